Context: an optimization exercise on an open-source flow, tuned for a short achievable clock period and few clock cycles per item. The choices shown serve that exercise and are no tape-out recipe.
Function was checked by simulation only, so behaviour that the tests miss may differ from the original.
Runs are listed by start time; runs that overlapped did not see each other's results, and the first one shown may already differ from the original design.
The series may have gaps, and a smaller design here may also do less where the tests do not look.
The clock port is modelled as an ideal driver; clocking choices that lean on that would not hold on a real chip.
No activity file was given, so power comes from the tool's default toggle rates.

### flow/design.v
package dma_pkg;
  localparam int W_D           = 32;
  localparam int W_EXT_A       = 32;   
  localparam int ADDR_OFFSET   = 2;    
  localparam int W_BOUNDARY_A  = 12;   
  localparam int MAX_BURST_LEN = 256;
  localparam int W_BLEN        = 9;    
  localparam int BOUNDARY_WORDS = 1 << (W_BOUNDARY_A - ADDR_OFFSET);
  localparam int W_BWORDS       = W_BOUNDARY_A - ADDR_OFFSET + 1;
  localparam int CMD_FIFO_AW  = 4;
  localparam int CMD_SLOTS    = 1 << CMD_FIFO_AW;
  localparam int CMD_USABLE   = CMD_SLOTS - 1;   
  localparam int CMD_AF_LEVEL = CMD_USABLE - 2;   
  typedef logic [W_D-1:0]      data_t;
  typedef logic [W_EXT_A-1:0]  ext_addr_t;
  typedef logic [W_EXT_A:0]    word_count_t;
  typedef logic [W_BLEN-1:0]   blen_t;
  typedef logic [W_BWORDS-1:0] bwords_t;
  typedef struct packed {
    ext_addr_t   ext_addr;
    logic        read_enable;    
    logic        write_enable;   
    word_count_t word_size;      
  } dma_cmd_t;
  typedef struct packed {
    ext_addr_t addr;
    logic      read_enable;
    logic      write_enable;
    blen_t     word_size;
  } ext_burst_t;
  typedef enum logic [1:0] {
    ST_IDLE,
    ST_WRITE_TO_BRAM,
    ST_READ_FROM_BRAM
  } dma_state_t;
endpackage
module cmd_fifo
(
  input  logic     CLK0,
  input  logic     RST0,
  input  logic     enq,
  input  dma_pkg::dma_cmd_t din,
  output logic     full,
  output logic     almost_full,
  input  logic     deq,
  output dma_pkg::dma_cmd_t dout,
  output logic     empty
);
  typedef logic [dma_pkg::CMD_FIFO_AW-1:0] ptr_t;
  logic [dma_pkg::W_EXT_A+2+dma_pkg::W_EXT_A:0] mem [0:dma_pkg::CMD_SLOTS-1];   
  ptr_t     head;
  ptr_t     tail;
  ptr_t     rd_addr;   
  ptr_t     head_nx;
  ptr_t     tail_nx;
  ptr_t     used_nx;
  logic     do_enq;
  logic     do_deq;
  assign do_enq = enq && !full;
  assign do_deq = deq && !empty;
  assign head_nx = do_deq ? head + 1'b1 : head;
  assign tail_nx = do_enq ? tail + 1'b1 : tail;
  assign used_nx = tail_nx - head_nx;   
  always_ff @(posedge CLK0) begin
    if (do_enq) begin
      mem[tail] <= din;
    end
    rd_addr <= head;
  end
  assign dout = mem[rd_addr];
  always_ff @(posedge CLK0) begin
    if (RST0) begin
      head        <= '0;
      tail        <= '0;
      empty       <= 1'b1;
      full        <= 1'b0;
      almost_full <= 1'b0;
    end else begin
      head        <= head_nx;
      tail        <= tail_nx;
      empty       <= (used_nx == '0);
      full        <= (used_nx == ptr_t'(dma_pkg::CMD_USABLE));
      almost_full <= (used_nx >= ptr_t'(dma_pkg::CMD_AF_LEVEL));
    end
  end
endmodule
module burst_planner
(
  input  logic        CLK0,
  input  logic        RST0,
  input  logic        plan_load,
  input  dma_pkg::ext_addr_t   cmd_addr,
  input  dma_pkg::word_count_t cmd_words,
  input  logic        plan_advance,
  output dma_pkg::ext_addr_t   cur_addr,
  output dma_pkg::blen_t       burst_len,
  output logic        plan_done
);
  dma_pkg::ext_addr_t   addr_q;
  dma_pkg::word_count_t words_q;       
  dma_pkg::bwords_t     to_boundary;   
  dma_pkg::word_count_t len_min;
  assign to_boundary = dma_pkg::bwords_t'(dma_pkg::BOUNDARY_WORDS) -
                       {1'b0, addr_q[dma_pkg::W_BOUNDARY_A-1:dma_pkg::ADDR_OFFSET]};
  always_comb begin
    len_min = words_q;
    if (dma_pkg::word_count_t'(to_boundary) < len_min) begin
      len_min = dma_pkg::word_count_t'(to_boundary);
    end
    if (dma_pkg::word_count_t'(dma_pkg::MAX_BURST_LEN) < len_min) begin
      len_min = dma_pkg::word_count_t'(dma_pkg::MAX_BURST_LEN);
    end
  end
  assign burst_len = dma_pkg::blen_t'(len_min);   
  assign cur_addr  = addr_q;
  assign plan_done = (words_q == '0);
  always_ff @(posedge CLK0) begin
    if (RST0) begin
      addr_q  <= '0;
      words_q <= '0;
    end else if (plan_load) begin
      addr_q  <= cmd_addr;
      words_q <= cmd_words;
    end else if (plan_advance) begin
      addr_q  <= addr_q + (dma_pkg::ext_addr_t'(burst_len) << dma_pkg::ADDR_OFFSET);   
      words_q <= words_q - dma_pkg::word_count_t'(burst_len);
    end
  end
endmodule
module stream_mover
(
  input  logic       CLK0,
  input  logic       RST0,
  input  dma_pkg::dma_state_t dir,
  input  logic       burst_start,
  input  dma_pkg::blen_t      burst_len,
  output logic       burst_drained,
  input  dma_pkg::data_t      ext_read_data,
  input  logic       ext_read_empty,
  output logic       ext_read_deq,
  output dma_pkg::data_t      ext_write_data,
  output logic       ext_write_enq,
  input  logic       ext_write_almost_full,
  input  dma_pkg::data_t      core_read_data,
  input  logic       core_read_empty,
  output logic       core_read_enable,
  output dma_pkg::data_t      core_write_data,
  output logic       core_write_enable,
  input  logic       core_write_almost_full
);
  dma_pkg::blen_t count;        
  logic  push_pend;    
  logic  wr_move;
  logic  rd_move;
  assign wr_move = (dir == dma_pkg::ST_WRITE_TO_BRAM) && (count != '0) &&
                   !ext_read_empty && !core_write_almost_full;
  assign rd_move = (dir == dma_pkg::ST_READ_FROM_BRAM) && (count != '0) &&
                   !ext_write_almost_full && !core_read_empty;
  assign ext_read_deq      = wr_move;
  assign core_write_enable = wr_move;
  assign core_write_data   = ext_read_data;
  assign core_read_enable = rd_move;
  assign ext_write_enq    = push_pend;
  assign ext_write_data   = core_read_data;
  assign burst_drained = (count == '0);
  always_ff @(posedge CLK0) begin
    if (RST0) begin
      count     <= '0;
      push_pend <= 1'b0;
    end else begin
      push_pend <= rd_move;
      if (burst_start) begin
        count <= burst_len;
      end else if (wr_move || rd_move) begin
        count <= count - 1'b1;
      end
    end
  end
endmodule
module dma_ctrl
(
  input  logic        CLK0,
  input  logic        RST0,
  input  dma_pkg::dma_cmd_t    cmd,
  input  logic        cmd_empty,
  output logic        cmd_deq,
  output logic        plan_load,
  output logic        plan_advance,
  output dma_pkg::ext_addr_t   cmd_addr,
  output dma_pkg::word_count_t cmd_words,
  input  dma_pkg::ext_addr_t   cur_addr,
  input  dma_pkg::blen_t       burst_len,
  input  logic        plan_done,
  output dma_pkg::dma_state_t  state,
  output logic        burst_start,
  input  logic        burst_drained,
  output dma_pkg::ext_burst_t  ext_burst,
  input  logic        ext_ready,
  output logic        busy
);
  logic      in_burst;      
  logic      cmd_ok;
  logic      ext_en;
  logic      ext_rd_en;
  logic      ext_wr_en;
  dma_pkg::ext_addr_t burst_addr;
  dma_pkg::blen_t     burst_words;
  assign cmd_addr  = {cmd.ext_addr[dma_pkg::W_EXT_A-1:dma_pkg::ADDR_OFFSET], {dma_pkg::ADDR_OFFSET{1'b0}}};
  assign cmd_words = cmd.word_size;
  assign cmd_ok    = (cmd.word_size != '0) && (cmd.read_enable || cmd.write_enable);
  assign plan_load = cmd_deq && cmd_ok;   
  assign ext_en       = ext_rd_en || ext_wr_en;
  assign burst_start  = (state != dma_pkg::ST_IDLE) && !in_burst;
  assign plan_advance = in_burst && ext_en && ext_ready;
  assign ext_burst = {burst_addr, ext_rd_en, ext_wr_en, burst_words};
  always_ff @(posedge CLK0) begin
    if (RST0) begin
      state     <= dma_pkg::ST_IDLE;
      cmd_deq   <= 1'b0;
      in_burst  <= 1'b0;
      ext_rd_en <= 1'b0;
      ext_wr_en <= 1'b0;
    end else begin
      cmd_deq <= 1'b0;
      case (state)
        dma_pkg::ST_IDLE: begin
          if (!cmd_deq && !cmd_empty) begin
            cmd_deq <= 1'b1;
          end
          if (plan_load) begin
            state <= cmd.write_enable ? dma_pkg::ST_WRITE_TO_BRAM : dma_pkg::ST_READ_FROM_BRAM;
          end
        end
        dma_pkg::ST_WRITE_TO_BRAM, dma_pkg::ST_READ_FROM_BRAM: begin
          if (burst_start) begin
            ext_rd_en <= (state == dma_pkg::ST_WRITE_TO_BRAM);   
            ext_wr_en <= (state == dma_pkg::ST_READ_FROM_BRAM);
            in_burst  <= 1'b1;
          end
          if (plan_advance) begin
            ext_rd_en <= 1'b0;
            ext_wr_en <= 1'b0;
          end
          if (in_burst && !ext_en && burst_drained) begin
            in_burst <= 1'b0;
            if (plan_done) begin
              state <= dma_pkg::ST_IDLE;
            end
          end
        end
        default: state <= dma_pkg::ST_IDLE;
      endcase
    end
  end
  always_ff @(posedge CLK0) begin
    if (burst_start) begin
      burst_addr  <= cur_addr;
      burst_words <= burst_len;
    end
  end
  always_ff @(posedge CLK0) begin
    if (RST0) begin
      busy <= 1'b0;
    end else begin
      busy <= (state != dma_pkg::ST_IDLE) || !cmd_empty;
    end
  end
endmodule
module dma_stream_top
(
  input  logic       CLK0,
  input  logic       RST0,
  input  dma_pkg::dma_cmd_t   req_cmd,
  input  logic       req_valid,
  output logic       req_ready,
  output logic       req_busy,
  output dma_pkg::ext_burst_t ext_burst,
  input  logic       ext_ready,
  input  dma_pkg::data_t      ext_read_data,
  input  logic       ext_read_empty,
  output logic       ext_read_deq,
  output dma_pkg::data_t      ext_write_data,
  output logic       ext_write_enq,
  input  logic       ext_write_almost_full,
  input  dma_pkg::data_t      core_read_data,
  input  logic       core_read_empty,
  output logic       core_read_enable,
  output dma_pkg::data_t      core_write_data,
  output logic       core_write_enable,
  input  logic       core_write_almost_full
);
  dma_pkg::dma_cmd_t    head_cmd;
  logic        cmd_empty;
  logic        cmd_almost_full;
  logic        cmd_deq;
  logic        plan_load;
  logic        plan_advance;
  logic        plan_done;
  dma_pkg::ext_addr_t   cmd_addr;
  dma_pkg::ext_addr_t   cur_addr;
  dma_pkg::word_count_t cmd_words;
  dma_pkg::blen_t       burst_len;
  dma_pkg::dma_state_t  state;
  logic        burst_start;
  logic        burst_drained;
  assign req_ready = !cmd_almost_full;
  cmd_fifo u_cmd_fifo (
    .CLK0        (CLK0),
    .RST0        (RST0),
    .enq         (req_valid),
    .din         (req_cmd),
    .full        (),
    .almost_full (cmd_almost_full),
    .deq         (cmd_deq),
    .dout        (head_cmd),
    .empty       (cmd_empty)
  );
  dma_ctrl u_dma_ctrl (
    .CLK0          (CLK0),
    .RST0          (RST0),
    .cmd           (head_cmd),
    .cmd_empty     (cmd_empty),
    .cmd_deq       (cmd_deq),
    .plan_load     (plan_load),
    .plan_advance  (plan_advance),
    .cmd_addr      (cmd_addr),
    .cmd_words     (cmd_words),
    .cur_addr      (cur_addr),
    .burst_len     (burst_len),
    .plan_done     (plan_done),
    .state         (state),
    .burst_start   (burst_start),
    .burst_drained (burst_drained),
    .ext_burst     (ext_burst),
    .ext_ready     (ext_ready),
    .busy          (req_busy)
  );
  burst_planner u_burst_planner (
    .CLK0         (CLK0),
    .RST0         (RST0),
    .plan_load    (plan_load),
    .cmd_addr     (cmd_addr),
    .cmd_words    (cmd_words),
    .plan_advance (plan_advance),
    .cur_addr     (cur_addr),
    .burst_len    (burst_len),
    .plan_done    (plan_done)
  );
  stream_mover u_stream_mover (
    .CLK0                   (CLK0),
    .RST0                   (RST0),
    .dir                    (state),
    .burst_start            (burst_start),
    .burst_len              (burst_len),
    .burst_drained          (burst_drained),
    .ext_read_data          (ext_read_data),
    .ext_read_empty         (ext_read_empty),
    .ext_read_deq           (ext_read_deq),
    .ext_write_data         (ext_write_data),
    .ext_write_enq          (ext_write_enq),
    .ext_write_almost_full  (ext_write_almost_full),
    .core_read_data         (core_read_data),
    .core_read_empty        (core_read_empty),
    .core_read_enable       (core_read_enable),
    .core_write_data        (core_write_data),
    .core_write_enable      (core_write_enable),
    .core_write_almost_full (core_write_almost_full)
  );
endmodule
### flow/run.sh
#!/bin/bash
# synth_recipe.tcl (not shown) runs the flow's synth.tcl, then flattens the netlist and writes it again
# the make line also repeats each setting of config.mk as NAME=value (left out here)
make -C /OpenROAD-flow-scripts/flow DESIGN_CONFIG=/design/flow/config.mk WORK_HOME=/design/flow/orfs CLKGATE_MAP_FILE= SYNTH_SCRIPT=/design/flow/synth_recipe.tcl finish
### flow/config.mk
export PLATFORM = sky130hd
export DESIGN_NAME = dma_stream_top
export DESIGN_NICKNAME = dma_stream_top
export VERILOG_FILES = /design/flow/design.v
export SDC_FILE = /design/flow/constraint.sdc
export NUM_CORES = 4
export LEC_CHECK = 0
export CAP_MARGIN = 20
export CORE_MARGIN = 2
export CORE_UTILIZATION = 40
export SLEW_MARGIN = 20
### flow/constraint.sdc
create_clock -name core_clock -period 5.5 [get_ports {CLK0}]
set_input_delay 1.1000 -clock core_clock [delete_from_list [all_inputs] [get_ports {CLK0}]]
set_output_delay 1.1000 -clock core_clock [all_outputs]
set_load 0.01 [all_outputs]
==> run notes, run 1 <==
final setup fails 0; DP Cell Count 3921; global-route usage over all layers 18.56%; clock power share slightly below 40%; Detailed Place HPWL 61930 microns; register area 34320 sq um; Most Crowded Layer GR met2; Distinct cells, synth 62; share of post-route cells with drive strength above 1 23.70%; skew final 0.02855 ns; die height 346.6 microns; WL final 112100 microns; final std cells w/o fill between 4k and 5k; Pre-antenna DRT Iters 5; most frequent cells in the layout edfxtp_1 (1079), mux4_2 (301), clkbuf_16 (119), clkdlybuf4s50_1 (118), nor2_1 (110); Die Area 120200 sq um; TritonCTS buffer count 115; initial antenna violation count 6; commonest non-fill, non-tap cell in the layout edfxtp_1; critical path required time ~6 ns; first-pass GRT wire length between 150000 and 200000 microns; final worst-path setup slack 0.2716 ns; Cell Rows between 100 and 150; Worst-Skew Late Latency 0.69 ns; hold buffer count at CTS 0; vias in the first global route 23.81k; total design power slightly above 20 mW; met3 usage 3.005%; Int Pwr 15.44 mW; crit path max fanout 10; async set-reset flop share out of synthesis 0%; post-route cell area 53800 sq um; final number of hold-violating endpoints 0; CTS Buffer Depth 3; Seq/Total Area, Yosys roughly 73%; utilization after layout a little under half; Synth Register Bits 1174; mux cell area share after synthesis between 10% and 20%; H-tree level count 3; xor/xnor share of the synthesized area 1.473%; Final min period 5.228 ns; pwr/cell area between 300 and 400 nW/um^2; post-synthesis compound-gate area fraction roughly 2.3%; clock root buffer clkbuf_16; antenna viol nets, final 0; Psw 4.745 mW; Starting DRT DRC Count 2596; drt wl/cell between 20 and 30 microns; Sw Ratio 23.50%; grt met1 use ~26%; Syn-to-layout area delta 14.55%; GRT met2 Usage between 30% and 40%; Worst slew margin 31.24%; Least-Margin Pin Slew between 1 and 1.5 ns; Min Hold Slack ~0.36 ns; Arrival @ worst endpoint between 5 and 6 ns; Crit. End Element flop; Syn Std Cell Area approximately 47000 sq um; EDFF count, synth about 1.1k; clk slew on worst S/H paths 0.06 ns; status no timing/DRC/antenna violations; routability congestion estimate 0.8685; fin crit share 95.06%; static leakage 16.92 nW; Layout Nets 2697; setup TNS 0 ns; Multi-input gate area 11580 sq um; Ys Warns 4; filler instances 9702; Max Freq around 190 MHz; post-synthesis adder-cell area fraction 1.220%; Die W 346.6 microns; cell count after synthesis 2374; crit path kind flop to flop; max-cap violations 0; max-slew violations 0; boundary pin count 252; total clock sinks about 1.2k; placed cell areas 49960 sq um; largest net degree at the start of global routing 89; peak supply drop 245.8 uV; part of the power in registers about 50%; DR DRC count 0; GR Overflow Total 0; simple-gate share of the synthesized area 3.551%; Logic pwr share between 10 and 15%; main combinational cell family by area after synthesis multiplexers; Mean Syn Cell Area 19.78 sq um; HP Class flop to flop; total core area 116400 sq um; vias around 23k; Initial Util between 40% and 50%; crit start category flop; worst slack at placement -0.03912 ns; Main synth FF type edfxtp_1; CTS tree done; Vias/cell 5.577; # port buffers 119
==> worst max-delay path, cell delays in order, from the launching register on <==
cell	delay, ns
dfxtp_1	0.31
or3_1	0.41
nor3_2	0.17
nor3b_2	0.22
xnor2_1	0.17
ha_1	0.28
a21o_1	0.20
a21oi_2	0.17
nand2_1	0.09
a21o_1	0.20
a21oi_2	0.20
nor2b_1	0.07
nand4_1	0.16
buf_4	0.17
mux2_2	0.40
ha_1	0.23
or2_2	0.41
nor4_1	0.35
a21boi_0	0.28
a31o_4	0.19
nand3_1	0.10
xnor2_1	0.13
mux2i_1	0.13
nor2_1	0.06
==> synthesized netlist by cell type (8+ instances only) <==
| cell type | count | share of area, % |
|---|---|---|
| mux4_2 | 301 | 14 |
| nor4_1 | 11 | 0.15 |
| nor2_1 | 113 | 0.90 |
| or4_1 | 8 | 0.13 |
| o21ai_0 | 20 | 0.21 |
| buf_6 | 12 | 0.29 |
| a221oi_1 | 11 | 0.21 |
| mux2_2 | 9 | 0.22 |
| xnor2_1 | 35 | 0.65 |
| nor2b_1 | 8 | 0.11 |
| a22o_1 | 11 | 0.21 |
| a21oi_1 | 24 | 0.26 |
| mux2i_1 | 54 | 1.2 |
| nor3_1 | 37 | 0.39 |
| nor3b_1 | 9 | 0.14 |
| buf_4 | 74 | 1.2 |
| a21o_1 | 10 | 0.16 |
| edfxtp_1 | 1079 | 69 |
| ha_1 | 41 | 1.1 |
| xor2_1 | 44 | 0.82 |
| or3_1 | 10 | 0.13 |
| nand2_1 | 72 | 0.58 |
| inv_1 | 41 | 0.33 |
| a211oi_1 | 14 | 0.22 |
| and2_1 | 20 | 0.27 |
| nand3_1 | 18 | 0.19 |
| nand4_1 | 11 | 0.15 |
| clkbuf_1 | 59 | 0.47 |
| dfxtp_1 | 95 | 4.0 |
| a22oi_1 | 26 | 0.42 |
| buf_2 | 25 | 0.27 |
==> kinds of logic (layout without fill, tap and decap cells) <==
family	after synthesis	in the layout
AO/OA/AOI/OAI	151	151
adder cells (fa/ha/maj)	44	44
other	1	3
buffers and inverters	217	454
multiplexers	364	364
flip-flops	1174	1174
XOR/XNOR	79	79
AND/OR/NAND/NOR	344	344
==> cell type report <==
type / instances / share of cell area [%]
repair buffers: 198 / 3.831
well taps: 1524 / 3.544
flip-flops and latches: 1174 / 63.79
clock buffers: 145 / 5.773
diodes: 1 / 0.004651
clock inverters: 70 / 1.242
inverters: 41 / 0.2861
multi-input cells: 984 / 21.53
==> sequential cells by signal, summed over array words and instances (netlist names), named ones only <==
register / cells
u_dma_ctrl.burst_addr: 30
u_dma_ctrl.busy: 1
u_cmd_fifo.mem: 1040
u_dma_ctrl.ext_wr_en: 1
u_burst_planner.words_q: 33
u_dma_ctrl.burst_words: 9
u_cmd_fifo.full: 1
u_cmd_fifo.empty: 1
u_stream_mover.count: 9
u_cmd_fifo.head: 4
u_cmd_fifo.almost_full: 1
u_stream_mover.push_pend: 1
u_dma_ctrl.in_burst: 1
u_burst_planner.addr_q: 30
u_dma_ctrl.state: 2
u_cmd_fifo.tail: 4
u_dma_ctrl.cmd_deq: 1
u_dma_ctrl.ext_rd_en: 1
==> layer usage <==
metal,vias up,part of all wire [%]
met1,12200,42
li1,9861,-
met3,211,6.6
met5,-,0.036
met4,6,2.3
met2,790,49
==> power groups by stage <==
stage          Sequential (mW)  Combinational, mW  Clock [mW]
2_1_floorplan             10.3               1.45           0
3_3_place_gp              10.3               2.16           0
3_5_place_dp              10.3               2.21           0
4_1_cts                   10.1               2.23        7.98
5_1_grt                   10.1               2.43        8.31
6_report                  10.1               2.25        7.82
==> worst paths after layout <==
path,start,endpoint,slack (ns),cells past startpoint
worst max-delay path,u_burst_planner.addr_q[4]$_SDFFE_PP0P_,u_burst_planner.words_q[24]$_SDFFE_PP0P_,0.27,23
worst min-delay path,u_cmd_fifo.head[3]$_SDFF_PP0_,flop,0.36,0
worst max register to register,u_burst_planner.addr_q[4]$_SDFFE_PP0P_,u_burst_planner.words_q[24]$_SDFFE_PP0P_,0.27,23
worst min register to register,u_cmd_fifo.head[3]$_SDFF_PP0_,flop,0.36,0
==> repair_timing <==
item                                    in CTS  in global routing
setup buffers                                0                  0
pin swaps                                    0                  1
endpoints found under the setup margin       8                 49
resized for setup                            2                 14
endpoints found under the hold margin        0                  0
Testbench counts, summed over its fixed seeds: cycles 34,155, words 25,338.
==> inputs of run 2 (changes only) <==
==> flow/design.v (replaced) <==
package dma_pkg;
  localparam int W_D           = 32;
  localparam int W_EXT_A       = 32;   
  localparam int ADDR_OFFSET   = 2;    
  localparam int W_WA          = W_EXT_A - ADDR_OFFSET;   
  localparam int W_BLEN        = 9;    
  localparam int CMD_FIFO_AW  = 4;
  localparam int CMD_SLOTS    = 1 << CMD_FIFO_AW;
  localparam int CMD_MARGIN   = 4;     
  localparam int W_OWED       = 14;
  localparam int W_QCMD       = W_WA + 1 + W_EXT_A + 1;   
  localparam int RD_BUF       = 8;     
  localparam int WR_BUF       = 4;     
  typedef logic [W_D-1:0]      data_t;
  typedef logic [W_EXT_A-1:0]  ext_addr_t;
  typedef logic [W_EXT_A:0]    word_count_t;
  typedef logic [W_BLEN-1:0]   blen_t;
  typedef logic [W_WA-1:0]     waddr_t;
  typedef logic [W_OWED-1:0]   owed_t;
  typedef struct packed {
    ext_addr_t   ext_addr;
    logic        read_enable;    
    logic        write_enable;   
    word_count_t word_size;      
  } dma_cmd_t;
  typedef struct packed {
    ext_addr_t addr;
    logic      read_enable;
    logic      write_enable;
    blen_t     word_size;
  } ext_burst_t;
  typedef struct packed {
    waddr_t      waddr;
    logic        to_bram;
    word_count_t words;
  } qcmd_t;
endpackage
module cmd_fifo
(
  input  logic     CLK0,
  input  logic     RST0,
  input  logic     req_valid,
  input  dma_pkg::dma_cmd_t req_cmd,
  output logic     req_ready,
  input  logic     deq,
  output dma_pkg::qcmd_t dout,
  output logic     empty,
  output logic     busy         
);
  typedef logic [dma_pkg::CMD_FIFO_AW-1:0] ptr_t;
  typedef logic [dma_pkg::CMD_FIFO_AW:0]   cnt_t;
  logic              in_v;
  dma_pkg::dma_cmd_t in_cmd;
  logic              in_ok;
  dma_pkg::qcmd_t    in_q;
  logic [dma_pkg::W_QCMD-1:0] mem [0:dma_pkg::CMD_SLOTS-1];
  ptr_t  head;
  ptr_t  tail;
  cnt_t  used;
  logic  do_enq;
  logic  do_deq;
  always_ff @(posedge CLK0) begin
    if (RST0) begin
      in_v <= 1'b0;
    end else begin
      in_v <= req_valid;
    end
    in_cmd <= req_cmd;
  end
  assign in_ok = (in_cmd.word_size != '0) && (in_cmd.read_enable || in_cmd.write_enable);
  assign in_q  = {in_cmd.ext_addr[dma_pkg::W_EXT_A-1:dma_pkg::ADDR_OFFSET],
                  in_cmd.write_enable, in_cmd.word_size};
  assign do_enq = in_v && in_ok;
  assign do_deq = deq && !empty;
  always_ff @(posedge CLK0) begin
    if (do_enq) begin
      mem[tail] <= in_q;
    end
  end
  assign dout  = mem[head];
  assign empty = (used == '0);
  always_ff @(posedge CLK0) begin
    if (RST0) begin
      head      <= '0;
      tail      <= '0;
      used      <= '0;
      req_ready <= 1'b0;
    end else begin
      if (do_deq) head <= head + 1'b1;
      if (do_enq) tail <= tail + 1'b1;
      used <= used + cnt_t'(do_enq) - cnt_t'(do_deq);
      req_ready <= (used <= cnt_t'(dma_pkg::CMD_SLOTS - dma_pkg::CMD_MARGIN));
    end
  end
  assign busy = in_v || !empty;
endmodule
module burst_planner
(
  input  logic            CLK0,
  input  logic            RST0,
  input  dma_pkg::qcmd_t  cmd,
  input  logic            cmd_empty,
  output logic            cmd_deq,
  input  logic            hold,         
  input  logic            nb_free,      
  output logic            nb_load,
  output dma_pkg::waddr_t nb_addr,
  output dma_pkg::blen_t  nb_len,
  output logic            nb_to_bram,
  output logic            busy
);
  logic                 act;        
  logic                 phase;      
  logic                 to_bram;
  dma_pkg::waddr_t      addr_q;     
  dma_pkg::word_count_t words_q;    
  dma_pkg::blen_t       len_q;
  logic                 last_q;     
  dma_pkg::blen_t       cap;        
  logic                 big;        
  logic                 fits;       
  logic                 load;
  assign cap  = (addr_q[9:8] == 2'b11) ? dma_pkg::blen_t'({1'b0, ~addr_q[7:0]}) + 1'b1
                                       : dma_pkg::blen_t'(256);
  assign big  = (words_q[dma_pkg::W_EXT_A:dma_pkg::W_BLEN] != '0);
  assign fits = !big && (words_q[dma_pkg::W_BLEN-1:0] <= cap);
  assign nb_load    = act && phase && nb_free;
  assign nb_addr    = addr_q;
  assign nb_len     = len_q;
  assign nb_to_bram = to_bram;
  assign load    = !cmd_empty && (!act || (nb_load && last_q));
  assign cmd_deq = load;
  assign busy    = act;
  always_ff @(posedge CLK0) begin
    if (RST0) begin
      act   <= 1'b0;
      phase <= 1'b0;
    end else begin
      if (load) begin
        act   <= 1'b1;
        phase <= 1'b0;
      end else if (act && !phase) begin
        if (!hold) phase <= 1'b1;
      end else if (nb_load) begin
        phase <= 1'b0;
        if (last_q) act <= 1'b0;
      end
    end
  end
  always_ff @(posedge CLK0) begin
    if (load) begin
      addr_q  <= cmd.waddr;
      words_q <= cmd.words;
      to_bram <= cmd.to_bram;
    end else if (nb_load) begin
      addr_q  <= addr_q + dma_pkg::waddr_t'(len_q);
      words_q <= words_q - dma_pkg::word_count_t'(len_q);
    end
    if (act && !phase) begin
      len_q  <= fits ? words_q[dma_pkg::W_BLEN-1:0] : cap;
      last_q <= fits;
    end
  end
endmodule
module sr_fifo #(
  parameter int W = 32,
  parameter int D = 4
) (
  input  logic         CLK0,
  input  logic         RST0,
  input  logic         push,       
  input  logic [W-1:0] din,
  input  logic         pop,        
  output logic [W-1:0] head,
  output logic [D-1:0] fill,       
  output logic [D-1:0] fill_nx     
);
  logic [W-1:0] e [0:D-1];
  logic [D:0]   f;
  assign f = {1'b0, fill};
  always_comb begin
    fill_nx = fill;
    if (push && !pop) fill_nx = {fill[D-2:0], 1'b1};
    if (pop && !push) fill_nx = f[D:1];
  end
  always_ff @(posedge CLK0) begin
    if (RST0) fill <= '0;
    else      fill <= fill_nx;
  end
  for (genvar i = 0; i < D; i++) begin : g_e
    always_ff @(posedge CLK0) begin
      if (pop) begin
        if (i + 1 < D && f[i+1]) e[i] <= e[(i + 1 < D) ? i + 1 : i];
        else                     e[i] <= din;
      end else if (!f[i]) begin
        e[i] <= din;
      end
    end
  end
  assign head = e[0];
endmodule
module owed_count
(
  input  logic           CLK0,
  input  logic           RST0,
  input  dma_pkg::blen_t credit,
  input  logic           move,
  output logic           nz,        
  output logic           nz_nx,     
  output logic           high       
);
  dma_pkg::owed_t cnt;
  dma_pkg::owed_t sum0;
  dma_pkg::owed_t sum1;
  assign sum0 = cnt + dma_pkg::owed_t'(credit);
  assign sum1 = sum0 - 1'b1;
  assign high = (cnt[dma_pkg::W_OWED-1:12] != 0);   
  assign nz_nx = move ? (sum1 != '0) : (sum0 != '0);
  always_ff @(posedge CLK0) begin
    if (RST0) begin
      cnt <= '0;
      nz  <= 1'b0;
    end else begin
      cnt <= move ? sum1 : sum0;
      nz  <= nz_nx;
    end
  end
endmodule
module stream_mover
(
  input  logic       CLK0,
  input  logic       RST0,
  input  dma_pkg::blen_t credit_rd,
  input  dma_pkg::blen_t credit_wr,
  output logic       hold,
  output logic       busy,
  input  dma_pkg::data_t      ext_read_data,
  input  logic       ext_read_empty,
  output logic       ext_read_deq,
  output dma_pkg::data_t      ext_write_data,
  output logic       ext_write_enq,
  input  logic       ext_write_almost_full,
  input  dma_pkg::data_t      core_read_data,
  input  logic       core_read_empty,
  output logic       core_read_enable,
  output dma_pkg::data_t      core_write_data,
  output logic       core_write_enable,
  input  logic       core_write_almost_full
);
  localparam int DR = dma_pkg::RD_BUF;
  localparam int DW = dma_pkg::WR_BUF;
  logic          rd_nz;
  logic          rd_nz_nx;
  logic          rd_high;
  logic          rd_ok;      
  logic [DR-1:0] rd_fill;
  logic [DR-1:0] rd_fill_nx;
  assign ext_read_deq      = rd_ok && !ext_read_empty;
  assign core_write_enable = rd_fill[0] && !core_write_almost_full;
  owed_count u_rd_owed (
    .CLK0   (CLK0),
    .RST0   (RST0),
    .credit (credit_rd),
    .move   (ext_read_deq),
    .nz     (rd_nz),
    .nz_nx  (rd_nz_nx),
    .high   (rd_high)
  );
  sr_fifo #(.W(dma_pkg::W_D), .D(DR)) u_rd_buf (
    .CLK0    (CLK0),
    .RST0    (RST0),
    .push    (ext_read_deq),
    .din     (ext_read_data),
    .pop     (core_write_enable),
    .head    (core_write_data),
    .fill    (rd_fill),
    .fill_nx (rd_fill_nx)
  );
  logic          wr_nz;
  logic          wr_nz_nx;
  logic          wr_high;
  logic          wr_ok;
  logic          wr_pend;    
  logic          af_q;
  logic [DW-1:0] wr_fill;
  logic [DW-1:0] wr_fill_nx;
  assign core_read_enable = wr_ok && !core_read_empty;
  assign ext_write_enq    = wr_fill[0] && (!ext_write_almost_full || !af_q);
  owed_count u_wr_owed (
    .CLK0   (CLK0),
    .RST0   (RST0),
    .credit (credit_wr),
    .move   (core_read_enable),
    .nz     (wr_nz),
    .nz_nx  (wr_nz_nx),
    .high   (wr_high)
  );
  sr_fifo #(.W(dma_pkg::W_D), .D(DW)) u_wr_buf (
    .CLK0    (CLK0),
    .RST0    (RST0),
    .push    (wr_pend),
    .din     (core_read_data),
    .pop     (ext_write_enq),
    .head    (ext_write_data),
    .fill    (wr_fill),
    .fill_nx (wr_fill_nx)
  );
  logic rd_room;
  logic wr_room;
  assign rd_room = !rd_fill_nx[DR-1];
  assign wr_room = core_read_enable ? !wr_fill_nx[DW-2] : !wr_fill_nx[DW-1];
  always_ff @(posedge CLK0) begin
    if (RST0) begin
      rd_ok   <= 1'b0;
      wr_ok   <= 1'b0;
      wr_pend <= 1'b0;
      af_q    <= 1'b0;
    end else begin
      rd_ok   <= rd_room && rd_nz_nx;
      wr_ok   <= wr_room && wr_nz_nx;
      wr_pend <= core_read_enable;
      af_q    <= ext_write_almost_full;
    end
  end
  assign hold = rd_high || wr_high;
  assign busy = rd_nz || wr_nz || wr_pend || rd_fill[0] || wr_fill[0];
endmodule
module dma_ctrl
(
  input  logic            CLK0,
  input  logic            RST0,
  input  logic            nb_load,
  input  dma_pkg::waddr_t nb_addr,
  input  dma_pkg::blen_t  nb_len,
  input  logic            nb_to_bram,
  output logic            nb_free,
  output dma_pkg::ext_burst_t ext_burst,
  input  logic            ext_ready,
  output dma_pkg::blen_t  credit_rd,    
  output dma_pkg::blen_t  credit_wr,    
  output logic            busy
);
  logic            sv;
  dma_pkg::waddr_t s_addr;
  dma_pkg::blen_t  s_len;
  logic            s_to_bram;
  logic            o_rd;
  logic            o_wr;
  dma_pkg::waddr_t o_addr;
  dma_pkg::blen_t  o_len;
  logic            o_free;
  logic            s_take;
  assign o_free  = !(o_rd || o_wr) || ext_ready;
  assign s_take  = sv && o_free;
  assign nb_free = !sv || o_free;
  assign ext_burst = {o_addr, {dma_pkg::ADDR_OFFSET{1'b0}}, o_rd, o_wr, o_len};
  always_ff @(posedge CLK0) begin
    if (RST0) begin
      sv        <= 1'b0;
      o_rd      <= 1'b0;
      o_wr      <= 1'b0;
      credit_rd <= '0;
      credit_wr <= '0;
    end else begin
      if (nb_load) sv <= 1'b1;
      else if (s_take) sv <= 1'b0;
      if (s_take) begin
        o_rd <= s_to_bram;
        o_wr <= !s_to_bram;
      end else if (ext_ready) begin
        o_rd <= 1'b0;
        o_wr <= 1'b0;
      end
      credit_rd <= (o_rd && ext_ready) ? o_len : '0;
      credit_wr <= (o_wr && ext_ready) ? o_len : '0;
    end
  end
  always_ff @(posedge CLK0) begin
    if (nb_load) begin
      s_addr    <= nb_addr;
      s_len     <= nb_len;
      s_to_bram <= nb_to_bram;
    end
    if (s_take) begin
      o_addr <= s_addr;
      o_len  <= s_len;
    end
  end
  assign busy = sv || o_rd || o_wr || (credit_rd != '0) || (credit_wr != '0);
endmodule
module dma_stream_top
(
  input  logic       CLK0,
  input  logic       RST0,
  input  dma_pkg::dma_cmd_t   req_cmd,
  input  logic       req_valid,
  output logic       req_ready,
  output logic       req_busy,
  output dma_pkg::ext_burst_t ext_burst,
  input  logic       ext_ready,
  input  dma_pkg::data_t      ext_read_data,
  input  logic       ext_read_empty,
  output logic       ext_read_deq,
  output dma_pkg::data_t      ext_write_data,
  output logic       ext_write_enq,
  input  logic       ext_write_almost_full,
  input  dma_pkg::data_t      core_read_data,
  input  logic       core_read_empty,
  output logic       core_read_enable,
  output dma_pkg::data_t      core_write_data,
  output logic       core_write_enable,
  input  logic       core_write_almost_full
);
  dma_pkg::qcmd_t  head_cmd;
  logic            cmd_empty;
  logic            cmd_deq;
  logic            hold;
  logic            nb_free;
  logic            nb_load;
  dma_pkg::waddr_t nb_addr;
  dma_pkg::blen_t  nb_len;
  logic            nb_to_bram;
  dma_pkg::blen_t  credit_rd;
  dma_pkg::blen_t  credit_wr;
  logic            busy_q;
  logic            busy_p;
  logic            busy_c;
  logic            busy_m;
  cmd_fifo u_cmd_fifo (
    .CLK0      (CLK0),
    .RST0      (RST0),
    .req_valid (req_valid),
    .req_cmd   (req_cmd),
    .req_ready (req_ready),
    .deq       (cmd_deq),
    .dout      (head_cmd),
    .empty     (cmd_empty),
    .busy      (busy_q)
  );
  burst_planner u_burst_planner (
    .CLK0       (CLK0),
    .RST0       (RST0),
    .cmd        (head_cmd),
    .cmd_empty  (cmd_empty),
    .cmd_deq    (cmd_deq),
    .hold       (hold),
    .nb_free    (nb_free),
    .nb_load    (nb_load),
    .nb_addr    (nb_addr),
    .nb_len     (nb_len),
    .nb_to_bram (nb_to_bram),
    .busy       (busy_p)
  );
  dma_ctrl u_dma_ctrl (
    .CLK0       (CLK0),
    .RST0       (RST0),
    .nb_load    (nb_load),
    .nb_addr    (nb_addr),
    .nb_len     (nb_len),
    .nb_to_bram (nb_to_bram),
    .nb_free    (nb_free),
    .ext_burst  (ext_burst),
    .ext_ready  (ext_ready),
    .credit_rd  (credit_rd),
    .credit_wr  (credit_wr),
    .busy       (busy_c)
  );
  stream_mover u_stream_mover (
    .CLK0                   (CLK0),
    .RST0                   (RST0),
    .credit_rd              (credit_rd),
    .credit_wr              (credit_wr),
    .hold                   (hold),
    .busy                   (busy_m),
    .ext_read_data          (ext_read_data),
    .ext_read_empty         (ext_read_empty),
    .ext_read_deq           (ext_read_deq),
    .ext_write_data         (ext_write_data),
    .ext_write_enq          (ext_write_enq),
    .ext_write_almost_full  (ext_write_almost_full),
    .core_read_data         (core_read_data),
    .core_read_empty        (core_read_empty),
    .core_read_enable       (core_read_enable),
    .core_write_data        (core_write_data),
    .core_write_enable      (core_write_enable),
    .core_write_almost_full (core_write_almost_full)
  );
  always_ff @(posedge CLK0) begin
    if (RST0) req_busy <= 1'b0;
    else      req_busy <= busy_q || busy_p || busy_c || busy_m;
  end
endmodule
==> run 2 against run 1 <==
Net effect: wire length increased by 39%; global-route usage down 0.27 points; via count rose by 57%; cell area increased by 44%; clock-buffer cell count grew 110; sequential cell count grew 541; critical path depth shrank 15; non-clock buffer count is 132 higher; final cell count is 65% higher; still clean; worst hold slack better by 0.051 ns; combinational power grew to 2.9 times the previous value.
==> run notes, run 2 <==
status no timing/DRC/antenna violations (unchanged); Cell Rows 149 (was 125); # port buffers 247 (was 119); crit path kind flop to flop (unchanged); crit path max fanout 31 (was 10); skew final 0.03881 ns (was 0.02855 ns); Biggest register u_cmd_fifo.mem (unchanged); Least-Margin Pin Slew 1.088 ns (was 1.029 ns); boundary pin count 252 (unchanged); hold buffer count at CTS 0 (unchanged); number of flip-flops under the largest register name 1024 (was 1040); utilization after layout 46.91% (was 46.23%); total design power 33.88 mW (was 20.19 mW); Distinct cells, synth 84 (was 62); max-cap violations 0 (unchanged); vias in the first global route 36.71k (was 23.81k); CP delay by family, top simple AND/OR/NAND/NOR gates (unchanged); pwr/cell area 438.2 nW/um^2 (was 375.3 nW/um^2); CTS Buffer Depth 3 (unchanged); Starting DRT DRC Count 3018 (was 2596); vias 36.33k (was 23.07k); antenna viol nets, final 0 (unchanged); total clock sinks 1715 (was 1174); share of the synthesized area in the top cell type 56.21% (was 68.99%); routability congestion estimate 0.8074 (was 0.8685); async set-reset flop share out of synthesis 0% (unchanged); Die Area 169000 sq um (was 120200 sq um); drt wl/cell 22.77 microns (was 27.09 microns); Vias/cell 5.328 (was 5.577); top cells by count, synth edfxtp_1 (1241), nor2_1 (673), dfxtp_1 (474) (was edfxtp_1 (1079), mux4_2 (301), nor2_1 (113)); H-tree level count 4 (was 3); crit start category flop (unchanged); cell count after synthesis 4217 (was 2374); Syn-to-layout area delta 16.61% (was 14.55%); most common cell in the netlist edfxtp_1 (unchanged); most frequent cells in the layout edfxtp_1 (1241), nor2_1 (661), dfxtp_1 (470), mux4_2 (320), o22ai_1 (257) (was edfxtp_1 (1079), mux4_2 (301), clkbuf_16 (119), clkdlybuf4s50_1 (118), nor2_1 (110)); DR DRC count 0 (unchanged); commonest non-fill, non-tap cell in the layout edfxtp_1 (unchanged); static leakage 25.84 nW (was 16.92 nW); max-slew violations 0 (unchanged); global-route usage over all layers 18.29% (was 18.56%); peak supply drop 287.3 uV (was 245.8 uV); Worst-Skew Late Latency 0.80 ns (was 0.69 ns); Pre-antenna DRT Iters 7 (was 5); Ys Warns 10 (was 4); critical path required time 5.92 ns (was 6.04 ns); crit-path cells nor4_1 > nand4_1 > nor4_1 > a21oi_1 > buf_4 > nand2_1 > nor3_4 > buf_4 (was or3_1 > nor3_2 > nor3b_2 > xnor2_1 > ha_1 > a21o_1 > a21oi_2 > nand2_1 > a21o_1 > a21oi_2 > nor2b_1 > nand4_1 > buf_4 > mux2_2 > ha_1 > or2_2 > nor4_1 > a21boi_0 > a31o_4 > nand3_1 > xnor2_1 > mux2i_1 > nor2_1); Max Freq 239.6 MHz (was 191.3 MHz); Synth Register Bits 1715 (was 1174); Syn Std Cell Area 66290 sq um (was 46960 sq um); RSZ-0062 raised after global routing no; slowest stage delay, CP 0.92 ns (was 0.41 ns); final setup fails 0 (unchanged); clk slew on worst S/H paths 0.07 ns (was 0.06 ns); CTS resizes 0 (was 2); clock root buffer clkbuf_16 (unchanged); DP Cell Count 6495 (was 3921); Final min period 4.175 ns (was 5.228 ns); post-route cell area 77310 sq um (was 53800 sq um); Initial Util 40.23% (was 40.36%); largest net degree at the start of global routing 81 (was 89); total core area 164800 sq um (was 116400 sq um); final std cells w/o fill 6819 (was 4137); Post-CTS Setup Bufs 0 (unchanged); initial antenna violation count 4 (was 6); WL final 155300 microns (was 112100 microns); Arrival @ worst endpoint 4.59 ns (was 5.76 ns); CTS tree done (unchanged); EDFF count, synth 1241 (was 1079); CP startpoint u_cmd_fifo.in_cmd[21]$_DFF_P_ (was u_burst_planner.addr_q[4]$_SDFFE_PP0P_); Largest regs u_cmd_fifo.mem (1024), u_stream_mover.u_rd_buf.e (256), u_stream_mover.u_wr_buf.e (128) (was u_cmd_fifo.mem (1040), u_burst_planner.words_q (33)); setup TNS 0 ns (unchanged); die height 411.1 microns (was 346.6 microns); Mean Syn Cell Area 15.72 sq um (was 19.78 sq um); Detailed Place HPWL 89280 microns (was 61930 microns); hold path start u_dma_ctrl.s_addr[5]$_DFFE_PP_ (was u_cmd_fifo.head[3]$_SDFF_PP0_); Worst slew margin 27.24% (was 31.24%); fin crit share 75.90% (was 95.06%); first-pass GRT wire length 233000 microns (was 163300 microns); worst path buffer plus inverter count 2 (was 1); HP Class flop to flop (unchanged); TritonCTS buffer count 175 (was 115); Crit. End Element flop (unchanged); Layout Nets 4697 (was 2697); GR Overflow Total 0 (unchanged); share of post-route cells with drive strength above 1 17.70% (was 23.70%); top post-synthesis cells by area edfxtp_1 (56%), dfxtp_1 (14%), mux4_2 (11%) (was edfxtp_1 (69%), mux4_2 (14%), dfxtp_1 (4.0%)); Seq/Total Area, Yosys 70.53% (was 73.04%); Main synth FF type edfxtp_1 (unchanged); Die W 411.1 microns (was 346.6 microns); placed cell areas 71600 sq um (was 49960 sq um); largest area contributor in the netlist edfxtp_1 (unchanged); final number of hold-violating endpoints 0 (unchanged); r2r startpoint u_cmd_fifo.in_cmd[21]$_DFF_P_ (was u_burst_planner.addr_q[4]$_SDFFE_PP0P_); CP max stage cell nor3_4 (was or3_1)
run 2: kinds of logic (layout without fill, tap and decap cells):
family          count (synthesis)  in the layout  share of synthesized area, %
compound gates                500            500                         4.811
other cells                     1              4                      0.005657
flops                        1715           1715                         70.53
fa+ha+maj                      74             74                         1.453
simple gates                 1054           1054                         6.730
mux                           464            464                         13.29
buf+inv                       303            713                         1.770
xor+xnor                      106            106                         1.412
run 2: stage by stage:
step | hold slack, ns | worst slack, ns
CTS | 0.4164 | 1.302
floorplan | 0.4003 | 0.5209
global route | 0.4252 | 1.104
finish | 0.4148 | 1.326
detailed placement | 0.4045 | 1.319
global placement | 0.4042 | 1.364
run 2: worst paths after layout:
check | endpoint | slack (ns) | depth (start not counted)
max reg2reg | u_cmd_fifo.mem[3][53]$_DFFE_PP_ | 1.33 | 8
min | u_dma_ctrl.o_addr[5]$_DFFE_PP_ | 0.41 | 0
max | u_cmd_fifo.mem[3][53]$_DFFE_PP_ | 1.33 | 8
min reg2reg | u_dma_ctrl.o_addr[5]$_DFFE_PP_ | 0.41 | 0
run 2: cell type report:
| cell class | count | area [sq um] |
|---|---|---|
| fillers | 14080 | 87500 |
| repair buffers | 330 | 3344 |
| diodes | 2 | 5.005 |
| flip-flops and latches | 1715 | 46770 |
| clock buffers | 255 | 4903 |
| multi-input cells | 2200 | 18530 |
| well taps | 2189 | 2739 |
| inverters | 62 | 235.2 |
| clock inverters | 66 | 782.0 |
run 2: metal layers:
| layer | up-vias | share of wire, % | track usage [%] |
|---|---|---|---|
| met3 | 203 | 4.9 | 2.829 |
| li1 | 16660 | - | - |
| met2 | 889 | 49 | 30.96 |
| met1 | 18580 | 44 | 24.62 |
| met4 | 0 | 2.0 | 4.787 |
| met5 | - | 0 | 0 |
run 2: report_power, final:
part	switching [mW]	internal, mW
Sequential	0.736	14.9
Combinational	3.42	3.21
Clock	4.95	6.70
Testbench counts for the RTL of run 2, summed over its fixed seeds: cycles 17,374, words 25,338.
==> inputs of run 3 (changes only) <==
--- a/flow/config.mk
+++ b/flow/config.mk
@@ -7,2 +7,3 @@
 export LEC_CHECK = 0
+export ABC_CLOCK_PERIOD_IN_PS = 2500
 export CAP_MARGIN = 20
@@ -10,2 +11,3 @@
 export CORE_UTILIZATION = 40
+export SETUP_SLACK_MARGIN = 3.0
 export SLEW_MARGIN = 20
==> run 3 against run 2 <==
Net effect: worst setup slack gained 1.1 ns; clock-buffer cell count did not move; cell area increased by 10%; combinational power grew 34%; sequential share of layout area fell by 5.4 points.
==> run notes, run 3 <==
post-route cell area 85050 sq um (was 77310 sq um); DR DRC count 0 (unchanged); largest area contributor in the netlist edfxtp_1 (unchanged); clk slew on worst S/H paths 0.06 ns (was 0.07 ns); worst slack at placement 1.083 ns (was 1.319 ns); pwr/cell area 425.7 nW/um^2 (was 438.2 nW/um^2); share of the synthesized area in the top cell type 56.21% (unchanged); crit path kind flop to flop (unchanged); routability congestion estimate 0.7986 (was 0.8074); crit-path cells inv_1 > ha_2 > nand2b_1 > or4_4 > o31a_1 > ha_4 > nand2_4 > nor3_4 > o21ai_1 > nor2_1 > o31a_4 > mux2_4 (was nor4_1 > nand4_1 > nor4_1 > a21oi_1 > buf_4 > nand2_1 > nor3_4 > buf_4); CTS Buffer Depth 3 (unchanged); most common cell in the netlist edfxtp_1 (unchanged); final setup fails 0 (unchanged); top cells by count, synth edfxtp_1 (1241), nor2_1 (673), dfxtp_1 (474) (unchanged); Syn-to-layout area delta 28.29% (was 16.61%); Largest regs u_cmd_fifo.mem (1024), u_stream_mover.u_rd_buf.e (256), u_stream_mover.u_wr_buf.e (128) (unchanged); Syn Std Cell Area 66290 sq um (unchanged); Crit. End Element flop (unchanged); largest net degree at the start of global routing 65 (was 81); drt wl/cell 26.19 microns (was 22.77 microns); H-tree level count 4 (unchanged); status no timing/DRC/antenna violations (unchanged); Worst slew margin 36.59% (was 27.24%); Reg2Reg Setup Slack 2.40 ns (was 1.33 ns); skew final 0.04928 ns (was 0.03881 ns); CP delay by family, top simple AND/OR/NAND/NOR gates (unchanged); number of flip-flops under the largest register name 1024 (unchanged); critical path required time 6.04 ns (was 5.92 ns); max-cap violations 0 (unchanged); crit path max fanout 3 (was 31); static leakage 29.24 nW (was 25.84 nW); Die W 411.1 microns (unchanged); Distinct cells, synth 84 (unchanged); Synth Register Bits 1715 (unchanged); GR Overflow Total 0 (unchanged); peak supply drop 407.4 uV (was 287.3 uV); Worst-Skew Late Latency 0.82 ns (was 0.80 ns); cell count after synthesis 4217 (unchanged); RSZ-0062 raised after global routing yes (was no); total clock sinks 1715 (unchanged); async set-reset flop share out of synthesis 0% (unchanged); max-slew violations 0 (unchanged); Max Freq 322.8 MHz (was 239.6 MHz); Initial Util 40.23% (unchanged); Die Area 169000 sq um (unchanged); Main synth FF type edfxtp_1 (unchanged); Vias/cell 5.555 (was 5.328); first-pass GRT wire length 255000 microns (was 233000 microns); slowest stage delay, CP 0.43 ns (was 0.92 ns); initial antenna violation count 9 (was 4); utilization after layout 51.61% (was 46.91%); final worst-path setup slack 2.402 ns (was 1.326 ns); DP Cell Count 6494 (was 6495); Least-Margin Pin Slew 0.9511 ns (was 1.088 ns); clock root buffer clkbuf_16 (unchanged); vias in the first global route 38.14k (was 36.71k); Mean Syn Cell Area 15.72 sq um (unchanged); worst path buffer plus inverter count 1 (was 2); boundary pin count 252 (unchanged); crit path capture u_burst_planner.len_q[0]$_DFFE_PP_ (was u_cmd_fifo.mem[3][53]$_DFFE_PP_); Cell Rows 149 (unchanged); WL final 189200 microns (was 155300 microns); Biggest register u_cmd_fifo.mem (unchanged); HP Class flop to flop (unchanged); placed cell areas 71540 sq um (was 71600 sq um); setup TNS 0 ns (unchanged); total core area 164800 sq um (unchanged); Reg2Reg Depth 12 (was 8); vias 40.12k (was 36.33k); CP max stage cell edfxtp_1 (was nor3_4); Pre-antenna DRT Iters 6 (was 7); EDFF count, synth 1241 (unchanged); FF-to-FF End u_burst_planner.len_q[0]$_DFFE_PP_ (was u_cmd_fifo.mem[3][53]$_DFFE_PP_); most frequent cells in the layout edfxtp_1 (1241), nor2_1 (640), dfxtp_1 (426), mux4_2 (320), o22ai_1 (256) (was edfxtp_1 (1241), nor2_1 (661), dfxtp_1 (470), mux4_2 (320), o22ai_1 (257)); global-route usage over all layers 20.35% (was 18.29%); Starting DRT DRC Count 4450 (was 3018); final std cells w/o fill 7222 (was 6819); CP startpoint u_burst_planner.addr_q[0]$_DFFE_PP_ (was u_cmd_fifo.in_cmd[21]$_DFF_P_); Ys Warns 10 (unchanged); # port buffers 247 (unchanged); r2r startpoint u_burst_planner.addr_q[0]$_DFFE_PP_ (was u_cmd_fifo.in_cmd[21]$_DFF_P_); Levels on crit path 12 (was 8); antenna viol nets, final 0 (unchanged); CTS tree done (unchanged); crit start category flop (unchanged); share of post-route cells with drive strength above 1 32.00% (was 17.70%); TritonCTS buffer count 174 (was 175); fin crit share 56.32% (was 75.90%); Arrival @ worst endpoint 3.63 ns (was 4.59 ns); Seq/Total Area, Yosys 70.53% (unchanged); top post-synthesis cells by area edfxtp_1 (56%), dfxtp_1 (14%), mux4_2 (11%) (unchanged); Final min period 3.098 ns (was 4.175 ns); Layout Nets 5095 (was 4697); Detailed Place HPWL 89800 microns (was 89280 microns); final number of hold-violating endpoints 0 (unchanged); commonest non-fill, non-tap cell in the layout edfxtp_1 (unchanged); die height 411.1 microns (unchanged)
## run 3: worst register-to-register path: stages (launching register included)
cell and delay, ns:
edfxtp_1 0.43, inv_1 0.09, ha_2 0.17, nand2b_1 0.08
or4_4 0.43, o31a_1 0.34, ha_4 0.32, nand2_4 0.06
nor3_4 0.18, o21ai_1 0.08, nor2_1 0.17, o31a_4 0.20
mux2_4 0.31
## run 3: logic make-up after synthesis
family	synth area share [%]
AOI/OAI and AO/OA	4.811
xor gates and xnor gates	1.412
adders and majority gates	1.453
buffers and inverters	1.770
DFF	70.53
muxes	13.29
other	0.005657
and+or+nand+nor	6.730
## run 3: cell type report
| class | instances | area, sq um |
|---|---|---|
| Clock buffer | 255 | 4911 |
| Multi-Input combinational cell | 2212 | 20400 |
| Timing Repair inverter | 1 | 8.758 |
| Antenna cell | 1 | 2.502 |
| Tap cell | 2189 | 2739 |
| Timing Repair Buffer | 716 | 9042 |
| Clock inverter | 71 | 794.5 |
| Fill cell | 13130 | 79750 |
| Sequential cell | 1715 | 46900 |
| Inverter | 62 | 261.5 |
## run 3: report_power, final
group | internal (mW) | switching, mW | total (mW)
registers | 14.8 | 0.720 | 15.6
clock network | 6.72 | 5.06 | 11.8
logic | 4.42 | 4.44 | 8.86
total | 26.0 | 10.2 | 36.2
## run 3: what timing repair did
| item | in CTS | in global routing |
|---|---|---|
| resized for setup | 981 | 296 |
| pin swaps | 131 | 110 |
| endpoints found under the setup margin | 1464 | 1147 |
| setup buffers | 191 | 93 |
| gates cloned | 51 | 66 |
| hold buffers | 0 | 0 |
## run 3: worst min path at each step
stage / depth (start not counted) / startpoint / endpoint / slack [ns]
floorplan: 0 / u_dma_ctrl.s_addr[0]$_DFFE_PP_ / u_dma_ctrl.o_addr[0]$_DFFE_PP_ / 0.40
global placement: 0 / u_dma_ctrl.s_addr[13]$_DFFE_PP_ / u_dma_ctrl.o_addr[13]$_DFFE_PP_ / 0.40
detailed placement: 0 / u_dma_ctrl.s_addr[18]$_DFFE_PP_ / u_dma_ctrl.o_addr[18]$_DFFE_PP_ / 0.40
CTS: 0 / u_dma_ctrl.s_addr[25]$_DFFE_PP_ / u_dma_ctrl.o_addr[25]$_DFFE_PP_ / 0.39
global route: 0 / u_dma_ctrl.s_addr[9]$_DFFE_PP_ / u_dma_ctrl.o_addr[9]$_DFFE_PP_ / 0.41
finish: 0 / u_dma_ctrl.s_addr[25]$_DFFE_PP_ / u_dma_ctrl.o_addr[25]$_DFFE_PP_ / 0.39
## run 3: metal layers
metal	GRT usage, %	wire length [microns]	vias up	part of all wire, %
li1	-	-	17520	-
met1	27.44	76150	20540	40
met2	34.07	90890	1731	48
met3	3.559	14970	323	7.9
met4	5.393	7152	2	3.8
met5	0	7	-	0.0037
## run 3: metrics by stage
step / power, mW / hold WS, ns
finish: 36.21 / 0.3942
global placement: 22.53 / 0.4044
floorplan: 20.67 / 0.4003
CTS: 35.60 / 0.3894
detailed placement: 22.61 / 0.4045
global route: 37.66 / 0.4120
==> inputs of run 4 (changes only) <==
--- a/flow/design.v
+++ b/flow/design.v
@@ -6,3 +6,3 @@
   localparam int W_BLEN        = 9;    
-  localparam int CMD_FIFO_AW  = 4;
+  localparam int CMD_FIFO_AW  = 2;
   localparam int CMD_SLOTS    = 1 << CMD_FIFO_AW;
@@ -53,3 +53,3 @@
   dma_pkg::dma_cmd_t in_cmd;
-  logic              in_ok;
+  logic              in_ok;      
   dma_pkg::qcmd_t    in_q;
@@ -63,5 +63,8 @@
     if (RST0) begin
-      in_v <= 1'b0;
+      in_v  <= 1'b0;
+      in_ok <= 1'b0;
     end else begin
-      in_v <= req_valid;
+      in_v  <= req_valid;
+      in_ok <= req_valid && (req_cmd.word_size != '0) &&
+               (req_cmd.read_enable || req_cmd.write_enable);
     end
@@ -69,6 +72,5 @@
   end
-  assign in_ok = (in_cmd.word_size != '0) && (in_cmd.read_enable || in_cmd.write_enable);
   assign in_q  = {in_cmd.ext_addr[dma_pkg::W_EXT_A-1:dma_pkg::ADDR_OFFSET],
                   in_cmd.write_enable, in_cmd.word_size};
-  assign do_enq = in_v && in_ok;
+  assign do_enq = in_ok;
   assign do_deq = deq && !empty;
@@ -118,3 +120,5 @@
   logic                 last_q;     
-  dma_pkg::blen_t       cap;        
+  dma_pkg::blen_t       cap_q;      
+  dma_pkg::blen_t       rem_q;      
+  dma_pkg::blen_t       rem_ld;
   logic                 big;        
@@ -122,6 +126,5 @@
   logic                 load;
-  assign cap  = (addr_q[9:8] == 2'b11) ? dma_pkg::blen_t'({1'b0, ~addr_q[7:0]}) + 1'b1
-                                       : dma_pkg::blen_t'(256);
-  assign big  = (words_q[dma_pkg::W_EXT_A:dma_pkg::W_BLEN] != '0);
-  assign fits = !big && (words_q[dma_pkg::W_BLEN-1:0] <= cap);
+  assign rem_ld = dma_pkg::blen_t'({1'b0, ~cmd.waddr[7:0]}) + 1'b1;
+  assign big    = (words_q[dma_pkg::W_EXT_A:dma_pkg::W_BLEN] != '0);
+  assign fits   = !big && (words_q[dma_pkg::W_BLEN-1:0] <= cap_q);
   assign nb_load    = act && phase && nb_free;
@@ -154,2 +157,4 @@
       to_bram <= cmd.to_bram;
+      rem_q   <= rem_ld;
+      cap_q   <= (cmd.waddr[9:8] == 2'b11) ? rem_ld : dma_pkg::blen_t'(256);
     end else if (nb_load) begin
@@ -157,5 +162,7 @@
       words_q <= words_q - dma_pkg::word_count_t'(len_q);
+      if (addr_q[9:8] == 2'b11) rem_q <= dma_pkg::blen_t'(256);
+      cap_q <= (addr_q[9:8] == 2'b10) ? rem_q : dma_pkg::blen_t'(256);
     end
     if (act && !phase) begin
-      len_q  <= fits ? words_q[dma_pkg::W_BLEN-1:0] : cap;
+      len_q  <= fits ? words_q[dma_pkg::W_BLEN-1:0] : cap_q;
       last_q <= fits;
@@ -217,3 +224,3 @@
   assign high = (cnt[dma_pkg::W_OWED-1:12] != 0);   
-  assign nz_nx = move ? (sum1 != '0) : (sum0 != '0);
+  assign nz_nx = move ? (sum0[dma_pkg::W_OWED-1:1] != '0) : (sum0 != '0);
   always_ff @(posedge CLK0) begin
@@ -354,3 +361,3 @@
   assign s_take  = sv && o_free;
-  assign nb_free = !sv || o_free;
+  assign nb_free = !sv;   
   assign ext_burst = {o_addr, {dma_pkg::ADDR_OFFSET{1'b0}}, o_rd, o_wr, o_len};
==> run 4 against run 3 <==
Net effect: combinational power is 36% lower; cell area is 45% lower; area after synthesis is 43% lower; worst setup slack worse by 0.29 ns; critical path type unchanged; sequential share of layout area is 3.7 points lower; final cell count is 33% lower; clock skew is 0.016 ns lower; still clean on timing, DRC and antenna; wire length is 51% lower; die area is 43% lower; maximum frequency is 8.7% lower.
==> run notes, run 4 <==
status no timing/DRC/antenna violations (unchanged); antenna viol nets, final 0 (unchanged); Initial Util 40.35% (was 40.23%); CTS Buffer Depth 3 (unchanged); Detailed Place HPWL 55110 microns (was 89800 microns); Cell Rows 112 (was 149); total clock sinks 957 (was 1715); filler instances 8124 (was 13.13k); Mean Syn Cell Area 12.01 sq um (was 15.72 sq um); clock root buffer clkbuf_16 (unchanged); pwr/cell area 459.4 nW/um^2 (was 425.7 nW/um^2); async set-reset flop share out of synthesis 0% (unchanged); final setup fails 0 (unchanged); Arrival @ worst endpoint 3.82 ns (was 3.63 ns); top cells by count, synth nor2_1 (638), edfxtp_1 (491), dfxtp_1 (466) (was edfxtp_1 (1241), nor2_1 (673), dfxtp_1 (474)); CP max stage cell or4_4 (was edfxtp_1); drt wl/cell 19.39 microns (was 26.19 microns); final number of hold-violating endpoints 0 (unchanged); WL final 93180 microns (was 189200 microns); slowest stage delay, CP 0.46 ns (was 0.43 ns); most common cell in the netlist nor2_1 (was edfxtp_1); routability congestion estimate 0.8071 (was 0.7986); peak supply drop 286.8 uV (was 407.4 uV); largest net degree at the start of global routing 73 (was 65); Least-Margin Pin Slew 1.070 ns (was 0.9511 ns); max-cap violations 0 (unchanged); crit start category flop (unchanged); CTS tree done (unchanged); initial antenna violation count 6 (was 9); # port buffers 247 (unchanged); total core area 93190 sq um (was 164800 sq um); most frequent cells in the layout nor2_1 (633), edfxtp_1 (491), dfxtp_1 (456), o22ai_1 (256) (was edfxtp_1 (1241), nor2_1 (640), dfxtp_1 (426), mux4_2 (320), o22ai_1 (256)); Distinct cells, synth 76 (was 84); static leakage 17.32 nW (was 29.24 nW); Pre-antenna DRT Iters 5 (was 6); fin crit share 61.67% (was 56.32%); Die W 310.6 microns (was 411.1 microns); HP Class flop to flop (unchanged); Syn-to-layout area delta 24.63% (was 28.29%); first-pass GRT wire length 143300 microns (was 255000 microns); crit path max fanout 5 (was 3); RSZ-0062 raised after global routing yes (unchanged); Seq/Total Area, Yosys 64.02% (was 70.53%); largest area contributor in the netlist edfxtp_1 (unchanged); critical path required time 5.92 ns (was 6.04 ns); cell count after synthesis 3130 (was 4217); GR Overflow Total 0 (unchanged); TritonCTS buffer count 100 (was 174); Largest regs u_cmd_fifo.mem (256), u_stream_mover.u_rd_buf.e (256), u_stream_mover.u_wr_buf.e (128) (was u_cmd_fifo.mem (1024), u_stream_mover.u_rd_buf.e (256), u_stream_mover.u_wr_buf.e (128)); Worst-Skew Late Latency 0.67 ns (was 0.82 ns); vias 25.41k (was 40.12k); clk slew on worst S/H paths 0.06 ns (about the same); register area 24090 sq um (was 46900 sq um); Most common cell on crit path or3_4; max-slew violations 0 (unchanged); Synth Register Bits 957 (was 1715); Vias/cell 5.287 (was 5.555); Die Area 96470 sq um (was 169000 sq um); Layout Nets 3668 (was 5095); boundary pin count 252 (unchanged); EDFF count, synth 491 (was 1241); crit-path cells or3_4 > or3_4 > or4_4 > or4_4 > or3_4 > nor3_4 > buf_4 > buf_12 > mux2_4 (was inv_1 > ha_2 > nand2b_1 > or4_4 > o31a_1 > ha_4 > nand2_4 > nor3_4 > o21ai_1 > nor2_1 > o31a_4 > mux2_4); Ys Warns 10 (unchanged); Starting DRT DRC Count 1680 (was 4450); setup TNS 0 ns (unchanged); Crit. End Element flop (unchanged); skew final 0.03345 ns (was 0.04928 ns); Main synth FF type edfxtp_1 (unchanged); top post-synthesis cells by area edfxtp_1 (39%), dfxtp_1 (25%), nor2_1 (6.4%) (was edfxtp_1 (56%), dfxtp_1 (14%), mux4_2 (11%)); Final min period 3.392 ns (was 3.098 ns); global-route usage over all layers 18.70% (was 20.35%); share of the synthesized area in the top cell type 39.21% (was 56.21%); vias in the first global route 24.77k (was 38.14k); Max Freq 294.8 MHz (was 322.8 MHz); crit path kind flop to flop (unchanged); Syn Std Cell Area 37600 sq um (was 66290 sq um); H-tree level count 3 (was 4); total design power 21.53 mW (was 36.21 mW); share of post-route cells with drive strength above 1 21.46% (was 32.00%); Multi-input gate area 13740 sq um (was 20400 sq um); die height 310.6 microns (was 411.1 microns); DR DRC count 0 (unchanged); commonest non-fill, non-tap cell in the layout nor2_1 (was edfxtp_1); Worst slew margin 28.51% (was 36.59%)
run 4: cell types whose count changed in the layout (fill, tap and decap cells not counted), moves of 56 or more:
cell and delta:
buf_2 -82, mux4_2 -256, clkbuf_16 -118, buf_6 -56, dlygate4sd2_1 +67, buf_16 -58
edfxtp_1 -750, buf_12 -72
run 4: metrics by stage:
| step | hold slack (ns) | utilization, % | instances | instance area [sq um] | worst slack (ns) |
|---|---|---|---|---|---|
| finish | 0.4095 | 50.29 | 4806 | 46860 | 2.108 |
| global route | 0.4274 | 50.29 | 4805 | 46860 | 2.047 |
| CTS | 0.4105 | 49.06 | 4744 | 45720 | 2.145 |
| detailed placement | 0.4052 | 44.36 | 4471 | 41340 | 1.673 |
| global placement | 0.4025 | 44.36 | 4471 | 41340 | 1.699 |
| floorplan | 0.4003 | - | 3131 | 37820 | 1.937 |
run 4: what timing repair did:
item / CTS / global route
pin swaps: 49 / 86
hold buffers: 0 / 0
setup endpoints to repair: 443 / 301
gates resized for setup: 351 / 139
gates cloned: 4 / 3
hold endpoints to repair: 0 / 0
setup buffers: 80 / 57
run 4: path summary, 6_finish.rpt:
kind / startpoint / endpoint / slack (ns) / depth (start not counted)
max: u_burst_planner.words_q[18]$_DFFE_PP_ / u_burst_planner.len_q[3]$_DFFE_PP_ / 2.11 / 9
min: u_dma_ctrl.s_addr[20]$_DFFE_PP_ / u_dma_ctrl.o_addr[20]$_DFFE_PP_ / 0.41 / 0
max reg2reg: u_burst_planner.words_q[18]$_DFFE_PP_ / u_burst_planner.len_q[3]$_DFFE_PP_ / 2.11 / 9
min reg2reg: u_dma_ctrl.s_addr[20]$_DFFE_PP_ / u_dma_ctrl.o_addr[20]$_DFFE_PP_ / 0.41 / 0
run 4: cell type report:
| class | instances | area share [%] |
|---|---|---|
| timing repair buffer | 424 | 8.365 |
| clock inverter | 42 | 0.8303 |
| sequential | 957 | 51.41 |
| timing repair inverter | 1 | 0.01869 |
| clock buffer | 147 | 6.173 |
| inverter | 60 | 0.5393 |
| antenna | 1 | 0.005340 |
| multi-input combinational | 1920 | 29.31 |
| tap | 1254 | 3.348 |
run 4: cell families (layout without fill, tap and decap cells):
| kind of cell | after synthesis | after routing | share of synthesized area, % |
|---|---|---|---|
| fa+ha+maj | 65 | 65 | 2.263 |
| xor+xnor | 53 | 53 | 1.271 |
| simple gates | 1048 | 1050 | 12.28 |
| mux | 220 | 220 | 8.459 |
| compound gates | 528 | 530 | 9.078 |
| buf+inv | 258 | 674 | 2.619 |
| other cells | 1 | 3 | 0.009973 |
| flops | 957 | 957 | 64.02 |
run 4: where the power goes:
group | switching (mW) | total [mW] | internal (mW)
Sequential | 0.626 | 9.24 | 8.61
Combinational | 3.04 | 5.64 | 2.60
Clock | 2.83 | 6.65 | 3.82
run 4: routing by layer:
metal  routed length, microns  share of wire, %  global-route usage (%)
met1                    40890                44                   24.50
met2                    45880                49                   31.93
met3                     4242               4.6                   2.766
met4                     2169               2.3                   5.792
met5                        0                 0                       0
run 4: critical path: cells and delay by family (launching register included):
kind,cells,cell delay [ns]
buffers and inverters,2,0.25
AND/OR/NAND/NOR,6,2.21
flip-flops,1,0.42
multiplexers,1,0.29
Testbench counts for the RTL of run 4, summed over its fixed seeds: cycles 17,374, words 25,338.
==> inputs of run 5 (changes only) <==
--- a/flow/config.mk
+++ b/flow/config.mk
@@ -7,7 +7,7 @@
 export LEC_CHECK = 0
-export ABC_CLOCK_PERIOD_IN_PS = 2500
+export ABC_CLOCK_PERIOD_IN_PS = 2000
 export CAP_MARGIN = 20
 export CORE_MARGIN = 2
-export CORE_UTILIZATION = 40
-export SETUP_SLACK_MARGIN = 3.0
+export CORE_UTILIZATION = 60
+export SETUP_SLACK_MARGIN = 3.2
 export SLEW_MARGIN = 20
==> run 5 against run 4 <==
Net effect: critical path depth did not move; die area fell by 33%; combinational power rose by 4.4%; sequential power barely moved; sequential cell count did not move; register-to-register slack got worse by 0.06 ns; largest power group unchanged.
==> run notes, run 5 <==
status no timing/DRC/antenna violations (unchanged); Min Hold Slack 0.4167 ns (was 0.4095 ns); Pre-antenna DRT Iters 6 (was 5); share of post-route cells with drive strength above 1 24.63% (was 21.46%); Die W 254.3 microns (was 310.6 microns); most frequent cells in the layout nor2_1 (633), edfxtp_1 (491), dfxtp_1 (452), o22ai_1 (256), mux2_2 (133) (was nor2_1 (633), edfxtp_1 (491), dfxtp_1 (456), o22ai_1 (256)); DP Cell Count 4057 (was 4471); vias 26.01k (was 25.41k); Arrival @ worst endpoint 3.85 ns (was 3.82 ns); commonest non-fill, non-tap cell in the layout nor2_1 (unchanged); Vias/cell 5.934 (was 5.287); Initial Util 60.82% (was 40.35%); share of the synthesized area in the top cell type 39.21% (unchanged); Worst slew margin 33.23% (was 28.51%); boundary pin count 252 (unchanged); EDFF count, synth 491 (unchanged); WL final 92240 microns (was 93180 microns); Mean Syn Cell Area 12.01 sq um (unchanged); initial antenna violation count 3 (was 6); final worst-path setup slack 2.049 ns (was 2.108 ns); total core area 61830 sq um (was 93190 sq um); Final min period 3.451 ns (was 3.392 ns); final setup fails 0 (unchanged); Least-Margin Pin Slew 1.000 ns (was 1.070 ns); critical path required time 5.90 ns (was 5.92 ns); setup TNS 0 ns (unchanged); clock root buffer clkbuf_16 (unchanged); DR DRC count 0 (unchanged); hold buffer count at CTS 0 (unchanged); most common cell in the netlist nor2_1 (unchanged); routability congestion estimate 0.8390 (was 0.8071); Main synth FF type edfxtp_1 (unchanged); crit-path cells or3_4 > or3_4 > or4_4 > or4_4 > or3_4 > nor3_4 > buf_4 > buf_16 > mux2_4 (was or3_4 > or3_4 > or4_4 > or4_4 > or3_4 > nor3_4 > buf_4 > buf_12 > mux2_4); Seq/Total Area, Yosys 64.02% (unchanged); largest area contributor in the netlist edfxtp_1 (unchanged); final number of hold-violating endpoints 0 (unchanged); Synth Register Bits 957 (unchanged); top post-synthesis cells by area edfxtp_1 (39%), dfxtp_1 (25%), nor2_1 (6.4%) (unchanged); first-pass GRT wire length 140200 microns (was 143300 microns); largest net degree at the start of global routing 97 (was 73); Syn Std Cell Area 37600 sq um (unchanged); fin crit share 62.74% (was 61.67%); GR Overflow Total 0 (unchanged); Syn-to-layout area delta 23.06% (was 24.63%); global-route usage over all layers 27.78% (was 18.70%); Starting DRT DRC Count 2029 (was 1680); Ys Warns 10 (unchanged); worst path buffer plus inverter count 2 (unchanged); Most common cell on crit path or3_4 (unchanged); # port buffers 247 (unchanged); Worst-Skew Late Latency 0.66 ns (was 0.67 ns); Crit. End Element flop (unchanged); worst slack at placement 1.597 ns (was 1.673 ns); antenna viol nets, final 0 (unchanged); CTS tree done (unchanged); CTS Buffer Depth 3 (unchanged); static leakage 17.29 nW (was 17.32 nW); clk slew on worst S/H paths 0.07 ns (was 0.06 ns); HP Class flop to flop (unchanged); Largest regs u_cmd_fifo.mem (256), u_stream_mover.u_rd_buf.e (256), u_stream_mover.u_wr_buf.e (128) (unchanged); slowest stage delay, CP 0.47 ns (was 0.46 ns); pwr/cell area 465.3 nW/um^2 (was 459.4 nW/um^2); TritonCTS buffer count 93 (was 100); H-tree level count 3 (unchanged); die height 254.3 microns (was 310.6 microns); top cells by count, synth nor2_1 (638), edfxtp_1 (491), dfxtp_1 (466) (unchanged); cell count after synthesis 3130 (unchanged); final std cells w/o fill 4384 (was 4806); Layout Nets 3669 (was 3668); crit path kind flop to flop (unchanged); Cell Rows 91 (was 112); vias in the first global route 25.74k (was 24.77k); drt wl/cell 21.04 microns (was 19.39 microns); total clock sinks 957 (unchanged); total design power 21.53 mW (about the same); peak supply drop 358.1 uV (was 286.8 uV); crit start category flop (unchanged); RSZ-0062 raised after global routing yes (unchanged); skew final 0.02827 ns (was 0.03345 ns); Die Area 64690 sq um (was 96470 sq um); crit path max fanout 4 (was 5); CP delay by family, top simple AND/OR/NAND/NOR gates (unchanged); CP max stage cell or4_4 (unchanged); Distinct cells, synth 76 (unchanged); Detailed Place HPWL 54130 microns (was 55110 microns); Max Freq 289.8 MHz (was 294.8 MHz); async set-reset flop share out of synthesis 0% (unchanged); max-cap violations 0 (unchanged); max-slew violations 0 (unchanged)
==> run 5: area by class of cell <==
cell class                      count  area [sq um]
Clock buffer                      132          2660
Sequential cell                   957         24100
Tap cell                          837          1047
Antenna cell                        2         5.005
Clock inverter                     43         427.9
Fill cell                        3961         15550
Inverter                           60         260.3
Multi-Input combinational cell   1921         14020
Timing Repair Buffer              432          3746
==> run 5: what timing repair did <==
item                                    CTS  global route
cloned                                    7             1
gates resized for setup                 668           127
endpoints found under the setup margin  688           294
pin swaps                                89            79
setup buffers                           107            35
==> run 5: cells by family (layout without fill, tap and decap cells) <==
family	count (synthesis)	count (layout)	share of synthesized area [%]
XOR/XNOR	53	53	1.271
flip-flops	957	957	64.02
adder cells (fa/ha/maj)	65	65	2.263
other	1	4	0.009973
AND/OR/NAND/NOR	1048	1049	12.28
multiplexers	220	220	8.459
AO/OA/AOI/OAI	528	532	9.078
buffers and inverters	258	667	2.619
==> run 5: report_power, final <==
| group | leakage (nW) | switching [mW] | internal, mW | total (mW) |
|---|---|---|---|---|
| logic | 7.28 | 3.19 | 2.70 | 5.89 |
| registers | 8.49 | 0.626 | 8.62 | 9.24 |
| clock network | 1.52 | 2.68 | 3.71 | 6.40 |
==> run 5: final timing paths <==
check	end	start	cells after the start	slack, ns
worst max-delay path	u_burst_planner.len_q[0]$_DFFE_PP_	u_burst_planner.words_q[18]$_DFFE_PP_	9	2.05
worst min-delay path	u_dma_ctrl.o_addr[26]$_DFFE_PP_	u_dma_ctrl.s_addr[26]$_DFFE_PP_	0	0.42
worst max register to register	u_burst_planner.len_q[0]$_DFFE_PP_	u_burst_planner.words_q[18]$_DFFE_PP_	9	2.05
worst min register to register	u_dma_ctrl.o_addr[26]$_DFFE_PP_	u_dma_ctrl.s_addr[26]$_DFFE_PP_	0	0.42
==> run 5: routing by layer <==
layer	wire (microns)	GRT usage [%]	vias to the layer above	part of all wire (%)
li1	-	-	12130	-
met1	37310	35.65	12780	40
met2	46660	47.53	912	51
met3	5578	4.429	185	6.0
met4	2639	10.87	6	2.9
met5	44	0	-	0.048
==> run 5: per-stage QoR <==
stage	cell area, sq um	utilization, %
after floorplan	38060	-
after global placement	40970	66.27
after detailed placement	40970	66.27
after CTS	45390	73.42
after global routing	46270	74.83
final	46270	74.84
==> inputs of run 6 (changes only) <==
--- a/flow/design.v
+++ b/flow/design.v
@@ -116,6 +116,12 @@
   logic                 to_bram;
-  dma_pkg::waddr_t      addr_q;     
-  dma_pkg::word_count_t words_q;    
   dma_pkg::blen_t       len_q;
   logic                 last_q;     
+  logic [9:0]           al_q;       
+  logic [dma_pkg::W_WA-11:0] ah_q;  
+  logic                 a_cy;       
+  logic [dma_pkg::W_BLEN-1:0] rl_q;           
+  logic [dma_pkg::W_EXT_A-dma_pkg::W_BLEN:0] rh_q;   
+  logic                 r_bw;       
+  logic [10:0]          al_sum;
+  logic [9:0]           rl_dif;
   dma_pkg::blen_t       cap_q;      
@@ -127,6 +133,8 @@
   assign rem_ld = dma_pkg::blen_t'({1'b0, ~cmd.waddr[7:0]}) + 1'b1;
-  assign big    = (words_q[dma_pkg::W_EXT_A:dma_pkg::W_BLEN] != '0);
-  assign fits   = !big && (words_q[dma_pkg::W_BLEN-1:0] <= cap_q);
+  assign big    = (rh_q[dma_pkg::W_EXT_A-dma_pkg::W_BLEN:1] != '0) || (rh_q[0] && !r_bw);
+  assign fits   = !big && (rl_q <= cap_q);
+  assign al_sum = {1'b0, al_q} + 11'(len_q);
+  assign rl_dif = {1'b0, rl_q} - 10'(len_q);
   assign nb_load    = act && phase && nb_free;
-  assign nb_addr    = addr_q;
+  assign nb_addr    = {ah_q, al_q};
   assign nb_len     = len_q;
@@ -154,4 +162,8 @@
     if (load) begin
-      addr_q  <= cmd.waddr;
-      words_q <= cmd.words;
+      al_q    <= cmd.waddr[9:0];
+      ah_q    <= cmd.waddr[dma_pkg::W_WA-1:10];
+      a_cy    <= 1'b0;
+      rl_q    <= cmd.words[dma_pkg::W_BLEN-1:0];
+      rh_q    <= cmd.words[dma_pkg::W_EXT_A:dma_pkg::W_BLEN];
+      r_bw    <= 1'b0;
       to_bram <= cmd.to_bram;
@@ -160,9 +172,14 @@
     end else if (nb_load) begin
-      addr_q  <= addr_q + dma_pkg::waddr_t'(len_q);
-      words_q <= words_q - dma_pkg::word_count_t'(len_q);
-      if (addr_q[9:8] == 2'b11) rem_q <= dma_pkg::blen_t'(256);
-      cap_q <= (addr_q[9:8] == 2'b10) ? rem_q : dma_pkg::blen_t'(256);
+      {a_cy, al_q} <= al_sum;
+      {r_bw, rl_q} <= rl_dif;
+      if (al_q[9:8] == 2'b11) rem_q <= dma_pkg::blen_t'(256);
+      cap_q <= (al_q[9:8] == 2'b10) ? rem_q : dma_pkg::blen_t'(256);
+    end else if (act && !phase) begin
+      ah_q <= ah_q + a_cy;
+      a_cy <= 1'b0;
+      rh_q <= rh_q - r_bw;
+      r_bw <= 1'b0;
     end
     if (act && !phase) begin
-      len_q  <= fits ? words_q[dma_pkg::W_BLEN-1:0] : cap_q;
+      len_q  <= fits ? rl_q : cap_q;
       last_q <= fits;
@@ -182,3 +199,4 @@
   output logic [D-1:0] fill,       
-  output logic [D-1:0] fill_nx     
+  output logic [D-1:0] fill_nx,    
+  output logic         none        
 );
@@ -193,4 +211,9 @@
   always_ff @(posedge CLK0) begin
-    if (RST0) fill <= '0;
-    else      fill <= fill_nx;
+    if (RST0) begin
+      fill <= '0;
+      none <= 1'b1;
+    end else begin
+      fill <= fill_nx;
+      none <= !fill_nx[0];
+    end
   end
@@ -213,2 +236,3 @@
   input  dma_pkg::blen_t credit,
+  input  dma_pkg::owed_t credit_m1,   
   input  logic           move,
@@ -222,3 +246,3 @@
   assign sum0 = cnt + dma_pkg::owed_t'(credit);
-  assign sum1 = sum0 - 1'b1;
+  assign sum1 = cnt + credit_m1;
   assign high = (cnt[dma_pkg::W_OWED-1:12] != 0);   
@@ -241,2 +265,4 @@
   input  dma_pkg::blen_t credit_wr,
+  input  dma_pkg::owed_t credit_rd_m1,
+  input  dma_pkg::owed_t credit_wr_m1,
   output logic       hold,
@@ -261,7 +287,8 @@
   logic          rd_high;
-  logic          rd_ok;      
+  logic          rd_okn;     
+  logic          rd_none;
   logic [DR-1:0] rd_fill;
   logic [DR-1:0] rd_fill_nx;
-  assign ext_read_deq      = rd_ok && !ext_read_empty;
-  assign core_write_enable = rd_fill[0] && !core_write_almost_full;
+  assign ext_read_deq      = !(rd_okn || ext_read_empty);
+  assign core_write_enable = !(rd_none || core_write_almost_full);
   owed_count u_rd_owed (
@@ -270,2 +297,3 @@
     .credit (credit_rd),
+    .credit_m1 (credit_rd_m1),
     .move   (ext_read_deq),
@@ -283,3 +311,4 @@
     .fill    (rd_fill),
-    .fill_nx (rd_fill_nx)
+    .fill_nx (rd_fill_nx),
+    .none    (rd_none)
   );
@@ -288,3 +317,4 @@
   logic          wr_high;
-  logic          wr_ok;
+  logic          wr_okn;
+  logic          wr_none;
   logic          wr_pend;    
@@ -293,4 +323,4 @@
   logic [DW-1:0] wr_fill_nx;
-  assign core_read_enable = wr_ok && !core_read_empty;
-  assign ext_write_enq    = wr_fill[0] && (!ext_write_almost_full || !af_q);
+  assign core_read_enable = !(wr_okn || core_read_empty);
+  assign ext_write_enq    = !(wr_none || (ext_write_almost_full && af_q));
   owed_count u_wr_owed (
@@ -299,2 +329,3 @@
     .credit (credit_wr),
+    .credit_m1 (credit_wr_m1),
     .move   (core_read_enable),
@@ -312,3 +343,4 @@
     .fill    (wr_fill),
-    .fill_nx (wr_fill_nx)
+    .fill_nx (wr_fill_nx),
+    .none    (wr_none)
   );
@@ -320,4 +352,4 @@
     if (RST0) begin
-      rd_ok   <= 1'b0;
-      wr_ok   <= 1'b0;
+      rd_okn  <= 1'b1;
+      wr_okn  <= 1'b1;
       wr_pend <= 1'b0;
@@ -325,4 +357,4 @@
     end else begin
-      rd_ok   <= rd_room && rd_nz_nx;
-      wr_ok   <= wr_room && wr_nz_nx;
+      rd_okn  <= !(rd_room && rd_nz_nx);
+      wr_okn  <= !(wr_room && wr_nz_nx);
       wr_pend <= core_read_enable;
@@ -347,2 +379,4 @@
   output dma_pkg::blen_t  credit_wr,    
+  output dma_pkg::owed_t  credit_rd_m1,  
+  output dma_pkg::owed_t  credit_wr_m1,
   output logic            busy
@@ -358,2 +392,3 @@
   logic            o_free;
+  dma_pkg::owed_t  o_len_m1;
   logic            s_take;
@@ -362,2 +397,3 @@
   assign nb_free = !sv;   
+  assign o_len_m1 = dma_pkg::owed_t'(o_len) - 1'b1;
   assign ext_burst = {o_addr, {dma_pkg::ADDR_OFFSET{1'b0}}, o_rd, o_wr, o_len};
@@ -370,2 +406,4 @@
       credit_wr <= '0;
+      credit_rd_m1 <= '1;
+      credit_wr_m1 <= '1;
     end else begin
@@ -382,2 +420,4 @@
       credit_wr <= (o_wr && ext_ready) ? o_len : '0;
+      credit_rd_m1 <= (o_rd && ext_ready) ? o_len_m1 : '1;
+      credit_wr_m1 <= (o_wr && ext_ready) ? o_len_m1 : '1;
     end
@@ -431,2 +471,4 @@
   dma_pkg::blen_t  credit_wr;
+  dma_pkg::owed_t  credit_rd_m1;
+  dma_pkg::owed_t  credit_wr_m1;
   logic            busy_q;
@@ -472,2 +514,4 @@
     .credit_wr  (credit_wr),
+    .credit_rd_m1 (credit_rd_m1),
+    .credit_wr_m1 (credit_wr_m1),
     .busy       (busy_c)
@@ -479,2 +523,4 @@
     .credit_wr              (credit_wr),
+    .credit_rd_m1           (credit_rd_m1),
+    .credit_wr_m1           (credit_wr_m1),
     .hold                   (hold),
--- a/flow/config.mk
+++ b/flow/config.mk
@@ -7,7 +7,7 @@
 export LEC_CHECK = 0
-export ABC_CLOCK_PERIOD_IN_PS = 2000
+export ABC_CLOCK_PERIOD_IN_PS = 2500
 export CAP_MARGIN = 20
 export CORE_MARGIN = 2
-export CORE_UTILIZATION = 60
-export SETUP_SLACK_MARGIN = 3.2
+export CORE_UTILIZATION = 40
+export SETUP_SLACK_MARGIN = 3.0
 export SLEW_MARGIN = 20
==> run 6 against run 5 <==
Net effect: maximum frequency is 26% higher; register-to-register slack better by 0.83 ns; clock-buffer cell count is 20 higher; highest routed layer unchanged; total power is 0.82% higher.
==> run notes, run 6 <==
status no timing/DRC/antenna violations (unchanged); skew final 0.05712 ns (was 0.02827 ns); DR DRC count 0 (unchanged); Ys Warns 10 (unchanged); Max Freq 365.6 MHz (was 289.8 MHz); H-tree level count 3 (unchanged); max-slew violations 0 (unchanged); final setup fails 0 (unchanged); RSZ-0062 raised after global routing yes (unchanged); routability congestion estimate 0.8230 (was 0.8390); r2r startpoint u_burst_planner.rh_q[9]$_DFFE_PP_ (was u_burst_planner.words_q[18]$_DFFE_PP_); Die Area 98280 sq um (was 64690 sq um); Arrival @ worst endpoint 1.64 ns (was 3.85 ns); global-route usage over all layers 18.14% (was 27.78%); GR Overflow Total 0 (unchanged); TritonCTS buffer count 103 (was 93); Mean Syn Cell Area 12.08 sq um (was 12.01 sq um); Layout Nets 3683 (was 3669); Distinct cells, synth 67 (was 76); setup TNS 0 ns (unchanged); Main synth FF type edfxtp_1 (unchanged); Multi-input gate area 13340 sq um (was 14020 sq um); die height 313.5 microns (was 254.3 microns); static leakage 17.44 nW (was 17.29 nW); Worst slew margin 29.60% (was 33.23%); fin crit share 49.73% (was 62.74%); first-pass GRT wire length 139600 microns (was 140200 microns); Syn Std Cell Area 38320 sq um (was 37600 sq um); DP Cell Count 4541 (was 4057); peak supply drop 279.8 uV (was 358.1 uV); Vias/cell 5.163 (was 5.934); cell count after synthesis 3172 (was 3130); Synth Register Bits 981 (was 957); vias 24.81k (was 26.01k); register area 24580 sq um (was 24100 sq um); boundary pin count 252 (unchanged); initial antenna violation count 9 (was 3); share of post-route cells with drive strength above 1 16.78% (was 24.63%); crit path max fanout 2 (was 4); CP startpoint ext_read_empty (was u_burst_planner.words_q[18]$_DFFE_PP_); final std cells w/o fill 4806 (was 4384); async set-reset flop share out of synthesis 0% (unchanged); Cell Rows 113 (was 91); top cells by count, synth nor2_1 (615), edfxtp_1 (491), dfxtp_1 (490) (was nor2_1 (638), edfxtp_1 (491), dfxtp_1 (466)); total clock sinks 981 (was 957); EDFF count, synth 491 (unchanged); Worst-Skew Late Latency 0.70 ns (was 0.66 ns); Reg2Reg Depth 7 (was 9); pwr/cell area 465.4 nW/um^2 (was 465.3 nW/um^2); most frequent cells in the layout nor2_1 (614), edfxtp_1 (491), dfxtp_1 (479), o22ai_1 (257), nand2_1 (161) (was nor2_1 (633), edfxtp_1 (491), dfxtp_1 (452), o22ai_1 (256), mux2_2 (133)); Crit. End Element output pin (was flop); critical path required time 4.40 ns (was 5.90 ns); largest area contributor in the netlist edfxtp_1 (unchanged); Final min period 2.735 ns (was 3.451 ns); Least-Margin Pin Slew 1.056 ns (was 1.000 ns); most common cell in the netlist nor2_1 (unchanged); filler instances 8457 (was 3961); top post-synthesis cells by area edfxtp_1 (38%), dfxtp_1 (26%), nor2_1 (6.0%) (was edfxtp_1 (39%), dfxtp_1 (25%), nor2_1 (6.4%)); CTS tree done (unchanged); clock root buffer clkbuf_16 (unchanged); Initial Util 40.33% (was 60.82%); vias in the first global route 24.25k (was 25.74k); Die W 313.5 microns (was 254.3 microns); FF-to-FF End u_burst_planner.len_q[4]$_DFFE_PP_ (was u_burst_planner.len_q[0]$_DFFE_PP_); total core area 95010 sq um (was 61830 sq um); final number of hold-violating endpoints 0 (unchanged); utilization after layout 49.08% (was 74.84%); Pre-antenna DRT Iters 7 (was 6); Syn-to-layout area delta 21.71% (was 23.06%); Largest regs u_cmd_fifo.mem (256), u_stream_mover.u_rd_buf.e (256), u_stream_mover.u_wr_buf.e (128) (unchanged); antenna viol nets, final 0 (unchanged); crit path capture ext_read_deq (was u_burst_planner.len_q[0]$_DFFE_PP_); share of the synthesized area in the top cell type 38.48% (was 39.21%); WL final 90640 microns (was 92240 microns); HP Class flop to flop (unchanged); crit path kind input port to output pin (was flop to flop); drt wl/cell 18.86 microns (was 21.04 microns); Seq/Total Area, Yosys 64.08% (was 64.02%); Starting DRT DRC Count 1687 (was 2029); # port buffers 247 (unchanged); Detailed Place HPWL 54180 microns (was 54130 microns); Reg2Reg Setup Slack 2.88 ns (was 2.05 ns); CTS Buffer Depth 3 (unchanged); clk slew on worst S/H paths 0.06 ns (was 0.07 ns); max-cap violations 0 (unchanged); commonest non-fill, non-tap cell in the layout nor2_1 (unchanged); largest net degree at the start of global routing 72 (was 97); crit start category input port (was flop)
-- run 6: cell count changes in the layout (fill, tap and decap cells not counted), sizes merged, moves of 26 or more --
cell,change
o21ai,+38
buf,-176
dlygate4sd2,+48
nand2,+48
clkdlybuf4s15,+37
xnor2,+26
ha,+28
-- run 6: worst max-delay path, cell delays in order --
cell	delay, ns
buf_6	0.09
or2_4	0.25
inv_8	0.08
buf_6	0.11
-- run 6: area by class of cell --
| type | instances | area share [%] |
|---|---|---|
| Clock inverter | 43 | 1.095 |
| Timing Repair inverter | 6 | 0.09927 |
| Multi-Input combinational cell | 1941 | 28.61 |
| Inverter | 73 | 0.6976 |
| Antenna cell | 2 | 0.01073 |
| Clock buffer | 152 | 6.444 |
| Timing Repair Buffer | 343 | 6.941 |
| Tap cell | 1265 | 3.394 |
| Sequential cell | 981 | 52.71 |
-- run 6: worst min path at each step --
stage,start,endpoint,cells past startpoint
after floorplan,u_dma_ctrl.s_addr[0]$_DFFE_PP_,u_dma_ctrl.o_addr[0]$_DFFE_PP_,0
after global placement,u_dma_ctrl.s_len[1]$_DFFE_PP_,u_dma_ctrl.o_len[1]$_DFFE_PP_,0
after detailed placement,u_dma_ctrl.s_addr[19]$_DFFE_PP_,u_dma_ctrl.o_addr[19]$_DFFE_PP_,0
after CTS,u_dma_ctrl.s_addr[19]$_DFFE_PP_,u_dma_ctrl.o_addr[19]$_DFFE_PP_,0
after global routing,u_dma_ctrl.s_addr[18]$_DFFE_PP_,u_dma_ctrl.o_addr[18]$_DFFE_PP_,0
final,u_dma_ctrl.s_addr[18]$_DFFE_PP_,u_dma_ctrl.o_addr[18]$_DFFE_PP_,0
-- run 6: cells by family (layout without fill, tap and decap cells) --
family	after synthesis	in the layout	share of synthesized area [%]
AOI/OAI and AO/OA	527	527	8.585
xor gates and xnor gates	97	97	2.217
adders and majority gates	95	95	3.239
buffers and inverters	251	617	2.518
DFF	981	981	64.08
muxes	206	206	7.915
other	1	4	0.009787
and+or+nand+nor	1014	1014	11.44
-- run 6: power breakdown --
part | total, mW | internal [mW] | switching (mW)
Clock | 7.05 | 4.10 | 2.95
Combinational | 5.11 | 2.32 | 2.79
Sequential | 9.54 | 8.89 | 0.658
Total | 21.7 | 15.3 | 6.40
-- run 6: through the flow --
| stage | power [mW] | hold slack, ns | area, sq um | setup slack, ns |
|---|---|---|---|---|
| 2_1_floorplan | 12.83 | 0.4003 | 38690 | 2.476 |
| 3_3_place_gp | 14.19 | 0.4016 | 42170 | 1.708 |
| 3_5_place_dp | 14.25 | 0.4045 | 42170 | 1.719 |
| 4_1_cts | 21.73 | 0.4187 | 46160 | 2.744 |
| 5_1_grt | 22.84 | 0.4154 | 46640 | 2.753 |
| 6_report | 21.71 | 0.4170 | 46640 | 2.765 |
-- run 6: layer usage --
metal  global-route usage (%)  part of all wire (%)  up-vias
li1                         -                     -    12060
met1                    24.37                    45    12090
met2                    29.75                    47      536
met3                    3.628                   5.5      118
met4                    5.426                   2.0        8
met5                        0                 0.051        -
-- run 6: repair_timing --
item	in CTS	in global routing
gates resized for setup	311	68
hold buffers	0	0
setup buffers	37	23
cloned	7	1
setup endpoints to repair	503	139
pin swaps	17	22
Testbench counts for the RTL of run 6, summed over its fixed seeds: cycles 17,374, words 25,338.
==> inputs of run 7 (changes only) <==
--- a/flow/config.mk
+++ b/flow/config.mk
@@ -7,7 +7,7 @@
 export LEC_CHECK = 0
-export ABC_CLOCK_PERIOD_IN_PS = 2500
+export ABC_CLOCK_PERIOD_IN_PS = 2000
 export CAP_MARGIN = 20
 export CORE_MARGIN = 2
-export CORE_UTILIZATION = 40
-export SETUP_SLACK_MARGIN = 3.0
+export CORE_UTILIZATION = 50
+export SETUP_SLACK_MARGIN = 3.3
 export SLEW_MARGIN = 20
==> run 7 against run 6 <==
Net effect: cell area increased by 2.7%; non-clock buffer count increased by 94; utilization increased by 14 points; total power increased by 5.8%; clock power increased by 0.7%; clock skew decreased by 0.019 ns; clock-buffer cell count decreased by 11; critical path type unchanged; largest cell class unchanged; highest routed layer is now met4.
==> run notes, run 7 <==
static leakage 18.11 nW (was 17.44 nW); simple-gate share of the synthesized area 11.44% (unchanged); routability congestion estimate 0.8579 (was 0.8230); Reg2Reg Setup Slack 2.88 ns (about the same); die height 280.8 microns (was 313.5 microns); total core area 75950 sq um (was 95010 sq um); CP delay by family, top simple AND/OR/NAND/NOR gates (was buffers and inverters); Pre-antenna DRT Iters 5 (was 7); cell count after synthesis 3172 (unchanged); crit path max fanout 2 (unchanged); clk slew on worst S/H paths 0.06 ns (about the same); RSZ-0062 raised after global routing yes (unchanged); H-tree level count 3 (unchanged); Syn-to-layout area delta 24.99% (was 21.71%); Mean Syn Cell Area 12.08 sq um (unchanged); post-route cell area 47890 sq um (was 46640 sq um); Most Crowded Layer GR met2 (unchanged); most frequent cells in the layout nor2_1 (605), edfxtp_1 (491), dfxtp_1 (465), o22ai_1 (257), nand2_1 (153) (was nor2_1 (614), edfxtp_1 (491), dfxtp_1 (479), o22ai_1 (257), nand2_1 (161)); final std cells w/o fill 4665 (was 4806); first-pass GRT wire length 144200 microns (was 139600 microns); Least-Margin Pin Slew 1.039 ns (was 1.056 ns); vias in the first global route 25.86k (was 24.25k); Min Hold Slack 0.4179 ns (was 0.4170 ns); xor/xnor share of the synthesized area 2.217% (unchanged); grt met1 use 29.65% (was 24.37%); Reg2Reg Depth 6 (was 7); final setup fails 0 (unchanged); Largest regs u_cmd_fifo.mem (256), u_stream_mover.u_rd_buf.e (256), u_stream_mover.u_wr_buf.e (128) (unchanged); placed cell areas 42070 sq um (was 42170 sq um); part of the power in registers 41.7% (was 44.0%); antenna viol nets, final 0 (unchanged); Starting DRT DRC Count 1593 (was 1687); Cell Rows 101 (was 113); most common cell in the netlist nor2_1 (unchanged); peak supply drop 317.8 uV (was 279.8 uV); status no timing/DRC/antenna violations (unchanged); utilization after layout 63.06% (was 49.08%); Max Freq 368.6 MHz (was 365.6 MHz); Distinct cells, synth 67 (unchanged); EDFF count, synth 491 (unchanged); crit path kind input port to output pin (unchanged); slowest stage delay, CP 0.26 ns (was 0.25 ns); Worst slew margin 30.71% (was 29.60%); Syn Std Cell Area 38320 sq um (unchanged); Most common cell on crit path buf_8 (was buf_6); final number of hold-violating endpoints 0 (unchanged); top cells by count, synth nor2_1 (615), edfxtp_1 (491), dfxtp_1 (490) (unchanged); boundary pin count 252 (unchanged); worst slack at placement 1.691 ns (was 1.719 ns); skew final 0.03810 ns (was 0.05712 ns); Initial Util 50.45% (was 40.33%); Multi-input gate area 14190 sq um (was 13340 sq um); Crit. End Element output pin (unchanged); total design power 22.96 mW (was 21.71 mW); Ys Warns 10 (unchanged); CTS tree done (unchanged); post-synthesis compound-gate area fraction 8.585% (unchanged); share of the synthesized area in the top cell type 38.48% (unchanged); r2r startpoint u_burst_planner.rh_q[18]$_DFFE_PP_ (was u_burst_planner.rh_q[9]$_DFFE_PP_); max-cap violations 0 (unchanged); main combinational cell family by area after synthesis simple AND/OR/NAND/NOR gates (unchanged); met3 usage 3.359% (was 3.628%); final worst-path setup slack 2.787 ns (was 2.765 ns); hold path start u_dma_ctrl.s_len[2]$_DFFE_PP_ (was u_dma_ctrl.s_addr[18]$_DFFE_PP_); WL final 95750 microns (was 90640 microns); CP max stage cell or2_4 (unchanged); hold buffer count at CTS 0 (unchanged); Vias/cell 5.552 (was 5.163); Layout Nets 3777 (was 3683); worst path buffer plus inverter count 3 (unchanged); critical path required time 4.40 ns (about the same); post-synthesis adder-cell area fraction 3.239% (unchanged); DR DRC count 0 (unchanged); Arrival @ worst endpoint 1.61 ns (was 1.64 ns); register area 24620 sq um (was 24580 sq um); FF-to-FF End u_burst_planner.len_q[0]$_DFFE_PP_ (was u_burst_planner.len_q[4]$_DFFE_PP_); TritonCTS buffer count 101 (was 103); pwr/cell area 479.5 nW/um^2 (was 465.4 nW/um^2); vias 25.90k (was 24.81k); share of post-route cells with drive strength above 1 24.89% (was 16.78%); top post-synthesis cells by area edfxtp_1 (38%), dfxtp_1 (26%), nor2_1 (6.0%) (unchanged); commonest non-fill, non-tap cell in the layout nor2_1 (unchanged); Psw 6.882 mW (was 6.400 mW); # port buffers 247 (unchanged); drt wl/cell 20.53 microns (was 18.86 microns); largest net degree at the start of global routing 85 (was 72); filler instances 5752 (was 8457); HP Class flop to flop (unchanged); Seq/Total Area, Yosys 64.08% (unchanged); DP Cell Count 4305 (was 4541); clock root buffer clkbuf_16 (unchanged); global-route usage over all layers 23.43% (was 18.14%); Worst-Skew Late Latency 0.67 ns (was 0.70 ns); hold depth 0 (unchanged); Synth Register Bits 981 (unchanged); Main synth FF type edfxtp_1 (unchanged); Logic pwr share 27.4% (was 23.6%); fin crit share 49.32% (was 49.73%); crit-path cells buf_8 > or2_4 > clkinv_8 > buf_8 (was buf_6 > or2_4 > inv_8 > buf_6); Die W 280.8 microns (was 313.5 microns); GRT met2 Usage 41.59% (was 29.75%); Detailed Place HPWL 54530 microns (was 54180 microns); CTS Buffer Depth 3 (unchanged); setup TNS 0 ns (unchanged); largest area contributor in the netlist edfxtp_1 (unchanged); Worst Hold End u_dma_ctrl.o_len[2]$_DFFE_PP_ (was u_dma_ctrl.o_addr[18]$_DFFE_PP_); Die Area 78860 sq um (was 98280 sq um); clock power share 30.9% (was 32.5%); async set-reset flop share out of synthesis 0% (unchanged); Sw Ratio 29.97% (was 29.48%); crit start category input port (unchanged); Final min period 2.713 ns (was 2.735 ns); mux cell area share after synthesis 7.915% (unchanged); total clock sinks 981 (unchanged); Int Pwr 16.08 mW (was 15.31 mW); initial antenna violation count 2 (was 9); GR Overflow Total 0 (unchanged); max-slew violations 0 (unchanged)
## run 7: cell counts after synthesis
Identical to the previous run, type by type.
## run 7: worst max-delay path by stage
stage	slack (ns)	cells past startpoint	endpoint	start
2_1_floorplan	2.48	18	u_cmd_fifo.used[2]$_SDFF_PP0_	u_burst_planner.phase$_SDFFE_PP0P_
4_1_cts	2.76	4	ext_read_deq	ext_read_empty
5_1_grt	2.76	4	ext_read_deq	ext_read_empty
3_5_place_dp	1.69	4	ext_read_deq	ext_read_empty
3_3_place_gp	1.70	4	ext_read_deq	ext_read_empty
6_report	2.79	4	core_write_enable	core_write_almost_full
## run 7: routing by layer
| metal | part of all wire, % | wire (microns) |
|---|---|---|
| met5 | 0 | 0 |
| met4 | 2.6 | 2532 |
| met3 | 4.5 | 4317 |
| met2 | 51 | 48890 |
| met1 | 42 | 40010 |
## run 7: area by class of cell
| cell class | count | area share [%] |
|---|---|---|
| clock inverters | 51 | 1.408 |
| flip-flops and latches | 981 | 51.40 |
| repair inverters | 7 | 0.1176 |
| multi-input cells | 1942 | 29.63 |
| repair buffers | 437 | 8.096 |
| well taps | 1030 | 2.691 |
| inverters | 73 | 0.7001 |
| diodes | 3 | 0.01567 |
| clock buffers | 141 | 5.946 |
## run 7: cells by family (layout without fill, tap and decap cells)
logic type	Yosys count	count (layout)
AND/OR/NAND/NOR	1014	1015
flip-flops	981	981
AO/OA/AOI/OAI	527	527
buffers and inverters	251	709
multiplexers	206	206
XOR/XNOR	97	97
adder cells (fa/ha/maj)	95	95
other	1	5
## run 7: power by group through the flow
stage,Combinational (mW),Clock (mW),Sequential [mW]
final,6.30,7.10,9.57
after CTS,5.41,7.24,9.54
after global placement,4.47,0,9.71
after floorplan,3.44,0,9.49
after detailed placement,4.58,0,9.75
after global routing,6.85,7.54,9.66
## run 7: worst reg2reg max path, cell delays in order (launching register included)
cell,delay (ns)
edfxtp_1,0.40
or4_4,0.58
nor3_4,0.16
nand4_1,0.30
nor4_4,0.41
buf_6,0.19
mux2_2,0.34
## run 7: timing repair
item	4_1_cts	5_1_grt
setup buffers	93	55
gates resized for setup	660	159
pin swaps	75	100
setup endpoints to repair	876	352
cloned	8	9
==> inputs of run 8 (changes only) <==
--- a/flow/design.v
+++ b/flow/design.v
@@ -129,3 +129,3 @@
   dma_pkg::blen_t       rem_ld;
-  logic                 big;        
+  logic                 big_q;      
   logic                 fits;       
@@ -133,4 +133,3 @@
   assign rem_ld = dma_pkg::blen_t'({1'b0, ~cmd.waddr[7:0]}) + 1'b1;
-  assign big    = (rh_q[dma_pkg::W_EXT_A-dma_pkg::W_BLEN:1] != '0) || (rh_q[0] && !r_bw);
-  assign fits   = !big && (rl_q <= cap_q);
+  assign fits   = !big_q && (rl_q <= cap_q);
   assign al_sum = {1'b0, al_q} + 11'(len_q);
@@ -168,2 +167,3 @@
       r_bw    <= 1'b0;
+      big_q   <= (cmd.words[dma_pkg::W_EXT_A:dma_pkg::W_BLEN] != '0);
       to_bram <= cmd.to_bram;
@@ -174,2 +174,3 @@
       {r_bw, rl_q} <= rl_dif;
+      big_q <= (rh_q[dma_pkg::W_EXT_A-dma_pkg::W_BLEN:1] != '0) || (rh_q[0] && !rl_dif[9]);
       if (al_q[9:8] == 2'b11) rem_q <= dma_pkg::blen_t'(256);
@@ -188,2 +189,19 @@
 endmodule
+module fc_nor
+(
+  input  logic a,
+  input  logic b,
+  output logic y
+);
+  assign y = !(a || b);
+endmodule
+module fc_aoi
+(
+  input  logic a1,
+  input  logic a2,
+  input  logic b,
+  output logic y
+);
+  assign y = !((a1 && a2) || b);
+endmodule
 module sr_fifo #(
@@ -291,4 +309,4 @@
   logic [DR-1:0] rd_fill_nx;
-  assign ext_read_deq      = !(rd_okn || ext_read_empty);
-  assign core_write_enable = !(rd_none || core_write_almost_full);
+  fc_nor u_deq_gate (.a(rd_okn),  .b(ext_read_empty),         .y(ext_read_deq));
+  fc_nor u_cwe_gate (.a(rd_none), .b(core_write_almost_full), .y(core_write_enable));
   owed_count u_rd_owed (
@@ -323,4 +341,4 @@
   logic [DW-1:0] wr_fill_nx;
-  assign core_read_enable = !(wr_okn || core_read_empty);
-  assign ext_write_enq    = !(wr_none || (ext_write_almost_full && af_q));
+  fc_nor u_cre_gate (.a(wr_okn), .b(core_read_empty), .y(core_read_enable));
+  fc_aoi u_enq_gate (.a1(ext_write_almost_full), .a2(af_q), .b(wr_none), .y(ext_write_enq));
   owed_count u_wr_owed (
--- a/flow/config.mk
+++ b/flow/config.mk
@@ -7,3 +7,3 @@
 export LEC_CHECK = 0
-export ABC_CLOCK_PERIOD_IN_PS = 2000
+export ABC_CLOCK_PERIOD_IN_PS = 1500
 export CAP_MARGIN = 20
@@ -13 +13,3 @@
 export SLEW_MARGIN = 20
+export SYNTH_HIERARCHICAL = 1
+export SYNTH_MINIMUM_KEEP_SIZE = 0
==> run 8 against run 7 <==
Net effect: register-to-register slack about the same; wire length down 5.1%; critical path type unchanged; clock skew up 0.014 ns; critical path depth unchanged.
==> run notes, run 8 <==
Least-Margin Pin Slew 0.9980 ns (was 1.039 ns); final std cells w/o fill 4477 (was 4665); RSZ-0062 raised after global routing yes (unchanged); Die W 292.1 microns (was 280.8 microns); clock power share 28.6% (was 30.9%); Sw Ratio 31.14% (was 29.97%); boundary pin count 252 (unchanged); share of post-route cells with drive strength above 1 23.93% (was 24.89%); routability congestion estimate 0.8482 (was 0.8579); crit path capture ext_write_enq (was core_write_enable); CP startpoint ext_write_almost_full (was core_write_almost_full); Crit. End Element output pin (unchanged); max-slew violations 0 (unchanged); worst slack at placement 1.675 ns (was 1.691 ns); Multi-input gate area 16530 sq um (was 14190 sq um); Min Hold Slack 0.4171 ns (was 0.4179 ns); placed cell areas 44680 sq um (was 42070 sq um); DR DRC count 0 (unchanged); CTS tree done (unchanged); Final min period 2.651 ns (was 2.713 ns); Die Area 85340 sq um (was 78860 sq um); final worst-path setup slack 2.849 ns (was 2.787 ns); part of the power in registers 41.9% (was 41.7%); Int Pwr 16.88 mW (was 16.08 mW); total core area 82110 sq um (was 75950 sq um); # port buffers 247 (unchanged); largest net degree at the start of global routing 67 (was 85); hold path start u_dma_ctrl.s_addr[26]$_DFFE_PP_ (was u_dma_ctrl.s_len[2]$_DFFE_PP_); TritonCTS buffer count 103 (was 101); setup TNS 0 ns (unchanged); clock root buffer clkbuf_16 (unchanged); die height 292.1 microns (was 280.8 microns); first-pass GRT wire length 141100 microns (was 144200 microns); most frequent cells in the layout mux2i_1 (591), edfxtp_1 (492), dfxtp_1 (460), clkdlybuf4s50_1 (131), mux2_2 (117) (was nor2_1 (605), edfxtp_1 (491), dfxtp_1 (465), o22ai_1 (257), nand2_1 (153)); Reg2Reg Setup Slack 2.89 ns (was 2.88 ns); register area 24640 sq um (was 24620 sq um); Starting DRT DRC Count 1222 (was 1593); max-cap violations 0 (unchanged); commonest non-fill, non-tap cell in the layout mux2i_1 (was nor2_1); Detailed Place HPWL 55860 microns (was 54530 microns); final number of hold-violating endpoints 0 (unchanged); crit path max fanout 2 (unchanged); crit start category input port (unchanged); Syn-to-layout area delta 20.03% (was 24.99%); H-tree level count 3 (unchanged); Pre-antenna DRT Iters 5 (unchanged); WL final 90900 microns (was 95750 microns); vias 24.72k (was 25.90k); post-route cell area 49830 sq um (was 47890 sq um); filler instances 6299 (was 5752); crit path kind input port to output pin (unchanged); clk slew on worst S/H paths 0.06 ns (about the same); pwr/cell area 491.9 nW/um^2 (was 479.5 nW/um^2); Max Freq 377.1 MHz (was 368.6 MHz); fin crit share 48.21% (was 49.32%); HP Class flop to flop (unchanged); final setup fails 0 (unchanged); peak supply drop 365.8 uV (was 317.8 uV); global-route usage over all layers 20.88% (was 23.43%); Psw 7.631 mW (was 6.882 mW); drt wl/cell 20.30 microns (was 20.53 microns); CTS Buffer Depth 3 (unchanged); Logic pwr share 29.5% (was 27.4%); Largest regs u_cmd_fifo.mem (256), u_stream_mover.u_rd_buf.e (256), u_stream_mover.u_wr_buf.e (128) (unchanged); cell count after synthesis 3000 (was 3172); Vias/cell 5.521 (was 5.552); Worst-Skew Late Latency 0.69 ns (was 0.67 ns); Initial Util 50.55% (was 50.45%); Cell Rows 105 (was 101); vias in the first global route 25.42k (was 25.86k); antenna viol nets, final 0 (unchanged); hold depth 0 (unchanged); critical path required time 4.40 ns (about the same); Ys Warns 16 (was 10); Reg2Reg Depth 7 (was 6); Arrival @ worst endpoint 1.55 ns (was 1.61 ns); Worst slew margin 33.47% (was 30.71%); Mean Syn Cell Area 13.84 sq um (was 12.08 sq um); FF-to-FF End u_burst_planner.cap_q[7]$_DFFE_PP_ (was u_burst_planner.len_q[0]$_DFFE_PP_); skew final 0.05221 ns (was 0.03810 ns); DP Cell Count 4174 (was 4305); status no timing/DRC/antenna violations (unchanged); total clock sinks 982 (was 981); initial antenna violation count 3 (was 2); Syn Std Cell Area 41510 sq um (was 38320 sq um); GR Overflow Total 0 (unchanged); static leakage 17.77 nW (was 18.11 nW); Layout Nets 3546 (was 3777)
-- run 8: changes by cell type in the layout (fill, tap and decap cells not counted), moves of 27 or more --
cell	change
mux2i_1	+585
nand2_1	-44
nor2_1	-505
mux2_4	-31
buf_4	-27
o22ai_1	-256
-- run 8: stage by stage --
| step | utilization, % | total power, mW |
|---|---|---|
| 4_1_cts | 59.51 | 24.20 |
| 3_5_place_dp | 54.42 | 16.66 |
| 2_1_floorplan | - | 14.99 |
| 6_report | 60.68 | 24.51 |
| 5_1_grt | 60.68 | 25.81 |
| 3_3_place_gp | 54.42 | 16.42 |
-- run 8: area by class of cell --
class / count / area share, %
Timing Repair inverter: 2 / 0.03516
Multi-Input combinational cell: 1764 / 33.18
Clock buffer: 148 / 5.939
Clock inverter: 46 / 1.128
Sequential cell: 982 / 49.44
Antenna cell: 1 / 0.005022
Tap cell: 1070 / 2.687
Timing Repair Buffer: 382 / 6.923
Inverter: 82 / 0.6604
-- run 8: layer usage --
| layer | vias up | share of wire (%) | track usage (%) |
|---|---|---|---|
| met5 | - | 0.028 | 0 |
| met4 | 4 | 2.6 | 6.387 |
| met3 | 143 | 4.0 | 3.402 |
| met2 | 461 | 50 | 36.36 |
| met1 | 12270 | 44 | 26.69 |
| li1 | 11840 | - | - |
-- run 8: worst min path at each step --
stage / end / slack [ns]
2_1_floorplan: u_dma_ctrl.o_addr[0]$_DFFE_PP_ / 0.40
3_3_place_gp: u_dma_ctrl.o_addr[1]$_DFFE_PP_ / 0.40
5_1_grt: u_dma_ctrl.o_len[2]$_DFFE_PP_ / 0.42
6_report: u_dma_ctrl.o_addr[26]$_DFFE_PP_ / 0.42
3_5_place_dp: u_dma_ctrl.o_addr[26]$_DFFE_PP_ / 0.40
4_1_cts: u_dma_ctrl.o_addr[26]$_DFFE_PP_ / 0.42
-- run 8: worst max-delay path, stage by stage --
cell and delay [ns]:
buf_8 0.10, a21oi_4 0.15, buf_12 0.12, buf_6 0.09
-- run 8: what timing repair did --
action | 4_1_cts | 5_1_grt
setup buffers | 60 | 40
pin swaps | 35 | 64
hold buffers | 0 | 0
resized for setup | 618 | 136
endpoints found under the setup margin | 819 | 294
cloned | 6 | 2
-- run 8: power by group through the flow --
stage	logic [mW]	clock network [mW]	registers, mW
6_report	7.23	7.01	10.3
2_1_floorplan	4.88	0	10.1
3_5_place_dp	6.14	0	10.5
5_1_grt	7.92	7.48	10.4
3_3_place_gp	5.97	0	10.5
4_1_cts	6.76	7.18	10.3
Testbench counts for the RTL of run 8, summed over its fixed seeds: cycles 17,374, words 25,338.
==> inputs of run 9 (changes only) <==
--- a/flow/config.mk
+++ b/flow/config.mk
@@ -7,3 +7,3 @@
 export LEC_CHECK = 0
-export ABC_CLOCK_PERIOD_IN_PS = 1500
+export ABC_CLOCK_PERIOD_IN_PS = 1000
 export CAP_MARGIN = 20
@@ -13,3 +13 @@
 export SLEW_MARGIN = 20
-export SYNTH_HIERARCHICAL = 1
-export SYNTH_MINIMUM_KEEP_SIZE = 0
==> run 9 against run 8 <==
Net effect: critical path depth is the same; maximum frequency is 3.1% lower; utilization is 2.1 points higher; clock power about the same; critical endpoint is now ext_read_deq.
==> run notes, run 9 <==
status no timing/DRC/antenna violations (unchanged); Multi-input gate area 14300 sq um (was 16530 sq um); CP delay by family, top buffers and inverters (unchanged); GR Overflow Total 0 (unchanged); WL final 93330 microns (was 90900 microns); # diodes 0 (was 1); total clock sinks 982 (unchanged); crit path kind input port to output pin (unchanged); total core area 75950 sq um (was 82110 sq um); Synth Register Bits 982; Die Area 79010 sq um (was 85340 sq um); die height 281.1 microns (was 292.1 microns); RSZ-0062 raised after global routing yes (unchanged); CP max stage cell or2_4 (was a21oi_4); boundary pin count 252 (unchanged); cell count after synthesis 3187 (was 3000); Syn-to-layout area delta 24.11% (was 20.03%); Ys Warns 10 (was 16); Psw 6.640 mW (was 7.631 mW); commonest non-fill, non-tap cell in the layout nor2_1 (was mux2i_1); crit start category input port (unchanged); peak supply drop 337.8 uV (was 365.8 uV); share of post-route cells with drive strength above 1 24.21% (was 23.93%); utilization after layout 62.73% (was 60.68%); Pre-antenna DRT Iters 5 (unchanged); final number of hold-violating endpoints 0 (unchanged); DR DRC count 0 (unchanged); Crit. End Element output pin (unchanged); antenna viol nets, final 0 (unchanged); final std cells w/o fill 4652 (was 4477); Main synth FF type edfxtp_1; crit path max fanout 2 (unchanged); Detailed Place HPWL 55390 microns (was 55860 microns); largest area contributor in the netlist edfxtp_1; initial antenna violation count 3 (unchanged); Final min period 2.737 ns (was 2.651 ns); register area 24630 sq um (was 24640 sq um); max-slew violations 0 (unchanged); Least-Margin Pin Slew 0.8426 ns (was 0.9980 ns); skew final 0.01931 ns (was 0.05221 ns); drt wl/cell 20.06 microns (was 20.30 microns); H-tree level count 3 (unchanged); clock power share 31.5% (was 28.6%); global-route usage over all layers 23.16% (was 20.88%); vias 25.63k (was 24.72k); Cell Rows 101 (was 105); most common cell in the netlist nor2_1; # port buffers 247 (unchanged); share of the synthesized area in the top cell type 38.49%; vias in the first global route 25.69k (was 25.42k); Largest regs u_cmd_fifo.mem (256), u_stream_mover.u_rd_buf.e (256), u_stream_mover.u_wr_buf.e (128) (unchanged); static leakage 18.00 nW (was 17.77 nW); Distinct cells, synth 69; Initial Util 50.55% (about the same); Worst-Skew Late Latency 0.65 ns (was 0.69 ns); Logic pwr share 25.8% (was 29.5%); routability congestion estimate 0.8589 (was 0.8482); CTS tree done (unchanged); worst path buffer plus inverter count 3 (unchanged); CTS Buffer Depth 3 (unchanged); Starting DRT DRC Count 1519 (was 1222); Layout Nets 3767 (was 3546); Int Pwr 15.68 mW (was 16.88 mW); Arrival @ worst endpoint 1.64 ns (was 1.55 ns); Sw Ratio 29.74% (was 31.14%); clock root buffer clkbuf_16 (unchanged); crit-path cells buf_8 > or2_4 > inv_8 > buf_6 (was buf_8 > a21oi_4 > buf_12 > buf_6); Worst slew margin 43.63% (was 33.47%); Syn Std Cell Area 38390 sq um (was 41510 sq um); fin crit share 49.77% (was 48.21%); first-pass GRT wire length 142700 microns (was 141100 microns); pwr/cell area 468.5 nW/um^2 (was 491.9 nW/um^2); top post-synthesis cells by area edfxtp_1 (38%), dfxtp_1 (26%), nor2_1 (6.2%); part of the power in registers 42.7% (was 41.9%); Die W 281.1 microns (was 292.1 microns); DP Cell Count 4321 (was 4174); filler instances 5765 (was 6299); setup TNS 0 ns (unchanged); Seq/Total Area, Yosys 64.04%; TritonCTS buffer count 101 (was 103); final setup fails 0 (unchanged); EDFF count, synth 492; slowest stage delay, CP 0.26 ns (was 0.15 ns); largest net degree at the start of global routing 68 (was 67); top cells by count, synth nor2_1 (637), edfxtp_1 (492), dfxtp_1 (490); HP Class flop to flop (unchanged); clk slew on worst S/H paths 0.06 ns (about the same); Max Freq 365.3 MHz (was 377.1 MHz); most frequent cells in the layout nor2_1 (628), edfxtp_1 (492), dfxtp_1 (467), o22ai_1 (259), nand2_1 (145) (was mux2i_1 (591), edfxtp_1 (492), dfxtp_1 (460), clkdlybuf4s50_1 (131), mux2_2 (117)); critical path required time 4.40 ns (about the same); Vias/cell 5.510 (was 5.521); async set-reset flop share out of synthesis 0%; Mean Syn Cell Area 12.05 sq um (was 13.84 sq um); max-cap violations 0 (unchanged)
==> run 9: cell families (layout without fill, tap and decap cells) <==
group / after synthesis / after routing / share of synthesized area, %
AO/OA/AOI/OAI: 533 / 533 / 8.595
XOR/XNOR: 105 / 105 / 2.396
adder cells (fa/ha/maj): 94 / 94 / 3.201
buffers and inverters: 246 / 675 / 2.474
flip-flops: 982 / 982 / 64.04
multiplexers: 206 / 206 / 7.900
other: 1 / 2 / 0.009768
AND/OR/NAND/NOR: 1020 / 1025 / 11.39
==> run 9: repair_timing <==
item                       4_1_cts  5_1_grt
hold buffers                     0        0
setup buffers                   82       46
setup endpoints to repair      804      394
gates cloned                     9        3
resized for setup              651      150
pin swaps                       57       88
==> run 9: power by group through the flow <==
| stage | Sequential, mW | Clock (mW) | Combinational (mW) |
|---|---|---|---|
| finish | 9.53 | 7.03 | 5.76 |
| global route | 9.61 | 7.46 | 6.30 |
| CTS | 9.49 | 7.17 | 5.23 |
| floorplan | 9.42 | 0 | 3.35 |
| global placement | 9.67 | 0 | 4.29 |
| detailed placement | 9.71 | 0 | 4.41 |
==> run 9: per-stage QoR <==
stage | area, sq um | power [mW] | hold WS [ns] | setup WS (ns)
after detailed placement | 42150 | 14.12 | 0.4045 | 1.572
after global placement | 42150 | 13.95 | 0.4023 | 1.581
after CTS | 46550 | 21.90 | 0.4166 | 2.743
after global routing | 47650 | 23.38 | 0.4233 | 2.722
final | 47650 | 22.32 | 0.4161 | 2.763
after floorplan | 39080 | 12.77 | 0.4003 | 2.755
==> run 9: path summary, 6_finish.rpt <==
path,cells after the start,startpoint,to,slack [ns]
max,4,ext_read_empty,ext_read_deq,2.76
min reg2reg,0,u_dma_ctrl.s_addr[21]$_DFFE_PP_,u_dma_ctrl.o_addr[21]$_DFFE_PP_,0.42
min,0,u_dma_ctrl.s_addr[21]$_DFFE_PP_,u_dma_ctrl.o_addr[21]$_DFFE_PP_,0.42
max reg2reg,9,u_stream_mover.u_rd_owed.cnt[0]$_SDFF_PP0_,u_stream_mover.u_rd_owed.nz$_SDFF_PP0_,2.83
==> run 9: layout make-up <==
| class | instances | share of cell area [%] |
|---|---|---|
| Tap cell | 1030 | 2.705 |
| Timing Repair inverter | 4 | 0.07090 |
| Timing Repair Buffer | 414 | 7.524 |
| Multi-Input combinational cell | 1965 | 30.02 |
| Clock buffer | 143 | 6.200 |
| Sequential cell | 982 | 51.69 |
| Clock inverter | 48 | 1.150 |
| Inverter | 66 | 0.6434 |
==> run 9: per-layer routing <==
metal	wire length (microns)	global-route usage (%)	vias up
met4	2397	7.075	4
met3	4442	3.192	163
met2	47570	41.26	627
met1	38900	29.20	12620
met5	18	0	-
li1	-	-	12220
==> inputs of run 10 (changes only) <==
--- a/flow/design.v
+++ b/flow/design.v
@@ -6,7 +6,5 @@
   localparam int W_BLEN        = 9;    
-  localparam int CMD_FIFO_AW  = 2;
-  localparam int CMD_SLOTS    = 1 << CMD_FIFO_AW;
-  localparam int CMD_MARGIN   = 4;     
+  localparam int CMD_SLOTS    = 4;
   localparam int W_OWED       = 14;
-  localparam int W_QCMD       = W_WA + 1 + W_EXT_A + 1;   
+  localparam int W_QCMD       = W_WA + 1 + W_EXT_A + 1 + 1 + 2 * W_BLEN;   
   localparam int RD_BUF       = 8;     
@@ -35,2 +33,5 @@
     word_count_t words;
+    logic        big;        
+    blen_t       rem;        
+    blen_t       cap;        
   } qcmd_t;
@@ -44,3 +45,3 @@
   output logic     req_ready,
-  input  logic     deq,
+  input  logic     deq,         
   output dma_pkg::qcmd_t dout,
@@ -49,14 +50,11 @@
 );
-  typedef logic [dma_pkg::CMD_FIFO_AW-1:0] ptr_t;
-  typedef logic [dma_pkg::CMD_FIFO_AW:0]   cnt_t;
+  localparam int D = dma_pkg::CMD_SLOTS;
   logic              in_v;
-  dma_pkg::dma_cmd_t in_cmd;
   logic              in_ok;      
+  dma_pkg::dma_cmd_t in_cmd;
   dma_pkg::qcmd_t    in_q;
-  logic [dma_pkg::W_QCMD-1:0] mem [0:dma_pkg::CMD_SLOTS-1];
-  ptr_t  head;
-  ptr_t  tail;
-  cnt_t  used;
-  logic  do_enq;
-  logic  do_deq;
+  dma_pkg::blen_t    in_rem;
+  logic [D-1:0]      fill;
+  logic [D-1:0]      fill_nx;
+  logic              none;
   always_ff @(posedge CLK0) begin
@@ -72,27 +70,26 @@
   end
-  assign in_q  = {in_cmd.ext_addr[dma_pkg::W_EXT_A-1:dma_pkg::ADDR_OFFSET],
-                  in_cmd.write_enable, in_cmd.word_size};
-  assign do_enq = in_ok;
-  assign do_deq = deq && !empty;
-  always_ff @(posedge CLK0) begin
-    if (do_enq) begin
-      mem[tail] <= in_q;
-    end
-  end
-  assign dout  = mem[head];
-  assign empty = (used == '0);
+  assign in_rem = dma_pkg::blen_t'({1'b0, ~in_cmd.ext_addr[9:2]}) + 1'b1;
+  assign in_q   = {in_cmd.ext_addr[dma_pkg::W_EXT_A-1:dma_pkg::ADDR_OFFSET],
+                   in_cmd.write_enable,
+                   in_cmd.word_size,
+                   (in_cmd.word_size[dma_pkg::W_EXT_A:dma_pkg::W_BLEN] != '0),
+                   in_rem,
+                   (in_cmd.ext_addr[11:10] == 2'b11) ? in_rem : dma_pkg::blen_t'(256)};
+  sr_fifo #(.W(dma_pkg::W_QCMD), .D(D)) u_q (
+    .CLK0    (CLK0),
+    .RST0    (RST0),
+    .push    (in_ok),
+    .din     (in_q),
+    .pop     (deq),
+    .head    (dout),
+    .fill    (fill),
+    .fill_nx (fill_nx),
+    .none    (none)
+  );
+  assign empty = none;
   always_ff @(posedge CLK0) begin
-    if (RST0) begin
-      head      <= '0;
-      tail      <= '0;
-      used      <= '0;
-      req_ready <= 1'b0;
-    end else begin
-      if (do_deq) head <= head + 1'b1;
-      if (do_enq) tail <= tail + 1'b1;
-      used <= used + cnt_t'(do_enq) - cnt_t'(do_deq);
-      req_ready <= (used <= cnt_t'(dma_pkg::CMD_SLOTS - dma_pkg::CMD_MARGIN));
-    end
+    if (RST0) req_ready <= 1'b0;
+    else      req_ready <= !fill_nx[D-3];
   end
-  assign busy = in_v || !empty;
+  assign busy = in_v || !none;
 endmodule
@@ -128,3 +125,2 @@
   dma_pkg::blen_t       rem_q;      
-  dma_pkg::blen_t       rem_ld;
   logic                 big_q;      
@@ -132,3 +128,2 @@
   logic                 load;
-  assign rem_ld = dma_pkg::blen_t'({1'b0, ~cmd.waddr[7:0]}) + 1'b1;
   assign fits   = !big_q && (rl_q <= cap_q);
@@ -167,6 +162,6 @@
       r_bw    <= 1'b0;
-      big_q   <= (cmd.words[dma_pkg::W_EXT_A:dma_pkg::W_BLEN] != '0);
+      big_q   <= cmd.big;
       to_bram <= cmd.to_bram;
-      rem_q   <= rem_ld;
-      cap_q   <= (cmd.waddr[9:8] == 2'b11) ? rem_ld : dma_pkg::blen_t'(256);
+      rem_q   <= cmd.rem;
+      cap_q   <= cmd.cap;
     end else if (nb_load) begin
@@ -309,4 +304,8 @@
   logic [DR-1:0] rd_fill_nx;
-  fc_nor u_deq_gate (.a(rd_okn),  .b(ext_read_empty),         .y(ext_read_deq));
-  fc_nor u_cwe_gate (.a(rd_none), .b(core_write_almost_full), .y(core_write_enable));
+  logic          rd_deq;     
+  logic          rd_cwe;
+  fc_nor u_deq_gate  (.a(rd_okn),  .b(ext_read_empty),         .y(ext_read_deq));
+  fc_nor u_deq_gate2 (.a(rd_okn),  .b(ext_read_empty),         .y(rd_deq));
+  fc_nor u_cwe_gate  (.a(rd_none), .b(core_write_almost_full), .y(core_write_enable));
+  fc_nor u_cwe_gate2 (.a(rd_none), .b(core_write_almost_full), .y(rd_cwe));
   owed_count u_rd_owed (
@@ -316,3 +315,3 @@
     .credit_m1 (credit_rd_m1),
-    .move   (ext_read_deq),
+    .move   (rd_deq),
     .nz     (rd_nz),
@@ -324,5 +323,5 @@
     .RST0    (RST0),
-    .push    (ext_read_deq),
+    .push    (rd_deq),
     .din     (ext_read_data),
-    .pop     (core_write_enable),
+    .pop     (rd_cwe),
     .head    (core_write_data),
@@ -341,4 +340,8 @@
   logic [DW-1:0] wr_fill_nx;
-  fc_nor u_cre_gate (.a(wr_okn), .b(core_read_empty), .y(core_read_enable));
-  fc_aoi u_enq_gate (.a1(ext_write_almost_full), .a2(af_q), .b(wr_none), .y(ext_write_enq));
+  logic          wr_cre;
+  logic          wr_enq;
+  fc_nor u_cre_gate  (.a(wr_okn), .b(core_read_empty), .y(core_read_enable));
+  fc_nor u_cre_gate2 (.a(wr_okn), .b(core_read_empty), .y(wr_cre));
+  fc_aoi u_enq_gate  (.a1(ext_write_almost_full), .a2(af_q), .b(wr_none), .y(ext_write_enq));
+  fc_aoi u_enq_gate2 (.a1(ext_write_almost_full), .a2(af_q), .b(wr_none), .y(wr_enq));
   owed_count u_wr_owed (
@@ -348,3 +351,3 @@
     .credit_m1 (credit_wr_m1),
-    .move   (core_read_enable),
+    .move   (wr_cre),
     .nz     (wr_nz),
@@ -358,3 +361,3 @@
     .din     (core_read_data),
-    .pop     (ext_write_enq),
+    .pop     (wr_enq),
     .head    (ext_write_data),
@@ -367,3 +370,3 @@
   assign rd_room = !rd_fill_nx[DR-1];
-  assign wr_room = core_read_enable ? !wr_fill_nx[DW-2] : !wr_fill_nx[DW-1];
+  assign wr_room = wr_cre ? !wr_fill_nx[DW-2] : !wr_fill_nx[DW-1];
   always_ff @(posedge CLK0) begin
@@ -377,3 +380,3 @@
       wr_okn  <= !(wr_room && wr_nz_nx);
-      wr_pend <= core_read_enable;
+      wr_pend <= wr_cre;
       af_q    <= ext_write_almost_full;
--- a/flow/config.mk
+++ b/flow/config.mk
@@ -7,3 +7,3 @@
 export LEC_CHECK = 0
-export ABC_CLOCK_PERIOD_IN_PS = 1000
+export ABC_CLOCK_PERIOD_IN_PS = 1500
 export CAP_MARGIN = 20
@@ -13 +13,3 @@
 export SLEW_MARGIN = 20
+export SYNTH_HIERARCHICAL = 1
+export SYNTH_MINIMUM_KEEP_SIZE = 0
==> run 10 against run 9 <==
Net effect: total power is 11% higher; die area up 21%; critical path depth fell by 1; worst hold slack improved by 0.0016 ns; worst setup slack improved by 0.21 ns; non-clock buffer count is 45 lower; critical path type unchanged; register-to-register slack improved by 0.45 ns; critical endpoint is now ext_write_enq; sequential cell count increased by 72; still clean on timing, DRC and antenna; wire length grew 17%; clock-buffer cell count increased by 21.
==> run notes, run 10 <==
status no timing/DRC/antenna violations (unchanged); static leakage 20.14 nW (was 18.00 nW); CP delay by family, top buffers and inverters (unchanged); Worst-Skew Late Latency 0.70 ns (was 0.65 ns); CTS tree done (unchanged); Arrival @ worst endpoint 1.43 ns (was 1.64 ns); Least-Margin Pin Slew 0.8305 ns (was 0.8426 ns); Vias/cell 5.497 (was 5.510); Syn Std Cell Area 46520 sq um (was 38390 sq um); Initial Util 50.60% (was 50.55%); CTS Buffer Depth 3 (unchanged); first-pass GRT wire length 166700 microns (was 142700 microns); crit start category input port (unchanged); # port buffers 247 (unchanged); HP Class flop to flop (unchanged); # diodes 0 (unchanged); most frequent cells in the layout mux2i_1 (1005), dfxtp_1 (706), edfxtp_1 (319), mux2_2 (207), nand2_1 (140) (was nor2_1 (628), edfxtp_1 (492), dfxtp_1 (467), o22ai_1 (259), nand2_1 (145)); setup TNS 0 ns (unchanged); skew final 0.02299 ns (was 0.01931 ns); Pre-antenna DRT Iters 5 (unchanged); Layout Nets 4151 (was 3767); largest net degree at the start of global routing 97 (was 68); GR Overflow Total 0 (unchanged); filler instances 7388 (was 5765); cell count after synthesis 3665 (was 3187); pwr/cell area 453.3 nW/um^2 (was 468.5 nW/um^2); Die Area 95500 sq um (was 79010 sq um); utilization after layout 59.72% (was 62.73%); DR DRC count 0 (unchanged); share of post-route cells with drive strength above 1 22.74% (was 24.21%); max-slew violations 0 (unchanged); clk slew on worst S/H paths 0.06 ns (about the same); Detailed Place HPWL 65500 microns (was 55390 microns); fin crit share 45.96% (was 49.77%); crit path kind input port to output pin (unchanged); vias 28.98k (was 25.63k); crit path max fanout 3 (was 2); Mean Syn Cell Area 12.69 sq um (was 12.05 sq um); antenna viol nets, final 0 (unchanged); RSZ-0062 raised after global routing yes (unchanged); Cell Rows 111 (was 101); H-tree level count 3 (unchanged); routability congestion estimate 0.8193 (was 0.8589); final number of hold-violating endpoints 0 (unchanged); Starting DRT DRC Count 1560 (was 1519); Crit. End Element output pin (unchanged); clock root buffer clkbuf_16 (unchanged); max-cap violations 0 (unchanged); Max Freq 395.6 MHz (was 365.3 MHz); final setup fails 0 (unchanged); crit-path cells buf_8 > a21oi_4 > buf_6 (was buf_8 > or2_4 > inv_8 > buf_6); TritonCTS buffer count 113 (was 101); die height 309.0 microns (was 281.1 microns); initial antenna violation count 2 (was 3); worst path buffer plus inverter count 2 (was 3); Syn-to-layout area delta 18.02% (was 24.11%); Largest regs u_cmd_fifo.u_q.e (332), u_stream_mover.u_rd_buf.e (256), u_stream_mover.u_wr_buf.e (128) (was u_cmd_fifo.mem (256), u_stream_mover.u_rd_buf.e (256), u_stream_mover.u_wr_buf.e (128)); global-route usage over all layers 22.01% (was 23.16%); total clock sinks 1054 (was 982); Ys Warns 18 (was 10); peak supply drop 315.1 uV (was 337.8 uV); Final min period 2.528 ns (was 2.737 ns); CP max stage cell buf_6 (was or2_4); hold buffer count at CTS 0 (unchanged); vias in the first global route 29.94k (was 25.69k); slowest stage delay, CP 0.12 ns (was 0.26 ns); commonest non-fill, non-tap cell in the layout mux2i_1 (was nor2_1); Worst slew margin 44.43% (was 43.63%); Biggest register u_cmd_fifo.u_q.e; WL final 109200 microns (was 93330 microns); number of flip-flops under the largest register name 332; boundary pin count 252 (unchanged); drt wl/cell 20.71 microns (was 20.06 microns); total core area 91940 sq um (was 75950 sq um); Die W 309.0 microns (was 281.1 microns); critical path required time 4.40 ns (about the same)
==> run 10: path summary, 6_finish.rpt <==
check / cells after the start / to / start / slack, ns
hold reg to reg: 0 / u_dma_ctrl.o_len[6]$_DFFE_PP_ / u_dma_ctrl.s_len[6]$_DFFE_PP_ / 0.42
hold / removal: 0 / u_dma_ctrl.o_len[6]$_DFFE_PP_ / u_dma_ctrl.s_len[6]$_DFFE_PP_ / 0.42
setup reg to reg: 7 / u_burst_planner.len_q[7]$_DFFE_PP_ / u_burst_planner.rl_q[1]$_DFFE_PP_ / 3.28
setup / recovery: 3 / ext_write_enq / ext_write_almost_full / 2.97
==> run 10: worst register-to-register path, cell delays in order, from the launching register on <==
cell       delay, ns
edfxtp_1        0.43
ha_1            0.35
nand3_4         0.09
nor4_4          0.35
a2111oi_4       0.06
a32o_2          0.26
buf_6           0.15
mux2_4          0.29
==> run 10: cell type report <==
cell class / count / area [sq um] / area share [%]
sequential: 1054 / 24340 / 44.34
multi-input combinational: 2311 / 21380 / 38.93
clock buffer: 164 / 3368 / 6.134
timing repair buffer: 369 / 3332 / 6.068
tap: 1243 / 1555 / 2.832
clock inverter: 51 / 586.8 / 1.069
inverter: 77 / 315.3 / 0.5742
timing repair inverter: 3 / 28.78 / 0.05241
==> run 10: layer usage <==
layer / part of all wire, % / global-route usage, %
met3: 3.8 / 3.679
met2: 49 / 38.52
met1: 44 / 28.08
met4: 2.4 / 5.893
met5: 0.031 / 0
==> run 10: per-stage QoR <==
| stage | total power, mW | area, sq um | cells | hold slack [ns] | setup slack, ns |
|---|---|---|---|---|---|
| CTS | 24.83 | 53960 | 5224 | 0.4179 | 2.938 |
| detailed placement | 16.67 | 49620 | 4962 | 0.4045 | 1.565 |
| global placement | 16.40 | 49620 | 4962 | 0.4020 | 1.645 |
| floorplan | 15.04 | 46670 | 3666 | 0.4003 | 2.785 |
| global route | 26.13 | 54910 | 5272 | 0.4212 | 2.956 |
| finish | 24.89 | 54910 | 5272 | 0.4177 | 2.972 |
==> run 10: timing repair <==
item | 4_1_cts | 5_1_grt
resized for setup | 586 | 117
pin swaps | 28 | 51
setup buffers | 39 | 37
gates cloned | 8 | 11
endpoints found under the setup margin | 1073 | 574
==> run 10: where the power goes <==
part	internal (mW)	total, mW	switching [mW]
sequential	9.90	10.9	0.968
clock	4.74	7.90	3.17
combinational	2.82	6.12	3.30
total	17.5	24.9	7.43
Testbench counts for the RTL of run 10, summed over its fixed seeds: cycles 17,374, words 25,338.
==> inputs of run 11 (changes only) <==
--- a/flow/config.mk
+++ b/flow/config.mk
@@ -7,3 +7,3 @@
 export LEC_CHECK = 0
-export ABC_CLOCK_PERIOD_IN_PS = 1500
+export ABC_CLOCK_PERIOD_IN_PS = 1000
 export CAP_MARGIN = 20
==> run 11 against run 10 <==
Net effect: clock-buffer cell count stayed put; global-route usage unchanged; sequential share of layout area unchanged; critical path depth unchanged; final cell count unchanged; area after synthesis is the same; clock power barely moved; cell area did not move; utilization is the same; maximum frequency unchanged; total power stayed put; sequential power barely moved; largest cell class unchanged.
==> run notes, run 11 <==
filler instances 7388 (unchanged); final number of hold-violating endpoints 0 (unchanged); peak supply drop 315.1 uV (unchanged); Syn Std Cell Area 46520 sq um (unchanged); antenna viol nets, final 0 (unchanged); commonest non-fill, non-tap cell in the layout mux2i_1 (unchanged); max-slew violations 0 (unchanged); Biggest register u_cmd_fifo.u_q.e (unchanged); final worst-path setup slack 2.972 ns (unchanged); share of post-route cells with drive strength above 1 22.74% (unchanged); crit path kind input port to output pin (unchanged); drt wl/cell 20.71 microns (unchanged); Mean Syn Cell Area 12.69 sq um (unchanged); Max Freq 395.6 MHz (unchanged); CTS tree done (unchanged); skew final 0.02299 ns (unchanged); initial antenna violation count 2 (unchanged); H-tree level count 3 (unchanged); global-route usage over all layers 22.01% (unchanged); fin crit share 45.96% (unchanged); DR DRC count 0 (unchanged); RSZ-0062 raised after global routing yes (unchanged); setup TNS 0 ns (unchanged); Pre-antenna DRT Iters 5 (unchanged); clk slew on worst S/H paths 0.06 ns (about the same); die height 309.0 microns (unchanged); cell count after synthesis 3665 (unchanged); Ys Warns 18 (unchanged); Multi-input gate area 21380 sq um (unchanged); crit start category input port (unchanged); boundary pin count 252 (unchanged); CTS Buffer Depth 3 (unchanged); routability congestion estimate 0.8193 (unchanged); Syn-to-layout area delta 18.02% (unchanged); max-cap violations 0 (unchanged); final setup fails 0 (unchanged); Die Area 95500 sq um (unchanged); Cell Rows 111 (unchanged); first-pass GRT wire length 166700 microns (unchanged); largest net degree at the start of global routing 97 (unchanged); GR Overflow Total 0 (unchanged); Vias/cell 5.497 (unchanged); Detailed Place HPWL 65500 microns (unchanged); vias in the first global route 29.94k (unchanged); static leakage 20.14 nW (unchanged); worst slack at placement 1.565 ns (unchanged); Final min period 2.528 ns (unchanged); crit path max fanout 3 (unchanged); Min Hold Slack 0.4177 ns (unchanged); Starting DRT DRC Count 1560 (unchanged); critical path required time 4.40 ns (about the same); clock root buffer clkbuf_16 (unchanged); total core area 91940 sq um (unchanged); Initial Util 50.60% (unchanged); number of flip-flops under the largest register name 332 (unchanged); Worst slew margin 44.43% (unchanged); Layout Nets 4151 (unchanged); TritonCTS buffer count 113 (unchanged); Least-Margin Pin Slew 0.8305 ns (unchanged); Die W 309.0 microns (unchanged); Largest regs u_cmd_fifo.u_q.e (332), u_stream_mover.u_rd_buf.e (256), u_stream_mover.u_wr_buf.e (128) (unchanged); total clock sinks 1054 (unchanged); WL final 109200 microns (unchanged); status no timing/DRC/antenna violations (unchanged); HP Class flop to flop (unchanged); Crit. End Element output pin (unchanged); Worst-Skew Late Latency 0.70 ns (about the same); pwr/cell area 453.3 nW/um^2 (unchanged); Arrival @ worst endpoint 1.43 ns (about the same); most frequent cells in the layout mux2i_1 (1005), dfxtp_1 (706), edfxtp_1 (319), mux2_2 (207), nand2_1 (140) (unchanged); # diodes 0 (unchanged); register area 24340 sq um (unchanged); vias 28.98k (unchanged); # port buffers 247 (unchanged)
-- run 11: final cells by class --
| cell class | instances | area share [%] |
|---|---|---|
| flip-flops and latches | 1054 | 44.34 |
| multi-input cells | 2311 | 38.93 |
| clock buffers | 164 | 6.134 |
| repair buffers | 369 | 6.068 |
| well taps | 1243 | 2.832 |
| clock inverters | 51 | 1.069 |
| inverters | 77 | 0.5742 |
| repair inverters | 3 | 0.05241 |
-- run 11: final timing paths --
path                                                   startpoint                                  to  slack [ns]  cells after the start
worst min register to register      u_dma_ctrl.s_len[6]$_DFFE_PP_       u_dma_ctrl.o_len[6]$_DFFE_PP_        0.42                      0
worst min-delay path                u_dma_ctrl.s_len[6]$_DFFE_PP_       u_dma_ctrl.o_len[6]$_DFFE_PP_        0.42                      0
worst max-delay path                        ext_write_almost_full                       ext_write_enq        2.97                      3
worst max register to register  u_burst_planner.rl_q[1]$_DFFE_PP_  u_burst_planner.len_q[7]$_DFFE_PP_        3.28                      7
-- run 11: per-stage QoR --
step           power [mW]  std cells  cell area, sq um  utilization [%]
3_5_place_dp        16.67       4962             49620            53.97
4_1_cts             24.83       5224             53960            58.69
5_1_grt             26.13       5272             54910            59.72
2_1_floorplan       15.04       3666             46670                -
3_3_place_gp        16.40       4962             49620            53.97
6_report            24.89       5272             54910            59.72
-- run 11: worst max-delay path, stage by stage --
cell and delay, ns:
buf_8 0.10, a21oi_4 0.11, buf_6 0.12
-- run 11: power breakdown --
part           leakage, nW  internal, mW  switching, mW
registers             9.29          9.90          0.968
logic                 8.90          2.82           3.30
clock network         1.95          4.74           3.17
total                 20.1          17.5           7.43
-- run 11: what timing repair did --
item	in CTS	in global routing
pin swaps	28	51
endpoints found under the setup margin	1073	574
setup buffers	39	37
gates resized for setup	586	117
gates cloned	8	11
hold buffers	0	0
-- run 11: metal layers --
| metal | up-vias | GRT usage (%) | routed length, microns |
|---|---|---|---|
| li1 | 13960 | - | - |
| met1 | 14310 | 28.08 | 48320 |
| met2 | 530 | 38.52 | 54030 |
| met3 | 177 | 3.679 | 4137 |
| met4 | 4 | 5.893 | 2638 |
| met5 | - | 0 | 34 |
==> inputs of run 12 (changes only) <==
--- a/flow/design.v
+++ b/flow/design.v
@@ -9,4 +9,4 @@
   localparam int W_QCMD       = W_WA + 1 + W_EXT_A + 1 + 1 + 2 * W_BLEN;   
-  localparam int RD_BUF       = 8;     
-  localparam int WR_BUF       = 4;     
+  localparam int RD_BUF       = 12;     
+  localparam int WR_BUF       = 8;     
   typedef logic [W_D-1:0]      data_t;
@@ -337,3 +337,2 @@
   logic          wr_pend;    
-  logic          af_q;
   logic [DW-1:0] wr_fill;
@@ -344,4 +343,3 @@
   fc_nor u_cre_gate2 (.a(wr_okn), .b(core_read_empty), .y(wr_cre));
-  fc_aoi u_enq_gate  (.a1(ext_write_almost_full), .a2(af_q), .b(wr_none), .y(ext_write_enq));
-  fc_aoi u_enq_gate2 (.a1(ext_write_almost_full), .a2(af_q), .b(wr_none), .y(wr_enq));
+  assign ext_write_enq = wr_enq;
   owed_count u_wr_owed (
@@ -376,3 +374,3 @@
       wr_pend <= 1'b0;
-      af_q    <= 1'b0;
+      wr_enq  <= 1'b0;
     end else begin
@@ -381,3 +379,3 @@
       wr_pend <= wr_cre;
-      af_q    <= ext_write_almost_full;
+      wr_enq  <= wr_fill_nx[0] && !ext_write_almost_full;
     end
--- a/flow/config.mk
+++ b/flow/config.mk
@@ -7,3 +7,3 @@
 export LEC_CHECK = 0
-export ABC_CLOCK_PERIOD_IN_PS = 1000
+export ABC_CLOCK_PERIOD_IN_PS = 1500
 export CAP_MARGIN = 20
==> run 12 against run 11 <==
Net effect: utilization shrank 1.3 points; worst hold slack improved by 0.00066 ns; critical path depth fell by 2; die area rose by 24%; register-to-register slack lost 0.06 ns; total power up 18%; via count grew 20%; worst setup slack got worse by 0.012 ns; combinational power increased by 11%; synthesized cell count rose by 25%; largest power group unchanged.
==> run notes, run 12 <==
GR Overflow Total 0 (unchanged); final std cells w/o fill 6400 (was 5272); max-slew violations 0 (unchanged); slowest stage delay, CP 0.52 ns (was 0.12 ns); Reg2Reg Depth 9 (was 7); hold buffer count at CTS 0 (unchanged); Worst Hold End u_dma_ctrl.o_addr[10]$_DFFE_PP_ (was u_dma_ctrl.o_len[6]$_DFFE_PP_); Initial Util 50.44% (was 50.60%); vias 34.84k (was 28.98k); Mean Syn Cell Area 12.62 sq um (was 12.69 sq um); CTS Buffer Depth 3 (unchanged); vias in the first global route 34.88k (was 29.94k); antenna viol nets, final 0 (unchanged); Max Freq 393.8 MHz (was 395.6 MHz); hold depth 0 (unchanged); # port buffers 247 (unchanged); fin crit share 46.17% (was 45.96%); clock power share 32.3% (was 31.8%); Crit. End Element output pin (unchanged); worst path buffer plus inverter count 1 (was 2); crit-path cells buf_6 (was buf_8 > a21oi_4 > buf_6); pwr/cell area 440.5 nW/um^2 (was 453.3 nW/um^2); Multi-input gate area 26820 sq um (was 21380 sq um); Detailed Place HPWL 75480 microns (was 65500 microns); max-cap violations 0 (unchanged); critical path required time 4.40 ns (about the same); Reg2Reg Setup Slack 3.22 ns (was 3.28 ns); H-tree level count 4 (was 3); number of flip-flops under the largest register name 384 (was 332); Int Pwr 20.88 mW (was 17.46 mW); Die Area 118100 sq um (was 95500 sq um); crit start category flop (was input port); Syn-to-layout area delta 15.87% (was 18.02%); share of post-route cells with drive strength above 1 19.52% (was 22.74%); CP delay by family, top flip-flops (was buffers and inverters); register area 29630 sq um (was 24340 sq um); crit path kind flop to output pin (was input port to output pin); Ys Warns 18 (unchanged); Starting DRT DRC Count 1523 (was 1560); Sw Ratio 29.09% (was 29.87%); boundary pin count 252 (unchanged); routability congestion estimate 0.8262 (was 0.8193); CP max stage cell edfxtp_1 (was buf_6); RSZ-0062 raised after global routing yes (unchanged); Layout Nets 4989 (was 4151); Min Hold Slack 0.4183 ns (was 0.4177 ns); die height 343.6 microns (was 309.0 microns); DR DRC count 0 (unchanged); total core area 114300 sq um (was 91940 sq um); Final min period 2.540 ns (was 2.528 ns); total clock sinks 1317 (was 1054); cell count after synthesis 4570 (was 3665); FF-to-FF End u_stream_mover.rd_okn$_SDFF_PP1_ (was u_burst_planner.len_q[7]$_DFFE_PP_); DP Cell Count 6048 (was 4962); first-pass GRT wire length 200900 microns (was 166700 microns); global-route usage over all layers 21.50% (was 22.01%); WL final 129100 microns (was 109200 microns); part of the power in registers 44.7% (was 43.7%); Syn Std Cell Area 57680 sq um (was 46520 sq um); most frequent cells in the layout mux2i_1 (1516), dfxtp_1 (957), edfxtp_1 (319), mux2_2 (205), clkbuf_16 (160) (was mux2i_1 (1005), dfxtp_1 (706), edfxtp_1 (319), mux2_2 (207), nand2_1 (140)); Pre-antenna DRT Iters 5 (unchanged); r2r startpoint u_stream_mover.u_rd_owed.cnt[0]$_SDFF_PP0_ (was u_burst_planner.rl_q[1]$_DFFE_PP_); Worst-Skew Late Latency 0.74 ns (was 0.70 ns); Psw 8.566 mW (was 7.434 mW); utilization after layout 58.45% (was 59.72%); Cell Rows 124 (was 111); HP Class flop to flop (unchanged); Least-Margin Pin Slew 1.112 ns (was 0.8305 ns); drt wl/cell 20.17 microns (was 20.71 microns); Logic pwr share 23.0% (was 24.6%); crit path max fanout 7 (was 3); total design power 29.44 mW (was 24.89 mW); setup TNS 0 ns (unchanged); Largest regs u_stream_mover.u_rd_buf.e (384), u_cmd_fifo.u_q.e (332), u_stream_mover.u_wr_buf.e (256) (was u_cmd_fifo.u_q.e (332), u_stream_mover.u_rd_buf.e (256), u_stream_mover.u_wr_buf.e (128)); hold path start u_dma_ctrl.s_addr[10]$_DFFE_PP_ (was u_dma_ctrl.s_len[6]$_DFFE_PP_); CTS tree done (unchanged); Arrival @ worst endpoint 1.44 ns (was 1.43 ns); Die W 343.6 microns (was 309.0 microns); static leakage 24.04 nW (was 20.14 nW); largest net degree at the start of global routing 131 (was 97); Worst slew margin 25.88% (was 44.43%); TritonCTS buffer count 145 (was 113); clk slew on worst S/H paths 0.06 ns (about the same); final setup fails 0 (unchanged); final number of hold-violating endpoints 0 (unchanged); clock root buffer clkbuf_16 (unchanged); initial antenna violation count 6 (was 2); peak supply drop 309.1 uV (was 315.1 uV); filler instances 9453 (was 7388); Biggest register u_stream_mover.u_rd_buf.e (was u_cmd_fifo.u_q.e); status no timing/DRC/antenna violations (unchanged); commonest non-fill, non-tap cell in the layout mux2i_1 (unchanged); skew final 0.02258 ns (was 0.02299 ns); Vias/cell 5.443 (was 5.497)
run 12: cell type report:
class                   count  share of cell area, %
flip-flops and latches   1317                  44.34
multi-input cells        2847                  40.12
clock buffers             218                  6.442
repair buffers            370                  5.154
well taps                1512                  2.831
clock inverters            49                 0.5672
inverters                  84                 0.5111
repair inverters            2                0.02621
diodes                      1               0.003744
run 12: worst max-delay path by stage:
stage / from / endpoint / cells after the start
6_report: u_dma_ctrl.o_len[5]$_DFFE_PP_ / ext_burst[5] / 1
5_1_grt: u_dma_ctrl.o_len[5]$_DFFE_PP_ / ext_burst[5] / 1
4_1_cts: u_dma_ctrl.o_len[5]$_DFFE_PP_ / ext_burst[5] / 1
3_5_place_dp: core_write_almost_full / u_stream_mover.u_rd_buf.e[1][9]$_DFF_P_ / 5
3_3_place_gp: core_write_almost_full / u_stream_mover.u_rd_buf.e[1][31]$_DFF_P_ / 5
2_1_floorplan: ext_ready / u_dma_ctrl.o_addr[0]$_DFFE_PP_ / 2
run 12: power by group through the flow:
| stage | registers [mW] | clock network [mW] | logic, mW |
|---|---|---|---|
| 6_report | 13.2 | 9.50 | 6.77 |
| 5_1_grt | 13.4 | 10.1 | 7.44 |
| 4_1_cts | 13.2 | 9.76 | 6.60 |
| 3_5_place_dp | 13.3 | 0 | 6.33 |
| 3_3_place_gp | 13.3 | 0 | 6.24 |
| 2_1_floorplan | 12.9 | 0 | 5.06 |
run 12: metal layers:
layer	vias up	routed length, microns	track usage [%]
li1	17050	-	-
met1	17130	62040	29.78
met2	486	60190	35.09
met3	174	4332	3.166
met4	2	2489	5.832
met5	-	7	0
run 12: metrics by stage:
| step | cell area, sq um | worst slack (ns) |
|---|---|---|
| finish | 66830 | 2.960 |
| global route | 66830 | 2.913 |
| CTS | 66030 | 2.893 |
| detailed placement | 60670 | 1.549 |
| global placement | 60670 | 1.569 |
| floorplan | 57790 | 2.785 |
run 12: timing repair:
item                                    in CTS  in global routing
setup buffers                               40                 25
pin swaps                                   43                 37
cloned                                      13                  6
endpoints found under the setup margin    1061                506
resized for setup                          615                108
Testbench counts for the RTL of run 12, summed over its fixed seeds: cycles 17,393, words 25,338.
==> inputs of run 13 (changes only) <==
--- a/flow/config.mk
+++ b/flow/config.mk
@@ -10,3 +10,3 @@
 export CORE_MARGIN = 2
-export CORE_UTILIZATION = 50
+export CORE_UTILIZATION = 35
 export SETUP_SLACK_MARGIN = 3.3
==> run 13 against run 12 <==
Net effect: die area rose by 42%; clock skew grew 0.0036 ns; sequential cell count unchanged; combinational power barely moved; still clean on timing, DRC and antenna; non-clock buffer count is 15 lower; cell area up 1.6%; critical endpoint is now core_write_data[23]; highest routed layer unchanged; synthesized cell count did not move; total power up 1.8%.
==> run notes, run 13 <==
status no timing/DRC/antenna violations (unchanged); global-route usage over all layers 15.31% (was 21.50%); crit path max fanout 1 (was 7); Die W 410.0 microns (was 343.6 microns); worst path buffer plus inverter count 1 (unchanged); cell count after synthesis 4570 (unchanged); filler instances 15.18k (was 9453); hold buffer count at CTS 0 (unchanged); Mean Syn Cell Area 12.62 sq um (unchanged); die height 410.0 microns (was 343.6 microns); Crit. End Element output pin (unchanged); total clock sinks 1317 (unchanged); setup TNS 0 ns (unchanged); RSZ-0062 raised after global routing yes (unchanged); clock root buffer clkbuf_16 (unchanged); Least-Margin Pin Slew 1.046 ns (was 1.112 ns); Ys Warns 18 (unchanged); static leakage 24.16 nW (was 24.04 nW); total core area 163100 sq um (was 114300 sq um); critical path required time 4.40 ns (about the same); DR DRC count 0 (unchanged); largest net degree at the start of global routing 108 (was 131); Arrival @ worst endpoint 1.43 ns (was 1.44 ns); Detailed Place HPWL 75280 microns (was 75480 microns); routability congestion estimate 0.8004 (was 0.8262); Layout Nets 4980 (was 4989); post-route cell area 67930 sq um (was 66830 sq um); boundary pin count 252 (unchanged); H-tree level count 4 (unchanged); placed cell areas 61500 sq um (was 60670 sq um); final number of hold-violating endpoints 0 (unchanged); final setup fails 0 (unchanged); Pre-antenna DRT Iters 4 (was 5); Final min period 2.529 ns (was 2.540 ns); max-cap violations 0 (unchanged); Worst-Skew Late Latency 0.78 ns (was 0.74 ns); drt wl/cell 18.40 microns (was 20.17 microns); Vias/cell 4.926 (was 5.443); slowest stage delay, CP 0.45 ns (was 0.52 ns); Worst slew margin 29.99% (was 25.88%); pwr/cell area 441.3 nW/um^2 (was 440.5 nW/um^2); Initial Util 35.36% (was 50.44%); first-pass GRT wire length 204500 microns (was 200900 microns); antenna viol nets, final 0 (unchanged); peak supply drop 355.4 uV (was 309.1 uV); clk slew on worst S/H paths 0.06 ns (about the same); most frequent cells in the layout mux2i_1 (1517), dfxtp_1 (959), edfxtp_1 (319), mux2_2 (205), clkbuf_16 (159) (was mux2i_1 (1516), dfxtp_1 (957), edfxtp_1 (319), mux2_2 (205), clkbuf_16 (160)); vias in the first global route 35.60k (was 34.88k); fin crit share 45.98% (was 46.17%); number of flip-flops under the largest register name 384 (unchanged); vias 34.79k (was 34.84k); initial antenna violation count 3 (was 6); HP Class flop to flop (unchanged); max-slew violations 0 (unchanged); Die Area 168100 sq um (was 118100 sq um); skew final 0.02621 ns (was 0.02258 ns); Max Freq 395.4 MHz (was 393.8 MHz); share of post-route cells with drive strength above 1 19.44% (was 19.52%); crit start category flop (unchanged); Starting DRT DRC Count 1705 (was 1523); CP delay by family, top flip-flops (unchanged); crit-path cells buf_2 (was buf_6); GR Overflow Total 0 (unchanged); crit path kind flop to output pin (unchanged); CTS tree done (unchanged); CP max stage cell edfxtp_1 (unchanged); Cell Rows 148 (was 124); CTS Buffer Depth 3 (unchanged); Biggest register u_stream_mover.u_rd_buf.e (unchanged); TritonCTS buffer count 151 (was 145); Syn Std Cell Area 57680 sq um (unchanged); commonest non-fill, non-tap cell in the layout mux2i_1 (unchanged); Syn-to-layout area delta 17.77% (was 15.87%); Largest regs u_stream_mover.u_rd_buf.e (384), u_cmd_fifo.u_q.e (332), u_stream_mover.u_wr_buf.e (256) (unchanged); # port buffers 247 (unchanged); WL final 130000 microns (was 129100 microns)
run 13: worst paths after layout:
kind	from	end	slack (ns)	cells after the start
worst min-delay path	u_dma_ctrl.s_len[7]$_DFFE_PP_	u_dma_ctrl.o_len[7]$_DFFE_PP_	0.42	0
worst min register to register	u_dma_ctrl.s_len[7]$_DFFE_PP_	u_dma_ctrl.o_len[7]$_DFFE_PP_	0.42	0
worst max register to register	u_stream_mover.u_wr_owed.cnt[0]$_SDFF_PP0_	u_stream_mover.wr_okn$_SDFF_PP1_	3.25	9
worst max-delay path	u_stream_mover.u_rd_buf.e[0][23]$_DFFE_PP_	core_write_data[23]	2.97	1
run 13: where the power goes:
group	switching [mW]	internal, mW
clock network	4.12	5.99
registers	0.994	12.1
logic	3.66	3.11
total	8.77	21.2
run 13: layout make-up:
class	count	area [sq um]	share of cell area (%)
diodes	1	2.502	0.003684
clock buffers	238	4569	6.726
clock inverters	43	529.3	0.7791
inverters	84	331.6	0.4881
multi-input cells	2846	26720	39.34
flip-flops and latches	1317	29630	43.62
well taps	2175	2721	4.006
repair buffers	355	3393	4.995
repair inverters	3	26.28	0.03868
run 13: timing repair:
item / in CTS / in global routing
setup endpoints to repair: 973 / 316
pin swaps: 40 / 34
setup buffers: 38 / 18
gates cloned: 15 / 1
hold endpoints to repair: 0 / 0
gates resized for setup: 664 / 82
run 13: stage by stage:
stage	hold WS [ns]	setup WS, ns	utilization [%]	power (mW)	cells
finish	0.4162	2.971	41.64	29.98	7062
floorplan	0.4003	2.785	-	17.98	4571
detailed placement	0.4045	1.605	37.69	19.67	6707
global placement	0.4016	1.645	37.68	19.47	6706
global route	0.4224	2.884	41.64	31.61	7061
CTS	0.4083	2.861	41.30	30.22	7041
run 13: routing by layer:
metal | track usage (%) | vias to the layer above | part of all wire, %
met3 | 3.406 | 177 | 4.3
met4 | 4.589 | 2 | 2.1
met2 | 24.80 | 469 | 46
li1 | - | 17050 | -
met1 | 20.32 | 17100 | 48
met5 | 0 | - | 0.014
==> inputs of run 14 (changes only) <==
--- a/flow/design.v
+++ b/flow/design.v
@@ -201,5 +201,17 @@
 endmodule
+module port_reg #(
+  parameter int W = 1
+) (
+  input  logic         CLK0,
+  input  logic [W-1:0] d,
+  output logic [W-1:0] q
+);
+  always_ff @(posedge CLK0) begin
+    q <= d;
+  end
+endmodule
 module sr_fifo #(
   parameter int W = 32,
-  parameter int D = 4
+  parameter int D = 4,
+  parameter bit OUTREG = 1'b0    
 ) (
@@ -232,13 +244,22 @@
   end
+  logic [W-1:0] e_nx [0:D-1];
   for (genvar i = 0; i < D; i++) begin : g_e
-    always_ff @(posedge CLK0) begin
+    always_comb begin
+      e_nx[i] = e[i];
       if (pop) begin
-        if (i + 1 < D && f[i+1]) e[i] <= e[(i + 1 < D) ? i + 1 : i];
-        else                     e[i] <= din;
+        if (i + 1 < D && f[i+1]) e_nx[i] = e[(i + 1 < D) ? i + 1 : i];
+        else                     e_nx[i] = din;
       end else if (!f[i]) begin
-        e[i] <= din;
+        e_nx[i] = din;
       end
     end
+    always_ff @(posedge CLK0) begin
+      e[i] <= e_nx[i];
+    end
+  end
+  if (OUTREG) begin : g_out
+    port_reg #(.W(W)) u_head (.CLK0(CLK0), .d(e_nx[0]), .q(head));
+  end else begin : g_noout
+    assign head = e[0];
   end
-  assign head = e[0];
 endmodule
@@ -320,3 +341,3 @@
   );
-  sr_fifo #(.W(dma_pkg::W_D), .D(DR)) u_rd_buf (
+  sr_fifo #(.W(dma_pkg::W_D), .D(DR), .OUTREG(1'b1)) u_rd_buf (
     .CLK0    (CLK0),
@@ -354,3 +375,3 @@
   );
-  sr_fifo #(.W(dma_pkg::W_D), .D(DW)) u_wr_buf (
+  sr_fifo #(.W(dma_pkg::W_D), .D(DW), .OUTREG(1'b1)) u_wr_buf (
     .CLK0    (CLK0),
@@ -411,2 +432,8 @@
   logic            o_free;
+  logic            o_rd_nx;
+  logic            o_wr_nx;
+  logic            p_rd;
+  logic            p_wr;
+  dma_pkg::waddr_t p_addr;
+  dma_pkg::blen_t  p_len;
   dma_pkg::owed_t  o_len_m1;
@@ -417,3 +444,11 @@
   assign o_len_m1 = dma_pkg::owed_t'(o_len) - 1'b1;
-  assign ext_burst = {o_addr, {dma_pkg::ADDR_OFFSET{1'b0}}, o_rd, o_wr, o_len};
+  assign ext_burst = {p_addr, {dma_pkg::ADDR_OFFSET{1'b0}}, p_rd, p_wr, p_len};
+  assign o_rd_nx = !RST0 && (s_take ? s_to_bram  : (o_rd && !ext_ready));
+  assign o_wr_nx = !RST0 && (s_take ? !s_to_bram : (o_wr && !ext_ready));
+  port_reg #(.W(2)) u_p_en (.CLK0(CLK0), .d({o_rd_nx, o_wr_nx}), .q({p_rd, p_wr}));
+  port_reg #(.W(dma_pkg::W_WA + dma_pkg::W_BLEN)) u_p_burst (
+    .CLK0 (CLK0),
+    .d    (s_take ? {s_addr, s_len} : {o_addr, o_len}),
+    .q    ({p_addr, p_len})
+  );
   always_ff @(posedge CLK0) begin
@@ -430,9 +465,4 @@
       else if (s_take) sv <= 1'b0;
-      if (s_take) begin
-        o_rd <= s_to_bram;
-        o_wr <= !s_to_bram;
-      end else if (ext_ready) begin
-        o_rd <= 1'b0;
-        o_wr <= 1'b0;
-      end
+      o_rd <= o_rd_nx;
+      o_wr <= o_wr_nx;
       credit_rd <= (o_rd && ext_ready) ? o_len : '0;
--- a/flow/config.mk
+++ b/flow/config.mk
@@ -10,3 +10,3 @@
 export CORE_MARGIN = 2
-export CORE_UTILIZATION = 35
+export CORE_UTILIZATION = 50
 export SETUP_SLACK_MARGIN = 3.3
==> run 14 against run 13 <==
Net effect: still clean; sequential power grew 7%; die area is 27% lower; sequential cell count increased by 105.
==> run notes, run 14 <==
status no timing/DRC/antenna violations (unchanged); FF-to-FF End u_stream_mover.u_rd_buf.fill[2]$_SDFF_PP0_ (was u_stream_mover.wr_okn$_SDFF_PP1_); fin crit share 45.00% (was 45.98%); CP startpoint core_write_almost_full (was u_stream_mover.u_rd_buf.e[0][23]$_DFFE_PP_); Least-Margin Pin Slew 1.038 ns (was 1.046 ns); CTS Buffer Depth 3 (unchanged); share of post-route cells with drive strength above 1 18.78% (was 19.44%); Pre-antenna DRT Iters 5 (was 4); setup TNS 0 ns (unchanged); initial antenna violation count 4 (was 3); Mean Syn Cell Area 12.55 sq um (was 12.62 sq um); HP Class flop to flop (unchanged); total core area 119700 sq um (was 163100 sq um); largest net degree at the start of global routing 148 (was 108); max-slew violations 0 (unchanged); Reg2Reg Depth 6 (was 9); Die W 350.9 microns (was 410.0 microns); CTS tree done (unchanged); routability congestion estimate 0.8124 (was 0.8004); most frequent cells in the layout mux2i_1 (1645), dfxtp_1 (1054), edfxtp_1 (255), clkbuf_16 (162), nand2_1 (137) (was mux2i_1 (1517), dfxtp_1 (959), edfxtp_1 (319), mux2_2 (205), clkbuf_16 (159)); # diodes 0 (was 1); final number of hold-violating endpoints 0 (unchanged); cell count after synthesis 4793 (was 4570); Syn-to-layout area delta 16.75% (was 17.77%); Die Area 123100 sq um (was 168100 sq um); die height 350.9 microns (was 410.0 microns); hold buffer count at CTS 0 (unchanged); skew final 0.02721 ns (was 0.02621 ns); Starting DRT DRC Count 1819 (was 1705); Ys Warns 28 (was 18); vias 36.11k (was 34.79k); Vias/cell 5.374 (was 4.926); crit path capture core_write_enable (was core_write_data[23]); clock root buffer clkbuf_16 (unchanged); peak supply drop 303.1 uV (was 355.4 uV); worst slack at placement 1.980 ns (was 1.605 ns); Detailed Place HPWL 74910 microns (was 75280 microns); global-route usage over all layers 20.74% (was 15.31%); Crit. End Element output pin (unchanged); Biggest register u_stream_mover.u_rd_buf.e (unchanged); final worst-path setup slack 3.025 ns (was 2.971 ns); static leakage 25.29 nW (was 24.16 nW); Syn Std Cell Area 60160 sq um (was 57680 sq um); # port buffers 247 (unchanged); hold depth 0 (unchanged); total clock sinks 1422 (was 1317); Initial Util 50.28% (was 35.36%); crit path max fanout 2 (was 1); vias in the first global route 36.02k (was 35.60k); antenna viol nets, final 0 (unchanged); Cell Rows 127 (was 148); boundary pin count 252 (unchanged); H-tree level count 4 (unchanged); Reg2Reg Setup Slack 3.24 ns (was 3.25 ns); total design power 31.26 mW (was 29.98 mW); Final min period 2.475 ns (was 2.529 ns); RSZ-0062 raised after global routing yes (unchanged); filler instances 9978 (was 15.18k); TritonCTS buffer count 153 (was 151); Max Freq 404.0 MHz (was 395.4 MHz); Layout Nets 5206 (was 4980); WL final 131600 microns (was 130000 microns); crit path kind input port to output pin (was flop to output pin); GR Overflow Total 0 (unchanged); Worst-Skew Late Latency 0.74 ns (was 0.78 ns); r2r startpoint u_stream_mover.u_rd_buf.none$_SDFF_PP1_ (was u_stream_mover.u_wr_owed.cnt[0]$_SDFF_PP0_); Worst slew margin 30.78% (was 29.99%); final setup fails 0 (unchanged); first-pass GRT wire length 204400 microns (was 204500 microns); Arrival @ worst endpoint 1.38 ns (was 1.43 ns); critical path required time 4.40 ns (about the same); DR DRC count 0 (unchanged); pwr/cell area 445.1 nW/um^2 (was 441.3 nW/um^2); max-cap violations 0 (unchanged); clk slew on worst S/H paths 0.06 ns (about the same); commonest non-fill, non-tap cell in the layout mux2i_1 (unchanged); Largest regs u_stream_mover.u_rd_buf.e (384), u_cmd_fifo.u_q.e (332), u_stream_mover.u_wr_buf.e (256) (unchanged); hold path start u_dma_ctrl.s_len[8]$_DFFE_PP_ (was u_dma_ctrl.s_len[7]$_DFFE_PP_); crit start category input port (was flop); number of flip-flops under the largest register name 384 (unchanged); drt wl/cell 19.58 microns (was 18.40 microns)
==> run 14: report_power, final <==
group | switching (mW) | total [mW] | internal, mW
registers | 1.09 | 14.0 | 13.0
clock network | 4.11 | 10.1 | 5.94
logic | 3.79 | 7.15 | 3.37
==> run 14: final cells by class <==
| cell class | instances | area (sq um) | area share, % |
|---|---|---|---|
| clock inverters | 36 | 376.6 | 0.5362 |
| repair inverters | 4 | 37.54 | 0.05344 |
| repair buffers | 372 | 3875 | 5.517 |
| inverters | 85 | 349.1 | 0.4970 |
| flip-flops and latches | 1422 | 31210 | 44.43 |
| clock buffers | 242 | 4578 | 6.518 |
| multi-input cells | 2946 | 27790 | 39.57 |
| well taps | 1612 | 2017 | 2.872 |
==> run 14: worst min-delay path by stage <==
stage	end
2_1_floorplan	u_burst_planner.to_bram$_DFFE_PP_
3_3_place_gp	u_burst_planner.to_bram$_DFFE_PP_
3_5_place_dp	u_burst_planner.to_bram$_DFFE_PP_
4_1_cts	u_burst_planner.to_bram$_DFFE_PP_
5_1_grt	u_dma_ctrl.o_len[5]$_DFFE_PP_
6_report	u_dma_ctrl.o_len[8]$_DFFE_PP_
==> run 14: critical path, stage by stage <==
cell	delay, ns
buf_8	0.10
nor2_4	0.07
buf_6	0.10
==> run 14: what timing repair did <==
item	4_1_cts	5_1_grt
cloned	11	9
resized for setup	692	135
setup buffers	32	36
endpoints found under the setup margin	1241	471
pin swaps	36	51
==> run 14: layer usage <==
metal,share of wire [%],track usage (%),up-vias,wire (microns)
met5,0.0099,0,-,13
met1,48,28.51,17670,63490
met4,2.0,5.536,2,2651
met3,3.1,3.099,193,4124
met2,47,34.08,505,61280
li1,-,-,17740,-
==> run 14: metrics by stage <==
stage | instance area [sq um] | cells | hold slack, ns | util, %
2_1_floorplan | 60270 | 4794 | 0.4003 | -
6_report | 70230 | 6719 | 0.4317 | 58.70
4_1_cts | 69220 | 6674 | 0.4365 | 57.85
3_5_place_dp | 63290 | 6353 | 0.4244 | 52.90
3_3_place_gp | 63290 | 6353 | 0.4203 | 52.90
5_1_grt | 70230 | 6719 | 0.4461 | 58.70
Testbench counts for the RTL of run 14, summed over its fixed seeds: cycles 17,393, words 25,338.
==> inputs of run 15 (changes only) <==
--- a/flow/config.mk
+++ b/flow/config.mk
@@ -10,3 +10,3 @@
 export CORE_MARGIN = 2
-export CORE_UTILIZATION = 50
+export CORE_UTILIZATION = 65
 export SETUP_SLACK_MARGIN = 3.3
==> run 15 against run 14 <==
Net effect: still clean on timing, DRC and antenna; critical path type unchanged; sequential share of layout area up 0.59 points; largest power group unchanged; wire length down 2.5%; utilization up 17 points; worst setup slack worse by 0.014 ns; synthesized cell count unchanged; maximum frequency down 0.58%.
==> run notes, run 15 <==
die height 308.2 microns (was 350.9 microns); WL final 128300 microns (was 131600 microns); TritonCTS buffer count 145 (was 153); Detailed Place HPWL 74190 microns (was 74910 microns); max-slew violations 0 (unchanged); Final min period 2.490 ns (was 2.475 ns); vias 36.70k (was 36.11k); crit path kind input port to output pin (unchanged); commonest non-fill, non-tap cell in the layout mux2i_1 (unchanged); Mean Syn Cell Area 12.55 sq um (unchanged); setup TNS 0 ns (unchanged); cell count after synthesis 4793 (unchanged); Starting DRT DRC Count 2129 (was 1819); total clock sinks 1422 (unchanged); CTS tree done (unchanged); antenna viol nets, final 0 (unchanged); critical path required time 4.40 ns (about the same); Syn Std Cell Area 60160 sq um (unchanged); HP Class flop to flop (unchanged); routability congestion estimate 0.8426 (was 0.8124); clk slew on worst S/H paths 0.06 ns (about the same); Arrival @ worst endpoint 1.39 ns (was 1.38 ns); placed cell areas 62780 sq um (was 63290 sq um); RSZ-0062 raised after global routing yes (unchanged); Initial Util 65.63% (was 50.28%); Most Crowded Layer GR met2 (unchanged); Biggest register u_stream_mover.u_rd_buf.e (unchanged); initial antenna violation count 2 (was 4); grt met1 use 35.65% (was 28.51%); post-route cell area 69260 sq um (was 70230 sq um); most frequent cells in the layout mux2i_1 (1645), dfxtp_1 (1062), edfxtp_1 (255), clkbuf_16 (157), nand2_1 (136) (was mux2i_1 (1645), dfxtp_1 (1054), edfxtp_1 (255), clkbuf_16 (162), nand2_1 (137)); filler instances 6035 (was 9978); share of post-route cells with drive strength above 1 18.52% (was 18.78%); GR Overflow Total 0 (unchanged); Layout Nets 5186 (was 5206); DR DRC count 0 (unchanged); final worst-path setup slack 3.010 ns (was 3.025 ns); Die W 308.2 microns (was 350.9 microns); vias in the first global route 36.44k (was 36.02k); utilization after layout 75.56% (was 58.70%); static leakage 25.13 nW (was 25.29 nW); largest net degree at the start of global routing 137 (was 148); worst slack at placement 2.020 ns (was 1.980 ns); Largest regs u_stream_mover.u_rd_buf.e (384), u_cmd_fifo.u_q.e (332), u_stream_mover.u_wr_buf.e (256) (unchanged); total core area 91660 sq um (was 119700 sq um); GRT met2 Usage 42.88% (was 34.08%); peak supply drop 322.8 uV (was 303.1 uV); CP startpoint core_write_almost_full (unchanged); Max Freq 401.7 MHz (was 404.0 MHz); global-route usage over all layers 26.12% (was 20.74%); clock root buffer clkbuf_16 (unchanged); Worst-Skew Late Latency 0.74 ns (about the same); # port buffers 247 (unchanged); Die Area 95000 sq um (was 123100 sq um); met3 usage 4.308% (was 3.099%); skew final 0.02929 ns (was 0.02721 ns); Syn-to-layout area delta 15.14% (was 16.75%); Pre-antenna DRT Iters 5 (unchanged); number of flip-flops under the largest register name 384 (unchanged); hold path start u_cmd_fifo.u_q.e[0][52]$_DFFE_PP_ (was u_dma_ctrl.s_len[8]$_DFFE_PP_); final setup fails 0 (unchanged); Least-Margin Pin Slew 1.096 ns (was 1.038 ns); final number of hold-violating endpoints 0 (unchanged); Vias/cell 5.855 (was 5.374); fin crit share 45.27% (was 45.00%); drt wl/cell 20.47 microns (was 19.58 microns); crit start category input port (unchanged); H-tree level count 4 (unchanged); Worst slew margin 26.78% (was 30.78%); status no timing/DRC/antenna violations (unchanged); boundary pin count 252 (unchanged); first-pass GRT wire length 198900 microns (was 204400 microns); CTS Buffer Depth 3 (unchanged); Cell Rows 111 (was 127); Crit. End Element output pin (unchanged); Ys Warns 28 (unchanged); r2r startpoint u_stream_mover.u_rd_owed.cnt[0]$_SDFF_PP0_ (was u_stream_mover.u_rd_buf.none$_SDFF_PP1_); pwr/cell area 445.9 nW/um^2 (was 445.1 nW/um^2); crit path max fanout 2 (unchanged); max-cap violations 0 (unchanged)
-- run 15: where the power goes --
part           total, mW  switching, mW  internal, mW
registers           14.0           1.08          13.0
clock network       9.73           3.97          5.76
logic               7.12           3.81          3.31
-- run 15: worst paths after layout --
path | depth (start not counted) | to | slack [ns]
setup / recovery | 3 | core_write_enable | 3.01
hold / removal | 0 | u_burst_planner.to_bram$_DFFE_PP_ | 0.43
setup reg to reg | 10 | u_stream_mover.rd_okn$_SDFF_PP1_ | 3.08
hold reg to reg | 0 | u_burst_planner.to_bram$_DFFE_PP_ | 0.43
-- run 15: worst max-delay path: stages --
cell	delay (ns)
buf_8	0.10
nor2_4	0.09
buf_6	0.10
-- run 15: layout make-up --
cell class,instances,area (sq um),share of cell area [%]
repair inverters,3,23.77,0.03432
clock inverters,42,301.5,0.4353
inverters,85,339.1,0.4895
diodes,1,2.502,0.003613
clock buffers,222,4489,6.481
multi-input cells,2947,27750,40.06
flip-flops and latches,1422,31180,45.02
repair buffers,360,3691,5.329
well taps,1186,1484,2.142
-- run 15: what timing repair did --
item | in CTS | in global routing
hold endpoints to repair | 0 | 0
setup buffers | 23 | 33
hold buffers | 0 | 0
setup endpoints to repair | 1074 | 411
pin swaps | 24 | 51
cloned | 13 | 5
resized for setup | 677 | 132
-- run 15: per-stage QoR --
step,std cells,power [mW],hold slack [ns]
finish,6268,30.88,0.4285
global route,6267,32.28,0.4504
CTS,6229,30.73,0.4232
detailed placement,5929,20.75,0.4093
global placement,5928,20.51,0.4054
floorplan,4794,19.01,0.4003
-- run 15: per-layer routing --
metal | part of all wire (%) | vias up | routed length (microns)
li1 | - | 17690 | -
met5 | 0.023 | - | 30
met2 | 47 | 712 | 60200
met3 | 4.5 | 205 | 5757
met4 | 2.2 | 4 | 2771
met1 | 46 | 18090 | 59560
==> inputs of run 16 (changes only) <==
--- a/flow/design.v
+++ b/flow/design.v
@@ -8,5 +8,5 @@
   localparam int W_OWED       = 14;
-  localparam int W_QCMD       = W_WA + 1 + W_EXT_A + 1 + 1 + 2 * W_BLEN;   
+  localparam int W_QCMD       = W_WA + 1 + W_EXT_A + 1 + 1 + 1 + 3 * W_BLEN;   
   localparam int RD_BUF       = 12;     
-  localparam int WR_BUF       = 8;     
+  localparam int WR_BUF       = 16;     
   typedef logic [W_D-1:0]      data_t;
@@ -36,2 +36,4 @@
     blen_t       cap;        
+    logic        fits;       
+    blen_t       len;        
   } qcmd_t;
@@ -53,5 +55,8 @@
   logic              in_ok;      
-  dma_pkg::dma_cmd_t in_cmd;
   dma_pkg::qcmd_t    in_q;
-  dma_pkg::blen_t    in_rem;
+  dma_pkg::qcmd_t    head;
+  dma_pkg::blen_t    rem;
+  dma_pkg::blen_t    cap;
+  logic              big;
+  logic              fits;
   logic [D-1:0]      fill;
@@ -59,2 +64,8 @@
   logic              none;
+  logic              push;
+  logic              pop;
+  assign rem  = dma_pkg::blen_t'({1'b0, ~req_cmd.ext_addr[9:2]}) + 1'b1;
+  assign cap  = (req_cmd.ext_addr[11:10] == 2'b11) ? rem : dma_pkg::blen_t'(256);
+  assign big  = (req_cmd.word_size[dma_pkg::W_EXT_A:dma_pkg::W_BLEN] != '0);
+  assign fits = !big && (req_cmd.word_size[dma_pkg::W_BLEN-1:0] <= cap);
   always_ff @(posedge CLK0) begin
@@ -68,11 +79,13 @@
     end
-    in_cmd <= req_cmd;
+    in_q <= {req_cmd.ext_addr[dma_pkg::W_EXT_A-1:dma_pkg::ADDR_OFFSET],
+             req_cmd.write_enable,
+             req_cmd.word_size,
+             big,
+             rem,
+             cap,
+             fits,
+             fits ? req_cmd.word_size[dma_pkg::W_BLEN-1:0] : cap};
   end
-  assign in_rem = dma_pkg::blen_t'({1'b0, ~in_cmd.ext_addr[9:2]}) + 1'b1;
-  assign in_q   = {in_cmd.ext_addr[dma_pkg::W_EXT_A-1:dma_pkg::ADDR_OFFSET],
-                   in_cmd.write_enable,
-                   in_cmd.word_size,
-                   (in_cmd.word_size[dma_pkg::W_EXT_A:dma_pkg::W_BLEN] != '0),
-                   in_rem,
-                   (in_cmd.ext_addr[11:10] == 2'b11) ? in_rem : dma_pkg::blen_t'(256)};
+  assign pop  = deq && !none;
+  assign push = in_ok && !(deq && none);
   sr_fifo #(.W(dma_pkg::W_QCMD), .D(D)) u_q (
@@ -80,6 +93,7 @@
     .RST0    (RST0),
-    .push    (in_ok),
+    .push    (push),
     .din     (in_q),
-    .pop     (deq),
-    .head    (dout),
+    .pop     (pop),
+    .head    (head),
+    .head_nx (),
     .fill    (fill),
@@ -88,3 +102,4 @@
   );
-  assign empty = none;
+  assign dout  = none ? in_q : head;
+  assign empty = none && !in_ok;
   always_ff @(posedge CLK0) begin
@@ -131,3 +146,3 @@
   assign rl_dif = {1'b0, rl_q} - 10'(len_q);
-  assign nb_load    = act && phase && nb_free;
+  assign nb_load    = act && phase && nb_free && !hold;
   assign nb_addr    = {ah_q, al_q};
@@ -145,5 +160,5 @@
         act   <= 1'b1;
-        phase <= 1'b0;
+        phase <= 1'b1;   
       end else if (act && !phase) begin
-        if (!hold) phase <= 1'b1;
+        phase <= 1'b1;
       end else if (nb_load) begin
@@ -163,2 +178,4 @@
       big_q   <= cmd.big;
+      len_q   <= cmd.len;
+      last_q  <= cmd.fits;
       to_bram <= cmd.to_bram;
@@ -178,3 +195,3 @@
     end
-    if (act && !phase) begin
+    if (act && !phase && !load) begin
       len_q  <= fits ? rl_q : cap_q;
@@ -223,2 +240,3 @@
   output logic [W-1:0] head,
+  output logic [W-1:0] head_nx,    
   output logic [D-1:0] fill,       
@@ -259,2 +277,3 @@
   end
+  assign head_nx = e_nx[0];
   if (OUTREG) begin : g_out
@@ -348,2 +367,3 @@
     .head    (core_write_data),
+    .head_nx (),
     .fill    (rd_fill),
@@ -382,2 +402,3 @@
     .head    (ext_write_data),
+    .head_nx (),
     .fill    (wr_fill),
@@ -423,13 +444,13 @@
 );
-  logic            sv;
-  dma_pkg::waddr_t s_addr;
-  dma_pkg::blen_t  s_len;
-  logic            s_to_bram;
-  logic            o_rd;
-  logic            o_wr;
+  localparam int WB = dma_pkg::W_WA + dma_pkg::W_BLEN + 1;
+  logic [WB-1:0]   head;
+  logic [WB-1:0]   head_nx;
+  logic [1:0]      fill;
+  logic [1:0]      fill_nx;
+  logic            none;
+  logic            hs;           
   dma_pkg::waddr_t o_addr;
   dma_pkg::blen_t  o_len;
-  logic            o_free;
-  logic            o_rd_nx;
-  logic            o_wr_nx;
+  logic            o_to_bram;
+  dma_pkg::owed_t  o_len_m1;
   logic            p_rd;
@@ -438,24 +459,33 @@
   dma_pkg::blen_t  p_len;
-  dma_pkg::owed_t  o_len_m1;
-  logic            s_take;
-  assign o_free  = !(o_rd || o_wr) || ext_ready;
-  assign s_take  = sv && o_free;
-  assign nb_free = !sv;   
-  assign o_len_m1 = dma_pkg::owed_t'(o_len) - 1'b1;
-  assign ext_burst = {p_addr, {dma_pkg::ADDR_OFFSET{1'b0}}, p_rd, p_wr, p_len};
-  assign o_rd_nx = !RST0 && (s_take ? s_to_bram  : (o_rd && !ext_ready));
-  assign o_wr_nx = !RST0 && (s_take ? !s_to_bram : (o_wr && !ext_ready));
-  port_reg #(.W(2)) u_p_en (.CLK0(CLK0), .d({o_rd_nx, o_wr_nx}), .q({p_rd, p_wr}));
-  port_reg #(.W(dma_pkg::W_WA + dma_pkg::W_BLEN)) u_p_burst (
+  assign {o_addr, o_len, o_to_bram} = head;
+  assign hs      = fill[0] && ext_ready;
+  assign nb_free = !fill[1];   
+  sr_fifo #(.W(WB), .D(2)) u_bq (
+    .CLK0    (CLK0),
+    .RST0    (RST0),
+    .push    (nb_load),
+    .din     ({nb_addr, nb_len, nb_to_bram}),
+    .pop     (hs),
+    .head    (head),
+    .head_nx (head_nx),
+    .fill    (fill),
+    .fill_nx (fill_nx),
+    .none    (none)
+  );
+  port_reg #(.W(2)) u_p_en (
+    .CLK0 (CLK0),
+    .d    ({fill_nx[0] && !RST0 && head_nx[0], fill_nx[0] && !RST0 && !head_nx[0]}),
+    .q    ({p_rd, p_wr})
+  );
+  port_reg #(.W(WB - 1)) u_p_burst (
     .CLK0 (CLK0),
-    .d    (s_take ? {s_addr, s_len} : {o_addr, o_len}),
+    .d    (head_nx[WB-1:1]),
     .q    ({p_addr, p_len})
   );
+  assign ext_burst = {p_addr, {dma_pkg::ADDR_OFFSET{1'b0}}, p_rd, p_wr, p_len};
+  assign o_len_m1 = dma_pkg::owed_t'(o_len) - 1'b1;
   always_ff @(posedge CLK0) begin
     if (RST0) begin
-      sv        <= 1'b0;
-      o_rd      <= 1'b0;
-      o_wr      <= 1'b0;
-      credit_rd <= '0;
-      credit_wr <= '0;
+      credit_rd    <= '0;
+      credit_wr    <= '0;
       credit_rd_m1 <= '1;
@@ -463,24 +493,9 @@
     end else begin
-      if (nb_load) sv <= 1'b1;
-      else if (s_take) sv <= 1'b0;
-      o_rd <= o_rd_nx;
-      o_wr <= o_wr_nx;
-      credit_rd <= (o_rd && ext_ready) ? o_len : '0;
-      credit_wr <= (o_wr && ext_ready) ? o_len : '0;
-      credit_rd_m1 <= (o_rd && ext_ready) ? o_len_m1 : '1;
-      credit_wr_m1 <= (o_wr && ext_ready) ? o_len_m1 : '1;
-    end
-  end
-  always_ff @(posedge CLK0) begin
-    if (nb_load) begin
-      s_addr    <= nb_addr;
-      s_len     <= nb_len;
-      s_to_bram <= nb_to_bram;
-    end
-    if (s_take) begin
-      o_addr <= s_addr;
-      o_len  <= s_len;
+      credit_rd    <= (hs && o_to_bram)  ? o_len : '0;
+      credit_wr    <= (hs && !o_to_bram) ? o_len : '0;
+      credit_rd_m1 <= (hs && o_to_bram)  ? o_len_m1 : '1;
+      credit_wr_m1 <= (hs && !o_to_bram) ? o_len_m1 : '1;
     end
   end
-  assign busy = sv || o_rd || o_wr || (credit_rd != '0) || (credit_wr != '0);
+  assign busy = !none || (credit_rd != '0) || (credit_wr != '0);
 endmodule
--- a/flow/config.mk
+++ b/flow/config.mk
@@ -10,3 +10,3 @@
 export CORE_MARGIN = 2
-export CORE_UTILIZATION = 65
+export CORE_UTILIZATION = 50
 export SETUP_SLACK_MARGIN = 3.3
==> run 16 against run 15 <==
Net effect: maximum frequency shrank 20%; register-to-register slack lost 0.38 ns; final cell count grew 38%; worst hold slack lost 0.023 ns; global-route usage shrank 2.2 points; total power grew 25%; sequential cell count grew 333; utilization shrank 15 points; combinational power grew 27%; sequential power grew 21%; sequential share of layout area shrank 5.2 points; largest cell class is now multi-input combinational cells; highest routed layer unchanged.
==> run notes, run 16 <==
status no timing/DRC/antenna violations (unchanged); hold buffer count at CTS 0 (unchanged); clock power share 32.7% (was 31.5%); utilization after layout 60.86% (was 75.56%); total clock sinks 1755 (was 1422); Logic pwr share 23.5% (was 23.1%); clock root buffer clkbuf_16 (unchanged); fin crit share 56.31% (was 45.27%); # port buffers 247 (unchanged); initial antenna violation count 16 (was 2); WL final 188000 microns (was 128300 microns); filler instances 12.05k (was 6035); pwr/cell area 422.7 nW/um^2 (was 445.9 nW/um^2); Sw Ratio 29.60% (was 28.70%); DR WL met2 84800 microns (was 60200 microns); worst path buffer plus inverter count 2 (unchanged); Vias/cell 5.540 (was 5.855); final number of hold-violating endpoints 0 (unchanged); Syn-to-layout area delta 20.86% (was 15.14%); cell count after synthesis 6234 (was 4793); DR top layer met5 (unchanged); Die W 392.4 microns (was 308.2 microns); Psw 11.40 mW (was 8.865 mW); Starting DRT DRC Count 2119 (was 2129); Initial Util 50.36% (was 65.63%); DR DRC count 0 (unchanged); Crit. End Element flop (was output pin); final worst-path setup slack 2.403 ns (was 3.010 ns); commonest non-fill, non-tap cell in the layout mux2i_1 (unchanged); share of post-route cells with drive strength above 1 21.35% (was 18.52%); crit-path cells buf_8 > or4_4 > nor4_4 > xnor2_2 > and2_4 > inv_2 > ha_4 > nand2_4 > o211ai_1 > o31ai_4 > o21ai_4 > mux2_4 (was buf_8 > nor2_4 > buf_6); crit path kind input port to flop (was input port to output pin); hold path start req_cmd[37] (was u_cmd_fifo.u_q.e[0][52]$_DFFE_PP_); drt wl/cell 21.66 microns (was 20.47 microns); Max Freq 322.9 MHz (was 401.7 MHz); TritonCTS buffer count 186 (was 145); slowest stage delay, CP 0.56 ns (was 0.10 ns); Final min period 3.097 ns (was 2.490 ns); CTS Buffer Depth 3 (unchanged); hold depth 1 (was 0); part of the power in registers 43.8% (was 45.5%); most frequent cells in the layout mux2i_1 (2506), dfxtp_1 (1529), clkbuf_16 (192), mux2_2 (151), buf_6 (137) (was mux2i_1 (1645), dfxtp_1 (1062), edfxtp_1 (255), clkbuf_16 (157), nand2_1 (136)); static leakage 32.72 nW (was 25.13 nW); first-pass GRT wire length 289000 microns (was 198900 microns); crit path max fanout 5 (was 2); vias in the first global route 48.55k (was 36.44k); boundary pin count 252 (unchanged); GR Overflow Total 0 (unchanged); FF-to-FF End u_cmd_fifo.u_q.e[1][88]$_DFF_P_ (was u_stream_mover.rd_okn$_SDFF_PP1_); total core area 149800 sq um (was 91660 sq um); CP delay by family, top simple AND/OR/NAND/NOR gates (was buffers and inverters); Pre-antenna DRT Iters 4 (was 5); Worst Hold End u_cmd_fifo.in_q[63]$_DFF_P_ (was u_burst_planner.to_bram$_DFFE_PP_); vias 48.08k (was 36.70k); Arrival @ worst endpoint 3.79 ns (was 1.39 ns); routability congestion estimate 0.8241 (was 0.8426); Largest regs u_stream_mover.u_wr_buf.e (512), u_stream_mover.u_rd_buf.e (384), u_cmd_fifo.u_q.e (372) (was u_stream_mover.u_rd_buf.e (384), u_cmd_fifo.u_q.e (332), u_stream_mover.u_wr_buf.e (256)); Reg2Reg Setup Slack 2.70 ns (was 3.08 ns); number of flip-flops under the largest register name 512 (was 384); Int Pwr 27.12 mW (was 22.02 mW); peak supply drop 314.4 uV (was 322.8 uV); skew final 0.03650 ns (was 0.02929 ns); antenna viol nets, final 0 (unchanged); met3 WL post-DR 8080 microns (was 5757 microns); Reg2Reg Depth 15 (was 10); crit start category input port (unchanged); critical path required time 6.19 ns (was 4.40 ns); r2r startpoint u_stream_mover.u_wr_owed.cnt[13]$_SDFF_PP0_ (was u_stream_mover.u_rd_owed.cnt[0]$_SDFF_PP0_); HP Class input port to flop (was flop to flop); final setup fails 0 (unchanged); Die Area 154000 sq um (was 95000 sq um); max-cap violations 0 (unchanged); CTS tree done (unchanged); Layout Nets 6729 (was 5186); Biggest register u_stream_mover.u_wr_buf.e (was u_stream_mover.u_rd_buf.e); Ys Warns 31 (was 28); RSZ-0062 raised after global routing yes (unchanged); largest net degree at the start of global routing 147 (was 137); clk slew on worst S/H paths 0.06 ns (about the same); global-route usage over all layers 23.95% (was 26.12%); Worst-Skew Late Latency 0.83 ns (was 0.74 ns); Mean Syn Cell Area 12.10 sq um (was 12.55 sq um); Syn Std Cell Area 75420 sq um (was 60160 sq um); Worst slew margin 33.23% (was 26.78%); setup TNS 0 ns (unchanged); CP max stage cell or4_4 (was buf_8); die height 392.4 microns (was 308.2 microns); Cell Rows 142 (was 111); worst slack at placement 1.042 ns (was 2.020 ns); max-slew violations 0 (unchanged); met1 WL 91380 microns (was 59560 microns); H-tree level count 4 (unchanged); Detailed Place HPWL 101300 microns (was 74190 microns); Least-Margin Pin Slew 1.002 ns (was 1.096 ns)
-- run 16: how the worst max path moves through the flow --
| stage | start | endpoint | slack [ns] | depth (start not counted) |
|---|---|---|---|---|
| final | req_cmd[40] | u_cmd_fifo.in_q[4]$_DFF_P_ | 2.40 | 12 |
| after global routing | req_cmd[40] | u_cmd_fifo.in_q[1]$_DFF_P_ | 2.38 | 12 |
| after CTS | req_cmd[40] | u_cmd_fifo.in_q[0]$_DFF_P_ | 2.45 | 12 |
| after detailed placement | req_cmd[38] | u_cmd_fifo.in_q[3]$_DFF_P_ | 1.04 | 12 |
| after global placement | req_cmd[38] | u_cmd_fifo.in_q[8]$_DFF_P_ | 1.02 | 12 |
| after floorplan | req_cmd[38] | u_cmd_fifo.in_q[1]$_DFF_P_ | 1.93 | 11 |
-- run 16: what timing repair did --
item                                    4_1_cts  5_1_grt
cloned                                       89        1
pin swaps                                    78      105
setup buffers                               122       40
gates resized for setup                    1035      321
endpoints found under the setup margin     1025      742
-- run 16: area by class of cell --
| type | count | area (sq um) | area share, % |
|---|---|---|---|
| Clock buffer | 301 | 5773 | 6.333 |
| Sequential cell | 1755 | 36300 | 39.82 |
| Tap cell | 2016 | 2522 | 2.767 |
| Clock inverter | 49 | 447.9 | 0.4914 |
| Antenna cell | 3 | 7.507 | 0.008235 |
| Timing Repair inverter | 14 | 400.4 | 0.4392 |
| Timing Repair Buffer | 533 | 6952 | 7.626 |
| Multi-Input combinational cell | 3904 | 38350 | 42.07 |
| Inverter | 104 | 406.6 | 0.4461 |
-- run 16: power by group through the flow --
| stage | Combinational (mW) | Clock (mW) | Sequential (mW) |
|---|---|---|---|
| global route | 9.80 | 13.4 | 17.2 |
| floorplan | 6.05 | 0 | 16.4 |
| finish | 9.06 | 12.6 | 16.9 |
| global placement | 7.55 | 0 | 17.0 |
| CTS | 8.57 | 12.9 | 16.9 |
| detailed placement | 7.73 | 0 | 17.1 |
-- run 16: through the flow --
step,hold slack (ns),total power [mW],cells,area [sq um]
6_report,0.4057,38.53,8679,91160
5_1_grt,0.3572,40.35,8678,91160
4_1_cts,0.3363,38.34,8635,89400
3_5_place_dp,0.4537,24.84,8074,78720
3_3_place_gp,0.4458,24.60,8074,78720
2_1_floorplan,0.4403,22.50,6235,76050
-- run 16: worst register-to-register path: stages (launching register included) --
cell      delay, ns
dfxtp_2        0.32
or2_4          0.27
or2_4          0.25
nand4b_1       0.23
a21o_4         0.30
inv_16         0.08
nor2b_4        0.19
buf_6          0.13
buf_6          0.09
buf_6          0.09
buf_12         0.11
buf_6          0.10
buf_12         0.14
buf_12         0.13
buf_16         0.12
mux2i_1        0.19
-- run 16: layer usage --
metal / vias to the layer above / GRT usage [%]
li1: 23020 / -
met1: 23950 / 34.26
met2: 843 / 37.73
met3: 255 / 3.869
met4: 12 / 5.629
met5: - / 0
Testbench counts for the RTL of run 16, summed over its fixed seeds: cycles 17,344, words 25,338.
==> inputs of run 17 (changes only) <==
--- a/flow/design.v
+++ b/flow/design.v
@@ -6,3 +6,3 @@
   localparam int W_BLEN        = 9;    
-  localparam int CMD_SLOTS    = 4;
+  localparam int CMD_SLOTS    = 6;
   localparam int W_OWED       = 14;
@@ -55,2 +55,9 @@
   logic              in_ok;      
+  dma_pkg::dma_cmd_t in_cmd;
+  dma_pkg::blen_t    in_rem;
+  dma_pkg::blen_t    in_cap;
+  logic              in_big;
+  logic              in_fits;
+  logic              q_v;
+  logic              q_ok;       
   dma_pkg::qcmd_t    in_q;
@@ -60,3 +67,2 @@
   logic              big;
-  logic              fits;
   logic [D-1:0]      fill;
@@ -69,3 +75,3 @@
   assign big  = (req_cmd.word_size[dma_pkg::W_EXT_A:dma_pkg::W_BLEN] != '0);
-  assign fits = !big && (req_cmd.word_size[dma_pkg::W_BLEN-1:0] <= cap);
+  assign in_fits = !in_big && (in_cmd.word_size[dma_pkg::W_BLEN-1:0] <= in_cap);
   always_ff @(posedge CLK0) begin
@@ -74,2 +80,4 @@
       in_ok <= 1'b0;
+      q_v   <= 1'b0;
+      q_ok  <= 1'b0;
     end else begin
@@ -78,14 +86,20 @@
                (req_cmd.read_enable || req_cmd.write_enable);
+      q_v   <= in_v;
+      q_ok  <= in_ok;
     end
-    in_q <= {req_cmd.ext_addr[dma_pkg::W_EXT_A-1:dma_pkg::ADDR_OFFSET],
-             req_cmd.write_enable,
-             req_cmd.word_size,
-             big,
-             rem,
-             cap,
-             fits,
-             fits ? req_cmd.word_size[dma_pkg::W_BLEN-1:0] : cap};
+    in_cmd <= req_cmd;
+    in_rem <= rem;
+    in_cap <= cap;
+    in_big <= big;
+    in_q   <= {in_cmd.ext_addr[dma_pkg::W_EXT_A-1:dma_pkg::ADDR_OFFSET],
+               in_cmd.write_enable,
+               in_cmd.word_size,
+               in_big,
+               in_rem,
+               in_cap,
+               in_fits,
+               in_fits ? in_cmd.word_size[dma_pkg::W_BLEN-1:0] : in_cap};
   end
   assign pop  = deq && !none;
-  assign push = in_ok && !(deq && none);
+  assign push = q_ok && !(deq && none);
   sr_fifo #(.W(dma_pkg::W_QCMD), .D(D)) u_q (
@@ -103,8 +117,8 @@
   assign dout  = none ? in_q : head;
-  assign empty = none && !in_ok;
+  assign empty = none && !q_ok;
   always_ff @(posedge CLK0) begin
     if (RST0) req_ready <= 1'b0;
-    else      req_ready <= !fill_nx[D-3];
+    else      req_ready <= !fill_nx[D-4];
   end
-  assign busy = in_v || !none;
+  assign busy = in_v || q_v || !none;
 endmodule
@@ -424,3 +438,6 @@
   end
-  assign hold = rd_high || wr_high;
+  always_ff @(posedge CLK0) begin
+    if (RST0) hold <= 1'b0;
+    else      hold <= rd_high || wr_high;
+  end
   assign busy = rd_nz || wr_nz || wr_pend || rd_fill[0] || wr_fill[0];
==> run 17 against run 16 <==
Net effect: wire length grew 5.5%; utilization shrank 2.8 points; clock skew grew 0.0024 ns; still clean; highest routed layer unchanged.
==> run notes, run 17 <==
Arrival @ worst endpoint 1.44 ns (was 3.79 ns); crit start category input port (unchanged); H-tree level count 4 (unchanged); vias 52.18k (was 48.08k); peak supply drop 349.6 uV (was 314.4 uV); most frequent cells in the layout mux2i_1 (2882), dfxtp_1 (1796), clkbuf_16 (235), nand2_1 (140), clkdlybuf4s50_1 (132) (was mux2i_1 (2506), dfxtp_1 (1529), clkbuf_16 (192), mux2_2 (151), buf_6 (137)); Crit. End Element output pin (was flop); TritonCTS buffer count 212 (was 186); Mean Syn Cell Area 12.22 sq um (was 12.10 sq um); crit path kind input port to output pin (was input port to flop); final setup fails 0 (unchanged); status no timing/DRC/antenna violations (unchanged); GR Overflow Total 0 (unchanged); total clock sinks 2028 (was 1755); Layout Nets 7314 (was 6729); critical path required time 4.40 ns (was 6.19 ns); Worst-Skew Late Latency 0.85 ns (was 0.83 ns); post-route cell area 98270 sq um (was 91160 sq um); setup TNS 0 ns (unchanged); max-slew violations 0 (unchanged); initial antenna violation count 10 (was 16); clock power share 36.1% (was 32.7%); RSZ-0062 raised after global routing yes (unchanged); DR WL met2 90150 microns (was 84800 microns); fin crit share 46.15% (was 56.31%); skew final 0.03894 ns (was 0.03650 ns); WL final 198300 microns (was 188000 microns); Pre-antenna DRT Iters 5 (was 4); largest net degree at the start of global routing 143 (was 147); Initial Util 50.26% (was 50.36%); DR top layer met5 (unchanged); drt wl/cell 20.90 microns (was 21.66 microns); total core area 169300 sq um (was 149800 sq um); # port buffers 247 (unchanged); cell count after synthesis 6965 (was 6234); Cell Rows 151 (was 142); pwr/cell area 407.3 nW/um^2 (was 422.7 nW/um^2); Vias/cell 5.501 (was 5.540); Ys Warns 31 (unchanged); Syn-to-layout area delta 15.49% (was 20.86%); Min Hold Slack 0.3181 ns (was 0.4057 ns); utilization after layout 58.05% (was 60.86%); Sw Ratio 27.20% (was 29.60%); boundary pin count 252 (unchanged); clock root buffer clkbuf_16 (unchanged); CTS tree done (unchanged); vias in the first global route 52.86k (was 48.55k); DR DRC count 0 (unchanged); Starting DRT DRC Count 2471 (was 2119); antenna viol nets, final 0 (unchanged); first-pass GRT wire length 304600 microns (was 289000 microns); Final min period 2.538 ns (was 3.097 ns); total design power 40.02 mW (was 38.53 mW); Max Freq 394.0 MHz (was 322.9 MHz); Psw 10.89 mW (was 11.40 mW); number of flip-flops under the largest register name 558 (was 512); static leakage 34.48 nW (was 32.72 nW); met3 WL post-DR 7054 microns (was 8080 microns); placed cell areas 88370 sq um (was 78720 sq um); Worst slew margin 24.71% (was 33.23%); Die W 416.5 microns (was 392.4 microns); commonest non-fill, non-tap cell in the layout mux2i_1 (unchanged); Int Pwr 29.14 mW (was 27.12 mW); routability congestion estimate 0.8096 (was 0.8241); global-route usage over all layers 22.00% (was 23.95%); Syn Std Cell Area 85090 sq um (was 75420 sq um); Logic pwr share 17.5% (was 23.5%); clk slew on worst S/H paths 0.06 ns (about the same); HP Class flop to flop (was input port to flop); die height 416.5 microns (was 392.4 microns); final number of hold-violating endpoints 0 (unchanged); Least-Margin Pin Slew 1.127 ns (was 1.002 ns); Detailed Place HPWL 112100 microns (was 101300 microns); crit path max fanout 2 (was 5); CTS Buffer Depth 3 (unchanged); max-cap violations 0 (unchanged); share of post-route cells with drive strength above 1 16.24% (was 21.35%); Biggest register u_cmd_fifo.u_q.e (was u_stream_mover.u_wr_buf.e); met1 WL 95900 microns (was 91380 microns); Largest regs u_cmd_fifo.u_q.e (558), u_stream_mover.u_wr_buf.e (512), u_stream_mover.u_rd_buf.e (384) (was u_stream_mover.u_wr_buf.e (512), u_stream_mover.u_rd_buf.e (384), u_cmd_fifo.u_q.e (372)); part of the power in registers 46.3% (was 43.8%); Die Area 173500 sq um (was 154000 sq um)
-- run 17: critical path, cell delays in order --
cell,delay [ns]
buf_2,0.13
nor2_4,0.11
buf_6,0.10
-- run 17: worst paths after layout --
kind,from,to,slack (ns),depth (start not counted)
max,core_write_almost_full,core_write_enable,2.96,3
min,u_cmd_fifo.in_rem[1]$_DFF_P_,u_cmd_fifo.in_q[20]$_DFF_P_,0.32,0
max reg2reg,u_dma_ctrl.credit_rd[2]$_SDFF_PP0_,u_stream_mover.rd_okn$_SDFF_PP1_,3.14,8
min reg2reg,u_cmd_fifo.in_rem[1]$_DFF_P_,u_cmd_fifo.in_q[20]$_DFF_P_,0.32,0
-- run 17: final cells by class --
type,instances,area [sq um]
diodes,2,5.005
repair inverters,2,17.52
flip-flops and latches,2028,41820
repair buffers,435,5054
multi-input cells,4301,41020
fillers,14090,71010
inverters,103,406.6
well taps,2218,2775
clock inverters,60,580.6
clock buffers,337,6596
-- run 17: power by group through the flow --
stage	Combinational [mW]	Clock [mW]	Sequential, mW
final	7.01	14.5	18.5
after global routing	7.69	15.5	18.8
after CTS	6.88	14.9	18.6
after detailed placement	6.74	0	18.9
after global placement	6.57	0	18.8
after floorplan	5.36	0	18.1
-- run 17: per-stage QoR --
step           setup slack [ns]  cells
2_1_floorplan             2.980   6966
3_5_place_dp              1.878   8968
5_1_grt                   2.928   9485
4_1_cts                   2.919   9431
3_3_place_gp              1.899   8967
6_report                  2.962   9486
-- run 17: routing by layer --
layer	track usage [%]	vias up
met5	0	-
met4	6.823	10
met3	3.398	295
met1	30.34	25800
li1	-	25330
met2	35.42	744
-- run 17: repair_timing --
| item | CTS | global route |
|---|---|---|
| setup endpoints to repair | 1127 | 617 |
| hold buffers | 0 | 0 |
| pin swaps | 23 | 49 |
| gates resized for setup | 758 | 137 |
| cloned | 21 | 15 |
| setup buffers | 45 | 38 |
Testbench counts for the RTL of run 17, summed over its fixed seeds: cycles 17,352, words 25,338.
==> inputs of run 18 (changes only) <==
--- a/flow/design.v
+++ b/flow/design.v
@@ -336,2 +336,4 @@
   output logic       busy,
+  output logic       rd_idle,    
+  output logic       wr_idle,    
   input  dma_pkg::data_t      ext_read_data,
@@ -443,2 +445,4 @@
   assign busy = rd_nz || wr_nz || wr_pend || rd_fill[0] || wr_fill[0];
+  assign rd_idle = !rd_nz && rd_none;
+  assign wr_idle = !wr_nz && !wr_pend && wr_none;
 endmodule
@@ -459,2 +463,5 @@
   output dma_pkg::owed_t  credit_wr_m1,
+  input  logic            rd_idle,
+  input  logic            wr_idle,
+  output logic            cf_high,      
   output logic            busy
@@ -502,3 +509,29 @@
   assign ext_burst = {p_addr, {dma_pkg::ADDR_OFFSET{1'b0}}, p_rd, p_wr, p_len};
-  assign o_len_m1 = dma_pkg::owed_t'(o_len) - 1'b1;
+  localparam int CFD = 16;
+  logic [dma_pkg::W_BLEN:0] cf_head;
+  logic [CFD-1:0] cf_fill;
+  logic           cf_none;
+  logic           cf_dir;
+  dma_pkg::blen_t cf_len;
+  logic           cur_dir;      
+  logic           cr_rd_v;      
+  logic           cr_wr_v;
+  logic           rel;
+  sr_fifo #(.W(dma_pkg::W_BLEN + 1), .D(CFD)) u_cf (
+    .CLK0    (CLK0),
+    .RST0    (RST0),
+    .push    (hs),
+    .din     ({o_to_bram, o_len}),
+    .pop     (rel),
+    .head    (cf_head),
+    .head_nx (),
+    .fill    (cf_fill),
+    .fill_nx (),
+    .none    (cf_none)
+  );
+  assign {cf_dir, cf_len} = cf_head;
+  assign rel = !cf_none && ((cf_dir == cur_dir) ||
+                            (cur_dir ? (rd_idle && !cr_rd_v) : (wr_idle && !cr_wr_v)));
+  assign cf_high = cf_fill[CFD-5];
+  assign o_len_m1 = dma_pkg::owed_t'(cf_len) - 1'b1;
   always_ff @(posedge CLK0) begin
@@ -509,10 +542,16 @@
       credit_wr_m1 <= '1;
+      cr_rd_v      <= 1'b0;
+      cr_wr_v      <= 1'b0;
+      cur_dir      <= 1'b0;
     end else begin
-      credit_rd    <= (hs && o_to_bram)  ? o_len : '0;
-      credit_wr    <= (hs && !o_to_bram) ? o_len : '0;
-      credit_rd_m1 <= (hs && o_to_bram)  ? o_len_m1 : '1;
-      credit_wr_m1 <= (hs && !o_to_bram) ? o_len_m1 : '1;
+      credit_rd    <= (rel && cf_dir)  ? cf_len : '0;
+      credit_wr    <= (rel && !cf_dir) ? cf_len : '0;
+      credit_rd_m1 <= (rel && cf_dir)  ? o_len_m1 : '1;
+      credit_wr_m1 <= (rel && !cf_dir) ? o_len_m1 : '1;
+      cr_rd_v      <= rel && cf_dir;
+      cr_wr_v      <= rel && !cf_dir;
+      if (rel) cur_dir <= cf_dir;
     end
   end
-  assign busy = !none || (credit_rd != '0) || (credit_wr != '0);
+  assign busy = !none || !cf_none || cr_rd_v || cr_wr_v;
 endmodule
@@ -545,2 +584,6 @@
   logic            hold;
+  logic            hold_m;
+  logic            cf_high;
+  logic            rd_idle;
+  logic            wr_idle;
   logic            nb_free;
@@ -575,3 +618,3 @@
     .cmd_deq    (cmd_deq),
-    .hold       (hold),
+    .hold       (hold_m || cf_high),
     .nb_free    (nb_free),
@@ -597,2 +640,5 @@
     .credit_wr_m1 (credit_wr_m1),
+    .rd_idle    (rd_idle),
+    .wr_idle    (wr_idle),
+    .cf_high    (cf_high),
     .busy       (busy_c)
@@ -606,3 +652,5 @@
     .credit_wr_m1           (credit_wr_m1),
-    .hold                   (hold),
+    .hold                   (hold_m),
+    .rd_idle                (rd_idle),
+    .wr_idle                (wr_idle),
     .busy                   (busy_m),
==> run 18 against run 17 <==
Net effect: still clean on timing, DRC and antenna; clock-buffer cell count up 7; wire length up 13%; non-clock buffer count up 157; total power up 11%; final cell count up 10%; sequential share of layout area down 1.4 points; cell area up 12%; clock skew down 0.011 ns; area after synthesis up 8.9%; global-route usage up 0.65 points; clock power up about 10%; combinational power up 14%; largest power group unchanged.
==> run notes, run 18 <==
CP startpoint ext_read_empty (was core_write_almost_full); Max Freq 391.5 MHz (was 394.0 MHz); Least-Margin Pin Slew 1.137 ns (was 1.127 ns); setup TNS 0 ns (unchanged); Layout Nets 8034 (was 7314); Worst-Skew Late Latency 0.86 ns (was 0.85 ns); clock root buffer clkbuf_16 (unchanged); final number of hold-violating endpoints 0 (unchanged); drt wl/cell 21.29 microns (was 20.90 microns); Worst slew margin 24.06% (was 24.71%); Die W 434.5 microns (was 416.5 microns); HP Class flop to flop (unchanged); Syn-to-layout area delta 18.98% (was 15.49%); largest net degree at the start of global routing 117 (was 143); CTS Buffer Depth 3 (unchanged); final setup fails 0 (unchanged); die height 434.5 microns (was 416.5 microns); crit path capture ext_read_deq (was core_write_enable); Syn Std Cell Area 92660 sq um (was 85090 sq um); share of post-route cells with drive strength above 1 18.22% (was 16.24%); Cell Rows 158 (was 151); max-slew violations 0 (unchanged); antenna viol nets, final 0 (unchanged); most frequent cells in the layout mux2i_1 (3184), dfxtp_1 (1990), clkbuf_16 (269), mux2_2 (170), clkdlybuf4s50_1 (132) (was mux2i_1 (2882), dfxtp_1 (1796), clkbuf_16 (235), nand2_1 (140), clkdlybuf4s50_1 (132)); Largest regs u_cmd_fifo.u_q.e (558), u_stream_mover.u_wr_buf.e (512), u_stream_mover.u_rd_buf.e (384) (unchanged); fin crit share 46.44% (was 46.15%); WL final 223200 microns (was 198300 microns); r2r startpoint u_dma_ctrl.u_cf.fill[11]$_SDFF_PP0_ (was u_dma_ctrl.credit_rd[2]$_SDFF_PP0_); critical path required time 4.40 ns (about the same); Die Area 188800 sq um (was 173500 sq um); static leakage 38.57 nW (was 34.48 nW); crit-path cells buf_2 > nor2_4 > buf_6 (unchanged); Pre-antenna DRT Iters 5 (unchanged); vias in the first global route 57.97k (was 52.86k); Detailed Place HPWL 119500 microns (was 112100 microns); number of flip-flops under the largest register name 558 (unchanged); Biggest register u_cmd_fifo.u_q.e (unchanged); utilization after layout 59.64% (was 58.05%); Arrival @ worst endpoint 1.45 ns (was 1.44 ns); CP delay by family, top buffers and inverters (unchanged); Final min period 2.554 ns (was 2.538 ns); FF-to-FF End u_cmd_fifo.u_q.e[5][16]$_DFF_P_ (was u_stream_mover.rd_okn$_SDFF_PP1_); boundary pin count 252 (unchanged); final std cells w/o fill 10.48k (was 9486); TritonCTS buffer count 229 (was 212); worst slack at placement 1.767 ns (was 1.878 ns); Reg2Reg Setup Slack 3.00 ns (was 3.14 ns); H-tree level count 4 (unchanged); # port buffers 247 (unchanged); Initial Util 50.13% (was 50.26%); DR DRC count 0 (unchanged); RSZ-0062 raised after global routing yes (unchanged); slowest stage delay, CP 0.14 ns (was 0.13 ns); worst path buffer plus inverter count 2 (unchanged); initial antenna violation count 4 (was 10); Crit. End Element output pin (unchanged); Starting DRT DRC Count 2624 (was 2471); DP Cell Count 9771 (was 8968); global-route usage over all layers 22.65% (was 22.00%); clk slew on worst S/H paths 0.06 ns (about the same); CP max stage cell buf_2 (unchanged); Levels on crit path 3 (unchanged); GR Overflow Total 0 (unchanged); crit path max fanout 2 (unchanged); crit path kind input port to output pin (unchanged); CTS tree done (unchanged); peak supply drop 356.1 uV (was 349.6 uV); Vias/cell 5.481 (was 5.501); max-cap violations 0 (unchanged); commonest non-fill, non-tap cell in the layout mux2i_1 (unchanged); vias 57.45k (was 52.18k); total clock sinks 2209 (was 2028); crit start category input port (unchanged); Mean Syn Cell Area 12.24 sq um (was 12.22 sq um); pwr/cell area 403.1 nW/um^2 (was 407.3 nW/um^2); routability congestion estimate 0.8076 (was 0.8096); Ys Warns 34 (was 31); skew final 0.02842 ns (was 0.03894 ns); first-pass GRT wire length 337500 microns (was 304600 microns); status no timing/DRC/antenna violations (unchanged); cell count after synthesis 7569 (was 6965); Reg2Reg Depth 12 (was 8); total core area 184800 sq um (was 169300 sq um); final worst-path setup slack 2.946 ns (was 2.962 ns)
## run 18: cell type report
class / count / area [sq um]
fill: 14970 / 74590
sequential: 2209 / 45400
multi-input combinational: 4652 / 45140
timing repair buffer: 592 / 8217
clock buffer: 344 / 6958
tap: 2480 / 3103
clock inverter: 85 / 953.4
inverter: 117 / 451.7
timing repair inverter: 2 / 17.52
antenna: 1 / 2.502
## run 18: worst min path at each step
stage | to | slack [ns] | cells past startpoint | start
detailed placement | u_cmd_fifo.in_q[42]$_DFF_P_ | 0.31 | 0 | u_cmd_fifo.in_cmd[13]$_DFF_P_
finish | u_cmd_fifo.in_q[86]$_DFF_P_ | 0.32 | 0 | u_cmd_fifo.in_cmd[60]$_DFF_P_
CTS | u_cmd_fifo.in_q[86]$_DFF_P_ | 0.32 | 0 | u_cmd_fifo.in_cmd[60]$_DFF_P_
floorplan | u_cmd_fifo.in_q[20]$_DFF_P_ | 0.31 | 0 | u_cmd_fifo.in_rem[1]$_DFF_P_
global placement | u_cmd_fifo.in_q[63]$_DFF_P_ | 0.31 | 0 | u_cmd_fifo.in_rem[0]$_DFF_P_
global route | u_cmd_fifo.in_q[88]$_DFF_P_ | 0.33 | 0 | u_cmd_fifo.in_cmd[62]$_DFF_P_
## run 18: per-stage QoR
| stage | power, mW | area [sq um] | hold WS, ns |
|---|---|---|---|
| floorplan | 25.92 | 93010 | 0.3096 |
| global placement | 27.90 | 95990 | 0.3101 |
| detailed placement | 28.16 | 95990 | 0.3121 |
| CTS | 44.64 | 108200 | 0.3215 |
| global route | 46.53 | 110200 | 0.3290 |
| finish | 44.44 | 110200 | 0.3216 |
## run 18: layer usage
metal,track usage (%),part of all wire (%)
met5,0,0
met4,6.859,2.5
met1,30.76,47
met2,37.58,47
met3,2.861,3.2
## run 18: power breakdown
part / internal (mW) / switching (mW)
logic: 3.92 / 4.05
clock network: 9.55 / 6.45
registers: 18.8 / 1.64
total: 32.3 / 12.1
## run 18: repair_timing
action,in CTS,in global routing
setup buffers,122,46
gates resized for setup,905,199
pin swaps,52,84
cloned,78,35
endpoints found under the setup margin,1597,1222
hold buffers,0,0
Testbench counts for the RTL of run 18, summed over its fixed seeds: cycles 28,226, words 25,338.
==> inputs of run 19 (changes only) <==
==> flow/design.v: back to that of run 17 <==
--- a/flow/config.mk
+++ b/flow/config.mk
@@ -11,3 +11,3 @@
 export CORE_UTILIZATION = 50
-export SETUP_SLACK_MARGIN = 3.3
+export SETUP_SLACK_MARGIN = 3.05
 export SLEW_MARGIN = 20
==> run 19 against run 18 <==
Net effect: final cell count down 10%; wire length is 16% lower; critical path type unchanged; global-route usage fell by 1.4 points; largest cell class unchanged; largest power group unchanged; clock skew shrank 0.0055 ns; utilization decreased by 2.7 points; non-clock buffer count is 242 lower; via count fell by 11%; sequential share of layout area is 2.1 points higher.
==> run notes, run 19 <==
status no timing/DRC/antenna violations (unchanged); Sw Ratio 26.99% (was 27.30%); Least-Margin Pin Slew 1.097 ns (was 1.137 ns); antenna viol nets, final 0 (unchanged); number of flip-flops under the largest register name 558 (unchanged); initial antenna violation count 8 (was 4); total design power 40.05 mW (was 44.44 mW); cell count after synthesis 6965 (was 7569); most frequent cells in the layout mux2i_1 (2883), dfxtp_1 (1838), clkbuf_16 (219), mux2_2 (151), nand2_1 (140) (was mux2i_1 (3184), dfxtp_1 (1990), clkbuf_16 (269), mux2_2 (170), clkdlybuf4s50_1 (132)); part of the power in registers 46.2% (was 46.1%); routability congestion estimate 0.8072 (was 0.8076); filler instances 14.21k (was 14.97k); crit-path cells buf_2 > nor2_2 > clkbuf_2 (was buf_2 > nor2_4 > buf_6); Max Freq 383.5 MHz (was 391.5 MHz); Crit. End Element output pin (unchanged); Reg2Reg Depth 8 (was 12); r2r startpoint u_cmd_fifo.u_q.none$_SDFF_PP1_ (was u_dma_ctrl.u_cf.fill[11]$_SDFF_PP0_); first-pass GRT wire length 296500 microns (was 337500 microns); Vias/cell 5.442 (was 5.481); vias in the first global route 52.11k (was 57.97k); Worst Hold End u_cmd_fifo.in_q[48]$_DFF_P_ (was u_cmd_fifo.in_q[86]$_DFF_P_); HP Class flop to flop (unchanged); Psw 10.81 mW (was 12.13 mW); global-route usage over all layers 21.25% (was 22.65%); Syn-to-layout area delta 13.29% (was 18.98%); Biggest register u_cmd_fifo.u_q.e (unchanged); Int Pwr 29.24 mW (was 32.31 mW); Starting DRT DRC Count 2145 (was 2624); Syn Std Cell Area 85090 sq um (was 92660 sq um); clock root buffer clkbuf_16 (unchanged); Logic pwr share 16.9% (was 17.9%); Worst-Skew Late Latency 0.84 ns (was 0.86 ns); FF-to-FF End u_cmd_fifo.u_q.e[5][79]$_DFF_P_ (was u_cmd_fifo.u_q.e[5][16]$_DFF_P_); final setup fails 0 (unchanged); hold path start u_cmd_fifo.in_cmd[19]$_DFF_P_ (was u_cmd_fifo.in_cmd[60]$_DFF_P_); final number of hold-violating endpoints 0 (unchanged); crit path kind input port to output pin (unchanged); fin crit share 47.41% (was 46.44%); TritonCTS buffer count 211 (was 229); WL final 187300 microns (was 223200 microns); hold depth 0 (unchanged); clk slew on worst S/H paths 0.05 ns (was 0.06 ns); Largest regs u_cmd_fifo.u_q.e (558), u_stream_mover.u_wr_buf.e (512), u_stream_mover.u_rd_buf.e (384) (unchanged); die height 416.5 microns (was 434.5 microns); Pre-antenna DRT Iters 5 (unchanged); H-tree level count 4 (unchanged); clock power share 37.0% (was 36.0%); vias 51.15k (was 57.45k); Layout Nets 7225 (was 8034); Worst slew margin 26.69% (was 24.06%); Ys Warns 31 (was 34); CTS tree done (unchanged); hold buffer count at CTS 0 (unchanged); CTS Buffer Depth 3 (unchanged); pwr/cell area 415.5 nW/um^2 (was 403.1 nW/um^2); Cell Rows 151 (was 158); register area 41740 sq um (was 45400 sq um); Detailed Place HPWL 110500 microns (was 119500 microns); Mean Syn Cell Area 12.22 sq um (was 12.24 sq um); CP max stage cell buf_2 (unchanged); total core area 169300 sq um (was 184800 sq um); slowest stage delay, CP 0.16 ns (was 0.14 ns); Die Area 173500 sq um (was 188800 sq um); skew final 0.02294 ns (was 0.02842 ns); crit start category input port (unchanged); share of post-route cells with drive strength above 1 14.26% (was 18.22%); Initial Util 50.26% (was 50.13%); GR Overflow Total 0 (unchanged); boundary pin count 252 (unchanged); max-slew violations 0 (unchanged); Final min period 2.608 ns (was 2.554 ns); RSZ-0062 raised after global routing yes (unchanged); peak supply drop 364.2 uV (was 356.1 uV); Reg2Reg Setup Slack 2.98 ns (was 3.00 ns); setup TNS 0 ns (unchanged); # diodes 0 (was 1); Multi-input gate area 40660 sq um (was 45140 sq um); commonest non-fill, non-tap cell in the layout mux2i_1 (unchanged); Arrival @ worst endpoint 1.51 ns (was 1.45 ns); max-cap violations 0 (unchanged); DR DRC count 0 (unchanged); drt wl/cell 19.92 microns (was 21.29 microns); Die W 416.5 microns (was 434.5 microns); critical path required time 4.40 ns (about the same); crit path max fanout 2 (unchanged); # port buffers 247 (unchanged); total clock sinks 2028 (was 2209); largest net degree at the start of global routing 129 (was 117); static leakage 33.71 nW (was 38.57 nW)
==> run 19: power by group through the flow <==
stage	Clock, mW	Sequential, mW	Combinational (mW)
after floorplan	0	18.1	5.35
after global placement	0	18.7	6.58
after detailed placement	0	18.8	6.75
after CTS	15.2	18.5	6.77
after global routing	15.8	18.7	7.44
final	14.8	18.5	6.76
==> run 19: cell type report <==
class	instances	area share, %
clock inverters	80	0.9527
clock buffers	319	6.655
flip-flops and latches	2028	43.30
multi-input cells	4300	42.18
inverters	103	0.4141
well taps	2218	2.879
repair buffers	350	3.620
==> run 19: metal layers <==
| metal | wire, microns | part of all wire (%) | vias up | GRT usage (%) |
|---|---|---|---|---|
| met5 | 36 | 0.019 | - | 0 |
| met4 | 4497 | 2.4 | 6 | 6.282 |
| met3 | 6283 | 3.4 | 255 | 3.220 |
| met2 | 86110 | 46 | 635 | 34.65 |
| met1 | 90330 | 48 | 25140 | 29.09 |
| li1 | - | - | 25110 | - |
==> run 19: worst max-delay path: cells and delay by family <==
family / cells / cell delay (ns)
buf+inv: 2 / 0.29
simple gates: 1 / 0.12
==> run 19: how the worst max path moves through the flow <==
stage | slack, ns | end | startpoint | cells past startpoint
2_1_floorplan | 2.98 | u_cmd_fifo.u_q.e[5][22]$_DFF_P_ | u_cmd_fifo.u_q.none$_SDFF_PP1_ | 15
3_3_place_gp | 1.94 | u_stream_mover.rd_okn$_SDFF_PP1_ | ext_read_empty | 9
3_5_place_dp | 1.91 | u_stream_mover.rd_okn$_SDFF_PP1_ | ext_read_empty | 9
4_1_cts | 2.69 | ext_read_deq | u_stream_mover.rd_okn$_SDFF_PP1_ | 2
5_1_grt | 2.86 | ext_read_deq | ext_read_empty | 3
6_report | 2.89 | ext_read_deq | ext_read_empty | 3
==> run 19: per-stage QoR <==
step | area [sq um] | setup WS, ns | util, % | hold WS (ns) | std cells
floorplan | 85210 | 2.980 | - | 0.3096 | 6966
global placement | 88300 | 1.941 | 52.16 | 0.3096 | 8966
detailed placement | 88310 | 1.912 | 52.17 | 0.3121 | 8966
CTS | 95990 | 2.688 | 56.70 | 0.3204 | 9384
global route | 96400 | 2.864 | 56.94 | 0.3290 | 9398
finish | 96400 | 2.892 | 56.94 | 0.3232 | 9398
==> run 19: what timing repair did <==
| item | 4_1_cts | 5_1_grt |
|---|---|---|
| pin swaps | 6 | 12 |
| endpoints found under the setup margin | 971 | 460 |
| setup buffers | 14 | 12 |
| cloned | 5 | 2 |
| resized for setup | 631 | 69 |
Testbench counts for the RTL of run 19, summed over its fixed seeds: cycles 17,352, words 25,338.
==> inputs of run 20 (changes only) <==
--- a/flow/config.mk
+++ b/flow/config.mk
@@ -11,3 +11,3 @@
 export CORE_UTILIZATION = 50
-export SETUP_SLACK_MARGIN = 3.05
+export SETUP_SLACK_MARGIN = 3.15
 export SLEW_MARGIN = 20
==> run 20 against run 19 <==
Net effect: worst hold slack got worse by 0.0018 ns; critical path type unchanged; worst setup slack improved by 0.045 ns; sequential power about the same; utilization increased by 0.20 points; sequential share of layout area decreased by 0.13 points; highest routed layer unchanged; clock power about the same; first-iteration DRC count decreased by 7.4%; global-route usage increased by 0.57 points.
==> run notes, run 20 <==
Arrival @ worst endpoint 1.46 ns (was 1.51 ns); Die Area 173500 sq um (unchanged); Mean Syn Cell Area 12.22 sq um (unchanged); # diodes 0 (unchanged); r2r startpoint u_dma_ctrl.credit_rd[0]$_SDFF_PP0_ (was u_cmd_fifo.u_q.none$_SDFF_PP1_); critical path required time 4.40 ns (about the same); largest net degree at the start of global routing 160 (was 129); commonest non-fill, non-tap cell in the layout mux2i_1 (unchanged); skew final 0.03224 ns (was 0.02294 ns); cell count after synthesis 6965 (unchanged); WL final 193200 microns (was 187300 microns); utilization after layout 57.14% (was 56.94%); Max Freq 390.2 MHz (was 383.5 MHz); most frequent cells in the layout mux2i_1 (2884), dfxtp_1 (1825), clkbuf_16 (226), mux2_2 (151), nand2_1 (140) (was mux2i_1 (2883), dfxtp_1 (1838), clkbuf_16 (219), mux2_2 (151), nand2_1 (140)); final setup fails 0 (unchanged); pwr/cell area 412.6 nW/um^2 (was 415.5 nW/um^2); Cell Rows 151 (unchanged); H-tree level count 4 (unchanged); hold path start u_cmd_fifo.in_rem[4]$_DFF_P_ (was u_cmd_fifo.in_cmd[19]$_DFF_P_); total design power 39.91 mW (was 40.05 mW); Vias/cell 5.487 (was 5.442); GR Overflow Total 0 (unchanged); fin crit share 46.60% (was 47.41%); RSZ-0062 raised after global routing yes (unchanged); Final min period 2.563 ns (was 2.608 ns); Largest regs u_cmd_fifo.u_q.e (558), u_stream_mover.u_wr_buf.e (512), u_stream_mover.u_rd_buf.e (384) (unchanged); first-pass GRT wire length 303400 microns (was 296500 microns); static leakage 33.85 nW (was 33.71 nW); Layout Nets 7247 (was 7225); antenna viol nets, final 0 (unchanged); Reg2Reg Setup Slack 3.14 ns (was 2.98 ns); Initial Util 50.26% (unchanged); Biggest register u_cmd_fifo.u_q.e (unchanged); vias in the first global route 52.82k (was 52.11k); vias 51.64k (was 51.15k); CTS Buffer Depth 3 (unchanged); global-route usage over all layers 21.82% (was 21.25%); number of flip-flops under the largest register name 558 (unchanged); TritonCTS buffer count 212 (was 211); setup TNS 0 ns (unchanged); # port buffers 247 (unchanged); Worst Hold End u_cmd_fifo.in_q[23]$_DFF_P_ (was u_cmd_fifo.in_q[48]$_DFF_P_); clk slew on worst S/H paths 0.06 ns (was 0.05 ns); crit path kind input port to output pin (unchanged); Detailed Place HPWL 111700 microns (was 110500 microns); Reg2Reg Depth 9 (was 8); max-slew violations 0 (unchanged); Ys Warns 31 (unchanged); FF-to-FF End u_stream_mover.rd_okn$_SDFF_PP1_ (was u_cmd_fifo.u_q.e[5][79]$_DFF_P_); DR DRC count 0 (unchanged); final number of hold-violating endpoints 0 (unchanged); Least-Margin Pin Slew 1.108 ns (was 1.097 ns); hold buffer count at CTS 0 (unchanged); max-cap violations 0 (unchanged); die height 416.5 microns (unchanged); Worst slew margin 26.12% (was 26.69%); total clock sinks 2028 (unchanged); Pre-antenna DRT Iters 5 (unchanged); initial antenna violation count 6 (was 8); Worst-Skew Late Latency 0.86 ns (was 0.84 ns); Crit. End Element output pin (unchanged); CTS tree done (unchanged); clock root buffer clkbuf_16 (unchanged); Starting DRT DRC Count 1987 (was 2145); boundary pin count 252 (unchanged); crit path max fanout 2 (unchanged); crit start category input port (unchanged); Die W 416.5 microns (unchanged); routability congestion estimate 0.8007 (was 0.8072); total core area 169300 sq um (unchanged); hold depth 0 (unchanged); Syn Std Cell Area 85090 sq um (unchanged); status no timing/DRC/antenna violations (unchanged); drt wl/cell 20.53 microns (was 19.92 microns); share of post-route cells with drive strength above 1 14.63% (was 14.26%); HP Class flop to flop (unchanged); Syn-to-layout area delta 13.69% (was 13.29%); peak supply drop 347.4 uV (was 364.2 uV)
==> run 20: repair_timing <==
| item | CTS | global route |
|---|---|---|
| gates cloned | 11 | 7 |
| setup endpoints to repair | 1132 | 515 |
| resized for setup | 658 | 79 |
| pin swaps | 18 | 17 |
| setup buffers | 30 | 6 |
==> run 20: worst max-delay path, stage by stage <==
cell and delay (ns):
buf_2 0.13, nor2_4 0.12, buf_6 0.11
==> run 20: power by group <==
| group | internal (mW) | switching (mW) |
|---|---|---|
| logic | 3.26 | 3.62 |
| registers | 17.2 | 1.29 |
| clock network | 8.65 | 5.89 |
==> run 20: area by class of cell <==
type | count | area [sq um]
Sequential cell | 2028 | 41760
Clock buffer | 322 | 6400
Timing Repair Buffer | 370 | 3892
Clock inverter | 68 | 780.7
Fill cell | 14170 | 72550
Inverter | 103 | 394.1
Tap cell | 2218 | 2775
Multi-Input combinational cell | 4300 | 40730
Timing Repair inverter | 1 | 6.256
==> run 20: worst max path at each step <==
| stage | startpoint | endpoint | slack, ns | cells after the start |
|---|---|---|---|---|
| finish | core_write_almost_full | core_write_enable | 2.94 | 3 |
| global route | core_write_almost_full | core_write_enable | 2.93 | 3 |
| CTS | u_stream_mover.u_rd_buf.none$_SDFF_PP1_ | core_write_enable | 2.87 | 2 |
| detailed placement | ext_read_empty | u_stream_mover.u_rd_owed.cnt[12]$_SDFF_PP0_ | 1.94 | 6 |
| global placement | ext_read_empty | u_stream_mover.u_rd_owed.cnt[8]$_SDFF_PP0_ | 1.97 | 6 |
| floorplan | u_cmd_fifo.u_q.none$_SDFF_PP1_ | u_cmd_fifo.u_q.e[5][22]$_DFF_P_ | 2.98 | 15 |
==> run 20: per-layer routing <==
metal	wire, microns	track usage (%)
met1	93630	29.89
met4	3484	5.158
met3	5487	2.956
met5	14	0
met2	90550	36.42
==> run 20: stage by stage <==
step	hold slack (ns)	setup WS (ns)	std cells	cell area [sq um]
floorplan	0.3096	2.980	6966	85410
global route	0.3286	2.933	9410	96730
global placement	0.3095	1.972	8966	88340
finish	0.3214	2.937	9410	96730
CTS	0.3230	2.872	9397	96270
detailed placement	0.3121	1.944	8966	88340
==> inputs of run 21 (changes only) <==
==> flow/flow/run.sh (new file) <==
#!/bin/bash
# The standard layout, with one extra step after clock tree synthesis:
# flow/fix_io.tcl resizes the cells on the worst paths from input ports and
# to output ports (see that file). Make's output goes to make.log; each
# ORFS step keeps its own log under orfs/logs/.
set -euo pipefail
POST_CTS_TCL="$PWD/flow/fix_io.tcl" bash standard.sh finish > make.log 2>&1
==> flow/flow/fix_io.tcl (new file) <==
# Sizing pass on the paths that start at input ports or end at output
# ports: for each cell on the worst such paths, try the other drive
# strengths of the same cell and keep the one that gives the best slack,
# never lowering the design's worst slack. Registers and clock buffers are
# left alone. Run after clock tree synthesis, before global routing.

proc fio_variants { ref } {
  if { ![regexp {^(sky130_fd_sc_hd__[a-z0-9]+_)([0-9]+)$} $ref -> base sz] } {
    return {}
  }
  set out {}
  foreach c [get_lib_cells ${base}*] {
    set nm [get_name $c]
    if { ![regexp "^${base}\[0-9\]+\$" $nm] } { continue }
    if { [lsearch -exact $::env(DONT_USE_CELLS) $nm] >= 0 } { continue }
    lappend out $nm
  }
  return $out
}

proc fio_path_slack { from to } {
  set pes [find_timing_paths -from $from -to $to -sort_by_slack -group_path_count 1]
  if { [llength $pes] == 0 } { return 1.0 }
  return [[lindex $pes 0] slack]
}

proc fio_wns { } {
  return [sta::worst_slack_cmd max]
}

proc fio_obj { name } {
  if { [string first "/" $name] >= 0 } { return [get_pins $name] }
  return [get_ports $name]
}

proc fio_pass { sel count } {
  set changed 0
  # read every path out before changing anything: a change frees them
  set paths {}
  foreach pe [find_timing_paths {*}$sel -sort_by_slack -group_path_count $count -endpoint_path_count 1] {
    set pins [[$pe path] pins]
    set to [get_full_name [lindex $pins 0]]
    set from [get_full_name [lindex $pins end]]
    set names {}
    foreach pin $pins {
      set inst [$pin instance]
      if { $inst eq "NULL" } { continue }
      set nm [get_full_name $inst]
      if { $nm eq "" } { continue }
      if { [lsearch -exact $names $nm] < 0 } { lappend names $nm }
    }
    lappend paths [list $from $to $names]
  }
  foreach p $paths {
    lassign $p from to names
    foreach nm $names {
      set ref [get_property [get_cells $nm] ref_name]
      if { [regexp {dfxtp|dfrtp|edfxtp|dfstp|dlx|sdff|clkbuf_16|clkinv} $ref] } { continue }
      set cands [fio_variants $ref]
      if { [llength $cands] < 2 } { continue }
      set best_ref $ref
      set best_ps [fio_path_slack [fio_obj $from] [fio_obj $to]]
      set best_wns [fio_wns]
      foreach cand $cands {
        if { $cand eq $ref } { continue }
        replace_cell [get_cells $nm] $cand
        estimate_parasitics -placement
        set ps [fio_path_slack [fio_obj $from] [fio_obj $to]]
        set wns [fio_wns]
        if { $wns >= $best_wns - 1e-12 && $ps > $best_ps + 1e-12 } {
          set best_ref $cand
          set best_ps $ps
          set best_wns $wns
        }
      }
      replace_cell [get_cells $nm] $best_ref
      estimate_parasitics -placement
      if { $best_ref ne $ref } {
        puts "fix_io: $nm $ref -> $best_ref (path slack [format %.4f [expr {$best_ps * 1e9}]])"
        incr changed
      }
    }
  }
  return $changed
}

estimate_parasitics -placement
puts "fix_io: start, worst slack [format %.4f [expr {[fio_wns] * 1e9}]]"
for { set i 0 } { $i < 2 } { incr i } {
  set n 0
  incr n [fio_pass [list -from [all_inputs] -to [all_outputs]] 6]
  incr n [fio_pass [list -from [all_registers -clock_pins] -to [all_outputs]] 4]
  puts "fix_io: pass $i, $n cells changed, worst slack [format %.4f [expr {[fio_wns] * 1e9}]]"
  if { $n == 0 } { break }
}
detailed_placement
check_placement -verbose
estimate_parasitics -placement
puts "fix_io: end, worst slack [format %.4f [expr {[fio_wns] * 1e9}]]"
==> flow/standard.sh (new file) <==
#!/bin/bash
# synth_recipe.tcl (not shown) runs the flow's synth.tcl, then flattens the netlist and writes it again
# the make line also repeats each setting of config.mk as NAME=value (left out here)
make -C /OpenROAD-flow-scripts/flow DESIGN_CONFIG=/design/flow/config.mk WORK_HOME=/design/flow/orfs CLKGATE_MAP_FILE= SYNTH_SCRIPT=/design/flow/synth_recipe.tcl "${@:-finish}"
--- a/flow/config.mk
+++ b/flow/config.mk
@@ -11,3 +11,3 @@
 export CORE_UTILIZATION = 50
-export SETUP_SLACK_MARGIN = 3.15
+export SETUP_SLACK_MARGIN = 3.3
 export SLEW_MARGIN = 20
removed: flow/run.sh
==> run 21 against run 20 <==
Net effect: maximum frequency up 1.7%; clock-buffer cell count grew 15; sequential cell count unchanged; still clean on timing, DRC and antenna; final cell count rose by 0.97%; first-iteration DRC count grew 24%; combinational power is 3% higher.
==> run notes, run 21 <==
status no timing/DRC/antenna violations (unchanged); final setup fails 0 (unchanged); register area 41830 sq um (was 41760 sq um); first-pass GRT wire length 304600 microns (was 303400 microns); fin crit share 45.83% (was 46.60%); CP max stage cell buf_12 (was buf_2); RSZ-0062 raised after global routing yes (unchanged); initial antenna violation count 10 (was 6); Worst-Skew Late Latency 0.85 ns (was 0.86 ns); Syn Std Cell Area 85090 sq um (unchanged); clk slew on worst S/H paths 0.06 ns (about the same); crit start category input port (unchanged); Cell Rows 151 (unchanged); Biggest register u_cmd_fifo.u_q.e (unchanged); crit path max fanout 3 (was 2); Layout Nets 7329 (was 7247); peak supply drop 349.5 uV (was 347.4 uV); crit path kind input port to output pin (unchanged); die height 416.5 microns (unchanged); Crit. End Element output pin (unchanged); Syn-to-layout area delta 15.83% (was 13.69%); CTS tree done (unchanged); Detailed Place HPWL 112100 microns (was 111700 microns); vias in the first global route 52.86k (was 52.82k); cell count after synthesis 6965 (unchanged); total core area 169300 sq um (unchanged); post-route cell area 98560 sq um (was 96730 sq um); Ys Warns 31 (unchanged); Initial Util 50.26% (unchanged); crit-path cells buf_12 > nor2_4 > buf_6 (was buf_2 > nor2_4 > buf_6); boundary pin count 252 (unchanged); slowest stage delay, CP 0.12 ns (was 0.13 ns); Largest regs u_cmd_fifo.u_q.e (558), u_stream_mover.u_wr_buf.e (512), u_stream_mover.u_rd_buf.e (384) (unchanged); share of post-route cells with drive strength above 1 16.69% (was 14.63%); placed cell areas 88370 sq um (was 88340 sq um); Reg2Reg Setup Slack 3.13 ns (was 3.14 ns); Multi-input gate area 41150 sq um (was 40730 sq um); critical path required time 4.40 ns (about the same); most frequent cells in the layout mux2i_1 (2882), dfxtp_1 (1792), clkbuf_16 (235), nand2_1 (140), clkdlybuf4s50_1 (132) (was mux2i_1 (2884), dfxtp_1 (1825), clkbuf_16 (226), mux2_2 (151), nand2_1 (140)); commonest non-fill, non-tap cell in the layout mux2i_1 (unchanged); Die Area 173500 sq um (unchanged); final number of hold-violating endpoints 0 (unchanged); skew final 0.03975 ns (was 0.03224 ns); # port buffers 247 (unchanged); Die W 416.5 microns (unchanged); Starting DRT DRC Count 2461 (was 1987); Worst slew margin 23.24% (was 26.12%); number of flip-flops under the largest register name 558 (unchanged); drt wl/cell 20.95 microns (was 20.53 microns); Min Hold Slack 0.3223 ns (was 0.3214 ns); CP delay by family, top buffers and inverters (unchanged); HP Class flop to flop (unchanged); total clock sinks 2028 (unchanged); Final min period 2.521 ns (was 2.563 ns); Vias/cell 5.501 (was 5.487); Pre-antenna DRT Iters 5 (unchanged); antenna viol nets, final 0 (unchanged); DR DRC count 0 (unchanged); routability congestion estimate 0.8096 (was 0.8007); max-slew violations 0 (unchanged); largest net degree at the start of global routing 143 (was 160); worst path buffer plus inverter count 2 (unchanged); Mean Syn Cell Area 12.22 sq um (unchanged); static leakage 34.60 nW (was 33.85 nW); vias 52.27k (was 51.64k); GR Overflow Total 0 (unchanged); setup TNS 0 ns (unchanged); WL final 199000 microns (was 193200 microns); max-cap violations 0 (unchanged); global-route usage over all layers 22.00% (was 21.82%); Arrival @ worst endpoint 1.42 ns (was 1.46 ns); pwr/cell area 406.7 nW/um^2 (was 412.6 nW/um^2); filler instances 14.08k (was 14.17k); Max Freq 396.7 MHz (was 390.2 MHz); Least-Margin Pin Slew 1.149 ns (was 1.108 ns)
-- run 21: metrics by stage --
step,instances,total power [mW],utilization (%),setup WS (ns)
floorplan,6966,23.50,-,2.980
global placement,8967,25.37,52.18,1.899
detailed placement,8968,25.60,52.20,1.878
global route,9500,42.01,58.22,2.936
finish,9501,40.09,58.22,2.979
-- run 21: worst paths after layout --
kind,from,endpoint,cells after the start
worst min register to register,u_cmd_fifo.in_rem[1]$_DFF_P_,u_cmd_fifo.in_q[20]$_DFF_P_,0
worst max register to register,u_dma_ctrl.credit_rd[0]$_SDFF_PP0_,u_stream_mover.rd_okn$_SDFF_PP1_,9
worst min-delay path,u_cmd_fifo.in_rem[1]$_DFF_P_,u_cmd_fifo.in_q[20]$_DFF_P_,0
worst max-delay path,ext_read_empty,ext_read_deq,3
-- run 21: final cells by class --
| type | count | share of cell area (%) |
|---|---|---|
| multi-input combinational | 4302 | 41.75 |
| tap | 2218 | 2.816 |
| timing repair buffer | 449 | 5.281 |
| timing repair inverter | 2 | 0.01777 |
| sequential | 2028 | 42.44 |
| clock buffer | 337 | 6.693 |
| clock inverter | 60 | 0.5890 |
| antenna | 2 | 0.005078 |
| inverter | 103 | 0.4126 |
-- run 21: per-layer routing --
layer	vias up	share of wire (%)	GRT usage [%]
met5	-	0.041	0
met4	12	2.6	6.823
met3	301	3.5	3.398
met2	721	46	35.42
met1	25840	48	30.34
li1	25390	-	-
-- run 21: where the power goes --
group / internal [mW] / leakage, nW / switching [mW]
sequential: 17.2 / 17.2 / 1.35
combinational: 3.41 / 13.9 / 3.67
clock: 8.57 / 3.57 / 5.89
==> inputs of run 22 (changes only) <==
--- a/flow/design.v
+++ b/flow/design.v
@@ -6,3 +6,4 @@
   localparam int W_BLEN        = 9;    
-  localparam int CMD_SLOTS    = 6;
+  localparam int CMD_AW       = 3;
+  localparam int CMD_SLOTS    = 1 << CMD_AW;
   localparam int W_OWED       = 14;
@@ -67,4 +68,2 @@
   logic              big;
-  logic [D-1:0]      fill;
-  logic [D-1:0]      fill_nx;
   logic              none;
@@ -102,22 +101,33 @@
   end
+  typedef logic [dma_pkg::CMD_AW-1:0] ptr_t;
+  typedef logic [dma_pkg::CMD_AW:0]   cnt_t;
+  logic [dma_pkg::W_QCMD-1:0] mem [0:D-1];
+  ptr_t  head_p;
+  ptr_t  tail_p;
+  cnt_t  used;
+  cnt_t  used_nx;
   assign pop  = deq && !none;
   assign push = q_ok && !(deq && none);
-  sr_fifo #(.W(dma_pkg::W_QCMD), .D(D)) u_q (
-    .CLK0    (CLK0),
-    .RST0    (RST0),
-    .push    (push),
-    .din     (in_q),
-    .pop     (pop),
-    .head    (head),
-    .head_nx (),
-    .fill    (fill),
-    .fill_nx (fill_nx),
-    .none    (none)
-  );
-  assign dout  = none ? in_q : head;
-  assign empty = none && !q_ok;
   always_ff @(posedge CLK0) begin
-    if (RST0) req_ready <= 1'b0;
-    else      req_ready <= !fill_nx[D-4];
+    if (push) mem[tail_p] <= in_q;
   end
+  assign used_nx = used + cnt_t'(push) - cnt_t'(pop);
+  always_ff @(posedge CLK0) begin
+    if (RST0) begin
+      head_p    <= '0;
+      tail_p    <= '0;
+      used      <= '0;
+      none      <= 1'b1;
+      req_ready <= 1'b0;
+    end else begin
+      if (pop)  head_p <= head_p + 1'b1;
+      if (push) tail_p <= tail_p + 1'b1;
+      used <= used_nx;
+      none <= (used_nx == '0);
+      req_ready <= (used_nx <= cnt_t'(D - 4));
+    end
+  end
+  assign head  = mem[head_p];
+  assign dout  = none ? in_q : head;
+  assign empty = none && !q_ok;
   assign busy = in_v || q_v || !none;
==> flow/run.sh (new file) <==
#!/bin/bash
# synth_recipe.tcl (not shown) runs the flow's synth.tcl, then flattens the netlist and writes it again
# the make line also repeats each setting of config.mk as NAME=value (left out here)
make -C /OpenROAD-flow-scripts/flow DESIGN_CONFIG=/design/flow/config.mk WORK_HOME=/design/flow/orfs CLKGATE_MAP_FILE= SYNTH_SCRIPT=/design/flow/synth_recipe.tcl finish
removed: flow/flow/run.sh
removed: flow/flow/fix_io.tcl
removed: flow/standard.sh
==> run 22 against run 21 <==
Net effect: global-route usage about the same; area after synthesis up 4.8%; combinational power up 65%; largest cell class unchanged; register-to-register slack better by 0.06 ns; maximum frequency down 1.6%; sequential cell count up 185; highest routed layer is now met4; final cell count down 4.4%; still clean on timing, DRC and antenna; utilization up 0.32 points; worst setup slack worse by 0.041 ns.
==> run notes, run 22 <==
status no timing/DRC/antenna violations (unchanged); vias 50.44k (was 52.27k); Starting DRT DRC Count 2757 (was 2461); worst slack at placement 1.930 ns (was 1.878 ns); Arrival @ worst endpoint 1.46 ns (was 1.42 ns); commonest non-fill, non-tap cell in the layout mux2i_1 (unchanged); share of post-route cells with drive strength above 1 17.80% (was 16.69%); Multi-input gate area 34620 sq um (was 41150 sq um); Final min period 2.562 ns (was 2.521 ns); fin crit share 46.58% (was 45.83%); Cell Rows 154 (was 151); most frequent cells in the layout mux2i_1 (1955), dfxtp_1 (1262), edfxtp_1 (829), clkbuf_16 (245), nand2_1 (233) (was mux2i_1 (2882), dfxtp_1 (1792), clkbuf_16 (235), nand2_1 (140), clkdlybuf4s50_1 (132)); cell count after synthesis 6319 (was 6965); final number of hold-violating endpoints 0 (unchanged); Logic pwr share 24.0% (was 17.7%); initial antenna violation count 7 (was 10); Int Pwr 34.65 mW (was 29.18 mW); die height 426.2 microns (was 416.5 microns); vias in the first global route 51.18k (was 52.86k); Layout Nets 6783 (was 7329); static leakage 35.41 nW (was 34.60 nW); Worst slew margin 34.41% (was 23.24%); Least-Margin Pin Slew 0.9839 ns (was 1.149 ns); Pre-antenna DRT Iters 5 (unchanged); Reg2Reg Depth 12 (was 9); met1 WL 93400 microns (was 96270 microns); Crit. End Element output pin (unchanged); max-cap violations 0 (unchanged); total core area 176700 sq um (was 169300 sq um); Initial Util 50.45% (was 50.26%); Die W 426.2 microns (was 416.5 microns); TritonCTS buffer count 222; Largest regs u_cmd_fifo.mem (736), u_stream_mover.u_wr_buf.e (512), u_stream_mover.u_rd_buf.e (384) (was u_cmd_fifo.u_q.e (558), u_stream_mover.u_wr_buf.e (512), u_stream_mover.u_rd_buf.e (384)); hold buffer count at CTS 0; max-slew violations 0 (unchanged); WL final 204800 microns (was 199000 microns); Mean Syn Cell Area 14.11 sq um (was 12.22 sq um); Psw 14.32 mW (was 10.91 mW); DP Cell Count 8522 (was 8968); Min Hold Slack 0.3260 ns (was 0.3223 ns); final std cells w/o fill 9083 (was 9501); CTS tree done (unchanged); FF-to-FF End u_cmd_fifo.none$_SDFF_PP1_ (was u_stream_mover.rd_okn$_SDFF_PP1_); clock root buffer clkbuf_16; H-tree level count 4; part of the power in registers 44.5% (was 46.3%); final setup fails 0 (unchanged); final worst-path setup slack 2.938 ns (was 2.979 ns); routability congestion estimate 0.8000 (was 0.8096); Syn Std Cell Area 89140 sq um (was 85090 sq um); boundary pin count 252 (unchanged); crit path capture ext_read_deq (unchanged); Ys Warns 28 (was 31); met3 WL post-DR 8134 microns (was 6888 microns); Vias/cell 5.553 (was 5.501); clk slew on worst S/H paths 0.06 ns (about the same); crit path max fanout 2 (was 3); clock power share 31.5% (was 36.1%); crit path kind input port to output pin (unchanged); critical path required time 4.40 ns (about the same); global-route usage over all layers 21.99% (was 22.00%); Syn-to-layout area delta 16.05% (was 15.83%); skew final 0.03623 ns (was 0.03975 ns); GR Overflow Total 0 (unchanged); peak supply drop 382.4 uV (was 349.5 uV); Sw Ratio 29.24% (was 27.22%); DR WL met2 98220 microns (was 90600 microns); total clock sinks 2213 (was 2028); CTS Buffer Depth 3; RSZ-0062 raised after global routing yes (unchanged); pwr/cell area 473.4 nW/um^2 (was 406.7 nW/um^2); DR DRC count 0 (unchanged); first-pass GRT wire length 308100 microns (was 304600 microns); r2r startpoint u_stream_mover.hold$_SDFF_PP0_ (was u_dma_ctrl.credit_rd[0]$_SDFF_PP0_); crit start category input port (unchanged); antenna viol nets, final 0 (unchanged); DR top layer met4 (was met5); # port buffers 247 (unchanged); Detailed Place HPWL 110500 microns (was 112100 microns); filler instances 13.94k (was 14.08k); HP Class flop to flop (unchanged); register area 52830 sq um (was 41830 sq um); number of flip-flops under the largest register name 736 (was 558); drt wl/cell 22.55 microns (was 20.95 microns); Die Area 181700 sq um (was 173500 sq um); Max Freq 390.3 MHz (was 396.7 MHz); CP startpoint ext_read_empty (unchanged); Biggest register u_cmd_fifo.mem (was u_cmd_fifo.u_q.e); largest net degree at the start of global routing 132 (was 143); setup TNS 0 ns (unchanged); Worst-Skew Late Latency 0.86 ns (was 0.85 ns); Reg2Reg Setup Slack 3.19 ns (was 3.13 ns)
[run 22: layout make-up]
cell class	instances	share of cell area [%]
Sequential cell	2213	51.07
Multi-Input combinational cell	3546	33.47
Clock buffer	323	6.300
Timing Repair Buffer	460	4.905
Tap cell	2340	2.830
Clock inverter	97	1.023
Inverter	100	0.3798
Timing Repair inverter	2	0.01693
Antenna cell	2	0.004838
[run 22: critical path, stage by stage]
cell	delay, ns
buf_4	0.14
nor2_1	0.09
buf_2	0.13
[run 22: timing repair]
item	CTS	global route
gates resized for setup	740	157
endpoints found under the hold margin	0	0
setup buffers	62	45
gates cloned	18	14
endpoints found under the setup margin	1634	951
pin swaps	53	75
[run 22: layer usage]
layer	up-vias	global-route usage (%)
met5	-	0
met4	0	6.313
met3	278	3.305
met2	909	36.60
met1	25370	29.86
li1	23890	-
[run 22: power by group through the flow]
stage | Sequential, mW | Combinational, mW | Clock, mW
5_1_grt | 22.1 | 12.8 | 16.5
3_3_place_gp | 22.1 | 10.3 | 0
3_5_place_dp | 22.2 | 10.5 | 0
4_1_cts | 21.8 | 11.3 | 15.8
2_1_floorplan | 21.3 | 8.12 | 0
6_report | 21.8 | 11.7 | 15.4
[run 22: how the worst min path moves through the flow]
stage / start / endpoint / cells past startpoint / slack (ns)
floorplan: u_cmd_fifo.in_rem[1]$_DFF_P_ / u_cmd_fifo.in_q[20]$_DFF_P_ / 0 / 0.31
global placement: u_cmd_fifo.in_cmd[54]$_DFF_P_ / u_cmd_fifo.in_q[80]$_DFF_P_ / 0 / 0.31
detailed placement: u_cmd_fifo.in_cmd[23]$_DFF_P_ / u_cmd_fifo.in_q[52]$_DFF_P_ / 0 / 0.31
CTS: u_cmd_fifo.in_rem[8]$_DFF_P_ / u_cmd_fifo.in_q[27]$_DFF_P_ / 0 / 0.33
global route: u_cmd_fifo.in_rem[8]$_DFF_P_ / u_cmd_fifo.in_q[27]$_DFF_P_ / 0 / 0.33
finish: u_cmd_fifo.in_rem[8]$_DFF_P_ / u_cmd_fifo.in_q[27]$_DFF_P_ / 0 / 0.33
[run 22: through the flow]
stage | util (%) | cell area, sq um | power, mW
after detailed placement | 52.69 | 93090 | 32.72
after global routing | 58.54 | 103400 | 51.44
after global placement | 52.69 | 93090 | 32.44
final | 58.55 | 103400 | 48.97
after CTS | 57.85 | 102200 | 48.92
after floorplan | - | 89290 | 29.41
Testbench counts for the RTL of run 22, summed over its fixed seeds: cycles 17,352, words 25,338.
==> inputs of run 23 (changes only) <==
==> flow/flow/run.sh (new file) <==
#!/bin/bash
# The standard layout, with one extra step after clock tree synthesis:
# flow/fix_io.tcl resizes the cells on the worst paths from input ports and
# to output ports (see that file). Make's output goes to make.log; each
# ORFS step keeps its own log under orfs/logs/.
set -euo pipefail
POST_CTS_TCL="$PWD/flow/fix_io.tcl" bash standard.sh finish > make.log 2>&1
==> flow/flow/fix_io.tcl: back to that of run 21 <==
==> flow/standard.sh (new file) <==
#!/bin/bash
# synth_recipe.tcl (not shown) runs the flow's synth.tcl, then flattens the netlist and writes it again
# the make line also repeats each setting of config.mk as NAME=value (left out here)
make -C /OpenROAD-flow-scripts/flow DESIGN_CONFIG=/design/flow/config.mk WORK_HOME=/design/flow/orfs CLKGATE_MAP_FILE= SYNTH_SCRIPT=/design/flow/synth_recipe.tcl "${@:-finish}"
removed: flow/run.sh
==> run 23 against run 22 <==
Net effect: wire length about the same; area after synthesis unchanged; register-to-register slack about the same; global-route usage about the same; clock power about the same; clock skew increased by 0.00075 ns.
==> run notes, run 23 <==
placed cell areas 93090 sq um (unchanged); routability congestion estimate 0.8000 (unchanged); drt wl/cell 22.56 microns (was 22.55 microns); Biggest register u_cmd_fifo.mem (unchanged); Die Area 181700 sq um (unchanged); crit start category input port (unchanged); skew final 0.03698 ns (was 0.03623 ns); WL final 204900 microns (was 204800 microns); total design power 48.97 mW (about the same); Crit. End Element output pin (unchanged); Min Hold Slack 0.3261 ns (was 0.3260 ns); Vias/cell 5.545 (was 5.553); first-pass GRT wire length 308100 microns (about the same); fin crit share 46.04% (was 46.58%); Ys Warns 28 (unchanged); Layout Nets 6783 (unchanged); max-cap violations 0 (unchanged); hold depth 0 (unchanged); Cell Rows 154 (unchanged); status no timing/DRC/antenna violations (unchanged); cell count after synthesis 6319 (unchanged); Reg2Reg Depth 12 (unchanged); Worst slew margin 34.28% (was 34.41%); boundary pin count 252 (unchanged); Detailed Place HPWL 110500 microns (unchanged); Syn Std Cell Area 89140 sq um (unchanged); Least-Margin Pin Slew 0.9858 ns (was 0.9839 ns); slowest stage delay, CP 0.12 ns (was 0.14 ns); GR Overflow Total 0 (unchanged); HP Class flop to flop (unchanged); Worst-Skew Late Latency 0.86 ns (about the same); peak supply drop 382.1 uV (was 382.4 uV); Pre-antenna DRT Iters 5 (unchanged); r2r startpoint u_stream_mover.hold$_SDFF_PP0_ (unchanged); vias 50.36k (was 50.44k); post-route cell area 103500 sq um (was 103400 sq um); static leakage 35.42 nW (was 35.41 nW); Arrival @ worst endpoint 1.43 ns (was 1.46 ns); most frequent cells in the layout mux2i_1 (1955), dfxtp_1 (1262), edfxtp_1 (829), clkbuf_16 (245), nand2_1 (233) (unchanged); pwr/cell area 473.2 nW/um^2 (was 473.4 nW/um^2); FF-to-FF End u_cmd_fifo.none$_SDFF_PP1_ (unchanged); number of flip-flops under the largest register name 736 (unchanged); filler instances 13.93k (was 13.94k); critical path required time 4.40 ns (about the same); RSZ-0062 raised after global routing yes (unchanged); final setup fails 0 (unchanged); Reg2Reg Setup Slack 3.18 ns (was 3.19 ns); Mean Syn Cell Area 14.11 sq um (unchanged); final number of hold-violating endpoints 0 (unchanged); share of post-route cells with drive strength above 1 17.80% (unchanged); setup TNS 0 ns (unchanged); crit path max fanout 2 (unchanged); Die W 426.2 microns (unchanged); antenna viol nets, final 0 (unchanged); Syn-to-layout area delta 16.11% (was 16.05%); total clock sinks 2213 (unchanged); CTS tree done (unchanged); crit-path cells buf_2 > nor2_4 > buf_6 (was buf_4 > nor2_1 > buf_2); Final min period 2.532 ns (was 2.562 ns); vias in the first global route 51.18k (about the same); initial antenna violation count 7 (unchanged); max-slew violations 0 (unchanged); Max Freq 394.9 MHz (was 390.3 MHz); CP max stage cell buf_2 (was buf_4); Worst Hold End u_cmd_fifo.in_q[82]$_DFF_P_ (was u_cmd_fifo.in_q[27]$_DFF_P_); hold path start u_cmd_fifo.in_cmd[56]$_DFF_P_ (was u_cmd_fifo.in_rem[8]$_DFF_P_); global-route usage over all layers 21.99% (about the same); Starting DRT DRC Count 2642 (was 2757); Largest regs u_cmd_fifo.mem (736), u_stream_mover.u_wr_buf.e (512), u_stream_mover.u_rd_buf.e (384) (unchanged); DR DRC count 0 (unchanged); clk slew on worst S/H paths 0.06 ns (about the same); largest net degree at the start of global routing 132 (unchanged); Initial Util 50.45% (unchanged); # port buffers 247 (unchanged); total core area 176700 sq um (unchanged); die height 426.2 microns (unchanged); crit path kind input port to output pin (unchanged); commonest non-fill, non-tap cell in the layout mux2i_1 (unchanged)
==> run 23: cell type report <==
type | count | area [sq um] | area share, %
antenna | 1 | 2.502 | 0.002418
sequential | 2213 | 52830 | 51.04
clock buffer | 323 | 6518 | 6.297
inverter | 100 | 392.9 | 0.3796
tap | 2340 | 2928 | 2.829
multi-input combinational | 3546 | 34630 | 33.46
timing repair inverter | 2 | 17.52 | 0.01692
timing repair buffer | 460 | 5120 | 4.947
clock inverter | 97 | 1059 | 1.023
==> run 23: worst max-delay path: cells and delay by family <==
family / cells / cell delay, ns
buffers and inverters: 2 / 0.22
AND/OR/NAND/NOR: 1 / 0.10
==> run 23: through the flow <==
stage | worst slack [ns] | utilization (%) | cells
after floorplan | 1.069 | - | 6320
after global placement | 1.951 | 52.69 | 8522
after detailed placement | 1.930 | 52.69 | 8522
after global routing | 2.889 | 58.58 | 9081
final | 2.968 | 58.58 | 9082
==> run 23: worst max path at each step <==
stage | start | cells past startpoint | endpoint | slack, ns
2_1_floorplan | u_cmd_fifo.none$_SDFF_PP1_ | 12 | u_cmd_fifo.mem[0][0]$_DFFE_PP_ | 1.07
3_3_place_gp | core_write_almost_full | 6 | u_stream_mover.u_rd_buf.e[11][4]$_DFF_P_ | 1.95
3_5_place_dp | core_write_almost_full | 6 | u_stream_mover.u_rd_buf.e[11][1]$_DFF_P_ | 1.93
5_1_grt | u_stream_mover.wr_okn$_SDFF_PP1_ | 2 | core_read_enable | 2.89
6_report | core_read_empty | 3 | core_read_enable | 2.97
==> run 23: power by group <==
part	internal [mW]	switching [mW]	leakage, nW
Clock	9.10	6.34	3.72
Combinational	5.54	6.20	12.5
Sequential	20.0	1.78	19.2
==> run 23: per-layer routing <==
| layer | wire, microns | vias to the layer above | global-route usage (%) | share of wire, % |
|---|---|---|---|---|
| met5 | 0 | - | 0 | 0 |
| met4 | 4996 | 0 | 6.313 | 2.4 |
| met3 | 8271 | 271 | 3.305 | 4.0 |
| met2 | 98230 | 886 | 36.61 | 48 |
| met1 | 93390 | 25320 | 29.86 | 46 |
| li1 | - | 23880 | - | - |
==> inputs of run 24 (changes only) <==
--- a/flow/flow/fix_io.tcl
+++ b/flow/flow/fix_io.tcl
@@ -10,8 +10,17 @@
   }
+  set bases [list $base]
+  # buffers and inverters may also change family
+  if { [regexp {__(buf|clkbuf|clkdlybuf4s[0-9]+|dlygate4sd[0-9]+|dlymetal6s[0-9]+s)_$} $base] } {
+    set bases {sky130_fd_sc_hd__buf_ sky130_fd_sc_hd__clkbuf_}
+  } elseif { [regexp {__(inv|clkinv)_$} $base] } {
+    set bases {sky130_fd_sc_hd__inv_ sky130_fd_sc_hd__clkinv_}
+  }
   set out {}
-  foreach c [get_lib_cells ${base}*] {
-    set nm [get_name $c]
-    if { ![regexp "^${base}\[0-9\]+\$" $nm] } { continue }
-    if { [lsearch -exact $::env(DONT_USE_CELLS) $nm] >= 0 } { continue }
-    lappend out $nm
+  foreach b $bases {
+    foreach c [get_lib_cells ${b}*] {
+      set nm [get_name $c]
+      if { ![regexp "^${b}\[0-9\]+\$" $nm] } { continue }
+      if { [lsearch -exact $::env(DONT_USE_CELLS) $nm] >= 0 } { continue }
+      lappend out $nm
+    }
   }
@@ -59,3 +68,3 @@
       set cands [fio_variants $ref]
-      if { [llength $cands] < 2 } { continue }
+      if { [llength $cands] < 2 && [lsearch -exact $cands $ref] >= 0 } { continue }
       set best_ref $ref
==> run 24 against run 23 <==
Net effect: critical endpoint unchanged; worst setup slack better by 0.014 ns; largest power group unchanged; register-to-register slack barely moved; wire length about the same; maximum frequency up 0.57%; sequential power hardly changed; die area unchanged; utilization about the same; non-clock buffer count unchanged.
==> run notes, run 24 <==
worst path buffer plus inverter count 1 (was 2); most frequent cells in the layout mux2i_1 (1955), dfxtp_1 (1262), edfxtp_1 (829), clkbuf_16 (245), nand2_1 (233) (unchanged); Pre-antenna DRT Iters 5 (unchanged); static leakage 35.42 nW (about the same); max-cap violations 0 (unchanged); CP delay by family, top flip-flops (was buffers and inverters); # port buffers 247 (unchanged); Syn Std Cell Area 89140 sq um (unchanged); total design power 48.98 mW (was 48.97 mW); Initial Util 50.45% (unchanged); global-route usage over all layers 21.99% (about the same); max-slew violations 0 (unchanged); largest net degree at the start of global routing 132 (unchanged); antenna viol nets, final 0 (unchanged); status no timing/DRC/antenna violations (unchanged); final std cells w/o fill 9082 (unchanged); first-pass GRT wire length 308200 microns (was 308100 microns); Detailed Place HPWL 110500 microns (unchanged); utilization after layout 58.58% (about the same); crit-path cells nor2_4 > buf_6 (was buf_2 > nor2_4 > buf_6); crit start category flop (was input port); CTS tree done (unchanged); Die Area 181700 sq um (unchanged); DR DRC count 0 (unchanged); RSZ-0062 raised after global routing yes (unchanged); boundary pin count 252 (unchanged); CP startpoint u_stream_mover.wr_okn$_SDFF_PP1_ (was core_read_empty); HP Class flop to flop (unchanged); WL final 204900 microns (about the same); DP Cell Count 8522 (unchanged); Starting DRT DRC Count 2642 (unchanged); final worst-path setup slack 2.982 ns (was 2.968 ns); initial antenna violation count 7 (unchanged); vias 50.36k (about the same); Min Hold Slack 0.3261 ns (unchanged); hold path start u_cmd_fifo.in_cmd[56]$_DFF_P_ (unchanged); filler instances 13.93k (about the same); Final min period 2.518 ns (was 2.532 ns); die height 426.2 microns (unchanged); cell count after synthesis 6319 (unchanged); total clock sinks 2213 (unchanged); Arrival @ worst endpoint 1.42 ns (was 1.43 ns); Least-Margin Pin Slew 0.9858 ns (unchanged); final number of hold-violating endpoints 0 (unchanged); Cell Rows 154 (unchanged); Ys Warns 28 (unchanged); peak supply drop 382.3 uV (was 382.1 uV); pwr/cell area 473.2 nW/um^2 (about the same); crit path max fanout 2 (unchanged); crit path kind flop to output pin (was input port to output pin); GR Overflow Total 0 (unchanged); final setup fails 0 (unchanged); commonest non-fill, non-tap cell in the layout mux2i_1 (unchanged); clk slew on worst S/H paths 0.06 ns (about the same); Largest regs u_cmd_fifo.mem (736), u_stream_mover.u_wr_buf.e (512), u_stream_mover.u_rd_buf.e (384) (unchanged); Die W 426.2 microns (unchanged); Vias/cell 5.545 (about the same); post-route cell area 103500 sq um (about the same); slowest stage delay, CP 0.38 ns (was 0.12 ns); Worst slew margin 34.28% (unchanged); drt wl/cell 22.56 microns (about the same); vias in the first global route 51.19k (was 51.18k); total core area 176700 sq um (unchanged); setup TNS 0 ns (unchanged); critical path required time 4.40 ns (about the same); fin crit share 45.78% (was 46.04%); Crit. End Element output pin (unchanged); r2r startpoint u_stream_mover.hold$_SDFF_PP0_ (unchanged); placed cell areas 93090 sq um (unchanged); Layout Nets 6783 (unchanged); Syn-to-layout area delta 16.12% (was 16.11%); number of flip-flops under the largest register name 736 (unchanged); Worst-Skew Late Latency 0.86 ns (about the same); Mean Syn Cell Area 14.11 sq um (unchanged); worst slack at placement 1.930 ns (unchanged); Biggest register u_cmd_fifo.mem (unchanged); Max Freq 397.2 MHz (was 394.9 MHz); skew final 0.03698 ns (about the same); share of post-route cells with drive strength above 1 17.80% (unchanged); routability congestion estimate 0.8000 (unchanged); CP max stage cell dfxtp_4 (was buf_2)
-- run 24: cell count changes in the layout (fill, tap and decap cells not counted) --
cell	before	now
buf_6	85	86
buf_2	41	40
-- run 24: where the power goes --
| part | internal, mW | total [mW] | switching, mW | leakage [nW] |
|---|---|---|---|---|
| Sequential | 20.0 | 21.8 | 1.78 | 19.2 |
| Combinational | 5.54 | 11.7 | 6.20 | 12.5 |
| Clock | 9.10 | 15.4 | 6.34 | 3.72 |
-- run 24: final timing paths --
| kind | endpoint | cells after the start | slack [ns] |
|---|---|---|---|
| setup / recovery | core_read_enable | 2 | 2.98 |
| hold / removal | u_cmd_fifo.in_q[82]$_DFF_P_ | 0 | 0.33 |
| setup reg to reg | u_cmd_fifo.none$_SDFF_PP1_ | 12 | 3.18 |
| hold reg to reg | u_cmd_fifo.in_q[82]$_DFF_P_ | 0 | 0.33 |
-- run 24: area by class of cell --
type	count	area, sq um	area share, %
diodes	1	2.502	0.002418
clock buffers	323	6518	6.297
clock inverters	97	1059	1.023
inverters	100	392.9	0.3796
multi-input cells	3546	34630	33.46
flip-flops and latches	2213	52830	51.04
well taps	2340	2928	2.829
repair buffers	460	5126	4.952
repair inverters	2	17.52	0.01692
-- run 24: worst reg2reg max path: cells and delay by family, from the launching register on --
family                     cells  cell delay, ns
buffers and inverters          3            0.22
DFF                            1            0.32
adders and majority gates      2            0.30
AOI/OAI and AO/OA              4            0.86
xor gates and xnor gates       1            0.11
and+or+nand+nor                2            0.38
-- run 24: per-layer routing --
| layer | global-route usage, % | up-vias | wire (microns) |
|---|---|---|---|
| met5 | 0 | - | 0 |
| met4 | 6.313 | 0 | 4996 |
| met3 | 3.305 | 271 | 8298 |
| met2 | 36.61 | 883 | 98230 |
| met1 | 29.86 | 25330 | 93370 |
| li1 | - | 23880 | - |
==> inputs of run 25 (changes only) <==
--- a/flow/config.mk
+++ b/flow/config.mk
@@ -10,3 +10,3 @@
 export CORE_MARGIN = 2
-export CORE_UTILIZATION = 50
+export CORE_UTILIZATION = 65
 export SETUP_SLACK_MARGIN = 3.3
==> run 25 against run 24 <==
Net effect: highest routed layer is now met5; die area shrank 23%; cell area rose by 2.3%; critical path depth increased by 7; combinational power increased by 12%; worst hold slack got worse by 0.0057 ns; still clean; maximum frequency fell by 0.66%; clock power shrank 4%; critical endpoint is now u_burst_planner.rl_q[8]$_DFFE_PP_; final cell count down 4.5%.
==> run notes, run 25 <==
status no timing/DRC/antenna violations (unchanged); number of flip-flops under the largest register name 736 (unchanged); Die W 374.3 microns (was 426.2 microns); Initial Util 65.64% (was 50.45%); crit path max fanout 3 (was 2); met3 usage 5.149% (was 3.305%); final setup fails 0 (unchanged); fin crit share 46.08% (was 45.78%); Worst slew margin 26.88% (was 34.28%); final number of hold-violating endpoints 0 (unchanged); initial antenna violation count 11 (was 7); critical path required time 6.07 ns (was 4.40 ns); Mean Syn Cell Area 14.11 sq um (unchanged); Largest regs u_cmd_fifo.mem (736), u_stream_mover.u_wr_buf.e (512), u_stream_mover.u_rd_buf.e (384) (unchanged); routability congestion estimate 0.8287 (was 0.8000); grt met1 use 40.40% (was 29.86%); final worst-path setup slack 2.966 ns (was 2.982 ns); peak supply drop 368.0 uV (was 382.3 uV); RSZ-0062 raised after global routing yes (unchanged); CP max stage cell edfxtp_1 (was dfxtp_4); Final min period 2.534 ns (was 2.518 ns); Pre-antenna DRT Iters 6 (was 5); Vias/cell 6.293 (was 5.545); Worst-Skew Late Latency 0.85 ns (was 0.86 ns); total core area 135800 sq um (was 176700 sq um); Biggest register u_cmd_fifo.mem (unchanged); Ys Warns 28 (unchanged); placed cell areas 92340 sq um (was 93090 sq um); most frequent cells in the layout mux2i_1 (1949), dfxtp_1 (1251), edfxtp_1 (829), clkbuf_16 (280), nand2_1 (234) (was mux2i_1 (1955), dfxtp_1 (1262), edfxtp_1 (829), clkbuf_16 (245), nand2_1 (233)); Least-Margin Pin Slew 1.095 ns (was 0.9858 ns); DR DRC count 0 (unchanged); # port buffers 247 (unchanged); Syn Std Cell Area 89140 sq um (unchanged); Most common cell on crit path buf_6; Cell Rows 135 (was 154); drt wl/cell 26.94 microns (was 22.56 microns); total clock sinks 2213 (unchanged); cell count after synthesis 6319 (unchanged); post-route cell area 105800 sq um (was 103500 sq um); vias in the first global route 52.55k (was 51.19k); Max Freq 394.6 MHz (was 397.2 MHz); first-pass GRT wire length 313700 microns (was 308200 microns); static leakage 36.69 nW (was 35.42 nW); skew final 0.03606 ns (was 0.03698 ns); Most Crowded Layer GR met2 (unchanged); worst slack at placement 1.901 ns (was 1.930 ns); pwr/cell area 469.4 nW/um^2 (was 473.2 nW/um^2); r2r startpoint u_burst_planner.len_q[0]$_DFFE_PP_ (was u_stream_mover.hold$_SDFF_PP0_); vias 54.55k (was 50.36k); crit start category flop (unchanged); crit-path cells buf_6 > buf_6 > ha_4 > fa_2 > nor2b_2 > o31a_1 > o211ai_1 > nand4b_1 > o311ai_1 (was nor2_4 > buf_6); largest net degree at the start of global routing 124 (was 132); slowest stage delay, CP 0.52 ns (was 0.38 ns); GRT met2 Usage 46.38% (was 36.61%); Layout Nets 6937 (was 6783); Syn-to-layout area delta 18.75% (was 16.12%); Starting DRT DRC Count 5637 (was 2642); global-route usage over all layers 28.90% (was 21.99%); Arrival @ worst endpoint 3.10 ns (was 1.42 ns); Detailed Place HPWL 105600 microns (was 110500 microns); total design power 49.69 mW (was 48.98 mW); CTS tree done (unchanged); Die Area 140100 sq um (was 181700 sq um); CP startpoint u_burst_planner.len_q[0]$_DFFE_PP_ (was u_stream_mover.wr_okn$_SDFF_PP1_); WL final 233500 microns (was 204900 microns); Crit. End Element flop (was output pin); HP Class flop to flop (unchanged); GR Overflow Total 0 (unchanged); max-cap violations 0 (unchanged); die height 374.3 microns (was 426.2 microns); antenna viol nets, final 0 (unchanged); crit path kind flop to flop (was flop to output pin); utilization after layout 77.94% (was 58.58%); clk slew on worst S/H paths 0.07 ns (was 0.06 ns); share of post-route cells with drive strength above 1 20.32% (was 17.80%); commonest non-fill, non-tap cell in the layout mux2i_1 (unchanged); hold path start u_cmd_fifo.in_cmd[51]$_DFF_P_ (was u_cmd_fifo.in_cmd[56]$_DFF_P_); boundary pin count 252 (unchanged); max-slew violations 0 (unchanged); setup TNS 0 ns (unchanged)
[run 25: layout make-up]
type,instances,area [sq um]
Antenna cell,2,5.005
Multi-Input combinational cell,3545,34690
Timing Repair inverter,2,17.52
Clock inverter,84,878.3
Fill cell,7929,29960
Inverter,100,392.9
Timing Repair Buffer,626,8518
Tap cell,1781,2228
Clock buffer,316,6262
Sequential cell,2213,52850
[run 25: path summary, 6_finish.rpt]
check                                      end  slack (ns)  cells after the start
max          u_burst_planner.rl_q[8]$_DFFE_PP_        2.97                      9
min                u_cmd_fifo.in_q[77]$_DFF_P_        0.32                      0
max reg2reg  u_burst_planner.rl_q[8]$_DFFE_PP_        2.97                      9
min reg2reg        u_cmd_fifo.in_q[77]$_DFF_P_        0.32                      0
[run 25: metrics by stage]
step | hold WS [ns] | instances
6_report | 0.3204 | 8669
2_1_floorplan | 0.3096 | 6320
5_1_grt | 0.3307 | 8668
3_5_place_dp | 0.3121 | 7960
3_3_place_gp | 0.3103 | 7960
[run 25: layer usage]
layer,vias to the layer above,routed length (microns)
li1,24170,-
met1,27060,94100
met2,2685,107500
met3,629,21870
met4,10,9936
met5,-,63
[run 25: worst max-delay path, delay by kind of cell (launching register included)]
kind                       cells  cell delay (ns)
DFF                            1             0.52
buffers and inverters          2             0.28
adders and majority gates      2             0.52
and+or+nand+nor                2             0.37
AOI/OAI and AO/OA              3             0.56
[run 25: power by group]
group	total (mW)	switching [mW]	leakage (nW)	internal, mW
Combinational	13.1	7.08	14.0	6.07
Clock	14.8	6.34	3.53	8.43
Sequential	21.8	1.75	19.2	20.0
Total	49.7	15.2	36.7	34.5
==> inputs of run 26 (changes only) <==
--- a/flow/flow/fix_io.tcl
+++ b/flow/flow/fix_io.tcl
@@ -37,2 +37,14 @@
   return [sta::worst_slack_cmd max]
+}
+
+proc fio_swap_ab { name } {
+  set inst [sta::sta_to_db_inst [get_cells $name]]
+  set a [$inst findITerm A]
+  set b [$inst findITerm B]
+  set na [$a getNet]
+  set nb [$b getNet]
+  $a disconnect
+  $b disconnect
+  $a connect $nb
+  $b connect $na
 }
@@ -90,2 +102,16 @@
       }
+      # two-input gates whose inputs commute: try the other pin order
+      if { [regexp {__(nor2|nand2|and2|or2|xor2|xnor2)_[0-9]+$} $best_ref] } {
+        fio_swap_ab $nm
+        estimate_parasitics -placement
+        set ps [fio_path_slack [fio_obj $from] [fio_obj $to]]
+        set wns [fio_wns]
+        if { $wns >= $best_wns - 1e-12 && $ps > $best_ps + 1e-12 } {
+          puts "fix_io: $nm inputs swapped (path slack [format %.4f [expr {$ps * 1e9}]])"
+          incr changed
+        } else {
+          fio_swap_ab $nm
+          estimate_parasitics -placement
+        }
+      }
     }
--- a/flow/config.mk
+++ b/flow/config.mk
@@ -10,3 +10,3 @@
 export CORE_MARGIN = 2
-export CORE_UTILIZATION = 65
+export CORE_UTILIZATION = 50
 export SETUP_SLACK_MARGIN = 3.3
==> run 26 against run 25 <==
Net effect: clock skew up 0.00092 ns; area after synthesis did not move; largest power group unchanged; sequential share of layout area rose by 1.1 points; maximum frequency grew 0.66%.
==> run notes, run 26 <==
max-cap violations 0 (unchanged); setup TNS 0 ns (unchanged); largest net degree at the start of global routing 132 (was 124); Detailed Place HPWL 110500 microns (was 105600 microns); placed cell areas 93090 sq um (was 92340 sq um); filler instances 13.93k (was 7929); Initial Util 50.45% (was 65.64%); worst slack at placement 1.930 ns (was 1.901 ns); skew final 0.03698 ns (was 0.03606 ns); Psw 14.32 mW (was 15.16 mW); Min Hold Slack 0.3261 ns (was 0.3204 ns); RSZ-0062 raised after global routing yes (unchanged); Layout Nets 6783 (was 6937); DR DRC count 0 (unchanged); CP max stage cell dfxtp_4 (was edfxtp_1); Logic pwr share 24.0% (was 26.5%); Pre-antenna DRT Iters 5 (was 6); # port buffers 247 (unchanged); share of post-route cells with drive strength above 1 17.80% (was 20.32%); Biggest register u_cmd_fifo.mem (unchanged); cell count after synthesis 6319 (unchanged); vias in the first global route 51.19k (was 52.55k); die height 426.2 microns (was 374.3 microns); total design power 48.98 mW (was 49.69 mW); Final min period 2.518 ns (was 2.534 ns); crit path kind flop to output pin (was flop to flop); Die Area 181700 sq um (was 140100 sq um); vias 50.36k (was 54.55k); total core area 176700 sq um (was 135800 sq um); Syn-to-layout area delta 16.12% (was 18.75%); initial antenna violation count 7 (was 11); WL final 204900 microns (was 233500 microns); Least-Margin Pin Slew 0.9858 ns (was 1.095 ns); Cell Rows 154 (was 135); pwr/cell area 473.2 nW/um^2 (was 469.4 nW/um^2); Reg2Reg Depth 12 (was 9); status no timing/DRC/antenna violations (unchanged); final setup fails 0 (unchanged); crit path max fanout 2 (was 3); CTS tree done (unchanged); number of flip-flops under the largest register name 736 (unchanged); drt wl/cell 22.56 microns (was 26.94 microns); critical path required time 4.40 ns (was 6.07 ns); DP Cell Count 8522 (was 7960); crit start category flop (unchanged); most frequent cells in the layout mux2i_1 (1955), dfxtp_1 (1262), edfxtp_1 (829), clkbuf_16 (245), nand2_1 (233) (was mux2i_1 (1949), dfxtp_1 (1251), edfxtp_1 (829), clkbuf_16 (280), nand2_1 (234)); slowest stage delay, CP 0.38 ns (was 0.52 ns); clock power share 31.5% (was 29.7%); static leakage 35.42 nW (was 36.69 nW); final std cells w/o fill 9082 (was 8669); final number of hold-violating endpoints 0 (unchanged); Arrival @ worst endpoint 1.42 ns (was 3.10 ns); Reg2Reg Setup Slack 3.18 ns (was 2.97 ns); Mean Syn Cell Area 14.11 sq um (unchanged); hold depth 0 (unchanged); Largest regs u_cmd_fifo.mem (736), u_stream_mover.u_wr_buf.e (512), u_stream_mover.u_rd_buf.e (384) (unchanged); Syn Std Cell Area 89140 sq um (unchanged); Int Pwr 34.66 mW (was 34.52 mW); first-pass GRT wire length 308200 microns (was 313700 microns); Ys Warns 28 (unchanged); clk slew on worst S/H paths 0.06 ns (was 0.07 ns); antenna viol nets, final 0 (unchanged); Crit. End Element output pin (was flop); post-route cell area 103500 sq um (was 105800 sq um); peak supply drop 382.3 uV (was 368.0 uV); Max Freq 397.2 MHz (was 394.6 MHz); routability congestion estimate 0.8000 (was 0.8287); crit-path cells nor2_4 > buf_6 (was buf_6 > buf_6 > ha_4 > fa_2 > nor2b_2 > o31a_1 > o211ai_1 > nand4b_1 > o311ai_1); HP Class flop to flop (unchanged); max-slew violations 0 (unchanged); global-route usage over all layers 21.99% (was 28.90%); Worst-Skew Late Latency 0.86 ns (was 0.85 ns); Worst slew margin 34.28% (was 26.88%); fin crit share 45.78% (was 46.08%); Vias/cell 5.545 (was 6.293); Starting DRT DRC Count 2642 (was 5637); final worst-path setup slack 2.982 ns (was 2.966 ns); total clock sinks 2213 (unchanged); boundary pin count 252 (unchanged); Sw Ratio 29.23% (was 30.52%); Die W 426.2 microns (was 374.3 microns); utilization after layout 58.58% (was 77.94%); GR Overflow Total 0 (unchanged); commonest non-fill, non-tap cell in the layout mux2i_1 (unchanged); part of the power in registers 44.5% (was 43.8%)
==> run 26: worst paths after layout <==
| kind | from | end |
|---|---|---|
| max | u_stream_mover.wr_okn$_SDFF_PP1_ | core_read_enable |
| min | u_cmd_fifo.in_cmd[56]$_DFF_P_ | u_cmd_fifo.in_q[82]$_DFF_P_ |
| max reg2reg | u_stream_mover.hold$_SDFF_PP0_ | u_cmd_fifo.none$_SDFF_PP1_ |
| min reg2reg | u_cmd_fifo.in_cmd[56]$_DFF_P_ | u_cmd_fifo.in_q[82]$_DFF_P_ |
==> run 26: area by class of cell <==
class                      count  area, sq um  area share, %
inverter                     100        392.9         0.3796
timing repair buffer         460         5126          4.952
clock buffer                 323         6518          6.297
antenna                        1        2.502       0.002418
sequential                  2213        52830          51.04
clock inverter                97         1059          1.023
timing repair inverter         2        17.52        0.01692
multi-input combinational   3546        34630          33.46
tap                         2340         2928          2.829
==> run 26: routing by layer <==
| layer | share of wire [%] | up-vias | wire (microns) | GRT usage (%) |
|---|---|---|---|---|
| met1 | 46 | 25330 | 93370 | 29.86 |
| li1 | - | 23880 | - | - |
| met3 | 4.0 | 271 | 8298 | 3.305 |
| met4 | 2.4 | 0 | 4996 | 6.313 |
| met5 | 0 | - | 0 | 0 |
| met2 | 48 | 883 | 98230 | 36.61 |
==> run 26: worst max-delay path, delay by kind of cell, from the launching register on <==
kind / cells / cell delay (ns)
DFF: 1 / 0.38
buffers and inverters: 1 / 0.10
and+or+nand+nor: 1 / 0.09
==> run 26: power groups by stage <==
stage / clock network, mW / registers [mW] / logic (mW)
final: 15.4 / 21.8 / 11.7
after global routing: 16.5 / 22.1 / 12.9
after detailed placement: 0 / 22.2 / 10.5
after global placement: 0 / 22.1 / 10.3
after floorplan: 0 / 21.3 / 8.12
==> inputs of run 27 (changes only) <==
==> flow/design.v: back to that of run 14 <==
==> run 27 against run 26 <==
Net effect: maximum frequency is 1.7% higher; largest power group unchanged; clock power is 34% lower; non-clock buffer count is 89 lower.
==> run notes, run 27 <==
number of flip-flops under the largest register name 384 (was 736); most frequent cells in the layout mux2i_1 (1645), dfxtp_1 (1054), edfxtp_1 (255), clkbuf_16 (162), nand2_1 (137) (was mux2i_1 (1955), dfxtp_1 (1262), edfxtp_1 (829), clkbuf_16 (245), nand2_1 (233)); first-pass GRT wire length 204400 microns (was 308200 microns); pwr/cell area 445.3 nW/um^2 (was 473.2 nW/um^2); Starting DRT DRC Count 1844 (was 2642); Crit. End Element output pin (unchanged); utilization after layout 58.68% (was 58.58%); Arrival @ worst endpoint 1.38 ns (was 1.42 ns); max-cap violations 0 (unchanged); final number of hold-violating endpoints 0 (unchanged); setup TNS 0 ns (unchanged); Die Area 123100 sq um (was 181700 sq um); Pre-antenna DRT Iters 5 (unchanged); Worst-Skew Late Latency 0.74 ns (was 0.86 ns); share of post-route cells with drive strength above 1 18.76% (was 17.80%); peak supply drop 304.6 uV (was 382.3 uV); part of the power in registers 44.9% (was 44.5%); crit path kind input port to output pin (was flop to output pin); die height 350.9 microns (was 426.2 microns); fin crit share 45.00% (was 45.78%); Ys Warns 28 (unchanged); total clock sinks 1422 (was 2213); initial antenna violation count 4 (was 7); filler instances 9979 (was 13.93k); vias in the first global route 36.01k (was 51.19k); routability congestion estimate 0.8124 (was 0.8000); Most Crowded Layer GR met2 (unchanged); Initial Util 50.28% (was 50.45%); Detailed Place HPWL 74910 microns (was 110500 microns); cell count after synthesis 4793 (was 6319); GR Overflow Total 0 (unchanged); crit path max fanout 2 (unchanged); Cell Rows 127 (was 154); static leakage 25.28 nW (was 35.42 nW); # diodes 0 (was 1); Die W 350.9 microns (was 426.2 microns); max-slew violations 0 (unchanged); # port buffers 247 (unchanged); GRT met2 Usage 34.08% (was 36.61%); Vias/cell 5.373 (was 5.545); vias 36.10k (was 50.36k); Worst slew margin 31.01% (was 34.28%); Biggest register u_stream_mover.u_rd_buf.e (was u_cmd_fifo.mem); Int Pwr 22.27 mW (was 34.66 mW); met3 usage 3.099% (was 3.305%); total core area 119700 sq um (was 176700 sq um); crit start category input port (was flop); Syn Std Cell Area 60160 sq um (was 89140 sq um); Least-Margin Pin Slew 1.035 ns (was 0.9858 ns); Mean Syn Cell Area 12.55 sq um (was 14.11 sq um); global-route usage over all layers 20.74% (was 21.99%); post-route cell area 70210 sq um (was 103500 sq um); final setup fails 0 (unchanged); skew final 0.02686 ns (was 0.03698 ns); commonest non-fill, non-tap cell in the layout mux2i_1 (unchanged); boundary pin count 252 (unchanged); Psw 8.994 mW (was 14.32 mW); Logic pwr share 22.9% (was 24.0%); grt met1 use 28.51% (was 29.86%); largest net degree at the start of global routing 148 (was 132); critical path required time 4.40 ns (about the same); drt wl/cell 19.59 microns (was 22.56 microns); Sw Ratio 28.77% (was 29.23%); Layout Nets 5205 (was 6783); Largest regs u_stream_mover.u_rd_buf.e (384), u_cmd_fifo.u_q.e (332), u_stream_mover.u_wr_buf.e (256) (was u_cmd_fifo.mem (736), u_stream_mover.u_wr_buf.e (512), u_stream_mover.u_rd_buf.e (384)); Final min period 2.475 ns (was 2.518 ns); DR DRC count 0 (unchanged); clock power share 32.2% (was 31.5%); WL final 131600 microns (was 204900 microns); CTS tree done (unchanged); RSZ-0062 raised after global routing yes (unchanged); Syn-to-layout area delta 16.71% (was 16.12%); HP Class flop to flop (unchanged); status no timing/DRC/antenna violations (unchanged); Max Freq 404.0 MHz (was 397.2 MHz); clk slew on worst S/H paths 0.06 ns (about the same); antenna viol nets, final 0 (unchanged); placed cell areas 63290 sq um (was 93090 sq um)
-- run 27: cell types whose count changed in the layout (fill, tap and decap cells not counted), moves of 83 or more --
cell,delta
edfxtp_1,-574
mux2i_1,-310
dfxtp_1,-208
mux4_2,-154
nand2_1,-96
clkbuf_16,-83
mux2_2,+83
-- run 27: worst paths after layout --
kind	slack, ns	startpoint	end	depth (start not counted)
setup / recovery	3.02	core_write_almost_full	core_write_enable	3
hold / removal	0.43	u_dma_ctrl.s_len[8]$_DFFE_PP_	u_dma_ctrl.o_len[8]$_DFFE_PP_	0
setup reg to reg	3.24	u_stream_mover.u_rd_buf.none$_SDFF_PP1_	u_stream_mover.u_rd_buf.fill[2]$_SDFF_PP0_	6
hold reg to reg	0.43	u_dma_ctrl.s_len[8]$_DFFE_PP_	u_dma_ctrl.o_len[8]$_DFFE_PP_	0
-- run 27: power groups by stage --
stage	Sequential, mW	Clock (mW)	Combinational, mW
2_1_floorplan	13.8	0	5.22
3_3_place_gp	14.2	0	6.48
3_5_place_dp	14.3	0	6.59
5_1_grt	14.3	10.8	7.86
6_report	14.0	10.1	7.15
-- run 27: stage by stage --
stage          total power [mW]  instances  hold WS, ns  setup WS [ns]
5_1_grt                   32.90       6718       0.4461          2.993
2_1_floorplan             19.01       4794       0.4003          2.986
6_report                  31.26       6718       0.4321          3.025
3_5_place_dp              20.84       6353       0.4244          1.980
3_3_place_gp              20.69       6353       0.4203          1.969
-- run 27: worst max-delay path, cell delays in order --
cell,delay [ns]
buf_8,0.10
nor2_4,0.07
buf_6,0.10
-- run 27: layer usage --
layer  part of all wire [%]  vias up
li1                       -    17730
met1                     48    17680
met2                     47      498
met3                    3.1      193
met4                    2.0        2
met5                 0.0099        -
-- run 27: layout make-up --
type	instances	area [sq um]	area share [%]
clock inverter	36	376.6	0.5364
sequential	1422	31210	44.45
multi-input combinational	2946	27790	39.58
timing repair inverter	4	37.54	0.05346
timing repair buffer	371	3855	5.491
clock buffer	242	4578	6.521
inverter	85	349.1	0.4972
tap	1612	2017	2.873
Testbench counts for the RTL of run 27, summed over its fixed seeds: cycles 17,393, words 25,338.
==> inputs of run 28 (changes only) <==
--- a/flow/design.v
+++ b/flow/design.v
@@ -6,7 +6,8 @@
   localparam int W_BLEN        = 9;    
-  localparam int CMD_SLOTS    = 4;
+  localparam int CMD_AW       = 3;
+  localparam int CMD_SLOTS    = 1 << CMD_AW;
   localparam int W_OWED       = 14;
-  localparam int W_QCMD       = W_WA + 1 + W_EXT_A + 1 + 1 + 2 * W_BLEN;   
+  localparam int W_QCMD       = W_WA + 1 + W_EXT_A + 1 + 1 + 1 + 3 * W_BLEN;   
   localparam int RD_BUF       = 12;     
-  localparam int WR_BUF       = 8;     
+  localparam int WR_BUF       = 16;     
   typedef logic [W_D-1:0]      data_t;
@@ -36,2 +37,4 @@
     blen_t       cap;        
+    logic        fits;       
+    blen_t       len;        
   } qcmd_t;
@@ -54,7 +57,20 @@
   dma_pkg::dma_cmd_t in_cmd;
-  dma_pkg::qcmd_t    in_q;
   dma_pkg::blen_t    in_rem;
-  logic [D-1:0]      fill;
-  logic [D-1:0]      fill_nx;
+  dma_pkg::blen_t    in_cap;
+  logic              in_big;
+  logic              in_fits;
+  logic              q_v;
+  logic              q_ok;       
+  dma_pkg::qcmd_t    in_q;
+  dma_pkg::qcmd_t    head;
+  dma_pkg::blen_t    rem;
+  dma_pkg::blen_t    cap;
+  logic              big;
   logic              none;
+  logic              push;
+  logic              pop;
+  assign rem  = dma_pkg::blen_t'({1'b0, ~req_cmd.ext_addr[9:2]}) + 1'b1;
+  assign cap  = (req_cmd.ext_addr[11:10] == 2'b11) ? rem : dma_pkg::blen_t'(256);
+  assign big  = (req_cmd.word_size[dma_pkg::W_EXT_A:dma_pkg::W_BLEN] != '0);
+  assign in_fits = !in_big && (in_cmd.word_size[dma_pkg::W_BLEN-1:0] <= in_cap);
   always_ff @(posedge CLK0) begin
@@ -63,2 +79,4 @@
       in_ok <= 1'b0;
+      q_v   <= 1'b0;
+      q_ok  <= 1'b0;
     end else begin
@@ -67,29 +85,50 @@
                (req_cmd.read_enable || req_cmd.write_enable);
+      q_v   <= in_v;
+      q_ok  <= in_ok;
     end
     in_cmd <= req_cmd;
+    in_rem <= rem;
+    in_cap <= cap;
+    in_big <= big;
+    in_q   <= {in_cmd.ext_addr[dma_pkg::W_EXT_A-1:dma_pkg::ADDR_OFFSET],
+               in_cmd.write_enable,
+               in_cmd.word_size,
+               in_big,
+               in_rem,
+               in_cap,
+               in_fits,
+               in_fits ? in_cmd.word_size[dma_pkg::W_BLEN-1:0] : in_cap};
+  end
+  typedef logic [dma_pkg::CMD_AW-1:0] ptr_t;
+  typedef logic [dma_pkg::CMD_AW:0]   cnt_t;
+  logic [dma_pkg::W_QCMD-1:0] mem [0:D-1];
+  ptr_t  head_p;
+  ptr_t  tail_p;
+  cnt_t  used;
+  cnt_t  used_nx;
+  assign pop  = deq && !none;
+  assign push = q_ok && !(deq && none);
+  always_ff @(posedge CLK0) begin
+    if (push) mem[tail_p] <= in_q;
   end
-  assign in_rem = dma_pkg::blen_t'({1'b0, ~in_cmd.ext_addr[9:2]}) + 1'b1;
-  assign in_q   = {in_cmd.ext_addr[dma_pkg::W_EXT_A-1:dma_pkg::ADDR_OFFSET],
-                   in_cmd.write_enable,
-                   in_cmd.word_size,
-                   (in_cmd.word_size[dma_pkg::W_EXT_A:dma_pkg::W_BLEN] != '0),
-                   in_rem,
-                   (in_cmd.ext_addr[11:10] == 2'b11) ? in_rem : dma_pkg::blen_t'(256)};
-  sr_fifo #(.W(dma_pkg::W_QCMD), .D(D)) u_q (
-    .CLK0    (CLK0),
-    .RST0    (RST0),
-    .push    (in_ok),
-    .din     (in_q),
-    .pop     (deq),
-    .head    (dout),
-    .fill    (fill),
-    .fill_nx (fill_nx),
-    .none    (none)
-  );
-  assign empty = none;
+  assign used_nx = used + cnt_t'(push) - cnt_t'(pop);
   always_ff @(posedge CLK0) begin
-    if (RST0) req_ready <= 1'b0;
-    else      req_ready <= !fill_nx[D-3];
+    if (RST0) begin
+      head_p    <= '0;
+      tail_p    <= '0;
+      used      <= '0;
+      none      <= 1'b1;
+      req_ready <= 1'b0;
+    end else begin
+      if (pop)  head_p <= head_p + 1'b1;
+      if (push) tail_p <= tail_p + 1'b1;
+      used <= used_nx;
+      none <= (used_nx == '0);
+      req_ready <= (used_nx <= cnt_t'(D - 4));
+    end
   end
-  assign busy = in_v || !none;
+  assign head  = mem[head_p];
+  assign dout  = none ? in_q : head;
+  assign empty = none && !q_ok;
+  assign busy = in_v || q_v || !none;
 endmodule
@@ -131,3 +170,3 @@
   assign rl_dif = {1'b0, rl_q} - 10'(len_q);
-  assign nb_load    = act && phase && nb_free;
+  assign nb_load    = act && phase && nb_free && !hold;
   assign nb_addr    = {ah_q, al_q};
@@ -145,5 +184,5 @@
         act   <= 1'b1;
-        phase <= 1'b0;
+        phase <= 1'b1;   
       end else if (act && !phase) begin
-        if (!hold) phase <= 1'b1;
+        phase <= 1'b1;
       end else if (nb_load) begin
@@ -163,2 +202,4 @@
       big_q   <= cmd.big;
+      len_q   <= cmd.len;
+      last_q  <= cmd.fits;
       to_bram <= cmd.to_bram;
@@ -178,3 +219,3 @@
     end
-    if (act && !phase) begin
+    if (act && !phase && !load) begin
       len_q  <= fits ? rl_q : cap_q;
@@ -223,2 +264,3 @@
   output logic [W-1:0] head,
+  output logic [W-1:0] head_nx,    
   output logic [D-1:0] fill,       
@@ -259,2 +301,3 @@
   end
+  assign head_nx = e_nx[0];
   if (OUTREG) begin : g_out
@@ -348,2 +391,3 @@
     .head    (core_write_data),
+    .head_nx (),
     .fill    (rd_fill),
@@ -382,2 +426,3 @@
     .head    (ext_write_data),
+    .head_nx (),
     .fill    (wr_fill),
@@ -403,3 +448,6 @@
   end
-  assign hold = rd_high || wr_high;
+  always_ff @(posedge CLK0) begin
+    if (RST0) hold <= 1'b0;
+    else      hold <= rd_high || wr_high;
+  end
   assign busy = rd_nz || wr_nz || wr_pend || rd_fill[0] || wr_fill[0];
@@ -423,13 +471,14 @@
 );
-  logic            sv;
-  dma_pkg::waddr_t s_addr;
-  dma_pkg::blen_t  s_len;
-  logic            s_to_bram;
-  logic            o_rd;
-  logic            o_wr;
+  localparam int WB = dma_pkg::W_WA + dma_pkg::W_BLEN + 1;
+  logic [WB-1:0]   head;
+  logic [WB-1:0]   head_nx;
+  logic [1:0]      fill;
+  logic [1:0]      fill_nx;
+  logic            none;
+  logic            hs;           
   dma_pkg::waddr_t o_addr;
   dma_pkg::blen_t  o_len;
-  logic            o_free;
-  logic            o_rd_nx;
-  logic            o_wr_nx;
+  logic            o_to_bram;
+  dma_pkg::owed_t  o_len_m1;
+  dma_pkg::owed_t  nb_len_m1;
   logic            p_rd;
@@ -438,24 +487,34 @@
   dma_pkg::blen_t  p_len;
-  dma_pkg::owed_t  o_len_m1;
-  logic            s_take;
-  assign o_free  = !(o_rd || o_wr) || ext_ready;
-  assign s_take  = sv && o_free;
-  assign nb_free = !sv;   
-  assign o_len_m1 = dma_pkg::owed_t'(o_len) - 1'b1;
-  assign ext_burst = {p_addr, {dma_pkg::ADDR_OFFSET{1'b0}}, p_rd, p_wr, p_len};
-  assign o_rd_nx = !RST0 && (s_take ? s_to_bram  : (o_rd && !ext_ready));
-  assign o_wr_nx = !RST0 && (s_take ? !s_to_bram : (o_wr && !ext_ready));
-  port_reg #(.W(2)) u_p_en (.CLK0(CLK0), .d({o_rd_nx, o_wr_nx}), .q({p_rd, p_wr}));
-  port_reg #(.W(dma_pkg::W_WA + dma_pkg::W_BLEN)) u_p_burst (
+  assign {o_addr, o_len, o_to_bram} = head;
+  assign hs      = fill[0] && ext_ready;
+  assign nb_free = !fill[1];   
+  sr_fifo #(.W(WB), .D(2)) u_bq (
+    .CLK0    (CLK0),
+    .RST0    (RST0),
+    .push    (nb_load),
+    .din     ({nb_addr, nb_len, nb_to_bram}),
+    .pop     (hs),
+    .head    (head),
+    .head_nx (head_nx),
+    .fill    (fill),
+    .fill_nx (fill_nx),
+    .none    (none)
+  );
+  port_reg #(.W(2)) u_p_en (
     .CLK0 (CLK0),
-    .d    (s_take ? {s_addr, s_len} : {o_addr, o_len}),
+    .d    ({fill_nx[0] && !RST0 && head_nx[0], fill_nx[0] && !RST0 && !head_nx[0]}),
+    .q    ({p_rd, p_wr})
+  );
+  port_reg #(.W(WB - 1)) u_p_burst (
+    .CLK0 (CLK0),
+    .d    (head_nx[WB-1:1]),
     .q    ({p_addr, p_len})
   );
+  assign ext_burst = {p_addr, {dma_pkg::ADDR_OFFSET{1'b0}}, p_rd, p_wr, p_len};
+  assign o_len_m1  = dma_pkg::owed_t'(o_len) - 1'b1;
+  assign nb_len_m1 = dma_pkg::owed_t'(nb_len) - 1'b1;
   always_ff @(posedge CLK0) begin
     if (RST0) begin
-      sv        <= 1'b0;
-      o_rd      <= 1'b0;
-      o_wr      <= 1'b0;
-      credit_rd <= '0;
-      credit_wr <= '0;
+      credit_rd    <= '0;
+      credit_wr    <= '0;
       credit_rd_m1 <= '1;
@@ -463,24 +522,9 @@
     end else begin
-      if (nb_load) sv <= 1'b1;
-      else if (s_take) sv <= 1'b0;
-      o_rd <= o_rd_nx;
-      o_wr <= o_wr_nx;
-      credit_rd <= (o_rd && ext_ready) ? o_len : '0;
-      credit_wr <= (o_wr && ext_ready) ? o_len : '0;
-      credit_rd_m1 <= (o_rd && ext_ready) ? o_len_m1 : '1;
-      credit_wr_m1 <= (o_wr && ext_ready) ? o_len_m1 : '1;
-    end
-  end
-  always_ff @(posedge CLK0) begin
-    if (nb_load) begin
-      s_addr    <= nb_addr;
-      s_len     <= nb_len;
-      s_to_bram <= nb_to_bram;
-    end
-    if (s_take) begin
-      o_addr <= s_addr;
-      o_len  <= s_len;
+      credit_rd    <= (hs && o_to_bram)  ? o_len : '0;
+      credit_wr    <= (nb_load && !nb_to_bram) ? nb_len : '0;
+      credit_rd_m1 <= (hs && o_to_bram)  ? o_len_m1 : '1;
+      credit_wr_m1 <= (nb_load && !nb_to_bram) ? nb_len_m1 : '1;
     end
   end
-  assign busy = sv || o_rd || o_wr || (credit_rd != '0) || (credit_wr != '0);
+  assign busy = !none || (credit_rd != '0) || (credit_wr != '0);
 endmodule
==> flow/flow/run.sh (replaced) <==
#!/bin/bash
# The standard layout, with one extra step after global routing:
# flow/fix_io.tcl resizes the cells on the worst paths from input ports and
# to output ports (see that file). Make's output goes to make.log; each
# ORFS step keeps its own log under orfs/logs/.
set -euo pipefail
POST_GLOBAL_ROUTE_TCL="$PWD/flow/fix_io.tcl" bash standard.sh finish > make.log 2>&1
--- a/flow/flow/fix_io.tcl
+++ b/flow/flow/fix_io.tcl
@@ -4,3 +4,4 @@
 # never lowering the design's worst slack. Registers and clock buffers are
-# left alone. Run after clock tree synthesis, before global routing.
+# left alone. Run after global routing: the changed cells are legalized,
+# their nets routed again, and the route guides written again.
 
@@ -123,2 +124,3 @@
 puts "fix_io: start, worst slack [format %.4f [expr {[fio_wns] * 1e9}]]"
+global_route -start_incremental
 for { set i 0 } { $i < 2 } { incr i } {
@@ -132,3 +134,5 @@
 check_placement -verbose
-estimate_parasitics -placement
-puts "fix_io: end, worst slack [format %.4f [expr {[fio_wns] * 1e9}]]"
+global_route -end_incremental
+estimate_parasitics -global_routing
+puts "fix_io: end, worst slack [format %.4f [expr {[fio_wns] * 1e9}]] (global routing parasitics)"
+write_guides $::env(RESULTS_DIR)/route.guide
==> run 28 against run 27 <==
Net effect: final cell count rose by 37%; synthesized cell count increased by 32%; worst hold slack got worse by 0.11 ns; sequential cell count grew 791; sequential share of layout area is 5.9 points higher; clock skew up 0.0061 ns; critical endpoint is now ext_read_deq; global-route usage grew 1.0 points.
==> run notes, run 28 <==
Initial Util 50.46% (was 50.28%); Min Hold Slack 0.3188 ns (was 0.4321 ns); Die W 426.3 microns (was 350.9 microns); DR WL met2 101600 microns (was 61390 microns); Crit. End Element output pin (unchanged); WL final 207600 microns (was 131600 microns); global-route usage over all layers 21.77% (was 20.74%); hold path start u_cmd_fifo.in_cmd[62]$_DFF_P_ (was u_dma_ctrl.s_len[8]$_DFFE_PP_); post-route cell area 105000 sq um (was 70210 sq um); register area 52850 sq um (was 31210 sq um); Reg2Reg Setup Slack 3.06 ns (was 3.24 ns); met3 WL post-DR 8434 microns (was 4070 microns); CTS tree done (unchanged); Detailed Place HPWL 114400 microns (was 74910 microns); Cell Rows 154 (was 127); met1 WL 92400 microns (was 63510 microns); Vias/cell 5.549 (was 5.373); max-slew violations 0 (unchanged); first-pass GRT wire length 307700 microns (was 204400 microns); total clock sinks 2213 (was 1422); die height 426.3 microns (was 350.9 microns); DR top layer met4 (was met5); hold buffer count at CTS 0; Multi-input gate area 34490 sq um (was 27790 sq um); CP startpoint u_stream_mover.rd_okn$_SDFF_PP1_ (was core_write_almost_full); FF-to-FF End u_cmd_fifo.req_ready$_SDFF_PP0_ (was u_stream_mover.u_rd_buf.fill[2]$_SDFF_PP0_); Mean Syn Cell Area 14.08 sq um (was 12.55 sq um); peak supply drop 329.3 uV (was 304.6 uV); clk slew on worst S/H paths 0.06 ns (about the same); final worst-path setup slack 2.976 ns (was 3.025 ns); skew final 0.03299 ns (was 0.02686 ns); vias in the first global route 51.40k (was 36.01k); setup TNS 0 ns (unchanged); Syn-to-layout area delta 17.73% (was 16.71%); largest net degree at the start of global routing 145 (was 148); DP Cell Count 8551 (was 6353); clock root buffer clkbuf_16; Final min period 2.524 ns (was 2.475 ns); Max Freq 396.2 MHz (was 404.0 MHz); Arrival @ worst endpoint 1.42 ns (was 1.38 ns); H-tree level count 4; Largest regs u_cmd_fifo.mem (736), u_stream_mover.u_wr_buf.e (512), u_stream_mover.u_rd_buf.e (384) (was u_stream_mover.u_rd_buf.e (384), u_cmd_fifo.u_q.e (332), u_stream_mover.u_wr_buf.e (256)); GR Overflow Total 0 (unchanged); Syn Std Cell Area 89170 sq um (was 60160 sq um); crit path capture ext_read_deq (was core_write_enable); crit path max fanout 2 (unchanged); Least-Margin Pin Slew 0.8344 ns (was 1.035 ns); total design power 49.32 mW (was 31.26 mW); Worst-Skew Late Latency 0.86 ns (was 0.74 ns); Layout Nets 6893 (was 5205); # port buffers 247 (unchanged); HP Class flop to flop (unchanged); cell count after synthesis 6331 (was 4793); crit path kind flop to output pin (was input port to output pin); final std cells w/o fill 9189 (was 6718); DR DRC count 0 (unchanged); critical path required time 4.40 ns (about the same); drt wl/cell 22.59 microns (was 19.59 microns); share of post-route cells with drive strength above 1 19.00% (was 18.76%); max-cap violations 0 (unchanged); CTS resizes between 700 and 800; r2r startpoint u_stream_mover.hold$_SDFF_PP0_ (was u_stream_mover.u_rd_buf.none$_SDFF_PP1_); Starting DRT DRC Count 2926 (was 1844); Pre-antenna DRT Iters 7 (was 5); worst slack at placement 1.858 ns (was 1.980 ns); fin crit share 45.89% (was 45.00%); static leakage 36.10 nW (was 25.28 nW); boundary pin count 252 (unchanged); initial antenna violation count 7 (was 4); filler instances 13.77k (was 9979); number of flip-flops under the largest register name 736 (was 384); status no timing/DRC/antenna violations (unchanged); final setup fails 0 (unchanged); antenna viol nets, final 0 (unchanged); most frequent cells in the layout mux2i_1 (1949), dfxtp_1 (1255), edfxtp_1 (829), clkbuf_16 (264), nand2_1 (227) (was mux2i_1 (1645), dfxtp_1 (1054), edfxtp_1 (255), clkbuf_16 (162), nand2_1 (137)); utilization after layout 59.41% (was 58.68%); Reg2Reg Depth 11 (was 6); Die Area 181700 sq um (was 123100 sq um); placed cell areas 93320 sq um (was 63290 sq um); Ys Warns 28 (unchanged); crit start category flop (was input port); pwr/cell area 469.8 nW/um^2 (was 445.3 nW/um^2); Post-CTS Setup Bufs 91; Worst slew margin 44.37% (was 31.01%); commonest non-fill, non-tap cell in the layout mux2i_1 (unchanged); vias 50.99k (was 36.10k); CTS Buffer Depth 3; TritonCTS buffer count 224; total core area 176700 sq um (was 119700 sq um); final number of hold-violating endpoints 0 (unchanged); Biggest register u_cmd_fifo.mem (was u_stream_mover.u_rd_buf.e); routability congestion estimate 0.8089 (was 0.8124)
==> run 28: cell type report <==
| cell class | instances | share of cell area (%) |
|---|---|---|
| Antenna cell | 1 | 0.002384 |
| Clock buffer | 326 | 6.161 |
| Clock inverter | 94 | 0.8665 |
| Inverter | 102 | 0.3850 |
| Multi-Input combinational cell | 3553 | 32.85 |
| Sequential cell | 2213 | 50.34 |
| Tap cell | 2340 | 2.789 |
| Timing Repair Buffer | 557 | 6.567 |
| Timing Repair inverter | 3 | 0.03814 |
==> run 28: power breakdown <==
part           internal, mW  switching [mW]
logic                  5.92            6.52
clock network          8.79            6.33
registers              20.0            1.72
total                  34.8            14.6
==> run 28: worst min-delay path by stage <==
stage               slack (ns)  depth (start not counted)                          end
floorplan                 0.31                          0  u_cmd_fifo.in_q[20]$_DFF_P_
CTS                       0.32                          0  u_cmd_fifo.in_q[88]$_DFF_P_
finish                    0.32                          0  u_cmd_fifo.in_q[88]$_DFF_P_
detailed placement        0.31                          0  u_cmd_fifo.in_q[43]$_DFF_P_
global placement          0.31                          0  u_cmd_fifo.in_q[56]$_DFF_P_
==> run 28: worst max-delay path, cell delays in order, from the launching register on <==
cell and delay [ns]:
dfxtp_4 0.37, nor2_4 0.11, buf_6 0.10
==> run 28: per-layer routing <==
metal	up-vias	GRT usage, %
met2	993	37.03
met1	25610	29.15
met4	0	6.042
met3	285	2.931
li1	24110	-
met5	-	0
Testbench counts for the RTL of run 28, summed over its fixed seeds: cycles 17,347, words 25,338.
==> inputs of run 29 (changes only) <==
==> flow/run.sh (new file) <==
#!/bin/bash
# synth_recipe.tcl (not shown) runs the flow's synth.tcl, then flattens the netlist and writes it again
# the make line also repeats each setting of config.mk as NAME=value (left out here)
make -C /OpenROAD-flow-scripts/flow DESIGN_CONFIG=/design/flow/config.mk WORK_HOME=/design/flow/orfs CLKGATE_MAP_FILE= SYNTH_SCRIPT=/design/flow/synth_recipe.tcl finish
removed: flow/flow/run.sh
removed: flow/flow/fix_io.tcl
removed: flow/standard.sh
==> run 29 against run 28 <==
Net effect: first-iteration DRC count increased by 0.17%; global-route usage unchanged; sequential cell count unchanged; sequential power about the same; non-clock buffer count unchanged; sequential share of layout area about the same; maximum frequency decreased by 1.1%; clock skew increased by 0.0011 ns; critical endpoint unchanged; largest power group unchanged.
==> run notes, run 29 <==
status no timing/DRC/antenna violations (unchanged); WL final 207600 microns (about the same); vias in the first global route 51.40k (unchanged); Layout Nets 6893 (unchanged); setup TNS 0 ns (unchanged); share of post-route cells with drive strength above 1 19.00% (unchanged); CP startpoint ext_read_empty (was u_stream_mover.rd_okn$_SDFF_PP1_); Crit. End Element output pin (unchanged); skew final 0.03405 ns (was 0.03299 ns); initial antenna violation count 7 (unchanged); DR DRC count 0 (unchanged); worst slack at placement 1.858 ns (unchanged); fin crit share 46.42% (was 45.89%); Syn Std Cell Area 89170 sq um (unchanged); clock root buffer clkbuf_16 (unchanged); Initial Util 50.46% (unchanged); crit path max fanout 2 (unchanged); largest net degree at the start of global routing 145 (unchanged); CTS tree done (unchanged); drt wl/cell 22.59 microns (about the same); peak supply drop 329.2 uV (was 329.3 uV); filler instances 13.79k (was 13.77k); Die Area 181700 sq um (unchanged); final setup fails 0 (unchanged); Starting DRT DRC Count 2931 (was 2926); total core area 176700 sq um (unchanged); pwr/cell area 470.1 nW/um^2 (was 469.8 nW/um^2); antenna viol nets, final 0 (unchanged); HP Class flop to flop (unchanged); crit path kind input port to output pin (was flop to output pin); Cell Rows 154 (unchanged); total clock sinks 2213 (unchanged); TritonCTS buffer count 224 (unchanged); hold buffer count at CTS 0 (unchanged); clk slew on worst S/H paths 0.06 ns (about the same); Arrival @ worst endpoint 1.45 ns (was 1.42 ns); most frequent cells in the layout mux2i_1 (1949), dfxtp_1 (1255), edfxtp_1 (829), clkbuf_16 (264), nand2_1 (227) (unchanged); max-slew violations 0 (unchanged); Reg2Reg Setup Slack 3.08 ns (was 3.06 ns); boundary pin count 252 (unchanged); Final min period 2.553 ns (was 2.524 ns); Largest regs u_cmd_fifo.mem (736), u_stream_mover.u_wr_buf.e (512), u_stream_mover.u_rd_buf.e (384) (unchanged); RSZ-0062 raised after global routing yes; crit start category input port (was flop); Least-Margin Pin Slew 0.8384 ns (was 0.8344 ns); static leakage 36.06 nW (was 36.10 nW); hold path start u_cmd_fifo.in_cmd[62]$_DFF_P_ (unchanged); # port buffers 247 (unchanged); Worst-Skew Late Latency 0.86 ns (about the same); Detailed Place HPWL 114400 microns (unchanged); total design power 49.31 mW (was 49.32 mW); final number of hold-violating endpoints 0 (unchanged); Vias/cell 5.551 (was 5.549); Multi-input gate area 34450 sq um (was 34490 sq um); Ys Warns 28 (unchanged); routability congestion estimate 0.8089 (unchanged); vias 51.00k (was 50.99k); Syn-to-layout area delta 17.64% (was 17.73%); commonest non-fill, non-tap cell in the layout mux2i_1 (unchanged); Die W 426.3 microns (unchanged); utilization after layout 59.37% (was 59.41%); number of flip-flops under the largest register name 736 (unchanged); first-pass GRT wire length 307700 microns (unchanged); Worst slew margin 44.11% (was 44.37%); global-route usage over all layers 21.77% (unchanged); die height 426.3 microns (unchanged); max-cap violations 0 (unchanged); Pre-antenna DRT Iters 6 (was 7); Mean Syn Cell Area 14.08 sq um (unchanged); Biggest register u_cmd_fifo.mem (unchanged); GR Overflow Total 0 (unchanged); final worst-path setup slack 2.947 ns (was 2.976 ns); r2r startpoint u_stream_mover.hold$_SDFF_PP0_ (unchanged); register area 52850 sq um (unchanged); Max Freq 391.7 MHz (was 396.2 MHz); Min Hold Slack 0.3196 ns (was 0.3188 ns); CTS Buffer Depth 3 (unchanged); cell count after synthesis 6331 (unchanged); critical path required time 4.40 ns (about the same); H-tree level count 4 (unchanged)
run 29: final timing paths:
path	to	depth (start not counted)
worst min-delay path	u_cmd_fifo.in_q[88]$_DFF_P_	0
worst max register to register	u_cmd_fifo.req_ready$_SDFF_PP0_	11
worst min register to register	u_cmd_fifo.in_q[88]$_DFF_P_	0
worst max-delay path	ext_read_deq	3
run 29: routing by layer:
metal  up-vias  GRT usage (%)  routed length, microns
met2       981          37.03                  101800
met3       290          2.931                    8162
met5         -              0                       0
met4         0          6.042                    5167
met1     25630          29.15                   92480
li1      24100              -                       -
run 29: what timing repair did:
action,CTS,global route
gates resized for setup,774,228
setup endpoints to repair,1985,623
cloned,16,49
setup buffers,91,61
pin swaps,41,103
run 29: where the power goes:
part	leakage (nW)	internal [mW]	total (mW)	switching, mW
Sequential	19.2	20.0	21.8	1.72
Clock	3.64	8.79	15.1	6.33
Combinational	13.2	5.91	12.4	6.52
run 29: final cells by class:
cell class / count / share of cell area [%]
diodes: 1 / 0.002386
clock buffers: 326 / 6.166
clock inverters: 94 / 0.8672
inverters: 102 / 0.3853
multi-input cells: 3553 / 32.85
flip-flops and latches: 2213 / 50.38
well taps: 2340 / 2.791
repair buffers: 557 / 6.524
repair inverters: 3 / 0.03817
run 29: critical path, cell delays in order:
cell and delay [ns]:
buf_2 0.12, nor2_2 0.10, buf_2 0.13
run 29: through the flow:
step	std cells	instance area, sq um
2_1_floorplan	6332	89320
3_3_place_gp	8551	93320
3_5_place_dp	8551	93320
6_report	9189	104900
4_1_cts	9078	102500
5_1_grt	9188	104900
==> inputs of run 30 (changes only) <==
--- a/flow/design.v
+++ b/flow/design.v
@@ -6,6 +6,5 @@
   localparam int W_BLEN        = 9;    
-  localparam int CMD_AW       = 3;
-  localparam int CMD_SLOTS    = 1 << CMD_AW;
+  localparam int CMD_SLOTS    = 4;
   localparam int W_OWED       = 14;
-  localparam int W_QCMD       = W_WA + 1 + W_EXT_A + 1 + 1 + 1 + 3 * W_BLEN;   
+  localparam int W_QCMD       = W_WA + 1 + W_EXT_A + 1 + 1 + 2 * W_BLEN;   
   localparam int RD_BUF       = 12;     
@@ -37,4 +36,2 @@
     blen_t       cap;        
-    logic        fits;       
-    blen_t       len;        
   } qcmd_t;
@@ -57,20 +54,7 @@
   dma_pkg::dma_cmd_t in_cmd;
-  dma_pkg::blen_t    in_rem;
-  dma_pkg::blen_t    in_cap;
-  logic              in_big;
-  logic              in_fits;
-  logic              q_v;
-  logic              q_ok;       
   dma_pkg::qcmd_t    in_q;
-  dma_pkg::qcmd_t    head;
-  dma_pkg::blen_t    rem;
-  dma_pkg::blen_t    cap;
-  logic              big;
+  dma_pkg::blen_t    in_rem;
+  logic [D-1:0]      fill;
+  logic [D-1:0]      fill_nx;
   logic              none;
-  logic              push;
-  logic              pop;
-  assign rem  = dma_pkg::blen_t'({1'b0, ~req_cmd.ext_addr[9:2]}) + 1'b1;
-  assign cap  = (req_cmd.ext_addr[11:10] == 2'b11) ? rem : dma_pkg::blen_t'(256);
-  assign big  = (req_cmd.word_size[dma_pkg::W_EXT_A:dma_pkg::W_BLEN] != '0);
-  assign in_fits = !in_big && (in_cmd.word_size[dma_pkg::W_BLEN-1:0] <= in_cap);
   always_ff @(posedge CLK0) begin
@@ -79,4 +63,2 @@
       in_ok <= 1'b0;
-      q_v   <= 1'b0;
-      q_ok  <= 1'b0;
     end else begin
@@ -85,50 +67,29 @@
                (req_cmd.read_enable || req_cmd.write_enable);
-      q_v   <= in_v;
-      q_ok  <= in_ok;
     end
     in_cmd <= req_cmd;
-    in_rem <= rem;
-    in_cap <= cap;
-    in_big <= big;
-    in_q   <= {in_cmd.ext_addr[dma_pkg::W_EXT_A-1:dma_pkg::ADDR_OFFSET],
-               in_cmd.write_enable,
-               in_cmd.word_size,
-               in_big,
-               in_rem,
-               in_cap,
-               in_fits,
-               in_fits ? in_cmd.word_size[dma_pkg::W_BLEN-1:0] : in_cap};
-  end
-  typedef logic [dma_pkg::CMD_AW-1:0] ptr_t;
-  typedef logic [dma_pkg::CMD_AW:0]   cnt_t;
-  logic [dma_pkg::W_QCMD-1:0] mem [0:D-1];
-  ptr_t  head_p;
-  ptr_t  tail_p;
-  cnt_t  used;
-  cnt_t  used_nx;
-  assign pop  = deq && !none;
-  assign push = q_ok && !(deq && none);
-  always_ff @(posedge CLK0) begin
-    if (push) mem[tail_p] <= in_q;
   end
-  assign used_nx = used + cnt_t'(push) - cnt_t'(pop);
+  assign in_rem = dma_pkg::blen_t'({1'b0, ~in_cmd.ext_addr[9:2]}) + 1'b1;
+  assign in_q   = {in_cmd.ext_addr[dma_pkg::W_EXT_A-1:dma_pkg::ADDR_OFFSET],
+                   in_cmd.write_enable,
+                   in_cmd.word_size,
+                   (in_cmd.word_size[dma_pkg::W_EXT_A:dma_pkg::W_BLEN] != '0),
+                   in_rem,
+                   (in_cmd.ext_addr[11:10] == 2'b11) ? in_rem : dma_pkg::blen_t'(256)};
+  sr_fifo #(.W(dma_pkg::W_QCMD), .D(D)) u_q (
+    .CLK0    (CLK0),
+    .RST0    (RST0),
+    .push    (in_ok),
+    .din     (in_q),
+    .pop     (deq),
+    .head    (dout),
+    .fill    (fill),
+    .fill_nx (fill_nx),
+    .none    (none)
+  );
+  assign empty = none;
   always_ff @(posedge CLK0) begin
-    if (RST0) begin
-      head_p    <= '0;
-      tail_p    <= '0;
-      used      <= '0;
-      none      <= 1'b1;
-      req_ready <= 1'b0;
-    end else begin
-      if (pop)  head_p <= head_p + 1'b1;
-      if (push) tail_p <= tail_p + 1'b1;
-      used <= used_nx;
-      none <= (used_nx == '0);
-      req_ready <= (used_nx <= cnt_t'(D - 4));
-    end
+    if (RST0) req_ready <= 1'b0;
+    else      req_ready <= !fill_nx[D-3];
   end
-  assign head  = mem[head_p];
-  assign dout  = none ? in_q : head;
-  assign empty = none && !q_ok;
-  assign busy = in_v || q_v || !none;
+  assign busy = in_v || !none;
 endmodule
@@ -170,3 +131,3 @@
   assign rl_dif = {1'b0, rl_q} - 10'(len_q);
-  assign nb_load    = act && phase && nb_free && !hold;
+  assign nb_load    = act && phase && nb_free;
   assign nb_addr    = {ah_q, al_q};
@@ -184,5 +145,5 @@
         act   <= 1'b1;
-        phase <= 1'b1;   
+        phase <= 1'b0;
       end else if (act && !phase) begin
-        phase <= 1'b1;
+        if (!hold) phase <= 1'b1;
       end else if (nb_load) begin
@@ -202,4 +163,2 @@
       big_q   <= cmd.big;
-      len_q   <= cmd.len;
-      last_q  <= cmd.fits;
       to_bram <= cmd.to_bram;
@@ -219,3 +178,3 @@
     end
-    if (act && !phase && !load) begin
+    if (act && !phase) begin
       len_q  <= fits ? rl_q : cap_q;
@@ -264,3 +223,2 @@
   output logic [W-1:0] head,
-  output logic [W-1:0] head_nx,    
   output logic [D-1:0] fill,       
@@ -301,3 +259,2 @@
   end
-  assign head_nx = e_nx[0];
   if (OUTREG) begin : g_out
@@ -391,3 +348,2 @@
     .head    (core_write_data),
-    .head_nx (),
     .fill    (rd_fill),
@@ -426,3 +382,2 @@
     .head    (ext_write_data),
-    .head_nx (),
     .fill    (wr_fill),
@@ -448,6 +403,3 @@
   end
-  always_ff @(posedge CLK0) begin
-    if (RST0) hold <= 1'b0;
-    else      hold <= rd_high || wr_high;
-  end
+  assign hold = rd_high || wr_high;
   assign busy = rd_nz || wr_nz || wr_pend || rd_fill[0] || wr_fill[0];
@@ -471,14 +423,13 @@
 );
-  localparam int WB = dma_pkg::W_WA + dma_pkg::W_BLEN + 1;
-  logic [WB-1:0]   head;
-  logic [WB-1:0]   head_nx;
-  logic [1:0]      fill;
-  logic [1:0]      fill_nx;
-  logic            none;
-  logic            hs;           
+  logic            sv;
+  dma_pkg::waddr_t s_addr;
+  dma_pkg::blen_t  s_len;
+  logic            s_to_bram;
+  logic            o_rd;
+  logic            o_wr;
   dma_pkg::waddr_t o_addr;
   dma_pkg::blen_t  o_len;
-  logic            o_to_bram;
-  dma_pkg::owed_t  o_len_m1;
-  dma_pkg::owed_t  nb_len_m1;
+  logic            o_free;
+  logic            o_rd_nx;
+  logic            o_wr_nx;
   logic            p_rd;
@@ -487,34 +438,26 @@
   dma_pkg::blen_t  p_len;
-  assign {o_addr, o_len, o_to_bram} = head;
-  assign hs      = fill[0] && ext_ready;
-  assign nb_free = !fill[1];   
-  sr_fifo #(.W(WB), .D(2)) u_bq (
-    .CLK0    (CLK0),
-    .RST0    (RST0),
-    .push    (nb_load),
-    .din     ({nb_addr, nb_len, nb_to_bram}),
-    .pop     (hs),
-    .head    (head),
-    .head_nx (head_nx),
-    .fill    (fill),
-    .fill_nx (fill_nx),
-    .none    (none)
-  );
-  port_reg #(.W(2)) u_p_en (
-    .CLK0 (CLK0),
-    .d    ({fill_nx[0] && !RST0 && head_nx[0], fill_nx[0] && !RST0 && !head_nx[0]}),
-    .q    ({p_rd, p_wr})
-  );
-  port_reg #(.W(WB - 1)) u_p_burst (
+  dma_pkg::owed_t  o_len_m1;
+  dma_pkg::owed_t  nb_len_m1;
+  logic            s_take;
+  assign o_free  = !(o_rd || o_wr) || ext_ready;
+  assign s_take  = sv && o_free;
+  assign nb_free = !sv;   
+  assign o_len_m1  = dma_pkg::owed_t'(o_len) - 1'b1;
+  assign nb_len_m1 = dma_pkg::owed_t'(nb_len) - 1'b1;
+  assign ext_burst = {p_addr, {dma_pkg::ADDR_OFFSET{1'b0}}, p_rd, p_wr, p_len};
+  assign o_rd_nx = !RST0 && (s_take ? s_to_bram  : (o_rd && !ext_ready));
+  assign o_wr_nx = !RST0 && (s_take ? !s_to_bram : (o_wr && !ext_ready));
+  port_reg #(.W(2)) u_p_en (.CLK0(CLK0), .d({o_rd_nx, o_wr_nx}), .q({p_rd, p_wr}));
+  port_reg #(.W(dma_pkg::W_WA + dma_pkg::W_BLEN)) u_p_burst (
     .CLK0 (CLK0),
-    .d    (head_nx[WB-1:1]),
+    .d    (s_take ? {s_addr, s_len} : {o_addr, o_len}),
     .q    ({p_addr, p_len})
   );
-  assign ext_burst = {p_addr, {dma_pkg::ADDR_OFFSET{1'b0}}, p_rd, p_wr, p_len};
-  assign o_len_m1  = dma_pkg::owed_t'(o_len) - 1'b1;
-  assign nb_len_m1 = dma_pkg::owed_t'(nb_len) - 1'b1;
   always_ff @(posedge CLK0) begin
     if (RST0) begin
-      credit_rd    <= '0;
-      credit_wr    <= '0;
+      sv        <= 1'b0;
+      o_rd      <= 1'b0;
+      o_wr      <= 1'b0;
+      credit_rd <= '0;
+      credit_wr <= '0;
       credit_rd_m1 <= '1;
@@ -522,5 +465,9 @@
     end else begin
-      credit_rd    <= (hs && o_to_bram)  ? o_len : '0;
-      credit_wr    <= (nb_load && !nb_to_bram) ? nb_len : '0;
-      credit_rd_m1 <= (hs && o_to_bram)  ? o_len_m1 : '1;
+      if (nb_load) sv <= 1'b1;
+      else if (s_take) sv <= 1'b0;
+      o_rd <= o_rd_nx;
+      o_wr <= o_wr_nx;
+      credit_rd <= (o_rd && ext_ready) ? o_len : '0;
+      credit_wr <= (nb_load && !nb_to_bram) ? nb_len : '0;
+      credit_rd_m1 <= (o_rd && ext_ready) ? o_len_m1 : '1;
       credit_wr_m1 <= (nb_load && !nb_to_bram) ? nb_len_m1 : '1;
@@ -528,3 +475,14 @@
   end
-  assign busy = !none || (credit_rd != '0) || (credit_wr != '0);
+  always_ff @(posedge CLK0) begin
+    if (nb_load) begin
+      s_addr    <= nb_addr;
+      s_len     <= nb_len;
+      s_to_bram <= nb_to_bram;
+    end
+    if (s_take) begin
+      o_addr <= s_addr;
+      o_len  <= s_len;
+    end
+  end
+  assign busy = sv || o_rd || o_wr || (credit_rd != '0) || (credit_wr != '0);
 endmodule
==> run 30 against run 29 <==
Net effect: final cell count is 14% lower; largest cell class unchanged; first-iteration DRC count is 35% lower; area after synthesis is 20% lower; worst hold slack better by 0.10 ns; cell area is 22% lower; sequential cell count is 527 lower; register-to-register slack better by 0.22 ns; clock skew is 0.016 ns lower; still clean on timing, DRC and antenna.
==> run notes, run 30 <==
status no timing/DRC/antenna violations (unchanged); final setup fails 0 (unchanged); pwr/cell area 446.2 nW/um^2 (was 470.1 nW/um^2); Least-Margin Pin Slew 0.9417 ns (was 0.8384 ns); CTS tree done (unchanged); skew final 0.01805 ns (was 0.03405 ns); DR DRC count 0 (unchanged); commonest non-fill, non-tap cell in the layout mux2i_1 (unchanged); vias 42.58k (was 51.00k); crit path kind input port to output pin (unchanged); global-route usage over all layers 21.36% (was 21.77%); drt wl/cell 20.07 microns (was 22.59 microns); total core area 141600 sq um (was 176700 sq um); Vias/cell 5.407 (was 5.551); total clock sinks 1686 (was 2213); setup TNS 0 ns (unchanged); final number of hold-violating endpoints 0 (unchanged); worst path buffer plus inverter count 2 (unchanged); H-tree level count 4 (unchanged); hold buffer count at CTS 0 (unchanged); Syn Std Cell Area 71400 sq um (was 89170 sq um); Logic pwr share 22.4% (was 25.2%); Initial Util 50.43% (was 50.46%); die height 381.9 microns (was 426.3 microns); antenna viol nets, final 0 (unchanged); crit start category input port (unchanged); fin crit share 45.85% (was 46.42%); CTS Buffer Depth 3 (unchanged); Pre-antenna DRT Iters 5 (was 6); peak supply drop 312.0 uV (was 329.2 uV); max-slew violations 0 (unchanged); most frequent cells in the layout mux2i_1 (2154), dfxtp_1 (1318), edfxtp_1 (255), clkbuf_16 (187), clkdlybuf4s50_1 (132) (was mux2i_1 (1949), dfxtp_1 (1255), edfxtp_1 (829), clkbuf_16 (264), nand2_1 (227)); Worst-Skew Late Latency 0.79 ns (was 0.86 ns); crit path max fanout 2 (unchanged); Max Freq 396.5 MHz (was 391.7 MHz); Detailed Place HPWL 90310 microns (was 114400 microns); number of flip-flops under the largest register name 512 (was 736); Arrival @ worst endpoint 1.42 ns (was 1.45 ns); CP max stage cell buf_6 (was buf_2); Die W 381.9 microns (was 426.3 microns); part of the power in registers 45.1% (was 44.1%); clk slew on worst S/H paths 0.06 ns (about the same); Ys Warns 28 (unchanged); WL final 158000 microns (was 207600 microns); first-pass GRT wire length 249200 microns (was 307700 microns); Most common cell on crit path buf_6 (was buf_2); Starting DRT DRC Count 1903 (was 2931); Worst slew margin 37.22% (was 44.11%); Sw Ratio 28.77% (was 29.54%); slowest stage delay, CP 0.12 ns (was 0.13 ns); TritonCTS buffer count 179 (was 224); clock root buffer clkbuf_16 (unchanged); CP delay by family, top buffers and inverters (unchanged); GR Overflow Total 0 (unchanged); HP Class flop to flop (unchanged); max-cap violations 0 (unchanged); initial antenna violation count 3 (was 7); Crit. End Element output pin (unchanged); cell count after synthesis 5707 (was 6331); Int Pwr 26.12 mW (was 34.74 mW); # port buffers 247 (unchanged); Mean Syn Cell Area 12.51 sq um (was 14.08 sq um); routability congestion estimate 0.8103 (was 0.8089); total design power 36.67 mW (was 49.31 mW); share of post-route cells with drive strength above 1 17.26% (was 19.00%); RSZ-0062 raised after global routing yes (unchanged); Syn-to-layout area delta 15.10% (was 17.64%); Die Area 145800 sq um (was 181700 sq um); vias in the first global route 43.48k (was 51.40k); Biggest register u_stream_mover.u_wr_buf.e (was u_cmd_fifo.mem); clock power share 32.5% (was 30.7%); largest net degree at the start of global routing 124 (was 145); Final min period 2.522 ns (was 2.553 ns); Cell Rows 138 (was 154); Layout Nets 6058 (was 6893); critical path required time 4.40 ns (about the same); crit-path cells buf_6 > nor2_4 > buf_6 (was buf_2 > nor2_2 > buf_2); Largest regs u_stream_mover.u_wr_buf.e (512), u_stream_mover.u_rd_buf.e (384), u_cmd_fifo.u_q.e (332) (was u_cmd_fifo.mem (736), u_stream_mover.u_wr_buf.e (512), u_stream_mover.u_rd_buf.e (384)); static leakage 29.24 nW (was 36.06 nW); Psw 10.55 mW (was 14.56 mW); boundary pin count 252 (unchanged)
run 30: changes by cell type in the layout (fill, tap and decap cells not counted), sizes merged, moves of 83 or more:
cell	before	now
buf	387	244
edfxtp	829	255
mux2	113	277
mux2i	1952	2154
mux4	184	0
nand2	236	138
o21ai	190	107
run 30: layout make-up:
class	count	area [sq um]
Inverter	96	390.4
Timing Repair Buffer	380	3782
Clock buffer	281	5381
Antenna cell	1	2.502
Timing Repair inverter	3	25.02
Multi-Input combinational cell	3489	33240
Sequential cell	1686	36500
Tap cell	1890	2365
Fill cell	11830	59400
Clock inverter	49	493.0
run 30: repair_timing:
| action | CTS | global route |
|---|---|---|
| pin swaps | 23 | 54 |
| gates cloned | 14 | 1 |
| endpoints found under the setup margin | 952 | 456 |
| setup buffers | 31 | 29 |
| gates resized for setup | 696 | 136 |
run 30: power by group through the flow:
stage	Sequential [mW]	Combinational, mW	Clock, mW
5_1_grt	16.8	8.96	12.8
2_1_floorplan	16.2	6.13	0
6_report	16.5	8.20	11.9
4_1_cts	16.5	8.00	12.3
3_3_place_gp	16.7	7.55	0
3_5_place_dp	16.8	7.69	0
run 30: metrics by stage:
| stage | cells | hold slack [ns] | setup WS, ns | area (sq um) | utilization, % |
|---|---|---|---|---|---|
| 6_report | 7875 | 0.4209 | 2.978 | 82180 | 58.05 |
| 5_1_grt | 7875 | 0.4356 | 2.967 | 82180 | 58.05 |
| 4_1_cts | 7844 | 0.4222 | 2.975 | 81310 | 57.43 |
| 3_5_place_dp | 7469 | 0.4084 | 1.993 | 74560 | 52.66 |
| 3_3_place_gp | 7469 | 0.4060 | 1.982 | 74560 | 52.66 |
| 2_1_floorplan | 5708 | 0.4003 | 3.031 | 71500 | - |
run 30: worst paths after layout:
| path | start | endpoint | slack, ns | cells past startpoint |
|---|---|---|---|---|
| worst max-delay path | core_read_empty | core_read_enable | 2.98 | 3 |
| worst min-delay path | u_cmd_fifo.u_q.e[0][52]$_DFFE_PP_ | u_burst_planner.to_bram$_DFFE_PP_ | 0.42 | 0 |
| worst max register to register | u_burst_planner.rl_q[3]$_DFFE_PP_ | u_burst_planner.len_q[2]$_DFFE_PP_ | 3.30 | 7 |
| worst min register to register | u_cmd_fifo.u_q.e[0][52]$_DFFE_PP_ | u_burst_planner.to_bram$_DFFE_PP_ | 0.42 | 0 |
run 30: routing by layer:
| metal | share of wire (%) | global-route usage, % | vias up |
|---|---|---|---|
| met1 | 49 | 29.83 | 20890 |
| met3 | 3.1 | 3.199 | 236 |
| met2 | 46 | 34.38 | 553 |
| li1 | - | - | 20900 |
| met4 | 2.1 | 5.891 | 0 |
| met5 | 0 | 0 | - |
Testbench counts for the RTL of run 30, summed over its fixed seeds: cycles 17,362, words 25,338.
==> inputs of run 31 (changes only) <==
==> flow/flow/run.sh (new file) <==
#!/bin/bash
# The standard layout, with one extra step after global routing:
# flow/fix_io.tcl resizes the cells on the worst paths from input ports and
# to output ports (see that file). Make's output goes to make.log; each
# ORFS step keeps its own log under orfs/logs/.
set -euo pipefail
POST_GLOBAL_ROUTE_TCL="$PWD/flow/fix_io.tcl" bash standard.sh finish > make.log 2>&1
==> flow/flow/fix_io.tcl: back to that of run 28 <==
==> flow/standard.sh (new file) <==
#!/bin/bash
# synth_recipe.tcl (not shown) runs the flow's synth.tcl, then flattens the netlist and writes it again
# the make line also repeats each setting of config.mk as NAME=value (left out here)
make -C /OpenROAD-flow-scripts/flow DESIGN_CONFIG=/design/flow/config.mk WORK_HOME=/design/flow/orfs CLKGATE_MAP_FILE= SYNTH_SCRIPT=/design/flow/synth_recipe.tcl "${@:-finish}"
removed: flow/run.sh
==> run 31 against run 30 <==
Net effect: critical path depth stayed put; via count barely moved; area after synthesis is the same; critical path type unchanged; cell area is essentially flat; largest power group unchanged; total power is essentially flat; largest cell class unchanged; synthesized cell count unchanged; utilization barely moved; worst setup slack improved by 0.0073 ns; sequential cell count unchanged; first-iteration DRC count decreased by 5.1%; sequential power hardly changed.
==> run notes, run 31 <==
status no timing/DRC/antenna violations (unchanged); max-slew violations 0 (unchanged); share of post-route cells with drive strength above 1 17.26% (unchanged); Final min period 2.515 ns (was 2.522 ns); Least-Margin Pin Slew 0.9490 ns (was 0.9417 ns); total core area 141600 sq um (unchanged); WL final 158000 microns (about the same); fin crit share 45.72% (was 45.85%); FF-to-FF End u_stream_mover.u_wr_buf.e[0][17]$_DFF_P_ (was u_burst_planner.len_q[2]$_DFFE_PP_); setup TNS 0 ns (unchanged); GR Overflow Total 0 (unchanged); clock root buffer clkbuf_16 (unchanged); crit start category input port (unchanged); CTS Buffer Depth 3 (unchanged); final setup fails 0 (unchanged); hold path start u_cmd_fifo.u_q.e[0][52]$_DFFE_PP_ (unchanged); H-tree level count 4 (unchanged); met3 WL post-DR 4799 microns (was 4924 microns); r2r startpoint u_stream_mover.wr_enq$_SDFF_PP0_ (was u_burst_planner.rl_q[3]$_DFFE_PP_); DR WL met2 72270 microns (was 72180 microns); part of the power in registers 45.1% (about the same); vias in the first global route 43.48k (unchanged); Worst-Skew Late Latency 0.80 ns (was 0.79 ns); boundary pin count 252 (unchanged); Crit. End Element output pin (unchanged); max-cap violations 0 (unchanged); antenna viol nets, final 0 (unchanged); # port buffers 247 (unchanged); CTS tree done (unchanged); Syn-to-layout area delta 15.13% (was 15.10%); met1 WL 77550 microns (was 77570 microns); DR top layer met4 (unchanged); Worst Hold End u_burst_planner.to_bram$_DFFE_PP_ (unchanged); Biggest register u_stream_mover.u_wr_buf.e (unchanged); Die Area 145800 sq um (unchanged); crit path max fanout 2 (unchanged); Die W 381.9 microns (unchanged); Layout Nets 6058 (unchanged); Arrival @ worst endpoint 1.41 ns (was 1.42 ns); cell count after synthesis 5707 (unchanged); Pre-antenna DRT Iters 5 (unchanged); Vias/cell 5.408 (was 5.407); Reg2Reg Setup Slack 3.30 ns (about the same); Starting DRT DRC Count 1806 (was 1903); Initial Util 50.43% (unchanged); number of flip-flops under the largest register name 512 (unchanged); Post-CTS Setup Bufs 31 (unchanged); Reg2Reg Depth 5 (was 7); Ys Warns 28 (unchanged); total clock sinks 1686 (unchanged); Multi-input gate area 33240 sq um (unchanged); Max Freq 397.7 MHz (was 396.5 MHz); Worst slew margin 36.50% (was 37.22%); drt wl/cell 20.06 microns (was 20.07 microns); vias 42.59k (was 42.58k); die height 381.9 microns (unchanged); final number of hold-violating endpoints 0 (unchanged); filler instances 11.83k (about the same); clk slew on worst S/H paths 0.06 ns (about the same); skew final 0.01841 ns (was 0.01805 ns); final worst-path setup slack 2.985 ns (was 2.978 ns); pwr/cell area 446.1 nW/um^2 (was 446.2 nW/um^2); HP Class flop to flop (unchanged); hold depth 0 (unchanged); TritonCTS buffer count 179 (unchanged); first-pass GRT wire length 249200 microns (unchanged); crit path kind input port to output pin (unchanged); commonest non-fill, non-tap cell in the layout mux2i_1 (unchanged); Logic pwr share 22.4% (about the same); Syn Std Cell Area 71400 sq um (unchanged); Psw 10.54 mW (was 10.55 mW); critical path required time 4.40 ns (about the same); register area 36500 sq um (unchanged); static leakage 29.25 nW (was 29.24 nW); Int Pwr 26.12 mW (about the same); largest net degree at the start of global routing 124 (unchanged); worst slack at placement 1.993 ns (unchanged); most frequent cells in the layout mux2i_1 (2154), dfxtp_1 (1318), edfxtp_1 (255), clkbuf_16 (187), clkdlybuf4s50_1 (132) (unchanged); Sw Ratio 28.76% (was 28.77%); global-route usage over all layers 21.36% (unchanged); CTS resizes 696 (unchanged); Largest regs u_stream_mover.u_wr_buf.e (512), u_stream_mover.u_rd_buf.e (384), u_cmd_fifo.u_q.e (332) (unchanged); CP startpoint core_read_empty (unchanged); initial antenna violation count 3 (unchanged); peak supply drop 311.2 uV (was 312.0 uV); Detailed Place HPWL 90310 microns (unchanged); routability congestion estimate 0.8103 (unchanged); Cell Rows 138 (unchanged); DR DRC count 0 (unchanged); Mean Syn Cell Area 12.51 sq um (unchanged); hold buffer count at CTS 0 (unchanged); clock power share 32.5% (about the same)
==> run 31: cell count changes in the layout (fill, tap and decap cells not counted) <==
cell    change
buf_12      +2
buf_6       -2
==> run 31: how the worst max path moves through the flow <==
stage	endpoint	slack (ns)
finish	core_read_enable	2.99
CTS	core_read_enable	2.97
detailed placement	u_stream_mover.u_rd_buf.e[11][18]$_DFF_P_	1.99
global placement	core_read_enable	1.98
floorplan	u_cmd_fifo.u_q.e[0][0]$_DFFE_PP_	3.03
==> run 31: layer usage <==
| layer | vias to the layer above | track usage, % |
|---|---|---|
| met5 | - | 0 |
| met3 | 236 | 3.199 |
| met1 | 20890 | 29.83 |
| met2 | 540 | 34.38 |
| met4 | 0 | 5.891 |
| li1 | 20920 | - |
==> run 31: critical path, cell delays in order <==
cell and delay, ns:
buf_12 0.12, nor2_4 0.10, buf_6 0.10
==> run 31: area by class of cell <==
cell class              count  share of cell area [%]
multi-input cells        3489                   40.44
repair buffers            380                   4.623
well taps                1890                   2.877
clock inverters            49                  0.5997
clock buffers             281                   6.547
repair inverters            3                 0.03044
inverters                  96                  0.4749
diodes                      1                0.003044
flip-flops and latches   1686                   44.41
==> run 31: per-stage QoR <==
stage | cells | area (sq um) | total power, mW | hold slack (ns) | util [%]
6_report | 7875 | 82200 | 36.67 | 0.4209 | 58.06
4_1_cts | 7844 | 81310 | 36.83 | 0.4222 | 57.43
3_5_place_dp | 7469 | 74560 | 24.48 | 0.4084 | 52.66
3_3_place_gp | 7469 | 74560 | 24.26 | 0.4060 | 52.66
2_1_floorplan | 5708 | 71500 | 22.35 | 0.4003 | -
==> run 31: power groups by stage <==
stage	clock network (mW)	logic [mW]	registers, mW
floorplan	0	6.13	16.2
global placement	0	7.55	16.7
detailed placement	0	7.69	16.8
CTS	12.3	8.00	16.5
finish	11.9	8.20	16.5
==> inputs of run 32 (changes only) <==
--- a/flow/design.v
+++ b/flow/design.v
@@ -10,3 +10,3 @@
   localparam int RD_BUF       = 12;     
-  localparam int WR_BUF       = 16;     
+  localparam int WR_BUF       = 8;     
   typedef logic [W_D-1:0]      data_t;
@@ -439,3 +439,2 @@
   dma_pkg::owed_t  o_len_m1;
-  dma_pkg::owed_t  nb_len_m1;
   logic            s_take;
@@ -444,4 +443,3 @@
   assign nb_free = !sv;   
-  assign o_len_m1  = dma_pkg::owed_t'(o_len) - 1'b1;
-  assign nb_len_m1 = dma_pkg::owed_t'(nb_len) - 1'b1;
+  assign o_len_m1 = dma_pkg::owed_t'(o_len) - 1'b1;
   assign ext_burst = {p_addr, {dma_pkg::ADDR_OFFSET{1'b0}}, p_rd, p_wr, p_len};
@@ -470,5 +468,5 @@
       credit_rd <= (o_rd && ext_ready) ? o_len : '0;
-      credit_wr <= (nb_load && !nb_to_bram) ? nb_len : '0;
+      credit_wr <= (o_wr && ext_ready) ? o_len : '0;
       credit_rd_m1 <= (o_rd && ext_ready) ? o_len_m1 : '1;
-      credit_wr_m1 <= (nb_load && !nb_to_bram) ? nb_len_m1 : '1;
+      credit_wr_m1 <= (o_wr && ext_ready) ? o_len_m1 : '1;
     end
--- a/flow/flow/fix_io.tcl
+++ b/flow/flow/fix_io.tcl
@@ -122,2 +122,45 @@
 
+# An input port's buffer may also drive logic placed far away, whose wire
+# slows the path to the output port: move such gates next to the buffer.
+proc fio_pull_loads { count } {
+  set paths {}
+  foreach pe [find_timing_paths -from [all_inputs] -to [all_outputs] -sort_by_slack -group_path_count $count -endpoint_path_count 1] {
+    set pins [[$pe path] pins]
+    set to [get_full_name [lindex $pins 0]]
+    set from [get_full_name [lindex $pins end]]
+    # the input buffer is the first cell on the path, its output the
+    # third pin from the start
+    set bufout [lindex $pins end-2]
+    set next [lindex $pins end-3]
+    lappend paths [list $from $to [get_full_name $bufout] [get_full_name $next]]
+  }
+  foreach p $paths {
+    lassign $p from to bufout next
+    set bpin [get_pins $bufout]
+    set binst [sta::sta_to_db_inst [$bpin instance]]
+    lassign [$binst getLocation] bx by
+    set net [get_nets -of_objects $bpin]
+    foreach load [get_pins -of_objects $net -filter "direction==input"] {
+      if { [get_full_name $load] eq $next } { continue }
+      set linst [$load instance]
+      set ref [get_property $linst ref_name]
+      if { [regexp {df|dl|clk} $ref] } { continue }
+      set dbl [sta::sta_to_db_inst $linst]
+      lassign [$dbl getLocation] lx ly
+      set best_ps [fio_path_slack [fio_obj $from] [fio_obj $to]]
+      set best_wns [fio_wns]
+      $dbl setLocation $bx $by
+      estimate_parasitics -placement
+      set ps [fio_path_slack [fio_obj $from] [fio_obj $to]]
+      set wns [fio_wns]
+      if { $wns >= $best_wns - 1e-12 && $ps > $best_ps + 1e-12 } {
+        puts "fix_io: moved [get_full_name $linst] next to [$binst getName] (path slack [format %.4f [expr {$ps * 1e9}]])"
+      } else {
+        $dbl setLocation $lx $ly
+        estimate_parasitics -placement
+      }
+    }
+  }
+}
+
 estimate_parasitics -placement
@@ -125,2 +168,3 @@
 global_route -start_incremental
+fio_pull_loads 4
 for { set i 0 } { $i < 2 } { incr i } {
==> run 32 against run 31 <==
Net effect: clock power fell by 15%; still clean; combinational power fell by 13%; critical path type unchanged; non-clock buffer count fell by 8; via count fell by 15%; area after synthesis fell by 16%; critical path depth did not move; worst setup slack improved by 0.039 ns; synthesized cell count fell by 16%; cell area fell by 15%; utilization rose by 0.64 points.
==> run notes, run 32 <==
status no timing/DRC/antenna violations (unchanged); Reg2Reg Depth 6 (was 5); hold buffer count at CTS 0 (unchanged); FF-to-FF End u_stream_mover.u_rd_buf.fill[2]$_SDFF_PP0_ (was u_stream_mover.u_wr_buf.e[0][17]$_DFF_P_); final std cells w/o fill 6719 (was 7875); Initial Util 50.28% (was 50.43%); CTS resizes 692 (was 696); Starting DRT DRC Count 1819 (was 1806); Post-CTS Setup Bufs 32 (was 31); post-route cell area 70240 sq um (was 82200 sq um); CTS Buffer Depth 3 (unchanged); first-pass GRT wire length 204400 microns (was 249200 microns); Ys Warns 28 (unchanged); Psw 8.992 mW (was 10.54 mW); max-cap violations 0 (unchanged); CTS tree done (unchanged); clk slew on worst S/H paths 0.06 ns (about the same); largest net degree at the start of global routing 148 (was 124); Largest regs u_stream_mover.u_rd_buf.e (384), u_cmd_fifo.u_q.e (332), u_stream_mover.u_wr_buf.e (256) (was u_stream_mover.u_wr_buf.e (512), u_stream_mover.u_rd_buf.e (384), u_cmd_fifo.u_q.e (332)); skew final 0.02721 ns (was 0.01841 ns); pwr/cell area 445.1 nW/um^2 (was 446.1 nW/um^2); worst slack at placement 1.980 ns (was 1.993 ns); max-slew violations 0 (unchanged); Worst-Skew Late Latency 0.74 ns (was 0.80 ns); CP max stage cell buf_8 (was buf_12); crit path kind input port to output pin (unchanged); r2r startpoint u_stream_mover.u_rd_buf.none$_SDFF_PP1_ (was u_stream_mover.wr_enq$_SDFF_PP0_); crit start category input port (unchanged); final worst-path setup slack 3.025 ns (was 2.985 ns); Crit. End Element output pin (unchanged); Int Pwr 22.27 mW (was 26.12 mW); crit-path cells buf_8 > nor2_4 > buf_6 (was buf_12 > nor2_4 > buf_6); Max Freq 404.0 MHz (was 397.7 MHz); Mean Syn Cell Area 12.55 sq um (was 12.51 sq um); Worst slew margin 31.09% (was 36.50%); WL final 131600 microns (was 158000 microns); drt wl/cell 19.58 microns (was 20.06 microns); Final min period 2.475 ns (was 2.515 ns); Die W 350.9 microns (was 381.9 microns); cell count after synthesis 4793 (was 5707); Die Area 123100 sq um (was 145800 sq um); Worst Hold End u_dma_ctrl.o_len[8]$_DFFE_PP_ (was u_burst_planner.to_bram$_DFFE_PP_); antenna viol nets, final 0 (unchanged); global-route usage over all layers 20.74% (was 21.36%); Syn Std Cell Area 60160 sq um (was 71400 sq um); utilization after layout 58.70% (was 58.06%); clock root buffer clkbuf_16 (unchanged); HP Class flop to flop (unchanged); Vias/cell 5.375 (was 5.408); vias 36.11k (was 42.59k); Syn-to-layout area delta 16.76% (was 15.13%); final setup fails 0 (unchanged); Detailed Place HPWL 74910 microns (was 90310 microns); commonest non-fill, non-tap cell in the layout mux2i_1 (unchanged); Least-Margin Pin Slew 1.034 ns (was 0.9490 ns); share of post-route cells with drive strength above 1 18.78% (was 17.26%); Biggest register u_stream_mover.u_rd_buf.e (was u_stream_mover.u_wr_buf.e); final number of hold-violating endpoints 0 (unchanged); filler instances 9979 (was 11.83k); Cell Rows 127 (was 138); GR Overflow Total 0 (unchanged); most frequent cells in the layout mux2i_1 (1645), dfxtp_1 (1054), edfxtp_1 (255), clkbuf_16 (162), nand2_1 (137) (was mux2i_1 (2154), dfxtp_1 (1318), edfxtp_1 (255), clkbuf_16 (187), clkdlybuf4s50_1 (132)); worst path buffer plus inverter count 2 (unchanged); DP Cell Count 6353 (was 7469); number of flip-flops under the largest register name 384 (was 512); Logic pwr share 22.9% (was 22.4%); # diodes 0 (was 1); hold depth 0 (unchanged); die height 350.9 microns (was 381.9 microns); DR DRC count 0 (unchanged); part of the power in registers 44.9% (was 45.1%); total core area 119700 sq um (was 141600 sq um); placed cell areas 63290 sq um (was 74560 sq um); vias in the first global route 36.02k (was 43.48k); CP delay by family, top buffers and inverters (unchanged); initial antenna violation count 4 (was 3); fin crit share 45.00% (was 45.72%); Pre-antenna DRT Iters 5 (unchanged); H-tree level count 4 (unchanged); total clock sinks 1422 (was 1686); Arrival @ worst endpoint 1.38 ns (was 1.41 ns); clock power share 32.2% (was 32.5%); boundary pin count 252 (unchanged); routability congestion estimate 0.8124 (was 0.8103); peak supply drop 302.7 uV (was 311.2 uV); Layout Nets 5206 (was 6058); setup TNS 0 ns (unchanged); static leakage 25.30 nW (was 29.25 nW); Min Hold Slack 0.4317 ns (was 0.4209 ns); hold path start u_dma_ctrl.s_len[8]$_DFFE_PP_ (was u_cmd_fifo.u_q.e[0][52]$_DFFE_PP_); Sw Ratio 28.76% (about the same); slowest stage delay, CP 0.10 ns (was 0.12 ns); TritonCTS buffer count 153 (was 179); Reg2Reg Setup Slack 3.24 ns (was 3.30 ns); # port buffers 247 (unchanged); total design power 31.26 mW (was 36.67 mW); critical path required time 4.40 ns (about the same); crit path max fanout 2 (unchanged)
[run 32: routing by layer]
metal	wire length [microns]	vias up	global-route usage, %	share of wire, %
met5	13	-	0	0.0099
met4	2658	2	5.536	2.0
met3	4123	197	3.099	3.1
met2	61290	507	34.08	47
met1	63480	17670	28.51	48
li1	-	17740	-	-
[run 32: worst max path at each step]
stage / from / endpoint / slack, ns / cells past startpoint
6_report: core_write_almost_full / core_write_enable / 3.02 / 3
4_1_cts: u_stream_mover.wr_enq$_SDFF_PP0_ / ext_write_enq / 2.97 / 1
3_5_place_dp: core_write_almost_full / u_stream_mover.rd_okn$_SDFF_PP1_ / 1.98 / 7
3_3_place_gp: core_write_almost_full / u_stream_mover.rd_okn$_SDFF_PP1_ / 1.97 / 7
2_1_floorplan: ext_ready / u_dma_ctrl.o_addr[0]$_DFFE_PP_ / 2.99 / 4
[run 32: area by class of cell]
cell class	instances	area, sq um	area share, %
timing repair inverter	4	37.54	0.05344
inverter	85	349.1	0.4970
clock inverter	36	376.6	0.5362
sequential	1422	31210	44.43
multi-input combinational	2946	27800	39.58
clock buffer	242	4578	6.518
timing repair buffer	372	3871	5.512
tap	1612	2017	2.872
[run 32: power by group through the flow]
stage	sequential [mW]	clock, mW	combinational [mW]
3_3_place_gp	14.2	0	6.48
6_report	14.1	10.1	7.15
4_1_cts	14.0	10.3	6.91
3_5_place_dp	14.3	0	6.59
2_1_floorplan	13.8	0	5.22
Testbench counts for the RTL of run 32, summed over its fixed seeds: cycles 17,393, words 25,338.

==> static timing again, ports no longer ideal <==
How much do the figures lean on ideal ports? The routed layouts below were timed once more, with nothing changed but the port constraints. Step 1 sets driving cells, clkbuf_16 on the clock port and buf_2 on the other inputs (assumed; they add their load-dependent delay and slew). Step 2, shift: input delay + t, output delay - t, t = (earliest + latest rising clock arrival at the registers) / 2. This alone moves slack from input paths to output paths. Three values: no drivers, after step 1, after step 2; two values: the first two.
run | t (ns) | setup WS [ns] | worst register clock-pin slew, ns | worst data-port slew with drivers (ns) | pins driven straight from the clock port
run 1 | 0.750 | 0.272 / 0.272 / 0.272 | 0.07 / 0.07 | 0.17 | 1
run 2 | 0.869 | 1.326 / 1.326 / 1.314 | 0.07 / 0.07 | 0.10 | 1
run 3 | 0.881 | 2.402 / 2.402 / 1.967 | 0.07 / 0.07 | 0.13 | 1
run 4 | 0.726 | 2.108 / 2.108 / 2.108 | 0.07 / 0.07 | 0.12 | 1
run 5 | 0.706 | 2.049 / 2.049 / 2.049 | 0.07 / 0.07 | 0.13 | 1
run 6 | 0.731 | 2.765 / 2.681 / 2.329 | 0.06 / 0.06 | 0.12 | 1
run 7 | 0.712 | 2.787 / 2.713 / 2.595 | 0.07 / 0.07 | 0.10 | 1
run 8 | 0.728 | 2.849 / 2.810 / 2.618 | 0.06 / 0.06 | 0.13 | 1
run 9 | 0.706 | 2.763 / 2.725 / 2.516 | 0.06 / 0.06 | 0.11 | 1
run 10 | 0.758 | 2.972 / 2.924 / 2.495 | 0.06 / 0.06 | 0.09 | 1
run 11 | 0.758 | 2.972 / 2.924 / 2.495 | 0.06 / 0.06 | 0.09 | 1
run 12 | 0.806 | 2.960 / 2.885 / 2.545 | 0.06 / 0.06 | 0.10 | 1
run 13 | 0.853 | 2.971 / 2.894 / 2.425 | 0.06 / 0.06 | 0.17 | 1
run 14 | 0.797 | 3.025 / 2.982 / 2.426 | 0.07 / 0.07 | 0.10 | 1
run 15 | 0.794 | 3.010 / 2.972 / 2.331 | 0.07 / 0.07 | 0.13 | 1
run 16 | 0.887 | 2.403 / 2.433 / 1.547 | 0.07 / 0.07 | 0.17 | 1
run 17 | 0.909 | 2.962 / 2.927 / 2.387 | 0.06 / 0.06 | 0.15 | 1
run 18 | 0.923 | 2.946 / 2.905 / 2.359 | 0.07 / 0.07 | 0.10 | 1
run 19 | 0.913 | 2.892 / 2.872 / 2.244 | 0.06 / 0.06 | 0.16 | 1
run 20 | 0.917 | 2.937 / 2.914 / 2.385 | 0.07 / 0.07 | 0.13 | 1
run 21 | 0.909 | 2.979 / 2.929 / 2.424 | 0.06 / 0.06 | 0.16 | 1
run 22 | 0.928 | 2.938 / 2.888 / 2.348 | 0.07 / 0.07 | 0.16 | 1
run 23 | 0.930 | 2.968 / 2.896 / 2.384 | 0.07 / 0.07 | 0.16 | 1
run 24 | 0.930 | 2.982 / 2.896 / 2.384 | 0.07 / 0.07 | 0.16 | 1
run 25 | 0.906 | 2.966 / 2.920 / 2.226 | 0.08 / 0.08 | 0.15 | 1
run 26 | 0.930 | 2.982 / 2.896 / 2.384 | 0.07 / 0.07 | 0.16 | 1
run 27 | 0.799 | 3.025 / 2.987 / 2.429 | 0.07 / 0.07 | 0.10 | 1
run 28 | 0.934 | 2.976 / 2.887 / 2.507 | 0.07 / 0.07 | 0.18 | 1
run 29 | 0.934 | 2.947 / 2.878 / 2.515 | 0.07 / 0.07 | 0.19 | 1
run 30 | 0.863 | 2.978 / 2.946 / 2.493 | 0.06 / 0.06 | 0.14 | 1
run 31 | 0.864 | 2.985 / 2.934 / 2.493 | 0.06 / 0.06 | 0.14 | 1
run 32 | 0.797 | 3.025 / 2.983 / 2.425 | 0.07 / 0.07 | 0.10 | 1
After both steps setup and hold are still met in every run listed. For run 16, which loses most, drivers alone change the setup slack by +0.030 ns; drivers and shift together by -0.856 ns.
